Context: an optimization exercise on an open-source flow, tuned for small area, a short achievable clock period and few clock cycles per item. The choices shown serve that exercise and are no tape-out recipe.
Where RTL was checked, it was by simulation tests only, not by an equivalence proof against the original.
Order is by start time. A run may have started before the one above it ended, and the first run may already hold edits.
Some runs may be left out. An edit can pass the tests and still lose a function that they never use.
Function not checked in runs 2 to 10, 12 to 15, 20, 22, 23 and 28: the RTL went through the layout flow alone.
No activity file was given, so power comes from the tool's default toggle rates.

==> flow/design.v <==
module conv3x3_stream_engine #(
    parameter int BIT_DEPTH = 8,
    parameter int IMG_W     = 28,
    parameter int IMG_H     = 28,
    parameter int ACC_W     = 20,
    parameter int ADDR_W    = 10
) (
    input  logic                 clk,
    input  logic                 rst,
    input  logic                 kernel_wr_en,
    input  logic [3:0]           kernel_wr_addr,
    input  logic [BIT_DEPTH-1:0] kernel_wr_data,
    input  logic                 start,
    input  logic [1:0]           stride,
    input  logic                 relu_en,
    input  logic [4:0]           shift_amt,
    input  logic                 pix_valid,
    input  logic [BIT_DEPTH-1:0] pix_data,
    output logic                 pix_ready,
    output logic                 out_valid,
    output logic [BIT_DEPTH-1:0] out_data,
    output logic [ADDR_W-1:0]    out_addr,
    input  logic                 out_ready,
    output logic                 busy,
    output logic                 done
);
    localparam int CW = $clog2(IMG_W);
    localparam int RW = $clog2(IMG_H);
    localparam logic signed [ACC_W-1:0] U_MAX = ACC_W'((2 ** BIT_DEPTH) - 1);
    localparam logic signed [ACC_W-1:0] S_MAX = ACC_W'((2 ** (BIT_DEPTH - 1)) - 1);
    localparam logic signed [ACC_W-1:0] S_MIN = ACC_W'(-(2 ** (BIT_DEPTH - 1)));
    typedef enum logic [1:0] {
        IDLE  = 2'd0,
        RUN   = 2'd1,
        FLUSH = 2'd2
    } state_t;
    state_t state_reg, state_next;
    logic [CW-1:0]        col_reg;
    logic [RW-1:0]        row_reg;
    logic                 stride2_reg;
    logic                 relu_reg;
    logic [4:0]           shift_reg;
    logic [ADDR_W-1:0]    out_cnt_reg;
    logic                 out_valid_reg;
    logic [BIT_DEPTH-1:0] out_data_reg;
    logic [ADDR_W-1:0]    out_addr_reg;
    logic signed [BIT_DEPTH-1:0] kernel_reg [0:8];
    logic [BIT_DEPTH-1:0]        lb0_reg [0:IMG_W-1];
    logic [BIT_DEPTH-1:0]        lb1_reg [0:IMG_W-1];
    logic [BIT_DEPTH-1:0]        win_reg [0:5];
    logic [BIT_DEPTH-1:0]        col_tap [0:2];
    logic signed [ACC_W-1:0]     prod [0:8];
    logic signed [ACC_W-1:0]     sum;
    logic signed [ACC_W-1:0]     sh;
    logic [BIT_DEPTH-1:0]        res;
    logic pix_fire;
    logic col_last;
    logic last_pix;
    logic emit;
    logic kernel_we;
    assign col_last = (col_reg == CW'(IMG_W - 1));
    assign last_pix = col_last && (row_reg == RW'(IMG_H - 1));
    assign pix_fire = (state_reg == RUN) && pix_valid && pix_ready;
    assign kernel_we = (state_reg == IDLE) && kernel_wr_en && (kernel_wr_addr < 4'd9);
    assign emit = (row_reg >= RW'(2)) && (col_reg >= CW'(2)) &&
                  (!stride2_reg || (!row_reg[0] && !col_reg[0]));
    assign col_tap[0] = lb0_reg[col_reg];
    assign col_tap[1] = lb1_reg[col_reg];
    assign col_tap[2] = pix_data;
    genvar gi;
    generate
        for (gi = 0; gi < 9; gi++) begin : g_tap
            localparam int R = gi / 3;
            localparam int C = gi % 3;
            logic [BIT_DEPTH-1:0]    pix_tap;
            logic signed [ACC_W-1:0] pix_ext;
            logic signed [ACC_W-1:0] k_ext;
            if (C == 2) begin : g_new
                assign pix_tap = col_tap[R];
            end else begin : g_old
                assign pix_tap = win_reg[R * 2 + C];
            end
            assign pix_ext = {{(ACC_W - BIT_DEPTH){1'b0}}, pix_tap};
            assign k_ext   = {{(ACC_W - BIT_DEPTH){kernel_reg[gi][BIT_DEPTH-1]}}, kernel_reg[gi]};
            assign prod[gi] = pix_ext * k_ext;
        end
    endgenerate
    always_comb begin
        sum = '0;
        for (int i = 0; i < 9; i++) begin
            sum = sum + prod[i];
        end
        sh  = sum >>> shift_reg;
        res = sh[BIT_DEPTH-1:0];
        if (relu_reg) begin
            if (sh[ACC_W-1]) begin
                res = '0;
            end else if (sh > U_MAX) begin
                res = '1;
            end
        end else begin
            if (sh < S_MIN) begin
                res = {1'b1, {(BIT_DEPTH - 1){1'b0}}};
            end else if (sh > S_MAX) begin
                res = {1'b0, {(BIT_DEPTH - 1){1'b1}}};
            end
        end
    end
    always_ff @(posedge clk) begin
        if (!rst) begin
            state_reg <= IDLE;
        end else begin
            state_reg <= state_next;
        end
    end
    always_comb begin
        state_next = state_reg;
        pix_ready  = 1'b0;
        done       = 1'b0;
        case (state_reg)
            IDLE: begin
                if (start) begin
                    state_next = RUN;
                end
            end
            RUN: begin
                pix_ready = !out_valid_reg || out_ready;
                if (pix_valid && pix_ready && last_pix) begin
                    state_next = FLUSH;
                end
            end
            FLUSH: begin
                if (!out_valid_reg || out_ready) begin
                    done       = 1'b1;
                    state_next = IDLE;
                end
            end
            default: state_next = IDLE;
        endcase
    end
    assign busy      = (state_reg != IDLE);
    assign out_valid = out_valid_reg;
    assign out_data  = out_data_reg;
    assign out_addr  = out_addr_reg;
    always_ff @(posedge clk) begin
        if (!rst) begin
            for (int i = 0; i < 9; i++) begin
                kernel_reg[i] <= '0;
            end
        end else if (kernel_we) begin
            kernel_reg[kernel_wr_addr] <= kernel_wr_data;
        end
    end
    always_ff @(posedge clk) begin
        if (!rst) begin
            for (int i = 0; i < IMG_W; i++) begin
                lb0_reg[i] <= '0;
                lb1_reg[i] <= '0;
            end
            for (int i = 0; i < 6; i++) begin
                win_reg[i] <= '0;
            end
        end else if (pix_fire) begin
            lb0_reg[col_reg] <= lb1_reg[col_reg];
            lb1_reg[col_reg] <= pix_data;
            for (int i = 0; i < 3; i++) begin
                win_reg[2 * i]     <= win_reg[2 * i + 1];
                win_reg[2 * i + 1] <= col_tap[i];
            end
        end
    end
    always_ff @(posedge clk) begin
        if (!rst) begin
            col_reg       <= '0;
            row_reg       <= '0;
            stride2_reg   <= 1'b0;
            relu_reg      <= 1'b0;
            shift_reg     <= '0;
            out_cnt_reg   <= '0;
            out_valid_reg <= 1'b0;
            out_data_reg  <= '0;
            out_addr_reg  <= '0;
        end else begin
            if (state_reg == IDLE && start) begin
                stride2_reg <= (stride == 2'd2);
                relu_reg    <= relu_en;
                shift_reg   <= shift_amt;
                col_reg     <= '0;
                row_reg     <= '0;
                out_cnt_reg <= '0;
            end else if (pix_fire) begin
                if (col_last) begin
                    col_reg <= '0;
                    row_reg <= row_reg + RW'(1);
                end else begin
                    col_reg <= col_reg + CW'(1);
                end
                if (emit) begin
                    out_cnt_reg <= out_cnt_reg + ADDR_W'(1);
                end
            end
            if (pix_fire && emit) begin
                out_valid_reg <= 1'b1;
                out_data_reg  <= res;
                out_addr_reg  <= out_cnt_reg;
            end else if (out_valid_reg && out_ready) begin
                out_valid_reg <= 1'b0;
            end
        end
    end
endmodule
==> flow/run.sh <==
#!/bin/bash
# synth_recipe.tcl (not shown) runs the flow's synth.tcl, then flattens the netlist and writes it again
# the make line also repeats each setting of config.mk as NAME=value (left out here)
make -C /OpenROAD-flow-scripts/flow DESIGN_CONFIG=/design/flow/config.mk WORK_HOME=/design/flow/orfs CLKGATE_MAP_FILE= SYNTH_SCRIPT=/design/flow/synth_recipe.tcl finish
==> flow/config.mk <==
export PLATFORM = sky130hd
export DESIGN_NAME = conv3x3_stream_engine
export DESIGN_NICKNAME = conv3x3_stream_engine
export VERILOG_FILES = /design/flow/design.v
export SDC_FILE = /design/flow/constraint.sdc
export NUM_CORES = 4
export LEC_CHECK = 0
export CAP_MARGIN = 20
export CORE_MARGIN = 2
export CORE_UTILIZATION = 40
export SLEW_MARGIN = 20
==> flow/constraint.sdc <==
create_clock -name core_clock -period 13.0 [get_ports {clk}]
set_input_delay 2.6000 -clock core_clock [delete_from_list [all_inputs] [get_ports {clk}]]
set_output_delay 2.6000 -clock core_clock [all_outputs]
set_load 0.01 [all_outputs]
==> out/results.ini, run 1 <==
[worst_hold_path]
hold_depth = 2
hold_path.class = reg2reg
min_from = out_addr_reg[7]
worstHoldEndpoint = out_addr_reg[7]

[clock_network]
cts_buffer_depth = 3
clk-insertion-delay-late_ps = 690
clock-sinks = 685
hold_buffers = 0
path_clk_slew_ps = 60
numCtsBuffers = 76
cts_root_buffer = clkbuf_16
cts_tree = built
h-tree-depth = 3

[cells_and_area]
drive_above_1_share = 0.0934
finalNonFillerCells = 6611
areaGrowthSynthToFinish_pct = 10.5
final_nets = 5680

[route]
first_pass_iters = 5
routedWlPerCell_um = 21.0
drt_iter0_drc = 2866
wl_mm = 139
drcViolationCount = 0
drtAntennaViolNets = 0
viasPerCell = 5.34
vias = 35300

[die]
die_area_um2 = 136000
ios = 56
die_h_um = 369
start_util = 0.401
die_w_um = 369
core_um2 = 133000
row_count = 134

[synthesis]
synth_top_area_share = 0.329
ys_async_sr_fraction = 0
yosysMostFrequentCell = inv_1
synth_area_leaders = edfxtp_1, fa_1, ha_1, mux4_2, and2_1
yosysTopAreaCell = edfxtp_1
netlist_area_um2 = 53400
synthDistinctLibCells = 85
ys_ff_latch = 685
synth_common_cells = inv_1, edfxtp_1, fa_1
synth_edf_count = 584
synth_sequential_area_ratio = 0.366
ys.flop_type = edfxtp_1
synth_cells = 4757
syn_avg_cell_area_um2 = 11.2
yosysWarningCount = 4

[place]
dp_cells = 6466
portBuffers = 55
post-place-ws_ps = 151
dp_hpwl_mm = 101
gp_congestion = 0.908

[timing]
setup_tns_ps = 0
skew_ps = 46.1
rsz0062_at_grt = false
period_minus_slack_ps = 12320
period_share = 0.948
worst_slack_ps = 680
setup_viol = 0
hold_violations = 0
worst_pin_slew_ps = 1110
drv_slew = 0
max_freq_ghz = 0.0812
max-slew-margin-rel = 0.262

[setup_path]
cp_max_fo = 13
cp.arrival_ps = 12880
worst_path_most_repeated_cell = fa_1
rr_worst_depth = 43
critPathLaunchType = register
slowest_delay_ps = 610
critPathBufInv = 6
r2r_slack_ps = 680
reg2reg_to = out_data_reg[2]
critPathKind = reg2reg
endpoint_kind = register
cp_top_family = adder cells
crit_slowest_cell = fa_1
worstPathRequired_ps = 13560

[run]
drv_cap = 0

[run_status]
status = complete, no violations

[global_routing]
grt_max_degree = 65
grt_usage = 0.209
grt-ovfl-total = 0
grt_pass1_wl_mm = 217
grt_pass1_vias = 36200
antenna_found_initial = 12

## repair_timing
item,4_1_cts,5_1_grt
endpoints found under the setup margin,0,8
setup buffers,0,2
resized for setup,0,4
## cells by family (layout without fill, tap and decap cells)
kind of cell / after synthesis / after routing / synth area share
AO/OA/AOI/OAI: 441 / 441 / 0.0563
XOR/XNOR: 120 / 120 / 0.0200
adder cells (fa/ha/maj): 868 / 868 / 0.267
buffers and inverters: 832 / 916 / 0.0588
flip-flops: 685 / 685 / 0.366
multiplexers: 198 / 198 / 0.0754
other: 0 / 2 / 0
AND/OR/NAND/NOR: 1613 / 1613 / 0.156
## per-layer routing
metal | part of all wire | vias to the layer above | global-route usage
met5 | 0.00014 | - | 0
met4 | 0.031 | 2 | 0.0704
met3 | 0.066 | 188 | 0.0324
met2 | 0.46 | 1079 | 0.327
met1 | 0.44 | 17900 | 0.295
li1 | - | 16200 | -
## worst register-to-register path: cells and delay by family, from the launching register on
family	cells	cell delay, ps
buffers and inverters	6	580
multiplexers	3	1350
adder cells (fa/ha/maj)	11	4750
AO/OA/AOI/OAI	17	4110
flip-flops	1	480
XOR/XNOR	2	520
AND/OR/NAND/NOR	4	410
## cell type report
type | instances | area (µm²)
Tap cell | 1768 | 2210
Clock inverter | 49 | 589
Clock buffer | 92 | 1990
Timing Repair Buffer | 163 | 1470
Fill cell | 12200 | 74000
Inverter | 612 | 2300
Antenna cell | 2 | 5.00
Sequential cell | 685 | 19600
Multi-Input combinational cell | 3240 | 30800
## placed cells by master (no fill, tap or decap), drive strengths merged, types with 11 or more instances in the layout
cell           Yosys  final
a211oi            17     17
nand2b            54     54
nor2             363    363
fa               454    454
and2             430    430
xor2              65     65
a21boi            54     54
o211a             16     16
clkinv             7     37
buf               32    109
nand2            337    337
nand4             11     11
mux2i             26     26
clkdlybuf4s50      0     54
o21ai            101    101
nand3             35     35
and3             242    242
inv              605    610
mux4             162    162
ha               414    414
dfxtp            101    101
a21oi            118    118
nor3              22     22
clkbuf           188     92
a21o              25     25
o211ai            11     11
nor2b             85     85
o21a              13     13
xnor2             55     55
edfxtp           584    584
## metrics by stage
stage / hold WS [ps] / cell area [µm²] / utilization
after floorplan: 437 / 53400 / -
after global placement: 459 / 56300 / 0.424
after detailed placement: 461 / 56300 / 0.424
after CTS: 470 / 58900 / 0.443
after global routing: 490 / 59000 / 0.444
final: 466 / 59000 / 0.444
## worst max-delay path by stage
stage / start / to / slack [ps] / cells past startpoint
final: register / out_data_reg[2] / 680 / 43
after global routing: register / out_data_reg[0] / 10 / 43
after CTS: register / out_data_reg[2] / 590 / 43
after detailed placement: pix_data[4] / out_data_reg[1] / 150 / 38
after global placement: pix_data[4] / out_data_reg[2] / 160 / 37
after floorplan: register / out_data_reg[5] / 880 / 47
Testbench counts, summed over its fixed seeds: cycles 25,408, items 14,027.
Power of run 1 is not shown: default switching activity piles up to over one toggle a cycle in this logic, so the estimate is an artifact.
==> run 2: too many edits to list; what changed since run 1 <==
flow/design.v: 211 -> 2013 lines; modules unchanged: 0
  conv3x3_stream_engine: edited, 211 -> 2013 lines, shown in part
==> module conv3x3_stream_engine as of run 2, first 44 of 2013 lines <==
module conv3x3_stream_engine #(
    parameter int BIT_DEPTH = 8,
    parameter int IMG_W     = 28,
    parameter int IMG_H     = 28,
    parameter int ACC_W     = 20,
    parameter int ADDR_W    = 10
) (
    input  logic                 clk,
    input  logic                 rst,
    input  logic                 kernel_wr_en,
    input  logic [3:0]           kernel_wr_addr,
    input  logic [BIT_DEPTH-1:0] kernel_wr_data,
    input  logic                 start,
    input  logic [1:0]           stride,
    input  logic                 relu_en,
    input  logic [4:0]           shift_amt,
    input  logic                 pix_valid,
    input  logic [BIT_DEPTH-1:0] pix_data,
    output logic                 pix_ready,
    output logic                 out_valid,
    output logic [BIT_DEPTH-1:0] out_data,
    output logic [ADDR_W-1:0]    out_addr,
    input  logic                 out_ready,
    output logic                 busy,
    output logic                 done
);
    localparam int SPLIT = 1;
    localparam int QD = 3 + SPLIT;
    localparam int CAP = QD + 1;
    logic       busy_r, done_r, pix_ready_r, all_in;
    logic       stride2_r, relu_r;
    logic [4:0] shift_r;
    logic [4:0] col_in, row_in;
    logic [2:0] ncnt;
    logic [7:0] kr [0:8];
    logic start_go, accept, deliver, emit_in, last_in, all_in_next, done_next;
    logic [2:0] ncnt_next;
    assign start_go    = !busy_r && start;
    assign accept      = pix_valid && pix_ready_r;
    assign deliver     = out_valid_r && out_ready;
    assign emit_in     = (row_in >= 5'd2) && (col_in >= 5'd2) &&
                         (!stride2_r || (!row_in[0] && !col_in[0]));
    assign last_in     = (col_in == 5'd27) && (row_in == 5'd27);
    assign ncnt_next   = ncnt + {2'b0, accept && emit_in} - {2'b0, deliver};
==> run 2 against run 1 <==
Setup slack better by 7400 ps. Die area is 23% lower. Wire length is 32% lower. Synthesized cell count is 36% lower. Highest routed layer is now met4. Synthesized area is 23% lower. Hold slack worse by 79 ps. Clock-buffer cell count is 8 higher.
==> out/results.ini, run 2 <==
[run_status]
status = complete, no violations

[cells_and_area]
fill_cells = 9051  ; -26%
layout_commonest_cell = inv_1
drive_above_1_share = 0.0594  ; -0.0339
areaGrowthSynthToFinish_pct = 12.1
regMostFlops = lbc
finalNonFillerCells = 4600  ; -30%
largest_reg_flops = 464
final_util = 0.453  ; +0.00922
mostFrequentLayoutCells = inv_1, edfxtp_1, fa_1, and2_1, nand2_1
final_nets = 3794  ; -33%

[synthesis]
synth_cells = 3041  ; -36%
synthAdderAreaFrac = 0.279  ; +0.0121
synth_top_area_share = 0.425  ; +0.0963
ys_ff_latch = 746  ; +8.9%
yosysMostFrequentCell = inv_1
yosysTopAreaCell = edfxtp_1
synth_xor_area_frac = 0.00744  ; -0.0126
synth_comb_area_leader = adder cells
synth.area.mux_share = 0.0159  ; -0.0595
netlist_area_um2 = 41200  ; -23%
synthDistinctLibCells = 79  ; -7.1%
ys.flop_type = edfxtp_1
synth_sequential_area_ratio = 0.504  ; +0.138
synth_common_cells = inv_1, edfxtp_1, fa_1
yosysWarningCount = 2  ; -2
synth_edf_count = 583  ; -0.17%
synth-simple-area-share = 0.111  ; -0.0448
syn_avg_cell_area_um2 = 13.5  ; +21%
ys_async_sr_fraction = 0  ; unchanged
synth_area_leaders = edfxtp_1, fa_1, dfxtp_1, and2_1, inv_1
synth-compound-area-share = 0.0239  ; -0.0324

[clock_network]
numCtsBuffers = 79  ; +3.9%
cts_resized = 0  ; unchanged
h-tree-depth = 3  ; unchanged
clock-sinks = 746  ; +8.9%
hold_buffers = 0  ; unchanged
cts_buffer_depth = 3  ; unchanged
cts_root_buffer = clkbuf_16
cts_setup_buffers = 0  ; unchanged
clk-insertion-delay-late_ps = 650  ; -40 ps
cts_tree = built
path_clk_slew_ps = 60  ; about the same

[global_routing]
antenna_found_initial = 6  ; -6
grt_pass1_vias = 23400  ; -35%
grtUsageMet3 = 0.0301  ; -0.00233
grt_util_met2 = 0.289  ; -0.0375
grt_max_degree = 89  ; +37%
grt-busiest-layer = met2
grt_pass1_wl_mm = 144  ; -34%
grt-ovfl-total = 0  ; unchanged
grt_usage = 0.182  ; -0.0262
use_met1 = 0.254  ; -0.0411

[route]
drt_iter0_drc = 2053  ; -28%
wl_mm = 93.9  ; -32%
vias = 22400  ; -37%
viasPerCell = 4.87  ; -8.8%
routedWlPerCell_um = 20.4  ; -2.9%
first_pass_iters = 6  ; +1
drcViolationCount = 0  ; unchanged
drtAntennaViolNets = 0  ; unchanged

[setup_path]
critPathLaunchType = primary input
worstPathRequired_ps = 13300  ; -260 ps
cp_top_family = simple AND/OR/NAND/NOR gates
crit_chain = clkdlybuf4s50_1 > nand2b_1 > o31ai_1 > inv_1 > ha_1 > ha_1 > xor2_1 > inv_1 > nand2_1 > nor3_1 > buf_4 > nand2b_1
endpoint_kind = register
critPathKind = in2reg
cp.depth = 12  ; -72%
critPathBufInv = 4  ; -2
cp_max_fo = 15  ; +2
rr_worst_depth = 12  ; -72%
cp.arrival_ps = 5250  ; -7630 ps
crit_slowest_cell = clkdlybuf4s50_1
slowest_delay_ps = 410  ; -200 ps

[timing]
drv_slew = 0  ; unchanged
period_minus_slack_ps = 4960  ; -7360 ps
setup_viol = 0  ; unchanged
hold_violations = 0  ; unchanged
holdWs_ps = 387  ; -79.3 ps
max_freq_ghz = 0.202  ; +150%
skew_ps = 56.7  ; +10.6 ps
rsz0062_at_grt = false
worst_slack_ps = 8040  ; +7360 ps
worst_pin_slew_ps = 1060  ; -44.0 ps
setup_tns_ps = 0  ; unchanged
max-slew-margin-rel = 0.286  ; +0.0246
period_share = 0.381  ; -0.566

[place]
dp_hpwl_mm = 72.9  ; -28%
portBuffers = 55  ; unchanged
dp_cells = 4451  ; -31%
gp_congestion = 0.934  ; +2.9%
post-place-ws_ps = 7300  ; +7150 ps

[power]
peakVddDrop_uv = 451
power.density_nw_per_um2 = 236
p_leak_uw = 0.0182

[die]
row_count = 117  ; -13%
core_um2 = 102000  ; -23%
die_w_um = 325  ; -12%
die_area_um2 = 106000  ; -23%
start_util = 0.404  ; +0.00236
ios = 56  ; unchanged
die_h_um = 325  ; -12%

[run]
drv_cap = 0  ; unchanged

[worst_hold_path]
hold_depth = 0  ; -2
hold_path.class = reg2reg

-- run 2: final cells by class --
cell class,count,area (µm²),share of cell area
clock buffers,100,2150,0.0465
flip-flops and latches,746,20800,0.450
repair buffers,74,691,0.0150
clock inverters,47,596,0.0129
inverters,598,2240,0.0486
well taps,1368,1710,0.0371
multi-input cells,1666,18000,0.390
diodes,1,2.50,0.0000542
-- run 2: per-layer routing --
layer | share of wire | up-vias
met4 | 0.036 | 0
met1 | 0.44 | 11600
met3 | 0.063 | 172
met5 | 0 | -
met2 | 0.46 | 708
li1 | - | 9890
-- run 2: kinds of logic (layout without fill, tap and decap cells) --
kind of cell | after synthesis | in the layout
and+or+nand+nor | 853 | 853
adders and majority gates | 595 | 595
muxes | 40 | 40
DFF | 746 | 746
AOI/OAI and AO/OA | 143 | 143
xor gates and xnor gates | 35 | 35
other | 0 | 1
buffers and inverters | 629 | 819
-- run 2: where the power goes --
part,switching [µW],internal [µW],leakage (µW)
Clock,962,1360,0.00133
Sequential,189,2970,0.00653
Combinational,3100,2350,0.0103
-- run 2: worst paths after layout --
| check | startpoint | end | slack (ps) |
|---|---|---|---|
| hold reg to reg | lbc[173] | lbc[181] | 390 |
| setup / recovery | out_ready | q[0][2] | 8040 |
| setup reg to reg | lbc[451] | ra[42] | 8200 |
| hold / removal | lbc[173] | lbc[181] | 390 |
-- run 2: metrics by stage --
| step | total power, µW | cell area (µm²) |
|---|---|---|
| floorplan | 7060 | 41200 |
| global placement | 8640 | 43400 |
| detailed placement | 8700 | 43400 |
| CTS | 11100 | 46200 |
| global route | 11900 | 46200 |
| finish | 10900 | 46200 |
--- run 3: outline of the changes from run 2 ---
flow/design.v: 2013 -> 2085 lines; modules unchanged: 0
  conv3x3_stream_engine: edited, 2013 -> 2075 lines, shown in part
  csa_fa: new, 10 lines
==> module conv3x3_stream_engine, changes in run 3, first 42 of 3857 lines <==
@@ -24,24 +24,32 @@
     output logic                 busy,
     output logic                 done
 );
-    localparam int SPLIT = 1;
-    localparam int QD = 3 + SPLIT;
+    localparam int QD  = 3;
     localparam int CAP = QD + 1;
     logic       busy_r, done_r, pix_ready_r, all_in;
     logic       stride2_r, relu_r;
     logic [4:0] shift_r;
     logic [4:0] col_in, row_in;
-    logic [2:0] ncnt;
+    logic [2:0] ncnt;            
     logic [7:0] kr [0:8];
-    logic start_go, accept, deliver, emit_in, last_in, all_in_next, done_next;
+    logic       out_valid_r;
+    logic start_go, accept, deliver, emit_in, last_in, inc;
+    logic all_in_next, done_next;
     logic [2:0] ncnt_next;
-    assign start_go    = !busy_r && start;
-    assign accept      = pix_valid && pix_ready_r;
-    assign deliver     = out_valid_r && out_ready;
-    assign emit_in     = (row_in >= 5'd2) && (col_in >= 5'd2) &&
-                         (!stride2_r || (!row_in[0] && !col_in[0]));
-    assign last_in     = (col_in == 5'd27) && (row_in == 5'd27);
-    assign ncnt_next   = ncnt + {2'b0, accept && emit_in} - {2'b0, deliver};
+    assign start_go = !busy_r && start;
+    assign accept   = pix_valid && pix_ready_r;
+    assign deliver  = out_valid_r && out_ready;
+    assign emit_in  = (row_in >= 5'd2) && (col_in >= 5'd2) &&
+                      (!stride2_r || (!row_in[0] && !col_in[0]));
+    assign last_in  = (col_in == 5'd27) && (row_in == 5'd27);
+    assign inc      = accept && emit_in;
+    always_comb begin
+        case ({inc, deliver})
+            2'b10:   ncnt_next = ncnt + 3'd1;
+            2'b01:   ncnt_next = ncnt - 3'd1;
+            default: ncnt_next = ncnt;
+        endcase
+    end
     assign all_in_next = all_in || (accept && last_in);
==> module csa_fa as of run 3 <==
module csa_fa (
    input  logic a,
    input  logic b,
    input  logic c,
    output logic s,
    output logic co
);
    assign s  = a ^ b ^ c;
    assign co = (a & b) | (a & c) | (b & c);
endmodule
--- a/flow/config.mk
+++ b/flow/config.mk
@@ -9,3 +9,4 @@
 export CORE_MARGIN = 2
 export CORE_UTILIZATION = 40
 export SLEW_MARGIN = 20
+export SYNTH_HIERARCHICAL = 1
==> run 3 against run 2 <==
Still clean on timing, DRC and antenna. Wire length rose by 9.0%. Largest cell class unchanged. Highest routed layer unchanged. Critical path type unchanged. Combinational power fell by 17%. Critical endpoint is now kr[1][2]. Design area shrank 4.1%. Synthesized area decreased by 3.4%.
==> out/results.ini, run 3 <==
[run_status]
status = complete, no violations

[global_routing]
grt_pass1_wl_mm = 153  ; +6.1%
grt-ovfl-total = 0  ; unchanged
use_met1 = 0.281  ; +0.0268
grt_max_degree = 196  ; +120%
grt-busiest-layer = met2
grt_util_met2 = 0.310  ; +0.0209
grt_usage = 0.203  ; +0.0204
grtUsageMet3 = 0.0523  ; +0.0223
antenna_found_initial = 3  ; -3
grt_pass1_vias = 23600  ; +0.72%

[worst_hold_path]
hold_path.class = reg2reg

[timing]
rsz0062_at_grt = false
period_share = 0.399  ; +0.0172
drv_slew = 0  ; unchanged
holdWs_ps = 411  ; +23.8 ps
period_minus_slack_ps = 5180  ; +224 ps
worst_pin_slew_ps = 1210  ; +153 ps
setup_viol = 0  ; unchanged
hold_violations = 0  ; unchanged
max-slew-margin-rel = 0.190  ; -0.0956
skew_ps = 40.5  ; -16.2 ps
max_freq_ghz = 0.193  ; -4.3%
setup_tns_ps = 0  ; unchanged

[setup_path]
cp.arrival_ps = 5430  ; +180 ps
cp_top_family = simple AND/OR/NAND/NOR gates
cp_max_fo = 12  ; -3
worstPathRequired_ps = 13250  ; -50 ps
critPathBufInv = 2  ; -2
crit_chain = clkdlybuf4s50_1 > buf_4 > nand3b_1 > or3_1 > o21ai_0
slowest_delay_ps = 830  ; +420 ps
endpoint_kind = register
critPathLaunchType = primary input
crit_slowest_cell = o21ai_0
critPathKind = in2reg

[synthesis]
yosysWarningCount = 8  ; +6
synth_area_leaders = edfxtp_1, fa_1, dfxtp_1, nand2_1, and2_1
yosysMostFrequentCell = edfxtp_1
ys_ff_latch = 760  ; +1.9%
synth_sequential_area_ratio = 0.527  ; +0.0230
syn_avg_cell_area_um2 = 14.3  ; +5.6%
synth_cells = 2780  ; -8.6%
yosysTopAreaCell = edfxtp_1
synth_top_area_share = 0.434  ; +0.00913
ys.flop_type = edfxtp_1
synth_edf_count = 575  ; -1.4%
synthDistinctLibCells = 71  ; -10%
synth_common_cells = edfxtp_1, fa_1, nand2_1
netlist_area_um2 = 39800  ; -3.4%
ys_async_sr_fraction = 0  ; unchanged

[cells_and_area]
final_nets = 3428  ; -9.6%
mostFrequentLayoutCells = edfxtp_1, fa_1, nand2_1, dfxtp_1, and2_1
final_util = 0.450  ; -0.00257
areaGrowthSynthToFinish_pct = 11.4
drive_above_1_share = 0.0679  ; +0.00843
layout_commonest_cell = edfxtp_1
multiInputGateArea_um2 = 17900  ; -0.92%
seq_area_um2 = 21000  ; +0.95%
largest_reg_flops = 456  ; -1.7%
regMostFlops = lbc
antenna_cells_inserted = 0  ; -1
fill_cells = 8626  ; -4.7%
fin_area_um2 = 44300  ; -4.1%

[place]
portBuffers = 55  ; unchanged
dpl_cell_area_um2 = 41600  ; -4.3%
gp_congestion = 0.946  ; +1.3%
dp_hpwl_mm = 75.8  ; +3.9%

[clock_network]
path_clk_slew_ps = 60  ; about the same
cts_tree = built
cts_resized = 0  ; unchanged
clk-insertion-delay-late_ps = 650  ; about the same
cts_buffer_depth = 3  ; unchanged
cts_root_buffer = clkbuf_16
h-tree-depth = 3  ; unchanged
cts_setup_buffers = 0  ; unchanged
hold_buffers = 0  ; unchanged
numCtsBuffers = 81  ; +2.5%
clock-sinks = 760  ; +1.9%

[die]
ios = 56  ; unchanged
row_count = 115  ; -1.7%
start_util = 0.404  ; about the same
core_um2 = 98400  ; -3.5%
die_w_um = 319  ; -1.7%
die_h_um = 319  ; -1.7%
die_area_um2 = 102000  ; -3.4%

[power]
p_leak_uw = 0.0150  ; -17%
peakVddDrop_uv = 159  ; -65%
power.density_nw_per_um2 = 226  ; -4.3%
total_power_uw = 10000  ; -8.2%

[route]
first_pass_iters = 5  ; -1
drtAntennaViolNets = 0  ; unchanged
routedWlPerCell_um = 24.7  ; +21%
wl_mm = 102  ; +9.0%
vias = 22300  ; -0.53%
drcViolationCount = 0  ; unchanged
drt_iter0_drc = 2128  ; +3.7%
viasPerCell = 5.37  ; +10%

[run]
drv_cap = 0  ; unchanged

[run 3: layout make-up]
| type | instances | area share |
|---|---|---|
| sequential | 760 | 0.473 |
| timing repair buffer | 70 | 0.0159 |
| clock buffer | 104 | 0.0503 |
| clock inverter | 46 | 0.0114 |
| inverter | 114 | 0.00966 |
| multi-input combinational | 1765 | 0.403 |
| tap | 1287 | 0.0363 |
[run 3: routing by layer]
metal | share of wire | wire length, µm
met3 | 0.089 | 9100
met1 | 0.43 | 43500
met4 | 0.036 | 3710
met2 | 0.45 | 45900
met5 | 0 | 0
[run 3: cell families (layout without fill, tap and decap cells)]
group | count (synthesis) | in the layout | synth area share
AO/OA/AOI/OAI | 191 | 191 | 0.0338
XOR/XNOR | 30 | 30 | 0.00660
adder cells (fa/ha/maj) | 602 | 602 | 0.291
buffers and inverters | 255 | 334 | 0.0242
flip-flops | 760 | 760 | 0.527
multiplexers | 49 | 49 | 0.0150
AND/OR/NAND/NOR | 893 | 893 | 0.102
[run 3: where the power goes]
part | leakage [µW] | switching, µW | internal (µW)
sequential | 0.00671 | 156 | 3010
clock | 0.00133 | 948 | 1380
combinational | 0.00698 | 2530 | 2000
[run 3: modules after synthesis, one instance, submodules excluded]
module | cells | flip-flops and latches
csa_fa | 1 | 0
conv3x3_stream_engine | 2241 | 760
[run 3: per-stage QoR]
| stage | std cells | worst slack, ps |
|---|---|---|
| after CTS | 4146 | 7820 |
| final | 4146 | 7820 |
| after global routing | 4146 | 7690 |
| after floorplan | 2780 | 2220 |
| after global placement | 3994 | 7280 |
| after detailed placement | 3996 | 7190 |
[run 3: path summary, 6_finish.rpt]
kind / startpoint / endpoint / slack, ps / cells after the start
max reg2reg: rc[0] / q[1][1] / 8340 / 14
max: rst / kr[1][2] / 7820 / 5
min: lbc[256] / lbc[264] / 410 / 0
min reg2reg: lbc[256] / lbc[264] / 410 / 0
==> inputs of run 4 (changes only) <==
--- a/flow/config.mk
+++ b/flow/config.mk
@@ -5,8 +5,9 @@
 export SDC_FILE = /design/flow/constraint.sdc
 export NUM_CORES = 4
 export LEC_CHECK = 0
-export CAP_MARGIN = 20
+export ABC_CLOCK_PERIOD_IN_PS = 3500
+export CAP_MARGIN = 50
 export CORE_MARGIN = 2
 export CORE_UTILIZATION = 40
-export SLEW_MARGIN = 20
+export SLEW_MARGIN = 70
 export SYNTH_HIERARCHICAL = 1
==> run 4 against run 3 <==
Register-to-register slack gained 210 ps. Final cell count rose by 4.2%. Synthesized area is the same. Hold slack gained 0.81 ps. Flip-flop and latch count is the same. Utilization grew 1.5 points. Clock skew decreased by 15 ps. Global-route usage is 0.14 points higher. Largest cell class unchanged. Highest routed layer unchanged.
==> out/results.ini, run 4 <==
[run_status]
status = complete, no violations

[synthesis]
synth_common_cells = edfxtp_1, fa_1, nand2_1
synthDistinctLibCells = 71  ; unchanged
yosysTopAreaCell = edfxtp_1
synth_edf_count = 575  ; unchanged
syn_avg_cell_area_um2 = 14.3  ; unchanged
synth_area_leaders = edfxtp_1, fa_1, dfxtp_1, nand2_1, and2_1
synth_top_area_share = 0.434  ; unchanged
synth_sequential_area_ratio = 0.527  ; unchanged
ys.flop_type = edfxtp_1
ys_async_sr_fraction = 0  ; unchanged
yosysMostFrequentCell = edfxtp_1
netlist_area_um2 = 39800  ; unchanged
ys_ff_latch = 760  ; unchanged
yosysWarningCount = 8  ; unchanged
synth_cells = 2780  ; unchanged

[timing]
rsz0062_at_grt = false
period_minus_slack_ps = 4630  ; -553 ps
worst_pin_slew_ps = 470  ; -744 ps
hold_violations = 0  ; unchanged
setup_tns_ps = 0  ; unchanged
setup_viol = 0  ; unchanged
max_freq_ghz = 0.216  ; +12%
drv_slew = 0  ; unchanged
max-slew-margin-rel = 0.686  ; +0.496
period_share = 0.356  ; -0.0425
skew_ps = 25.4  ; -15.1 ps

[cells_and_area]
regMostFlops = lbc
mostFrequentLayoutCells = edfxtp_1, fa_1, nand2_1, dfxtp_1, and2_1
drive_above_1_share = 0.136  ; +0.0686
antenna_cells_inserted = 0  ; unchanged
final_nets = 3605  ; +5.2%
fill_cells = 8612  ; -0.16%
areaGrowthSynthToFinish_pct = 15.0
layout_commonest_cell = edfxtp_1
largest_reg_flops = 456  ; unchanged

[route]
wl_mm = 103  ; +0.46%
vias = 22900  ; +2.8%
first_pass_iters = 5  ; unchanged
viasPerCell = 5.29  ; -1.4%
drcViolationCount = 0  ; unchanged
routedWlPerCell_um = 23.8  ; -3.6%
drtAntennaViolNets = 0  ; unchanged
drt_iter0_drc = 2416  ; +14%

[clock_network]
cts_setup_buffers = 0  ; unchanged
cts_tree = built
h-tree-depth = 3  ; unchanged
cts_root_buffer = clkbuf_16
numCtsBuffers = 81  ; unchanged
cts_buffer_depth = 3  ; unchanged
path_clk_slew_ps = 60  ; about the same
cts_resized = 0  ; unchanged
clock-sinks = 760  ; unchanged
clk-insertion-delay-late_ps = 650  ; about the same
hold_buffers = 0  ; unchanged

[power]
peakVddDrop_uv = 162  ; +1.8%
p_leak_uw = 0.0159  ; +5.7%
total_power_uw = 10100  ; +0.95%
power.density_nw_per_um2 = 221  ; -2.2%

[die]
ios = 56  ; unchanged
die_area_um2 = 102000  ; unchanged
core_um2 = 98400  ; unchanged
die_w_um = 319  ; unchanged
row_count = 115  ; unchanged
die_h_um = 319  ; unchanged
start_util = 0.404  ; unchanged

[place]
dp_hpwl_mm = 80.7  ; +6.5%
portBuffers = 55  ; unchanged
gp_congestion = 0.946  ; unchanged

[global_routing]
grt_usage = 0.204  ; +0.00138
grt_pass1_vias = 24600  ; +4.4%
grt_max_degree = 54  ; -72%
grt-ovfl-total = 0  ; unchanged
grt_pass1_wl_mm = 155  ; +1.4%
antenna_found_initial = 3  ; unchanged

[setup_path]
worstPathRequired_ps = 13310  ; +60 ps
crit_slowest_cell = clkdlybuf4s50_1
crit_chain = clkdlybuf4s50_1 > buf_4 > nand3b_1 > buf_4 > buf_6 > nor2_1 > nand2_1 > nor3_4 > nand2b_1
cp.arrival_ps = 4940  ; -490 ps
critPathLaunchType = primary input
worst_path_most_repeated_cell = buf_4
endpoint_kind = register
slowest_delay_ps = 460  ; -370 ps
cp_max_fo = 12  ; unchanged
critPathKind = in2reg

[run]
drv_cap = 0  ; unchanged

[worst_hold_path]
hold_path.class = reg2reg

## run 4: cell count changes in the layout (fill, tap and decap cells not counted), sizes merged
cell	delta
clkdlybuf4s50	-8
clkinvlp	+1
clkinv	-9
buf	+181
inv	+1
clkbuf	+9
clkdlybuf4s15	+1
## run 4: final timing paths
kind	start	endpoint	slack, ps	cells past startpoint
worst max register to register	rc[0]	q[1][1]	8550	14
worst min-delay path	lbc[271]	lbc[279]	410	0
worst min register to register	lbc[271]	lbc[279]	410	0
worst max-delay path	rst	kr[4][2]	8370	9
## run 4: kinds of logic (layout without fill, tap and decap cells)
family                   Yosys count  count (layout)  share of synthesized area
adder cells (fa/ha/maj)          602             602                      0.291
multiplexers                      49              49                     0.0150
XOR/XNOR                          30              30                    0.00660
AO/OA/AOI/OAI                    191             191                     0.0338
buffers and inverters            255             510                     0.0242
AND/OR/NAND/NOR                  893             893                      0.102
flip-flops                       760             760                      0.527
## run 4: per-layer routing
metal  global-route usage  wire, µm  vias up
met3               0.0543      8970      272
li1                     -         -     9694
met4               0.0741      3550        0
met2                0.314     46100     1076
met5                    0         0        -
met1                0.279     44100    11800
## run 4: worst max-delay path, delay by kind of cell
| kind | cells | cell delay, ps |
|---|---|---|
| simple gates | 5 | 1180 |
| buf+inv | 4 | 1140 |
## run 4: power breakdown
group,internal [µW],total [µW],switching [µW]
sequential,3010,3120,117
combinational,2040,4650,2610
clock,1400,2340,946
total,6450,10100,3670
## run 4: area by class of cell
cell class	instances	area (µm²)	area share
inverter	114	432	0.00944
sequential	760	21000	0.459
tap	1287	1610	0.0352
clock buffer	110	2270	0.0496
clock inverter	39	505	0.0111
multi-input combinational	1765	18100	0.396
timing repair buffer	247	1850	0.0404
## run 4: per-module statistics from Yosys, one instance, submodules excluded
module | cell area [µm²] | flip-flops and latches | times used | cells inside
conv3x3_stream_engine | 29000 | 760 | 1 | 2241
csa_fa | 20.0 | 0 | 539 | 1
## run 4: metrics by stage
| stage | std cells | util | area (µm²) | setup WS [ps] | hold slack [ps] |
|---|---|---|---|---|---|
| finish | 4322 | 0.465 | 45700 | 8370 | 412 |
| detailed placement | 4166 | 0.435 | 42800 | 7690 | 405 |
| floorplan | 2780 | - | 39800 | 2220 | 400 |
| CTS | 4315 | 0.463 | 45600 | 8350 | 413 |
| global placement | 3994 | 0.422 | 41500 | 7280 | 401 |
| global route | 4322 | 0.465 | 45700 | 8260 | 414 |
==> inputs of run 5 (changes only) <==
--- a/flow/config.mk
+++ b/flow/config.mk
@@ -5,7 +5,6 @@
 export SDC_FILE = /design/flow/constraint.sdc
 export NUM_CORES = 4
 export LEC_CHECK = 0
-export ABC_CLOCK_PERIOD_IN_PS = 3500
 export CAP_MARGIN = 50
 export CORE_MARGIN = 2
 export CORE_UTILIZATION = 40
==> run 5 against run 4 <==
Sequential power hardly changed. Power stayed put. Critical path depth stayed put. Die area stayed put. Synthesized area stayed put. Final cell count stayed put. Combinational power hardly changed. Synthesized cell count stayed put. Utilization stayed put. Design area stayed put. Still clean. Register-to-register slack hardly changed.
==> out/results.ini, run 5 <==
[cells_and_area]
areaGrowthSynthToFinish_pct = 15.0  ; unchanged
fin_area_um2 = 45700  ; unchanged
regMostFlops = lbc
drive_above_1_share = 0.136  ; unchanged
final_util = 0.465  ; unchanged
antenna_cells_inserted = 0  ; unchanged
finalNonFillerCells = 4322  ; unchanged
final_nets = 3605  ; unchanged
layout_commonest_cell = edfxtp_1
mostFrequentLayoutCells = edfxtp_1, fa_1, nand2_1, dfxtp_1, and2_1
largest_reg_flops = 456  ; unchanged

[clock_network]
clk-insertion-delay-late_ps = 650  ; about the same
cts_setup_buffers = 0  ; unchanged
cts_resized = 0  ; unchanged
numCtsBuffers = 81  ; unchanged
cts_root_buffer = clkbuf_16
h-tree-depth = 3  ; unchanged
cts_buffer_depth = 3  ; unchanged
clock-sinks = 760  ; unchanged
path_clk_slew_ps = 60  ; about the same
cts_tree = built
hold_buffers = 0  ; unchanged

[place]
portBuffers = 55  ; unchanged
gp_congestion = 0.946  ; unchanged
dp_hpwl_mm = 80.7  ; unchanged
post-place-ws_ps = 7690  ; unchanged
dpl_cell_area_um2 = 42800  ; unchanged
dp_cells = 4166  ; unchanged

[synthesis]
synth_sequential_area_ratio = 0.527  ; unchanged
synth_area_leaders = edfxtp_1, fa_1, dfxtp_1, nand2_1, and2_1
ys.flop_type = edfxtp_1
yosysTopAreaCell = edfxtp_1
netlist_area_um2 = 39800  ; unchanged
ys_async_sr_fraction = 0  ; unchanged
synth_cells = 2780  ; unchanged
syn_avg_cell_area_um2 = 14.3  ; unchanged
yosysWarningCount = 8  ; unchanged
synth_common_cells = edfxtp_1, fa_1, nand2_1
yosysMostFrequentCell = edfxtp_1
synth_top_area_share = 0.434  ; unchanged
synthDistinctLibCells = 71  ; unchanged
synth_edf_count = 575  ; unchanged
ys_ff_latch = 760  ; unchanged

[setup_path]
critPathBufInv = 4  ; unchanged
critPathKind = in2reg
endpoint_kind = register
slowest_delay_ps = 460  ; about the same
critPathLaunchType = primary input
worst_path_most_repeated_cell = buf_4
cp.arrival_ps = 4940  ; about the same
worstPathRequired_ps = 13310  ; about the same
cp_top_family = simple AND/OR/NAND/NOR gates
crit_slowest_cell = clkdlybuf4s50_1
cp_max_fo = 12  ; unchanged
crit_chain = clkdlybuf4s50_1 > buf_4 > nand3b_1 > buf_4 > buf_6 > nor2_1 > nand2_1 > nor3_4 > nand2b_1

[route]
vias = 22900  ; unchanged
drcViolationCount = 0  ; unchanged
first_pass_iters = 5  ; unchanged
drt_iter0_drc = 2416  ; unchanged
viasPerCell = 5.29  ; unchanged
routedWlPerCell_um = 23.8  ; unchanged
drtAntennaViolNets = 0  ; unchanged
wl_mm = 103  ; unchanged

[timing]
skew_ps = 25.4  ; unchanged
setup_viol = 0  ; unchanged
period_share = 0.356  ; unchanged
period_minus_slack_ps = 4630  ; unchanged
drv_slew = 0  ; unchanged
max-slew-margin-rel = 0.686  ; unchanged
setup_tns_ps = 0  ; unchanged
rsz0062_at_grt = false
hold_violations = 0  ; unchanged
worst_slack_ps = 8370  ; unchanged
max_freq_ghz = 0.216  ; unchanged
worst_pin_slew_ps = 470  ; unchanged

[die]
die_h_um = 319  ; unchanged
start_util = 0.404  ; unchanged
core_um2 = 98400  ; unchanged
row_count = 115  ; unchanged
die_w_um = 319  ; unchanged
die_area_um2 = 102000  ; unchanged
ios = 56  ; unchanged

[global_routing]
grt_usage = 0.204  ; unchanged
grt_pass1_vias = 24600  ; unchanged
grt_max_degree = 54  ; unchanged
grt_pass1_wl_mm = 155  ; unchanged
antenna_found_initial = 3  ; unchanged
grt-ovfl-total = 0  ; unchanged

[power]
power.density_nw_per_um2 = 221  ; unchanged
p_leak_uw = 0.0159  ; unchanged
peakVddDrop_uv = 162  ; unchanged

[run_status]
status = complete, no violations

[worst_hold_path]
hold_path.class = reg2reg

[run]
drv_cap = 0  ; unchanged

-- run 5: kinds of logic (layout without fill, tap and decap cells) --
kind of cell,after synthesis,count (layout),share of synthesized area
AO/OA/AOI/OAI,191,191,0.0338
flip-flops,760,760,0.527
adder cells (fa/ha/maj),602,602,0.291
AND/OR/NAND/NOR,893,893,0.102
XOR/XNOR,30,30,0.00660
buffers and inverters,255,510,0.0242
multiplexers,49,49,0.0150
-- run 5: routing by layer --
metal | track usage | up-vias | wire length [µm]
li1 | - | 9694 | -
met1 | 0.279 | 11800 | 44100
met2 | 0.314 | 1076 | 46100
met3 | 0.0543 | 272 | 8970
met4 | 0.0741 | 0 | 3550
met5 | 0 | - | 0
-- run 5: modules after synthesis, one instance, submodules excluded --
module / flip-flops and latches / cells inside / area, µm² / copies in the design
conv3x3_stream_engine: 760 / 2241 / 29000 / 1
csa_fa: 0 / 1 / 20.0 / 539
-- run 5: power breakdown --
part	switching (µW)	internal [µW]
Sequential	117	3010
Combinational	2610	2040
Clock	946	1400
-- run 5: area by class of cell --
| type | count | area [µm²] |
|---|---|---|
| fill | 8612 | 52700 |
| clock inverter | 39 | 505 |
| multi-input combinational | 1765 | 18100 |
| timing repair buffer | 247 | 1850 |
| sequential | 760 | 21000 |
| clock buffer | 110 | 2270 |
| tap | 1287 | 1610 |
| inverter | 114 | 432 |
-- run 5: through the flow --
step | hold slack (ps) | total power (µW)
3_3_place_gp | 401 | 7700
3_5_place_dp | 405 | 7870
6_report | 412 | 10100
4_1_cts | 413 | 10200
2_1_floorplan | 400 | 6360
5_1_grt | 414 | 10900
-- run 5: worst paths after layout --
kind            start        to  slack [ps]  depth (start not counted)
max               rst  kr[4][2]        8370                          9
min          lbc[271]  lbc[279]         410                          0
max reg2reg     rc[0]   q[1][1]        8550                         14
min reg2reg  lbc[271]  lbc[279]         410                          0
## Run 6: large edit since run 5, in outline
flow/design.v: 2085 -> 2047 lines; modules unchanged: 1
  conv3x3_stream_engine: edited, 2075 -> 2037 lines, shown in part
==> module conv3x3_stream_engine, changes in run 6, first 49 of 2435 lines <==
@@ -24,18 +24,18 @@
     output logic                 busy,
     output logic                 done
 );
-    localparam int QD  = 3;
+    localparam int QD  = 4;
     localparam int CAP = QD + 1;
     logic       busy_r, done_r, pix_ready_r, all_in;
     logic       stride2_r, relu_r;
     logic [4:0] shift_r;
     logic [4:0] col_in, row_in;
-    logic [2:0] ncnt;            
+    logic [CAP-1:0] nth;         
     logic [7:0] kr [0:8];
     logic       out_valid_r;
     logic start_go, accept, deliver, emit_in, last_in, inc;
     logic all_in_next, done_next;
-    logic [2:0] ncnt_next;
+    logic [CAP-1:0] nth_next;
     assign start_go = !busy_r && start;
     assign accept   = pix_valid && pix_ready_r;
     assign deliver  = out_valid_r && out_ready;
@@ -45,13 +45,13 @@
     assign inc      = accept && emit_in;
     always_comb begin
         case ({inc, deliver})
-            2'b10:   ncnt_next = ncnt + 3'd1;
-            2'b01:   ncnt_next = ncnt - 3'd1;
-            default: ncnt_next = ncnt;
+            2'b10:   nth_next = {nth[CAP-2:0], 1'b1};
+            2'b01:   nth_next = {1'b0, nth[CAP-1:1]};
+            default: nth_next = nth;
         endcase
     end
     assign all_in_next = all_in || (accept && last_in);
-    assign done_next   = busy_r && !done_r && all_in_next && (ncnt_next == 3'd0);
+    assign done_next   = busy_r && !done_r && all_in_next && !nth_next[0];
     assign busy      = busy_r;
     assign done      = done_r;
     assign pix_ready = pix_ready_r;
@@ -61,9 +61,9 @@
             done_r      <= 1'b0;
             pix_ready_r <= 1'b0;
             all_in      <= 1'b0;
-            ncnt        <= 3'd0;
+            nth         <= '0;
         end else begin
-            ncnt <= ncnt_next;
+            nth <= nth_next;
==> run 6 against run 5 <==
Via count down 4.0%. Setup slack better by 74 ps. Register-to-register slack worse by 110 ps. Wire length down 7.1%. Critical path depth up 3. Synthesized cell count down 2.2%. Utilization down 0.22 points. Critical endpoint is now sum[18]. Flip-flop and latch count up 18. Maximum frequency up 1.6%.
==> out/results.ini, run 6 <==
[run_status]
status = complete, no violations

[clock_network]
path_clk_slew_ps = 60  ; about the same
cts_resized = 0  ; unchanged
clk-insertion-delay-late_ps = 660  ; about the same
cts_buffer_depth = 3  ; unchanged
numCtsBuffers = 84  ; +3.7%
cts_setup_buffers = 0  ; unchanged
clock-sinks = 778  ; +2.4%
cts_root_buffer = clkbuf_16
hold_buffers = 0  ; unchanged
cts_tree = built
h-tree-depth = 3  ; unchanged

[route]
first_pass_iters = 6  ; +1
routedWlPerCell_um = 22.6  ; -5.0%
drcViolationCount = 0  ; unchanged
drt_iter0_drc = 1897  ; -21%
vias = 22000  ; -4.0%
viasPerCell = 5.20  ; -1.8%
wl_mm = 95.4  ; -7.1%
drtAntennaViolNets = 0  ; unchanged

[setup_path]
endpoint_kind = register
critPathLaunchType = register
cp.arrival_ps = 5130  ; +190 ps
critPathKind = reg2reg
worstPathRequired_ps = 13570  ; +260 ps
cp_max_fo = 3  ; -9

[timing]
setup_tns_ps = 0  ; unchanged
max-slew-margin-rel = 0.687  ; +0.000909
period_share = 0.350  ; -0.00568
setup_viol = 0  ; unchanged
rsz0062_at_grt = false
worst_pin_slew_ps = 469  ; -1.36 ps
max_freq_ghz = 0.219  ; +1.6%
period_minus_slack_ps = 4560  ; -73.9 ps
drv_slew = 0  ; unchanged
skew_ps = 29.7  ; +4.25 ps
hold_violations = 0  ; unchanged

[place]
dp_hpwl_mm = 75.1  ; -6.9%
gp_congestion = 0.937  ; -0.97%
portBuffers = 55  ; unchanged

[worst_hold_path]
hold_path.class = reg2reg

[synthesis]
synth_common_cells = edfxtp_1, fa_1, nand2_1
synth_area_leaders = edfxtp_1, fa_1, dfxtp_1, nand2_1, and2_1
synth_cells = 2720  ; -2.2%
netlist_area_um2 = 39800  ; about the same
ys_async_sr_fraction = 0  ; unchanged
ys_ff_latch = 778  ; +2.4%
syn_avg_cell_area_um2 = 14.6  ; +2.1%
synthDistinctLibCells = 74  ; +4.2%
synth_top_area_share = 0.440  ; +0.00634
yosysWarningCount = 8  ; unchanged
yosysTopAreaCell = edfxtp_1
ys.flop_type = edfxtp_1
synth_edf_count = 583  ; +1.4%
synth_sequential_area_ratio = 0.539  ; +0.0114
yosysMostFrequentCell = edfxtp_1

[cells_and_area]
areaGrowthSynthToFinish_pct = 14.5
final_nets = 3499  ; -2.9%
drive_above_1_share = 0.121  ; -0.0156
multiInputGateArea_um2 = 17600  ; -2.6%
fill_cells = 8676  ; +0.74%
seq_area_um2 = 21400  ; +2.2%
mostFrequentLayoutCells = edfxtp_1, fa_1, nand2_1, dfxtp_1, and2_1
regMostFlops = lbc
largest_reg_flops = 464  ; +1.8%
layout_commonest_cell = edfxtp_1

[global_routing]
grt_pass1_wl_mm = 146  ; -6.1%
antenna_found_initial = 7  ; +4
grt_usage = 0.192  ; -0.0123
grt_max_degree = 56  ; +3.7%
grt_pass1_vias = 23700  ; -3.7%
grt-ovfl-total = 0  ; unchanged

[die]
die_w_um = 319  ; about the same
row_count = 115  ; unchanged
ios = 56  ; unchanged
core_um2 = 98400  ; unchanged
die_h_um = 319  ; about the same
die_area_um2 = 102000  ; about the same
start_util = 0.404  ; about the same

[run]
drv_cap = 0  ; unchanged

==> run 6: cell types whose count changed in the layout (fill, tap and decap cells not counted), moves of 8 or more <==
| cell | delta |
|---|---|
| nand2_1 | -14 |
| inv_1 | -27 |
| buf_4 | -16 |
| mux2_2 | -20 |
| clkbuf_4 | +23 |
| edfxtp_1 | +8 |
| buf_2 | -53 |
| a311oi_1 | +17 |
| nor2_1 | +12 |
| mux2i_1 | -9 |
| xor2_1 | +9 |
==> run 6: cell type report <==
cell class	count	share of cell area
antenna	1	0.0000550
clock buffer	106	0.0491
clock inverter	49	0.0136
inverter	90	0.00745
multi-input combinational	1711	0.387
sequential	778	0.471
tap	1287	0.0354
timing repair buffer	205	0.0361
==> run 6: layer usage <==
layer	wire (µm)	part of all wire	track usage
met5	28	0.00029	0.000946
met4	3670	0.038	0.0738
met3	8210	0.086	0.0414
met2	43800	0.46	0.297
met1	39700	0.42	0.266
==> run 6: worst max-delay path, cell delays in order (launching register included) <==
cell       delay [ps]
dfxtp_1           320
fa_1              500
fa_1              530
fa_1              520
fa_1              550
fa_1              470
a21o_1            210
a2111oi_4         380
o211a_1           240
o21ai_1           120
a311o_1           290
a21oi_1           180
xor2_1            180
==> run 6: through the flow <==
step	hold WS, ps	util	area (µm²)	setup WS (ps)	instances
after floorplan	400	-	39800	1670	2720
after global placement	401	0.421	41500	7970	3937
after detailed placement	405	0.430	42400	7960	4035
after CTS	398	0.460	45200	8430	4190
after global routing	396	0.462	45500	8190	4226
final	400	0.462	45500	8440	4227
==> run 6: cell families after synthesis <==
logic type,count (synthesis),synth area share
muxes,28,0.0117
xor gates and xnor gates,33,0.00727
and+or+nand+nor,874,0.0991
adders and majority gates,596,0.289
buffers and inverters,231,0.0231
AOI/OAI and AO/OA,180,0.0308
DFF,778,0.539
==> run 6: worst paths after layout <==
| kind | from | end | slack, ps | cells after the start |
|---|---|---|---|---|
| worst max-delay path | rp[7] | sum[18] | 8440 | 12 |
| worst min-delay path | lbc[254] | lbc[262] | 400 | 0 |
| worst max register to register | rp[7] | sum[18] | 8440 | 12 |
| worst min register to register | lbc[254] | lbc[262] | 400 | 0 |
==> run 6: modules after synthesis, one instance, submodules excluded <==
module / cell area, µm² / copies in the design
conv3x3_stream_engine: 29000 / 1
csa_fa: 20.0 / 539
Power of run 6 is not shown: the default activity estimate is doubtful for this run.
==> inputs of run 7 (changes only) <==
--- a/flow/design.v
+++ b/flow/design.v
@@ -133,7 +133,7 @@
     wire [7:0] tp2 = lbc[8*55 +: 8];
     wire [7:0] tp1 = lbc[8*56 +: 8];
     wire [7:0] tp0 = lbc[8*57 +: 8];
-    logic [115-1:0] rp;
+    logic [157-1:0] rp;
     logic [19:0]     sum;
     logic            vp, vs;
     wire pp1 = ~(tp0[0] & kr[0][0]);
@@ -1586,385 +1586,429 @@
     csa_fa u_fa1030 (.a(fc954), .b(fc955), .c(fc956), .s(fs1030), .co(fc1030));
     wire fs1031, fc1031;
     csa_fa u_fa1031 (.a(fc957), .b(fc958), .c(fc959), .s(fs1031), .co(fc1031));
-    wire fs1032, fc1032;
-    csa_fa u_fa1032 (.a(pp1), .b(pp65), .c(pp129), .s(fs1032), .co(fc1032));
-    wire fs1033, fc1033;
-    csa_fa u_fa1033 (.a(fs963), .b(fs964), .c(s965), .s(fs1033), .co(fc1033));
+    always_ff @(posedge clk) begin
+        rp[0] <= pp1;
+        rp[1] <= pp65;
+        rp[2] <= pp129;
+        rp[3] <= pp193;
+        rp[4] <= pp257;
+        rp[5] <= pp321;
+        rp[6] <= pp385;
+        rp[7] <= pp449;
+        rp[8] <= pp513;
+        rp[9] <= fs963;
+        rp[10] <= fs964;
+        rp[11] <= s965;
+        rp[12] <= pp329;
+        rp[13] <= pp386;
+        rp[14] <= pp393;
+        rp[15] <= pp450;
+        rp[16] <= pp457;
+        rp[17] <= pp514;
+        rp[18] <= pp521;
+        rp[19] <= fs967;
+        rp[20] <= fs968;
+        rp[21] <= fs969;
+        rp[22] <= fs970;
+        rp[23] <= pp529;
+        rp[24] <= fc874;
+        rp[25] <= c876;
+        rp[26] <= fc963;
+        rp[27] <= fc964;
+        rp[28] <= c966;
+        rp[29] <= fs971;
+        rp[30] <= fs972;
+        rp[31] <= fs973;
+        rp[32] <= fs974;
+        rp[33] <= s975;
+        rp[34] <= c882;
+        rp[35] <= fc967;
+        rp[36] <= fc968;
+        rp[37] <= fc969;
+        rp[38] <= fc970;
+        rp[39] <= fs977;
+        rp[40] <= fs978;
+        rp[41] <= fs979;
+        rp[42] <= fs980;
+        rp[43] <= fs981;
+        rp[44] <= fc971;
+        rp[45] <= fc972;
+        rp[46] <= fc973;
+        rp[47] <= fc974;
+        rp[48] <= c976;
+        rp[49] <= fs982;
+        rp[50] <= fs983;
+        rp[51] <= fs984;
+        rp[52] <= fs985;
+        rp[53] <= fs986;
+        rp[54] <= fc977;
+        rp[55] <= fc978;
+        rp[56] <= fc979;
+        rp[57] <= fc980;
+        rp[58] <= fc981;
+        rp[59] <= fs987;
+        rp[60] <= fs988;
+        rp[61] <= fs989;
+        rp[62] <= fs990;
+        rp[63] <= fs991;
+        rp[64] <= fc982;
+        rp[65] <= fc983;
+        rp[66] <= fc984;
+        rp[67] <= fc985;
+        rp[68] <= fc986;
+        rp[69] <= fs992;
+        rp[70] <= fs993;
+        rp[71] <= fs994;
+        rp[72] <= fs995;
+        rp[73] <= fs996;
+        rp[74] <= fc987;
+        rp[75] <= fc988;
+        rp[76] <= fc989;
+        rp[77] <= fc990;
+        rp[78] <= fc991;
+        rp[79] <= fs997;
+        rp[80] <= fs998;
+        rp[81] <= fs999;
+        rp[82] <= fs1000;
+        rp[83] <= fs1001;
+        rp[84] <= fc992;
+        rp[85] <= fc993;
+        rp[86] <= fc994;
+        rp[87] <= fc995;
+        rp[88] <= fc996;
+        rp[89] <= fs1002;
+        rp[90] <= fs1003;
+        rp[91] <= fs1004;
+        rp[92] <= fs1005;
+        rp[93] <= fs1006;
+        rp[94] <= fc997;
+        rp[95] <= fc998;
+        rp[96] <= fc999;
+        rp[97] <= fc1000;
+        rp[98] <= fc1001;
+        rp[99] <= fs1007;
+        rp[100] <= fs1008;
+        rp[101] <= fs1009;
+        rp[102] <= fs1010;
+        rp[103] <= fs1011;
+        rp[104] <= fc1002;
+        rp[105] <= fc1003;
+        rp[106] <= fc1004;
+        rp[107] <= fc1005;
+        rp[108] <= fc1006;
+        rp[109] <= fs1012;
+        rp[110] <= fs1013;
+        rp[111] <= fs1014;
+        rp[112] <= fs1015;
+        rp[113] <= fs1016;
+        rp[114] <= fc1007;
+        rp[115] <= fc1008;
+        rp[116] <= fc1009;
+        rp[117] <= fc1010;
+        rp[118] <= fc1011;
+        rp[119] <= fs1017;
+        rp[120] <= fs1018;
+        rp[121] <= fs1019;
+        rp[122] <= fs1020;
+        rp[123] <= fs1021;
+        rp[124] <= fc1012;
+        rp[125] <= fc1013;
+        rp[126] <= fc1014;
+        rp[127] <= fc1015;
+        rp[128] <= fc1016;
+        rp[129] <= fs1022;
+        rp[130] <= fs1023;
+        rp[131] <= fs1024;
+        rp[132] <= fs1025;
+        rp[133] <= fs1026;
+        rp[134] <= fc1017;
+        rp[135] <= fc1018;
+        rp[136] <= fc1019;
+        rp[137] <= fc1020;
+        rp[138] <= fc1021;
+        rp[139] <= fs1027;
+        rp[140] <= fs1028;
+        rp[141] <= fs1029;
+        rp[142] <= fs1030;
+        rp[143] <= fs1031;
+        rp[144] <= fc1022;
+        rp[145] <= fc1023;
+        rp[146] <= fc1024;
+        rp[147] <= fc1025;
+        rp[148] <= fc1026;
+        rp[149] <= fc960;
+        rp[150] <= fc961;
+        rp[151] <= fc962;
+        rp[152] <= fc1027;
+        rp[153] <= fc1028;
+        rp[154] <= fc1029;
+        rp[155] <= fc1030;
+        rp[156] <= fc1031;
+    end
+    wire s1032 = ~(rp[9] ^ rp[10]);
+    wire c1033 = rp[9] | rp[10];
     wire fs1034, fc1034;
-    csa_fa u_fa1034 (.a(pp329), .b(pp386), .c(pp393), .s(fs1034), .co(fc1034));
+    csa_fa u_fa1034 (.a(rp[19]), .b(rp[20]), .c(rp[21]), .s(fs1034), .co(fc1034));
     wire fs1035, fc1035;
-    csa_fa u_fa1035 (.a(fs967), .b(fs968), .c(fs969), .s(fs1035), .co(fc1035));
+    csa_fa u_fa1035 (.a(rp[29]), .b(rp[30]), .c(rp[31]), .s(fs1035), .co(fc1035));
     wire fs1036, fc1036;
-    csa_fa u_fa1036 (.a(fs970), .b(pp529), .c(fc874), .s(fs1036), .co(fc1036));
-    wire s1037 = ~(c876 ^ fc963);
-    wire c1038 = c876 | fc963;
+    csa_fa u_fa1036 (.a(rp[39]), .b(rp[40]), .c(rp[41]), .s(fs1036), .co(fc1036));
+    wire fs1037, fc1037;
+    csa_fa u_fa1037 (.a(rp[49]), .b(rp[50]), .c(rp[51]), .s(fs1037), .co(fc1037));
+    wire fs1038, fc1038;
+    csa_fa u_fa1038 (.a(rp[59]), .b(rp[60]), .c(rp[61]), .s(fs1038), .co(fc1038));
     wire fs1039, fc1039;
-    csa_fa u_fa1039 (.a(fs971), .b(fs972), .c(fs973), .s(fs1039), .co(fc1039));
+    csa_fa u_fa1039 (.a(rp[69]), .b(rp[70]), .c(rp[71]), .s(fs1039), .co(fc1039));
     wire fs1040, fc1040;
-    csa_fa u_fa1040 (.a(fs974), .b(s975), .c(c882), .s(fs1040), .co(fc1040));
+    csa_fa u_fa1040 (.a(rp[79]), .b(rp[80]), .c(rp[81]), .s(fs1040), .co(fc1040));
     wire fs1041, fc1041;
-    csa_fa u_fa1041 (.a(fc967), .b(fc968), .c(fc969), .s(fs1041), .co(fc1041));
+    csa_fa u_fa1041 (.a(rp[89]), .b(rp[90]), .c(rp[91]), .s(fs1041), .co(fc1041));
     wire fs1042, fc1042;
-    csa_fa u_fa1042 (.a(fs977), .b(fs978), .c(fs979), .s(fs1042), .co(fc1042));
+    csa_fa u_fa1042 (.a(rp[99]), .b(rp[100]), .c(rp[101]), .s(fs1042), .co(fc1042));
     wire fs1043, fc1043;
-    csa_fa u_fa1043 (.a(fs980), .b(fs981), .c(fc971), .s(fs1043), .co(fc1043));
+    csa_fa u_fa1043 (.a(rp[109]), .b(rp[110]), .c(rp[111]), .s(fs1043), .co(fc1043));
     wire fs1044, fc1044;
-    csa_fa u_fa1044 (.a(fc972), .b(fc973), .c(fc974), .s(fs1044), .co(fc1044));
+    csa_fa u_fa1044 (.a(rp[119]), .b(rp[120]), .c(rp[121]), .s(fs1044), .co(fc1044));
     wire fs1045, fc1045;
-    csa_fa u_fa1045 (.a(fs982), .b(fs983), .c(fs984), .s(fs1045), .co(fc1045));
+    csa_fa u_fa1045 (.a(rp[129]), .b(rp[130]), .c(rp[131]), .s(fs1045), .co(fc1045));
     wire fs1046, fc1046;
-    csa_fa u_fa1046 (.a(fs985), .b(fs986), .c(fc977), .s(fs1046), .co(fc1046));
-    wire fs1047, fc1047;
-    csa_fa u_fa1047 (.a(fc978), .b(fc979), .c(fc980), .s(fs1047), .co(fc1047));
-    wire fs1048, fc1048;
-    csa_fa u_fa1048 (.a(fs987), .b(fs988), .c(fs989), .s(fs1048), .co(fc1048));
+    csa_fa u_fa1046 (.a(rp[139]), .b(rp[140]), .c(rp[141]), .s(fs1046), .co(fc1046));
+    wire s1047 = ~(1'b0 ^ rp[149]);
+    wire c1048 = 1'b0 | rp[149];
     wire fs1049, fc1049;
-    csa_fa u_fa1049 (.a(fs990), .b(fs991), .c(fc982), .s(fs1049), .co(fc1049));
-    wire fs1050, fc1050;
-    csa_fa u_fa1050 (.a(fc983), .b(fc984), .c(fc985), .s(fs1050), .co(fc1050));
-    wire fs1051, fc1051;
-    csa_fa u_fa1051 (.a(fs992), .b(fs993), .c(fs994), .s(fs1051), .co(fc1051));
+    csa_fa u_fa1049 (.a(rp[0]), .b(rp[1]), .c(rp[2]), .s(fs1049), .co(fc1049));
+    wire s1050 = ~(rp[3] ^ rp[4]);
+    wire c1051 = rp[3] | rp[4];
     wire fs1052, fc1052;
-    csa_fa u_fa1052 (.a(fs995), .b(fs996), .c(fc987), .s(fs1052), .co(fc1052));
+    csa_fa u_fa1052 (.a(s1032), .b(rp[11]), .c(rp[12]), .s(fs1052), .co(fc1052));
     wire fs1053, fc1053;
-    csa_fa u_fa1053 (.a(fc988), .b(fc989), .c(fc990), .s(fs1053), .co(fc1053));
-    wire fs1054, fc1054;
-    csa_fa u_fa1054 (.a(fs997), .b(fs998), .c(fs999), .s(fs1054), .co(fc1054));
-    wire fs1055, fc1055;
-    csa_fa u_fa1055 (.a(fs1000), .b(fs1001), .c(fc992), .s(fs1055), .co(fc1055));
+    csa_fa u_fa1053 (.a(rp[13]), .b(rp[14]), .c(rp[15]), .s(fs1053), .co(fc1053));
+    wire s1054 = ~(rp[16] ^ rp[17]);
+    wire c1055 = rp[16] | rp[17];
     wire fs1056, fc1056;
-    csa_fa u_fa1056 (.a(fc993), .b(fc994), .c(fc995), .s(fs1056), .co(fc1056));
+    csa_fa u_fa1056 (.a(fs1034), .b(rp[22]), .c(rp[23]), .s(fs1056), .co(fc1056));
     wire fs1057, fc1057;
-    csa_fa u_fa1057 (.a(fs1002), .b(fs1003), .c(fs1004), .s(fs1057), .co(fc1057));
+    csa_fa u_fa1057 (.a(rp[24]), .b(rp[25]), .c(rp[26]), .s(fs1057), .co(fc1057));
     wire fs1058, fc1058;
-    csa_fa u_fa1058 (.a(fs1005), .b(fs1006), .c(fc997), .s(fs1058), .co(fc1058));
+    csa_fa u_fa1058 (.a(rp[27]), .b(rp[28]), .c(c1033), .s(fs1058), .co(fc1058));
     wire fs1059, fc1059;
-    csa_fa u_fa1059 (.a(fc998), .b(fc999), .c(fc1000), .s(fs1059), .co(fc1059));
+    csa_fa u_fa1059 (.a(fs1035), .b(rp[32]), .c(rp[33]), .s(fs1059), .co(fc1059));
     wire fs1060, fc1060;
-    csa_fa u_fa1060 (.a(fs1007), .b(fs1008), .c(fs1009), .s(fs1060), .co(fc1060));
+    csa_fa u_fa1060 (.a(rp[34]), .b(rp[35]), .c(rp[36]), .s(fs1060), .co(fc1060));
     wire fs1061, fc1061;
-    csa_fa u_fa1061 (.a(fs1010), .b(fs1011), .c(fc1002), .s(fs1061), .co(fc1061));
+    csa_fa u_fa1061 (.a(rp[37]), .b(rp[38]), .c(fc1034), .s(fs1061), .co(fc1061));
     wire fs1062, fc1062;
-    csa_fa u_fa1062 (.a(fc1003), .b(fc1004), .c(fc1005), .s(fs1062), .co(fc1062));
+    csa_fa u_fa1062 (.a(fs1036), .b(rp[42]), .c(rp[43]), .s(fs1062), .co(fc1062));
     wire fs1063, fc1063;
-    csa_fa u_fa1063 (.a(fs1012), .b(fs1013), .c(fs1014), .s(fs1063), .co(fc1063));
+    csa_fa u_fa1063 (.a(rp[44]), .b(rp[45]), .c(rp[46]), .s(fs1063), .co(fc1063));
     wire fs1064, fc1064;
-    csa_fa u_fa1064 (.a(fs1015), .b(fs1016), .c(fc1007), .s(fs1064), .co(fc1064));
+    csa_fa u_fa1064 (.a(rp[47]), .b(rp[48]), .c(fc1035), .s(fs1064), .co(fc1064));
     wire fs1065, fc1065;
-    csa_fa u_fa1065 (.a(fc1008), .b(fc1009), .c(fc1010), .s(fs1065), .co(fc1065));
+    csa_fa u_fa1065 (.a(fs1037), .b(rp[52]), .c(rp[53]), .s(fs1065), .co(fc1065));
     wire fs1066, fc1066;
-    csa_fa u_fa1066 (.a(fs1017), .b(fs1018), .c(fs1019), .s(fs1066), .co(fc1066));
+    csa_fa u_fa1066 (.a(rp[54]), .b(rp[55]), .c(rp[56]), .s(fs1066), .co(fc1066));
     wire fs1067, fc1067;
-    csa_fa u_fa1067 (.a(fs1020), .b(fs1021), .c(fc1012), .s(fs1067), .co(fc1067));
+    csa_fa u_fa1067 (.a(rp[57]), .b(rp[58]), .c(fc1036), .s(fs1067), .co(fc1067));
     wire fs1068, fc1068;
-    csa_fa u_fa1068 (.a(fc1013), .b(fc1014), .c(fc1015), .s(fs1068), .co(fc1068));
+    csa_fa u_fa1068 (.a(fs1038), .b(rp[62]), .c(rp[63]), .s(fs1068), .co(fc1068));
     wire fs1069, fc1069;
-    csa_fa u_fa1069 (.a(fs1022), .b(fs1023), .c(fs1024), .s(fs1069), .co(fc1069));
+    csa_fa u_fa1069 (.a(rp[64]), .b(rp[65]), .c(rp[66]), .s(fs1069), .co(fc1069));
     wire fs1070, fc1070;
-    csa_fa u_fa1070 (.a(fs1025), .b(fs1026), .c(fc1017), .s(fs1070), .co(fc1070));
+    csa_fa u_fa1070 (.a(rp[67]), .b(rp[68]), .c(fc1037), .s(fs1070), .co(fc1070));
     wire fs1071, fc1071;
-    csa_fa u_fa1071 (.a(fc1018), .b(fc1019), .c(fc1020), .s(fs1071), .co(fc1071));
+    csa_fa u_fa1071 (.a(fs1039), .b(rp[72]), .c(rp[73]), .s(fs1071), .co(fc1071));
     wire fs1072, fc1072;
-    csa_fa u_fa1072 (.a(fs1027), .b(fs1028), .c(fs1029), .s(fs1072), .co(fc1072));
+    csa_fa u_fa1072 (.a(rp[74]), .b(rp[75]), .c(rp[76]), .s(fs1072), .co(fc1072));
     wire fs1073, fc1073;
-    csa_fa u_fa1073 (.a(fs1030), .b(fs1031), .c(fc1022), .s(fs1073), .co(fc1073));
+    csa_fa u_fa1073 (.a(rp[77]), .b(rp[78]), .c(fc1038), .s(fs1073), .co(fc1073));
     wire fs1074, fc1074;
-    csa_fa u_fa1074 (.a(fc1023), .b(fc1024), .c(fc1025), .s(fs1074), .co(fc1074));
-    wire s1075 = 1'b0 ^ fc960 ^ fc961;
-    wire c1076 = (1'b0 & fc960) | (1'b0 & fc961) | (fc960 & fc961);
+    csa_fa u_fa1074 (.a(fs1040), .b(rp[82]), .c(rp[83]), .s(fs1074), .co(fc1074));
+    wire fs1075, fc1075;
+    csa_fa u_fa1075 (.a(rp[84]), .b(rp[85]), .c(rp[86]), .s(fs1075), .co(fc1075));
+    wire fs1076, fc1076;
+    csa_fa u_fa1076 (.a(rp[87]), .b(rp[88]), .c(fc1039), .s(fs1076), .co(fc1076));
     wire fs1077, fc1077;
-    csa_fa u_fa1077 (.a(fc962), .b(fc1027), .c(fc1028), .s(fs1077), .co(fc1077));
-    wire s1078 = ~(fc1029 ^ fc1030);
-    wire c1079 = fc1029 | fc1030;
-    always_ff @(posedge clk) begin
-        rp[0] <= fs1032;
-        rp[1] <= pp193;
-        rp[2] <= pp257;
-        rp[3] <= pp321;
-        rp[4] <= pp385;
-        rp[5] <= pp449;
-        rp[6] <= pp513;
-        rp[7] <= fs1033;
-        rp[8] <= fs1034;
-        rp[9] <= pp450;
-        rp[10] <= pp457;
-        rp[11] <= pp514;
-        rp[12] <= pp521;
-        rp[13] <= fc1032;
-        rp[14] <= fs1035;
-        rp[15] <= fs1036;
-        rp[16] <= s1037;
-        rp[17] <= fc964;
-        rp[18] <= c966;
-        rp[19] <= fc1033;
-        rp[20] <= fc1034;
-        rp[21] <= fs1039;
-        rp[22] <= fs1040;
-        rp[23] <= fs1041;
-        rp[24] <= fc970;
-        rp[25] <= fc1035;
-        rp[26] <= fc1036;
-        rp[27] <= c1038;
-        rp[28] <= fs1042;
-        rp[29] <= fs1043;
-        rp[30] <= fs1044;
-        rp[31] <= c976;
-        rp[32] <= fc1039;
-        rp[33] <= fc1040;
-        rp[34] <= fc1041;
-        rp[35] <= fs1045;
-        rp[36] <= fs1046;
-        rp[37] <= fs1047;
-        rp[38] <= fc981;
-        rp[39] <= fc1042;
-        rp[40] <= fc1043;
-        rp[41] <= fc1044;
-        rp[42] <= fs1048;
-        rp[43] <= fs1049;
-        rp[44] <= fs1050;
-        rp[45] <= fc986;
-        rp[46] <= fc1045;
-        rp[47] <= fc1046;
-        rp[48] <= fc1047;
-        rp[49] <= fs1051;
-        rp[50] <= fs1052;
-        rp[51] <= fs1053;
-        rp[52] <= fc991;
-        rp[53] <= fc1048;
-        rp[54] <= fc1049;
-        rp[55] <= fc1050;
-        rp[56] <= fs1054;
-        rp[57] <= fs1055;
-        rp[58] <= fs1056;
-        rp[59] <= fc996;
-        rp[60] <= fc1051;
-        rp[61] <= fc1052;
-        rp[62] <= fc1053;
-        rp[63] <= fs1057;
-        rp[64] <= fs1058;
-        rp[65] <= fs1059;
-        rp[66] <= fc1001;
-        rp[67] <= fc1054;
-        rp[68] <= fc1055;
-        rp[69] <= fc1056;
-        rp[70] <= fs1060;
-        rp[71] <= fs1061;
-        rp[72] <= fs1062;
-        rp[73] <= fc1006;
-        rp[74] <= fc1057;
-        rp[75] <= fc1058;
-        rp[76] <= fc1059;
-        rp[77] <= fs1063;
-        rp[78] <= fs1064;
-        rp[79] <= fs1065;
-        rp[80] <= fc1011;
-        rp[81] <= fc1060;
-        rp[82] <= fc1061;
-        rp[83] <= fc1062;
-        rp[84] <= fs1066;
-        rp[85] <= fs1067;
-        rp[86] <= fs1068;
-        rp[87] <= fc1016;
-        rp[88] <= fc1063;
-        rp[89] <= fc1064;
-        rp[90] <= fc1065;
-        rp[91] <= fs1069;
-        rp[92] <= fs1070;
-        rp[93] <= fs1071;
-        rp[94] <= fc1021;
-        rp[95] <= fc1066;
-        rp[96] <= fc1067;
-        rp[97] <= fc1068;
-        rp[98] <= fs1072;
-        rp[99] <= fs1073;
-        rp[100] <= fs1074;
-        rp[101] <= fc1026;
-        rp[102] <= fc1069;
-        rp[103] <= fc1070;
-        rp[104] <= fc1071;
-        rp[105] <= s1075;
-        rp[106] <= fs1077;
-        rp[107] <= s1078;
-        rp[108] <= fc1031;
-        rp[109] <= fc1072;
-        rp[110] <= fc1073;
-        rp[111] <= fc1074;
-        rp[112] <= c1076;
-        rp[113] <= fc1077;
-        rp[114] <= c1079;
-    end
-    wire s1080 = ~(rp[0] ^ rp[1]);
-    wire c1081 = rp[0] | rp[1];
+    csa_fa u_fa1077 (.a(fs1041), .b(rp[92]), .c(rp[93]), .s(fs1077), .co(fc1077));
+    wire fs1078, fc1078;
+    csa_fa u_fa1078 (.a(rp[94]), .b(rp[95]), .c(rp[96]), .s(fs1078), .co(fc1078));
+    wire fs1079, fc1079;
+    csa_fa u_fa1079 (.a(rp[97]), .b(rp[98]), .c(fc1040), .s(fs1079), .co(fc1079));
+    wire fs1080, fc1080;
+    csa_fa u_fa1080 (.a(fs1042), .b(rp[102]), .c(rp[103]), .s(fs1080), .co(fc1080));
+    wire fs1081, fc1081;
+    csa_fa u_fa1081 (.a(rp[104]), .b(rp[105]), .c(rp[106]), .s(fs1081), .co(fc1081));
     wire fs1082, fc1082;
-    csa_fa u_fa1082 (.a(rp[7]), .b(rp[8]), .c(rp[9]), .s(fs1082), .co(fc1082));
+    csa_fa u_fa1082 (.a(rp[107]), .b(rp[108]), .c(fc1041), .s(fs1082), .co(fc1082));
     wire fs1083, fc1083;
-    csa_fa u_fa1083 (.a(rp[14]), .b(rp[15]), .c(rp[16]), .s(fs1083), .co(fc1083));
+    csa_fa u_fa1083 (.a(fs1043), .b(rp[112]), .c(rp[113]), .s(fs1083), .co(fc1083));
     wire fs1084, fc1084;
-    csa_fa u_fa1084 (.a(rp[21]), .b(rp[22]), .c(rp[23]), .s(fs1084), .co(fc1084));
+    csa_fa u_fa1084 (.a(rp[114]), .b(rp[115]), .c(rp[116]), .s(fs1084), .co(fc1084));
     wire fs1085, fc1085;
-    csa_fa u_fa1085 (.a(rp[28]), .b(rp[29]), .c(rp[30]), .s(fs1085), .co(fc1085));
+    csa_fa u_fa1085 (.a(rp[117]), .b(rp[118]), .c(fc1042), .s(fs1085), .co(fc1085));
     wire fs1086, fc1086;
-    csa_fa u_fa1086 (.a(rp[35]), .b(rp[36]), .c(rp[37]), .s(fs1086), .co(fc1086));
+    csa_fa u_fa1086 (.a(fs1044), .b(rp[122]), .c(rp[123]), .s(fs1086), .co(fc1086));
     wire fs1087, fc1087;
-    csa_fa u_fa1087 (.a(rp[42]), .b(rp[43]), .c(rp[44]), .s(fs1087), .co(fc1087));
+    csa_fa u_fa1087 (.a(rp[124]), .b(rp[125]), .c(rp[126]), .s(fs1087), .co(fc1087));
     wire fs1088, fc1088;
-    csa_fa u_fa1088 (.a(rp[49]), .b(rp[50]), .c(rp[51]), .s(fs1088), .co(fc1088));
+    csa_fa u_fa1088 (.a(rp[127]), .b(rp[128]), .c(fc1043), .s(fs1088), .co(fc1088));
     wire fs1089, fc1089;
-    csa_fa u_fa1089 (.a(rp[56]), .b(rp[57]), .c(rp[58]), .s(fs1089), .co(fc1089));
+    csa_fa u_fa1089 (.a(fs1045), .b(rp[132]), .c(rp[133]), .s(fs1089), .co(fc1089));
     wire fs1090, fc1090;
-    csa_fa u_fa1090 (.a(rp[63]), .b(rp[64]), .c(rp[65]), .s(fs1090), .co(fc1090));
+    csa_fa u_fa1090 (.a(rp[134]), .b(rp[135]), .c(rp[136]), .s(fs1090), .co(fc1090));
     wire fs1091, fc1091;
-    csa_fa u_fa1091 (.a(rp[70]), .b(rp[71]), .c(rp[72]), .s(fs1091), .co(fc1091));
+    csa_fa u_fa1091 (.a(rp[137]), .b(rp[138]), .c(fc1044), .s(fs1091), .co(fc1091));
     wire fs1092, fc1092;
-    csa_fa u_fa1092 (.a(rp[77]), .b(rp[78]), .c(rp[79]), .s(fs1092), .co(fc1092));
+    csa_fa u_fa1092 (.a(fs1046), .b(rp[142]), .c(rp[143]), .s(fs1092), .co(fc1092));
     wire fs1093, fc1093;
-    csa_fa u_fa1093 (.a(rp[84]), .b(rp[85]), .c(rp[86]), .s(fs1093), .co(fc1093));
+    csa_fa u_fa1093 (.a(rp[144]), .b(rp[145]), .c(rp[146]), .s(fs1093), .co(fc1093));
     wire fs1094, fc1094;
-    csa_fa u_fa1094 (.a(rp[91]), .b(rp[92]), .c(rp[93]), .s(fs1094), .co(fc1094));
+    csa_fa u_fa1094 (.a(rp[147]), .b(rp[148]), .c(fc1045), .s(fs1094), .co(fc1094));
     wire fs1095, fc1095;
-    csa_fa u_fa1095 (.a(rp[98]), .b(rp[99]), .c(rp[100]), .s(fs1095), .co(fc1095));
+    csa_fa u_fa1095 (.a(s1047), .b(rp[150]), .c(rp[151]), .s(fs1095), .co(fc1095));
     wire fs1096, fc1096;
-    csa_fa u_fa1096 (.a(rp[105]), .b(rp[106]), .c(rp[107]), .s(fs1096), .co(fc1096));
+    csa_fa u_fa1096 (.a(rp[152]), .b(rp[153]), .c(rp[154]), .s(fs1096), .co(fc1096));
     wire fs1097, fc1097;
-    csa_fa u_fa1097 (.a(s1080), .b(rp[2]), .c(rp[3]), .s(fs1097), .co(fc1097));
+    csa_fa u_fa1097 (.a(rp[155]), .b(rp[156]), .c(fc1046), .s(fs1097), .co(fc1097));
     wire fs1098, fc1098;
-    csa_fa u_fa1098 (.a(fs1082), .b(rp[10]), .c(rp[11]), .s(fs1098), .co(fc1098));
-    wire s1099 = ~(rp[12] ^ rp[13]);
-    wire c1100 = rp[12] | rp[13];
-    wire fs1101, fc1101;
-    csa_fa u_fa1101 (.a(fs1083), .b(rp[17]), .c(rp[18]), .s(fs1101), .co(fc1101));
+    csa_fa u_fa1098 (.a(fs1049), .b(s1050), .c(rp[5]), .s(fs1098), .co(fc1098));
+    wire fs1099, fc1099;
+    csa_fa u_fa1099 (.a(fs1052), .b(fs1053), .c(s1054), .s(fs1099), .co(fc1099));
+    wire s1100 = ~(rp[18] ^ fc1049);
+    wire c1101 = rp[18] | fc1049;
     wire fs1102, fc1102;
-    csa_fa u_fa1102 (.a(rp[19]), .b(rp[20]), .c(fc1082), .s(fs1102), .co(fc1102));
+    csa_fa u_fa1102 (.a(fs1056), .b(fs1057), .c(fs1058), .s(fs1102), .co(fc1102));
     wire fs1103, fc1103;
-    csa_fa u_fa1103 (.a(fs1084), .b(rp[24]), .c(rp[25]), .s(fs1103), .co(fc1103));
+    csa_fa u_fa1103 (.a(fc1052), .b(fc1053), .c(c1055), .s(fs1103), .co(fc1103));
     wire fs1104, fc1104;
-    csa_fa u_fa1104 (.a(rp[26]), .b(rp[27]), .c(fc1083), .s(fs1104), .co(fc1104));
+    csa_fa u_fa1104 (.a(fs1059), .b(fs1060), .c(fs1061), .s(fs1104), .co(fc1104));
     wire fs1105, fc1105;
-    csa_fa u_fa1105 (.a(fs1085), .b(rp[31]), .c(rp[32]), .s(fs1105), .co(fc1105));
+    csa_fa u_fa1105 (.a(fc1056), .b(fc1057), .c(fc1058), .s(fs1105), .co(fc1105));
     wire fs1106, fc1106;
-    csa_fa u_fa1106 (.a(rp[33]), .b(rp[34]), .c(fc1084), .s(fs1106), .co(fc1106));
+    csa_fa u_fa1106 (.a(fs1062), .b(fs1063), .c(fs1064), .s(fs1106), .co(fc1106));
     wire fs1107, fc1107;
-    csa_fa u_fa1107 (.a(fs1086), .b(rp[38]), .c(rp[39]), .s(fs1107), .co(fc1107));
+    csa_fa u_fa1107 (.a(fc1059), .b(fc1060), .c(fc1061), .s(fs1107), .co(fc1107));
     wire fs1108, fc1108;
-    csa_fa u_fa1108 (.a(rp[40]), .b(rp[41]), .c(fc1085), .s(fs1108), .co(fc1108));
+    csa_fa u_fa1108 (.a(fs1065), .b(fs1066), .c(fs1067), .s(fs1108), .co(fc1108));
     wire fs1109, fc1109;
-    csa_fa u_fa1109 (.a(fs1087), .b(rp[45]), .c(rp[46]), .s(fs1109), .co(fc1109));
+    csa_fa u_fa1109 (.a(fc1062), .b(fc1063), .c(fc1064), .s(fs1109), .co(fc1109));
     wire fs1110, fc1110;
-    csa_fa u_fa1110 (.a(rp[47]), .b(rp[48]), .c(fc1086), .s(fs1110), .co(fc1110));
+    csa_fa u_fa1110 (.a(fs1068), .b(fs1069), .c(fs1070), .s(fs1110), .co(fc1110));
     wire fs1111, fc1111;
-    csa_fa u_fa1111 (.a(fs1088), .b(rp[52]), .c(rp[53]), .s(fs1111), .co(fc1111));
+    csa_fa u_fa1111 (.a(fc1065), .b(fc1066), .c(fc1067), .s(fs1111), .co(fc1111));
     wire fs1112, fc1112;
-    csa_fa u_fa1112 (.a(rp[54]), .b(rp[55]), .c(fc1087), .s(fs1112), .co(fc1112));
+    csa_fa u_fa1112 (.a(fs1071), .b(fs1072), .c(fs1073), .s(fs1112), .co(fc1112));
     wire fs1113, fc1113;
-    csa_fa u_fa1113 (.a(fs1089), .b(rp[59]), .c(rp[60]), .s(fs1113), .co(fc1113));
+    csa_fa u_fa1113 (.a(fc1068), .b(fc1069), .c(fc1070), .s(fs1113), .co(fc1113));
     wire fs1114, fc1114;
-    csa_fa u_fa1114 (.a(rp[61]), .b(rp[62]), .c(fc1088), .s(fs1114), .co(fc1114));
+    csa_fa u_fa1114 (.a(fs1074), .b(fs1075), .c(fs1076), .s(fs1114), .co(fc1114));
     wire fs1115, fc1115;
-    csa_fa u_fa1115 (.a(fs1090), .b(rp[66]), .c(rp[67]), .s(fs1115), .co(fc1115));
+    csa_fa u_fa1115 (.a(fc1071), .b(fc1072), .c(fc1073), .s(fs1115), .co(fc1115));
     wire fs1116, fc1116;
-    csa_fa u_fa1116 (.a(rp[68]), .b(rp[69]), .c(fc1089), .s(fs1116), .co(fc1116));
+    csa_fa u_fa1116 (.a(fs1077), .b(fs1078), .c(fs1079), .s(fs1116), .co(fc1116));
     wire fs1117, fc1117;
-    csa_fa u_fa1117 (.a(fs1091), .b(rp[73]), .c(rp[74]), .s(fs1117), .co(fc1117));
+    csa_fa u_fa1117 (.a(fc1074), .b(fc1075), .c(fc1076), .s(fs1117), .co(fc1117));
     wire fs1118, fc1118;
-    csa_fa u_fa1118 (.a(rp[75]), .b(rp[76]), .c(fc1090), .s(fs1118), .co(fc1118));
+    csa_fa u_fa1118 (.a(fs1080), .b(fs1081), .c(fs1082), .s(fs1118), .co(fc1118));
     wire fs1119, fc1119;
-    csa_fa u_fa1119 (.a(fs1092), .b(rp[80]), .c(rp[81]), .s(fs1119), .co(fc1119));
+    csa_fa u_fa1119 (.a(fc1077), .b(fc1078), .c(fc1079), .s(fs1119), .co(fc1119));
     wire fs1120, fc1120;
-    csa_fa u_fa1120 (.a(rp[82]), .b(rp[83]), .c(fc1091), .s(fs1120), .co(fc1120));
+    csa_fa u_fa1120 (.a(fs1083), .b(fs1084), .c(fs1085), .s(fs1120), .co(fc1120));
     wire fs1121, fc1121;
-    csa_fa u_fa1121 (.a(fs1093), .b(rp[87]), .c(rp[88]), .s(fs1121), .co(fc1121));
+    csa_fa u_fa1121 (.a(fc1080), .b(fc1081), .c(fc1082), .s(fs1121), .co(fc1121));
     wire fs1122, fc1122;
-    csa_fa u_fa1122 (.a(rp[89]), .b(rp[90]), .c(fc1092), .s(fs1122), .co(fc1122));
+    csa_fa u_fa1122 (.a(fs1086), .b(fs1087), .c(fs1088), .s(fs1122), .co(fc1122));
     wire fs1123, fc1123;
-    csa_fa u_fa1123 (.a(fs1094), .b(rp[94]), .c(rp[95]), .s(fs1123), .co(fc1123));
+    csa_fa u_fa1123 (.a(fc1083), .b(fc1084), .c(fc1085), .s(fs1123), .co(fc1123));
     wire fs1124, fc1124;
-    csa_fa u_fa1124 (.a(rp[96]), .b(rp[97]), .c(fc1093), .s(fs1124), .co(fc1124));
+    csa_fa u_fa1124 (.a(fs1089), .b(fs1090), .c(fs1091), .s(fs1124), .co(fc1124));
     wire fs1125, fc1125;
-    csa_fa u_fa1125 (.a(fs1095), .b(rp[101]), .c(rp[102]), .s(fs1125), .co(fc1125));
+    csa_fa u_fa1125 (.a(fc1086), .b(fc1087), .c(fc1088), .s(fs1125), .co(fc1125));
     wire fs1126, fc1126;
-    csa_fa u_fa1126 (.a(rp[103]), .b(rp[104]), .c(fc1094), .s(fs1126), .co(fc1126));
+    csa_fa u_fa1126 (.a(fs1092), .b(fs1093), .c(fs1094), .s(fs1126), .co(fc1126));
     wire fs1127, fc1127;
-    csa_fa u_fa1127 (.a(fs1096), .b(rp[108]), .c(rp[109]), .s(fs1127), .co(fc1127));
+    csa_fa u_fa1127 (.a(fc1089), .b(fc1090), .c(fc1091), .s(fs1127), .co(fc1127));
     wire fs1128, fc1128;
-    csa_fa u_fa1128 (.a(rp[110]), .b(rp[111]), .c(fc1095), .s(fs1128), .co(fc1128));
-    wire s1129 = 1'b0 ^ rp[112] ^ rp[113];
-    wire c1130 = (1'b0 & rp[112]) | (1'b0 & rp[113]) | (rp[112] & rp[113]);
-    wire s1131 = ~(rp[114] ^ fc1096);
-    wire c1132 = rp[114] | fc1096;
-    wire s1133 = ~(fs1097 ^ rp[4]);
-    wire c1134 = fs1097 | rp[4];
-    wire fs1135, fc1135;
-    csa_fa u_fa1135 (.a(fs1098), .b(s1099), .c(c1081), .s(fs1135), .co(fc1135));
+    csa_fa u_fa1128 (.a(fs1095), .b(fs1096), .c(fs1097), .s(fs1128), .co(fc1128));
+    wire fs1129, fc1129;
+    csa_fa u_fa1129 (.a(fc1092), .b(fc1093), .c(fc1094), .s(fs1129), .co(fc1129));
+    wire s1130 = 1'b0 ^ c1048 ^ fc1095;
+    wire c1131 = (1'b0 & c1048) | (1'b0 & fc1095) | (c1048 & fc1095);
+    wire s1132 = ~(fc1096 ^ fc1097);
+    wire c1133 = fc1096 | fc1097;
+    wire s1134 = ~(fs1098 ^ rp[6]);
+    wire c1135 = fs1098 | rp[6];
     wire fs1136, fc1136;
-    csa_fa u_fa1136 (.a(fs1101), .b(fs1102), .c(fc1098), .s(fs1136), .co(fc1136));
+    csa_fa u_fa1136 (.a(fs1099), .b(s1100), .c(c1051), .s(fs1136), .co(fc1136));
     wire fs1137, fc1137;
-    csa_fa u_fa1137 (.a(fs1103), .b(fs1104), .c(fc1101), .s(fs1137), .co(fc1137));
+    csa_fa u_fa1137 (.a(fs1102), .b(fs1103), .c(fc1099), .s(fs1137), .co(fc1137));
     wire fs1138, fc1138;
-    csa_fa u_fa1138 (.a(fs1105), .b(fs1106), .c(fc1103), .s(fs1138), .co(fc1138));
+    csa_fa u_fa1138 (.a(fs1104), .b(fs1105), .c(fc1102), .s(fs1138), .co(fc1138));
     wire fs1139, fc1139;
-    csa_fa u_fa1139 (.a(fs1107), .b(fs1108), .c(fc1105), .s(fs1139), .co(fc1139));
+    csa_fa u_fa1139 (.a(fs1106), .b(fs1107), .c(fc1104), .s(fs1139), .co(fc1139));
     wire fs1140, fc1140;
-    csa_fa u_fa1140 (.a(fs1109), .b(fs1110), .c(fc1107), .s(fs1140), .co(fc1140));
+    csa_fa u_fa1140 (.a(fs1108), .b(fs1109), .c(fc1106), .s(fs1140), .co(fc1140));
     wire fs1141, fc1141;
-    csa_fa u_fa1141 (.a(fs1111), .b(fs1112), .c(fc1109), .s(fs1141), .co(fc1141));
+    csa_fa u_fa1141 (.a(fs1110), .b(fs1111), .c(fc1108), .s(fs1141), .co(fc1141));
     wire fs1142, fc1142;
-    csa_fa u_fa1142 (.a(fs1113), .b(fs1114), .c(fc1111), .s(fs1142), .co(fc1142));
+    csa_fa u_fa1142 (.a(fs1112), .b(fs1113), .c(fc1110), .s(fs1142), .co(fc1142));
     wire fs1143, fc1143;
-    csa_fa u_fa1143 (.a(fs1115), .b(fs1116), .c(fc1113), .s(fs1143), .co(fc1143));
+    csa_fa u_fa1143 (.a(fs1114), .b(fs1115), .c(fc1112), .s(fs1143), .co(fc1143));
     wire fs1144, fc1144;
-    csa_fa u_fa1144 (.a(fs1117), .b(fs1118), .c(fc1115), .s(fs1144), .co(fc1144));
+    csa_fa u_fa1144 (.a(fs1116), .b(fs1117), .c(fc1114), .s(fs1144), .co(fc1144));
     wire fs1145, fc1145;
-    csa_fa u_fa1145 (.a(fs1119), .b(fs1120), .c(fc1117), .s(fs1145), .co(fc1145));
+    csa_fa u_fa1145 (.a(fs1118), .b(fs1119), .c(fc1116), .s(fs1145), .co(fc1145));
     wire fs1146, fc1146;
-    csa_fa u_fa1146 (.a(fs1121), .b(fs1122), .c(fc1119), .s(fs1146), .co(fc1146));
+    csa_fa u_fa1146 (.a(fs1120), .b(fs1121), .c(fc1118), .s(fs1146), .co(fc1146));
     wire fs1147, fc1147;
-    csa_fa u_fa1147 (.a(fs1123), .b(fs1124), .c(fc1121), .s(fs1147), .co(fc1147));
+    csa_fa u_fa1147 (.a(fs1122), .b(fs1123), .c(fc1120), .s(fs1147), .co(fc1147));
     wire fs1148, fc1148;
-    csa_fa u_fa1148 (.a(fs1125), .b(fs1126), .c(fc1123), .s(fs1148), .co(fc1148));
+    csa_fa u_fa1148 (.a(fs1124), .b(fs1125), .c(fc1122), .s(fs1148), .co(fc1148));
     wire fs1149, fc1149;
-    csa_fa u_fa1149 (.a(fs1127), .b(fs1128), .c(fc1125), .s(fs1149), .co(fc1149));
+    csa_fa u_fa1149 (.a(fs1126), .b(fs1127), .c(fc1124), .s(fs1149), .co(fc1149));
     wire fs1150, fc1150;
-    csa_fa u_fa1150 (.a(s1129), .b(s1131), .c(fc1127), .s(fs1150), .co(fc1150));
-    wire s1151 = ~(1'b0 ^ c1130);
-    wire c1152 = 1'b0 | c1130;
-    wire s1153 = ~(s1133 ^ rp[5]);
-    wire c1154 = s1133 | rp[5];
-    wire fs1155, fc1155;
-    csa_fa u_fa1155 (.a(fs1135), .b(fc1097), .c(c1134), .s(fs1155), .co(fc1155));
+    csa_fa u_fa1150 (.a(fs1128), .b(fs1129), .c(fc1126), .s(fs1150), .co(fc1150));
+    wire fs1151, fc1151;
+    csa_fa u_fa1151 (.a(s1130), .b(s1132), .c(fc1128), .s(fs1151), .co(fc1151));
+    wire s1152 = ~(1'b0 ^ c1131);
+    wire c1153 = 1'b0 | c1131;
+    wire s1154 = ~(s1134 ^ rp[7]);
+    wire c1155 = s1134 | rp[7];
     wire fs1156, fc1156;
-    csa_fa u_fa1156 (.a(fs1136), .b(c1100), .c(fc1135), .s(fs1156), .co(fc1156));
+    csa_fa u_fa1156 (.a(fs1136), .b(fc1098), .c(c1135), .s(fs1156), .co(fc1156));
     wire fs1157, fc1157;
-    csa_fa u_fa1157 (.a(fs1137), .b(fc1102), .c(fc1136), .s(fs1157), .co(fc1157));
+    csa_fa u_fa1157 (.a(fs1137), .b(c1101), .c(fc1136), .s(fs1157), .co(fc1157));
     wire fs1158, fc1158;
-    csa_fa u_fa1158 (.a(fs1138), .b(fc1104), .c(fc1137), .s(fs1158), .co(fc1158));
+    csa_fa u_fa1158 (.a(fs1138), .b(fc1103), .c(fc1137), .s(fs1158), .co(fc1158));
     wire fs1159, fc1159;
-    csa_fa u_fa1159 (.a(fs1139), .b(fc1106), .c(fc1138), .s(fs1159), .co(fc1159));
+    csa_fa u_fa1159 (.a(fs1139), .b(fc1105), .c(fc1138), .s(fs1159), .co(fc1159));
     wire fs1160, fc1160;
-    csa_fa u_fa1160 (.a(fs1140), .b(fc1108), .c(fc1139), .s(fs1160), .co(fc1160));
+    csa_fa u_fa1160 (.a(fs1140), .b(fc1107), .c(fc1139), .s(fs1160), .co(fc1160));
     wire fs1161, fc1161;
-    csa_fa u_fa1161 (.a(fs1141), .b(fc1110), .c(fc1140), .s(fs1161), .co(fc1161));
+    csa_fa u_fa1161 (.a(fs1141), .b(fc1109), .c(fc1140), .s(fs1161), .co(fc1161));
     wire fs1162, fc1162;
-    csa_fa u_fa1162 (.a(fs1142), .b(fc1112), .c(fc1141), .s(fs1162), .co(fc1162));
+    csa_fa u_fa1162 (.a(fs1142), .b(fc1111), .c(fc1141), .s(fs1162), .co(fc1162));
     wire fs1163, fc1163;
-    csa_fa u_fa1163 (.a(fs1143), .b(fc1114), .c(fc1142), .s(fs1163), .co(fc1163));
+    csa_fa u_fa1163 (.a(fs1143), .b(fc1113), .c(fc1142), .s(fs1163), .co(fc1163));
     wire fs1164, fc1164;
-    csa_fa u_fa1164 (.a(fs1144), .b(fc1116), .c(fc1143), .s(fs1164), .co(fc1164));
+    csa_fa u_fa1164 (.a(fs1144), .b(fc1115), .c(fc1143), .s(fs1164), .co(fc1164));
     wire fs1165, fc1165;
-    csa_fa u_fa1165 (.a(fs1145), .b(fc1118), .c(fc1144), .s(fs1165), .co(fc1165));
+    csa_fa u_fa1165 (.a(fs1145), .b(fc1117), .c(fc1144), .s(fs1165), .co(fc1165));
     wire fs1166, fc1166;
-    csa_fa u_fa1166 (.a(fs1146), .b(fc1120), .c(fc1145), .s(fs1166), .co(fc1166));
+    csa_fa u_fa1166 (.a(fs1146), .b(fc1119), .c(fc1145), .s(fs1166), .co(fc1166));
     wire fs1167, fc1167;
-    csa_fa u_fa1167 (.a(fs1147), .b(fc1122), .c(fc1146), .s(fs1167), .co(fc1167));
+    csa_fa u_fa1167 (.a(fs1147), .b(fc1121), .c(fc1146), .s(fs1167), .co(fc1167));
     wire fs1168, fc1168;
-    csa_fa u_fa1168 (.a(fs1148), .b(fc1124), .c(fc1147), .s(fs1168), .co(fc1168));
+    csa_fa u_fa1168 (.a(fs1148), .b(fc1123), .c(fc1147), .s(fs1168), .co(fc1168));
     wire fs1169, fc1169;
-    csa_fa u_fa1169 (.a(fs1149), .b(fc1126), .c(fc1148), .s(fs1169), .co(fc1169));
+    csa_fa u_fa1169 (.a(fs1149), .b(fc1125), .c(fc1148), .s(fs1169), .co(fc1169));
     wire fs1170, fc1170;
-    csa_fa u_fa1170 (.a(fs1150), .b(fc1128), .c(fc1149), .s(fs1170), .co(fc1170));
+    csa_fa u_fa1170 (.a(fs1150), .b(fc1127), .c(fc1149), .s(fs1170), .co(fc1170));
     wire fs1171, fc1171;
-    csa_fa u_fa1171 (.a(s1151), .b(c1132), .c(fc1150), .s(fs1171), .co(fc1171));
-    wire [19:0] row_a = {1'b0, c1152, fs1171, fs1170, fs1169, fs1168, fs1167, fs1166, fs1165, fs1164, fs1163, fs1162, fs1161, fs1160, fs1159, fs1158, fs1157, fs1156, fs1155, s1153};
-    wire [19:0] row_b = {1'b1, fc1171, fc1170, fc1169, fc1168, fc1167, fc1166, fc1165, fc1164, fc1163, fc1162, fc1161, fc1160, fc1159, fc1158, fc1157, fc1156, fc1155, c1154, rp[6]};
+    csa_fa u_fa1171 (.a(fs1151), .b(fc1129), .c(fc1150), .s(fs1171), .co(fc1171));
+    wire fs1172, fc1172;
+    csa_fa u_fa1172 (.a(s1152), .b(c1133), .c(fc1151), .s(fs1172), .co(fc1172));
+    wire [19:0] row_a = {1'b0, c1153, fs1172, fs1171, fs1170, fs1169, fs1168, fs1167, fs1166, fs1165, fs1164, fs1163, fs1162, fs1161, fs1160, fs1159, fs1158, fs1157, fs1156, s1154};
+    wire [19:0] row_b = {1'b1, fc1172, fc1171, fc1170, fc1169, fc1168, fc1167, fc1166, fc1165, fc1164, fc1163, fc1162, fc1161, fc1160, fc1159, fc1158, fc1157, fc1156, c1155, rp[8]};
     always_ff @(posedge clk) begin
         sum <= ~(row_a + row_b + 20'd1);
         if (!rst) begin
==> run 7 against run 6 <==
Sequential share of layout area increased by 1.2 points. Final cell count is 0.80% higher. Maximum frequency down 12%. First-iteration DRC count is 9.4% higher. Via count is 0.19% higher. Hold slack gained 7.9 ps. Wire length up 1.9%. Critical path depth increased by 1. Die area increased by 1.5%. Utilization fell by 0.15 points. Clock skew increased by 29 ps. Synthesized cell count up 0.92%.
==> out/results.ini, run 7 <==
[run_status]
status = complete, no violations

[synthesis]
synth_edf_count = 583  ; unchanged
syn_avg_cell_area_um2 = 14.7  ; +0.64%
ys.flop_type = edfxtp_1
synth_common_cells = edfxtp_1, fa_1, nand2_1
yosysWarningCount = 8  ; unchanged
yosysMostFrequentCell = edfxtp_1
synth_cells = 2745  ; +0.92%
synth_top_area_share = 0.434  ; -0.00680
yosysTopAreaCell = edfxtp_1
synthDistinctLibCells = 58  ; -22%
ys_async_sr_fraction = 0  ; unchanged
synth_sequential_area_ratio = 0.551  ; +0.0125
netlist_area_um2 = 40400  ; +1.6%
synth_area_leaders = edfxtp_1, fa_1, dfxtp_1, nand2_1, and2_1
ys_ff_latch = 820  ; +5.4%

[global_routing]
grt_max_degree = 63  ; +13%
grt_pass1_wl_mm = 147  ; +1.3%
grt_usage = 0.193  ; +0.00154
antenna_found_initial = 2  ; -5
grt-ovfl-total = 0  ; unchanged
grt_pass1_vias = 23700  ; -0.038%

[route]
drcViolationCount = 0  ; unchanged
wl_mm = 97.2  ; +1.9%
vias = 22000  ; +0.19%
first_pass_iters = 6  ; unchanged
drt_iter0_drc = 2076  ; +9.4%
drtAntennaViolNets = 0  ; unchanged
viasPerCell = 5.17  ; -0.61%
routedWlPerCell_um = 22.8  ; +1.1%

[die]
ios = 56  ; unchanged
start_util = 0.403  ; -0.000742
die_area_um2 = 104000  ; +1.5%
die_w_um = 322  ; +0.77%
die_h_um = 322  ; +0.77%
core_um2 = 100000  ; +1.8%
row_count = 116  ; +0.87%

[cells_and_area]
final_nets = 3518  ; +0.54%
fill_cells = 8723  ; +0.54%
largest_reg_flops = 464  ; unchanged
regMostFlops = lbc
seq_area_um2 = 22300  ; +3.9%
antenna_cells_inserted = 0  ; -1
areaGrowthSynthToFinish_pct = 14.3
mostFrequentLayoutCells = edfxtp_1, fa_1, nand2_1, dfxtp_1, and2_1
drive_above_1_share = 0.114  ; -0.00638
layout_commonest_cell = edfxtp_1
multiInputGateArea_um2 = 17400  ; -1.4%

[timing]
worst_pin_slew_ps = 460  ; -8.54 ps
hold_violations = 0  ; unchanged
period_share = 0.397  ; +0.0465
setup_viol = 0  ; unchanged
drv_slew = 0  ; unchanged
period_minus_slack_ps = 5160  ; +604 ps
max_freq_ghz = 0.194  ; -12%
rsz0062_at_grt = false
max-slew-margin-rel = 0.693  ; +0.00570
skew_ps = 58.9  ; +29.2 ps
setup_tns_ps = 0  ; unchanged

[worst_hold_path]
hold_path.class = reg2reg

[setup_path]
critPathKind = reg2reg
critPathBufInv = 0  ; unchanged
worstPathRequired_ps = 13580  ; about the same
worst_path_most_repeated_cell = fa_1
crit_slowest_cell = fa_1
crit_chain = fa_1 > fa_1 > fa_1 > fa_1 > fa_1 > ha_1 > a21o_1 > a221oi_1 > a21oi_1 > o31ai_1 > a21oi_1 > a211oi_1 > xor2_1
cp.arrival_ps = 5740  ; +610 ps
slowest_delay_ps = 520  ; -30 ps
cp_max_fo = 4  ; +1
endpoint_kind = register
critPathLaunchType = register
cp_top_family = adder cells

[clock_network]
cts_root_buffer = clkbuf_16
cts_tree = built
path_clk_slew_ps = 60  ; about the same
clock-sinks = 820  ; +5.4%
clk-insertion-delay-late_ps = 690  ; +30 ps
cts_resized = 0  ; unchanged
h-tree-depth = 3  ; unchanged
hold_buffers = 0  ; unchanged
numCtsBuffers = 86  ; +2.4%
cts_buffer_depth = 3  ; unchanged
cts_setup_buffers = 0  ; unchanged

[run]
drv_cap = 0  ; unchanged

[place]
gp_congestion = 0.933  ; -0.46%
dp_hpwl_mm = 76.2  ; +1.4%
portBuffers = 55  ; unchanged

[run 7: cell count changes after synthesis, sizes merged, moves of 6 or more]
cell    delta
dfxtp     +42
o21ai     -23
a311oi    -18
nand2     +17
o31ai     +13
a21oi     +12
nor2      -10
a31oi      +7
nor2b      +6
nor3       +6
[run 7: cells by family after synthesis]
group / count (synthesis) / share of synthesized area
compound gates: 166 / 0.0266
xor+xnor: 33 / 0.00716
fa+ha+maj: 596 / 0.285
buf+inv: 230 / 0.0222
flops: 820 / 0.551
mux: 30 / 0.0116
simple gates: 870 / 0.0961
[run 7: path summary, 6_finish.rpt]
kind         startpoint  endpoint  slack (ps)  depth (start not counted)
min            lbc[120]  lbc[128]         410                          0
min reg2reg    lbc[120]  lbc[128]         410                          0
max              rp[39]   sum[17]        7840                         13
max reg2reg      rp[39]   sum[17]        7840                         13
[run 7: metal layers]
layer | part of all wire | vias to the layer above | global-route usage
li1 | - | 9428 | -
met1 | 0.43 | 11500 | 0.268
met2 | 0.47 | 899 | 0.310
met3 | 0.066 | 179 | 0.0303
met4 | 0.035 | 2 | 0.0687
met5 | 0.00011 | - | 0
[run 7: layout make-up]
type / instances / share of cell area
clock buffers: 120 / 0.0531
multi-input cells: 1695 / 0.377
inverters: 92 / 0.00751
clock inverters: 42 / 0.0108
repair buffers: 194 / 0.0343
well taps: 1298 / 0.0352
flip-flops and latches: 820 / 0.482
[run 7: metrics by stage]
step            util  worst slack (ps)  cells  cell area (µm²)  hold WS, ps
2_1_floorplan      -              1670   2745            40400          400
3_3_place_gp   0.420              7860   3972            42100          401
3_5_place_dp   0.429              7820   4063            42900          405
4_1_cts        0.458              7820   4225            45900          410
5_1_grt        0.461              7470   4261            46200          414
6_report       0.461              7840   4261            46200          408
[run 7: Yosys stat by module (local to each module, per instance)]
module / copies in the design / cells
conv3x3_stream_engine: 1 / 2205
csa_fa: 540 / 1
Power of run 7 is not shown: the default activity estimate is doubtful for this run.
## Run 8: large edit since run 7, in outline
flow/design.v: 2091 -> 1971 lines; modules unchanged: 1
  conv3x3_stream_engine: edited, 2081 -> 1961 lines, shown in part
==> module conv3x3_stream_engine, changes in run 8, first 38 of 1994 lines <==
@@ -133,7 +133,7 @@
     wire [7:0] tp2 = lbc[8*55 +: 8];
     wire [7:0] tp1 = lbc[8*56 +: 8];
     wire [7:0] tp0 = lbc[8*57 +: 8];
-    logic [157-1:0] rp;
+    logic [63-1:0] rp;
     logic [19:0]     sum;
     logic            vp, vs;
     wire pp1 = ~(tp0[0] & kr[0][0]);
@@ -713,1302 +713,1182 @@
     wire pp575 = tp8[6] & kr[8][7];
     wire pp576 = tp8[7] & kr[8][7];
     wire fs577, fc577;
-    csa_fa u_fa577 (.a(pp6), .b(pp13), .c(pp20), .s(fs577), .co(fc577));
+    csa_fa u_fa577 (.a(pp1), .b(pp65), .c(pp129), .s(fs577), .co(fc577));
     wire fs578, fc578;
-    csa_fa u_fa578 (.a(pp27), .b(pp34), .c(pp41), .s(fs578), .co(fc578));
-    wire s579 = ~(pp70 ^ pp77);
-    wire c580 = pp70 | pp77;
+    csa_fa u_fa578 (.a(pp193), .b(pp257), .c(pp321), .s(fs578), .co(fc578));
+    wire fs579, fc579;
+    csa_fa u_fa579 (.a(pp385), .b(pp449), .c(pp513), .s(fs579), .co(fc579));
+    wire fs580, fc580;
+    csa_fa u_fa580 (.a(fs577), .b(fs578), .c(fs579), .s(fs580), .co(fc580));
     wire fs581, fc581;
-    csa_fa u_fa581 (.a(pp7), .b(pp14), .c(pp21), .s(fs581), .co(fc581));
+    csa_fa u_fa581 (.a(pp2), .b(pp9), .c(pp66), .s(fs581), .co(fc581));
     wire fs582, fc582;
-    csa_fa u_fa582 (.a(pp28), .b(pp35), .c(pp42), .s(fs582), .co(fc582));
+    csa_fa u_fa582 (.a(pp73), .b(pp130), .c(pp137), .s(fs582), .co(fc582));
     wire fs583, fc583;
-    csa_fa u_fa583 (.a(pp49), .b(pp71), .c(pp78), .s(fs583), .co(fc583));
+    csa_fa u_fa583 (.a(pp194), .b(pp201), .c(pp258), .s(fs583), .co(fc583));
     wire fs584, fc584;
-    csa_fa u_fa584 (.a(pp85), .b(pp92), .c(pp99), .s(fs584), .co(fc584));
+    csa_fa u_fa584 (.a(pp265), .b(pp322), .c(pp329), .s(fs584), .co(fc584));
     wire fs585, fc585;
-    csa_fa u_fa585 (.a(pp106), .b(pp113), .c(pp135), .s(fs585), .co(fc585));
==> run 8 against run 7 <==
Hold slack lost 50 ps. Clock-buffer cell count shrank 26. Synthesized area fell by 5.2%. Clock skew down 14 ps. Utilization up 0.21 points. Critical path depth down 12. Still clean.
==> out/results.ini, run 8 <==
[run_status]
status = complete, no violations

[synthesis]
synth_comb_area_leader = adder cells
yosysWarningCount = 8  ; unchanged
netlist_area_um2 = 38300  ; -5.2%
yosysTopAreaCell = edfxtp_1
synth_top_area_share = 0.458  ; +0.0240
syn_avg_cell_area_um2 = 14.7  ; -0.23%
synth_cells = 2607  ; -5.0%
ys_async_sr_fraction = 0  ; unchanged
synth-compound-area-share = 0.0251  ; -0.00154
synth_xor_area_frac = 0.00755  ; +0.000396
yosysMostFrequentCell = edfxtp_1
ys_ff_latch = 726  ; -11%
synth_sequential_area_ratio = 0.532  ; -0.0187
synth_area_leaders = edfxtp_1, fa_1, dfxtp_1, nand2_1, and2_1
synth_common_cells = edfxtp_1, nand2_1, fa_1
synth_edf_count = 583  ; unchanged
synthDistinctLibCells = 65  ; +12%
synth-simple-area-share = 0.0987  ; +0.00261
ys.flop_type = edfxtp_1
synthAdderAreaFrac = 0.296  ; +0.0110
synth.area.mux_share = 0.0167  ; +0.00512

[power]
power.density_nw_per_um2 = 215
peakVddDrop_uv = 417
p_leak_uw = 0.0149

[cells_and_area]
mostFrequentLayoutCells = edfxtp_1, nand2_1, fa_1, and2_1, dfxtp_1
drive_above_1_share = 0.140  ; +0.0261
areaGrowthSynthToFinish_pct = 14.8
regMostFlops = lbc
largest_reg_flops = 464  ; unchanged
layout_commonest_cell = edfxtp_1
finalNonFillerCells = 4095  ; -3.9%
final_nets = 3377  ; -4.0%

[setup_path]
slowest_delay_ps = 610  ; +90 ps
cp.arrival_ps = 1740  ; -4000 ps
crit_chain = clkdlybuf4s50_1
crit_start = busy_r
critPathKind = reg2out
cp_top_family = buffers and inverters
worstPathRequired_ps = 10400  ; -3180 ps
cp_max_fo = 4  ; unchanged
crit_slowest_cell = clkdlybuf4s50_1
critPathLaunchType = register
timing.rr.start = kr[7][3]
endpoint_kind = primary output
critPathBufInv = 1  ; +1

[die]
core_um2 = 94900  ; -5.3%
die_h_um = 313  ; -2.6%
die_area_um2 = 98100  ; -5.2%
row_count = 113  ; -2.6%
start_util = 0.403  ; about the same
ios = 56  ; unchanged
die_w_um = 313  ; -2.6%

[route]
drcViolationCount = 0  ; unchanged
wl_met1_mm = 42.7  ; +3.2%
wl_mm = 105  ; +8.0%
viasPerCell = 5.22  ; +1.1%
dr_wl_met2_mm = 50.6  ; +9.9%
drtAntennaViolNets = 0  ; unchanged
wl_met3_mm = 6.79  ; +5.2%
dr.max_layer_used = met4
first_pass_iters = 5  ; -1
vias = 21400  ; -2.8%
drt_iter0_drc = 1938  ; -6.6%
routedWlPerCell_um = 25.6  ; +12%

[place]
portBuffers = 55  ; unchanged
dp_hpwl_mm = 84.1  ; +10%
gp_congestion = 0.973  ; +4.3%
dp_cells = 3922  ; -3.5%

[timing]
setup_tns_ps = 0  ; unchanged
skew_ps = 45.3  ; -13.5 ps
hold_violations = 0  ; unchanged
period_share = 0.334  ; -0.0629
max-slew-margin-rel = 0.694  ; +0.000958
max_freq_ghz = 0.230  ; +19%
worst_pin_slew_ps = 459  ; -1.44 ps
setup_viol = 0  ; unchanged
rsz0062_at_grt = false
drv_slew = 0  ; unchanged
period_minus_slack_ps = 4340  ; -818 ps

[run]
drv_cap = 0  ; unchanged

[clock_network]
cts_tree = built
cts_root_buffer = clkbuf_16
clk-insertion-delay-late_ps = 650  ; -40 ps
cts_resized = 0  ; unchanged
clock-sinks = 726  ; -11%
h-tree-depth = 3  ; unchanged
numCtsBuffers = 76  ; -12%
path_clk_slew_ps = 60  ; about the same
cts_buffer_depth = 3  ; unchanged
cts_setup_buffers = 0  ; unchanged
hold_buffers = 0  ; unchanged

[global_routing]
antenna_found_initial = 1  ; -1
grt_pass1_wl_mm = 154  ; +4.6%
grt-ovfl-total = 0  ; unchanged
grt_max_degree = 42  ; -33%
grt_usage = 0.218  ; +0.0242
grt_pass1_vias = 23100  ; -2.7%

[worst_hold_path]
hold_path.class = reg2reg
min_from = rp[0]

==> run 8: Yosys stat by module, one instance, submodules excluded <==
module                 times used  cells inside  flops+latches  area [µm²]
conv3x3_stream_engine           1          2066            726       27400
csa_fa                        541             1              0        20.0
==> run 8: worst paths after layout <==
path | slack (ps) | depth (start not counted) | to
max | 8660 | 1 | busy
min | 360 | 1 | sum[0]
max reg2reg | 8680 | 10 | rp[34]
min reg2reg | 360 | 1 | sum[0]
==> run 8: area by class of cell <==
class | count | area [µm²]
diodes | 4 | 10.0
clock inverters | 48 | 656
multi-input cells | 1657 | 17200
inverters | 58 | 218
flip-flops and latches | 726 | 20400
clock buffers | 94 | 2020
well taps | 1265 | 1580
fillers | 8345 | 50900
repair buffers | 243 | 1880
==> run 8: metal layers <==
layer	global-route usage	vias up
li1	-	9003
met1	0.291	11300
met2	0.355	906
met3	0.0350	217
met4	0.0910	0
met5	0	-
==> run 8: cells by family after synthesis <==
logic type,after synthesis
mux,49
buf+inv,224
compound gates,140
simple gates,854
flops,726
fa+ha+maj,581
xor+xnor,33
==> run 8: per-stage QoR <==
stage	worst slack (ps)	hold WS [ps]	area, µm²	utilization	total power (µW)
floorplan	1670	338	38300	-	5720
global placement	8090	344	39800	0.420	6980
detailed placement	8150	352	41000	0.432	7130
CTS	8610	366	43700	0.460	9440
global route	8590	376	43900	0.463	10000
finish	8660	358	43900	0.463	9420
==> run 8: power breakdown <==
| group | switching [µW] | internal (µW) |
|---|---|---|
| Combinational | 2380 | 1800 |
| Sequential | 156 | 2800 |
| Clock | 940 | 1350 |
| Total | 3480 | 5950 |
--- run 9: outline of the changes from run 8 ---
flow/design.v: 1971 -> 1979 lines; modules unchanged: 1
  conv3x3_stream_engine: edited, 1961 -> 1969 lines, shown in part
==> module conv3x3_stream_engine, changes in run 9, first 35 of 1570 lines <==
@@ -133,7 +133,7 @@
     wire [7:0] tp2 = lbc[8*55 +: 8];
     wire [7:0] tp1 = lbc[8*56 +: 8];
     wire [7:0] tp0 = lbc[8*57 +: 8];
-    logic [63-1:0] rp;
+    logic [73-1:0] rp;
     logic [19:0]     sum;
     logic            vp, vs;
     wire pp1 = ~(tp0[0] & kr[0][0]);
@@ -897,857 +897,837 @@
     wire fs668, fc668;
     csa_fa u_fa668 (.a(fc633), .b(fs665), .c(fs666), .s(fs668), .co(fc668));
     wire fs669, fc669;
-    csa_fa u_fa669 (.a(fs667), .b(fc634), .c(fs668), .s(fs669), .co(fc669));
+    csa_fa u_fa669 (.a(pp6), .b(pp13), .c(pp20), .s(fs669), .co(fc669));
     wire fs670, fc670;
-    csa_fa u_fa670 (.a(pp6), .b(pp13), .c(pp20), .s(fs670), .co(fc670));
+    csa_fa u_fa670 (.a(pp27), .b(pp34), .c(pp41), .s(fs670), .co(fc670));
     wire fs671, fc671;
-    csa_fa u_fa671 (.a(pp27), .b(pp34), .c(pp41), .s(fs671), .co(fc671));
+    csa_fa u_fa671 (.a(pp70), .b(pp77), .c(pp84), .s(fs671), .co(fc671));
     wire fs672, fc672;
-    csa_fa u_fa672 (.a(pp70), .b(pp77), .c(pp84), .s(fs672), .co(fc672));
+    csa_fa u_fa672 (.a(pp91), .b(pp98), .c(pp105), .s(fs672), .co(fc672));
     wire fs673, fc673;
-    csa_fa u_fa673 (.a(pp91), .b(pp98), .c(pp105), .s(fs673), .co(fc673));
+    csa_fa u_fa673 (.a(pp134), .b(pp141), .c(pp148), .s(fs673), .co(fc673));
     wire fs674, fc674;
-    csa_fa u_fa674 (.a(pp134), .b(pp141), .c(pp148), .s(fs674), .co(fc674));
+    csa_fa u_fa674 (.a(pp155), .b(pp162), .c(pp169), .s(fs674), .co(fc674));
     wire fs675, fc675;
-    csa_fa u_fa675 (.a(pp155), .b(pp162), .c(pp169), .s(fs675), .co(fc675));
+    csa_fa u_fa675 (.a(pp198), .b(pp205), .c(pp212), .s(fs675), .co(fc675));
     wire fs676, fc676;
-    csa_fa u_fa676 (.a(pp198), .b(pp205), .c(pp212), .s(fs676), .co(fc676));
==> run 9 against run 8 <==
Via count shrank 0.77%. Die area up 0.52%. Design area fell by 0.42%. Sequential power is 3% higher. Clock skew is 23 ps lower. Critical path depth up 13.
==> out/results.ini, run 9 <==
[run_status]
status = complete, no violations

[place]
dp_cells = 3871  ; -1.3%
gp_congestion = 0.952  ; -2.2%
post-place-ws_ps = 8120  ; -25.9 ps
dp_hpwl_mm = 76.9  ; -8.6%
portBuffers = 55  ; unchanged

[synthesis]
synth_common_cells = edfxtp_1, nand2_1, fa_1
synth_comb_area_leader = adder cells
synth-compound-area-share = 0.0249  ; -0.000163
ys_async_sr_fraction = 0  ; unchanged
netlist_area_um2 = 38500  ; +0.52%
synth_sequential_area_ratio = 0.535  ; +0.00243
synth_xor_area_frac = 0.00660  ; -0.000950
synthDistinctLibCells = 65  ; unchanged
synth.area.mux_share = 0.0210  ; +0.00427
synth_area_leaders = edfxtp_1, fa_1, dfxtp_1, nand2_1, and2_1
yosysTopAreaCell = edfxtp_1
synth-simple-area-share = 0.0959  ; -0.00279
ys.flop_type = edfxtp_1
synth_cells = 2590  ; -0.65%
synth_top_area_share = 0.455  ; -0.00238
synth_edf_count = 583  ; unchanged
ys_ff_latch = 736  ; +1.4%
yosysMostFrequentCell = edfxtp_1
yosysWarningCount = 8  ; unchanged
synthAdderAreaFrac = 0.294  ; -0.00174
syn_avg_cell_area_um2 = 14.8  ; +1.2%

[power]
seq_power_share = 0.303  ; -0.011
clkPwrFrac = 0.215  ; -0.028
p_comb_frac = 0.481  ; +0.037
p_sw_frac = 0.375  ; +0.00594
switchingPower_uw = 3750  ; +7.8%
intPower_uw = 6250  ; +5.1%
peakVddDrop_uv = 348  ; -17%
power.density_nw_per_um2 = 229  ; +6.5%
p_leak_uw = 0.0148  ; -0.45%

[timing]
period_share = 0.338  ; +0.00400
rsz0062_at_grt = false
hold_violations = 0  ; unchanged
max_freq_ghz = 0.228  ; -1.2%
drv_slew = 0  ; unchanged
setup_viol = 0  ; unchanged
setup_tns_ps = 0  ; unchanged
skew_ps = 22.7  ; -22.6 ps
max-slew-margin-rel = 0.685  ; -0.00874
worst_pin_slew_ps = 472  ; +13.1 ps
worst_slack_ps = 8610  ; -51.9 ps
period_minus_slack_ps = 4390  ; +51.9 ps

[worst_hold_path]
hold_depth = 1  ; unchanged
hold_path.class = reg2reg

[clock_network]
cts_buffer_depth = 3  ; unchanged
clk-insertion-delay-late_ps = 630  ; -20 ps
cts_resized = 0  ; unchanged
clock-sinks = 736  ; +1.4%
path_clk_slew_ps = 70  ; about the same
cts_tree = built
cts_setup_buffers = 0  ; unchanged
h-tree-depth = 3  ; unchanged
hold_buffers = 0  ; unchanged
numCtsBuffers = 75  ; -1.3%
cts_root_buffer = clkbuf_16

[global_routing]
grt-ovfl-total = 0  ; unchanged
grt_pass1_wl_mm = 146  ; -5.0%
antenna_found_initial = 1  ; unchanged
grt_max_degree = 51  ; +21%
grt_usage = 0.202  ; -0.0155
grt_pass1_vias = 23000  ; -0.29%

[setup_path]
critPathBufInv = 7  ; +6
crit_chain = buf_4 > buf_4 > buf_4 > o21ai_1 > a32oi_1 > nand4_1 > a222oi_1 > buf_1 > clkdlybuf4s50_1 > buf_1 > clkdlybuf4s50_1 > o2111ai_1 > a31oi_2 > mux2_2
critPathKind = reg2reg
endpoint_kind = register
slowest_delay_ps = 570  ; -40 ps
cp.depth = 14  ; +13
worstPathRequired_ps = 13480  ; +3080 ps
cp_max_fo = 7  ; +3
critPathLaunchType = register
crit_slowest_cell = clkdlybuf4s50_1
cp.arrival_ps = 4880  ; +3140 ps
cp_top_family = buffers and inverters
rr_worst_depth = 14  ; +4
worst_path_most_repeated_cell = buf_4

[cells_and_area]
drive_above_1_share = 0.131  ; -0.00958
largest_reg_flops = 464  ; unchanged
final_util = 0.460  ; -0.00330
mostFrequentLayoutCells = edfxtp_1, nand2_1, fa_1, and2_1, dfxtp_1
final_nets = 3327  ; -1.5%
layout_commonest_cell = edfxtp_1
regMostFlops = lbc
areaGrowthSynthToFinish_pct = 13.7
finalNonFillerCells = 4041  ; -1.3%

[die]
ios = 56  ; unchanged
die_h_um = 314  ; +0.26%
die_w_um = 314  ; +0.26%
row_count = 113  ; unchanged
die_area_um2 = 98600  ; +0.52%
core_um2 = 95200  ; +0.30%
start_util = 0.404  ; +0.000905

[route]
drcViolationCount = 0  ; unchanged
wl_mm = 97.6  ; -7.1%
first_pass_iters = 6  ; +1
drt_iter0_drc = 2049  ; +5.7%
vias = 21200  ; -0.77%
routedWlPerCell_um = 24.1  ; -5.8%
drtAntennaViolNets = 0  ; unchanged
viasPerCell = 5.25  ; +0.56%

[run]
drv_cap = 0  ; unchanged

[run 9: worst register-to-register path, stage by stage (launching register included)]
cell and delay (ps):
edfxtp_1 510, buf_4 220, buf_4 150, buf_4 150
o21ai_1 80, a32oi_1 200, nand4_1 120, a222oi_1 420
buf_1 250, clkdlybuf4s50_1 570, buf_1 190, clkdlybuf4s50_1 570
o2111ai_1 170, a31oi_2 390, mux2_2 230
[run 9: routing by layer]
layer,global-route usage,routed length [µm],vias to the layer above
met5,0,0,-
met1,0.270,39300,11100
met4,0.110,5730,0
met3,0.0298,6490,242
met2,0.320,46100,979
li1,-,-,8921
[run 9: through the flow]
stage / hold slack [ps] / cell area (µm²) / total power (µW)
finish: 358 / 43700 / 10000
floorplan: 338 / 38500 / 6240
detailed placement: 347 / 41000 / 7900
CTS: 362 / 43500 / 10100
global route: 378 / 43700 / 10700
global placement: 345 / 40000 / 7710
[run 9: Yosys stat by module (local to each module, per instance)]
module / flops+latches / cells inside / copies in the design
conv3x3_stream_engine: 736 / 2050 / 1
csa_fa: 0 / 1 / 540
[run 9: area by class of cell]
class | count | area, µm²
inverter | 56 | 210
fill | 8255 | 51400
timing repair buffer | 202 | 1620
clock buffer | 95 | 1990
tap | 1265 | 1580
clock inverter | 43 | 503
antenna | 3 | 7.51
sequential | 736 | 20600
multi-input combinational | 1641 | 17200
[run 9: final timing paths]
kind         startpoint       to  slack (ps)
min               rp[0]   sum[0]         360
max          shift_r[3]  q[2][5]        8610
min reg2reg       rp[0]   sum[0]         360
max reg2reg  shift_r[3]  q[2][5]        8610
[run 9: kinds of logic (layout without fill, tap and decap cells)]
kind of cell,after synthesis,after routing
and+or+nand+nor,828,828
DFF,736,736
adders and majority gates,581,581
buffers and inverters,213,396
AOI/OAI and AO/OA,144,144
muxes,59,59
xor gates and xnor gates,29,29
other,0,3
[run 9: power groups by stage]
stage	logic, µW	clock network, µW	registers (µW)
after global routing	5330	2310	3060
after global placement	4600	0	3100
final	4810	2150	3030
after floorplan	3210	0	3030
after detailed placement	4810	0	3090
after CTS	4840	2220	3040
==> run 10: too many edits to list; what changed since run 9 <==
flow/design.v: 1979 -> 2019 lines; modules unchanged: 1
  conv3x3_stream_engine: edited, 1969 -> 1990 lines, shown in part
  late_mux: new, 10 lines
  late_and: new, 9 lines
==> module conv3x3_stream_engine, changes in run 10, first 42 of 1803 lines <==
@@ -26,71 +26,89 @@
 );
     localparam int QD  = 4;
     localparam int CAP = QD + 1;
-    logic       busy_r, done_r, pix_ready_r, all_in;
+    logic       busy_r, done_r, pix_ready_r, out_valid_r;     
+    logic       idle_i, ndone_i, nrdy_i, nov_i;              
+    logic       all_in;
     logic       stride2_r, relu_r;
     logic [4:0] shift_r;
     logic [4:0] col_in, row_in;
     logic [CAP-1:0] nth;         
+    logic [QD-1:0]  qv;          
     logic [7:0] kr [0:8];
-    logic       out_valid_r;
-    logic start_go, accept, deliver, emit_in, last_in, inc;
-    logic all_in_next, done_next;
-    logic [CAP-1:0] nth_next;
-    assign start_go = !busy_r && start;
-    assign accept   = pix_valid && pix_ready_r;
-    assign deliver  = out_valid_r && out_ready;
-    assign emit_in  = (row_in >= 5'd2) && (col_in >= 5'd2) &&
-                      (!stride2_r || (!row_in[0] && !col_in[0]));
-    assign last_in  = (col_in == 5'd27) && (row_in == 5'd27);
-    assign inc      = accept && emit_in;
-    always_comb begin
-        case ({inc, deliver})
-            2'b10:   nth_next = {nth[CAP-2:0], 1'b1};
-            2'b01:   nth_next = {1'b0, nth[CAP-1:1]};
-            default: nth_next = nth;
-        endcase
+    logic       vs;              
+    wire bsy = !idle_i, dn = !ndone_i, rdy = !nrdy_i, ov = !nov_i;
+    wire emit_in = (row_in >= 5'd2) && (col_in >= 5'd2) &&
+                   (!stride2_r || (!row_in[0] && !col_in[0]));
+    wire last_in = (col_in == 5'd27) && (row_in == 5'd27);
+    wire acc1    = rdy;               
+    wire inc1    = rdy && emit_in;    
+    wire dec1    = ov;                
+    wire [CAP-1:0] n_up = {nth[CAP-2:0], 1'b1};
+    wire [CAP-1:0] n_dn = {1'b0, nth[CAP-1:1]};
+    wire [CAP-1:0] n00 = nth;
==> module late_mux as of run 10 <==
module late_mux #(
    parameter int W = 1
) (
    input  logic         s,
    input  logic [W-1:0] a,
    input  logic [W-1:0] b,
    output logic [W-1:0] y
);
    assign y = s ? b : a;
endmodule
==> module late_and as of run 10 <==
module late_and #(
    parameter int W = 1
) (
    input  logic         r,
    input  logic [W-1:0] d,
    output logic [W-1:0] y
);
    assign y = {W{r}} & d;
endmodule
==> run 10 against run 9 <==
Global-route usage grew 1.4 points. Final cell count is 5.8% higher. Non-clock buffer count increased by 23. Wire length rose by 11%. Sequential power hardly changed. Critical endpoint is now rp[34]. Highest routed layer unchanged. Setup slack better by 97 ps.
==> out/results.ini, run 10 <==
[run_status]
status = complete, no violations

[place]
dp_cells = 4108  ; +6.1%
gp_congestion = 0.966  ; +1.4%
post-place-ws_ps = 8520  ; +397 ps
portBuffers = 55  ; unchanged
dp_hpwl_mm = 85.9  ; +12%

[synthesis]
yosysMostFrequentCell = edfxtp_1
synthDistinctLibCells = 67  ; +3.1%
synth_top_area_share = 0.458  ; +0.00286
synth_sequential_area_ratio = 0.521  ; -0.0135
synth_common_cells = edfxtp_1, nand2_1, fa_1
yosysTopAreaCell = edfxtp_1
yosysWarningCount = 8  ; unchanged
ys_ff_latch = 740  ; +0.54%
syn_avg_cell_area_um2 = 14.5  ; -2.3%
ys_async_sr_fraction = 0  ; unchanged
synth_cells = 2769  ; +6.9%
synth_edf_count = 613  ; +5.1%
netlist_area_um2 = 40200  ; +4.5%
synth_area_leaders = edfxtp_1, fa_1, dfxtp_1, nand2_1, and2_1
ys.flop_type = edfxtp_1

[setup_path]
critPathLaunchType = register
endpoint_kind = register
crit_chain = buf_2 > nand2_1 > fa_1 > fa_1 > fa_1 > fa_1 > fa_1 > fa_1 > fa_1
worstPathRequired_ps = 13510  ; +30 ps
slowest_delay_ps = 540  ; -30 ps
cp.arrival_ps = 4810  ; -70 ps
critPathKind = reg2reg
crit_slowest_cell = edfxtp_1
worst_path_most_repeated_cell = fa_1
cp_max_fo = 5  ; -2
cp_top_family = adder cells
critPathBufInv = 1  ; -6

[clock_network]
cts_resized = 0  ; unchanged
cts_root_buffer = clkbuf_16
cts_setup_buffers = 0  ; unchanged
h-tree-depth = 3  ; unchanged
cts_tree = built
clk-insertion-delay-late_ps = 670  ; +40 ps
clock-sinks = 740  ; +0.54%
path_clk_slew_ps = 60  ; about the same
numCtsBuffers = 81  ; +8.0%
hold_buffers = 0  ; unchanged
cts_buffer_depth = 3  ; unchanged

[timing]
rsz0062_at_grt = false
drv_slew = 0  ; unchanged
max_freq_ghz = 0.233  ; +2.3%
worst_pin_slew_ps = 467  ; -4.90 ps
hold_violations = 0  ; unchanged
holdWs_ps = 371  ; +12.3 ps
setup_tns_ps = 0  ; unchanged
period_share = 0.331  ; -0.00747
period_minus_slack_ps = 4300  ; -97.1 ps
skew_ps = 39.0  ; +16.2 ps
max-slew-margin-rel = 0.689  ; +0.00327
worst_slack_ps = 8700  ; +97.1 ps
setup_viol = 0  ; unchanged

[route]
drt_iter0_drc = 1904  ; -7.1%
wl_met1_mm = 45.4  ; +16%
dr.max_layer_used = met4
routedWlPerCell_um = 25.3  ; +4.8%
wl_mm = 108  ; +11%
first_pass_iters = 7  ; +1
wl_met3_mm = 6.65  ; +2.5%
dr_wl_met2_mm = 50.5  ; +9.7%
vias = 22500  ; +5.9%
drtAntennaViolNets = 0  ; unchanged
viasPerCell = 5.26  ; about the same
drcViolationCount = 0  ; unchanged

[global_routing]
grt_pass1_vias = 24200  ; +5.2%
grt-ovfl-total = 0  ; unchanged
antenna_found_initial = 1  ; unchanged
grt_usage = 0.216  ; +0.0137
grt_max_degree = 53  ; +3.9%
grt_pass1_wl_mm = 161  ; +9.7%

[power]
peakVddDrop_uv = 384  ; +11%
total_power_uw = 8770  ; -12%
power.density_nw_per_um2 = 192  ; -16%
p_leak_uw = 0.0155  ; +4.6%

[cells_and_area]
drive_above_1_share = 0.152  ; +0.0206
regMostFlops = lbc
areaGrowthSynthToFinish_pct = 13.9
final_nets = 3520  ; +5.8%
finalNonFillerCells = 4275  ; +5.8%
mostFrequentLayoutCells = edfxtp_1, nand2_1, fa_1, and2_1, dfxtp_1
largest_reg_flops = 464  ; unchanged
layout_commonest_cell = edfxtp_1

[worst_hold_path]
hold_path.class = reg2reg

[die]
die_w_um = 321  ; +2.2%
core_um2 = 99900  ; +4.9%
die_h_um = 321  ; +2.2%
start_util = 0.402  ; -0.00175
row_count = 116  ; +2.7%
ios = 56  ; unchanged
die_area_um2 = 103000  ; +4.4%

[run]
drv_cap = 0  ; unchanged

[run 10: changes by cell type in the layout (fill, tap and decap cells not counted), sizes merged, moves of 18 or more]
cell	change
dfxtp	-26
nand2	+21
inv	+19
o21ai	+22
nor2	+20
and2	+18
nand2b	+20
mux2	+49
buf	+33
edfxtp	+30
[run 10: layout make-up]
cell class              instances  area, µm²
repair buffers                225       1740
clock buffers                 101       2140
fillers                      8782      54100
clock inverters                49        593
diodes                          1       2.50
flip-flops and latches        740      21000
inverters                      73        274
multi-input cells            1788      18400
well taps                    1298       1620
[run 10: cell families (layout without fill, tap and decap cells)]
family	count (synthesis)	count (layout)	share of synthesized area
xor+xnor	28	28	0.00610
buf+inv	241	448	0.0246
simple gates	910	910	0.102
mux	115	115	0.0394
flops	740	740	0.521
other cells	0	1	0
fa+ha+maj	577	577	0.281
compound gates	158	158	0.0256
[run 10: modules after synthesis (local to each module, per instance), excerpt]
module,cells inside,times used
conv3x3_stream_engine,2145,1
csa_fa,1,541
[run 10: worst paths after layout]
kind / start / to / slack [ps] / depth (start not counted)
setup / recovery: kr[7][4] / rp[34] / 8700 / 9
hold / removal: rp[0] / sum[0] / 370 / 1
setup reg to reg: kr[7][4] / rp[34] / 8700 / 9
hold reg to reg: rp[0] / sum[0] / 370 / 1
[run 10: report_power, final]
part	total (µW)	switching (µW)	internal, µW
Sequential	3010	172	2840
Combinational	3430	1850	1580
Clock	2320	955	1370
[run 10: metal layers]
metal  up-vias  GRT usage
li1       9546          -
met1     11800      0.293
met2       895      0.343
met3       216     0.0344
met4         0     0.0987
met5         -          0
[run 10: through the flow]
| step | utilization | cell area, µm² |
|---|---|---|
| floorplan | - | 40200 |
| global placement | 0.418 | 41700 |
| detailed placement | 0.429 | 42800 |
| CTS | 0.456 | 45600 |
| global route | 0.458 | 45800 |
| finish | 0.458 | 45800 |
==> inputs of run 11 (changes only) <==
--- a/flow/design.v
+++ b/flow/design.v
@@ -26,89 +26,71 @@
 );
     localparam int QD  = 4;
     localparam int CAP = QD + 1;
-    logic       busy_r, done_r, pix_ready_r, out_valid_r;     
-    logic       idle_i, ndone_i, nrdy_i, nov_i;              
-    logic       all_in;
+    logic       busy_r, done_r, pix_ready_r, all_in;
     logic       stride2_r, relu_r;
     logic [4:0] shift_r;
     logic [4:0] col_in, row_in;
     logic [CAP-1:0] nth;         
-    logic [QD-1:0]  qv;          
     logic [7:0] kr [0:8];
-    logic       vs;              
-    wire bsy = !idle_i, dn = !ndone_i, rdy = !nrdy_i, ov = !nov_i;
-    wire emit_in = (row_in >= 5'd2) && (col_in >= 5'd2) &&
-                   (!stride2_r || (!row_in[0] && !col_in[0]));
-    wire last_in = (col_in == 5'd27) && (row_in == 5'd27);
-    wire acc1    = rdy;               
-    wire inc1    = rdy && emit_in;    
-    wire dec1    = ov;                
-    wire [CAP-1:0] n_up = {nth[CAP-2:0], 1'b1};
-    wire [CAP-1:0] n_dn = {1'b0, nth[CAP-1:1]};
-    wire [CAP-1:0] n00 = nth;
-    wire [CAP-1:0] n01 = dec1 ? n_dn : nth;
-    wire [CAP-1:0] n10 = inc1 ? n_up : nth;
-    wire [CAP-1:0] n11 = inc1 ? (dec1 ? nth : n_up) : n01;
-    wire a0 = all_in;
-    wire a1 = all_in || (acc1 && last_in);
-    wire run = bsy && !dn;
-    wire d00 = run && a0 && !n00[0];
-    wire d01 = run && a0 && !n01[0];
-    wire d10 = run && a1 && !n10[0];
-    wire d11 = run && a1 && !n11[0];
-    wire p00 = run && !a0 && !n00[CAP-1];
-    wire p01 = run && !a0 && !n01[CAP-1];
-    wire p10 = run && !a1 && !n10[CAP-1];
-    wire p11 = run && !a1 && !n11[CAP-1];
-    wire [CAP-1:0] n_v0, n_v1, n_sel;
-    late_mux #(CAP) u_n0 (.s(out_ready), .a(n00), .b(n01), .y(n_v0));
-    late_mux #(CAP) u_n1 (.s(out_ready), .a(n10), .b(n11), .y(n_v1));
-    late_mux #(CAP) u_n  (.s(pix_valid), .a(n_v0), .b(n_v1), .y(n_sel));
-    wire [CAP-1:0] nth_next;
-    late_and #(CAP) u_nr (.r(rst), .d(n_sel), .y(nth_next));
-    wire a_sel, all_in_next;
-    late_mux #(1) u_a  (.s(pix_valid), .a(a0 && !dn), .b(a1 && !dn), .y(a_sel));
-    late_and #(1) u_ar (.r(rst), .d(a_sel), .y(all_in_next));
-    wire d_v0, d_v1, d_sel, done_next;
-    late_mux #(1) u_d0 (.s(out_ready), .a(d00), .b(d01), .y(d_v0));
-    late_mux #(1) u_d1 (.s(out_ready), .a(d10), .b(d11), .y(d_v1));
-    late_mux #(1) u_d  (.s(pix_valid), .a(d_v0), .b(d_v1), .y(d_sel));
-    late_and #(1) u_dr (.r(rst), .d(d_sel), .y(done_next));
-    wire p_v0, p_v1, p_sel, p_st, pix_ready_next;
-    late_mux #(1) u_p0 (.s(out_ready), .a(p00), .b(p01), .y(p_v0));
-    late_mux #(1) u_p1 (.s(out_ready), .a(p10), .b(p11), .y(p_v1));
-    late_mux #(1) u_p  (.s(pix_valid), .a(p_v0), .b(p_v1), .y(p_sel));
-    late_mux #(1) u_ps (.s(start), .a(p_sel), .b(p_sel || !bsy), .y(p_st));
-    late_and #(1) u_pr (.r(rst), .d(p_st), .y(pix_ready_next));
-    wire b_st, busy_next;
-    late_mux #(1) u_bs (.s(start), .a(run), .b(!bsy || !dn), .y(b_st));
-    late_and #(1) u_br (.r(rst), .d(b_st), .y(busy_next));
-    always_ff @(posedge clk) begin
-        busy_r      <= busy_next;
-        idle_i      <= !busy_next;
-        done_r      <= done_next;
-        ndone_i     <= !done_next;
-        pix_ready_r <= pix_ready_next;
-        nrdy_i      <= !pix_ready_next;
-        all_in      <= all_in_next;
-        nth         <= nth_next;
+    logic       out_valid_r;
+    logic start_go, accept, deliver, emit_in, last_in, inc;
+    logic all_in_next, done_next;
+    logic [CAP-1:0] nth_next;
+    assign start_go = !busy_r && start;
+    assign accept   = pix_valid && pix_ready_r;
+    assign deliver  = out_valid_r && out_ready;
+    assign emit_in  = (row_in >= 5'd2) && (col_in >= 5'd2) &&
+                      (!stride2_r || (!row_in[0] && !col_in[0]));
+    assign last_in  = (col_in == 5'd27) && (row_in == 5'd27);
+    assign inc      = accept && emit_in;
+    always_comb begin
+        case ({inc, deliver})
+            2'b10:   nth_next = {nth[CAP-2:0], 1'b1};
+            2'b01:   nth_next = {1'b0, nth[CAP-1:1]};
+            default: nth_next = nth;
+        endcase
     end
+    assign all_in_next = all_in || (accept && last_in);
+    assign done_next   = busy_r && !done_r && all_in_next && !nth_next[0];
     assign busy      = busy_r;
     assign done      = done_r;
     assign pix_ready = pix_ready_r;
-    wire start_go = !bsy && start;
-    wire accept   = pix_valid && rdy;
+    always_ff @(posedge clk) begin
+        if (!rst) begin
+            busy_r      <= 1'b0;
+            done_r      <= 1'b0;
+            pix_ready_r <= 1'b0;
+            all_in      <= 1'b0;
+            nth         <= '0;
+        end else begin
+            nth <= nth_next;
+            if (start_go) begin
+                busy_r      <= 1'b1;
+                done_r      <= 1'b0;
+                pix_ready_r <= 1'b1;
+                all_in      <= 1'b0;
+            end else begin
+                busy_r      <= busy_r && !done_r;
+                done_r      <= done_next;
+                all_in      <= all_in_next;
+                pix_ready_r <= busy_r && !done_r && !all_in_next && !nth_next[CAP-1];
+            end
+        end
+    end
     always_ff @(posedge clk) begin
         if (start_go) begin
             stride2_r <= (stride == 2'd2);
             relu_r    <= relu_en;
             shift_r   <= shift_amt;
-        end
-        if (start_go || accept) begin
-            if (!bsy || col_in == 5'd27) col_in <= 5'd0;
-            else                         col_in <= col_in + 5'd1;
-            if (!bsy)                    row_in <= 5'd0;
-            else if (col_in == 5'd27)    row_in <= row_in + 5'd1;
+            col_in    <= 5'd0;
+            row_in    <= 5'd0;
+        end else if (accept) begin
+            if (col_in == 5'd27) begin
+                col_in <= 5'd0;
+                row_in <= row_in + 5'd1;
+            end else begin
+                col_in <= col_in + 5'd1;
+            end
         end
     end
     logic       rst_q, kw_v;
@@ -119,7 +101,7 @@
         kw_a  <= kernel_wr_addr;
         kw_d  <= kernel_wr_data;
         if (!rst) kw_v <= 1'b0;
-        else      kw_v <= !bsy && kernel_wr_en && (kernel_wr_addr < 4'd9);
+        else      kw_v <= !busy_r && kernel_wr_en && (kernel_wr_addr < 4'd9);
     end
     always_ff @(posedge clk) begin
         if (!rst_q) begin
@@ -139,7 +121,7 @@
             px_e <= 1'b0;
         end else begin
             px_v <= accept;
-            px_e <= accept && emit_in;
+            px_e <= inc;
         end
     end
     wire [7:0] tp8 = px_d;
@@ -153,7 +135,7 @@
     wire [7:0] tp0 = lbc[8*57 +: 8];
     logic [63-1:0] rp;
     logic [19:0]     sum;
-    logic            vp;
+    logic            vp, vs;
     wire pp1 = ~(tp0[0] & kr[0][0]);
     wire pp2 = ~(tp0[1] & kr[0][0]);
     wire pp3 = ~(tp0[2] & kr[0][0]);
@@ -1924,14 +1906,15 @@
             m8[i] = (i >= 8) && ({1'b0, shift_r} <= 6'(i - 8));
         end
     end
-    logic        sgn, ovf_s, ovf_u;
-    logic [19:0] shv;
+    logic               sgn, ovf_s, ovf_u;
+    logic signed [19:0] sum_s, shv;
+    assign sum_s = sum;
     logic [7:0]  res;
     always_comb begin
         sgn   = sum[19];
         ovf_s = |((sum ^ {20{sgn}}) & m7);
         ovf_u = |(sum & m8);
-        shv   = $signed(sum) >>> shift_r;
+        shv   = sum_s >>> shift_r;
         if (relu_r) begin
             if (sgn)        res = 8'h00;
             else if (ovf_u) res = 8'hff;
@@ -1942,47 +1925,36 @@
         end
     end
     logic [7:0]  out_data_r;
-    logic [9:0]  out_addr_r, cnt_i;      
+    logic [9:0]  out_addr_r;
     logic [7:0]  q [0:QD-1];
-    wire [QD-1:0] qv_1 = qv[0] ? (vs ? qv : {1'b0, qv[QD-1:1]}) : qv;
-    wire [QD-1:0] qv_0 = (vs && (qv[0] || ov)) ? {qv[QD-2:0], 1'b1} : qv;
-    wire [QD-1:0] qv_sel, qv_next;
-    late_mux #(QD) u_q  (.s(out_ready), .a(qv_0), .b(qv_1), .y(qv_sel));
-    late_and #(QD) u_qr (.r(rst), .d(qv_sel), .y(qv_next));
-    wire ov_sel, out_valid_next;
-    late_mux #(1) u_o  (.s(out_ready), .a(ov || qv[0] || vs), .b(qv[0] || vs), .y(ov_sel));
-    late_and #(1) u_or (.r(rst), .d(ov_sel), .y(out_valid_next));
+    logic [QD-1:0] qv;
+    logic pop, push;
+    assign pop  = qv[0] && out_ready;
+    assign push = vs && (qv[0] || (out_valid_r && !out_ready));
     always_ff @(posedge clk) begin
-        qv          <= qv_next;
-        out_valid_r <= out_valid_next;
-        nov_i       <= !out_valid_next;
+        if (!rst) begin
+            out_valid_r <= 1'b0;
+            qv          <= '0;
+        end else begin
+            if (!out_valid_r || out_ready) out_valid_r <= qv[0] || vs;
+            if (pop && !push)      qv <= {1'b0, qv[QD-1:1]};
+            else if (push && !pop) qv <= {qv[QD-2:0], 1'b1};
+        end
     end
     always_ff @(posedge clk) begin
-        if (!ov || out_ready) out_data_r <= qv[0] ? q[0] : res;
-    end
-    genvar gq;
-    generate
-        for (gq = 0; gq < QD; gq++) begin : g_q
-            wire last  = qv[gq] && (gq == QD - 1 || !qv[(gq + 1) % QD]);
-            wire first = !qv[gq] && (gq == 0 || qv[(gq + QD - 1) % QD]);
-            wire       en1 = qv[0] && ((gq < QD - 1) || (vs && last));
-            wire [7:0] d1  = (vs && last) ? res : q[(gq + 1) % QD];
-            wire       en0 = vs && (qv[0] || ov) && first;
-            wire       en;
-            wire [7:0] d;
-            late_mux #(1) u_e (.s(out_ready), .a(en0), .b(en1), .y(en));
-            late_mux #(8) u_d (.s(out_ready), .a(res), .b(d1), .y(d));
-            always_ff @(posedge clk) begin
-                if (en) q[gq] <= d;
+        if (!out_valid_r || out_ready) out_data_r <= qv[0] ? q[0] : res;
+        for (int i = 0; i < QD; i++) begin
+            if (pop) begin
+                if (push && qv[i] && (i == QD - 1 || !qv[(i + 1) % QD])) q[i] <= res;
+                else if (i < QD - 1)                                       q[i] <= q[(i + 1) % QD];
+            end else if (push && !qv[i] && (i == 0 || qv[(i + QD - 1) % QD])) begin
+                q[i] <= res;
             end
         end
-    endgenerate
-    wire [9:0] addr_inc = bsy ? ~cnt_i + 10'd1 : 10'd0;
+    end
     always_ff @(posedge clk) begin
-        if (start_go || (ov && out_ready)) begin
-            out_addr_r <= addr_inc;
-            cnt_i      <= ~addr_inc;
-        end
+        if (start_go)     out_addr_r <= 10'd0;
+        else if (deliver) out_addr_r <= out_addr_r + 10'd1;
     end
     assign out_valid = out_valid_r;
     assign out_data  = out_data_r;
@@ -1998,22 +1970,3 @@
     assign s  = a ^ b ^ c;
     assign co = (a & b) | (a & c) | (b & c);
 endmodule
-module late_mux #(
-    parameter int W = 1
-) (
-    input  logic         s,
-    input  logic [W-1:0] a,
-    input  logic [W-1:0] b,
-    output logic [W-1:0] y
-);
-    assign y = s ? b : a;
-endmodule
-module late_and #(
-    parameter int W = 1
-) (
-    input  logic         r,
-    input  logic [W-1:0] d,
-    output logic [W-1:0] y
-);
-    assign y = {W{r}} & d;
-endmodule
==> run 11 against run 10 <==
Synthesized area shrank 4.8%. Wire length decreased by 2.9%. Combinational power up 22%. Utilization is 0.48 points higher. Via count fell by 4.8%. First-iteration DRC count grew 1.8%. Synthesized cell count fell by 5.9%. Highest routed layer unchanged. Power is 7.4% higher. Clock-buffer cell count fell by 7.
==> out/results.ini, run 11 <==
[synthesis]
synth_cells = 2607  ; -5.9%
ys_ff_latch = 726  ; -1.9%
ys.flop_type = edfxtp_1
synthDistinctLibCells = 65  ; -3.0%
netlist_area_um2 = 38300  ; -4.8%
synth_area_leaders = edfxtp_1, fa_1, dfxtp_1, nand2_1, and2_1
synth_edf_count = 583  ; -4.9%
yosysTopAreaCell = edfxtp_1
synth_sequential_area_ratio = 0.532  ; +0.0111
ys_async_sr_fraction = 0  ; unchanged
syn_avg_cell_area_um2 = 14.7  ; +1.1%
yosysMostFrequentCell = edfxtp_1
synth_common_cells = edfxtp_1, nand2_1, fa_1
yosysWarningCount = 8  ; unchanged
synth_top_area_share = 0.458  ; -0.000477

[power]
peakVddDrop_uv = 417  ; +8.3%
power.density_nw_per_um2 = 215  ; +12%
p_leak_uw = 0.0149  ; -4.0%

[global_routing]
use_met1 = 0.291  ; -0.00213
grt_usage = 0.218  ; +0.00178
grt_pass1_wl_mm = 154  ; -4.0%
grt-ovfl-total = 0  ; unchanged
grt_max_degree = 42  ; -21%
grt-busiest-layer = met2
antenna_found_initial = 1  ; unchanged
grtUsageMet3 = 0.0350  ; +0.000622
grt_util_met2 = 0.355  ; +0.0123
grt_pass1_vias = 23100  ; -4.7%

[die]
ios = 56  ; unchanged
start_util = 0.403  ; +0.000840
row_count = 113  ; -2.6%
die_area_um2 = 98100  ; -4.7%
die_h_um = 313  ; -2.4%
die_w_um = 313  ; -2.4%
core_um2 = 94900  ; -5.0%

[cells_and_area]
regMostFlops = lbc
largest_reg_flops = 464  ; unchanged
final_util = 0.463  ; +0.00475
fill_cells = 8345  ; -5.0%
layout_commonest_cell = edfxtp_1
mostFrequentLayoutCells = edfxtp_1, nand2_1, fa_1, and2_1, dfxtp_1
areaGrowthSynthToFinish_pct = 14.8
final_nets = 3377  ; -4.1%
drive_above_1_share = 0.140  ; -0.0111

[clock_network]
h-tree-depth = 3  ; unchanged
cts_resized = 0  ; unchanged
clock-sinks = 726  ; -1.9%
cts_root_buffer = clkbuf_16
cts_setup_buffers = 0  ; unchanged
hold_buffers = 0  ; unchanged
path_clk_slew_ps = 60  ; about the same
cts_buffer_depth = 3  ; unchanged
cts_tree = built
clk-insertion-delay-late_ps = 650  ; -20 ps
numCtsBuffers = 76  ; -6.2%

[timing]
hold_violations = 0  ; unchanged
max_freq_ghz = 0.230  ; -1.0%
drv_slew = 0  ; unchanged
period_share = 0.334  ; +0.00347
setup_tns_ps = 0  ; unchanged
worst_pin_slew_ps = 459  ; -8.20 ps
skew_ps = 45.3  ; +6.35 ps
setup_viol = 0  ; unchanged
period_minus_slack_ps = 4340  ; +45.2 ps
max-slew-margin-rel = 0.694  ; +0.00547
rsz0062_at_grt = false

[route]
routedWlPerCell_um = 25.6  ; +1.3%
viasPerCell = 5.22  ; -0.62%
drcViolationCount = 0  ; unchanged
drt_iter0_drc = 1938  ; +1.8%
vias = 21400  ; -4.8%
first_pass_iters = 5  ; -2
wl_mm = 105  ; -2.9%
drtAntennaViolNets = 0  ; unchanged

[setup_path]
cp_top_family = buffers and inverters
endpoint_kind = primary output
crit_start = busy_r
timing.rr.start = kr[7][3]
crit_slowest_cell = clkdlybuf4s50_1
reg2reg_to = rp[34]
cp.depth = 1  ; -8
cp.arrival_ps = 1740  ; -3070 ps
r2r_slack_ps = 8680  ; -20 ps
critPathKind = reg2out
cp_max_fo = 4  ; -1
slowest_delay_ps = 610  ; +70 ps
crit_chain = clkdlybuf4s50_1
crit_end = busy
critPathLaunchType = register
worstPathRequired_ps = 10400  ; -3110 ps
critPathBufInv = 1  ; unchanged
rr_worst_depth = 10  ; +1

[place]
portBuffers = 55  ; unchanged
gp_congestion = 0.973  ; +0.77%
dp_hpwl_mm = 84.1  ; -2.2%

[worst_hold_path]
min_from = rp[0]
hold_path.class = reg2reg

[run]
drv_cap = 0  ; unchanged

[run_status]
status = complete, no violations

==> run 11: cell count changes in the layout (fill, tap and decap cells not counted), sizes merged, moves of 7 or more <==
cell / change
o21ai: -20
xnor2: -7
dfxtp: +16
or2: -9
nand2b: -15
edfxtp: -30
nor2b: -8
a21oi: -19
a31oi: +18
nand2: -15
xor2: +12
and2: -14
inv: -17
mux2: -63
==> run 11: Yosys stat by module, one instance, submodules excluded <==
module                 cell area [µm²]  flip-flops and latches
csa_fa                            20.0                       0
conv3x3_stream_engine            27400                     726
==> run 11: logic make-up (layout without fill, tap and decap cells) <==
kind of cell | after synthesis | in the layout | synth area share
flip-flops | 726 | 726 | 0.532
AO/OA/AOI/OAI | 140 | 140 | 0.0251
other | 0 | 4 | 0
buffers and inverters | 224 | 443 | 0.0233
adder cells (fa/ha/maj) | 581 | 581 | 0.296
AND/OR/NAND/NOR | 854 | 854 | 0.0987
XOR/XNOR | 33 | 33 | 0.00755
multiplexers | 49 | 49 | 0.0167
==> run 11: how the worst min path moves through the flow <==
stage,end,slack (ps),cells past startpoint
2_1_floorplan,sum[0],340,1
3_3_place_gp,sum[0],340,1
3_5_place_dp,sum[0],350,1
4_1_cts,sum[0],370,1
5_1_grt,sum[0],380,1
6_report,sum[0],360,1
==> run 11: area by class of cell <==
class                      instances  area (µm²)  area share
clock inverter                    48         656      0.0149
antenna                            4        10.0    0.000228
clock buffer                      94        2020      0.0460
tap                             1265        1580      0.0360
sequential                       726       20400       0.464
multi-input combinational       1657       17200       0.391
inverter                          58         218     0.00496
timing repair buffer             243        1880      0.0427
==> run 11: routing by layer <==
metal	wire length [µm]	vias to the layer above
met3	6790	217
met4	4980	0
met2	50600	906
met1	42700	11300
met5	0	-
li1	-	9003
==> run 11: stage by stage <==
stage	setup WS, ps	cells	area, µm²	hold slack, ps	total power [µW]
after floorplan	1670	2607	38300	338	5720
after global placement	8090	3773	39800	344	6980
after detailed placement	8150	3922	41000	352	7130
after CTS	8610	4064	43700	366	9440
after global routing	8590	4092	43900	376	10000
final	8660	4095	43900	358	9420
==> run 11: power by group <==
group | leakage [µW] | internal, µW | switching, µW | total, µW
registers | 0.00635 | 2800 | 156 | 2950
clock network | 0.00130 | 1350 | 940 | 2290
logic | 0.00724 | 1800 | 2380 | 4180
Testbench counts for the RTL of run 11, summed over its fixed seeds: cycles 25,476, items 14,027.
==> inputs of run 12 (changes only) <==
--- a/flow/design.v
+++ b/flow/design.v
@@ -26,71 +26,89 @@
 );
     localparam int QD  = 4;
     localparam int CAP = QD + 1;
-    logic       busy_r, done_r, pix_ready_r, all_in;
+    logic       busy_r, done_r, pix_ready_r, out_valid_r;     
+    logic       idle_i, ndone_i, nrdy_i, nov_i;              
+    logic       all_in;
     logic       stride2_r, relu_r;
     logic [4:0] shift_r;
     logic [4:0] col_in, row_in;
     logic [CAP-1:0] nth;         
+    logic [QD-1:0]  qv;          
     logic [7:0] kr [0:8];
-    logic       out_valid_r;
-    logic start_go, accept, deliver, emit_in, last_in, inc;
-    logic all_in_next, done_next;
-    logic [CAP-1:0] nth_next;
-    assign start_go = !busy_r && start;
-    assign accept   = pix_valid && pix_ready_r;
-    assign deliver  = out_valid_r && out_ready;
-    assign emit_in  = (row_in >= 5'd2) && (col_in >= 5'd2) &&
-                      (!stride2_r || (!row_in[0] && !col_in[0]));
-    assign last_in  = (col_in == 5'd27) && (row_in == 5'd27);
-    assign inc      = accept && emit_in;
-    always_comb begin
-        case ({inc, deliver})
-            2'b10:   nth_next = {nth[CAP-2:0], 1'b1};
-            2'b01:   nth_next = {1'b0, nth[CAP-1:1]};
-            default: nth_next = nth;
-        endcase
+    logic       vs;              
+    wire bsy = !idle_i, dn = !ndone_i, rdy = !nrdy_i, ov = !nov_i;
+    wire emit_in = (row_in >= 5'd2) && (col_in >= 5'd2) &&
+                   (!stride2_r || (!row_in[0] && !col_in[0]));
+    wire last_in = (col_in == 5'd27) && (row_in == 5'd27);
+    wire acc1    = rdy;               
+    wire inc1    = rdy && emit_in;    
+    wire dec1    = ov;                
+    wire [CAP-1:0] n_up = {nth[CAP-2:0], 1'b1};
+    wire [CAP-1:0] n_dn = {1'b0, nth[CAP-1:1]};
+    wire [CAP-1:0] n00 = nth;
+    wire [CAP-1:0] n01 = dec1 ? n_dn : nth;
+    wire [CAP-1:0] n10 = inc1 ? n_up : nth;
+    wire [CAP-1:0] n11 = inc1 ? (dec1 ? nth : n_up) : n01;
+    wire a0 = all_in;
+    wire a1 = all_in || (acc1 && last_in);
+    wire run = bsy && !dn;
+    wire d00 = run && a0 && !n00[0];
+    wire d01 = run && a0 && !n01[0];
+    wire d10 = run && a1 && !n10[0];
+    wire d11 = run && a1 && !n11[0];
+    wire p00 = run && !a0 && !n00[CAP-1];
+    wire p01 = run && !a0 && !n01[CAP-1];
+    wire p10 = run && !a1 && !n10[CAP-1];
+    wire p11 = run && !a1 && !n11[CAP-1];
+    wire [CAP-1:0] n_v0, n_v1, n_sel;
+    late_mux #(CAP) u_n0 (.s(out_ready), .a(n00), .b(n01), .y(n_v0));
+    late_mux #(CAP) u_n1 (.s(out_ready), .a(n10), .b(n11), .y(n_v1));
+    late_mux #(CAP) u_n  (.s(pix_valid), .a(n_v0), .b(n_v1), .y(n_sel));
+    wire [CAP-1:0] nth_next;
+    late_and #(CAP) u_nr (.r(rst), .d(n_sel), .y(nth_next));
+    wire a_sel, all_in_next;
+    late_mux #(1) u_a  (.s(pix_valid), .a(a0 && !dn), .b(a1 && !dn), .y(a_sel));
+    late_and #(1) u_ar (.r(rst), .d(a_sel), .y(all_in_next));
+    wire d_v0, d_v1, d_sel, done_next;
+    late_mux #(1) u_d0 (.s(out_ready), .a(d00), .b(d01), .y(d_v0));
+    late_mux #(1) u_d1 (.s(out_ready), .a(d10), .b(d11), .y(d_v1));
+    late_mux #(1) u_d  (.s(pix_valid), .a(d_v0), .b(d_v1), .y(d_sel));
+    late_and #(1) u_dr (.r(rst), .d(d_sel), .y(done_next));
+    wire p_v0, p_v1, p_sel, p_st, pix_ready_next;
+    late_mux #(1) u_p0 (.s(out_ready), .a(p00), .b(p01), .y(p_v0));
+    late_mux #(1) u_p1 (.s(out_ready), .a(p10), .b(p11), .y(p_v1));
+    late_mux #(1) u_p  (.s(pix_valid), .a(p_v0), .b(p_v1), .y(p_sel));
+    late_mux #(1) u_ps (.s(start), .a(p_sel), .b(p_sel || !bsy), .y(p_st));
+    late_and #(1) u_pr (.r(rst), .d(p_st), .y(pix_ready_next));
+    wire b_st, busy_next;
+    late_mux #(1) u_bs (.s(start), .a(run), .b(!bsy || !dn), .y(b_st));
+    late_and #(1) u_br (.r(rst), .d(b_st), .y(busy_next));
+    always_ff @(posedge clk) begin
+        busy_r      <= busy_next;
+        idle_i      <= !busy_next;
+        done_r      <= done_next;
+        ndone_i     <= !done_next;
+        pix_ready_r <= pix_ready_next;
+        nrdy_i      <= !pix_ready_next;
+        all_in      <= all_in_next;
+        nth         <= nth_next;
     end
-    assign all_in_next = all_in || (accept && last_in);
-    assign done_next   = busy_r && !done_r && all_in_next && !nth_next[0];
     assign busy      = busy_r;
     assign done      = done_r;
     assign pix_ready = pix_ready_r;
-    always_ff @(posedge clk) begin
-        if (!rst) begin
-            busy_r      <= 1'b0;
-            done_r      <= 1'b0;
-            pix_ready_r <= 1'b0;
-            all_in      <= 1'b0;
-            nth         <= '0;
-        end else begin
-            nth <= nth_next;
-            if (start_go) begin
-                busy_r      <= 1'b1;
-                done_r      <= 1'b0;
-                pix_ready_r <= 1'b1;
-                all_in      <= 1'b0;
-            end else begin
-                busy_r      <= busy_r && !done_r;
-                done_r      <= done_next;
-                all_in      <= all_in_next;
-                pix_ready_r <= busy_r && !done_r && !all_in_next && !nth_next[CAP-1];
-            end
-        end
-    end
+    wire start_go = !bsy && start;
+    wire accept   = pix_valid && rdy;
     always_ff @(posedge clk) begin
         if (start_go) begin
             stride2_r <= (stride == 2'd2);
             relu_r    <= relu_en;
             shift_r   <= shift_amt;
-            col_in    <= 5'd0;
-            row_in    <= 5'd0;
-        end else if (accept) begin
-            if (col_in == 5'd27) begin
-                col_in <= 5'd0;
-                row_in <= row_in + 5'd1;
-            end else begin
-                col_in <= col_in + 5'd1;
-            end
+        end
+        if (start_go || accept) begin
+            if (!bsy || col_in == 5'd27) col_in <= 5'd0;
+            else                         col_in <= col_in + 5'd1;
+            if (!bsy)                    row_in <= 5'd0;
+            else if (col_in == 5'd27)    row_in <= row_in + 5'd1;
         end
     end
     logic       rst_q, kw_v;
@@ -101,7 +119,7 @@
         kw_a  <= kernel_wr_addr;
         kw_d  <= kernel_wr_data;
         if (!rst) kw_v <= 1'b0;
-        else      kw_v <= !busy_r && kernel_wr_en && (kernel_wr_addr < 4'd9);
+        else      kw_v <= !bsy && kernel_wr_en && (kernel_wr_addr < 4'd9);
     end
     always_ff @(posedge clk) begin
         if (!rst_q) begin
@@ -121,7 +139,7 @@
             px_e <= 1'b0;
         end else begin
             px_v <= accept;
-            px_e <= inc;
+            px_e <= accept && emit_in;
         end
     end
     wire [7:0] tp8 = px_d;
@@ -135,7 +153,7 @@
     wire [7:0] tp0 = lbc[8*57 +: 8];
     logic [63-1:0] rp;
     logic [19:0]     sum;
-    logic            vp, vs;
+    logic            vp;
     wire pp1 = ~(tp0[0] & kr[0][0]);
     wire pp2 = ~(tp0[1] & kr[0][0]);
     wire pp3 = ~(tp0[2] & kr[0][0]);
@@ -1925,36 +1943,47 @@
         end
     end
     logic [7:0]  out_data_r;
-    logic [9:0]  out_addr_r;
+    logic [9:0]  out_addr_r, cnt_i;      
     logic [7:0]  q [0:QD-1];
-    logic [QD-1:0] qv;
-    logic pop, push;
-    assign pop  = qv[0] && out_ready;
-    assign push = vs && (qv[0] || (out_valid_r && !out_ready));
+    wire [QD-1:0] qv_1 = qv[0] ? (vs ? qv : {1'b0, qv[QD-1:1]}) : qv;
+    wire [QD-1:0] qv_0 = (vs && (qv[0] || ov)) ? {qv[QD-2:0], 1'b1} : qv;
+    wire [QD-1:0] qv_sel, qv_next;
+    late_mux #(QD) u_q  (.s(out_ready), .a(qv_0), .b(qv_1), .y(qv_sel));
+    late_and #(QD) u_qr (.r(rst), .d(qv_sel), .y(qv_next));
+    wire ov_sel, out_valid_next;
+    late_mux #(1) u_o  (.s(out_ready), .a(ov || qv[0] || vs), .b(qv[0] || vs), .y(ov_sel));
+    late_and #(1) u_or (.r(rst), .d(ov_sel), .y(out_valid_next));
     always_ff @(posedge clk) begin
-        if (!rst) begin
-            out_valid_r <= 1'b0;
-            qv          <= '0;
-        end else begin
-            if (!out_valid_r || out_ready) out_valid_r <= qv[0] || vs;
-            if (pop && !push)      qv <= {1'b0, qv[QD-1:1]};
-            else if (push && !pop) qv <= {qv[QD-2:0], 1'b1};
-        end
+        qv          <= qv_next;
+        out_valid_r <= out_valid_next;
+        nov_i       <= !out_valid_next;
     end
     always_ff @(posedge clk) begin
-        if (!out_valid_r || out_ready) out_data_r <= qv[0] ? q[0] : res;
-        for (int i = 0; i < QD; i++) begin
-            if (pop) begin
-                if (push && qv[i] && (i == QD - 1 || !qv[(i + 1) % QD])) q[i] <= res;
-                else if (i < QD - 1)                                       q[i] <= q[(i + 1) % QD];
-            end else if (push && !qv[i] && (i == 0 || qv[(i + QD - 1) % QD])) begin
-                q[i] <= res;
+        if (!ov || out_ready) out_data_r <= qv[0] ? q[0] : res;
+    end
+    genvar gq;
+    generate
+        for (gq = 0; gq < QD; gq++) begin : g_q
+            wire last  = qv[gq] && (gq == QD - 1 || !qv[(gq + 1) % QD]);
+            wire first = !qv[gq] && (gq == 0 || qv[(gq + QD - 1) % QD]);
+            wire       en1 = qv[0] && ((gq < QD - 1) || (vs && last));
+            wire [7:0] d1  = (vs && last) ? res : q[(gq + 1) % QD];
+            wire       en0 = vs && (qv[0] || ov) && first;
+            wire       en;
+            wire [7:0] d;
+            late_mux #(1) u_e (.s(out_ready), .a(en0), .b(en1), .y(en));
+            late_mux #(8) u_d (.s(out_ready), .a(res), .b(d1), .y(d));
+            always_ff @(posedge clk) begin
+                if (en) q[gq] <= d;
             end
         end
-    end
+    endgenerate
+    wire [9:0] addr_inc = bsy ? ~cnt_i + 10'd1 : 10'd0;
     always_ff @(posedge clk) begin
-        if (start_go)     out_addr_r <= 10'd0;
-        else if (deliver) out_addr_r <= out_addr_r + 10'd1;
+        if (start_go || (ov && out_ready)) begin
+            out_addr_r <= addr_inc;
+            cnt_i      <= ~addr_inc;
+        end
     end
     assign out_valid = out_valid_r;
     assign out_data  = out_data_r;
@@ -1970,3 +1999,22 @@
     assign s  = a ^ b ^ c;
     assign co = (a & b) | (a & c) | (b & c);
 endmodule
+module late_mux #(
+    parameter int W = 1
+) (
+    input  logic         s,
+    input  logic [W-1:0] a,
+    input  logic [W-1:0] b,
+    output logic [W-1:0] y
+);
+    assign y = s ? b : a;
+endmodule
+module late_and #(
+    parameter int W = 1
+) (
+    input  logic         r,
+    input  logic [W-1:0] d,
+    output logic [W-1:0] y
+);
+    assign y = {W{r}} & d;
+endmodule
==> flow/flow/run.sh (new file) <==
#!/bin/bash
# Own layout flow: the standard synthesis and layout, with two changes to
# how the layout is made:
#  - ports are buffered with sky130_fd_sc_hd__buf_2 instead of the default
#    buffer the flow picks (a slow clock-delay cell);
#  - delay cells (clkdlybuf*, dlygate*, dlymetal*) are not used by the
#    resizer's slew/capacitance repair on signal nets.
# Each run of standard.sh writes its full output to a log file here.
set -euo pipefail
bash standard.sh synth > synth.log 2>&1
export BUFFER_PORTS_ARGS="-buffer_cell sky130_fd_sc_hd__buf_2"
export DONT_USE_CELLS="sky130_fd_sc_hd__clkdlybuf4s15_1 sky130_fd_sc_hd__clkdlybuf4s15_2 sky130_fd_sc_hd__clkdlybuf4s18_1 sky130_fd_sc_hd__clkdlybuf4s18_2 sky130_fd_sc_hd__clkdlybuf4s25_1 sky130_fd_sc_hd__clkdlybuf4s25_2 sky130_fd_sc_hd__clkdlybuf4s50_1 sky130_fd_sc_hd__clkdlybuf4s50_2 sky130_fd_sc_hd__dlygate4sd1_1 sky130_fd_sc_hd__dlygate4sd2_1 sky130_fd_sc_hd__dlygate4sd3_1 sky130_fd_sc_hd__dlymetal6s2s_1 sky130_fd_sc_hd__dlymetal6s4s_1 sky130_fd_sc_hd__dlymetal6s6s_1"
bash standard.sh > layout.log 2>&1
==> flow/standard.sh (new file) <==
#!/bin/bash
# synth_recipe.tcl (not shown) runs the flow's synth.tcl, then flattens the netlist and writes it again
# the make line also repeats each setting of config.mk as NAME=value (left out here)
make -C /OpenROAD-flow-scripts/flow DESIGN_CONFIG=/design/flow/config.mk WORK_HOME=/design/flow/orfs CLKGATE_MAP_FILE= SYNTH_SCRIPT=/design/flow/synth_recipe.tcl "${@:-finish}"
removed: flow/run.sh
==> run 12 against run 11 <==
Critical path depth increased by 9. Highest routed layer unchanged. Sequential power increased by 2%. Final cell count increased by 4.1%. Largest power group unchanged. Largest cell class unchanged. Sequential share of layout area decreased by 0.24 points. Synthesized cell count increased by 6.2%. Clock power about the same. Die area increased by 5.0%. Via count increased by 4.2%. Critical path type is now reg2reg. Combinational power decreased by 19%.
==> out/results.ini, run 12 <==
[run_status]
status = complete, no violations

[global_routing]
grt_usage = 0.211  ; -0.00651
antenna_found_initial = 1  ; unchanged
grt_pass1_vias = 23800  ; +3.4%
grt_pass1_wl_mm = 158  ; +2.4%
grt-ovfl-total = 0  ; unchanged
grt_max_degree = 60  ; +43%

[clock_network]
cts_root_buffer = clkbuf_16
cts_setup_buffers = 0  ; unchanged
cts_tree = built
path_clk_slew_ps = 60  ; about the same
h-tree-depth = 3  ; unchanged
numCtsBuffers = 81  ; +6.6%
cts_resized = 0  ; unchanged
clock-sinks = 740  ; +1.9%
hold_buffers = 0  ; unchanged
cts_buffer_depth = 3  ; unchanged
clk-insertion-delay-late_ps = 670  ; +20 ps

[power]
clkPwrFrac = 0.264  ; +0.021
p_comb_frac = 0.390  ; -0.054
total_power_uw = 8680  ; -7.9%
power.density_nw_per_um2 = 191  ; -11%
p_leak_uw = 0.0155  ; +4.0%
p_sw_frac = 0.344  ; -0.0251
seq_power_share = 0.347  ; +0.033
intPower_uw = 5690  ; -4.3%
peakVddDrop_uv = 358  ; -14%
switchingPower_uw = 2980  ; -14%

[setup_path]
critPathKind = reg2reg
crit_start = lbc[239]
cp_top_family = adder cells
r2r_slack_ps = 8720  ; +40 ps
crit_chain = buf_2 > buf_2 > nand2_1 > fa_1 > fa_1 > fa_1 > fa_1 > fa_1 > fa_1 > fa_1
crit_end = rp[57]
cp.depth = 10  ; +9
critPathLaunchType = register
crit_slowest_cell = fa_1
timing.rr.start = lbc[239]
rr_worst_depth = 10  ; unchanged
critPathBufInv = 2  ; +1
slowest_delay_ps = 510  ; -100 ps
endpoint_kind = register
worstPathRequired_ps = 13540  ; +3140 ps
cp.arrival_ps = 4820  ; +3080 ps
cp_max_fo = 5  ; +1
worst_path_most_repeated_cell = fa_1
reg2reg_to = rp[57]

[synthesis]
ys.flop_type = edfxtp_1
ys_ff_latch = 740  ; +1.9%
synth_area_leaders = edfxtp_1, fa_1, dfxtp_1, nand2_1, and2_1
synth_top_area_share = 0.458  ; +0.000477
yosysTopAreaCell = edfxtp_1
synth_common_cells = edfxtp_1, nand2_1, fa_1
netlist_area_um2 = 40200  ; +5.0%
yosysWarningCount = 8  ; unchanged
synthDistinctLibCells = 67  ; +3.1%
synth_cells = 2769  ; +6.2%
ys_async_sr_fraction = 0  ; unchanged
syn_avg_cell_area_um2 = 14.5  ; -1.1%
synth_sequential_area_ratio = 0.521  ; -0.0111
yosysMostFrequentCell = edfxtp_1
synth_edf_count = 613  ; +5.1%

[timing]
hold_violations = 0  ; unchanged
max_freq_ghz = 0.234  ; +1.4%
period_share = 0.329  ; -0.00477
rsz0062_at_grt = false
holdWs_ps = 364  ; +5.89 ps
skew_ps = 28.3  ; -17.0 ps
max-slew-margin-rel = 0.694  ; about the same
setup_viol = 0  ; unchanged
worst_pin_slew_ps = 459  ; -0.491 ps
drv_slew = 0  ; unchanged
period_minus_slack_ps = 4280  ; -61.9 ps
setup_tns_ps = 0  ; unchanged

[route]
drtAntennaViolNets = 0  ; unchanged
first_pass_iters = 5  ; unchanged
vias = 22300  ; +4.2%
routedWlPerCell_um = 24.9  ; -2.8%
wl_mm = 106  ; +1.2%
viasPerCell = 5.23  ; about the same
drcViolationCount = 0  ; unchanged
drt_iter0_drc = 2039  ; +5.2%

[cells_and_area]
drive_above_1_share = 0.167  ; +0.0265
fill_cells = 8752  ; +4.9%
multiInputGateArea_um2 = 18400  ; +7.2%
regMostFlops = lbc
largest_reg_flops = 464  ; unchanged
layout_commonest_cell = edfxtp_1
areaGrowthSynthToFinish_pct = 13.0
mostFrequentLayoutCells = edfxtp_1, nand2_1, fa_1, and2_1, buf_2
antenna_cells_inserted = 0  ; -4
final_nets = 3511  ; +4.0%
fin_area_um2 = 45400  ; +3.4%
seq_area_um2 = 21000  ; +2.8%

[die]
die_area_um2 = 103000  ; +5.0%
die_h_um = 321  ; +2.5%
start_util = 0.402  ; -0.000840
row_count = 116  ; +2.7%
die_w_um = 321  ; +2.5%
ios = 56  ; unchanged
core_um2 = 99900  ; +5.3%

[worst_hold_path]
hold_path.class = reg2reg

[place]
dp_hpwl_mm = 83.3  ; -0.90%
gp_congestion = 1.02  ; +5.0%
portBuffers = 55  ; unchanged
dpl_cell_area_um2 = 42500  ; +3.7%

[run]
drv_cap = 0  ; unchanged

[run 12: metrics by stage]
stage           util  std cells  setup WS [ps]
6_report       0.455       4263           8720
5_1_grt        0.455       4263           8650
4_1_cts        0.452       4237           8730
3_5_place_dp   0.426       4089           8730
3_3_place_gp   0.415       3964           8170
2_1_floorplan      -       2769           1670
[run 12: how the worst min path moves through the flow]
stage | startpoint | endpoint | slack, ps | cells after the start
2_1_floorplan | rp[0] | sum[0] | 340 | 1
5_1_grt | rp[0] | sum[0] | 380 | 1
3_5_place_dp | rp[0] | sum[0] | 360 | 1
6_report | rp[0] | sum[0] | 360 | 1
4_1_cts | rp[0] | sum[0] | 370 | 1
3_3_place_gp | rp[0] | sum[0] | 360 | 1
[run 12: cell families (layout without fill, tap and decap cells)]
logic type	after synthesis	in the layout	share of synthesized area
buffers and inverters	241	437	0.0246
adders and majority gates	577	577	0.281
xor gates and xnor gates	28	28	0.00610
AOI/OAI and AO/OA	158	158	0.0256
DFF	740	740	0.521
muxes	115	115	0.0394
and+or+nand+nor	910	910	0.102
[run 12: final cells by class]
type	count	area share
clock inverters	50	0.0118
well taps	1298	0.0358
inverters	73	0.00603
clock buffers	98	0.0472
multi-input cells	1788	0.405
repair buffers	216	0.0322
flip-flops and latches	740	0.462
[run 12: power groups by stage]
stage	sequential (µW)	combinational, µW	clock (µW)
finish	3010	3380	2290
global route	3030	3850	2450
floorplan	3010	2450	0
detailed placement	3060	3390	0
CTS	3010	3400	2370
global placement	3080	3270	0
[run 12: metal layers]
| layer | part of all wire | global-route usage |
|---|---|---|
| met5 | 0 | 0 |
| met4 | 0.054 | 0.104 |
| met3 | 0.070 | 0.0416 |
| met2 | 0.46 | 0.325 |
| met1 | 0.42 | 0.287 |
[run 12: per-module statistics from Yosys (local to each module, per instance), a selection]
module	flops+latches	cells inside	copies in the design
conv3x3_stream_engine	740	2145	1
csa_fa	0	1	541
==> run 13: too many edits to list; what changed since run 12 <==
flow/design.v: 2020 -> 1980 lines; modules unchanged: 1
  conv3x3_stream_engine: edited, 1991 -> 1970 lines, shown in part
  removed: late_mux, late_and
==> module conv3x3_stream_engine as of run 13, first 46 of 1970 lines <==
module conv3x3_stream_engine #(
    parameter int BIT_DEPTH = 8,
    parameter int IMG_W     = 28,
    parameter int IMG_H     = 28,
    parameter int ACC_W     = 20,
    parameter int ADDR_W    = 10
) (
    input  logic                 clk,
    input  logic                 rst,
    input  logic                 kernel_wr_en,
    input  logic [3:0]           kernel_wr_addr,
    input  logic [BIT_DEPTH-1:0] kernel_wr_data,
    input  logic                 start,
    input  logic [1:0]           stride,
    input  logic                 relu_en,
    input  logic [4:0]           shift_amt,
    input  logic                 pix_valid,
    input  logic [BIT_DEPTH-1:0] pix_data,
    output logic                 pix_ready,
    output logic                 out_valid,
    output logic [BIT_DEPTH-1:0] out_data,
    output logic [ADDR_W-1:0]    out_addr,
    input  logic                 out_ready,
    output logic                 busy,
    output logic                 done
);
    localparam int QD  = 4;
    localparam int CAP = QD + 1;
    logic       busy_r, done_r, pix_ready_r, all_in;
    logic       stride2_r, relu_r;
    logic [4:0] shift_r;
    logic [4:0] col_in, row_in;
    logic [CAP-1:0] nth;         
    logic [7:0] kr [0:8];
    logic       out_valid_r;
    logic start_go, accept, deliver, emit_in, last_in, inc;
    logic all_in_next, done_next;
    logic [CAP-1:0] nth_next;
    assign start_go = !busy_r && start;
    assign accept   = pix_valid && pix_ready_r;
    assign deliver  = out_valid_r && out_ready;
    assign emit_in  = (row_in >= 5'd2) && (col_in >= 5'd2) &&
                      (!stride2_r || (!row_in[0] && !col_in[0]));
    assign last_in  = (col_in == 5'd27) && (row_in == 5'd27);
    assign inc      = accept && emit_in;
    always_comb begin
==> run 13 against run 12 <==
Clock-buffer cell count down 5. Clock power is 4% lower. First-iteration DRC count shrank 3.6%. Still clean. Flip-flop and latch count fell by 4. Utilization is 0.57 points higher. Largest cell class unchanged.
==> out/results.ini, run 13 <==
[timing]
hold_violations = 0  ; unchanged
skew_ps = 33.3  ; +4.99 ps
max_freq_ghz = 0.245  ; +4.7%
worst_pin_slew_ps = 479  ; +20.6 ps
setup_tns_ps = 0  ; unchanged
setup_viol = 0  ; unchanged
period_minus_slack_ps = 4090  ; -193 ps
max-slew-margin-rel = 0.681  ; -0.0137
rsz0062_at_grt = false
period_share = 0.314  ; -0.0148
drv_slew = 0  ; unchanged

[place]
gp_congestion = 0.958  ; -6.3%
dp_hpwl_mm = 82.4  ; -1.1%
portBuffers = 55  ; unchanged

[route]
routedWlPerCell_um = 25.3  ; +1.4%
drt_iter0_drc = 1966  ; -3.6%
vias = 21400  ; -3.9%
viasPerCell = 5.25  ; +0.41%
drcViolationCount = 0  ; unchanged
drtAntennaViolNets = 0  ; unchanged
wl_mm = 103  ; -2.9%
first_pass_iters = 5  ; unchanged

[clock_network]
clock-sinks = 736  ; -0.54%
numCtsBuffers = 75  ; -7.4%
hold_buffers = 0  ; unchanged
cts_buffer_depth = 3  ; unchanged
path_clk_slew_ps = 60  ; about the same
cts_tree = built
cts_root_buffer = clkbuf_16
clk-insertion-delay-late_ps = 650  ; -20 ps
h-tree-depth = 3  ; unchanged
cts_resized = 0  ; unchanged
cts_setup_buffers = 0  ; unchanged

[synthesis]
ys_async_sr_fraction = 0  ; unchanged
netlist_area_um2 = 38500  ; -4.3%
ys_ff_latch = 736  ; -0.54%
ys.flop_type = edfxtp_1
synth_area_leaders = edfxtp_1, fa_1, dfxtp_1, nand2_1, and2_1
syn_avg_cell_area_um2 = 14.8  ; +2.3%
yosysTopAreaCell = edfxtp_1
synth_common_cells = edfxtp_1, nand2_1, fa_1
synth_top_area_share = 0.455  ; -0.00286
synth_edf_count = 583  ; -4.9%
synth_cells = 2590  ; -6.5%
synthDistinctLibCells = 65  ; -3.0%
yosysWarningCount = 8  ; unchanged
yosysMostFrequentCell = edfxtp_1
synth_sequential_area_ratio = 0.535  ; +0.0135

[setup_path]
critPathLaunchType = register
endpoint_kind = register
cp_max_fo = 5  ; unchanged
cp.arrival_ps = 4570  ; -250 ps
worstPathRequired_ps = 13480  ; -60 ps
critPathKind = reg2reg

[global_routing]
grt_pass1_wl_mm = 152  ; -3.8%
grt_max_degree = 43  ; -28%
antenna_found_initial = 2  ; +1
grt_pass1_vias = 23000  ; -3.3%
grt_usage = 0.212  ; +0.00144
grt-ovfl-total = 0  ; unchanged

[cells_and_area]
areaGrowthSynthToFinish_pct = 13.9
multiInputGateArea_um2 = 17300  ; -6.2%
largest_reg_flops = 464  ; unchanged
seq_area_um2 = 20600  ; -1.8%
mostFrequentLayoutCells = edfxtp_1, nand2_1, fa_1, buf_2, and2_1
final_util = 0.460  ; +0.00571
layout_commonest_cell = edfxtp_1
fill_cells = 8301  ; -5.2%
final_nets = 3369  ; -4.0%
regMostFlops = lbc
drive_above_1_share = 0.167  ; -0.000340

[die]
row_count = 113  ; -2.6%
die_h_um = 314  ; -2.1%
die_area_um2 = 98600  ; -4.2%
start_util = 0.404  ; +0.00175
ios = 56  ; unchanged
core_um2 = 95200  ; -4.7%
die_w_um = 314  ; -2.1%

[run_status]
status = complete, no violations

[run]
drv_cap = 0  ; unchanged

[power]
p_leak_uw = 0.0151  ; -2.7%
peakVddDrop_uv = 545  ; +52%
power.density_nw_per_um2 = 229  ; +20%

[worst_hold_path]
hold_path.class = reg2reg

## run 13: changes by cell type after synthesis, sizes merged, moves of 17 or more
cell / previous run / this run
and2: 171 / 153
dfxtp: 127 / 153
edfxtp: 613 / 583
inv: 73 / 56
mux2: 83 / 34
nand2: 570 / 549
nand2b: 31 / 11
nor2: 63 / 43
o21ai: 52 / 30
## run 13: cell families after synthesis
kind of cell / synth area share
AO/OA/AOI/OAI: 0.0249
XOR/XNOR: 0.00660
adder cells (fa/ha/maj): 0.294
buffers and inverters: 0.0223
flip-flops: 0.535
multiplexers: 0.0210
AND/OR/NAND/NOR: 0.0959
## run 13: where the power goes
| part | internal (µW) | switching [µW] |
|---|---|---|
| Sequential | 2860 | 161 |
| Combinational | 2130 | 2700 |
| Clock | 1280 | 926 |
| Total | 6260 | 3790 |
## run 13: final timing paths
kind	start	to	slack [ps]	cells after the start
setup / recovery	rp[29]	sum[18]	8910	11
hold / removal	rp[0]	sum[0]	350	1
setup reg to reg	rp[29]	sum[18]	8910	11
hold reg to reg	rp[0]	sum[0]	350	1
## run 13: per-layer routing
metal	vias to the layer above	wire length, µm	share of wire	global-route usage
met5	-	0	0	0
met4	0	4860	0.047	0.0930
met3	225	7250	0.070	0.0406
met2	955	48800	0.47	0.338
met1	11200	42200	0.41	0.286
li1	9005	-	-	-
## run 13: cell type report
cell class                      instances  area share
Antenna cell                            2    0.000114
Clock buffer                           93      0.0468
Clock inverter                         45      0.0113
Inverter                               56     0.00480
Multi-Input combinational cell       1641       0.394
Sequential cell                       736       0.470
Tap cell                             1265      0.0361
Timing Repair Buffer                  244      0.0369
## run 13: critical path, stage by stage, from the launching register on
cell and delay (ps):
dfxtp_1 320, fa_1 520, fa_1 420, fa_1 400
fa_1 530, ha_1 380, a21o_1 230, a21o_1 180
a21o_1 180, nor3_1 250, a2111oi_2 120, a311oi_1 410
## run 13: Yosys stat by module (local to each module, per instance)
module	area, µm²	flops+latches
csa_fa	20.0	0
conv3x3_stream_engine	27600	736
## run 13: per-stage QoR
stage               cells  total power (µW)  cell area (µm²)  hold WS, ps  worst slack [ps]
CTS                  4055             10100            43500          355              8920
detailed placement   3917              7880            41000          341              8510
finish               4082             10100            43800          354              8910
global placement     3766              7720            39800          344              8340
floorplan            2590              6240            38500          338              1670
global route         4080             10700            43800          380              8780
==> inputs of run 14 (changes only) <==
--- a/flow/design.v
+++ b/flow/design.v
@@ -26,71 +26,89 @@
 );
     localparam int QD  = 4;
     localparam int CAP = QD + 1;
-    logic       busy_r, done_r, pix_ready_r, all_in;
+    logic       busy_r, done_r, pix_ready_r, out_valid_r;     
+    logic       idle_i, ndone_i, nrdy_i, nov_i;              
+    logic       all_in;
     logic       stride2_r, relu_r;
     logic [4:0] shift_r;
     logic [4:0] col_in, row_in;
     logic [CAP-1:0] nth;         
+    logic [QD-1:0]  qv;          
     logic [7:0] kr [0:8];
-    logic       out_valid_r;
-    logic start_go, accept, deliver, emit_in, last_in, inc;
-    logic all_in_next, done_next;
-    logic [CAP-1:0] nth_next;
-    assign start_go = !busy_r && start;
-    assign accept   = pix_valid && pix_ready_r;
-    assign deliver  = out_valid_r && out_ready;
-    assign emit_in  = (row_in >= 5'd2) && (col_in >= 5'd2) &&
-                      (!stride2_r || (!row_in[0] && !col_in[0]));
-    assign last_in  = (col_in == 5'd27) && (row_in == 5'd27);
-    assign inc      = accept && emit_in;
-    always_comb begin
-        case ({inc, deliver})
-            2'b10:   nth_next = {nth[CAP-2:0], 1'b1};
-            2'b01:   nth_next = {1'b0, nth[CAP-1:1]};
-            default: nth_next = nth;
-        endcase
+    logic       vs;              
+    wire bsy = !idle_i, dn = !ndone_i, rdy = !nrdy_i, ov = !nov_i;
+    wire emit_in = (row_in >= 5'd2) && (col_in >= 5'd2) &&
+                   (!stride2_r || (!row_in[0] && !col_in[0]));
+    wire last_in = (col_in == 5'd27) && (row_in == 5'd27);
+    wire acc1    = rdy;               
+    wire inc1    = rdy && emit_in;    
+    wire dec1    = ov;                
+    wire [CAP-1:0] n_up = {nth[CAP-2:0], 1'b1};
+    wire [CAP-1:0] n_dn = {1'b0, nth[CAP-1:1]};
+    wire [CAP-1:0] n00 = nth;
+    wire [CAP-1:0] n01 = dec1 ? n_dn : nth;
+    wire [CAP-1:0] n10 = inc1 ? n_up : nth;
+    wire [CAP-1:0] n11 = inc1 ? (dec1 ? nth : n_up) : n01;
+    wire a0 = all_in;
+    wire a1 = all_in || (acc1 && last_in);
+    wire run = bsy && !dn;
+    wire d00 = run && a0 && !n00[0];
+    wire d01 = run && a0 && !n01[0];
+    wire d10 = run && a1 && !n10[0];
+    wire d11 = run && a1 && !n11[0];
+    wire p00 = run && !a0 && !n00[CAP-1];
+    wire p01 = run && !a0 && !n01[CAP-1];
+    wire p10 = run && !a1 && !n10[CAP-1];
+    wire p11 = run && !a1 && !n11[CAP-1];
+    wire [CAP-1:0] n_v0, n_v1, n_sel;
+    late_mux #(CAP) u_n0 (.s(out_ready), .a(n00), .b(n01), .y(n_v0));
+    late_mux #(CAP) u_n1 (.s(out_ready), .a(n10), .b(n11), .y(n_v1));
+    late_mux #(CAP) u_n  (.s(pix_valid), .a(n_v0), .b(n_v1), .y(n_sel));
+    wire [CAP-1:0] nth_next;
+    late_and #(CAP) u_nr (.r(rst), .d(n_sel), .y(nth_next));
+    wire a_sel, all_in_next;
+    late_mux #(1) u_a  (.s(pix_valid), .a(a0 && !dn), .b(a1 && !dn), .y(a_sel));
+    late_and #(1) u_ar (.r(rst), .d(a_sel), .y(all_in_next));
+    wire d_v0, d_v1, d_sel, done_next;
+    late_mux #(1) u_d0 (.s(out_ready), .a(d00), .b(d01), .y(d_v0));
+    late_mux #(1) u_d1 (.s(out_ready), .a(d10), .b(d11), .y(d_v1));
+    late_mux #(1) u_d  (.s(pix_valid), .a(d_v0), .b(d_v1), .y(d_sel));
+    late_and #(1) u_dr (.r(rst), .d(d_sel), .y(done_next));
+    wire p_v0, p_v1, p_sel, p_st, pix_ready_next;
+    late_mux #(1) u_p0 (.s(out_ready), .a(p00), .b(p01), .y(p_v0));
+    late_mux #(1) u_p1 (.s(out_ready), .a(p10), .b(p11), .y(p_v1));
+    late_mux #(1) u_p  (.s(pix_valid), .a(p_v0), .b(p_v1), .y(p_sel));
+    late_mux #(1) u_ps (.s(start), .a(p_sel), .b(p_sel || !bsy), .y(p_st));
+    late_and #(1) u_pr (.r(rst), .d(p_st), .y(pix_ready_next));
+    wire b_st, busy_next;
+    late_mux #(1) u_bs (.s(start), .a(run), .b(!bsy || !dn), .y(b_st));
+    late_and #(1) u_br (.r(rst), .d(b_st), .y(busy_next));
+    always_ff @(posedge clk) begin
+        busy_r      <= busy_next;
+        idle_i      <= !busy_next;
+        done_r      <= done_next;
+        ndone_i     <= !done_next;
+        pix_ready_r <= pix_ready_next;
+        nrdy_i      <= !pix_ready_next;
+        all_in      <= all_in_next;
+        nth         <= nth_next;
     end
-    assign all_in_next = all_in || (accept && last_in);
-    assign done_next   = busy_r && !done_r && all_in_next && !nth_next[0];
     assign busy      = busy_r;
     assign done      = done_r;
     assign pix_ready = pix_ready_r;
-    always_ff @(posedge clk) begin
-        if (!rst) begin
-            busy_r      <= 1'b0;
-            done_r      <= 1'b0;
-            pix_ready_r <= 1'b0;
-            all_in      <= 1'b0;
-            nth         <= '0;
-        end else begin
-            nth <= nth_next;
-            if (start_go) begin
-                busy_r      <= 1'b1;
-                done_r      <= 1'b0;
-                pix_ready_r <= 1'b1;
-                all_in      <= 1'b0;
-            end else begin
-                busy_r      <= busy_r && !done_r;
-                done_r      <= done_next;
-                all_in      <= all_in_next;
-                pix_ready_r <= busy_r && !done_r && !all_in_next && !nth_next[CAP-1];
-            end
-        end
-    end
+    wire start_go = !bsy && start;
+    wire accept   = pix_valid && rdy;
     always_ff @(posedge clk) begin
         if (start_go) begin
             stride2_r <= (stride == 2'd2);
             relu_r    <= relu_en;
             shift_r   <= shift_amt;
-            col_in    <= 5'd0;
-            row_in    <= 5'd0;
-        end else if (accept) begin
-            if (col_in == 5'd27) begin
-                col_in <= 5'd0;
-                row_in <= row_in + 5'd1;
-            end else begin
-                col_in <= col_in + 5'd1;
-            end
+        end
+        if (start_go || accept) begin
+            if (!bsy || col_in == 5'd27) col_in <= 5'd0;
+            else                         col_in <= col_in + 5'd1;
+            if (!bsy)                    row_in <= 5'd0;
+            else if (col_in == 5'd27)    row_in <= row_in + 5'd1;
         end
     end
     logic       rst_q, kw_v;
@@ -101,7 +119,7 @@
         kw_a  <= kernel_wr_addr;
         kw_d  <= kernel_wr_data;
         if (!rst) kw_v <= 1'b0;
-        else      kw_v <= !busy_r && kernel_wr_en && (kernel_wr_addr < 4'd9);
+        else      kw_v <= !bsy && kernel_wr_en && (kernel_wr_addr < 4'd9);
     end
     always_ff @(posedge clk) begin
         if (!rst_q) begin
@@ -121,7 +139,7 @@
             px_e <= 1'b0;
         end else begin
             px_v <= accept;
-            px_e <= inc;
+            px_e <= accept && emit_in;
         end
     end
     wire [7:0] tp8 = px_d;
@@ -135,7 +153,7 @@
     wire [7:0] tp0 = lbc[8*57 +: 8];
     logic [73-1:0] rp;
     logic [19:0]     sum;
-    logic            vp, vs;
+    logic            vp;
     wire pp1 = ~(tp0[0] & kr[0][0]);
     wire pp2 = ~(tp0[1] & kr[0][0]);
     wire pp3 = ~(tp0[2] & kr[0][0]);
@@ -1935,34 +1953,40 @@
     logic [7:0]  out_data_r;
     logic [9:0]  out_addr_r;
     logic [7:0]  q [0:QD-1];
-    logic [QD-1:0] qv;
-    logic pop, push;
-    assign pop  = qv[0] && out_ready;
-    assign push = vs && (qv[0] || (out_valid_r && !out_ready));
+    wire [QD-1:0] qv_1 = qv[0] ? (vs ? qv : {1'b0, qv[QD-1:1]}) : qv;
+    wire [QD-1:0] qv_0 = (vs && (qv[0] || ov)) ? {qv[QD-2:0], 1'b1} : qv;
+    wire [QD-1:0] qv_sel, qv_next;
+    late_mux #(QD) u_q  (.s(out_ready), .a(qv_0), .b(qv_1), .y(qv_sel));
+    late_and #(QD) u_qr (.r(rst), .d(qv_sel), .y(qv_next));
+    wire ov_sel, out_valid_next;
+    late_mux #(1) u_o  (.s(out_ready), .a(ov || qv[0] || vs), .b(qv[0] || vs), .y(ov_sel));
+    late_and #(1) u_or (.r(rst), .d(ov_sel), .y(out_valid_next));
     always_ff @(posedge clk) begin
-        if (!rst) begin
-            out_valid_r <= 1'b0;
-            qv          <= '0;
-        end else begin
-            if (!out_valid_r || out_ready) out_valid_r <= qv[0] || vs;
-            if (pop && !push)      qv <= {1'b0, qv[QD-1:1]};
-            else if (push && !pop) qv <= {qv[QD-2:0], 1'b1};
-        end
+        qv          <= qv_next;
+        out_valid_r <= out_valid_next;
+        nov_i       <= !out_valid_next;
     end
     always_ff @(posedge clk) begin
-        if (!out_valid_r || out_ready) out_data_r <= qv[0] ? q[0] : res;
-        for (int i = 0; i < QD; i++) begin
-            if (pop) begin
-                if (push && qv[i] && (i == QD - 1 || !qv[(i + 1) % QD])) q[i] <= res;
-                else if (i < QD - 1)                                       q[i] <= q[(i + 1) % QD];
-            end else if (push && !qv[i] && (i == 0 || qv[(i + QD - 1) % QD])) begin
-                q[i] <= res;
+        if (!ov || out_ready) out_data_r <= qv[0] ? q[0] : res;
+    end
+    genvar gq;
+    generate
+        for (gq = 0; gq < QD; gq++) begin : g_q
+            wire last  = qv[gq] && (gq == QD - 1 || !qv[(gq + 1) % QD]);
+            wire first = !qv[gq] && (gq == 0 || qv[(gq + QD - 1) % QD]);
+            always_ff @(posedge clk) begin
+                if (out_ready) begin
+                    if (qv[0] && vs && last)             q[gq] <= res;
+                    else if (qv[0] && gq < QD - 1)       q[gq] <= q[(gq + 1) % QD];
+                end else if (vs && (qv[0] || ov) && first) begin
+                    q[gq] <= res;
+                end
             end
         end
-    end
+    endgenerate
     always_ff @(posedge clk) begin
-        if (start_go)     out_addr_r <= 10'd0;
-        else if (deliver) out_addr_r <= out_addr_r + 10'd1;
+        if (start_go)               out_addr_r <= 10'd0;
+        else if (ov && out_ready)   out_addr_r <= out_addr_r + 10'd1;
     end
     assign out_valid = out_valid_r;
     assign out_data  = out_data_r;
@@ -1978,3 +2002,22 @@
     assign s  = a ^ b ^ c;
     assign co = (a & b) | (a & c) | (b & c);
 endmodule
+module late_mux #(
+    parameter int W = 1
+) (
+    input  logic         s,
+    input  logic [W-1:0] a,
+    input  logic [W-1:0] b,
+    output logic [W-1:0] y
+);
+    assign y = s ? b : a;
+endmodule
+module late_and #(
+    parameter int W = 1
+) (
+    input  logic         r,
+    input  logic [W-1:0] d,
+    output logic [W-1:0] y
+);
+    assign y = {W{r}} & d;
+endmodule
==> run 14 against run 13 <==
Synthesized cell count up 2.9%. Clock power down 4%. Clock skew up 3.4 ps. Register-to-register slack about the same. Hold slack better by 27 ps. Largest cell class unchanged. Wire length down 3.2%. Final cell count up 0.69%. Synthesized area up 1.8%. Design area up 0.70%. Utilization down 0.49 points. Critical endpoint is now rp[22]. Clock-buffer cell count up 18.
==> out/results.ini, run 14 <==
[cells_and_area]
largest_reg_flops = 464  ; unchanged
layout_commonest_cell = edfxtp_1
antenna_cells_inserted = 0  ; -2
drive_above_1_share = 0.158  ; -0.00817
regMostFlops = lbc
final_util = 0.456  ; -0.00489
areaGrowthSynthToFinish_pct = 12.7
fin_area_um2 = 44100  ; +0.70%
finalNonFillerCells = 4110  ; +0.69%
mostFrequentLayoutCells = edfxtp_1, nand2_1, fa_1, and2_1, buf_2
final_nets = 3387  ; +0.53%

[synthesis]
synthDistinctLibCells = 66  ; +1.5%
synth_sequential_area_ratio = 0.530  ; -0.00475
synth_top_area_share = 0.455  ; about the same
yosysTopAreaCell = edfxtp_1
netlist_area_um2 = 39100  ; +1.8%
synth_common_cells = edfxtp_1, nand2_1, fa_1
yosysMostFrequentCell = edfxtp_1
synth_area_leaders = edfxtp_1, fa_1, dfxtp_1, nand2_1, and2_1
ys.flop_type = edfxtp_1
synth_cells = 2665  ; +2.9%
ys_ff_latch = 740  ; +0.54%
yosysWarningCount = 8  ; unchanged
synth_edf_count = 593  ; +1.7%
syn_avg_cell_area_um2 = 14.7  ; -1.1%
ys_async_sr_fraction = 0  ; unchanged

[setup_path]
r2r_slack_ps = 8900  ; about the same
worst_path_most_repeated_cell = fa_1
critPathKind = reg2reg
rr_worst_depth = 9  ; -2
crit_chain = buf_2 > buf_2 > nand2_1 > fa_1 > fa_1 > fa_1 > fa_1 > fa_1 > fa_1
crit_slowest_cell = fa_1
cp.arrival_ps = 4590  ; +20 ps
slowest_delay_ps = 620  ; +90 ps
crit_end = rp[22]
worstPathRequired_ps = 13490  ; about the same
timing.rr.start = lbc[218]
critPathLaunchType = register
crit_start = lbc[218]
reg2reg_to = rp[22]
cp_max_fo = 6  ; +1
endpoint_kind = register

[die]
start_util = 0.404  ; about the same
row_count = 114  ; +0.88%
ios = 56  ; unchanged
die_w_um = 317  ; +0.87%
die_h_um = 317  ; +0.87%
die_area_um2 = 100000  ; +1.8%
core_um2 = 96900  ; +1.8%

[timing]
worst_pin_slew_ps = 467  ; -12.0 ps
setup_viol = 0  ; unchanged
max-slew-margin-rel = 0.689  ; +0.00799
rsz0062_at_grt = false
skew_ps = 36.7  ; +3.44 ps
drv_slew = 0  ; unchanged
max_freq_ghz = 0.244  ; -0.36%
period_minus_slack_ps = 4100  ; +14.6 ps
setup_tns_ps = 0  ; unchanged
period_share = 0.316  ; +0.00113
hold_violations = 0  ; unchanged

[clock_network]
cts_resized = 0  ; unchanged
clock-sinks = 740  ; +0.54%
hold_buffers = 0  ; unchanged
cts_tree = built
path_clk_slew_ps = 60  ; about the same
h-tree-depth = 3  ; unchanged
cts_setup_buffers = 0  ; unchanged
cts_buffer_depth = 3  ; unchanged
cts_root_buffer = clkbuf_16
numCtsBuffers = 75  ; unchanged
clk-insertion-delay-late_ps = 630  ; -20 ps

[power]
p_leak_uw = 0.0148  ; -1.8%
total_power_uw = 8980  ; -11%
power.density_nw_per_um2 = 204  ; -11%
peakVddDrop_uv = 330  ; -39%

[place]
portBuffers = 55  ; unchanged
dpl_cell_area_um2 = 41500  ; +1.2%
dp_cells = 3959  ; +1.1%
gp_congestion = 1.04  ; +8.5%
dp_hpwl_mm = 78.7  ; -4.5%

[worst_hold_path]
hold_path.class = reg2reg

[route]
vias = 22000  ; +2.5%
routedWlPerCell_um = 24.3  ; -3.8%
drtAntennaViolNets = 0  ; unchanged
drt_iter0_drc = 2482  ; +26%
wl_mm = 99.9  ; -3.2%
drcViolationCount = 0  ; unchanged
viasPerCell = 5.34  ; +1.8%
first_pass_iters = 5  ; unchanged

[run]
drv_cap = 0  ; unchanged

[global_routing]
grt_usage = 0.201  ; -0.0113
grt_pass1_wl_mm = 148  ; -2.3%
antenna_found_initial = 3  ; +1
grt_max_degree = 64  ; +49%
grt-ovfl-total = 0  ; unchanged
grt_pass1_vias = 23200  ; +0.71%

[run_status]
status = complete, no violations

-- run 14: changes by cell type in the layout (fill, tap and decap cells not counted), sizes merged, moves of 10 or more --
| cell | previous run | this run |
|---|---|---|
| clkinv | 27 | 14 |
| a21oi | 38 | 28 |
| or2 | 3 | 14 |
| and2 | 153 | 165 |
| nor2 | 43 | 64 |
| clkbuf | 103 | 120 |
| mux2 | 34 | 59 |
| buf | 231 | 183 |
| edfxtp | 583 | 593 |
-- run 14: layout make-up --
type | count | area (µm²)
flip-flops and latches | 740 | 20800
clock buffers | 111 | 2140
fillers | 8346 | 52700
repair buffers | 193 | 1360
multi-input cells | 1702 | 17700
well taps | 1276 | 1600
inverters | 64 | 240
clock inverters | 24 | 285
-- run 14: where the power goes --
group | switching [µW] | internal, µW | total [µW]
logic | 2120 | 1720 | 3840
registers | 173 | 2860 | 3030
clock network | 893 | 1220 | 2110
-- run 14: Yosys stat by module, one instance, submodules excluded, excerpt --
module,copies in the design,flip-flops and latches
conv3x3_stream_engine,1,740
csa_fa,540,0
-- run 14: worst min-delay path by stage --
stage / cells after the start / to / slack (ps) / startpoint
after global placement: 1 / sum[0] / 360 / rp[0]
after global routing: 1 / sum[0] / 400 / rp[0]
after CTS: 1 / sum[0] / 380 / rp[0]
final: 1 / sum[0] / 380 / rp[0]
after floorplan: 1 / sum[0] / 340 / rp[0]
after detailed placement: 1 / sum[0] / 370 / rp[0]
-- run 14: logic make-up after synthesis --
logic type | share of synthesized area
AND/OR/NAND/NOR | 0.101
flip-flops | 0.530
adder cells (fa/ha/maj) | 0.288
buffers and inverters | 0.0220
AO/OA/AOI/OAI | 0.0232
multiplexers | 0.0286
XOR/XNOR | 0.00716
-- run 14: metrics by stage --
stage	hold WS, ps	worst slack (ps)
global route	399	8800
floorplan	338	1670
CTS	384	8930
detailed placement	369	8650
finish	381	8900
global placement	365	8450
-- run 14: layer usage --
layer | routed length (µm) | vias to the layer above | track usage
met4 | 3640 | 2 | 0.0685
li1 | - | 9131 | -
met1 | 40600 | 11400 | 0.272
met5 | 13 | - | 0
met2 | 45800 | 1165 | 0.312
met3 | 9790 | 281 | 0.0587
-- run 14: critical path, delay by kind of cell, from the launching register on --
| family | cells | cell delay (ps) |
|---|---|---|
| buf+inv | 2 | 500 |
| fa+ha+maj | 6 | 3040 |
| simple gates | 1 | 130 |
| flops | 1 | 330 |
==> inputs of run 15 (changes only) <==
==> flow/design.v: back to that of run 13 <==
==> flow/flow/run.sh (replaced) <==
#!/bin/bash
# Own layout flow: the standard synthesis and layout, with two changes to
# how the layout is made:
#  - ports are buffered with sky130_fd_sc_hd__buf_2 instead of the default
#    buffer the flow picks (a slow clock-delay cell);
#  - delay cells (clkdlybuf*, dlygate*, dlymetal*) are not used by the
#    resizer's slew/capacitance repair on signal nets;
#  - the resizer's setup repair aims for 9.3 ns of slack at the design's
#    13 ns clock, so that it upsizes and buffers the longest paths.
# Each run of standard.sh writes its full output to a log file here.
set -euo pipefail
bash standard.sh synth > synth.log 2>&1
export BUFFER_PORTS_ARGS="-buffer_cell sky130_fd_sc_hd__buf_2"
export DONT_USE_CELLS="sky130_fd_sc_hd__clkdlybuf4s15_1 sky130_fd_sc_hd__clkdlybuf4s15_2 sky130_fd_sc_hd__clkdlybuf4s18_1 sky130_fd_sc_hd__clkdlybuf4s18_2 sky130_fd_sc_hd__clkdlybuf4s25_1 sky130_fd_sc_hd__clkdlybuf4s25_2 sky130_fd_sc_hd__clkdlybuf4s50_1 sky130_fd_sc_hd__clkdlybuf4s50_2 sky130_fd_sc_hd__dlygate4sd1_1 sky130_fd_sc_hd__dlygate4sd2_1 sky130_fd_sc_hd__dlygate4sd3_1 sky130_fd_sc_hd__dlymetal6s2s_1 sky130_fd_sc_hd__dlymetal6s4s_1 sky130_fd_sc_hd__dlymetal6s6s_1"
export SETUP_SLACK_MARGIN=9.3
bash standard.sh > layout.log 2>&1
==> run 15 against run 14 <==
Die area fell by 1.7%. Power rose by 22%. Hold slack got worse by 25 ps. Flip-flop and latch count fell by 4. Clock power barely moved. Synthesized cell count fell by 2.8%.
==> out/results.ini, run 15 <==
[timing]
max-slew-margin-rel = 0.662  ; -0.0267
period_share = 0.295  ; -0.0205
drv_slew = 0  ; unchanged
max_freq_ghz = 0.261  ; +6.9%
period_minus_slack_ps = 3840  ; -266 ps
worst_slack_ps = 9160  ; +266 ps
rsz0062_at_grt = true
setup_viol = 0  ; unchanged
hold_violations = 0  ; unchanged
setup_tns_ps = 0  ; unchanged
worst_pin_slew_ps = 507  ; +40.1 ps
skew_ps = 54.6  ; +17.9 ps

[global_routing]
grt_util_met2 = 0.342  ; +0.0295
grt_pass1_wl_mm = 153  ; +3.3%
grt-ovfl-total = 0  ; unchanged
use_met1 = 0.279  ; +0.00687
grt_usage = 0.214  ; +0.0124
antenna_found_initial = 1  ; -2
grtUsageMet3 = 0.0455  ; -0.0132
grt-busiest-layer = met2
grt_max_degree = 54  ; -16%
grt_pass1_vias = 24000  ; +3.4%

[power]
switchingPower_uw = 4110  ; +29%
p_leak_uw = 0.0162  ; +9.2%
p_comb_frac = 0.530  ; +0.102
peakVddDrop_uv = 555  ; +68%
seq_power_share = 0.275  ; -0.062
power.density_nw_per_um2 = 235  ; +15%
intPower_uw = 6850  ; +18%
p_sw_frac = 0.375  ; +0.0205
clkPwrFrac = 0.195  ; -0.040

[place]
gp_congestion = 0.944  ; -9.2%
dp_hpwl_mm = 79.5  ; +1.0%
portBuffers = 55  ; unchanged
post-place-ws_ps = 8700  ; +52.4 ps
dp_cells = 3867  ; -2.3%

[run]
drv_cap = 0  ; unchanged

[cells_and_area]
areaGrowthSynthToFinish_pct = 21.4
regMostFlops = lbc
layout_commonest_cell = edfxtp_1
final_nets = 3530  ; +4.2%
mostFrequentLayoutCells = edfxtp_1, nand2_1, fa_1, buf_4, fa_2
finalNonFillerCells = 4242  ; +3.2%
drive_above_1_share = 0.306  ; +0.148
largest_reg_flops = 464  ; unchanged
antenna_cells_inserted = 0  ; unchanged

[setup_path]
worstPathRequired_ps = 13500  ; about the same
cp_max_fo = 7  ; +1
crit_start = lbc[230]
reg2reg_to = rp[28]
r2r_slack_ps = 9160  ; +270 ps
endpoint_kind = register
timing.rr.start = lbc[230]
critPathLaunchType = register
cp.arrival_ps = 4340  ; -250 ps
rr_worst_depth = 8  ; -1
critPathKind = reg2reg
crit_end = rp[28]

[synthesis]
yosysTopAreaCell = edfxtp_1
netlist_area_um2 = 38500  ; -1.7%
yosysWarningCount = 8  ; unchanged
synthDistinctLibCells = 65  ; -1.5%
ys.flop_type = edfxtp_1
ys_async_sr_fraction = 0  ; unchanged
yosysMostFrequentCell = edfxtp_1
synth_sequential_area_ratio = 0.535  ; +0.00475
synth_top_area_share = 0.455  ; about the same
synth_cells = 2590  ; -2.8%
synth_common_cells = edfxtp_1, nand2_1, fa_1
ys_ff_latch = 736  ; -0.54%
syn_avg_cell_area_um2 = 14.8  ; +1.1%
synth_area_leaders = edfxtp_1, fa_1, dfxtp_1, nand2_1, and2_1
synth_edf_count = 583  ; -1.7%

[route]
viasPerCell = 5.21  ; -2.5%
drcViolationCount = 0  ; unchanged
wl_mm = 104  ; +4.3%
drt_iter0_drc = 2124  ; -14%
vias = 22100  ; +0.59%
routedWlPerCell_um = 24.6  ; +1.0%
first_pass_iters = 6  ; +1
drtAntennaViolNets = 0  ; unchanged

[clock_network]
h-tree-depth = 3  ; unchanged
path_clk_slew_ps = 60  ; about the same
cts_tree = built
clk-insertion-delay-late_ps = 660  ; +30 ps
numCtsBuffers = 76  ; +1.3%
cts_root_buffer = clkbuf_16
cts_buffer_depth = 3  ; unchanged
clock-sinks = 736  ; -0.54%

[die]
die_w_um = 314  ; -0.87%
start_util = 0.404  ; about the same
die_area_um2 = 98600  ; -1.7%
row_count = 113  ; -0.88%
core_um2 = 95200  ; -1.8%
ios = 56  ; unchanged
die_h_um = 314  ; -0.87%

[worst_hold_path]
hold_path.class = reg2reg

[run_status]
status = complete, no violations

-- run 15: changes by cell type in the layout (fill, tap and decap cells not counted), moves of 16 or more --
cell     previous run  this run
and2_1            164       148
buf_12              4        35
buf_2             127        53
buf_4              39       229
buf_6               1        68
fa_1              540       325
fa_2                0       215
mux2_2             49        18
nand2_1           544       516
nand2_2             1        30
nor2_1             55        35
-- run 15: cell type report --
type	instances	area [µm²]
Tap cell	1265	1580
Timing Repair Buffer	404	3700
Inverter	56	210
Multi-Input combinational cell	1641	18100
Fill cell	7974	48400
Clock buffer	104	2110
Sequential cell	736	20600
Clock inverter	36	349
-- run 15: routing by layer --
metal	part of all wire	routed length (µm)
met3	0.073	7560
met4	0.055	5730
met1	0.40	41400
met2	0.47	49500
met5	0	0
-- run 15: how the worst min path moves through the flow --
| stage | from | endpoint | cells past startpoint |
|---|---|---|---|
| floorplan | rp[0] | sum[0] | 1 |
| global placement | rp[0] | sum[0] | 1 |
| detailed placement | rp[0] | sum[0] | 1 |
| CTS | rp[0] | sum[0] | 1 |
| global route | rp[0] | sum[0] | 1 |
| finish | rp[0] | sum[0] | 1 |
-- run 15: repair_timing --
item / CTS / global route
endpoints found under the setup margin: 77 / 82
pin swaps: 44 / 89
setup buffers: 182 / 49
resized for setup: 258 / 166
hold buffers: 0 / 0
-- run 15: power by group through the flow --
stage	logic [µW]	registers [µW]	clock network [µW]
3_5_place_dp	4820	3080	0
2_1_floorplan	3230	3010	0
6_report	5800	3010	2140
4_1_cts	5300	3020	2200
5_1_grt	6330	3040	2280
3_3_place_gp	4630	3100	0
-- run 15: kinds of logic after synthesis --
| kind of cell | Yosys count | synth area share |
|---|---|---|
| AOI/OAI and AO/OA | 144 | 0.0249 |
| xor gates and xnor gates | 29 | 0.00660 |
| adders and majority gates | 581 | 0.294 |
| buffers and inverters | 213 | 0.0223 |
| DFF | 736 | 0.535 |
| muxes | 59 | 0.0210 |
| and+or+nand+nor | 828 | 0.0959 |
-- run 15: per-module statistics from Yosys, one instance, submodules excluded --
module	times used	cell area, µm²	flip-flops and latches	cells
csa_fa	540	20.0	0	1
conv3x3_stream_engine	1	27600	736	2050
-- run 15: metrics by stage --
| step | area, µm² | hold slack [ps] | util | total power (µW) |
|---|---|---|---|---|
| after CTS | 45800 | 359 | 0.481 | 10500 |
| after global routing | 46700 | 372 | 0.491 | 11600 |
| final | 46700 | 356 | 0.491 | 11000 |
| after floorplan | 38600 | 338 | - | 6250 |
| after detailed placement | 40800 | 345 | 0.429 | 7910 |
| after global placement | 39900 | 343 | 0.420 | 7720 |
-- run 15: worst max-delay path, cell delays in order, from the launching register on --
cell      delay, ps
edfxtp_1        630
buf_4           190
nand2_1          70
fa_2            550
fa_2            490
fa_2            450
fa_2            360
fa_2            550
fa_1            420
==> run 16: too many edits to list; what changed since run 15 <==
flow/design.v: 1980 -> 2179 lines; modules unchanged: 1
  conv3x3_stream_engine: edited, 1970 -> 2150 lines, shown in part
  pg_cell: new, 11 lines
  g_cell: new, 8 lines
==> module conv3x3_stream_engine, changes in run 16, first 35 of 1633 lines <==
@@ -133,7 +133,7 @@
     wire [7:0] tp2 = lbc[8*55 +: 8];
     wire [7:0] tp1 = lbc[8*56 +: 8];
     wire [7:0] tp0 = lbc[8*57 +: 8];
-    logic [73-1:0] rp;
+    logic [85-1:0] rp;
     logic [19:0]     sum;
     logic            vp, vs;
     wire pp1 = ~(tp0[0] & kr[0][0]);
@@ -979,755 +979,729 @@
     wire fs709, fc709;
     csa_fa u_fa709 (.a(fc665), .b(fs705), .c(fc666), .s(fs709), .co(fc709));
     wire fs710, fc710;
-    csa_fa u_fa710 (.a(fs706), .b(fs707), .c(fc667), .s(fs710), .co(fc710));
+    csa_fa u_fa710 (.a(pp7), .b(pp14), .c(pp21), .s(fs710), .co(fc710));
     wire fs711, fc711;
-    csa_fa u_fa711 (.a(pp7), .b(pp14), .c(pp21), .s(fs711), .co(fc711));
+    csa_fa u_fa711 (.a(pp28), .b(pp35), .c(pp42), .s(fs711), .co(fc711));
     wire fs712, fc712;
-    csa_fa u_fa712 (.a(pp28), .b(pp35), .c(pp42), .s(fs712), .co(fc712));
+    csa_fa u_fa712 (.a(pp49), .b(pp71), .c(pp78), .s(fs712), .co(fc712));
     wire fs713, fc713;
-    csa_fa u_fa713 (.a(pp49), .b(pp71), .c(pp78), .s(fs713), .co(fc713));
+    csa_fa u_fa713 (.a(pp85), .b(pp92), .c(pp99), .s(fs713), .co(fc713));
     wire fs714, fc714;
-    csa_fa u_fa714 (.a(pp85), .b(pp92), .c(pp99), .s(fs714), .co(fc714));
+    csa_fa u_fa714 (.a(pp106), .b(pp113), .c(pp135), .s(fs714), .co(fc714));
     wire fs715, fc715;
-    csa_fa u_fa715 (.a(pp106), .b(pp113), .c(pp135), .s(fs715), .co(fc715));
+    csa_fa u_fa715 (.a(pp142), .b(pp149), .c(pp156), .s(fs715), .co(fc715));
     wire fs716, fc716;
-    csa_fa u_fa716 (.a(pp142), .b(pp149), .c(pp156), .s(fs716), .co(fc716));
+    csa_fa u_fa716 (.a(pp163), .b(pp170), .c(pp177), .s(fs716), .co(fc716));
     wire fs717, fc717;
-    csa_fa u_fa717 (.a(pp163), .b(pp170), .c(pp177), .s(fs717), .co(fc717));
==> module pg_cell as of run 16 <==
module pg_cell (
    input  logic gh,
    input  logic ph,
    input  logic gl,
    input  logic pl,
    output logic g,
    output logic p
);
    assign g = gh | (ph & gl);
    assign p = ph & pl;
endmodule
==> module g_cell as of run 16 <==
module g_cell (
    input  logic gh,
    input  logic ph,
    input  logic gl,
    output logic g
);
    assign g = gh | (ph & gl);
endmodule
==> flow/flow/run.sh (replaced) <==
#!/bin/bash
# Own layout flow: the standard synthesis and layout, with two changes to
# how the layout is made:
#  - ports are buffered with sky130_fd_sc_hd__buf_2 instead of the default
#    buffer the flow picks (a slow clock-delay cell);
#  - delay cells (clkdlybuf*, dlygate*, dlymetal*) are not used by the
#    resizer's slew/capacitance repair on signal nets.
# Each run of standard.sh writes its full output to a log file here.
set -euo pipefail
bash standard.sh synth > synth.log 2>&1
export BUFFER_PORTS_ARGS="-buffer_cell sky130_fd_sc_hd__buf_2"
export DONT_USE_CELLS="sky130_fd_sc_hd__clkdlybuf4s15_1 sky130_fd_sc_hd__clkdlybuf4s15_2 sky130_fd_sc_hd__clkdlybuf4s18_1 sky130_fd_sc_hd__clkdlybuf4s18_2 sky130_fd_sc_hd__clkdlybuf4s25_1 sky130_fd_sc_hd__clkdlybuf4s25_2 sky130_fd_sc_hd__clkdlybuf4s50_1 sky130_fd_sc_hd__clkdlybuf4s50_2 sky130_fd_sc_hd__dlygate4sd1_1 sky130_fd_sc_hd__dlygate4sd2_1 sky130_fd_sc_hd__dlygate4sd3_1 sky130_fd_sc_hd__dlymetal6s2s_1 sky130_fd_sc_hd__dlymetal6s4s_1 sky130_fd_sc_hd__dlymetal6s6s_1"
bash standard.sh > layout.log 2>&1
==> run 16 against run 15 <==
Sequential share of layout area rose by 2.5 points. Design area fell by 4.5%. Setup slack got worse by 72 ps. Still clean on timing, DRC and antenna. Clock skew fell by 11 ps.
==> out/results.ini, run 16 <==
[route]
first_pass_iters = 7  ; +1
drcViolationCount = 0  ; unchanged
wl_met1_mm = 40.2  ; -3.0%
wl_mm = 102  ; -2.3%
dr_wl_met2_mm = 47.8  ; -3.3%
dr.max_layer_used = met5
drt_iter0_drc = 2175  ; +2.4%
wl_met3_mm = 7.81  ; +3.2%
routedWlPerCell_um = 24.5  ; -0.38%
vias = 21900  ; -0.86%
viasPerCell = 5.27  ; +1.1%
drtAntennaViolNets = 0  ; unchanged

[clock_network]
numCtsBuffers = 78  ; +2.6%
cts_tree = built
clock-sinks = 748  ; +1.6%
hold_buffers = 0  ; unchanged
cts_setup_buffers = 0  ; -100%
clk-insertion-delay-late_ps = 660  ; about the same
path_clk_slew_ps = 60  ; about the same
h-tree-depth = 3  ; unchanged
cts_buffer_depth = 3  ; unchanged
cts_resized = 0  ; -100%
cts_root_buffer = clkbuf_16

[global_routing]
antenna_found_initial = 3  ; +2
grt_pass1_vias = 24200  ; +0.87%
grt-ovfl-total = 0  ; unchanged
grt_usage = 0.208  ; -0.00550
grt_pass1_wl_mm = 153  ; about the same
grt_max_degree = 60  ; +11%

[place]
dp_hpwl_mm = 80.3  ; +1.0%
gp_congestion = 0.945  ; +0.13%
dp_cells = 3987  ; +3.1%
portBuffers = 55  ; unchanged

[setup_path]
worstPathRequired_ps = 13510  ; about the same
slowest_delay_ps = 720  ; +90 ps
critPathKind = reg2reg
cp_top_family = adder cells
crit_slowest_cell = fa_1
crit_chain = fa_1 > fa_1 > fa_1 > fa_1 > ha_1 > and2_1 > and2_1 > and2_1 > and2_1 > a21o_1 > xnor2_1
cp_max_fo = 4  ; -3
critPathLaunchType = register
endpoint_kind = register
cp.arrival_ps = 4420  ; +80 ps
critPathBufInv = 0  ; -1

[cells_and_area]
antenna_cells_inserted = 0  ; unchanged
final_util = 0.460  ; -0.0311
final_nets = 3431  ; -2.8%
layout_commonest_cell = edfxtp_1
drive_above_1_share = 0.157  ; -0.149
fill_cells = 8487  ; +6.4%
regMostFlops = lbc
mostFrequentLayoutCells = edfxtp_1, nand2_1, fa_1, and2_1, buf_2
largest_reg_flops = 464  ; unchanged
areaGrowthSynthToFinish_pct = 13.6
finalNonFillerCells = 4159  ; -2.0%

[run_status]
status = complete, no violations

[timing]
skew_ps = 43.5  ; -11.2 ps
rsz0062_at_grt = false
period_minus_slack_ps = 3910  ; +71.9 ps
period_share = 0.301  ; +0.00553
max_freq_ghz = 0.256  ; -1.8%
setup_viol = 0  ; unchanged
setup_tns_ps = 0  ; unchanged
holdWs_ps = 353  ; -2.69 ps
drv_slew = 0  ; unchanged
hold_violations = 0  ; unchanged

[die]
die_w_um = 317  ; +1.0%
die_h_um = 317  ; +1.0%
start_util = 0.405  ; +0.000470
die_area_um2 = 101000  ; +2.0%
ios = 56  ; unchanged
row_count = 114  ; +0.88%
core_um2 = 97000  ; +1.9%

[synthesis]
yosysWarningCount = 8  ; unchanged
netlist_area_um2 = 39200  ; +2.1%
syn_avg_cell_area_um2 = 14.7  ; -0.93%
synth_cells = 2668  ; +3.0%

[worst_hold_path]
hold_path.class = reg2reg

[run]
drv_cap = 0  ; unchanged

==> run 16: cell type report <==
class,count,area (µm²),area share
clock buffers,110,2270,0.0508
repair buffers,224,1480,0.0333
multi-input cells,1705,17700,0.398
flip-flops and latches,748,20800,0.467
well taps,1276,1600,0.0358
clock inverters,36,440,0.00988
inverters,60,226,0.00508
==> run 16: per-stage QoR <==
| step | area [µm²] | worst slack, ps |
|---|---|---|
| 2_1_floorplan | 39300 | 1670 |
| 3_3_place_gp | 40600 | 8360 |
| 3_5_place_dp | 41600 | 8540 |
| 4_1_cts | 44300 | 9070 |
| 5_1_grt | 44600 | 8970 |
| 6_report | 44600 | 9090 |
==> run 16: per-layer routing <==
layer	vias to the layer above	global-route usage
met5	-	0
met4	2	0.112
met3	278	0.0456
met2	999	0.326
met1	11400	0.272
li1	9208	-
==> run 16: worst paths after layout <==
| path | start | end | cells past startpoint | slack (ps) |
|---|---|---|---|---|
| max | rp[67] | sum[17] | 11 | 9090 |
| min reg2reg | rp[0] | sum[0] | 1 | 350 |
| min | rp[0] | sum[0] | 1 | 350 |
| max reg2reg | rp[67] | sum[17] | 11 | 9090 |
Testbench counts for the RTL of run 16, summed over its fixed seeds: cycles 25,476, items 14,027.
Power of run 16 is not shown: the default activity estimate is doubtful for this run.
==> inputs of run 17 (changes only) <==
--- a/flow/config.mk
+++ b/flow/config.mk
@@ -8,5 +8,8 @@
 export CAP_MARGIN = 50
 export CORE_MARGIN = 2
 export CORE_UTILIZATION = 40
+export CTS_BUF_LIST = sky130_fd_sc_hd__clkbuf_8
+export CTS_CLUSTER_DIAMETER = 60
+export CTS_CLUSTER_SIZE = 20
 export SLEW_MARGIN = 70
 export SYNTH_HIERARCHICAL = 1
==> run 17 against run 16 <==
Utilization down 1.4 points. Clock-buffer cell count shrank 49. Flip-flop and latch count unchanged. Synthesized cell count is the same. Design area down 3.0%. Largest cell class unchanged. Wire length down 0.73%. Clock skew up 19 ps.
==> out/results.ini, run 17 <==
[place]
gp_congestion = 0.945  ; unchanged
portBuffers = 55  ; unchanged
dp_hpwl_mm = 80.3  ; unchanged

[worst_hold_path]
hold_path.class = reg2reg
min_from = rp[0]
hold_depth = 1  ; unchanged
worstHoldEndpoint = sum[0]

[setup_path]
crit_chain = buf_2
critPathBufInv = 1  ; +1
rr_worst_depth = 11  ; unchanged
crit_slowest_cell = dfxtp_1
endpoint_kind = primary output
cp.arrival_ps = 1420  ; -3000 ps
slowest_delay_ps = 480  ; -240 ps
critPathKind = reg2out
reg2reg_to = sum[17]
cp_top_family = flip-flops
critPathLaunchType = register
cp_max_fo = 5  ; +1
timing.rr.start = rp[67]
worstPathRequired_ps = 10400  ; -3110 ps
r2r_slack_ps = 9040  ; -50 ps

[cells_and_area]
layout_commonest_cell = edfxtp_1
regMostFlops = lbc
fill_cells = 8619  ; +1.6%
largest_reg_flops = 464  ; unchanged
drive_above_1_share = 0.149  ; -0.00731
final_nets = 3414  ; -0.50%
areaGrowthSynthToFinish_pct = 10.2
mostFrequentLayoutCells = edfxtp_1, nand2_1, fa_1, and2_1, buf_2

[timing]
max_freq_ghz = 0.249  ; -2.8%
setup_viol = 0  ; unchanged
period_share = 0.309  ; +0.00856
rsz0062_at_grt = false
hold_violations = 0  ; unchanged
period_minus_slack_ps = 4020  ; +111 ps
skew_ps = 62.7  ; +19.2 ps
setup_tns_ps = 0  ; unchanged
drv_slew = 0  ; unchanged

[clock_network]
clock-sinks = 748  ; unchanged
path_clk_slew_ps = 120  ; +60 ps
hold_buffers = 0  ; unchanged
cts_tree = built
clk-insertion-delay-late_ps = 770  ; +110 ps
numCtsBuffers = 59  ; -24%
cts_buffer_depth = 3  ; unchanged
h-tree-depth = 2  ; -1
cts_resized = 0  ; unchanged
cts_setup_buffers = 0  ; unchanged
cts_root_buffer = clkbuf_8

[die]
core_um2 = 97000  ; unchanged
die_w_um = 317  ; unchanged
row_count = 114  ; unchanged
start_util = 0.405  ; unchanged
die_area_um2 = 101000  ; unchanged
die_h_um = 317  ; unchanged
ios = 56  ; unchanged

[global_routing]
grt_usage = 0.205  ; -0.00333
antenna_found_initial = 5  ; +2
grt_max_degree = 60  ; unchanged
grt-ovfl-total = 0  ; unchanged
grt_pass1_vias = 23900  ; -1.3%
grt_pass1_wl_mm = 152  ; -1.1%

[route]
drt_iter0_drc = 1889  ; -13%
vias = 21800  ; -0.35%
drtAntennaViolNets = 0  ; unchanged
viasPerCell = 5.29  ; +0.40%
routedWlPerCell_um = 24.5  ; about the same
wl_mm = 101  ; -0.73%
drcViolationCount = 0  ; unchanged
first_pass_iters = 7  ; unchanged

[synthesis]
syn_avg_cell_area_um2 = 14.7  ; unchanged
synth_cells = 2668  ; unchanged
yosysWarningCount = 8  ; unchanged
netlist_area_um2 = 39200  ; unchanged

[run]
drv_cap = 0  ; unchanged

[run_status]
status = complete, no violations

run 17: cell count changes in the layout (fill, tap and decap cells not counted), sizes merged:
cell      previous run  this run
bufinv               4         1
diode                0         2
clkinv              26        12
inv                 63        96
clkinvlp             3         1
clkbuf             125        78
run 17: metal layers:
layer / vias up / global-route usage / wire length [µm]
met2: 955 / 0.324 / 47500
met1: 11500 / 0.269 / 40300
li1: 9146 / - / -
met3: 261 / 0.0451 / 7790
met5: - / 0 / 20
met4: 4 / 0.100 / 5410
run 17: worst max-delay path by stage:
stage,start,to,slack [ps],cells after the start
2_1_floorplan,px_v,lbc[0],1670,0
3_5_place_dp,pix_valid,pix_ready_r,8540,9
4_1_cts,busy_r,busy,8900,1
3_3_place_gp,out_ready,q[2][0],8360,5
5_1_grt,busy_r,busy,8890,1
6_report,busy_r,busy,8980,1
run 17: metrics by stage:
step	instance area (µm²)	instances	setup WS, ps	utilization	hold slack [ps]
CTS	43000	4098	8900	0.443	376
floorplan	39300	2672	1670	-	338
global placement	40600	3858	8360	0.419	344
detailed placement	41600	3987	8540	0.429	350
global route	43200	4127	8890	0.446	388
finish	43300	4128	8980	0.446	370
run 17: final cells by class:
cell class | count | area, µm² | share of cell area
flip-flops and latches | 748 | 20800 | 0.482
multi-input cells | 1705 | 17700 | 0.410
well taps | 1276 | 1600 | 0.0369
diodes | 2 | 5.00 | 0.000116
inverters | 60 | 226 | 0.00524
clock buffers | 61 | 840 | 0.0194
repair buffers | 226 | 1500 | 0.0347
clock inverters | 50 | 513 | 0.0119
Power of run 17 is not shown: the default activity estimate is doubtful for this run.
==> inputs of run 18 (changes only) <==
--- a/flow/config.mk
+++ b/flow/config.mk
@@ -9,7 +9,7 @@
 export CORE_MARGIN = 2
 export CORE_UTILIZATION = 40
 export CTS_BUF_LIST = sky130_fd_sc_hd__clkbuf_8
-export CTS_CLUSTER_DIAMETER = 60
-export CTS_CLUSTER_SIZE = 20
+export CTS_CLUSTER_DIAMETER = 50
+export CTS_CLUSTER_SIZE = 14
 export SLEW_MARGIN = 70
 export SYNTH_HIERARCHICAL = 1
==> run 18 against run 17 <==
Still clean. Utilization is 0.36 points higher. Setup slack improved by 51 ps. Non-clock buffer count down 1. Via count increased by 0.71%. Wire length rose by 0.69%. Clock-buffer cell count up 21. Synthesized cell count unchanged. Critical endpoint unchanged.
==> out/results.ini, run 18 <==
[run]
drv_cap = 0  ; unchanged

[clock_network]
cts_tree = built
cts_root_buffer = clkbuf_8
cts_resized = 0  ; unchanged
cts_buffer_depth = 3  ; unchanged
cts_setup_buffers = 0  ; unchanged
clk-insertion-delay-late_ps = 730  ; -40 ps
numCtsBuffers = 79  ; +34%
path_clk_slew_ps = 90  ; -30 ps
clock-sinks = 748  ; unchanged
h-tree-depth = 3  ; +1
hold_buffers = 0  ; unchanged

[setup_path]
cp.arrival_ps = 1370  ; -50 ps
crit_chain = buf_2
rr_worst_depth = 11  ; unchanged
worstPathRequired_ps = 10400  ; about the same
r2r_slack_ps = 9070  ; +30 ps
critPathBufInv = 1  ; unchanged
slowest_delay_ps = 470  ; about the same
timing.rr.start = rp[67]
critPathKind = reg2out
crit_slowest_cell = dfxtp_1
endpoint_kind = primary output
cp_top_family = flip-flops
reg2reg_to = sum[17]
cp_max_fo = 5  ; unchanged
critPathLaunchType = register

[worst_hold_path]
min_from = rp[0]
worstHoldEndpoint = sum[0]
hold_path.class = reg2reg
hold_depth = 1  ; unchanged

[route]
routedWlPerCell_um = 24.4  ; about the same
drtAntennaViolNets = 0  ; unchanged
first_pass_iters = 6  ; -1
viasPerCell = 5.28  ; about the same
vias = 22000  ; +0.71%
wl_mm = 102  ; +0.69%
drcViolationCount = 0  ; unchanged
drt_iter0_drc = 2140  ; +13%

[timing]
rsz0062_at_grt = false
holdWs_ps = 366  ; -4.15 ps
setup_viol = 0  ; unchanged
drv_slew = 0  ; unchanged
setup_tns_ps = 0  ; unchanged
hold_violations = 0  ; unchanged
period_share = 0.305  ; -0.00390
max_freq_ghz = 0.252  ; +1.3%
period_minus_slack_ps = 3970  ; -50.7 ps
skew_ps = 40.3  ; -22.4 ps

[cells_and_area]
fill_cells = 8595  ; -0.28%
largest_reg_flops = 464  ; unchanged
antenna_cells_inserted = 0  ; -2
final_nets = 3433  ; +0.56%
layout_commonest_cell = edfxtp_1
drive_above_1_share = 0.155  ; +0.00517
final_util = 0.450  ; +0.00365
areaGrowthSynthToFinish_pct = 11.1
regMostFlops = lbc
mostFrequentLayoutCells = edfxtp_1, nand2_1, fa_1, and2_1, buf_2

[die]
ios = 56  ; unchanged
die_area_um2 = 101000  ; unchanged
row_count = 114  ; unchanged
die_h_um = 317  ; unchanged
core_um2 = 97000  ; unchanged
start_util = 0.405  ; unchanged
die_w_um = 317  ; unchanged

[global_routing]
grt-ovfl-total = 0  ; unchanged
grt_pass1_vias = 24000  ; +0.27%
grt_usage = 0.206  ; +0.00166
grt_pass1_wl_mm = 152  ; +0.45%
antenna_found_initial = 4  ; -1
grt_max_degree = 60  ; unchanged

[place]
dp_hpwl_mm = 80.3  ; unchanged
portBuffers = 55  ; unchanged
gp_congestion = 0.945  ; unchanged

[synthesis]
synth_cells = 2668  ; unchanged
netlist_area_um2 = 39200  ; unchanged
yosysWarningCount = 8  ; unchanged
syn_avg_cell_area_um2 = 14.7  ; unchanged

[run_status]
status = complete, no violations

## run 18: cell type report
| type | count | area [µm²] | share of cell area |
|---|---|---|---|
| Clock buffer | 82 | 1130 | 0.0259 |
| Multi-Input combinational cell | 1705 | 17700 | 0.407 |
| Clock inverter | 64 | 593 | 0.0136 |
| Inverter | 60 | 226 | 0.00519 |
| Sequential cell | 748 | 20800 | 0.478 |
| Tap cell | 1276 | 1600 | 0.0366 |
| Timing Repair Buffer | 225 | 1490 | 0.0341 |
## run 18: per-layer routing
layer  track usage  vias to the layer above  wire (µm)
met1         0.271                    11500      40100
li1              -                     9187          -
met4        0.0966                        4       5450
met2         0.326                     1052      47900
met3        0.0481                      289       8150
met5             0                        -         22
## run 18: worst max path at each step
| stage | start | end | slack (ps) | cells after the start |
|---|---|---|---|---|
| 6_report | busy_r | busy | 9030 | 1 |
| 5_1_grt | busy_r | busy | 8940 | 1 |
| 4_1_cts | busy_r | busy | 8960 | 1 |
| 3_5_place_dp | pix_valid | pix_ready_r | 8540 | 9 |
| 3_3_place_gp | out_ready | q[2][0] | 8360 | 5 |
| 2_1_floorplan | px_v | lbc[0] | 1670 | 0 |
## run 18: metrics by stage
stage	cell area (µm²)	setup WS (ps)	cells
after detailed placement	41600	8540	3987
after CTS	43400	8960	4133
after global routing	43600	8940	4160
after global placement	40600	8360	3858
final	43600	9030	4160
after floorplan	39300	1670	2672
Power of run 18 is not shown: the default activity estimate is doubtful for this run.
==> inputs of run 19 (changes only) <==
--- a/flow/config.mk
+++ b/flow/config.mk
@@ -8,8 +8,8 @@
 export CAP_MARGIN = 50
 export CORE_MARGIN = 2
 export CORE_UTILIZATION = 40
-export CTS_BUF_LIST = sky130_fd_sc_hd__clkbuf_8
-export CTS_CLUSTER_DIAMETER = 50
-export CTS_CLUSTER_SIZE = 14
+export CTS_BUF_LIST = sky130_fd_sc_hd__clkbuf_4 sky130_fd_sc_hd__clkbuf_8 sky130_fd_sc_hd__clkbuf_16
+export CTS_CLUSTER_DIAMETER = 60
+export CTS_CLUSTER_SIZE = 16
 export SLEW_MARGIN = 70
 export SYNTH_HIERARCHICAL = 1
==> run 19 against run 18 <==
Still clean on timing, DRC and antenna. Wire length is 0.13% higher. Non-clock buffer count is 2 lower. Synthesized area stayed put. Utilization is 0.71 points higher. Hold slack worse by 2.9 ps. Setup slack better by 80 ps. Critical path depth is 10 higher. Flip-flop and latch count stayed put. Sequential share of layout area is 0.74 points lower. Maximum frequency is 2.1% higher. Clock-buffer cell count is 11 higher.
==> out/results.ini, run 19 <==
[cells_and_area]
drive_above_1_share = 0.156  ; +0.00141
final_nets = 3419  ; -0.41%
finalNonFillerCells = 4135  ; -0.60%
final_util = 0.457  ; +0.00711
largest_reg_flops = 464  ; unchanged
layout_commonest_cell = edfxtp_1
areaGrowthSynthToFinish_pct = 12.9
mostFrequentLayoutCells = edfxtp_1, nand2_1, fa_1, and2_1, buf_2
regMostFlops = lbc

[timing]
drv_slew = 0  ; unchanged
max_freq_ghz = 0.257  ; +2.1%
setup_viol = 0  ; unchanged
period_minus_slack_ps = 3890  ; -79.8 ps
worst_slack_ps = 9110  ; +79.8 ps
hold_violations = 0  ; unchanged
period_share = 0.299  ; -0.00613
rsz0062_at_grt = false
setup_tns_ps = 0  ; unchanged
skew_ps = 54.3  ; +14.0 ps

[setup_path]
critPathKind = reg2reg
cp_max_fo = 4  ; -1
reg2reg_to = sum[17]
r2r_slack_ps = 9110  ; +40 ps
crit_chain = fa_1 > fa_1 > fa_1 > fa_1 > ha_1 > a21o_1 > a21o_1 > a21o_1 > a21o_1 > a21o_1 > xnor2_1
worstPathRequired_ps = 13520  ; +3120 ps
slowest_delay_ps = 560  ; +90 ps
endpoint_kind = register
cp.arrival_ps = 4410  ; +3040 ps
crit_end = sum[17]
rr_worst_depth = 11  ; unchanged
crit_start = rp[52]
critPathLaunchType = register
crit_slowest_cell = fa_1
worst_path_most_repeated_cell = a21o_1
timing.rr.start = rp[52]

[die]
row_count = 114  ; unchanged
die_area_um2 = 101000  ; unchanged
ios = 56  ; unchanged
core_um2 = 97000  ; unchanged
start_util = 0.405  ; unchanged
die_w_um = 317  ; unchanged
die_h_um = 317  ; unchanged

[route]
routedWlPerCell_um = 24.6  ; +0.74%
drtAntennaViolNets = 0  ; unchanged
first_pass_iters = 5  ; -1
drcViolationCount = 0  ; unchanged
wl_mm = 102  ; +0.13%
vias = 21900  ; -0.25%
drt_iter0_drc = 2187  ; +2.2%
viasPerCell = 5.30  ; +0.35%

[worst_hold_path]
hold_path.class = reg2reg

[place]
gp_congestion = 0.945  ; unchanged
post-place-ws_ps = 8540  ; unchanged
dp_hpwl_mm = 80.3  ; unchanged
portBuffers = 55  ; unchanged
dp_cells = 3987  ; unchanged

[clock_network]
hold_buffers = 0  ; unchanged
cts_tree = built
cts_setup_buffers = 0  ; unchanged
h-tree-depth = 3  ; unchanged
cts_root_buffer = clkbuf_16
cts_buffer_depth = 3  ; unchanged
clock-sinks = 748  ; unchanged
numCtsBuffers = 67  ; -15%
cts_resized = 0  ; unchanged
path_clk_slew_ps = 70  ; -20 ps
clk-insertion-delay-late_ps = 650  ; -80 ps

[global_routing]
grt_usage = 0.207  ; +0.000925
grt_pass1_vias = 24000  ; +0.050%
grt_max_degree = 60  ; unchanged
grt-ovfl-total = 0  ; unchanged
grt_pass1_wl_mm = 153  ; +0.44%
antenna_found_initial = 3  ; -1

[synthesis]
netlist_area_um2 = 39200  ; unchanged
syn_avg_cell_area_um2 = 14.7  ; unchanged
synth_cells = 2668  ; unchanged
yosysWarningCount = 8  ; unchanged

[run]
drv_cap = 0  ; unchanged

[run_status]
status = complete, no violations

## run 19: cell count changes in the layout (fill, tap and decap cells not counted), moves of 4 or more
cell and delta:
clkbuf_8 -80, clkbuf_16 +69, clkinv_8 -4, clkinv_16 +7
inv_1 -25, inv_6 -5, inv_8 -4, clkbuf_4 +22
## run 19: routing by layer
layer	vias up	share of wire	wire (µm)	GRT usage
met5	-	0.00011	11	0
met4	2	0.055	5570	0.102
met3	267	0.076	7770	0.0452
met2	1004	0.47	47900	0.327
met1	11500	0.40	40600	0.273
li1	9169	-	-	-
## run 19: area by class of cell
cell class	instances	area (µm²)
multi-input combinational	1705	17700
clock buffer	93	1920
timing repair buffer	223	1480
tap	1276	1600
sequential	748	20800
fill	8515	52700
clock inverter	29	502
antenna	1	2.50
inverter	60	226
## run 19: per-stage QoR
step           area (µm²)  hold WS [ps]
5_1_grt             44300           377
3_5_place_dp        41600           350
3_3_place_gp        40600           344
4_1_cts             44000           366
2_1_floorplan       39300           338
6_report            44300           363
## run 19: worst max-delay path, delay by kind of cell (launching register included)
family                   cells  cell delay, ps
adder cells (fa/ha/maj)      5            2440
flip-flops                   1             320
XOR/XNOR                     1             120
AO/OA/AOI/OAI                5             900
## run 19: worst min path at each step
stage / depth (start not counted) / endpoint / slack, ps / startpoint
global placement: 1 / sum[0] / 340 / rp[0]
finish: 1 / sum[0] / 360 / rp[0]
floorplan: 1 / sum[0] / 340 / rp[0]
detailed placement: 1 / sum[0] / 350 / rp[0]
global route: 1 / sum[0] / 380 / rp[0]
CTS: 1 / sum[0] / 370 / rp[0]
Power of run 19 is not shown: the default activity estimate is doubtful for this run.
==> inputs of run 20 (changes only) <==
--- a/flow/design.v
+++ b/flow/design.v
@@ -26,19 +26,21 @@
 );
     localparam int QD  = 4;
     localparam int CAP = QD + 1;
-    logic       busy_r, done_r, pix_ready_r, all_in;
+    logic       busy_r, done_r, pix_ready_r, out_valid_r;
+    logic       idle_i, ndone_i, nrdy_i, nov_i;
+    logic       all_in;
     logic       stride2_r, relu_r;
     logic [4:0] shift_r;
     logic [4:0] col_in, row_in;
     logic [CAP-1:0] nth;         
     logic [7:0] kr [0:8];
-    logic       out_valid_r;
+    wire bsy = !idle_i, dn = !ndone_i, rdy = !nrdy_i, ov = !nov_i;
     logic start_go, accept, deliver, emit_in, last_in, inc;
     logic all_in_next, done_next;
     logic [CAP-1:0] nth_next;
-    assign start_go = !busy_r && start;
-    assign accept   = pix_valid && pix_ready_r;
-    assign deliver  = out_valid_r && out_ready;
+    assign start_go = !bsy && start;
+    assign accept   = pix_valid && rdy;
+    assign deliver  = ov && out_ready;
     assign emit_in  = (row_in >= 5'd2) && (col_in >= 5'd2) &&
                       (!stride2_r || (!row_in[0] && !col_in[0]));
     assign last_in  = (col_in == 5'd27) && (row_in == 5'd27);
@@ -51,7 +53,11 @@
         endcase
     end
     assign all_in_next = all_in || (accept && last_in);
-    assign done_next   = busy_r && !done_r && all_in_next && !nth_next[0];
+    assign done_next   = bsy && !dn && all_in_next && !nth_next[0];
+    wire busy_nx = start_go || (bsy && !dn);
+    wire done_nx = !start_go && done_next;
+    wire rdy_nx  = start_go || (bsy && !dn && !all_in_next && !nth_next[CAP-1]);
+    wire all_nx  = !start_go && all_in_next;
     assign busy      = busy_r;
     assign done      = done_r;
     assign pix_ready = pix_ready_r;
@@ -60,21 +66,20 @@
             busy_r      <= 1'b0;
             done_r      <= 1'b0;
             pix_ready_r <= 1'b0;
+            idle_i      <= 1'b1;
+            ndone_i     <= 1'b1;
+            nrdy_i      <= 1'b1;
             all_in      <= 1'b0;
             nth         <= '0;
         end else begin
-            nth <= nth_next;
-            if (start_go) begin
-                busy_r      <= 1'b1;
-                done_r      <= 1'b0;
-                pix_ready_r <= 1'b1;
-                all_in      <= 1'b0;
-            end else begin
-                busy_r      <= busy_r && !done_r;
-                done_r      <= done_next;
-                all_in      <= all_in_next;
-                pix_ready_r <= busy_r && !done_r && !all_in_next && !nth_next[CAP-1];
-            end
+            busy_r      <= busy_nx;
+            done_r      <= done_nx;
+            pix_ready_r <= rdy_nx;
+            idle_i      <= !busy_nx;
+            ndone_i     <= !done_nx;
+            nrdy_i      <= !rdy_nx;
+            all_in      <= all_nx;
+            nth         <= nth_next;
         end
     end
     always_ff @(posedge clk) begin
@@ -101,13 +106,12 @@
         kw_a  <= kernel_wr_addr;
         kw_d  <= kernel_wr_data;
         if (!rst) kw_v <= 1'b0;
-        else      kw_v <= !busy_r && kernel_wr_en && (kernel_wr_addr < 4'd9);
+        else      kw_v <= !bsy && kernel_wr_en && (kernel_wr_addr < 4'd9);
     end
+    wire [7:0] kw_dr = rst_q ? kw_d : 8'd0;
     always_ff @(posedge clk) begin
-        if (!rst_q) begin
-            for (int i = 0; i < 9; i++) kr[i] <= 8'd0;
-        end else if (kw_v) begin
-            kr[kw_a] <= kw_d;
+        for (int i = 0; i < 9; i++) begin
+            if (!rst_q || (kw_v && kw_a == 4'(i))) kr[i] <= kw_dr;
         end
     end
     logic [7:0]      px_d;
@@ -2118,19 +2122,23 @@
     logic [QD-1:0] qv;
     logic pop, push;
     assign pop  = qv[0] && out_ready;
-    assign push = vs && (qv[0] || (out_valid_r && !out_ready));
+    assign push = vs && (qv[0] || (ov && !out_ready));
     always_ff @(posedge clk) begin
         if (!rst) begin
             out_valid_r <= 1'b0;
+            nov_i       <= 1'b1;
             qv          <= '0;
         end else begin
-            if (!out_valid_r || out_ready) out_valid_r <= qv[0] || vs;
+            if (!ov || out_ready) begin
+                out_valid_r <= qv[0] || vs;
+                nov_i       <= !(qv[0] || vs);
+            end
             if (pop && !push)      qv <= {1'b0, qv[QD-1:1]};
             else if (push && !pop) qv <= {qv[QD-2:0], 1'b1};
         end
     end
     always_ff @(posedge clk) begin
-        if (!out_valid_r || out_ready) out_data_r <= qv[0] ? q[0] : res;
+        if (!ov || out_ready) out_data_r <= qv[0] ? q[0] : res;
         for (int i = 0; i < QD; i++) begin
             if (pop) begin
                 if (push && qv[i] && (i == QD - 1 || !qv[(i + 1) % QD])) q[i] <= res;
--- a/flow/config.mk
+++ b/flow/config.mk
@@ -8,8 +8,8 @@
 export CAP_MARGIN = 50
 export CORE_MARGIN = 2
 export CORE_UTILIZATION = 40
-export CTS_BUF_LIST = sky130_fd_sc_hd__clkbuf_4 sky130_fd_sc_hd__clkbuf_8 sky130_fd_sc_hd__clkbuf_16
-export CTS_CLUSTER_DIAMETER = 60
-export CTS_CLUSTER_SIZE = 16
+export CTS_BUF_LIST = sky130_fd_sc_hd__clkbuf_8
+export CTS_CLUSTER_DIAMETER = 50
+export CTS_CLUSTER_SIZE = 14
 export SLEW_MARGIN = 70
 export SYNTH_HIERARCHICAL = 1
==> run 20 against run 19 <==
Still clean. Synthesized area is 0.24% lower. Wire length increased by 6.2%. Synthesized cell count up 0.26%. Design area shrank 1.6%. Flip-flop and latch count rose by 4. Clock skew is 2.5 ps higher. Die area is 0.24% lower. Final cell count is 1.1% higher. Sequential share of layout area is 0.95 points higher. Non-clock buffer count up 18. Critical path depth is 2 lower.
==> out/results.ini, run 20 <==
[timing]
max-slew-margin-rel = 0.663
period_minus_slack_ps = 3980  ; +88.4 ps
hold_violations = 0  ; unchanged
setup_tns_ps = 0  ; unchanged
drv_slew = 0  ; unchanged
worst_pin_slew_ps = 506
rsz0062_at_grt = false
setup_viol = 0  ; unchanged
max_freq_ghz = 0.251  ; -2.2%
skew_ps = 56.8  ; +2.49 ps
period_share = 0.306  ; +0.00680

[cells_and_area]
drive_above_1_share = 0.147  ; -0.00886
areaGrowthSynthToFinish_pct = 11.3
regMostFlops = lbc
finalNonFillerCells = 4180  ; +1.1%
final_nets = 3448  ; +0.85%
largest_reg_flops = 464  ; unchanged
mostFrequentLayoutCells = edfxtp_1, nand2_1, fa_1, dfxtp_1, buf_2
layout_commonest_cell = edfxtp_1
fin_area_um2 = 43600  ; -1.6%
fill_cells = 8511  ; -0.047%

[route]
drtAntennaViolNets = 0  ; unchanged
vias = 22400  ; +2.3%
first_pass_iters = 6  ; +1
drt_iter0_drc = 2710  ; +24%
routedWlPerCell_um = 25.9  ; +5.1%
viasPerCell = 5.37  ; +1.2%
drcViolationCount = 0  ; unchanged
wl_mm = 108  ; +6.2%

[synthesis]
syn_avg_cell_area_um2 = 14.6  ; -0.50%
yosysWarningCount = 9  ; +1
netlist_area_um2 = 39200  ; -0.24%
synth_cells = 2675  ; +0.26%

[clock_network]
cts_buffer_depth = 3  ; unchanged
cts_root_buffer = clkbuf_8
cts_resized = 0  ; unchanged
clock-sinks = 752  ; +0.53%
numCtsBuffers = 80  ; +19%
hold_buffers = 0  ; unchanged
path_clk_slew_ps = 90  ; +20 ps
cts_tree = built
cts_setup_buffers = 0  ; unchanged
clk-insertion-delay-late_ps = 740  ; +90 ps
h-tree-depth = 3  ; unchanged

[setup_path]
crit_slowest_cell = fa_1
worstPathRequired_ps = 13570  ; +50 ps
slowest_delay_ps = 510  ; -50 ps
critPathLaunchType = register
crit_chain = buf_2 > buf_2 > nand2_1 > fa_1 > fa_1 > fa_1 > fa_1 > fa_1 > fa_1
endpoint_kind = register
worst_path_most_repeated_cell = fa_1
cp_max_fo = 4  ; unchanged
critPathKind = reg2reg
cp.arrival_ps = 4540  ; +130 ps

[global_routing]
grt_pass1_vias = 24200  ; +0.82%
antenna_found_initial = 4  ; +1
grt_max_degree = 64  ; +6.7%
grt-ovfl-total = 0  ; unchanged
grt_pass1_wl_mm = 160  ; +4.4%
grt_usage = 0.221  ; +0.0137

[run_status]
status = complete, no violations

[place]
portBuffers = 55  ; unchanged
dp_cells = 4016  ; +0.73%
gp_congestion = 0.986  ; +4.4%
dpl_cell_area_um2 = 41800  ; +0.33%
dp_hpwl_mm = 86.8  ; +8.1%

[die]
ios = 56  ; unchanged
core_um2 = 96900  ; -0.15%
row_count = 114  ; unchanged
die_area_um2 = 100000  ; -0.24%
die_w_um = 317  ; -0.12%
die_h_um = 317  ; -0.12%
start_util = 0.404  ; about the same

[run]
drv_cap = 0  ; unchanged

[worst_hold_path]
hold_path.class = reg2reg

[run 20: cell types whose count changed in the layout (fill, tap and decap cells not counted), moves of 8 or more]
| cell | previous run | this run |
|---|---|---|
| mux2_2 | 31 | 3 |
| nor2_1 | 36 | 50 |
| and2_1 | 201 | 136 |
| inv_6 | 2 | 10 |
| clkbuf_8 | 2 | 83 |
| dfxtp_1 | 151 | 160 |
| a21oi_1 | 13 | 24 |
| o21ai_0 | 16 | 29 |
| o22ai_1 | 1 | 12 |
| inv_1 | 56 | 83 |
| buf_4 | 39 | 55 |
| clkbuf_16 | 69 | 0 |
| clkbuf_4 | 36 | 2 |
[run 20: worst max-delay path, delay by kind of cell, from the launching register on]
family / cells / cell delay [ps]
adder cells (fa/ha/maj): 6 / 2780
buffers and inverters: 2 / 460
flip-flops: 1 / 440
AND/OR/NAND/NOR: 1 / 110
[run 20: metrics by stage]
stage	hold slack, ps	setup slack, ps	utilization
finish	368	9020	0.450
global placement	360	8370	0.418
global route	389	8960	0.450
floorplan	338	1670	-
detailed placement	358	8450	0.431
CTS	374	8980	0.449
[run 20: path summary, 6_finish.rpt]
kind            start  endpoint  slack (ps)  cells after the start
max          lbc[236]    rp[51]        9020                      9
min             rp[0]    sum[0]         370                      1
max reg2reg  lbc[236]    rp[51]        9020                      9
min reg2reg     rp[0]    sum[0]         370                      1
[run 20: per-layer routing]
layer  global-route usage  share of wire  up-vias
met5                    0        0.00011        -
met2                0.349           0.46     1164
met3               0.0507          0.086      311
li1                     -              -     9281
met4               0.0899          0.046        2
met1                0.297           0.41    11700
[run 20: cell type report]
cell class              instances  area [µm²]  area share
flip-flops and latches        752       20900       0.480
multi-input cells            1703       17600       0.403
well taps                    1276        1600      0.0366
repair buffers                241        1590      0.0364
clock buffers                  83        1140      0.0262
clock inverters                66         562      0.0129
inverters                      56         210     0.00482
diodes                          3        7.51    0.000172
Power of run 20 is not shown: the default activity estimate is doubtful for this run.
==> inputs of run 21 (changes only) <==
--- a/flow/design.v
+++ b/flow/design.v
@@ -137,7 +137,7 @@
     wire [7:0] tp2 = lbc[8*55 +: 8];
     wire [7:0] tp1 = lbc[8*56 +: 8];
     wire [7:0] tp0 = lbc[8*57 +: 8];
-    logic [85-1:0] rp;
+    logic [88-1:0] rp;
     logic [19:0]     sum;
     logic            vp, vs;
     wire pp1 = ~(tp0[0] & kr[0][0]);
@@ -1080,632 +1080,626 @@
     csa_fa u_fa757 (.a(fc705), .b(fc706), .c(fs752), .s(fs757), .co(fc757));
     wire fs758, fc758;
     csa_fa u_fa758 (.a(fs753), .b(fc707), .c(fs754), .s(fs758), .co(fc758));
-    wire fs759, fc759;
-    csa_fa u_fa759 (.a(fs755), .b(fc708), .c(fs756), .s(fs759), .co(fc759));
-    wire s760 = 1'b0 ^ pp8 ^ pp15;
-    wire c761 = (1'b0 & pp8) | (1'b0 & pp15) | (pp8 & pp15);
+    wire s759 = 1'b0 ^ pp8 ^ pp15;
+    wire c760 = (1'b0 & pp8) | (1'b0 & pp15) | (pp8 & pp15);
+    wire fs761, fc761;
+    csa_fa u_fa761 (.a(pp22), .b(pp29), .c(pp36), .s(fs761), .co(fc761));
     wire fs762, fc762;
-    csa_fa u_fa762 (.a(pp22), .b(pp29), .c(pp36), .s(fs762), .co(fc762));
+    csa_fa u_fa762 (.a(pp43), .b(pp50), .c(pp72), .s(fs762), .co(fc762));
     wire fs763, fc763;
-    csa_fa u_fa763 (.a(pp43), .b(pp50), .c(pp72), .s(fs763), .co(fc763));
+    csa_fa u_fa763 (.a(pp79), .b(pp86), .c(pp93), .s(fs763), .co(fc763));
     wire fs764, fc764;
-    csa_fa u_fa764 (.a(pp79), .b(pp86), .c(pp93), .s(fs764), .co(fc764));
+    csa_fa u_fa764 (.a(pp100), .b(pp107), .c(pp114), .s(fs764), .co(fc764));
     wire fs765, fc765;
-    csa_fa u_fa765 (.a(pp100), .b(pp107), .c(pp114), .s(fs765), .co(fc765));
+    csa_fa u_fa765 (.a(pp136), .b(pp143), .c(pp150), .s(fs765), .co(fc765));
     wire fs766, fc766;
-    csa_fa u_fa766 (.a(pp136), .b(pp143), .c(pp150), .s(fs766), .co(fc766));
+    csa_fa u_fa766 (.a(pp157), .b(pp164), .c(pp171), .s(fs766), .co(fc766));
     wire fs767, fc767;
-    csa_fa u_fa767 (.a(pp157), .b(pp164), .c(pp171), .s(fs767), .co(fc767));
+    csa_fa u_fa767 (.a(pp178), .b(pp200), .c(pp207), .s(fs767), .co(fc767));
     wire fs768, fc768;
-    csa_fa u_fa768 (.a(pp178), .b(pp200), .c(pp207), .s(fs768), .co(fc768));
+    csa_fa u_fa768 (.a(pp214), .b(pp221), .c(pp228), .s(fs768), .co(fc768));
     wire fs769, fc769;
-    csa_fa u_fa769 (.a(pp214), .b(pp221), .c(pp228), .s(fs769), .co(fc769));
+    csa_fa u_fa769 (.a(pp235), .b(pp242), .c(pp264), .s(fs769), .co(fc769));
     wire fs770, fc770;
-    csa_fa u_fa770 (.a(pp235), .b(pp242), .c(pp264), .s(fs770), .co(fc770));
+    csa_fa u_fa770 (.a(pp271), .b(pp278), .c(pp285), .s(fs770), .co(fc770));
     wire fs771, fc771;
-    csa_fa u_fa771 (.a(pp271), .b(pp278), .c(pp285), .s(fs771), .co(fc771));
+    csa_fa u_fa771 (.a(pp292), .b(pp299), .c(pp306), .s(fs771), .co(fc771));
     wire fs772, fc772;
-    csa_fa u_fa772 (.a(pp292), .b(pp299), .c(pp306), .s(fs772), .co(fc772));
+    csa_fa u_fa772 (.a(pp328), .b(pp335), .c(pp342), .s(fs772), .co(fc772));
     wire fs773, fc773;
-    csa_fa u_fa773 (.a(pp328), .b(pp335), .c(pp342), .s(fs773), .co(fc773));
+    csa_fa u_fa773 (.a(pp349), .b(pp356), .c(pp363), .s(fs773), .co(fc773));
     wire fs774, fc774;
-    csa_fa u_fa774 (.a(pp349), .b(pp356), .c(pp363), .s(fs774), .co(fc774));
+    csa_fa u_fa774 (.a(pp370), .b(pp392), .c(pp399), .s(fs774), .co(fc774));
     wire fs775, fc775;
-    csa_fa u_fa775 (.a(pp370), .b(pp392), .c(pp399), .s(fs775), .co(fc775));
+    csa_fa u_fa775 (.a(pp406), .b(pp413), .c(pp420), .s(fs775), .co(fc775));
     wire fs776, fc776;
-    csa_fa u_fa776 (.a(pp406), .b(pp413), .c(pp420), .s(fs776), .co(fc776));
+    csa_fa u_fa776 (.a(pp427), .b(pp434), .c(pp456), .s(fs776), .co(fc776));
     wire fs777, fc777;
-    csa_fa u_fa777 (.a(pp427), .b(pp434), .c(pp456), .s(fs777), .co(fc777));
+    csa_fa u_fa777 (.a(pp463), .b(pp470), .c(pp477), .s(fs777), .co(fc777));
     wire fs778, fc778;
-    csa_fa u_fa778 (.a(pp463), .b(pp470), .c(pp477), .s(fs778), .co(fc778));
+    csa_fa u_fa778 (.a(pp484), .b(pp491), .c(pp498), .s(fs778), .co(fc778));
     wire fs779, fc779;
-    csa_fa u_fa779 (.a(pp484), .b(pp491), .c(pp498), .s(fs779), .co(fc779));
+    csa_fa u_fa779 (.a(pp520), .b(pp527), .c(pp534), .s(fs779), .co(fc779));
     wire fs780, fc780;
-    csa_fa u_fa780 (.a(pp520), .b(pp527), .c(pp534), .s(fs780), .co(fc780));
+    csa_fa u_fa780 (.a(pp541), .b(pp548), .c(pp555), .s(fs780), .co(fc780));
     wire fs781, fc781;
-    csa_fa u_fa781 (.a(pp541), .b(pp548), .c(pp555), .s(fs781), .co(fc781));
+    csa_fa u_fa781 (.a(pp562), .b(pp57), .c(pp121), .s(fs781), .co(fc781));
     wire fs782, fc782;
-    csa_fa u_fa782 (.a(pp562), .b(pp57), .c(pp121), .s(fs782), .co(fc782));
+    csa_fa u_fa782 (.a(pp185), .b(pp249), .c(pp313), .s(fs782), .co(fc782));
     wire fs783, fc783;
-    csa_fa u_fa783 (.a(pp185), .b(pp249), .c(pp313), .s(fs783), .co(fc783));
+    csa_fa u_fa783 (.a(pp377), .b(pp441), .c(pp505), .s(fs783), .co(fc783));
     wire fs784, fc784;
-    csa_fa u_fa784 (.a(pp377), .b(pp441), .c(pp505), .s(fs784), .co(fc784));
+    csa_fa u_fa784 (.a(pp569), .b(fc710), .c(fc711), .s(fs784), .co(fc784));
     wire fs785, fc785;
-    csa_fa u_fa785 (.a(pp569), .b(fc710), .c(fc711), .s(fs785), .co(fc785));
+    csa_fa u_fa785 (.a(fc712), .b(fc713), .c(fc714), .s(fs785), .co(fc785));
     wire fs786, fc786;
-    csa_fa u_fa786 (.a(fc712), .b(fc713), .c(fc714), .s(fs786), .co(fc786));
+    csa_fa u_fa786 (.a(fc715), .b(fc716), .c(fc717), .s(fs786), .co(fc786));
     wire fs787, fc787;
-    csa_fa u_fa787 (.a(fc715), .b(fc716), .c(fc717), .s(fs787), .co(fc787));
+    csa_fa u_fa787 (.a(fc718), .b(fc719), .c(fc720), .s(fs787), .co(fc787));
     wire fs788, fc788;
-    csa_fa u_fa788 (.a(fc718), .b(fc719), .c(fc720), .s(fs788), .co(fc788));
+    csa_fa u_fa788 (.a(fc721), .b(fc722), .c(fc723), .s(fs788), .co(fc788));
     wire fs789, fc789;
-    csa_fa u_fa789 (.a(fc721), .b(fc722), .c(fc723), .s(fs789), .co(fc789));
+    csa_fa u_fa789 (.a(fc724), .b(fc725), .c(fc726), .s(fs789), .co(fc789));
     wire fs790, fc790;
-    csa_fa u_fa790 (.a(fc724), .b(fc725), .c(fc726), .s(fs790), .co(fc790));
+    csa_fa u_fa790 (.a(fc727), .b(fc728), .c(fc729), .s(fs790), .co(fc790));
     wire fs791, fc791;
-    csa_fa u_fa791 (.a(fc727), .b(fc728), .c(fc729), .s(fs791), .co(fc791));
+    csa_fa u_fa791 (.a(fc730), .b(s759), .c(fs761), .s(fs791), .co(fc791));
     wire fs792, fc792;
-    csa_fa u_fa792 (.a(fc730), .b(s760), .c(fs762), .s(fs792), .co(fc792));
+    csa_fa u_fa792 (.a(fs762), .b(fs763), .c(fs764), .s(fs792), .co(fc792));
     wire fs793, fc793;
-    csa_fa u_fa793 (.a(fs763), .b(fs764), .c(fs765), .s(fs793), .co(fc793));
+    csa_fa u_fa793 (.a(fs765), .b(fs766), .c(fs767), .s(fs793), .co(fc793));
     wire fs794, fc794;
-    csa_fa u_fa794 (.a(fs766), .b(fs767), .c(fs768), .s(fs794), .co(fc794));
+    csa_fa u_fa794 (.a(fs768), .b(fs769), .c(fs770), .s(fs794), .co(fc794));
     wire fs795, fc795;
-    csa_fa u_fa795 (.a(fs769), .b(fs770), .c(fs771), .s(fs795), .co(fc795));
+    csa_fa u_fa795 (.a(fs771), .b(fs772), .c(fs773), .s(fs795), .co(fc795));
     wire fs796, fc796;
-    csa_fa u_fa796 (.a(fs772), .b(fs773), .c(fs774), .s(fs796), .co(fc796));
+    csa_fa u_fa796 (.a(fs774), .b(fs775), .c(fs776), .s(fs796), .co(fc796));
     wire fs797, fc797;
-    csa_fa u_fa797 (.a(fs775), .b(fs776), .c(fs777), .s(fs797), .co(fc797));
+    csa_fa u_fa797 (.a(fs777), .b(fs778), .c(fs779), .s(fs797), .co(fc797));
     wire fs798, fc798;
-    csa_fa u_fa798 (.a(fs778), .b(fs779), .c(fs780), .s(fs798), .co(fc798));
+    csa_fa u_fa798 (.a(fs780), .b(fs781), .c(fs782), .s(fs798), .co(fc798));
     wire fs799, fc799;
-    csa_fa u_fa799 (.a(fs781), .b(fs782), .c(fs783), .s(fs799), .co(fc799));
+    csa_fa u_fa799 (.a(fs783), .b(fc731), .c(fc732), .s(fs799), .co(fc799));
     wire fs800, fc800;
-    csa_fa u_fa800 (.a(fs784), .b(fc731), .c(fc732), .s(fs800), .co(fc800));
+    csa_fa u_fa800 (.a(fc733), .b(fc734), .c(fc735), .s(fs800), .co(fc800));
     wire fs801, fc801;
-    csa_fa u_fa801 (.a(fc733), .b(fc734), .c(fc735), .s(fs801), .co(fc801));
+    csa_fa u_fa801 (.a(fc736), .b(fs784), .c(fc737), .s(fs801), .co(fc801));
     wire fs802, fc802;
-    csa_fa u_fa802 (.a(fc736), .b(fs785), .c(fc737), .s(fs802), .co(fc802));
+    csa_fa u_fa802 (.a(fc738), .b(fc739), .c(fc740), .s(fs802), .co(fc802));
     wire fs803, fc803;
-    csa_fa u_fa803 (.a(fc738), .b(fc739), .c(fc740), .s(fs803), .co(fc803));
+    csa_fa u_fa803 (.a(fc741), .b(fc742), .c(fc743), .s(fs803), .co(fc803));
     wire fs804, fc804;
-    csa_fa u_fa804 (.a(fc741), .b(fc742), .c(fc743), .s(fs804), .co(fc804));
+    csa_fa u_fa804 (.a(fs785), .b(fs786), .c(fs787), .s(fs804), .co(fc804));
     wire fs805, fc805;
-    csa_fa u_fa805 (.a(fs786), .b(fs787), .c(fs788), .s(fs805), .co(fc805));
+    csa_fa u_fa805 (.a(fs788), .b(fs789), .c(fs790), .s(fs805), .co(fc805));
     wire fs806, fc806;
-    csa_fa u_fa806 (.a(fs789), .b(fs790), .c(fs791), .s(fs806), .co(fc806));
+    csa_fa u_fa806 (.a(fs791), .b(fs792), .c(fs793), .s(fs806), .co(fc806));
     wire fs807, fc807;
-    csa_fa u_fa807 (.a(fs792), .b(fs793), .c(fs794), .s(fs807), .co(fc807));
+    csa_fa u_fa807 (.a(fs794), .b(fs795), .c(fs796), .s(fs807), .co(fc807));
     wire fs808, fc808;
-    csa_fa u_fa808 (.a(fs795), .b(fs796), .c(fs797), .s(fs808), .co(fc808));
+    csa_fa u_fa808 (.a(fs797), .b(fs798), .c(fc744), .s(fs808), .co(fc808));
     wire fs809, fc809;
-    csa_fa u_fa809 (.a(fs798), .b(fs799), .c(fc744), .s(fs809), .co(fc809));
+    csa_fa u_fa809 (.a(fc745), .b(fs799), .c(fc746), .s(fs809), .co(fc809));
     wire fs810, fc810;
-    csa_fa u_fa810 (.a(fc745), .b(fs800), .c(fc746), .s(fs810), .co(fc810));
+    csa_fa u_fa810 (.a(fc747), .b(fc748), .c(fs800), .s(fs810), .co(fc810));
     wire fs811, fc811;
-    csa_fa u_fa811 (.a(fc747), .b(fc748), .c(fs801), .s(fs811), .co(fc811));
+    csa_fa u_fa811 (.a(fc749), .b(fs801), .c(fc750), .s(fs811), .co(fc811));
     wire fs812, fc812;
-    csa_fa u_fa812 (.a(fc749), .b(fs802), .c(fc750), .s(fs812), .co(fc812));
+    csa_fa u_fa812 (.a(fc751), .b(fs802), .c(fs803), .s(fs812), .co(fc812));
     wire fs813, fc813;
-    csa_fa u_fa813 (.a(fc751), .b(fs803), .c(fs804), .s(fs813), .co(fc813));
+    csa_fa u_fa813 (.a(fs804), .b(fs805), .c(fs806), .s(fs813), .co(fc813));
     wire fs814, fc814;
-    csa_fa u_fa814 (.a(fs805), .b(fs806), .c(fs807), .s(fs814), .co(fc814));
+    csa_fa u_fa814 (.a(fs807), .b(fc752), .c(fs808), .s(fs814), .co(fc814));
     wire fs815, fc815;
-    csa_fa u_fa815 (.a(fs808), .b(fc752), .c(fs809), .s(fs815), .co(fc815));
+    csa_fa u_fa815 (.a(fc753), .b(fs809), .c(fc754), .s(fs815), .co(fc815));
     wire fs816, fc816;
-    csa_fa u_fa816 (.a(fc753), .b(fs810), .c(fc754), .s(fs816), .co(fc816));
+    csa_fa u_fa816 (.a(fs810), .b(fc755), .c(fs811), .s(fs816), .co(fc816));
     wire fs817, fc817;
-    csa_fa u_fa817 (.a(fs811), .b(fc755), .c(fs812), .s(fs817), .co(fc817));
+    csa_fa u_fa817 (.a(fc756), .b(fs812), .c(fs813), .s(fs817), .co(fc817));
     wire fs818, fc818;
-    csa_fa u_fa818 (.a(fc756), .b(fs813), .c(fs814), .s(fs818), .co(fc818));
+    csa_fa u_fa818 (.a(pp16), .b(pp23), .c(pp30), .s(fs818), .co(fc818));
     wire fs819, fc819;
-    csa_fa u_fa819 (.a(pp16), .b(pp23), .c(pp30), .s(fs819), .co(fc819));
+    csa_fa u_fa819 (.a(pp37), .b(pp44), .c(pp51), .s(fs819), .co(fc819));
     wire fs820, fc820;
-    csa_fa u_fa820 (.a(pp37), .b(pp44), .c(pp51), .s(fs820), .co(fc820));
+    csa_fa u_fa820 (.a(pp80), .b(pp87), .c(pp94), .s(fs820), .co(fc820));
     wire fs821, fc821;
-    csa_fa u_fa821 (.a(pp80), .b(pp87), .c(pp94), .s(fs821), .co(fc821));
+    csa_fa u_fa821 (.a(pp101), .b(pp108), .c(pp115), .s(fs821), .co(fc821));
     wire fs822, fc822;
-    csa_fa u_fa822 (.a(pp101), .b(pp108), .c(pp115), .s(fs822), .co(fc822));
+    csa_fa u_fa822 (.a(pp144), .b(pp151), .c(pp158), .s(fs822), .co(fc822));
     wire fs823, fc823;
-    csa_fa u_fa823 (.a(pp144), .b(pp151), .c(pp158), .s(fs823), .co(fc823));
+    csa_fa u_fa823 (.a(pp165), .b(pp172), .c(pp179), .s(fs823), .co(fc823));
     wire fs824, fc824;
-    csa_fa u_fa824 (.a(pp165), .b(pp172), .c(pp179), .s(fs824), .co(fc824));
+    csa_fa u_fa824 (.a(pp208), .b(pp215), .c(pp222), .s(fs824), .co(fc824));
     wire fs825, fc825;
-    csa_fa u_fa825 (.a(pp208), .b(pp215), .c(pp222), .s(fs825), .co(fc825));
+    csa_fa u_fa825 (.a(pp229), .b(pp236), .c(pp243), .s(fs825), .co(fc825));
     wire fs826, fc826;
-    csa_fa u_fa826 (.a(pp229), .b(pp236), .c(pp243), .s(fs826), .co(fc826));
+    csa_fa u_fa826 (.a(pp272), .b(pp279), .c(pp286), .s(fs826), .co(fc826));
     wire fs827, fc827;
-    csa_fa u_fa827 (.a(pp272), .b(pp279), .c(pp286), .s(fs827), .co(fc827));
+    csa_fa u_fa827 (.a(pp293), .b(pp300), .c(pp307), .s(fs827), .co(fc827));
     wire fs828, fc828;
-    csa_fa u_fa828 (.a(pp293), .b(pp300), .c(pp307), .s(fs828), .co(fc828));
+    csa_fa u_fa828 (.a(pp336), .b(pp343), .c(pp350), .s(fs828), .co(fc828));
     wire fs829, fc829;
-    csa_fa u_fa829 (.a(pp336), .b(pp343), .c(pp350), .s(fs829), .co(fc829));
+    csa_fa u_fa829 (.a(pp357), .b(pp364), .c(pp371), .s(fs829), .co(fc829));
     wire fs830, fc830;
-    csa_fa u_fa830 (.a(pp357), .b(pp364), .c(pp371), .s(fs830), .co(fc830));
+    csa_fa u_fa830 (.a(pp400), .b(pp407), .c(pp414), .s(fs830), .co(fc830));
     wire fs831, fc831;
-    csa_fa u_fa831 (.a(pp400), .b(pp407), .c(pp414), .s(fs831), .co(fc831));
+    csa_fa u_fa831 (.a(pp421), .b(pp428), .c(pp435), .s(fs831), .co(fc831));
     wire fs832, fc832;
-    csa_fa u_fa832 (.a(pp421), .b(pp428), .c(pp435), .s(fs832), .co(fc832));
+    csa_fa u_fa832 (.a(pp464), .b(pp471), .c(pp478), .s(fs832), .co(fc832));
     wire fs833, fc833;
-    csa_fa u_fa833 (.a(pp464), .b(pp471), .c(pp478), .s(fs833), .co(fc833));
+    csa_fa u_fa833 (.a(pp485), .b(pp492), .c(pp499), .s(fs833), .co(fc833));
     wire fs834, fc834;
-    csa_fa u_fa834 (.a(pp485), .b(pp492), .c(pp499), .s(fs834), .co(fc834));
+    csa_fa u_fa834 (.a(pp528), .b(pp535), .c(pp542), .s(fs834), .co(fc834));
     wire fs835, fc835;
-    csa_fa u_fa835 (.a(pp528), .b(pp535), .c(pp542), .s(fs835), .co(fc835));
+    csa_fa u_fa835 (.a(pp549), .b(pp556), .c(pp563), .s(fs835), .co(fc835));
     wire fs836, fc836;
-    csa_fa u_fa836 (.a(pp549), .b(pp556), .c(pp563), .s(fs836), .co(fc836));
+    csa_fa u_fa836 (.a(pp58), .b(pp122), .c(pp186), .s(fs836), .co(fc836));
     wire fs837, fc837;
-    csa_fa u_fa837 (.a(pp58), .b(pp122), .c(pp186), .s(fs837), .co(fc837));
+    csa_fa u_fa837 (.a(pp250), .b(pp314), .c(pp378), .s(fs837), .co(fc837));
     wire fs838, fc838;
-    csa_fa u_fa838 (.a(pp250), .b(pp314), .c(pp378), .s(fs838), .co(fc838));
+    csa_fa u_fa838 (.a(pp442), .b(pp506), .c(pp570), .s(fs838), .co(fc838));
     wire fs839, fc839;
-    csa_fa u_fa839 (.a(pp442), .b(pp506), .c(pp570), .s(fs839), .co(fc839));
+    csa_fa u_fa839 (.a(c760), .b(fc761), .c(fc762), .s(fs839), .co(fc839));
     wire fs840, fc840;
-    csa_fa u_fa840 (.a(c761), .b(fc762), .c(fc763), .s(fs840), .co(fc840));
+    csa_fa u_fa840 (.a(fc763), .b(fc764), .c(fc765), .s(fs840), .co(fc840));
     wire fs841, fc841;
-    csa_fa u_fa841 (.a(fc764), .b(fc765), .c(fc766), .s(fs841), .co(fc841));
+    csa_fa u_fa841 (.a(fc766), .b(fc767), .c(fc768), .s(fs841), .co(fc841));
     wire fs842, fc842;
-    csa_fa u_fa842 (.a(fc767), .b(fc768), .c(fc769), .s(fs842), .co(fc842));
+    csa_fa u_fa842 (.a(fc769), .b(fc770), .c(fc771), .s(fs842), .co(fc842));
     wire fs843, fc843;
-    csa_fa u_fa843 (.a(fc770), .b(fc771), .c(fc772), .s(fs843), .co(fc843));
+    csa_fa u_fa843 (.a(fc772), .b(fc773), .c(fc774), .s(fs843), .co(fc843));
     wire fs844, fc844;
-    csa_fa u_fa844 (.a(fc773), .b(fc774), .c(fc775), .s(fs844), .co(fc844));
+    csa_fa u_fa844 (.a(fc775), .b(fc776), .c(fc777), .s(fs844), .co(fc844));
     wire fs845, fc845;
-    csa_fa u_fa845 (.a(fc776), .b(fc777), .c(fc778), .s(fs845), .co(fc845));
+    csa_fa u_fa845 (.a(fc778), .b(fc779), .c(fc780), .s(fs845), .co(fc845));
     wire fs846, fc846;
-    csa_fa u_fa846 (.a(fc779), .b(fc780), .c(fc781), .s(fs846), .co(fc846));
+    csa_fa u_fa846 (.a(fc781), .b(fc782), .c(fc783), .s(fs846), .co(fc846));
     wire fs847, fc847;
-    csa_fa u_fa847 (.a(fc782), .b(fc783), .c(fc784), .s(fs847), .co(fc847));
+    csa_fa u_fa847 (.a(fs818), .b(fs819), .c(fs820), .s(fs847), .co(fc847));
     wire fs848, fc848;
-    csa_fa u_fa848 (.a(fs819), .b(fs820), .c(fs821), .s(fs848), .co(fc848));
+    csa_fa u_fa848 (.a(fs821), .b(fs822), .c(fs823), .s(fs848), .co(fc848));
     wire fs849, fc849;
-    csa_fa u_fa849 (.a(fs822), .b(fs823), .c(fs824), .s(fs849), .co(fc849));
+    csa_fa u_fa849 (.a(fs824), .b(fs825), .c(fs826), .s(fs849), .co(fc849));
     wire fs850, fc850;
-    csa_fa u_fa850 (.a(fs825), .b(fs826), .c(fs827), .s(fs850), .co(fc850));
+    csa_fa u_fa850 (.a(fs827), .b(fs828), .c(fs829), .s(fs850), .co(fc850));
     wire fs851, fc851;
-    csa_fa u_fa851 (.a(fs828), .b(fs829), .c(fs830), .s(fs851), .co(fc851));
+    csa_fa u_fa851 (.a(fs830), .b(fs831), .c(fs832), .s(fs851), .co(fc851));
     wire fs852, fc852;
-    csa_fa u_fa852 (.a(fs831), .b(fs832), .c(fs833), .s(fs852), .co(fc852));
+    csa_fa u_fa852 (.a(fs833), .b(fs834), .c(fs835), .s(fs852), .co(fc852));
     wire fs853, fc853;
-    csa_fa u_fa853 (.a(fs834), .b(fs835), .c(fs836), .s(fs853), .co(fc853));
+    csa_fa u_fa853 (.a(fs836), .b(fs837), .c(fs838), .s(fs853), .co(fc853));
     wire fs854, fc854;
-    csa_fa u_fa854 (.a(fs837), .b(fs838), .c(fs839), .s(fs854), .co(fc854));
+    csa_fa u_fa854 (.a(fc784), .b(fc785), .c(fc786), .s(fs854), .co(fc854));
     wire fs855, fc855;
-    csa_fa u_fa855 (.a(fc785), .b(fc786), .c(fc787), .s(fs855), .co(fc855));
+    csa_fa u_fa855 (.a(fc787), .b(fc788), .c(fc789), .s(fs855), .co(fc855));
     wire fs856, fc856;
-    csa_fa u_fa856 (.a(fc788), .b(fc789), .c(fc790), .s(fs856), .co(fc856));
+    csa_fa u_fa856 (.a(fc790), .b(fc791), .c(fs839), .s(fs856), .co(fc856));
     wire fs857, fc857;
-    csa_fa u_fa857 (.a(fc791), .b(fc792), .c(fs840), .s(fs857), .co(fc857));
+    csa_fa u_fa857 (.a(fc792), .b(fc793), .c(fc794), .s(fs857), .co(fc857));
     wire fs858, fc858;
-    csa_fa u_fa858 (.a(fc793), .b(fc794), .c(fc795), .s(fs858), .co(fc858));
+    csa_fa u_fa858 (.a(fc795), .b(fc796), .c(fc797), .s(fs858), .co(fc858));
     wire fs859, fc859;
-    csa_fa u_fa859 (.a(fc796), .b(fc797), .c(fc798), .s(fs859), .co(fc859));
+    csa_fa u_fa859 (.a(fs840), .b(fs841), .c(fs842), .s(fs859), .co(fc859));
     wire fs860, fc860;
-    csa_fa u_fa860 (.a(fs841), .b(fs842), .c(fs843), .s(fs860), .co(fc860));
+    csa_fa u_fa860 (.a(fs843), .b(fs844), .c(fs845), .s(fs860), .co(fc860));
     wire fs861, fc861;
-    csa_fa u_fa861 (.a(fs844), .b(fs845), .c(fs846), .s(fs861), .co(fc861));
+    csa_fa u_fa861 (.a(fc798), .b(fs846), .c(fs847), .s(fs861), .co(fc861));
     wire fs862, fc862;
-    csa_fa u_fa862 (.a(fc799), .b(fs847), .c(fs848), .s(fs862), .co(fc862));
+    csa_fa u_fa862 (.a(fs848), .b(fs849), .c(fs850), .s(fs862), .co(fc862));
     wire fs863, fc863;
-    csa_fa u_fa863 (.a(fs849), .b(fs850), .c(fs851), .s(fs863), .co(fc863));
+    csa_fa u_fa863 (.a(fs851), .b(fs852), .c(fs853), .s(fs863), .co(fc863));
     wire fs864, fc864;
-    csa_fa u_fa864 (.a(fs852), .b(fs853), .c(fs854), .s(fs864), .co(fc864));
+    csa_fa u_fa864 (.a(fc799), .b(fc800), .c(fc801), .s(fs864), .co(fc864));
     wire fs865, fc865;
-    csa_fa u_fa865 (.a(fc800), .b(fc801), .c(fc802), .s(fs865), .co(fc865));
+    csa_fa u_fa865 (.a(fs854), .b(fc802), .c(fc803), .s(fs865), .co(fc865));
     wire fs866, fc866;
-    csa_fa u_fa866 (.a(fs855), .b(fc803), .c(fc804), .s(fs866), .co(fc866));
+    csa_fa u_fa866 (.a(fc804), .b(fc805), .c(fs855), .s(fs866), .co(fc866));
     wire fs867, fc867;
-    csa_fa u_fa867 (.a(fc805), .b(fc806), .c(fs856), .s(fs867), .co(fc867));
+    csa_fa u_fa867 (.a(fs856), .b(fc806), .c(fc807), .s(fs867), .co(fc867));
     wire fs868, fc868;
-    csa_fa u_fa868 (.a(fs857), .b(fc807), .c(fc808), .s(fs868), .co(fc868));
+    csa_fa u_fa868 (.a(fs857), .b(fs858), .c(fs859), .s(fs868), .co(fc868));
     wire fs869, fc869;
-    csa_fa u_fa869 (.a(fs858), .b(fs859), .c(fs860), .s(fs869), .co(fc869));
+    csa_fa u_fa869 (.a(fs860), .b(fs861), .c(fs862), .s(fs869), .co(fc869));
     wire fs870, fc870;
-    csa_fa u_fa870 (.a(fs861), .b(fs862), .c(fs863), .s(fs870), .co(fc870));
+    csa_fa u_fa870 (.a(fc808), .b(fs863), .c(fc809), .s(fs870), .co(fc870));
     wire fs871, fc871;
-    csa_fa u_fa871 (.a(fc809), .b(fs864), .c(fc810), .s(fs871), .co(fc871));
+    csa_fa u_fa871 (.a(fc810), .b(fs864), .c(fc811), .s(fs871), .co(fc871));
     wire fs872, fc872;
-    csa_fa u_fa872 (.a(fc811), .b(fs865), .c(fc812), .s(fs872), .co(fc872));
+    csa_fa u_fa872 (.a(fs865), .b(fc812), .c(fs866), .s(fs872), .co(fc872));
     wire fs873, fc873;
-    csa_fa u_fa873 (.a(fs866), .b(fc813), .c(fs867), .s(fs873), .co(fc873));
+    csa_fa u_fa873 (.a(fc813), .b(fs867), .c(fs868), .s(fs873), .co(fc873));
     wire fs874, fc874;
-    csa_fa u_fa874 (.a(fc814), .b(fs868), .c(fs869), .s(fs874), .co(fc874));
+    csa_fa u_fa874 (.a(pp24), .b(pp31), .c(pp38), .s(fs874), .co(fc874));
     wire fs875, fc875;
-    csa_fa u_fa875 (.a(pp24), .b(pp31), .c(pp38), .s(fs875), .co(fc875));
+    csa_fa u_fa875 (.a(pp45), .b(pp52), .c(pp88), .s(fs875), .co(fc875));
     wire fs876, fc876;
-    csa_fa u_fa876 (.a(pp45), .b(pp52), .c(pp88), .s(fs876), .co(fc876));
+    csa_fa u_fa876 (.a(pp95), .b(pp102), .c(pp109), .s(fs876), .co(fc876));
     wire fs877, fc877;
-    csa_fa u_fa877 (.a(pp95), .b(pp102), .c(pp109), .s(fs877), .co(fc877));
+    csa_fa u_fa877 (.a(pp116), .b(pp152), .c(pp159), .s(fs877), .co(fc877));
     wire fs878, fc878;
-    csa_fa u_fa878 (.a(pp116), .b(pp152), .c(pp159), .s(fs878), .co(fc878));
+    csa_fa u_fa878 (.a(pp166), .b(pp173), .c(pp180), .s(fs878), .co(fc878));
     wire fs879, fc879;
-    csa_fa u_fa879 (.a(pp166), .b(pp173), .c(pp180), .s(fs879), .co(fc879));
+    csa_fa u_fa879 (.a(pp216), .b(pp223), .c(pp230), .s(fs879), .co(fc879));
     wire fs880, fc880;
-    csa_fa u_fa880 (.a(pp216), .b(pp223), .c(pp230), .s(fs880), .co(fc880));
+    csa_fa u_fa880 (.a(pp237), .b(pp244), .c(pp280), .s(fs880), .co(fc880));
     wire fs881, fc881;
-    csa_fa u_fa881 (.a(pp237), .b(pp244), .c(pp280), .s(fs881), .co(fc881));
+    csa_fa u_fa881 (.a(pp287), .b(pp294), .c(pp301), .s(fs881), .co(fc881));
     wire fs882, fc882;
-    csa_fa u_fa882 (.a(pp287), .b(pp294), .c(pp301), .s(fs882), .co(fc882));
+    csa_fa u_fa882 (.a(pp308), .b(pp344), .c(pp351), .s(fs882), .co(fc882));
     wire fs883, fc883;
-    csa_fa u_fa883 (.a(pp308), .b(pp344), .c(pp351), .s(fs883), .co(fc883));
+    csa_fa u_fa883 (.a(pp358), .b(pp365), .c(pp372), .s(fs883), .co(fc883));
     wire fs884, fc884;
-    csa_fa u_fa884 (.a(pp358), .b(pp365), .c(pp372), .s(fs884), .co(fc884));
+    csa_fa u_fa884 (.a(pp408), .b(pp415), .c(pp422), .s(fs884), .co(fc884));
     wire fs885, fc885;
-    csa_fa u_fa885 (.a(pp408), .b(pp415), .c(pp422), .s(fs885), .co(fc885));
+    csa_fa u_fa885 (.a(pp429), .b(pp436), .c(pp472), .s(fs885), .co(fc885));
     wire fs886, fc886;
-    csa_fa u_fa886 (.a(pp429), .b(pp436), .c(pp472), .s(fs886), .co(fc886));
+    csa_fa u_fa886 (.a(pp479), .b(pp486), .c(pp493), .s(fs886), .co(fc886));
     wire fs887, fc887;
-    csa_fa u_fa887 (.a(pp479), .b(pp486), .c(pp493), .s(fs887), .co(fc887));
+    csa_fa u_fa887 (.a(pp500), .b(pp536), .c(pp543), .s(fs887), .co(fc887));
     wire fs888, fc888;
-    csa_fa u_fa888 (.a(pp500), .b(pp536), .c(pp543), .s(fs888), .co(fc888));
+    csa_fa u_fa888 (.a(pp550), .b(pp557), .c(pp564), .s(fs888), .co(fc888));
     wire fs889, fc889;
-    csa_fa u_fa889 (.a(pp550), .b(pp557), .c(pp564), .s(fs889), .co(fc889));
+    csa_fa u_fa889 (.a(pp59), .b(pp123), .c(pp187), .s(fs889), .co(fc889));
     wire fs890, fc890;
-    csa_fa u_fa890 (.a(pp59), .b(pp123), .c(pp187), .s(fs890), .co(fc890));
+    csa_fa u_fa890 (.a(pp251), .b(pp315), .c(pp379), .s(fs890), .co(fc890));
     wire fs891, fc891;
-    csa_fa u_fa891 (.a(pp251), .b(pp315), .c(pp379), .s(fs891), .co(fc891));
+    csa_fa u_fa891 (.a(pp443), .b(pp507), .c(pp571), .s(fs891), .co(fc891));
     wire fs892, fc892;
-    csa_fa u_fa892 (.a(pp443), .b(pp507), .c(pp571), .s(fs892), .co(fc892));
+    csa_fa u_fa892 (.a(fc818), .b(fc819), .c(fc820), .s(fs892), .co(fc892));
     wire fs893, fc893;
-    csa_fa u_fa893 (.a(fc819), .b(fc820), .c(fc821), .s(fs893), .co(fc893));
+    csa_fa u_fa893 (.a(fc821), .b(fc822), .c(fc823), .s(fs893), .co(fc893));
     wire fs894, fc894;
-    csa_fa u_fa894 (.a(fc822), .b(fc823), .c(fc824), .s(fs894), .co(fc894));
+    csa_fa u_fa894 (.a(fc824), .b(fc825), .c(fc826), .s(fs894), .co(fc894));
     wire fs895, fc895;
-    csa_fa u_fa895 (.a(fc825), .b(fc826), .c(fc827), .s(fs895), .co(fc895));
+    csa_fa u_fa895 (.a(fc827), .b(fc828), .c(fc829), .s(fs895), .co(fc895));
     wire fs896, fc896;
-    csa_fa u_fa896 (.a(fc828), .b(fc829), .c(fc830), .s(fs896), .co(fc896));
+    csa_fa u_fa896 (.a(fc830), .b(fc831), .c(fc832), .s(fs896), .co(fc896));
     wire fs897, fc897;
-    csa_fa u_fa897 (.a(fc831), .b(fc832), .c(fc833), .s(fs897), .co(fc897));
+    csa_fa u_fa897 (.a(fc833), .b(fc834), .c(fc835), .s(fs897), .co(fc897));
     wire fs898, fc898;
-    csa_fa u_fa898 (.a(fc834), .b(fc835), .c(fc836), .s(fs898), .co(fc898));
+    csa_fa u_fa898 (.a(fc836), .b(fc837), .c(fc838), .s(fs898), .co(fc898));
     wire fs899, fc899;
-    csa_fa u_fa899 (.a(fc837), .b(fc838), .c(fc839), .s(fs899), .co(fc899));
+    csa_fa u_fa899 (.a(fs874), .b(fs875), .c(fs876), .s(fs899), .co(fc899));
     wire fs900, fc900;
-    csa_fa u_fa900 (.a(fs875), .b(fs876), .c(fs877), .s(fs900), .co(fc900));
+    csa_fa u_fa900 (.a(fs877), .b(fs878), .c(fs879), .s(fs900), .co(fc900));
     wire fs901, fc901;
-    csa_fa u_fa901 (.a(fs878), .b(fs879), .c(fs880), .s(fs901), .co(fc901));
+    csa_fa u_fa901 (.a(fs880), .b(fs881), .c(fs882), .s(fs901), .co(fc901));
     wire fs902, fc902;
-    csa_fa u_fa902 (.a(fs881), .b(fs882), .c(fs883), .s(fs902), .co(fc902));
+    csa_fa u_fa902 (.a(fs883), .b(fs884), .c(fs885), .s(fs902), .co(fc902));
     wire fs903, fc903;
-    csa_fa u_fa903 (.a(fs884), .b(fs885), .c(fs886), .s(fs903), .co(fc903));
+    csa_fa u_fa903 (.a(fs886), .b(fs887), .c(fs888), .s(fs903), .co(fc903));
     wire fs904, fc904;
-    csa_fa u_fa904 (.a(fs887), .b(fs888), .c(fs889), .s(fs904), .co(fc904));
+    csa_fa u_fa904 (.a(fs889), .b(fs890), .c(fs891), .s(fs904), .co(fc904));
     wire fs905, fc905;
-    csa_fa u_fa905 (.a(fs890), .b(fs891), .c(fs892), .s(fs905), .co(fc905));
+    csa_fa u_fa905 (.a(fc839), .b(fc840), .c(fc841), .s(fs905), .co(fc905));
     wire fs906, fc906;
-    csa_fa u_fa906 (.a(fc840), .b(fc841), .c(fc842), .s(fs906), .co(fc906));
+    csa_fa u_fa906 (.a(fc842), .b(fc843), .c(fc844), .s(fs906), .co(fc906));
     wire fs907, fc907;
-    csa_fa u_fa907 (.a(fc843), .b(fc844), .c(fc845), .s(fs907), .co(fc907));
+    csa_fa u_fa907 (.a(fc845), .b(fc846), .c(fc847), .s(fs907), .co(fc907));
     wire fs908, fc908;
-    csa_fa u_fa908 (.a(fc846), .b(fc847), .c(fc848), .s(fs908), .co(fc908));
+    csa_fa u_fa908 (.a(fc848), .b(fc849), .c(fc850), .s(fs908), .co(fc908));
     wire fs909, fc909;
-    csa_fa u_fa909 (.a(fc849), .b(fc850), .c(fc851), .s(fs909), .co(fc909));
+    csa_fa u_fa909 (.a(fc851), .b(fc852), .c(fs892), .s(fs909), .co(fc909));
     wire fs910, fc910;
-    csa_fa u_fa910 (.a(fc852), .b(fc853), .c(fs893), .s(fs910), .co(fc910));
+    csa_fa u_fa910 (.a(fs893), .b(fs894), .c(fs895), .s(fs910), .co(fc910));
     wire fs911, fc911;
-    csa_fa u_fa911 (.a(fs894), .b(fs895), .c(fs896), .s(fs911), .co(fc911));
+    csa_fa u_fa911 (.a(fs896), .b(fs897), .c(fc853), .s(fs911), .co(fc911));
     wire fs912, fc912;
-    csa_fa u_fa912 (.a(fs897), .b(fs898), .c(fc854), .s(fs912), .co(fc912));
+    csa_fa u_fa912 (.a(fs898), .b(fs899), .c(fs900), .s(fs912), .co(fc912));
     wire fs913, fc913;
-    csa_fa u_fa913 (.a(fs899), .b(fs900), .c(fs901), .s(fs913), .co(fc913));
+    csa_fa u_fa913 (.a(fs901), .b(fs902), .c(fs903), .s(fs913), .co(fc913));
     wire fs914, fc914;
-    csa_fa u_fa914 (.a(fs902), .b(fs903), .c(fs904), .s(fs914), .co(fc914));
+    csa_fa u_fa914 (.a(fs904), .b(fc854), .c(fc855), .s(fs914), .co(fc914));
     wire fs915, fc915;
-    csa_fa u_fa915 (.a(fs905), .b(fc855), .c(fc856), .s(fs915), .co(fc915));
+    csa_fa u_fa915 (.a(fc856), .b(fs905), .c(fc857), .s(fs915), .co(fc915));
     wire fs916, fc916;
-    csa_fa u_fa916 (.a(fc857), .b(fs906), .c(fc858), .s(fs916), .co(fc916));
+    csa_fa u_fa916 (.a(fc858), .b(fc859), .c(fc860), .s(fs916), .co(fc916));
     wire fs917, fc917;
-    csa_fa u_fa917 (.a(fc859), .b(fc860), .c(fc861), .s(fs917), .co(fc917));
+    csa_fa u_fa917 (.a(fs906), .b(fc861), .c(fs907), .s(fs917), .co(fc917));
     wire fs918, fc918;
-    csa_fa u_fa918 (.a(fs907), .b(fc862), .c(fs908), .s(fs918), .co(fc918));
+    csa_fa u_fa918 (.a(fc862), .b(fs908), .c(fs909), .s(fs918), .co(fc918));
     wire fs919, fc919;
-    csa_fa u_fa919 (.a(fc863), .b(fs909), .c(fs910), .s(fs919), .co(fc919));
+    csa_fa u_fa919 (.a(fs910), .b(fc863), .c(fs911), .s(fs919), .co(fc919));
     wire fs920, fc920;
-    csa_fa u_fa920 (.a(fs911), .b(fc864), .c(fs912), .s(fs920), .co(fc920));
+    csa_fa u_fa920 (.a(fs912), .b(fs913), .c(fc864), .s(fs920), .co(fc920));
     wire fs921, fc921;
-    csa_fa u_fa921 (.a(fs913), .b(fs914), .c(fc865), .s(fs921), .co(fc921));
+    csa_fa u_fa921 (.a(fs914), .b(fc865), .c(fc866), .s(fs921), .co(fc921));
     wire fs922, fc922;
-    csa_fa u_fa922 (.a(fs915), .b(fc866), .c(fc867), .s(fs922), .co(fc922));
+    csa_fa u_fa922 (.a(fc867), .b(fs915), .c(fs916), .s(fs922), .co(fc922));
     wire fs923, fc923;
-    csa_fa u_fa923 (.a(fc868), .b(fs916), .c(fs917), .s(fs923), .co(fc923));
-    wire fs924, fc924;
-    csa_fa u_fa924 (.a(fc869), .b(fs918), .c(fc870), .s(fs924), .co(fc924));
-    wire fs925, fc925;
-    csa_fa u_fa925 (.a(fs919), .b(fs920), .c(fc871), .s(fs925), .co(fc925));
-    wire s926 = 1'b0 ^ pp32 ^ pp39;
-    wire c927 = (1'b0 & pp32) | (1'b0 & pp39) | (pp32 & pp39);
+    csa_fa u_fa923 (.a(fc868), .b(fs917), .c(fc869), .s(fs923), .co(fc923));
+    wire s924 = 1'b0 ^ pp32 ^ pp39;
+    wire c925 = (1'b0 & pp32) | (1'b0 & pp39) | (pp32 & pp39);
+    wire fs926, fc926;
+    csa_fa u_fa926 (.a(pp46), .b(pp53), .c(pp96), .s(fs926), .co(fc926));
+    wire fs927, fc927;
+    csa_fa u_fa927 (.a(pp103), .b(pp110), .c(pp117), .s(fs927), .co(fc927));
     wire fs928, fc928;
-    csa_fa u_fa928 (.a(pp46), .b(pp53), .c(pp96), .s(fs928), .co(fc928));
+    csa_fa u_fa928 (.a(pp160), .b(pp167), .c(pp174), .s(fs928), .co(fc928));
     wire fs929, fc929;
-    csa_fa u_fa929 (.a(pp103), .b(pp110), .c(pp117), .s(fs929), .co(fc929));
+    csa_fa u_fa929 (.a(pp181), .b(pp224), .c(pp231), .s(fs929), .co(fc929));
     wire fs930, fc930;
-    csa_fa u_fa930 (.a(pp160), .b(pp167), .c(pp174), .s(fs930), .co(fc930));
+    csa_fa u_fa930 (.a(pp238), .b(pp245), .c(pp288), .s(fs930), .co(fc930));
     wire fs931, fc931;
-    csa_fa u_fa931 (.a(pp181), .b(pp224), .c(pp231), .s(fs931), .co(fc931));
+    csa_fa u_fa931 (.a(pp295), .b(pp302), .c(pp309), .s(fs931), .co(fc931));
     wire fs932, fc932;
-    csa_fa u_fa932 (.a(pp238), .b(pp245), .c(pp288), .s(fs932), .co(fc932));
+    csa_fa u_fa932 (.a(pp352), .b(pp359), .c(pp366), .s(fs932), .co(fc932));
     wire fs933, fc933;
-    csa_fa u_fa933 (.a(pp295), .b(pp302), .c(pp309), .s(fs933), .co(fc933));
+    csa_fa u_fa933 (.a(pp373), .b(pp416), .c(pp423), .s(fs933), .co(fc933));
     wire fs934, fc934;
-    csa_fa u_fa934 (.a(pp352), .b(pp359), .c(pp366), .s(fs934), .co(fc934));
+    csa_fa u_fa934 (.a(pp430), .b(pp437), .c(pp480), .s(fs934), .co(fc934));
     wire fs935, fc935;
-    csa_fa u_fa935 (.a(pp373), .b(pp416), .c(pp423), .s(fs935), .co(fc935));
+    csa_fa u_fa935 (.a(pp487), .b(pp494), .c(pp501), .s(fs935), .co(fc935));
     wire fs936, fc936;
-    csa_fa u_fa936 (.a(pp430), .b(pp437), .c(pp480), .s(fs936), .co(fc936));
+    csa_fa u_fa936 (.a(pp544), .b(pp551), .c(pp558), .s(fs936), .co(fc936));
     wire fs937, fc937;
-    csa_fa u_fa937 (.a(pp487), .b(pp494), .c(pp501), .s(fs937), .co(fc937));
+    csa_fa u_fa937 (.a(pp565), .b(pp60), .c(pp124), .s(fs937), .co(fc937));
     wire fs938, fc938;
-    csa_fa u_fa938 (.a(pp544), .b(pp551), .c(pp558), .s(fs938), .co(fc938));
+    csa_fa u_fa938 (.a(pp188), .b(pp252), .c(pp316), .s(fs938), .co(fc938));
     wire fs939, fc939;
-    csa_fa u_fa939 (.a(pp565), .b(pp60), .c(pp124), .s(fs939), .co(fc939));
+    csa_fa u_fa939 (.a(pp380), .b(pp444), .c(pp508), .s(fs939), .co(fc939));
     wire fs940, fc940;
-    csa_fa u_fa940 (.a(pp188), .b(pp252), .c(pp316), .s(fs940), .co(fc940));
+    csa_fa u_fa940 (.a(pp572), .b(fc874), .c(fc875), .s(fs940), .co(fc940));
     wire fs941, fc941;
-    csa_fa u_fa941 (.a(pp380), .b(pp444), .c(pp508), .s(fs941), .co(fc941));
+    csa_fa u_fa941 (.a(fc876), .b(fc877), .c(fc878), .s(fs941), .co(fc941));
     wire fs942, fc942;
-    csa_fa u_fa942 (.a(pp572), .b(fc875), .c(fc876), .s(fs942), .co(fc942));
+    csa_fa u_fa942 (.a(fc879), .b(fc880), .c(fc881), .s(fs942), .co(fc942));
     wire fs943, fc943;
-    csa_fa u_fa943 (.a(fc877), .b(fc878), .c(fc879), .s(fs943), .co(fc943));
+    csa_fa u_fa943 (.a(fc882), .b(fc883), .c(fc884), .s(fs943), .co(fc943));
     wire fs944, fc944;
-    csa_fa u_fa944 (.a(fc880), .b(fc881), .c(fc882), .s(fs944), .co(fc944));
+    csa_fa u_fa944 (.a(fc885), .b(fc886), .c(fc887), .s(fs944), .co(fc944));
     wire fs945, fc945;
-    csa_fa u_fa945 (.a(fc883), .b(fc884), .c(fc885), .s(fs945), .co(fc945));
+    csa_fa u_fa945 (.a(fc888), .b(s924), .c(fc889), .s(fs945), .co(fc945));
     wire fs946, fc946;
-    csa_fa u_fa946 (.a(fc886), .b(fc887), .c(fc888), .s(fs946), .co(fc946));
+    csa_fa u_fa946 (.a(fc890), .b(fc891), .c(fs926), .s(fs946), .co(fc946));
     wire fs947, fc947;
-    csa_fa u_fa947 (.a(fc889), .b(s926), .c(fc890), .s(fs947), .co(fc947));
+    csa_fa u_fa947 (.a(fs927), .b(fs928), .c(fs929), .s(fs947), .co(fc947));
     wire fs948, fc948;
-    csa_fa u_fa948 (.a(fc891), .b(fc892), .c(fs928), .s(fs948), .co(fc948));
+    csa_fa u_fa948 (.a(fs930), .b(fs931), .c(fs932), .s(fs948), .co(fc948));
     wire fs949, fc949;
-    csa_fa u_fa949 (.a(fs929), .b(fs930), .c(fs931), .s(fs949), .co(fc949));
+    csa_fa u_fa949 (.a(fs933), .b(fs934), .c(fs935), .s(fs949), .co(fc949));
     wire fs950, fc950;
-    csa_fa u_fa950 (.a(fs932), .b(fs933), .c(fs934), .s(fs950), .co(fc950));
+    csa_fa u_fa950 (.a(fs936), .b(fs937), .c(fs938), .s(fs950), .co(fc950));
     wire fs951, fc951;
-    csa_fa u_fa951 (.a(fs935), .b(fs936), .c(fs937), .s(fs951), .co(fc951));
+    csa_fa u_fa951 (.a(fs939), .b(fc892), .c(fc893), .s(fs951), .co(fc951));
     wire fs952, fc952;
-    csa_fa u_fa952 (.a(fs938), .b(fs939), .c(fs940), .s(fs952), .co(fc952));
+    csa_fa u_fa952 (.a(fc894), .b(fc895), .c(fc896), .s(fs952), .co(fc952));
     wire fs953, fc953;
-    csa_fa u_fa953 (.a(fs941), .b(fc893), .c(fc894), .s(fs953), .co(fc953));
+    csa_fa u_fa953 (.a(fc897), .b(fs940), .c(fc898), .s(fs953), .co(fc953));
     wire fs954, fc954;
-    csa_fa u_fa954 (.a(fc895), .b(fc896), .c(fc897), .s(fs954), .co(fc954));
+    csa_fa u_fa954 (.a(fc899), .b(fc900), .c(fc901), .s(fs954), .co(fc954));
     wire fs955, fc955;
-    csa_fa u_fa955 (.a(fc898), .b(fs942), .c(fc899), .s(fs955), .co(fc955));
+    csa_fa u_fa955 (.a(fc902), .b(fc903), .c(fs941), .s(fs955), .co(fc955));
     wire fs956, fc956;
-    csa_fa u_fa956 (.a(fc900), .b(fc901), .c(fc902), .s(fs956), .co(fc956));
+    csa_fa u_fa956 (.a(fs942), .b(fs943), .c(fs944), .s(fs956), .co(fc956));
     wire fs957, fc957;
-    csa_fa u_fa957 (.a(fc903), .b(fc904), .c(fs943), .s(fs957), .co(fc957));
+    csa_fa u_fa957 (.a(fs945), .b(fc904), .c(fs946), .s(fs957), .co(fc957));
     wire fs958, fc958;
-    csa_fa u_fa958 (.a(fs944), .b(fs945), .c(fs946), .s(fs958), .co(fc958));
+    csa_fa u_fa958 (.a(fs947), .b(fs948), .c(fs949), .s(fs958), .co(fc958));
     wire fs959, fc959;
-    csa_fa u_fa959 (.a(fs947), .b(fc905), .c(fs948), .s(fs959), .co(fc959));
+    csa_fa u_fa959 (.a(fs950), .b(fc905), .c(fc906), .s(fs959), .co(fc959));
     wire fs960, fc960;
-    csa_fa u_fa960 (.a(fs949), .b(fs950), .c(fs951), .s(fs960), .co(fc960));
+    csa_fa u_fa960 (.a(fc907), .b(fs951), .c(fc908), .s(fs960), .co(fc960));
     wire fs961, fc961;
-    csa_fa u_fa961 (.a(fs952), .b(fc906), .c(fc907), .s(fs961), .co(fc961));
+    csa_fa u_fa961 (.a(fc909), .b(fc910), .c(fs952), .s(fs961), .co(fc961));
     wire fs962, fc962;
-    csa_fa u_fa962 (.a(fc908), .b(fs953), .c(fc909), .s(fs962), .co(fc962));
+    csa_fa u_fa962 (.a(fc911), .b(fs953), .c(fc912), .s(fs962), .co(fc962));
     wire fs963, fc963;
-    csa_fa u_fa963 (.a(fc910), .b(fc911), .c(fs954), .s(fs963), .co(fc963));
+    csa_fa u_fa963 (.a(fc913), .b(fs954), .c(fs955), .s(fs963), .co(fc963));
     wire fs964, fc964;
-    csa_fa u_fa964 (.a(fc912), .b(fs955), .c(fc913), .s(fs964), .co(fc964));
+    csa_fa u_fa964 (.a(fs956), .b(fs957), .c(fs958), .s(fs964), .co(fc964));
     wire fs965, fc965;
-    csa_fa u_fa965 (.a(fc914), .b(fs956), .c(fs957), .s(fs965), .co(fc965));
+    csa_fa u_fa965 (.a(fc914), .b(fc915), .c(fs959), .s(fs965), .co(fc965));
     wire fs966, fc966;
-    csa_fa u_fa966 (.a(fs958), .b(fs959), .c(fs960), .s(fs966), .co(fc966));
+    csa_fa u_fa966 (.a(fc916), .b(fc917), .c(fs960), .s(fs966), .co(fc966));
     wire fs967, fc967;
-    csa_fa u_fa967 (.a(fc915), .b(fc916), .c(fs961), .s(fs967), .co(fc967));
+    csa_fa u_fa967 (.a(fc918), .b(fs961), .c(fc919), .s(fs967), .co(fc967));
     wire fs968, fc968;
-    csa_fa u_fa968 (.a(fc917), .b(fc918), .c(fs962), .s(fs968), .co(fc968));
+    csa_fa u_fa968 (.a(fs962), .b(fs963), .c(fc920), .s(fs968), .co(fc968));
     wire fs969, fc969;
-    csa_fa u_fa969 (.a(fc919), .b(fs963), .c(fc920), .s(fs969), .co(fc969));
+    csa_fa u_fa969 (.a(pp40), .b(pp47), .c(pp54), .s(fs969), .co(fc969));
     wire fs970, fc970;
-    csa_fa u_fa970 (.a(fs964), .b(fs965), .c(fc921), .s(fs970), .co(fc970));
+    csa_fa u_fa970 (.a(pp104), .b(pp111), .c(pp118), .s(fs970), .co(fc970));
     wire fs971, fc971;
-    csa_fa u_fa971 (.a(pp40), .b(pp47), .c(pp54), .s(fs971), .co(fc971));
+    csa_fa u_fa971 (.a(pp168), .b(pp175), .c(pp182), .s(fs971), .co(fc971));
     wire fs972, fc972;
-    csa_fa u_fa972 (.a(pp104), .b(pp111), .c(pp118), .s(fs972), .co(fc972));
+    csa_fa u_fa972 (.a(pp232), .b(pp239), .c(pp246), .s(fs972), .co(fc972));
     wire fs973, fc973;
-    csa_fa u_fa973 (.a(pp168), .b(pp175), .c(pp182), .s(fs973), .co(fc973));
+    csa_fa u_fa973 (.a(pp296), .b(pp303), .c(pp310), .s(fs973), .co(fc973));
     wire fs974, fc974;
-    csa_fa u_fa974 (.a(pp232), .b(pp239), .c(pp246), .s(fs974), .co(fc974));
+    csa_fa u_fa974 (.a(pp360), .b(pp367), .c(pp374), .s(fs974), .co(fc974));
     wire fs975, fc975;
-    csa_fa u_fa975 (.a(pp296), .b(pp303), .c(pp310), .s(fs975), .co(fc975));
+    csa_fa u_fa975 (.a(pp424), .b(pp431), .c(pp438), .s(fs975), .co(fc975));
     wire fs976, fc976;
-    csa_fa u_fa976 (.a(pp360), .b(pp367), .c(pp374), .s(fs976), .co(fc976));
+    csa_fa u_fa976 (.a(pp488), .b(pp495), .c(pp502), .s(fs976), .co(fc976));
     wire fs977, fc977;
-    csa_fa u_fa977 (.a(pp424), .b(pp431), .c(pp438), .s(fs977), .co(fc977));
+    csa_fa u_fa977 (.a(pp552), .b(pp559), .c(pp566), .s(fs977), .co(fc977));
     wire fs978, fc978;
-    csa_fa u_fa978 (.a(pp488), .b(pp495), .c(pp502), .s(fs978), .co(fc978));
+    csa_fa u_fa978 (.a(pp61), .b(pp125), .c(pp189), .s(fs978), .co(fc978));
     wire fs979, fc979;
-    csa_fa u_fa979 (.a(pp552), .b(pp559), .c(pp566), .s(fs979), .co(fc979));
+    csa_fa u_fa979 (.a(pp253), .b(pp317), .c(pp381), .s(fs979), .co(fc979));
     wire fs980, fc980;
-    csa_fa u_fa980 (.a(pp61), .b(pp125), .c(pp189), .s(fs980), .co(fc980));
+    csa_fa u_fa980 (.a(pp445), .b(pp509), .c(pp573), .s(fs980), .co(fc980));
     wire fs981, fc981;
-    csa_fa u_fa981 (.a(pp253), .b(pp317), .c(pp381), .s(fs981), .co(fc981));
+    csa_fa u_fa981 (.a(c925), .b(fc926), .c(fc927), .s(fs981), .co(fc981));
     wire fs982, fc982;
-    csa_fa u_fa982 (.a(pp445), .b(pp509), .c(pp573), .s(fs982), .co(fc982));
+    csa_fa u_fa982 (.a(fc928), .b(fc929), .c(fc930), .s(fs982), .co(fc982));
     wire fs983, fc983;
-    csa_fa u_fa983 (.a(c927), .b(fc928), .c(fc929), .s(fs983), .co(fc983));
+    csa_fa u_fa983 (.a(fc931), .b(fc932), .c(fc933), .s(fs983), .co(fc983));
     wire fs984, fc984;
-    csa_fa u_fa984 (.a(fc930), .b(fc931), .c(fc932), .s(fs984), .co(fc984));
+    csa_fa u_fa984 (.a(fc934), .b(fc935), .c(fc936), .s(fs984), .co(fc984));
     wire fs985, fc985;
-    csa_fa u_fa985 (.a(fc933), .b(fc934), .c(fc935), .s(fs985), .co(fc985));
+    csa_fa u_fa985 (.a(fc937), .b(fc938), .c(fc939), .s(fs985), .co(fc985));
     wire fs986, fc986;
-    csa_fa u_fa986 (.a(fc936), .b(fc937), .c(fc938), .s(fs986), .co(fc986));
+    csa_fa u_fa986 (.a(fs969), .b(fs970), .c(fs971), .s(fs986), .co(fc986));
     wire fs987, fc987;
-    csa_fa u_fa987 (.a(fc939), .b(fc940), .c(fc941), .s(fs987), .co(fc987));
+    csa_fa u_fa987 (.a(fs972), .b(fs973), .c(fs974), .s(fs987), .co(fc987));
     wire fs988, fc988;
-    csa_fa u_fa988 (.a(fs971), .b(fs972), .c(fs973), .s(fs988), .co(fc988));
+    csa_fa u_fa988 (.a(fs975), .b(fs976), .c(fs977), .s(fs988), .co(fc988));
     wire fs989, fc989;
-    csa_fa u_fa989 (.a(fs974), .b(fs975), .c(fs976), .s(fs989), .co(fc989));
+    csa_fa u_fa989 (.a(fs978), .b(fs979), .c(fs980), .s(fs989), .co(fc989));
     wire fs990, fc990;
-    csa_fa u_fa990 (.a(fs977), .b(fs978), .c(fs979), .s(fs990), .co(fc990));
+    csa_fa u_fa990 (.a(fc940), .b(fc941), .c(fc942), .s(fs990), .co(fc990));
     wire fs991, fc991;
-    csa_fa u_fa991 (.a(fs980), .b(fs981), .c(fs982), .s(fs991), .co(fc991));
+    csa_fa u_fa991 (.a(fc943), .b(fc944), .c(fc945), .s(fs991), .co(fc991));
     wire fs992, fc992;
-    csa_fa u_fa992 (.a(fc942), .b(fc943), .c(fc944), .s(fs992), .co(fc992));
+    csa_fa u_fa992 (.a(fs981), .b(fc946), .c(fc947), .s(fs992), .co(fc992));
     wire fs993, fc993;
-    csa_fa u_fa993 (.a(fc945), .b(fc946), .c(fc947), .s(fs993), .co(fc993));
+    csa_fa u_fa993 (.a(fc948), .b(fc949), .c(fs982), .s(fs993), .co(fc993));
     wire fs994, fc994;
-    csa_fa u_fa994 (.a(fs983), .b(fc948), .c(fc949), .s(fs994), .co(fc994));
+    csa_fa u_fa994 (.a(fs983), .b(fs984), .c(fc950), .s(fs994), .co(fc994));
     wire fs995, fc995;
-    csa_fa u_fa995 (.a(fc950), .b(fc951), .c(fs984), .s(fs995), .co(fc995));
+    csa_fa u_fa995 (.a(fs985), .b(fs986), .c(fs987), .s(fs995), .co(fc995));
     wire fs996, fc996;
-    csa_fa u_fa996 (.a(fs985), .b(fs986), .c(fc952), .s(fs996), .co(fc996));
+    csa_fa u_fa996 (.a(fs988), .b(fs989), .c(fc951), .s(fs996), .co(fc996));
     wire fs997, fc997;
-    csa_fa u_fa997 (.a(fs987), .b(fs988), .c(fs989), .s(fs997), .co(fc997));
+    csa_fa u_fa997 (.a(fc952), .b(fc953), .c(fs990), .s(fs997), .co(fc997));
     wire fs998, fc998;
-    csa_fa u_fa998 (.a(fs990), .b(fs991), .c(fc953), .s(fs998), .co(fc998));
+    csa_fa u_fa998 (.a(fc954), .b(fc955), .c(fc956), .s(fs998), .co(fc998));
     wire fs999, fc999;
-    csa_fa u_fa999 (.a(fc954), .b(fc955), .c(fs992), .s(fs999), .co(fc999));
+    csa_fa u_fa999 (.a(fs991), .b(fc957), .c(fs992), .s(fs999), .co(fc999));
     wire fs1000, fc1000;
-    csa_fa u_fa1000 (.a(fc956), .b(fc957), .c(fc958), .s(fs1000), .co(fc1000));
+    csa_fa u_fa1000 (.a(fc958), .b(fs993), .c(fs994), .s(fs1000), .co(fc1000));
     wire fs1001, fc1001;
-    csa_fa u_fa1001 (.a(fs993), .b(fc959), .c(fs994), .s(fs1001), .co(fc1001));
+    csa_fa u_fa1001 (.a(fs995), .b(fc959), .c(fs996), .s(fs1001), .co(fc1001));
     wire fs1002, fc1002;
-    csa_fa u_fa1002 (.a(fc960), .b(fs995), .c(fs996), .s(fs1002), .co(fc1002));
+    csa_fa u_fa1002 (.a(fc960), .b(fc961), .c(fs997), .s(fs1002), .co(fc1002));
     wire fs1003, fc1003;
-    csa_fa u_fa1003 (.a(fs997), .b(fc961), .c(fs998), .s(fs1003), .co(fc1003));
+    csa_fa u_fa1003 (.a(fc962), .b(fc963), .c(fs998), .s(fs1003), .co(fc1003));
     wire fs1004, fc1004;
-    csa_fa u_fa1004 (.a(fc962), .b(fc963), .c(fs999), .s(fs1004), .co(fc1004));
+    csa_fa u_fa1004 (.a(fs999), .b(fc964), .c(fs1000), .s(fs1004), .co(fc1004));
     wire fs1005, fc1005;
-    csa_fa u_fa1005 (.a(fc964), .b(fc965), .c(fs1000), .s(fs1005), .co(fc1005));
+    csa_fa u_fa1005 (.a(pp48), .b(pp55), .c(pp112), .s(fs1005), .co(fc1005));
     wire fs1006, fc1006;
-    csa_fa u_fa1006 (.a(fs1001), .b(fc966), .c(fs1002), .s(fs1006), .co(fc1006));
+    csa_fa u_fa1006 (.a(pp119), .b(pp176), .c(pp183), .s(fs1006), .co(fc1006));
     wire fs1007, fc1007;
-    csa_fa u_fa1007 (.a(pp48), .b(pp55), .c(pp112), .s(fs1007), .co(fc1007));
+    csa_fa u_fa1007 (.a(pp240), .b(pp247), .c(pp304), .s(fs1007), .co(fc1007));
     wire fs1008, fc1008;
-    csa_fa u_fa1008 (.a(pp119), .b(pp176), .c(pp183), .s(fs1008), .co(fc1008));
+    csa_fa u_fa1008 (.a(pp311), .b(pp368), .c(pp375), .s(fs1008), .co(fc1008));
     wire fs1009, fc1009;
-    csa_fa u_fa1009 (.a(pp240), .b(pp247), .c(pp304), .s(fs1009), .co(fc1009));
+    csa_fa u_fa1009 (.a(pp432), .b(pp439), .c(pp496), .s(fs1009), .co(fc1009));
     wire fs1010, fc1010;
-    csa_fa u_fa1010 (.a(pp311), .b(pp368), .c(pp375), .s(fs1010), .co(fc1010));
+    csa_fa u_fa1010 (.a(pp503), .b(pp560), .c(pp567), .s(fs1010), .co(fc1010));
     wire fs1011, fc1011;
-    csa_fa u_fa1011 (.a(pp432), .b(pp439), .c(pp496), .s(fs1011), .co(fc1011));
+    csa_fa u_fa1011 (.a(pp62), .b(pp126), .c(pp190), .s(fs1011), .co(fc1011));
     wire fs1012, fc1012;
-    csa_fa u_fa1012 (.a(pp503), .b(pp560), .c(pp567), .s(fs1012), .co(fc1012));
+    csa_fa u_fa1012 (.a(pp254), .b(pp318), .c(pp382), .s(fs1012), .co(fc1012));
     wire fs1013, fc1013;
-    csa_fa u_fa1013 (.a(pp62), .b(pp126), .c(pp190), .s(fs1013), .co(fc1013));
+    csa_fa u_fa1013 (.a(pp446), .b(pp510), .c(pp574), .s(fs1013), .co(fc1013));
     wire fs1014, fc1014;
-    csa_fa u_fa1014 (.a(pp254), .b(pp318), .c(pp382), .s(fs1014), .co(fc1014));
+    csa_fa u_fa1014 (.a(fc969), .b(fc970), .c(fc971), .s(fs1014), .co(fc1014));
     wire fs1015, fc1015;
-    csa_fa u_fa1015 (.a(pp446), .b(pp510), .c(pp574), .s(fs1015), .co(fc1015));
+    csa_fa u_fa1015 (.a(fc972), .b(fc973), .c(fc974), .s(fs1015), .co(fc1015));
     wire fs1016, fc1016;
-    csa_fa u_fa1016 (.a(fc971), .b(fc972), .c(fc973), .s(fs1016), .co(fc1016));
+    csa_fa u_fa1016 (.a(fc975), .b(fc976), .c(fc977), .s(fs1016), .co(fc1016));
     wire fs1017, fc1017;
-    csa_fa u_fa1017 (.a(fc974), .b(fc975), .c(fc976), .s(fs1017), .co(fc1017));
+    csa_fa u_fa1017 (.a(fc978), .b(fc979), .c(fc980), .s(fs1017), .co(fc1017));
     wire fs1018, fc1018;
-    csa_fa u_fa1018 (.a(fc977), .b(fc978), .c(fc979), .s(fs1018), .co(fc1018));
+    csa_fa u_fa1018 (.a(fs1005), .b(fs1006), .c(fs1007), .s(fs1018), .co(fc1018));
     wire fs1019, fc1019;
-    csa_fa u_fa1019 (.a(fc980), .b(fc981), .c(fc982), .s(fs1019), .co(fc1019));
+    csa_fa u_fa1019 (.a(fs1008), .b(fs1009), .c(fs1010), .s(fs1019), .co(fc1019));
     wire fs1020, fc1020;
-    csa_fa u_fa1020 (.a(fs1007), .b(fs1008), .c(fs1009), .s(fs1020), .co(fc1020));
+    csa_fa u_fa1020 (.a(fs1011), .b(fs1012), .c(fs1013), .s(fs1020), .co(fc1020));
     wire fs1021, fc1021;
-    csa_fa u_fa1021 (.a(fs1010), .b(fs1011), .c(fs1012), .s(fs1021), .co(fc1021));
+    csa_fa u_fa1021 (.a(fc981), .b(fc982), .c(fc983), .s(fs1021), .co(fc1021));
     wire fs1022, fc1022;
-    csa_fa u_fa1022 (.a(fs1013), .b(fs1014), .c(fs1015), .s(fs1022), .co(fc1022));
+    csa_fa u_fa1022 (.a(fc984), .b(fc985), .c(fc986), .s(fs1022), .co(fc1022));
     wire fs1023, fc1023;
-    csa_fa u_fa1023 (.a(fc983), .b(fc984), .c(fc985), .s(fs1023), .co(fc1023));
+    csa_fa u_fa1023 (.a(fc987), .b(fc988), .c(fs1014), .s(fs1023), .co(fc1023));
     wire fs1024, fc1024;
-    csa_fa u_fa1024 (.a(fc986), .b(fc987), .c(fc988), .s(fs1024), .co(fc1024));
+    csa_fa u_fa1024 (.a(fs1015), .b(fs1016), .c(fc989), .s(fs1024), .co(fc1024));
     wire fs1025, fc1025;
-    csa_fa u_fa1025 (.a(fc989), .b(fc990), .c(fs1016), .s(fs1025), .co(fc1025));
+    csa_fa u_fa1025 (.a(fs1017), .b(fs1018), .c(fs1019), .s(fs1025), .co(fc1025));
     wire fs1026, fc1026;
-    csa_fa u_fa1026 (.a(fs1017), .b(fs1018), .c(fc991), .s(fs1026), .co(fc1026));
+    csa_fa u_fa1026 (.a(fs1020), .b(fc990), .c(fc991), .s(fs1026), .co(fc1026));
     wire fs1027, fc1027;
-    csa_fa u_fa1027 (.a(fs1019), .b(fs1020), .c(fs1021), .s(fs1027), .co(fc1027));
+    csa_fa u_fa1027 (.a(fc992), .b(fs1021), .c(fc993), .s(fs1027), .co(fc1027));
     wire fs1028, fc1028;
-    csa_fa u_fa1028 (.a(fs1022), .b(fc992), .c(fc993), .s(fs1028), .co(fc1028));
+    csa_fa u_fa1028 (.a(fc994), .b(fs1022), .c(fc995), .s(fs1028), .co(fc1028));
     wire fs1029, fc1029;
-    csa_fa u_fa1029 (.a(fc994), .b(fs1023), .c(fc995), .s(fs1029), .co(fc1029));
+    csa_fa u_fa1029 (.a(fs1023), .b(fs1024), .c(fs1025), .s(fs1029), .co(fc1029));
     wire fs1030, fc1030;
-    csa_fa u_fa1030 (.a(fc996), .b(fs1024), .c(fc997), .s(fs1030), .co(fc1030));
+    csa_fa u_fa1030 (.a(fc996), .b(fc997), .c(fs1026), .s(fs1030), .co(fc1030));
     wire fs1031, fc1031;
-    csa_fa u_fa1031 (.a(fs1025), .b(fs1026), .c(fs1027), .s(fs1031), .co(fc1031));
+    csa_fa u_fa1031 (.a(fc998), .b(fc999), .c(fs1027), .s(fs1031), .co(fc1031));
     wire fs1032, fc1032;
-    csa_fa u_fa1032 (.a(fc998), .b(fc999), .c(fs1028), .s(fs1032), .co(fc1032));
+    csa_fa u_fa1032 (.a(fc1000), .b(fs1028), .c(fs1029), .s(fs1032), .co(fc1032));
     wire fs1033, fc1033;
-    csa_fa u_fa1033 (.a(fc1000), .b(fc1001), .c(fs1029), .s(fs1033), .co(fc1033));
+    csa_fa u_fa1033 (.a(pp56), .b(pp120), .c(pp184), .s(fs1033), .co(fc1033));
     wire fs1034, fc1034;
-    csa_fa u_fa1034 (.a(fc1002), .b(fs1030), .c(fs1031), .s(fs1034), .co(fc1034));
+    csa_fa u_fa1034 (.a(pp248), .b(pp312), .c(pp376), .s(fs1034), .co(fc1034));
     wire fs1035, fc1035;
-    csa_fa u_fa1035 (.a(pp56), .b(pp120), .c(pp184), .s(fs1035), .co(fc1035));
+    csa_fa u_fa1035 (.a(pp440), .b(pp504), .c(pp568), .s(fs1035), .co(fc1035));
     wire fs1036, fc1036;
-    csa_fa u_fa1036 (.a(pp248), .b(pp312), .c(pp376), .s(fs1036), .co(fc1036));
+    csa_fa u_fa1036 (.a(pp63), .b(pp127), .c(pp191), .s(fs1036), .co(fc1036));
     wire fs1037, fc1037;
-    csa_fa u_fa1037 (.a(pp440), .b(pp504), .c(pp568), .s(fs1037), .co(fc1037));
+    csa_fa u_fa1037 (.a(pp255), .b(pp319), .c(pp383), .s(fs1037), .co(fc1037));
     wire fs1038, fc1038;
-    csa_fa u_fa1038 (.a(pp63), .b(pp127), .c(pp191), .s(fs1038), .co(fc1038));
+    csa_fa u_fa1038 (.a(pp447), .b(pp511), .c(pp575), .s(fs1038), .co(fc1038));
     wire fs1039, fc1039;
-    csa_fa u_fa1039 (.a(pp255), .b(pp319), .c(pp383), .s(fs1039), .co(fc1039));
+    csa_fa u_fa1039 (.a(fc1005), .b(fc1006), .c(fc1007), .s(fs1039), .co(fc1039));
     wire fs1040, fc1040;
-    csa_fa u_fa1040 (.a(pp447), .b(pp511), .c(pp575), .s(fs1040), .co(fc1040));
+    csa_fa u_fa1040 (.a(fc1008), .b(fc1009), .c(fc1010), .s(fs1040), .co(fc1040));
     wire fs1041, fc1041;
-    csa_fa u_fa1041 (.a(fc1007), .b(fc1008), .c(fc1009), .s(fs1041), .co(fc1041));
+    csa_fa u_fa1041 (.a(fc1011), .b(fc1012), .c(fc1013), .s(fs1041), .co(fc1041));
     wire fs1042, fc1042;
-    csa_fa u_fa1042 (.a(fc1010), .b(fc1011), .c(fc1012), .s(fs1042), .co(fc1042));
+    csa_fa u_fa1042 (.a(fs1033), .b(fs1034), .c(fs1035), .s(fs1042), .co(fc1042));
     wire fs1043, fc1043;
-    csa_fa u_fa1043 (.a(fc1013), .b(fc1014), .c(fc1015), .s(fs1043), .co(fc1043));
+    csa_fa u_fa1043 (.a(fs1036), .b(fs1037), .c(fs1038), .s(fs1043), .co(fc1043));
     wire fs1044, fc1044;
-    csa_fa u_fa1044 (.a(fs1035), .b(fs1036), .c(fs1037), .s(fs1044), .co(fc1044));
+    csa_fa u_fa1044 (.a(fc1014), .b(fc1015), .c(fc1016), .s(fs1044), .co(fc1044));
     wire fs1045, fc1045;
-    csa_fa u_fa1045 (.a(fs1038), .b(fs1039), .c(fs1040), .s(fs1045), .co(fc1045));
+    csa_fa u_fa1045 (.a(fc1017), .b(fc1018), .c(fc1019), .s(fs1045), .co(fc1045));
     wire fs1046, fc1046;
-    csa_fa u_fa1046 (.a(fc1016), .b(fc1017), .c(fc1018), .s(fs1046), .co(fc1046));
+    csa_fa u_fa1046 (.a(fs1039), .b(fs1040), .c(fc1020), .s(fs1046), .co(fc1046));
     wire fs1047, fc1047;
-    csa_fa u_fa1047 (.a(fc1019), .b(fc1020), .c(fc1021), .s(fs1047), .co(fc1047));
+    csa_fa u_fa1047 (.a(fs1041), .b(fs1042), .c(fs1043), .s(fs1047), .co(fc1047));
     wire fs1048, fc1048;
-    csa_fa u_fa1048 (.a(fs1041), .b(fs1042), .c(fc1022), .s(fs1048), .co(fc1048));
+    csa_fa u_fa1048 (.a(fc1021), .b(fc1022), .c(fc1023), .s(fs1048), .co(fc1048));
     wire fs1049, fc1049;
-    csa_fa u_fa1049 (.a(fs1043), .b(fs1044), .c(fs1045), .s(fs1049), .co(fc1049));
+    csa_fa u_fa1049 (.a(fs1044), .b(fc1024), .c(fc1025), .s(fs1049), .co(fc1049));
     wire fs1050, fc1050;
-    csa_fa u_fa1050 (.a(fc1023), .b(fc1024), .c(fc1025), .s(fs1050), .co(fc1050));
+    csa_fa u_fa1050 (.a(fs1045), .b(fs1046), .c(fc1026), .s(fs1050), .co(fc1050));
     wire fs1051, fc1051;
-    csa_fa u_fa1051 (.a(fs1046), .b(fc1026), .c(fc1027), .s(fs1051), .co(fc1051));
+    csa_fa u_fa1051 (.a(fs1047), .b(fc1027), .c(fc1028), .s(fs1051), .co(fc1051));
     wire fs1052, fc1052;
-    csa_fa u_fa1052 (.a(fs1047), .b(fs1048), .c(fc1028), .s(fs1052), .co(fc1052));
+    csa_fa u_fa1052 (.a(fs1048), .b(fc1029), .c(fs1049), .s(fs1052), .co(fc1052));
     wire fs1053, fc1053;
-    csa_fa u_fa1053 (.a(fs1049), .b(fc1029), .c(fc1030), .s(fs1053), .co(fc1053));
+    csa_fa u_fa1053 (.a(pp64), .b(pp128), .c(pp192), .s(fs1053), .co(fc1053));
     wire fs1054, fc1054;
-    csa_fa u_fa1054 (.a(fs1050), .b(fc1031), .c(fs1051), .s(fs1054), .co(fc1054));
+    csa_fa u_fa1054 (.a(pp256), .b(pp320), .c(pp384), .s(fs1054), .co(fc1054));
     wire fs1055, fc1055;
-    csa_fa u_fa1055 (.a(pp64), .b(pp128), .c(pp192), .s(fs1055), .co(fc1055));
+    csa_fa u_fa1055 (.a(pp448), .b(pp512), .c(pp576), .s(fs1055), .co(fc1055));
     wire fs1056, fc1056;
-    csa_fa u_fa1056 (.a(pp256), .b(pp320), .c(pp384), .s(fs1056), .co(fc1056));
+    csa_fa u_fa1056 (.a(fc1033), .b(fc1034), .c(fc1035), .s(fs1056), .co(fc1056));
     wire fs1057, fc1057;
-    csa_fa u_fa1057 (.a(pp448), .b(pp512), .c(pp576), .s(fs1057), .co(fc1057));
+    csa_fa u_fa1057 (.a(fc1036), .b(fc1037), .c(fc1038), .s(fs1057), .co(fc1057));
     wire fs1058, fc1058;
-    csa_fa u_fa1058 (.a(fc1035), .b(fc1036), .c(fc1037), .s(fs1058), .co(fc1058));
+    csa_fa u_fa1058 (.a(fs1053), .b(fs1054), .c(fs1055), .s(fs1058), .co(fc1058));
     wire fs1059, fc1059;
-    csa_fa u_fa1059 (.a(fc1038), .b(fc1039), .c(fc1040), .s(fs1059), .co(fc1059));
+    csa_fa u_fa1059 (.a(fc1039), .b(fc1040), .c(fc1041), .s(fs1059), .co(fc1059));
     wire fs1060, fc1060;
-    csa_fa u_fa1060 (.a(fs1055), .b(fs1056), .c(fs1057), .s(fs1060), .co(fc1060));
+    csa_fa u_fa1060 (.a(fc1042), .b(fs1056), .c(fc1043), .s(fs1060), .co(fc1060));
     wire fs1061, fc1061;
-    csa_fa u_fa1061 (.a(fc1041), .b(fc1042), .c(fc1043), .s(fs1061), .co(fc1061));
+    csa_fa u_fa1061 (.a(fs1057), .b(fs1058), .c(fc1044), .s(fs1061), .co(fc1061));
     wire fs1062, fc1062;
-    csa_fa u_fa1062 (.a(fc1044), .b(fs1058), .c(fc1045), .s(fs1062), .co(fc1062));
+    csa_fa u_fa1062 (.a(fc1045), .b(fc1046), .c(fs1059), .s(fs1062), .co(fc1062));
     wire fs1063, fc1063;
-    csa_fa u_fa1063 (.a(fs1059), .b(fs1060), .c(fc1046), .s(fs1063), .co(fc1063));
+    csa_fa u_fa1063 (.a(fc1047), .b(fs1060), .c(fc1048), .s(fs1063), .co(fc1063));
     wire fs1064, fc1064;
-    csa_fa u_fa1064 (.a(fc1047), .b(fc1048), .c(fs1061), .s(fs1064), .co(fc1064));
-    wire fs1065, fc1065;
-    csa_fa u_fa1065 (.a(fc1049), .b(fs1062), .c(fc1050), .s(fs1065), .co(fc1065));
-    wire fs1066, fc1066;
-    csa_fa u_fa1066 (.a(fs1063), .b(fc1051), .c(fs1064), .s(fs1066), .co(fc1066));
-    wire s1067 = 1'b0 ^ fc1055 ^ fc1056;
-    wire c1068 = (1'b0 & fc1055) | (1'b0 & fc1056) | (fc1055 & fc1056);
+    csa_fa u_fa1064 (.a(fs1061), .b(fc1049), .c(fs1062), .s(fs1064), .co(fc1064));
+    wire s1065 = 1'b0 ^ fc1053 ^ fc1054;
+    wire c1066 = (1'b0 & fc1053) | (1'b0 & fc1054) | (fc1053 & fc1054);
+    wire fs1067, fc1067;
+    csa_fa u_fa1067 (.a(fc1055), .b(fc1056), .c(fc1057), .s(fs1067), .co(fc1067));
+    wire fs1068, fc1068;
+    csa_fa u_fa1068 (.a(s1065), .b(fc1058), .c(fc1059), .s(fs1068), .co(fc1068));
     wire fs1069, fc1069;
-    csa_fa u_fa1069 (.a(fc1057), .b(fc1058), .c(fc1059), .s(fs1069), .co(fc1069));
-    wire fs1070, fc1070;
-    csa_fa u_fa1070 (.a(s1067), .b(fc1060), .c(fc1061), .s(fs1070), .co(fc1070));
-    wire fs1071, fc1071;
-    csa_fa u_fa1071 (.a(fc1062), .b(fs1069), .c(fc1063), .s(fs1071), .co(fc1071));
+    csa_fa u_fa1069 (.a(fc1060), .b(fs1067), .c(fc1061), .s(fs1069), .co(fc1069));
+    wire s1070 = 1'b0 ^ c1066 ^ fc1067;
+    wire c1071 = (1'b0 & c1066) | (1'b0 & fc1067) | (c1066 & fc1067);
     wire fs1072, fc1072;
-    csa_fa u_fa1072 (.a(fs1070), .b(fc1064), .c(fc1065), .s(fs1072), .co(fc1072));
-    wire s1073 = 1'b0 ^ c1068 ^ fc1069;
-    wire c1074 = (1'b0 & c1068) | (1'b0 & fc1069) | (c1068 & fc1069);
-    wire fs1075, fc1075;
-    csa_fa u_fa1075 (.a(fc1070), .b(s1073), .c(fc1071), .s(fs1075), .co(fc1075));
+    csa_fa u_fa1072 (.a(fc1068), .b(s1070), .c(fc1069), .s(fs1072), .co(fc1072));
     always_ff @(posedge clk) begin
         rp[0] <= fs580;
         rp[1] <= fs589;
@@ -1722,197 +1716,206 @@
         rp[12] <= fs708;
         rp[13] <= fc668;
         rp[14] <= fs709;
-        rp[15] <= fc709;
-        rp[16] <= fs757;
-        rp[17] <= fs758;
-        rp[18] <= fs759;
-        rp[19] <= fc757;
-        rp[20] <= fs815;
-        rp[21] <= fc758;
-        rp[22] <= fs816;
-        rp[23] <= fs817;
-        rp[24] <= fc759;
-        rp[25] <= fs818;
-        rp[26] <= fs870;
-        rp[27] <= fc815;
-        rp[28] <= fs871;
-        rp[29] <= fc816;
-        rp[30] <= fc817;
-        rp[31] <= fs872;
-        rp[32] <= fs873;
-        rp[33] <= fc818;
-        rp[34] <= fs874;
-        rp[35] <= fs921;
-        rp[36] <= fc872;
-        rp[37] <= fs922;
-        rp[38] <= fc873;
-        rp[39] <= fc874;
-        rp[40] <= fs923;
-        rp[41] <= fs924;
-        rp[42] <= fs925;
-        rp[43] <= fs966;
-        rp[44] <= fc922;
-        rp[45] <= fs967;
-        rp[46] <= fc923;
-        rp[47] <= fc924;
-        rp[48] <= fs968;
-        rp[49] <= fs969;
-        rp[50] <= fc925;
-        rp[51] <= fs970;
-        rp[52] <= fc967;
-        rp[53] <= fs1003;
-        rp[54] <= fc968;
-        rp[55] <= fs1004;
-        rp[56] <= fc969;
-        rp[57] <= fs1005;
-        rp[58] <= fc970;
-        rp[59] <= fs1006;
-        rp[60] <= fc1003;
-        rp[61] <= fc1004;
-        rp[62] <= fs1032;
-        rp[63] <= fc1005;
-        rp[64] <= fs1033;
-        rp[65] <= fc1006;
-        rp[66] <= fs1034;
-        rp[67] <= fc1032;
-        rp[68] <= fs1052;
-        rp[69] <= fc1033;
-        rp[70] <= fs1053;
-        rp[71] <= fc1034;
-        rp[72] <= fs1054;
-        rp[73] <= fc1052;
-        rp[74] <= fc1053;
-        rp[75] <= fs1065;
-        rp[76] <= fc1054;
-        rp[77] <= fs1066;
-        rp[78] <= fs1071;
-        rp[79] <= fc1066;
-        rp[80] <= fs1072;
-        rp[81] <= fc1072;
-        rp[82] <= fs1075;
-        rp[83] <= c1074;
-        rp[84] <= fc1075;
+        rp[15] <= fs755;
+        rp[16] <= fc708;
+        rp[17] <= fs756;
+        rp[18] <= fc709;
+        rp[19] <= fs757;
+        rp[20] <= fs758;
+        rp[21] <= fc757;
+        rp[22] <= fs814;
+        rp[23] <= fc758;
+        rp[24] <= fs815;
+        rp[25] <= fs816;
+        rp[26] <= fs817;
+        rp[27] <= fs869;
+        rp[28] <= fc814;
+        rp[29] <= fs870;
+        rp[30] <= fc815;
+        rp[31] <= fc816;
+        rp[32] <= fs871;
+        rp[33] <= fs872;
+        rp[34] <= fc817;
+        rp[35] <= fs873;
+        rp[36] <= fs918;
+        rp[37] <= fs919;
+        rp[38] <= fc870;
+        rp[39] <= fs920;
+        rp[40] <= fc871;
+        rp[41] <= fs921;
+        rp[42] <= fc872;
+        rp[43] <= fc873;
+        rp[44] <= fs922;
+        rp[45] <= fs923;
+        rp[46] <= fs964;
+        rp[47] <= fc921;
+        rp[48] <= fs965;
+        rp[49] <= fc922;
+        rp[50] <= fc923;
+        rp[51] <= fs966;
+        rp[52] <= fs967;
+        rp[53] <= fs968;
+        rp[54] <= fc965;
+        rp[55] <= fs1001;
+        rp[56] <= fc966;
+        rp[57] <= fs1002;
+        rp[58] <= fc967;
+        rp[59] <= fs1003;
+        rp[60] <= fc968;
+        rp[61] <= fs1004;
+        rp[62] <= fc1001;
+        rp[63] <= fc1002;
+        rp[64] <= fs1030;
+        rp[65] <= fc1003;
+        rp[66] <= fs1031;
+        rp[67] <= fc1004;
+        rp[68] <= fs1032;
+        rp[69] <= fc1030;
+        rp[70] <= fs1050;
+        rp[71] <= fc1031;
+        rp[72] <= fs1051;
+        rp[73] <= fc1032;
+        rp[74] <= fs1052;
+        rp[75] <= fc1050;
+        rp[76] <= fc1051;
+        rp[77] <= fs1063;
+        rp[78] <= fc1052;
+        rp[79] <= fs1064;
+        rp[80] <= fs1068;
+        rp[81] <= fc1062;
+        rp[82] <= fc1063;
+        rp[83] <= fs1069;
+        rp[84] <= fc1064;
+        rp[85] <= fs1072;
+        rp[86] <= c1071;
+        rp[87] <= fc1072;
     end
-    wire s1076 = ~(rp[19] ^ rp[20]);
-    wire c1077 = rp[19] | rp[20];
+    wire s1073 = ~(rp[36] ^ rp[37]);
+    wire c1074 = rp[36] | rp[37];
+    wire fs1075, fc1075;
+    csa_fa u_fa1075 (.a(rp[27]), .b(rp[28]), .c(rp[29]), .s(fs1075), .co(fc1075));
+    wire s1076 = ~(rp[30] ^ rp[31]);
+    wire c1077 = rp[30] | rp[31];
     wire fs1078, fc1078;
-    csa_fa u_fa1078 (.a(rp[26]), .b(rp[27]), .c(rp[28]), .s(fs1078), .co(fc1078));
+    csa_fa u_fa1078 (.a(rp[38]), .b(rp[39]), .c(rp[40]), .s(fs1078), .co(fc1078));
     wire fs1079, fc1079;
-    csa_fa u_fa1079 (.a(rp[29]), .b(rp[30]), .c(rp[31]), .s(fs1079), .co(fc1079));
-    wire fs1080, fc1080;
-    csa_fa u_fa1080 (.a(rp[35]), .b(rp[36]), .c(rp[37]), .s(fs1080), .co(fc1080));
-    wire fs1081, fc1081;
-    csa_fa u_fa1081 (.a(rp[38]), .b(rp[39]), .c(rp[40]), .s(fs1081), .co(fc1081));
+    csa_fa u_fa1079 (.a(rp[41]), .b(rp[42]), .c(rp[43]), .s(fs1079), .co(fc1079));
+    wire s1080 = ~(rp[44] ^ rp[45]);
+    wire c1081 = rp[44] | rp[45];
     wire fs1082, fc1082;
-    csa_fa u_fa1082 (.a(rp[43]), .b(rp[44]), .c(rp[45]), .s(fs1082), .co(fc1082));
+    csa_fa u_fa1082 (.a(rp[46]), .b(rp[47]), .c(rp[48]), .s(fs1082), .co(fc1082));
     wire fs1083, fc1083;
-    csa_fa u_fa1083 (.a(rp[46]), .b(rp[47]), .c(rp[48]), .s(fs1083), .co(fc1083));
-    wire s1084 = ~(rp[49] ^ rp[50]);
-    wire c1085 = rp[49] | rp[50];
+    csa_fa u_fa1083 (.a(rp[49]), .b(rp[50]), .c(rp[51]), .s(fs1083), .co(fc1083));
+    wire fs1084, fc1084;
+    csa_fa u_fa1084 (.a(rp[52]), .b(rp[53]), .c(c1074), .s(fs1084), .co(fc1084));
+    wire fs1085, fc1085;
+    csa_fa u_fa1085 (.a(rp[54]), .b(rp[55]), .c(rp[56]), .s(fs1085), .co(fc1085));
     wire fs1086, fc1086;
-    csa_fa u_fa1086 (.a(rp[52]), .b(rp[53]), .c(rp[54]), .s(fs1086), .co(fc1086));
-    wire fs1087, fc1087;
-    csa_fa u_fa1087 (.a(rp[55]), .b(rp[56]), .c(rp[57]), .s(fs1087), .co(fc1087));
-    wire s1088 = ~(rp[58] ^ rp[59]);
-    wire c1089 = rp[58] | rp[59];
+    csa_fa u_fa1086 (.a(rp[57]), .b(rp[58]), .c(rp[59]), .s(fs1086), .co(fc1086));
+    wire s1087 = ~(rp[60] ^ rp[61]);
+    wire c1088 = rp[60] | rp[61];
+    wire fs1089, fc1089;
+    csa_fa u_fa1089 (.a(rp[62]), .b(rp[63]), .c(rp[64]), .s(fs1089), .co(fc1089));
     wire fs1090, fc1090;
-    csa_fa u_fa1090 (.a(rp[60]), .b(rp[61]), .c(rp[62]), .s(fs1090), .co(fc1090));
+    csa_fa u_fa1090 (.a(rp[65]), .b(rp[66]), .c(rp[67]), .s(fs1090), .co(fc1090));
     wire fs1091, fc1091;
-    csa_fa u_fa1091 (.a(rp[63]), .b(rp[64]), .c(rp[65]), .s(fs1091), .co(fc1091));
+    csa_fa u_fa1091 (.a(rp[69]), .b(rp[70]), .c(rp[71]), .s(fs1091), .co(fc1091));
     wire fs1092, fc1092;
-    csa_fa u_fa1092 (.a(rp[67]), .b(rp[68]), .c(rp[69]), .s(fs1092), .co(fc1092));
+    csa_fa u_fa1092 (.a(rp[9]), .b(rp[10]), .c(rp[11]), .s(fs1092), .co(fc1092));
     wire fs1093, fc1093;
-    csa_fa u_fa1093 (.a(rp[9]), .b(rp[10]), .c(rp[11]), .s(fs1093), .co(fc1093));
-    wire s1094 = ~(rp[15] ^ rp[16]);
-    wire c1095 = rp[15] | rp[16];
+    csa_fa u_fa1093 (.a(rp[15]), .b(rp[16]), .c(rp[17]), .s(fs1093), .co(fc1093));
+    wire s1094 = ~(rp[18] ^ rp[19]);
+    wire c1095 = rp[18] | rp[19];
     wire fs1096, fc1096;
     csa_fa u_fa1096 (.a(rp[21]), .b(rp[22]), .c(rp[23]), .s(fs1096), .co(fc1096));
-    wire s1097 = ~(rp[24] ^ rp[25]);
-    wire c1098 = rp[24] | rp[25];
+    wire fs1097, fc1097;
+    csa_fa u_fa1097 (.a(rp[24]), .b(rp[25]), .c(rp[26]), .s(fs1097), .co(fc1097));
+    wire fs1098, fc1098;
+    csa_fa u_fa1098 (.a(rp[32]), .b(rp[33]), .c(rp[34]), .s(fs1098), .co(fc1098));
     wire fs1099, fc1099;
-    csa_fa u_fa1099 (.a(rp[32]), .b(rp[33]), .c(rp[34]), .s(fs1099), .co(fc1099));
+    csa_fa u_fa1099 (.a(rp[35]), .b(s1076), .c(fs1075), .s(fs1099), .co(fc1099));
     wire fs1100, fc1100;
-    csa_fa u_fa1100 (.a(c1077), .b(fs1078), .c(fs1079), .s(fs1100), .co(fc1100));
+    csa_fa u_fa1100 (.a(c1077), .b(s1080), .c(s1073), .s(fs1100), .co(fc1100));
     wire fs1101, fc1101;
-    csa_fa u_fa1101 (.a(rp[41]), .b(rp[42]), .c(fc1078), .s(fs1101), .co(fc1101));
+    csa_fa u_fa1101 (.a(fc1075), .b(fs1078), .c(fs1079), .s(fs1101), .co(fc1101));
     wire fs1102, fc1102;
-    csa_fa u_fa1102 (.a(fc1079), .b(fs1080), .c(fs1081), .s(fs1102), .co(fc1102));
+    csa_fa u_fa1102 (.a(c1081), .b(fc1078), .c(fc1079), .s(fs1102), .co(fc1102));
     wire fs1103, fc1103;
-    csa_fa u_fa1103 (.a(rp[51]), .b(s1084), .c(fc1080), .s(fs1103), .co(fc1103));
+    csa_fa u_fa1103 (.a(fs1082), .b(fs1083), .c(fs1084), .s(fs1103), .co(fc1103));
     wire fs1104, fc1104;
-    csa_fa u_fa1104 (.a(fc1081), .b(fs1082), .c(fs1083), .s(fs1104), .co(fc1104));
+    csa_fa u_fa1104 (.a(s1087), .b(fc1082), .c(fc1083), .s(fs1104), .co(fc1104));
     wire fs1105, fc1105;
-    csa_fa u_fa1105 (.a(c1085), .b(s1088), .c(fc1082), .s(fs1105), .co(fc1105));
+    csa_fa u_fa1105 (.a(fs1085), .b(fs1086), .c(fc1084), .s(fs1105), .co(fc1105));
     wire fs1106, fc1106;
-    csa_fa u_fa1106 (.a(fc1083), .b(fs1086), .c(fs1087), .s(fs1106), .co(fc1106));
+    csa_fa u_fa1106 (.a(rp[68]), .b(c1088), .c(fc1085), .s(fs1106), .co(fc1106));
     wire fs1107, fc1107;
-    csa_fa u_fa1107 (.a(rp[66]), .b(c1089), .c(fc1086), .s(fs1107), .co(fc1107));
+    csa_fa u_fa1107 (.a(fc1086), .b(fs1089), .c(fs1090), .s(fs1107), .co(fc1107));
     wire fs1108, fc1108;
-    csa_fa u_fa1108 (.a(fc1087), .b(fs1090), .c(fs1091), .s(fs1108), .co(fc1108));
+    csa_fa u_fa1108 (.a(rp[72]), .b(rp[73]), .c(rp[74]), .s(fs1108), .co(fc1108));
     wire fs1109, fc1109;
-    csa_fa u_fa1109 (.a(rp[70]), .b(rp[71]), .c(rp[72]), .s(fs1109), .co(fc1109));
+    csa_fa u_fa1109 (.a(fc1089), .b(fc1090), .c(fs1091), .s(fs1109), .co(fc1109));
     wire fs1110, fc1110;
-    csa_fa u_fa1110 (.a(fc1090), .b(fc1091), .c(fs1092), .s(fs1110), .co(fc1110));
+    csa_fa u_fa1110 (.a(rp[75]), .b(rp[76]), .c(rp[77]), .s(fs1110), .co(fc1110));
     wire fs1111, fc1111;
-    csa_fa u_fa1111 (.a(rp[73]), .b(rp[74]), .c(rp[75]), .s(fs1111), .co(fc1111));
+    csa_fa u_fa1111 (.a(rp[78]), .b(rp[79]), .c(fc1091), .s(fs1111), .co(fc1111));
     wire fs1112, fc1112;
-    csa_fa u_fa1112 (.a(rp[76]), .b(rp[77]), .c(fc1092), .s(fs1112), .co(fc1112));
-    wire s1113 = ~(rp[78] ^ rp[79]);
-    wire c1114 = rp[78] | rp[79];
+    csa_fa u_fa1112 (.a(rp[80]), .b(rp[81]), .c(rp[82]), .s(fs1112), .co(fc1112));
+    wire s1113 = ~(rp[83] ^ rp[84]);
+    wire c1114 = rp[83] | rp[84];
     wire s1115 = ~(rp[12] ^ rp[13]);
     wire c1116 = rp[12] | rp[13];
     wire fs1117, fc1117;
-    csa_fa u_fa1117 (.a(rp[17]), .b(rp[18]), .c(s1094), .s(fs1117), .co(fc1117));
+    csa_fa u_fa1117 (.a(rp[20]), .b(s1094), .c(fc1092), .s(fs1117), .co(fc1117));
     wire fs1118, fc1118;
-    csa_fa u_fa1118 (.a(c1095), .b(s1097), .c(s1076), .s(fs1118), .co(fc1118));
+    csa_fa u_fa1118 (.a(c1095), .b(fc1093), .c(fs1096), .s(fs1118), .co(fc1118));
     wire fs1119, fc1119;
-    csa_fa u_fa1119 (.a(c1098), .b(fc1096), .c(fs1099), .s(fs1119), .co(fc1119));
+    csa_fa u_fa1119 (.a(fc1096), .b(fc1097), .c(fs1098), .s(fs1119), .co(fc1119));
     wire fs1120, fc1120;
-    csa_fa u_fa1120 (.a(fc1099), .b(fs1101), .c(fc1100), .s(fs1120), .co(fc1120));
+    csa_fa u_fa1120 (.a(fc1098), .b(fs1100), .c(fc1099), .s(fs1120), .co(fc1120));
     wire fs1121, fc1121;
-    csa_fa u_fa1121 (.a(fc1101), .b(fs1103), .c(fc1102), .s(fs1121), .co(fc1121));
+    csa_fa u_fa1121 (.a(fc1100), .b(fs1102), .c(fc1101), .s(fs1121), .co(fc1121));
     wire fs1122, fc1122;
-    csa_fa u_fa1122 (.a(fc1103), .b(fs1105), .c(fc1104), .s(fs1122), .co(fc1122));
+    csa_fa u_fa1122 (.a(fc1102), .b(fs1104), .c(fc1103), .s(fs1122), .co(fc1122));
     wire fs1123, fc1123;
-    csa_fa u_fa1123 (.a(fc1105), .b(fs1107), .c(fc1106), .s(fs1123), .co(fc1123));
+    csa_fa u_fa1123 (.a(fc1104), .b(fs1106), .c(fc1105), .s(fs1123), .co(fc1123));
     wire fs1124, fc1124;
-    csa_fa u_fa1124 (.a(fs1109), .b(fc1107), .c(fc1108), .s(fs1124), .co(fc1124));
+    csa_fa u_fa1124 (.a(fs1108), .b(fc1106), .c(fc1107), .s(fs1124), .co(fc1124));
     wire fs1125, fc1125;
-    csa_fa u_fa1125 (.a(fc1109), .b(fs1111), .c(fc1110), .s(fs1125), .co(fc1125));
+    csa_fa u_fa1125 (.a(fc1108), .b(fs1110), .c(fc1109), .s(fs1125), .co(fc1125));
     wire fs1126, fc1126;
-    csa_fa u_fa1126 (.a(rp[80]), .b(s1113), .c(fc1111), .s(fs1126), .co(fc1126));
-    wire s1127 = ~(rp[81] ^ rp[82]);
-    wire c1128 = rp[81] | rp[82];
-    wire s1129 = ~(1'b0 ^ rp[83]);
-    wire c1130 = 1'b0 | rp[83];
+    csa_fa u_fa1126 (.a(s1113), .b(fc1110), .c(fs1112), .s(fs1126), .co(fc1126));
+    wire s1127 = ~(rp[85] ^ c1114);
+    wire c1128 = rp[85] | c1114;
+    wire s1129 = ~(1'b0 ^ rp[86]);
+    wire c1130 = 1'b0 | rp[86];
     wire s1131 = ~(rp[6] ^ rp[7]);
     wire c1132 = rp[6] | rp[7];
     wire fs1133, fc1133;
-    csa_fa u_fa1133 (.a(rp[14]), .b(s1115), .c(fs1093), .s(fs1133), .co(fc1133));
+    csa_fa u_fa1133 (.a(rp[14]), .b(s1115), .c(fs1092), .s(fs1133), .co(fc1133));
     wire fs1134, fc1134;
-    csa_fa u_fa1134 (.a(c1116), .b(fc1093), .c(fs1117), .s(fs1134), .co(fc1134));
+    csa_fa u_fa1134 (.a(c1116), .b(fs1093), .c(fs1117), .s(fs1134), .co(fc1134));
     wire fs1135, fc1135;
-    csa_fa u_fa1135 (.a(fs1096), .b(fc1117), .c(fs1118), .s(fs1135), .co(fc1135));
+    csa_fa u_fa1135 (.a(fs1097), .b(fc1117), .c(fs1118), .s(fs1135), .co(fc1135));
     wire fs1136, fc1136;
-    csa_fa u_fa1136 (.a(fc1118), .b(fs1119), .c(fs1100), .s(fs1136), .co(fc1136));
+    csa_fa u_fa1136 (.a(fc1118), .b(fs1119), .c(fs1099), .s(fs1136), .co(fc1136));
     wire fs1137, fc1137;
-    csa_fa u_fa1137 (.a(fc1119), .b(fs1102), .c(fs1120), .s(fs1137), .co(fc1137));
+    csa_fa u_fa1137 (.a(fc1119), .b(fs1101), .c(fs1120), .s(fs1137), .co(fc1137));
     wire fs1138, fc1138;
-    csa_fa u_fa1138 (.a(fs1104), .b(fc1120), .c(fs1121), .s(fs1138), .co(fc1138));
+    csa_fa u_fa1138 (.a(fs1103), .b(fc1120), .c(fs1121), .s(fs1138), .co(fc1138));
     wire fs1139, fc1139;
-    csa_fa u_fa1139 (.a(fs1106), .b(fc1121), .c(fs1122), .s(fs1139), .co(fc1139));
+    csa_fa u_fa1139 (.a(fs1105), .b(fc1121), .c(fs1122), .s(fs1139), .co(fc1139));
     wire fs1140, fc1140;
-    csa_fa u_fa1140 (.a(fs1108), .b(fc1122), .c(fs1123), .s(fs1140), .co(fc1140));
+    csa_fa u_fa1140 (.a(fs1107), .b(fc1122), .c(fs1123), .s(fs1140), .co(fc1140));
     wire fs1141, fc1141;
-    csa_fa u_fa1141 (.a(fs1110), .b(fc1123), .c(fs1124), .s(fs1141), .co(fc1141));
+    csa_fa u_fa1141 (.a(fs1109), .b(fc1123), .c(fs1124), .s(fs1141), .co(fc1141));
     wire fs1142, fc1142;
-    csa_fa u_fa1142 (.a(fs1112), .b(fc1124), .c(fs1125), .s(fs1142), .co(fc1142));
+    csa_fa u_fa1142 (.a(fs1111), .b(fc1124), .c(fs1125), .s(fs1142), .co(fc1142));
     wire fs1143, fc1143;
-    csa_fa u_fa1143 (.a(fc1112), .b(fs1126), .c(fc1125), .s(fs1143), .co(fc1143));
+    csa_fa u_fa1143 (.a(fc1111), .b(fs1126), .c(fc1125), .s(fs1143), .co(fc1143));
     wire fs1144, fc1144;
-    csa_fa u_fa1144 (.a(c1114), .b(s1127), .c(fc1126), .s(fs1144), .co(fc1144));
+    csa_fa u_fa1144 (.a(fc1112), .b(s1127), .c(fc1126), .s(fs1144), .co(fc1144));
     wire fs1145, fc1145;
-    csa_fa u_fa1145 (.a(rp[84]), .b(c1128), .c(s1129), .s(fs1145), .co(fc1145));
+    csa_fa u_fa1145 (.a(rp[87]), .b(s1129), .c(c1128), .s(fs1145), .co(fc1145));
     wire [19:0] row_a = {1'b0, c1130, fs1145, fs1144, fs1143, fs1142, fs1141, fs1140, fs1139, fs1138, fs1137, fs1136, fs1135, fs1134, fs1133, s1131, rp[4], rp[3], rp[1], rp[0]};
     wire [19:0] row_b = {1'b1, fc1145, fc1144, fc1143, fc1142, fc1141, fc1140, fc1139, fc1138, fc1137, fc1136, fc1135, fc1134, fc1133, c1132, rp[8], rp[5], 1'b1, rp[2], 1'b1};
     wire [19:0] ka = row_a, kb = row_b;
==> run 21 against run 20 <==
Register-to-register slack improved by 90 ps. Largest cell class unchanged. Clock skew about the same. Die area shrank 0.56%. Maximum frequency up 1.5%. Design area decreased by 0.49%. Setup slack gained 58 ps. Synthesized cell count decreased by 2.1%. Highest routed layer unchanged. Hold slack improved by 11 ps. Wire length is 3.2% lower.
==> out/results.ini, run 21 <==
[global_routing]
grt-ovfl-total = 0  ; unchanged
antenna_found_initial = 3  ; -1
grt_pass1_vias = 23700  ; -2.2%
grt_pass1_wl_mm = 155  ; -2.7%
grt_max_degree = 61  ; -4.7%
grt_usage = 0.216  ; -0.00491

[die]
core_um2 = 96600  ; -0.29%
start_util = 0.403  ; -0.00110
ios = 56  ; unchanged
die_h_um = 316  ; -0.28%
die_area_um2 = 99800  ; -0.56%
row_count = 114  ; unchanged
die_w_um = 316  ; -0.28%

[route]
drtAntennaViolNets = 0  ; unchanged
drt_iter0_drc = 2229  ; -18%
drcViolationCount = 0  ; unchanged
wl_mm = 105  ; -3.2%
first_pass_iters = 6  ; unchanged
viasPerCell = 5.26  ; -1.9%
vias = 21800  ; -2.9%
routedWlPerCell_um = 25.3  ; -2.3%

[setup_path]
slowest_delay_ps = 430  ; -80 ps
worstPathRequired_ps = 10400  ; -3170 ps
rr_worst_depth = 11  ; +2
cp_top_family = flip-flops
critPathBufInv = 1  ; -1
cp.arrival_ps = 1320  ; -3220 ps
critPathKind = reg2out
r2r_slack_ps = 9110  ; +90 ps
timing.rr.start = rp[69]
crit_slowest_cell = dfxtp_1
endpoint_kind = primary output
critPathLaunchType = register
reg2reg_to = sum[17]
crit_chain = buf_2
cp_max_fo = 6  ; +2

[clock_network]
cts_root_buffer = clkbuf_8
clock-sinks = 755  ; +0.40%
cts_resized = 0  ; unchanged
cts_tree = built
numCtsBuffers = 79  ; -1.3%
clk-insertion-delay-late_ps = 760  ; +20 ps
h-tree-depth = 3  ; unchanged
cts_setup_buffers = 0  ; unchanged
cts_buffer_depth = 3  ; unchanged
path_clk_slew_ps = 70  ; -20 ps
hold_buffers = 0  ; unchanged

[timing]
rsz0062_at_grt = false
skew_ps = 57.2  ; +0.420 ps
setup_viol = 0  ; unchanged
setup_tns_ps = 0  ; unchanged
max_freq_ghz = 0.255  ; +1.5%
period_minus_slack_ps = 3920  ; -57.7 ps
drv_slew = 0  ; unchanged
hold_violations = 0  ; unchanged
period_share = 0.302  ; -0.00444

[run_status]
status = complete, no violations

[worst_hold_path]
hold_depth = 1  ; unchanged
min_from = rp[0]
worstHoldEndpoint = sum[0]
hold_path.class = reg2reg

[place]
dp_hpwl_mm = 83.2  ; -4.2%
gp_congestion = 0.978  ; -0.83%
portBuffers = 55  ; unchanged
dpl_cell_area_um2 = 41600  ; -0.34%

[synthesis]
syn_avg_cell_area_um2 = 14.9  ; +1.5%
synth_cells = 2620  ; -2.1%
yosysWarningCount = 9  ; unchanged
netlist_area_um2 = 38900  ; -0.57%

[cells_and_area]
fill_cells = 8468  ; -0.51%
drive_above_1_share = 0.158  ; +0.0107
regMostFlops = lbc
final_nets = 3412  ; -1.0%
areaGrowthSynthToFinish_pct = 11.4  ; about the same
fin_area_um2 = 43400  ; -0.49%
largest_reg_flops = 464  ; unchanged
layout_commonest_cell = edfxtp_1
mostFrequentLayoutCells = edfxtp_1, nand2_1, fa_1, buf_2, dfxtp_1

[run]
drv_cap = 0  ; unchanged

==> run 21: cell types whose count changed in the layout (fill, tap and decap cells not counted), sizes merged, moves of 7 or more <==
cell	change
buf	+19
nor2b	-7
o21ai	-12
o22ai	-10
and2	-8
a22o	+9
mux2	+15
nand2	-12
==> run 21: worst max-delay path by stage <==
stage,end,slack (ps),cells past startpoint,startpoint
floorplan,lbc[0],1670,0,px_v
global route,pix_ready_r,8930,10,pix_valid
global placement,pix_ready_r,8300,10,pix_valid
detailed placement,pix_ready_r,8400,10,pix_valid
finish,out_addr[2],9080,1,out_addr_r[2]
CTS,out_addr[2],9000,1,out_addr_r[2]
==> run 21: cell type report <==
class | instances | area (µm²) | share of cell area
flip-flops and latches | 755 | 21000 | 0.484
diodes | 1 | 2.50 | 0.0000577
multi-input cells | 1650 | 17300 | 0.398
well taps | 1276 | 1600 | 0.0368
clock inverters | 63 | 495 | 0.0114
repair buffers | 256 | 1700 | 0.0393
clock buffers | 82 | 1130 | 0.0260
inverters | 56 | 210 | 0.00485
==> run 21: layer usage <==
metal | up-vias | share of wire | global-route usage
met5 | - | 0.000076 | 0
met4 | 2 | 0.046 | 0.0938
met3 | 279 | 0.090 | 0.0551
met2 | 1079 | 0.47 | 0.343
met1 | 11300 | 0.40 | 0.283
li1 | 9096 | - | -
==> run 21: stage by stage <==
| stage | worst slack, ps | hold slack (ps) | cells | utilization |
|---|---|---|---|---|
| 5_1_grt | 8930 | 400 | 4139 | 0.449 |
| 6_report | 9080 | 380 | 4139 | 0.449 |
| 2_1_floorplan | 1670 | 338 | 2624 | - |
| 3_3_place_gp | 8300 | 386 | 3807 | 0.417 |
| 3_5_place_dp | 8400 | 382 | 3982 | 0.431 |
| 4_1_cts | 9000 | 383 | 4127 | 0.448 |
Testbench counts for the RTL of run 21, summed over its fixed seeds: cycles 25,476, items 14,027.
Power of run 21 is not shown: the default activity estimate is doubtful for this run.
==> inputs of run 22 (changes only) <==
==> flow/design.v: back to that of run 20 <==
--- a/flow/config.mk
+++ b/flow/config.mk
@@ -5,11 +5,11 @@
 export SDC_FILE = /design/flow/constraint.sdc
 export NUM_CORES = 4
 export LEC_CHECK = 0
-export CAP_MARGIN = 50
+export CAP_MARGIN = 30
 export CORE_MARGIN = 2
 export CORE_UTILIZATION = 40
 export CTS_BUF_LIST = sky130_fd_sc_hd__clkbuf_8
 export CTS_CLUSTER_DIAMETER = 50
 export CTS_CLUSTER_SIZE = 14
-export SLEW_MARGIN = 70
+export SLEW_MARGIN = 40
 export SYNTH_HIERARCHICAL = 1
==> run 22 against run 21 <==
Global-route usage grew 0.38 points. Synthesized area grew 0.57%. Sequential share of layout area grew 1.1 points. Critical path depth grew 6. Maximum frequency shrank 2.4%. Setup slack lost 97 ps. Utilization shrank 1.3 points. Hold slack lost 16 ps. Synthesized cell count grew 2.1%. Register-to-register slack lost 130 ps. Clock skew shrank 27 ps. Wire length grew 2.8%. Largest cell class unchanged.
==> out/results.ini, run 22 <==
[global_routing]
grt_pass1_wl_mm = 158  ; +1.4%
grt-ovfl-total = 0  ; unchanged
grt_max_degree = 104  ; +70%
antenna_found_initial = 5  ; +2
grt_usage = 0.220  ; +0.00380
grt_pass1_vias = 23800  ; +0.63%

[clock_network]
path_clk_slew_ps = 90  ; +20 ps
cts_root_buffer = clkbuf_8
cts_resized = 0  ; unchanged
clock-sinks = 752  ; -0.40%
hold_buffers = 0  ; unchanged
cts_setup_buffers = 0  ; unchanged
h-tree-depth = 3  ; unchanged
cts_tree = built
clk-insertion-delay-late_ps = 740  ; -20 ps
numCtsBuffers = 81  ; +2.5%
cts_buffer_depth = 3  ; unchanged

[cells_and_area]
fin_area_um2 = 42300  ; -2.5%
final_nets = 3284  ; -3.8%
drive_above_1_share = 0.0891  ; -0.0688
mostFrequentLayoutCells = edfxtp_1, nand2_1, fa_1, dfxtp_1, and2_1
regMostFlops = lbc
layout_commonest_cell = edfxtp_1
largest_reg_flops = 464  ; unchanged
areaGrowthSynthToFinish_pct = 8.00

[place]
gp_congestion = 0.986  ; +0.84%
post-place-ws_ps = 8320  ; -84.7 ps
dpl_cell_area_um2 = 40600  ; -2.6%
dp_hpwl_mm = 81.0  ; -2.6%
portBuffers = 55  ; unchanged

[timing]
period_minus_slack_ps = 4020  ; +97.0 ps
setup_tns_ps = 0  ; unchanged
drv_slew = 0  ; unchanged
rsz0062_at_grt = false
period_share = 0.309  ; +0.00747
skew_ps = 30.0  ; -27.1 ps
max-slew-margin-rel = 0.436
hold_violations = 0  ; unchanged
max_freq_ghz = 0.249  ; -2.4%
setup_viol = 0  ; unchanged
worst_slack_ps = 8980  ; -97.0 ps
holdWs_ps = 364  ; -15.9 ps
worst_pin_slew_ps = 845

[setup_path]
endpoint_kind = register
worstPathRequired_ps = 13560  ; +3160 ps
critPathLaunchType = register
cp.arrival_ps = 4580  ; +3260 ps
critPathKind = reg2reg
cp_max_fo = 8  ; +2

[route]
routedWlPerCell_um = 26.8  ; +6.0%
wl_mm = 108  ; +2.8%
viasPerCell = 5.39  ; +2.5%
drt_iter0_drc = 2379  ; +6.7%
vias = 21700  ; -0.52%
drcViolationCount = 0  ; unchanged
first_pass_iters = 5  ; -1
drtAntennaViolNets = 0  ; unchanged

[synthesis]
syn_avg_cell_area_um2 = 14.6  ; -1.5%
yosysWarningCount = 9  ; unchanged
netlist_area_um2 = 39200  ; +0.57%
synth_cells = 2675  ; +2.1%

[die]
core_um2 = 96900  ; +0.30%
die_area_um2 = 100000  ; +0.56%
row_count = 114  ; unchanged
die_h_um = 317  ; +0.28%
ios = 56  ; unchanged
die_w_um = 317  ; +0.28%
start_util = 0.404  ; +0.00110

[worst_hold_path]
hold_path.class = reg2reg

[run_status]
status = complete, no violations

[run]
drv_cap = 0  ; unchanged

==> run 22: final cells by class <==
class                   instances  area (µm²)
diodes                          4        10.0
well taps                    1276        1600
multi-input cells            1703       17400
inverters                      56         210
flip-flops and latches        752       20900
clock buffers                  84        1160
clock inverters                66         507
fillers                      8532       54600
repair buffers                 76         513
==> run 22: worst paths after layout <==
check / start / slack (ps) / endpoint / cells after the start
setup / recovery: kr[3][4] / 8980 / rp[84] / 7
hold reg to reg: rp[0] / 360 / sum[0] / 1
setup reg to reg: kr[3][4] / 8980 / rp[84] / 7
hold / removal: rp[0] / 360 / sum[0] / 1
==> run 22: critical path, cell delays in order, from the launching register on <==
cell and delay, ps:
edfxtp_1 870, nand2_1 210, fa_1 490, fa_1 460, fa_1 460, fa_1 400, fa_1 390, fa_1 540
==> run 22: stage by stage <==
stage / instances / utilization
after floorplan: 2679 / -
after global placement: 3855 / 0.418
after detailed placement: 3860 / 0.419
after CTS: 4010 / 0.436
after global routing: 4016 / 0.437
final: 4017 / 0.437
==> run 22: per-layer routing <==
| layer | vias up | GRT usage | routed length [µm] |
|---|---|---|---|
| met5 | - | 0 | 0 |
| met3 | 310 | 0.0608 | 9870 |
| li1 | 8957 | - | - |
| met4 | 0 | 0.0870 | 4680 |
| met2 | 1099 | 0.346 | 49200 |
| met1 | 11300 | 0.291 | 43900 |
Power of run 22 is not shown: the default activity estimate is doubtful for this run.
==> inputs of run 23 (changes only) <==
--- a/flow/config.mk
+++ b/flow/config.mk
@@ -5,11 +5,11 @@
 export SDC_FILE = /design/flow/constraint.sdc
 export NUM_CORES = 4
 export LEC_CHECK = 0
-export CAP_MARGIN = 30
+export CAP_MARGIN = 50
 export CORE_MARGIN = 2
-export CORE_UTILIZATION = 40
+export CORE_UTILIZATION = 55
 export CTS_BUF_LIST = sky130_fd_sc_hd__clkbuf_8
 export CTS_CLUSTER_DIAMETER = 50
 export CTS_CLUSTER_SIZE = 14
-export SLEW_MARGIN = 40
+export SLEW_MARGIN = 70
 export SYNTH_HIERARCHICAL = 1
==> run 23 against run 22 <==
Still clean. Utilization increased by 18 points. Clock-buffer cell count unchanged. Synthesized cell count unchanged. Die area decreased by 27%. Non-clock buffer count increased by 149. Critical path depth decreased by 6. Via count increased by 0.28%. Critical path type is now reg2out. Highest routed layer unchanged.
==> out/results.ini, run 23 <==
[die]
die_w_um = 271  ; -15%
core_um2 = 70300  ; -27%
start_util = 0.557  ; +0.153
ios = 56  ; unchanged
die_area_um2 = 73300  ; -27%
die_h_um = 271  ; -15%
row_count = 97  ; -15%

[synthesis]
yosysWarningCount = 9  ; unchanged
syn_avg_cell_area_um2 = 14.6  ; unchanged
synth_cells = 2675  ; unchanged
netlist_area_um2 = 39200  ; unchanged

[place]
dp_hpwl_mm = 79.8  ; -1.5%
portBuffers = 55  ; unchanged
gp_congestion = 0.978  ; -0.82%

[global_routing]
grt_usage = 0.284  ; +0.0642
grt_pass1_vias = 23600  ; -0.96%
grt_max_degree = 45  ; -57%
antenna_found_initial = 3  ; -2
grt-ovfl-total = 0  ; unchanged
grt_pass1_wl_mm = 151  ; -4.3%

[cells_and_area]
largest_reg_flops = 464  ; unchanged
final_nets = 3430  ; +4.4%
multiInputGateArea_um2 = 17600  ; +0.98%
drive_above_1_share = 0.142  ; +0.0531
layout_commonest_cell = edfxtp_1
mostFrequentLayoutCells = edfxtp_1, nand2_1, fa_1, dfxtp_1, buf_2
regMostFlops = lbc
seq_area_um2 = 20900  ; about the same
fill_cells = 5403  ; -37%
areaGrowthSynthToFinish_pct = 9.99

[setup_path]
cp_top_family = flip-flops
endpoint_kind = primary output
critPathBufInv = 1  ; +1
critPathKind = reg2out
critPathLaunchType = register
cp_max_fo = 6  ; -2
rr_worst_depth = 8  ; +1
crit_slowest_cell = dfxtp_1
worstPathRequired_ps = 10400  ; -3160 ps
cp.depth = 1  ; -6
slowest_delay_ps = 440  ; -430 ps
crit_chain = buf_2
cp.arrival_ps = 1300  ; -3280 ps

[run_status]
status = complete, no violations

[timing]
skew_ps = 47.3  ; +17.3 ps
holdWs_ps = 373  ; +9.53 ps
drv_slew = 0  ; unchanged
period_minus_slack_ps = 3900  ; -119 ps
setup_viol = 0  ; unchanged
max_freq_ghz = 0.257  ; +3.1%
rsz0062_at_grt = false
period_share = 0.300  ; -0.00918
hold_violations = 0  ; unchanged
setup_tns_ps = 0  ; unchanged

[clock_network]
numCtsBuffers = 78  ; -3.7%
cts_buffer_depth = 3  ; unchanged
hold_buffers = 0  ; unchanged
cts_root_buffer = clkbuf_8
cts_tree = built
path_clk_slew_ps = 90  ; about the same
cts_resized = 0  ; unchanged
clk-insertion-delay-late_ps = 720  ; -20 ps
clock-sinks = 752  ; unchanged
cts_setup_buffers = 0  ; unchanged
h-tree-depth = 3  ; unchanged

[route]
vias = 21700  ; +0.28%
drtAntennaViolNets = 0  ; unchanged
viasPerCell = 5.69  ; +5.5%
drt_iter0_drc = 2397  ; +0.76%
wl_mm = 100  ; -7.0%
routedWlPerCell_um = 26.2  ; -2.2%
drcViolationCount = 0  ; unchanged
first_pass_iters = 5  ; unchanged

[run]
drv_cap = 0  ; unchanged

[worst_hold_path]
hold_path.class = reg2reg
hold_depth = 1  ; unchanged

[run 23: layout make-up]
class,instances,area share
Tap cell,940,0.0273
Antenna cell,2,0.000116
Sequential cell,752,0.485
Clock inverter,56,0.0127
Clock buffer,84,0.0268
Timing Repair Buffer,225,0.0348
Multi-Input combinational cell,1703,0.408
Inverter,56,0.00488
[run 23: through the flow]
| step | cells | worst slack, ps | utilization | instance area [µm²] |
|---|---|---|---|---|
| 5_1_grt | 3817 | 9000 | 0.613 | 43100 |
| 3_5_place_dp | 3665 | 8360 | 0.587 | 41200 |
| 6_report | 3818 | 9100 | 0.613 | 43100 |
| 2_1_floorplan | 2679 | 1670 | - | 39200 |
| 4_1_cts | 3805 | 9030 | 0.611 | 42900 |
| 3_3_place_gp | 3519 | 8440 | 0.569 | 40000 |
[run 23: per-layer routing]
| layer | up-vias | track usage | wire length [µm] |
|---|---|---|---|
| li1 | 9231 | - | - |
| met1 | 11200 | 0.383 | 40100 |
| met2 | 1047 | 0.438 | 46000 |
| met3 | 221 | 0.0853 | 9970 |
| met4 | 0 | 0.111 | 4070 |
| met5 | - | 0 | 0 |
[run 23: worst paths after layout]
path	start	end	slack [ps]
min reg2reg	rp[0]	sum[0]	370
min	rp[0]	sum[0]	370
max reg2reg	lbc[2]	rp[51]	9120
max	out_addr_r[2]	out_addr[2]	9100
Power of run 23 is not shown: the default activity estimate is doubtful for this run.
==> inputs of run 24 (changes only) <==
==> flow/design.v: back to that of run 21 <==
--- a/flow/config.mk
+++ b/flow/config.mk
@@ -5,11 +5,11 @@
 export SDC_FILE = /design/flow/constraint.sdc
 export NUM_CORES = 4
 export LEC_CHECK = 0
-export CAP_MARGIN = 50
+export CAP_MARGIN = 30
 export CORE_MARGIN = 2
-export CORE_UTILIZATION = 55
+export CORE_UTILIZATION = 60
 export CTS_BUF_LIST = sky130_fd_sc_hd__clkbuf_8
 export CTS_CLUSTER_DIAMETER = 50
 export CTS_CLUSTER_SIZE = 14
-export SLEW_MARGIN = 70
+export SLEW_MARGIN = 40
 export SYNTH_HIERARCHICAL = 1
==> run 24 against run 23 <==
Still clean. Via count decreased by 2.7%. Flip-flop and latch count increased by 3. Synthesized area fell by 0.57%. Final cell count shrank 7.6%. Register-to-register slack worse by 130 ps. First-iteration DRC count up 3.6%. Clock-buffer cell count fell by 4. Hold slack better by 2.0 ps. Sequential share of layout area is 2.0 points higher. Maximum frequency down 4.3%. Non-clock buffer count fell by 153. Critical path type is now in2reg. Critical endpoint is now pix_ready_r. Largest cell class unchanged.
==> out/results.ini, run 24 <==
[clock_network]
cts_setup_buffers = 0  ; unchanged
h-tree-depth = 3  ; unchanged
hold_buffers = 0  ; unchanged
path_clk_slew_ps = 90  ; about the same
numCtsBuffers = 76  ; -2.6%
clock-sinks = 755  ; +0.40%
cts_buffer_depth = 3  ; unchanged
cts_resized = 0  ; unchanged
cts_tree = built
cts_root_buffer = clkbuf_8
clk-insertion-delay-late_ps = 730  ; about the same

[synthesis]
syn_avg_cell_area_um2 = 14.9  ; +1.5%
netlist_area_um2 = 38900  ; -0.57%
synth_cells = 2620  ; -2.1%
yosysWarningCount = 9  ; unchanged

[cells_and_area]
final_nets = 3225  ; -6.0%
layout_commonest_cell = edfxtp_1
drive_above_1_share = 0.0907  ; -0.0515
mostFrequentLayoutCells = edfxtp_1, nand2_1, fa_1, dfxtp_1, and2_1
largest_reg_flops = 464  ; unchanged
areaGrowthSynthToFinish_pct = 6.43
fin_area_um2 = 41400  ; -3.8%
fill_cells = 4715  ; -13%
regMostFlops = lbc

[route]
wl_mm = 102  ; +2.0%
viasPerCell = 5.99  ; +5.3%
drtAntennaViolNets = 0  ; unchanged
vias = 21100  ; -2.7%
routedWlPerCell_um = 29.0  ; +10%
drcViolationCount = 0  ; unchanged
first_pass_iters = 7  ; +2
drt_iter0_drc = 2484  ; +3.6%

[timing]
period_minus_slack_ps = 4070  ; +175 ps
worst_pin_slew_ps = 948
skew_ps = 87.9  ; +40.6 ps
drv_slew = 0  ; unchanged
setup_tns_ps = 0  ; unchanged
worst_slack_ps = 8930  ; -175 ps
period_share = 0.313  ; +0.0135
setup_viol = 0  ; unchanged
hold_violations = 0  ; unchanged
holdWs_ps = 375  ; +2.04 ps
max-slew-margin-rel = 0.368
max_freq_ghz = 0.245  ; -4.3%
rsz0062_at_grt = false

[setup_path]
critPathKind = in2reg
reg2reg_to = rp[87]
r2r_slack_ps = 8990  ; -130 ps
crit_end = pix_ready_r
critPathLaunchType = primary input
cp.arrival_ps = 4650  ; +3350 ps
slowest_delay_ps = 490  ; +50 ps
crit_start = pix_valid
worstPathRequired_ps = 13570  ; +3170 ps
rr_worst_depth = 7  ; -1
timing.rr.start = kr[1][5]
crit_chain = buf_2 > nor2b_1 > nand3_1 > a21oi_1 > inv_1 > ha_1 > o21ai_0 > nor3_1 > o21ai_0 > inv_1
crit_slowest_cell = nor2b_1
endpoint_kind = register
cp_max_fo = 10  ; +4

[die]
die_w_um = 259  ; -4.5%
die_area_um2 = 66900  ; -8.7%
row_count = 93  ; -4.1%
core_um2 = 64300  ; -8.4%
die_h_um = 259  ; -4.5%
ios = 56  ; unchanged
start_util = 0.605  ; +0.0478

[place]
dp_hpwl_mm = 75.7  ; -5.1%
post-place-ws_ps = 8210  ; -152 ps
gp_congestion = 0.988  ; +0.98%
portBuffers = 55  ; unchanged
dpl_cell_area_um2 = 39800  ; -3.5%

[global_routing]
antenna_found_initial = 9  ; +6
grt_usage = 0.318  ; +0.0340
grt_pass1_wl_mm = 150  ; -0.33%
grt_pass1_vias = 22900  ; -2.7%
grt_max_degree = 93  ; +110%
grt-ovfl-total = 0  ; unchanged

[run_status]
status = complete, no violations

[run]
drv_cap = 0  ; unchanged

[worst_hold_path]
hold_path.class = reg2reg

[run 24: how the worst min path moves through the flow]
stage / start / endpoint / slack (ps) / depth (start not counted)
after floorplan: rp[0] / sum[0] / 340 / 1
after global placement: rp[0] / sum[0] / 350 / 1
after detailed placement: rp[0] / sum[0] / 360 / 1
after CTS: rp[0] / sum[0] / 390 / 1
after global routing: rp[0] / sum[0] / 400 / 1
final: lbc[18] / lbc[26] / 380 / 0
[run 24: area by class of cell]
cell class / count / area, µm² / area share
Multi-Input combinational cell: 1650 / 17100 / 0.414
Inverter: 56 / 210 / 0.00507
Antenna cell: 4 / 10.0 / 0.000242
Clock inverter: 55 / 470 / 0.0114
Tap cell: 855 / 1070 / 0.0258
Clock buffer: 80 / 1100 / 0.0266
Timing Repair Buffer: 72 / 478 / 0.0115
Sequential cell: 755 / 21000 / 0.506
[run 24: stage by stage]
stage	instances	utilization
CTS	3521	0.643
global route	3524	0.644
global placement	3384	0.617
finish	3527	0.644
floorplan	2624	-
detailed placement	3386	0.619
[run 24: worst max-delay path: cells and delay by family]
kind	cells	cell delay, ps
simple gates	3	700
compound gates	3	700
fa+ha+maj	1	420
buf+inv	3	230
[run 24: layer usage]
metal / share of wire / track usage
met4: 0.049 / 0.140
met3: 0.13 / 0.116
met1: 0.38 / 0.424
met5: 0.00048 / 0
met2: 0.45 / 0.476
Testbench counts for the RTL of run 24, summed over its fixed seeds: cycles 25,476, items 14,027.
Power of run 24 is not shown: the default activity estimate is doubtful for this run.
==> inputs of run 25 (changes only) <==
--- a/flow/config.mk
+++ b/flow/config.mk
@@ -5,11 +5,11 @@
 export SDC_FILE = /design/flow/constraint.sdc
 export NUM_CORES = 4
 export LEC_CHECK = 0
-export CAP_MARGIN = 30
+export CAP_MARGIN = 40
 export CORE_MARGIN = 2
 export CORE_UTILIZATION = 60
 export CTS_BUF_LIST = sky130_fd_sc_hd__clkbuf_8
 export CTS_CLUSTER_DIAMETER = 50
 export CTS_CLUSTER_SIZE = 14
-export SLEW_MARGIN = 40
+export SLEW_MARGIN = 55
 export SYNTH_HIERARCHICAL = 1
==> run 25 against run 24 <==
Still clean. Utilization up 0.23 points. Final cell count grew 0.54%. Register-to-register slack gained 60 ps. Critical endpoint is now rp[53]. Largest cell class unchanged.
==> out/results.ini, run 25 <==
[setup_path]
critPathKind = reg2reg
r2r_slack_ps = 9050  ; +60 ps
endpoint_kind = register
timing.rr.start = lbc[233]
cp.arrival_ps = 4520  ; -130 ps
critPathLaunchType = register
crit_start = lbc[233]
worstPathRequired_ps = 13570  ; about the same
cp_max_fo = 9  ; -1

[cells_and_area]
mostFrequentLayoutCells = edfxtp_1, nand2_1, fa_1, dfxtp_1, and2_1
areaGrowthSynthToFinish_pct = 6.81
largest_reg_flops = 464  ; unchanged
final_nets = 3248  ; +0.71%
regMostFlops = lbc
layout_commonest_cell = edfxtp_1
drive_above_1_share = 0.0997  ; +0.00896

[route]
first_pass_iters = 6  ; -1
drcViolationCount = 0  ; unchanged
viasPerCell = 6.03  ; +0.64%
drtAntennaViolNets = 0  ; unchanged
vias = 21400  ; +1.2%
wl_mm = 102  ; +0.27%
drt_iter0_drc = 2604  ; +4.8%
routedWlPerCell_um = 28.9  ; -0.26%

[place]
dp_hpwl_mm = 76.8  ; +1.5%
portBuffers = 55  ; unchanged
post-place-ws_ps = 8180  ; -21.7 ps
gp_congestion = 0.988  ; unchanged

[global_routing]
grt_pass1_wl_mm = 150  ; -0.59%
grt-ovfl-total = 0  ; unchanged
antenna_found_initial = 8  ; -1
grt_pass1_vias = 22800  ; -0.61%
grt_usage = 0.318  ; -0.000572
grt_max_degree = 93  ; unchanged

[clock_network]
cts_tree = built
clock-sinks = 755  ; unchanged
cts_buffer_depth = 3  ; unchanged
numCtsBuffers = 76  ; unchanged
cts_setup_buffers = 0  ; unchanged
hold_buffers = 0  ; unchanged
h-tree-depth = 3  ; unchanged
cts_root_buffer = clkbuf_8
cts_resized = 0  ; unchanged
clk-insertion-delay-late_ps = 710  ; -20 ps
path_clk_slew_ps = 80  ; about the same

[timing]
worst_slack_ps = 9050  ; +125 ps
max_freq_ghz = 0.253  ; +3.2%
drv_slew = 0  ; unchanged
max-slew-margin-rel = 0.505  ; +0.137
period_share = 0.304  ; -0.00960
skew_ps = 57.2  ; -30.8 ps
worst_pin_slew_ps = 742  ; -206 ps
setup_viol = 0  ; unchanged
hold_violations = 0  ; unchanged
period_minus_slack_ps = 3950  ; -125 ps
rsz0062_at_grt = false
holdWs_ps = 368  ; -6.94 ps
setup_tns_ps = 0  ; unchanged

[die]
row_count = 93  ; unchanged
ios = 56  ; unchanged
die_h_um = 259  ; unchanged
start_util = 0.605  ; unchanged
die_w_um = 259  ; unchanged
die_area_um2 = 66900  ; unchanged
core_um2 = 64300  ; unchanged

[worst_hold_path]
hold_path.class = reg2reg
min_from = rp[0]

[synthesis]
synth_cells = 2620  ; unchanged
syn_avg_cell_area_um2 = 14.9  ; unchanged
yosysWarningCount = 9  ; unchanged
netlist_area_um2 = 38900  ; unchanged

[run]
drv_cap = 0  ; unchanged

[run_status]
status = complete, no violations

-- run 25: cell types whose count changed in the layout (fill, tap and decap cells not counted), moves of 3 or more --
cell,previous run,this run
inv_8,1,7
inv_1,75,78
buf_6,4,10
and2_1,133,130
and2_2,1,4
inv_6,9,4
buf_4,9,24
-- run 25: final cells by class --
type,instances,area (µm²)
timing repair buffer,95,691
antenna,2,5.00
tap,855,1070
sequential,755,21000
fill,4727,22800
inverter,56,210
clock inverter,56,415
clock buffer,77,1060
multi-input combinational,1650,17200
-- run 25: layer usage --
| layer | track usage | share of wire | up-vias |
|---|---|---|---|
| met5 | 0.00285 | 0.00023 | - |
| met4 | 0.136 | 0.048 | 4 |
| met2 | 0.477 | 0.45 | 1304 |
| met1 | 0.413 | 0.37 | 11000 |
| met3 | 0.129 | 0.13 | 312 |
| li1 | - | - | 8766 |
-- run 25: final timing paths --
kind | to | cells past startpoint
worst max-delay path | rp[53] | 7
worst max register to register | rp[53] | 7
worst min register to register | sum[0] | 1
worst min-delay path | sum[0] | 1
-- run 25: worst max-delay path, stage by stage (launching register included) --
cell,delay [ps]
edfxtp_1,800
nand2_1,200
fa_1,470
fa_1,530
fa_1,480
fa_1,470
fa_1,410
fa_1,450
-- run 25: through the flow --
step                      std cells  instance area (µm²)   util
after floorplan                2624                38900      -
after global placement         3384                39700  0.617
after detailed placement       3401                40000  0.621
after CTS                      3534                41500  0.644
after global routing           3545                41600  0.646
final                          3546                41600  0.646
Power of run 25 is not shown: the default activity estimate is doubtful for this run.
==> inputs of run 26 (changes only) <==
--- a/flow/design.v
+++ b/flow/design.v
@@ -98,20 +98,11 @@
             end
         end
     end
-    logic       rst_q, kw_v;
-    logic [3:0] kw_a;
-    logic [7:0] kw_d;
-    always_ff @(posedge clk) begin
-        rst_q <= rst;
-        kw_a  <= kernel_wr_addr;
-        kw_d  <= kernel_wr_data;
-        if (!rst) kw_v <= 1'b0;
-        else      kw_v <= !bsy && kernel_wr_en && (kernel_wr_addr < 4'd9);
-    end
-    wire [7:0] kw_dr = rst_q ? kw_d : 8'd0;
+    wire [7:0] kw_dr = rst ? kernel_wr_data : 8'd0;
+    wire       kw_go = !bsy && kernel_wr_en;
     always_ff @(posedge clk) begin
         for (int i = 0; i < 9; i++) begin
-            if (!rst_q || (kw_v && kw_a == 4'(i))) kr[i] <= kw_dr;
+            if (!rst || (kw_go && kernel_wr_addr == 4'(i))) kr[i] <= kw_dr;
         end
     end
     logic [7:0]      px_d;
==> run 26 against run 25 <==
Clock-buffer cell count fell by 1. Wire length fell by 1.3%. Clock skew rose by 17 ps. Register-to-register slack improved by 20 ps. Final cell count fell by 1.1%. Maximum frequency fell by 0.52%. Global-route usage fell by 0.13 points. First-iteration DRC count fell by 7.8%. Critical path depth rose by 1. Setup slack got worse by 21 ps. Largest cell class unchanged. Highest routed layer unchanged.
==> out/results.ini, run 26 <==
[setup_path]
cp_top_family = simple AND/OR/NAND/NOR gates
cp.depth = 8  ; +1
critPathKind = in2reg
reg2reg_to = rp[53]
critPathLaunchType = primary input
critPathBufInv = 2  ; +2
cp_max_fo = 10  ; +1
endpoint_kind = register
crit_start = pix_valid
crit_end = ndone_i
crit_chain = buf_2 > nor2b_1 > nand3_1 > nor3b_2 > a41o_1 > nand2_1 > nor3_1 > inv_1
r2r_slack_ps = 9070  ; +20 ps
worstPathRequired_ps = 13590  ; +20 ps
rr_worst_depth = 7  ; unchanged
timing.rr.start = kr[1][3]
cp.arrival_ps = 4560  ; +40 ps
crit_slowest_cell = nor3b_2
slowest_delay_ps = 560  ; -240 ps

[cells_and_area]
mostFrequentLayoutCells = edfxtp_1, fa_1, nand2_1, dfxtp_1, and2_1
regMostFlops = lbc
areaGrowthSynthToFinish_pct = 7.20
drive_above_1_share = 0.0989  ; -0.000719
fin_area_um2 = 41400  ; -0.52%
fill_cells = 4512  ; -4.5%
layout_commonest_cell = edfxtp_1
largest_reg_flops = 464  ; unchanged
final_nets = 3219  ; -0.89%

[die]
die_w_um = 258  ; -0.44%
die_area_um2 = 66400  ; -0.88%
ios = 56  ; unchanged
row_count = 92  ; -1.1%
die_h_um = 258  ; -0.44%
start_util = 0.609  ; +0.00446
core_um2 = 63300  ; -1.6%

[clock_network]
cts_buffer_depth = 3  ; unchanged
cts_resized = 0  ; unchanged
cts_tree = built
clk-insertion-delay-late_ps = 730  ; +20 ps
clock-sinks = 741  ; -1.9%
path_clk_slew_ps = 90  ; about the same
numCtsBuffers = 75  ; -1.3%
h-tree-depth = 3  ; unchanged
cts_setup_buffers = 0  ; unchanged
hold_buffers = 0  ; unchanged
cts_root_buffer = clkbuf_8

[synthesis]
netlist_area_um2 = 38600  ; -0.89%
synth_cells = 2596  ; -0.92%
yosysWarningCount = 9  ; unchanged
syn_avg_cell_area_um2 = 14.9  ; about the same

[global_routing]
grt-ovfl-total = 0  ; unchanged
grt_pass1_vias = 22700  ; -0.59%
antenna_found_initial = 9  ; +1
grt_max_degree = 87  ; -6.5%
grt_pass1_wl_mm = 148  ; -0.73%
grt_usage = 0.316  ; -0.00132

[route]
drtAntennaViolNets = 0  ; unchanged
wl_mm = 101  ; -1.3%
drcViolationCount = 0  ; unchanged
first_pass_iters = 6  ; unchanged
viasPerCell = 6.01  ; -0.36%
routedWlPerCell_um = 28.8  ; -0.22%
vias = 21100  ; -1.4%
drt_iter0_drc = 2400  ; -7.8%

[timing]
skew_ps = 74.1  ; +16.9 ps
drv_slew = 0  ; unchanged
worst_pin_slew_ps = 769  ; +26.8 ps
worst_slack_ps = 9030  ; -20.6 ps
period_minus_slack_ps = 3970  ; +20.6 ps
period_share = 0.305  ; +0.00159
max_freq_ghz = 0.252  ; -0.52%
max-slew-margin-rel = 0.487  ; -0.0179
holdWs_ps = 368  ; -0.165 ps
setup_tns_ps = 0  ; unchanged
hold_violations = 0  ; unchanged
setup_viol = 0  ; unchanged
rsz0062_at_grt = false

[place]
gp_congestion = 1.02  ; +3.6%
portBuffers = 55  ; unchanged
post-place-ws_ps = 8310  ; +122 ps
dp_hpwl_mm = 76.1  ; -0.99%
dpl_cell_area_um2 = 39700  ; -0.73%

[run]
drv_cap = 0  ; unchanged

[run_status]
status = complete, no violations

[worst_hold_path]
hold_path.class = reg2reg

run 26: worst min-delay path by stage:
stage	startpoint	to	slack, ps	depth (start not counted)
after floorplan	rp[0]	sum[0]	340	1
after global placement	rp[0]	sum[0]	340	1
after detailed placement	rp[0]	sum[0]	350	1
after CTS	rp[0]	sum[0]	370	1
after global routing	lbc[364]	lbc[372]	400	0
final	rp[0]	sum[0]	370	1
run 26: cell type report:
type,instances,area (µm²),area share
clock buffer,76,1050,0.0253
clock inverter,54,507,0.0123
tap,846,1060,0.0256
inverter,56,210,0.00508
antenna,4,10.0,0.000242
sequential,741,20700,0.500
timing repair buffer,95,732,0.0177
multi-input combinational,1636,17100,0.414
run 26: stage by stage:
stage	util	instances
floorplan	-	2600
global placement	0.622	3343
detailed placement	0.627	3368
CTS	0.651	3498
global route	0.653	3506
finish	0.653	3508
run 26: routing by layer:
layer / global-route usage / vias up / part of all wire
li1: - / 8666 / -
met1: 0.418 / 10800 / 0.38
met2: 0.484 / 1240 / 0.45
met3: 0.106 / 336 / 0.12
met4: 0.139 / 6 / 0.051
met5: 0 / - / 0.00036
Testbench counts for the RTL of run 26, summed over its fixed seeds: cycles 25,476, items 14,027.
Power of run 26 is not shown: the default activity estimate is doubtful for this run.
==> inputs of run 27 (changes only) <==
==> flow/flow/run.sh (replaced) <==
#!/bin/bash
# Own layout flow: the standard synthesis and layout, with two changes to
# how the layout is made:
#  - ports are buffered with sky130_fd_sc_hd__buf_2 instead of the default
#    buffer the flow picks (a slow clock-delay cell);
#  - delay cells (clkdlybuf*, dlygate*, dlymetal*) are not used by the
#    resizer's slew/capacitance repair on signal nets;
#  - the resizer's setup repair aims for 9.15 ns of slack at the design's
#    13 ns clock, so that it resizes the few gates on paths slower than that.
# Each run of standard.sh writes its full output to a log file here.
set -euo pipefail
bash standard.sh synth > synth.log 2>&1
export BUFFER_PORTS_ARGS="-buffer_cell sky130_fd_sc_hd__buf_2"
export DONT_USE_CELLS="sky130_fd_sc_hd__clkdlybuf4s15_1 sky130_fd_sc_hd__clkdlybuf4s15_2 sky130_fd_sc_hd__clkdlybuf4s18_1 sky130_fd_sc_hd__clkdlybuf4s18_2 sky130_fd_sc_hd__clkdlybuf4s25_1 sky130_fd_sc_hd__clkdlybuf4s25_2 sky130_fd_sc_hd__clkdlybuf4s50_1 sky130_fd_sc_hd__clkdlybuf4s50_2 sky130_fd_sc_hd__dlygate4sd1_1 sky130_fd_sc_hd__dlygate4sd2_1 sky130_fd_sc_hd__dlygate4sd3_1 sky130_fd_sc_hd__dlymetal6s2s_1 sky130_fd_sc_hd__dlymetal6s4s_1 sky130_fd_sc_hd__dlymetal6s6s_1"
export SETUP_SLACK_MARGIN=9.15
bash standard.sh > layout.log 2>&1
==> run 27 against run 26 <==
Still clean on timing, DRC and antenna. Clock skew is 12 ps lower. Design area is 1.2% higher. First-iteration DRC count rose by 7.9%. Largest cell class unchanged. Highest routed layer unchanged.
==> out/results.ini, run 27 <==
[clock_network]
numCtsBuffers = 75  ; unchanged
hold_buffers = 0  ; unchanged
cts_tree = built
clk-insertion-delay-late_ps = 700  ; -30 ps
cts_buffer_depth = 3  ; unchanged
clock-sinks = 741  ; unchanged
path_clk_slew_ps = 80  ; about the same
h-tree-depth = 3  ; unchanged
cts_root_buffer = clkbuf_8

[die]
die_h_um = 258  ; unchanged
start_util = 0.609  ; unchanged
row_count = 92  ; unchanged
ios = 56  ; unchanged
die_w_um = 258  ; unchanged
die_area_um2 = 66400  ; unchanged
core_um2 = 63300  ; unchanged

[setup_path]
worstPathRequired_ps = 13540  ; -50 ps
endpoint_kind = register
critPathLaunchType = register
cp_top_family = adder cells
slowest_delay_ps = 780  ; +220 ps
rr_worst_depth = 7  ; unchanged
worst_path_most_repeated_cell = fa_1
cp_max_fo = 8  ; -2
r2r_slack_ps = 9140  ; +70 ps
critPathKind = reg2reg
crit_chain = nand2_1 > fa_1 > fa_1 > fa_1 > fa_1 > fa_1 > fa_1
crit_slowest_cell = edfxtp_1
reg2reg_to = rp[26]
critPathBufInv = 0  ; -2
cp.arrival_ps = 4400  ; -160 ps
timing.rr.start = kr[3][1]

[route]
drtAntennaViolNets = 0  ; unchanged
drt_iter0_drc = 2590  ; +7.9%
first_pass_iters = 6  ; unchanged
viasPerCell = 6.06  ; +0.90%
vias = 21600  ; +2.3%
wl_mm = 102  ; +1.0%
routedWlPerCell_um = 28.7  ; -0.40%
drcViolationCount = 0  ; unchanged

[timing]
max_freq_ghz = 0.259  ; +2.8%
max-slew-margin-rel = 0.495  ; +0.00730
drv_slew = 0  ; unchanged
rsz0062_at_grt = true
skew_ps = 61.7  ; -12.4 ps
period_share = 0.297  ; -0.00828
hold_violations = 0  ; unchanged
setup_viol = 0  ; unchanged
period_minus_slack_ps = 3860  ; -108 ps
worst_pin_slew_ps = 758  ; -10.9 ps
setup_tns_ps = 0  ; unchanged

[cells_and_area]
regMostFlops = lbc
multiInputGateArea_um2 = 17200  ; +0.53%
drive_above_1_share = 0.122  ; +0.0228
fill_cells = 4443  ; -1.5%
final_util = 0.661  ; +0.00765
areaGrowthSynthToFinish_pct = 8.46
seq_area_um2 = 20700  ; +0.11%
mostFrequentLayoutCells = edfxtp_1, fa_1, nand2_1, dfxtp_1, and2_1
layout_commonest_cell = edfxtp_1
final_nets = 3266  ; +1.5%
largest_reg_flops = 464  ; unchanged

[run_status]
status = complete, no violations

[global_routing]
grt_max_degree = 90  ; +3.4%
antenna_found_initial = 4  ; -5
grt_pass1_vias = 22800  ; +0.53%
grt_pass1_wl_mm = 149  ; +0.60%
grt-ovfl-total = 0  ; unchanged
grt_usage = 0.317  ; +0.000776

[synthesis]
netlist_area_um2 = 38600  ; unchanged
synth_cells = 2596  ; unchanged
yosysWarningCount = 9  ; unchanged
syn_avg_cell_area_um2 = 14.9  ; unchanged

[worst_hold_path]
worstHoldEndpoint = sum[0]
hold_path.class = reg2reg
hold_depth = 1  ; unchanged
min_from = rp[0]

[run]
drv_cap = 0  ; unchanged

[place]
portBuffers = 55  ; unchanged
gp_congestion = 1.03  ; +0.99%
dp_hpwl_mm = 75.0  ; -1.5%

## run 27: changes by cell type in the layout (fill, tap and decap cells not counted), sizes merged
cell and change:
bufinv -2, clkinv -1, diode -2, clkbuf +8
clkinvlp +5, inv -3, buf +45
## run 27: per-layer routing
metal	GRT usage	vias to the layer above	part of all wire
met2	0.477	1396	0.45
li1	-	8764	-
met1	0.424	11100	0.37
met5	0	-	0.000098
met4	0.147	2	0.055
met3	0.107	340	0.12
## run 27: worst reg2reg max path, cell delays in order, from the launching register on
cell	delay (ps)
edfxtp_1	780
nand2_1	190
fa_1	480
fa_1	480
fa_1	450
fa_1	430
fa_1	410
fa_1	470
## run 27: final cells by class
type,count,share of cell area
multi-input cells,1636,0.411
flip-flops and latches,741,0.495
inverters,56,0.00502
clock inverters,53,0.0100
well taps,846,0.0253
clock buffers,82,0.0270
repair buffers,142,0.0266
diodes,2,0.000120
## run 27: repair_timing
item	in CTS	in global routing
setup buffers	9	42
gates resized for setup	17	8
setup endpoints to repair	14	15
gates cloned	0	0
pin swaps	0	1
## run 27: worst max path at each step
stage                  start          end  slack [ps]  depth (start not counted)
4_1_cts        out_addr_r[2]  out_addr[2]        9090                          1
3_3_place_gp       pix_valid      ndone_i        8490                          8
6_report            kr[3][1]       rp[26]        9140                          7
5_1_grt            pix_valid      ndone_i        9100                          9
3_5_place_dp       pix_valid      ndone_i        8300                          8
2_1_floorplan      pix_valid       nrdy_i        8950                         12
## run 27: through the flow
| stage | hold slack, ps | worst slack (ps) | instances | instance area (µm²) |
|---|---|---|---|---|
| finish | 341 | 9140 | 3558 | 41900 |
| global placement | 348 | 8490 | 3346 | 39400 |
| detailed placement | 346 | 8300 | 3359 | 39600 |
| global route | 342 | 9100 | 3557 | 41800 |
| CTS | 334 | 9090 | 3503 | 41300 |
| floorplan | 338 | 8950 | 2600 | 38700 |
Power of run 27 is not shown: the default activity estimate is doubtful for this run.
## Run 28: large edit since run 27, in outline
flow/design.v: 2181 -> 2198 lines; modules unchanged: 3
  conv3x3_stream_engine: edited, 2152 -> 2169 lines, shown in part
==> module conv3x3_stream_engine, changes in run 28, first 35 of 1823 lines <==
@@ -128,7 +128,7 @@
     wire [7:0] tp2 = lbc[8*55 +: 8];
     wire [7:0] tp1 = lbc[8*56 +: 8];
     wire [7:0] tp0 = lbc[8*57 +: 8];
-    logic [88-1:0] rp;
+    logic [107-1:0] rp;
     logic [19:0]     sum;
     logic            vp, vs;
     wire pp1 = ~(tp0[0] & kr[0][0]);
@@ -770,1145 +770,1162 @@
     wire fs607, fc607;
     csa_fa u_fa607 (.a(fs603), .b(fs604), .c(fc590), .s(fs607), .co(fc607));
     wire fs608, fc608;
-    csa_fa u_fa608 (.a(fs605), .b(fs606), .c(fs607), .s(fs608), .co(fc608));
+    csa_fa u_fa608 (.a(pp4), .b(pp11), .c(pp18), .s(fs608), .co(fc608));
     wire fs609, fc609;
-    csa_fa u_fa609 (.a(pp4), .b(pp11), .c(pp18), .s(fs609), .co(fc609));
+    csa_fa u_fa609 (.a(pp25), .b(pp68), .c(pp75), .s(fs609), .co(fc609));
     wire fs610, fc610;
-    csa_fa u_fa610 (.a(pp25), .b(pp68), .c(pp75), .s(fs610), .co(fc610));
+    csa_fa u_fa610 (.a(pp82), .b(pp89), .c(pp132), .s(fs610), .co(fc610));
     wire fs611, fc611;
-    csa_fa u_fa611 (.a(pp82), .b(pp89), .c(pp132), .s(fs611), .co(fc611));
+    csa_fa u_fa611 (.a(pp139), .b(pp146), .c(pp153), .s(fs611), .co(fc611));
     wire fs612, fc612;
-    csa_fa u_fa612 (.a(pp139), .b(pp146), .c(pp153), .s(fs612), .co(fc612));
+    csa_fa u_fa612 (.a(pp196), .b(pp203), .c(pp210), .s(fs612), .co(fc612));
     wire fs613, fc613;
-    csa_fa u_fa613 (.a(pp196), .b(pp203), .c(pp210), .s(fs613), .co(fc613));
+    csa_fa u_fa613 (.a(pp217), .b(pp260), .c(pp267), .s(fs613), .co(fc613));
     wire fs614, fc614;
-    csa_fa u_fa614 (.a(pp217), .b(pp260), .c(pp267), .s(fs614), .co(fc614));
+    csa_fa u_fa614 (.a(pp274), .b(pp281), .c(pp324), .s(fs614), .co(fc614));
     wire fs615, fc615;
-    csa_fa u_fa615 (.a(pp274), .b(pp281), .c(pp324), .s(fs615), .co(fc615));
--- a/flow/flow/run.sh
+++ b/flow/flow/run.sh
@@ -5,12 +5,12 @@
 #    buffer the flow picks (a slow clock-delay cell);
 #  - delay cells (clkdlybuf*, dlygate*, dlymetal*) are not used by the
 #    resizer's slew/capacitance repair on signal nets;
-#  - the resizer's setup repair aims for 9.15 ns of slack at the design's
+#  - the resizer's setup repair aims for 9.2 ns of slack at the design's
 #    13 ns clock, so that it resizes the few gates on paths slower than that.
 # Each run of standard.sh writes its full output to a log file here.
 set -euo pipefail
 bash standard.sh synth > synth.log 2>&1
 export BUFFER_PORTS_ARGS="-buffer_cell sky130_fd_sc_hd__buf_2"
 export DONT_USE_CELLS="sky130_fd_sc_hd__clkdlybuf4s15_1 sky130_fd_sc_hd__clkdlybuf4s15_2 sky130_fd_sc_hd__clkdlybuf4s18_1 sky130_fd_sc_hd__clkdlybuf4s18_2 sky130_fd_sc_hd__clkdlybuf4s25_1 sky130_fd_sc_hd__clkdlybuf4s25_2 sky130_fd_sc_hd__clkdlybuf4s50_1 sky130_fd_sc_hd__clkdlybuf4s50_2 sky130_fd_sc_hd__dlygate4sd1_1 sky130_fd_sc_hd__dlygate4sd2_1 sky130_fd_sc_hd__dlygate4sd3_1 sky130_fd_sc_hd__dlymetal6s2s_1 sky130_fd_sc_hd__dlymetal6s4s_1 sky130_fd_sc_hd__dlymetal6s6s_1"
-export SETUP_SLACK_MARGIN=9.15
+export SETUP_SLACK_MARGIN=9.2
 bash standard.sh > layout.log 2>&1
--- a/flow/config.mk
+++ b/flow/config.mk
@@ -9,7 +9,7 @@
 export CORE_MARGIN = 2
 export CORE_UTILIZATION = 60
 export CTS_BUF_LIST = sky130_fd_sc_hd__clkbuf_8
-export CTS_CLUSTER_DIAMETER = 50
-export CTS_CLUSTER_SIZE = 14
+export CTS_CLUSTER_DIAMETER = 55
+export CTS_CLUSTER_SIZE = 18
 export SLEW_MARGIN = 55
 export SYNTH_HIERARCHICAL = 1
==> run 28 against run 27 <==
Still clean. Register-to-register slack worse by 140 ps. Design area about the same. Wire length increased by 1.7%. Flip-flop and latch count rose by 19. Maximum frequency decreased by 3.5%. Die area rose by 0.96%. Critical path depth is 5 higher.
==> out/results.ini, run 28 <==
[setup_path]
cp_max_fo = 4  ; -4
worstPathRequired_ps = 13600  ; +60 ps
reg2reg_to = sum[18]
timing.rr.start = rp[59]
cp.arrival_ps = 4600  ; +200 ps
r2r_slack_ps = 9000  ; -140 ps
crit_end = sum[18]
critPathLaunchType = register
rr_worst_depth = 12  ; +5
crit_start = rp[59]
endpoint_kind = register
critPathKind = reg2reg

[cells_and_area]
fill_cells = 4576  ; +3.0%
regMostFlops = lbc
multiInputGateArea_um2 = 17200  ; +0.16%
drive_above_1_share = 0.115  ; -0.00642
largest_reg_flops = 464  ; unchanged
fin_area_um2 = 41900  ; about the same
areaGrowthSynthToFinish_pct = 7.47
seq_area_um2 = 21100  ; +1.9%
layout_commonest_cell = edfxtp_1
mostFrequentLayoutCells = edfxtp_1, fa_1, nand2_1, dfxtp_1, and2_1
final_nets = 3233  ; -1.0%

[clock_network]
h-tree-depth = 2  ; -1
cts_tree = built
path_clk_slew_ps = 100  ; +20 ps
hold_buffers = 0  ; unchanged
clk-insertion-delay-late_ps = 720  ; +20 ps
cts_root_buffer = clkbuf_8
cts_buffer_depth = 3  ; unchanged
clock-sinks = 760  ; +2.6%
numCtsBuffers = 60  ; -20%

[timing]
worst_pin_slew_ps = 759  ; +1.40 ps
hold_violations = 0  ; unchanged
setup_viol = 0  ; unchanged
rsz0062_at_grt = true
period_share = 0.308  ; +0.0109
max_freq_ghz = 0.250  ; -3.5%
max-slew-margin-rel = 0.494  ; -0.000934
setup_tns_ps = 0  ; unchanged
period_minus_slack_ps = 4000  ; +141 ps
skew_ps = 42.3  ; -19.4 ps
drv_slew = 0  ; unchanged

[place]
portBuffers = 55  ; unchanged
dp_hpwl_mm = 78.3  ; +4.4%
dpl_cell_area_um2 = 40100  ; +1.1%
gp_congestion = 1.02  ; -1.8%

[route]
first_pass_iters = 6  ; unchanged
wl_mm = 104  ; +1.7%
drtAntennaViolNets = 0  ; unchanged
viasPerCell = 6.14  ; +1.3%
drcViolationCount = 0  ; unchanged
drt_iter0_drc = 2957  ; +14%
vias = 21700  ; +0.42%
routedWlPerCell_um = 29.4  ; +2.5%

[synthesis]
netlist_area_um2 = 39000  ; +0.97%
synth_cells = 2602  ; +0.23%
yosysWarningCount = 9  ; unchanged
syn_avg_cell_area_um2 = 15.0  ; +0.74%

[global_routing]
grt_usage = 0.320  ; +0.00283
grt-ovfl-total = 0  ; unchanged
antenna_found_initial = 4  ; unchanged
grt_max_degree = 88  ; -2.2%
grt_pass1_wl_mm = 152  ; +1.8%
grt_pass1_vias = 23100  ; +1.4%

[die]
row_count = 93  ; +1.1%
die_w_um = 259  ; +0.48%
ios = 56  ; unchanged
core_um2 = 64300  ; +1.6%
start_util = 0.605  ; -0.00401
die_area_um2 = 67000  ; +0.96%
die_h_um = 259  ; +0.48%

[worst_hold_path]
hold_depth = 1  ; unchanged
hold_path.class = reg2reg
min_from = rp[0]

[run]
drv_cap = 0  ; unchanged

[run_status]
status = complete, no violations

## run 28: worst min path at each step
stage	slack [ps]	end
6_report	370	sum[0]
5_1_grt	390	sum[0]
4_1_cts	370	sum[0]
3_5_place_dp	350	sum[0]
3_3_place_gp	350	sum[0]
2_1_floorplan	340	sum[0]
## run 28: cell type report
type,count,area share
inverters,51,0.00457
repair buffers,116,0.0232
multi-input cells,1630,0.412
clock inverters,49,0.0101
flip-flops and latches,760,0.504
clock buffers,64,0.0210
well taps,855,0.0255
diodes,3,0.000179
## run 28: metal layers
layer  global-route usage  share of wire  up-vias
li1                     -              -     8706
met1                0.437           0.39    11200
met2                0.472           0.44     1407
met3                0.115           0.13      362
met4                0.132          0.047        0
met5                    0              0        -
## run 28: worst max-delay path: stages, from the launching register on
cell and delay, ps:
dfxtp_2 330, fa_1 550, fa_1 440, fa_2 350, fa_1 460, fa_1 540, ha_4 220, a21o_1 180
a21o_1 180, a21o_1 180, a21o_1 140, a21o_1 190, xnor2_1 130
## run 28: per-stage QoR
stage | worst slack, ps | utilization | hold slack (ps) | instances
6_report | 9000 | 0.651 | 372 | 3528
5_1_grt | 8840 | 0.651 | 391 | 3526
4_1_cts | 8990 | 0.647 | 374 | 3510
3_5_place_dp | 8300 | 0.623 | 349 | 3381
3_3_place_gp | 8390 | 0.618 | 347 | 3358
2_1_floorplan | 8910 | - | 338 | 2606
## run 28: timing repair
| item | CTS | global route |
|---|---|---|
| pin swaps | 7 | 9 |
| resized for setup | 39 | 12 |
| setup buffers | 16 | 3 |
| endpoints found under the setup margin | 49 | 40 |
Power of run 28 is not shown: default switching activity piles up to over one toggle a cycle in this logic, so the estimate is an artifact.

[port drivers added, routing unchanged]
How much do the figures lean on ideal ports? The routed layouts below were timed once more, with nothing changed but the port constraints. Step 1 sets driving cells, clkbuf_16 on the clock port and buf_2 on the other inputs (assumed; they add their load-dependent delay and slew). Step 2, shift: input delay + t, output delay - t, t = (earliest + latest rising clock arrival at the registers) / 2. This alone moves slack from input paths to output paths. Slacks: no drivers / after step 1 / after step 2; pairs: no drivers / after step 1.
run	t, ns	slack for setup (ns)	hold slack, ns	worst register clock-pin slew, ns	worst data-port slew with drivers (ns)
run 1	0.736	0.680 / 0.680 / -0.005	0.466 / 0.466 / 0.466	0.07 / 0.07	0.15
run 2	0.692	8.041 / 8.082 / 7.391	0.387 / 0.387 / 0.387	0.07 / 0.07	0.10
run 3	0.700	7.817 / 7.858 / 7.158	0.411 / 0.411 / 0.411	0.07 / 0.07	0.06
run 4	0.712	8.370 / 8.418 / 7.706	0.412 / 0.412 / 0.412	0.06 / 0.06	0.06
run 5	0.712	8.370 / 8.418 / 7.706	0.412 / 0.412 / 0.412	0.06 / 0.06	0.06
run 6	0.709	8.444 / 8.444 / 7.973	0.400 / 0.400 / 0.400	0.08 / 0.08	0.06
run 7	0.722	7.840 / 7.840 / 7.840	0.408 / 0.408 / 0.408	0.07 / 0.07	0.06
run 8	0.691	8.657 / 8.593 / 8.168	0.358 / 0.358 / 0.358	0.07 / 0.07	0.05
run 9	0.682	8.605 / 8.605 / 8.113	0.358 / 0.358 / 0.358	0.07 / 0.07	0.05
run 10	0.712	8.702 / 8.702 / 8.624	0.371 / 0.371 / 0.371	0.07 / 0.07	0.07
run 11	0.691	8.657 / 8.593 / 8.168	0.358 / 0.358 / 0.358	0.07 / 0.07	0.05
run 12	0.722	8.719 / 8.719 / 8.719	0.364 / 0.364 / 0.364	0.07 / 0.07	0.04
run 13	0.698	8.912 / 8.912 / 8.491	0.354 / 0.354 / 0.354	0.07 / 0.07	0.04
run 14	0.678	8.897 / 8.897 / 8.638	0.381 / 0.381 / 0.381	0.07 / 0.07	0.04
run 15	0.699	9.163 / 9.163 / 8.693	0.356 / 0.356 / 0.356	0.07 / 0.07	0.05
run 16	0.707	9.091 / 9.048 / 8.531	0.353 / 0.353 / 0.353	0.07 / 0.07	0.04
run 17	0.795	8.980 / 8.919 / 8.541	0.370 / 0.370 / 0.370	0.12 / 0.12	0.04
run 18	0.771	9.030 / 8.969 / 8.526	0.366 / 0.366 / 0.366	0.09 / 0.09	0.04
run 19	0.695	9.110 / 9.046 / 8.537	0.363 / 0.363 / 0.363	0.07 / 0.07	0.04
run 20	0.780	9.022 / 9.007 / 8.436	0.368 / 0.368 / 0.368	0.09 / 0.09	0.06
run 21	0.791	9.079 / 9.017 / 8.376	0.380 / 0.380 / 0.380	0.09 / 0.09	0.06
run 22	0.792	8.982 / 8.982 / 8.298	0.364 / 0.364 / 0.364	0.09 / 0.09	0.06
run 23	0.756	9.102 / 9.043 / 8.491	0.373 / 0.373 / 0.373	0.09 / 0.09	0.07
run 24	0.752	8.926 / 8.963 / 8.211	0.375 / 0.375 / 0.375	0.10 / 0.10	0.04
run 25	0.748	9.051 / 9.031 / 8.417	0.368 / 0.368 / 0.368	0.10 / 0.10	0.04
run 26	0.756	9.031 / 8.991 / 8.314	0.368 / 0.368 / 0.368	0.09 / 0.09	0.05
run 27	0.734	9.138 / 9.138 / 8.599	0.341 / 0.341 / 0.341	0.09 / 0.09	0.05
run 28	0.758	8.997 / 8.997 / 8.609	0.372 / 0.372 / 0.372	0.11 / 0.11	0.06
With both steps, setup timing fails in run 1, where it was met with ideal ports. The setup slack of run 26, which loses most, moves by -0.040 ns with the drivers and by -0.717 ns with both steps.
